This is an optimization exercise on Yosys and OpenROAD, whose aim is small area, not a production implementation. Only simulation tests tie the RTL to the original design; equivalence was not proved. Runs are listed by start time; runs that overlapped did not see each other's results, and the first one shown may already differ from the original design. Not every run is shown, and edits may drop behaviour that the tests do not exercise. Power figures rest on the tool's default switching activity, not on a simulated workload.

===== design/flow/design.v =====
package dwt_pkg;
    typedef struct packed {
        logic               ovf;
        logic signed [63:0] value;
    } sat_res_t;
    function automatic int clog2(input int n);
        int r;
        r = 0;
        while ((1 << r) < n) r = r + 1;
        clog2 = r;
    endfunction
    function automatic int default_coef(input logic hi_bank, input int k);
        int c;
        case (k)
            0:       c = hi_bank ? -124 : -34;
            1:       c = hi_bank ?  214 :  57;
            2:       c = hi_bank ?  -58 : 214;
            3:       c = hi_bank ?  -34 : 123;
            default: c = 0;
        endcase
        default_coef = c;
    endfunction
    function automatic sat_res_t sat_round(input logic signed [63:0] acc,
                                           input int shift, input int w_out);
        logic signed [63:0] r;
        logic signed [63:0] max_v;
        logic signed [63:0] min_v;
        sat_res_t           res;
        r = acc;
        if (shift > 0) r = (acc + (64'sd1 <<< (shift - 1))) >>> shift;
        res.ovf   = 1'b0;
        res.value = r;
        if (w_out < 64) begin
            max_v = (64'sd1 <<< (w_out - 1)) - 64'sd1;
            min_v = -max_v - 64'sd1;
            if (r > max_v) begin
                res.value = max_v;
                res.ovf   = 1'b1;
            end else if (r < min_v) begin
                res.value = min_v;
                res.ovf   = 1'b1;
            end
        end
        sat_round = res;
    endfunction
endpackage
module dwt_fir_mac
#(
    parameter int W_IN   = 9,
    parameter int C_W    = 9,
    parameter int N_TAPS = 4,
    parameter int W_OUT  = 25,
    parameter int SHIFT  = 0
) (
    input  logic                    clk,
    input  logic                    rstn,
    input  logic                    prod_en,
    input  logic                    sum_en,
    input  logic                    out_en,
    input  logic [N_TAPS*W_IN-1:0]  taps,
    input  logic [N_TAPS*C_W-1:0]   coef,
    output logic signed [W_OUT-1:0] y,
    output logic                    ovf
);
    localparam int P_W   = W_IN + C_W;
    localparam int ACC_W = P_W + dwt_pkg::clog2(N_TAPS);
    logic [N_TAPS*P_W-1:0]   prod_q;
    logic signed [ACC_W-1:0] acc_q;
    logic signed [ACC_W-1:0] acc_d;
    logic signed [W_OUT-1:0] y_q;
    dwt_pkg::sat_res_t                sr;
    always_comb begin
        acc_d = '0;
        for (int k = 0; k < N_TAPS; k++) acc_d = acc_d + ACC_W'($signed(prod_q[k*P_W +: P_W]));
    end
    assign sr = dwt_pkg::sat_round(64'(acc_q), SHIFT, W_OUT);
    always_ff @(posedge clk or negedge rstn) begin
        if (!rstn) begin
            prod_q <= '0;
            acc_q <= '0;
            y_q   <= '0;
        end else begin
            if (prod_en) begin
                for (int k = 0; k < N_TAPS; k++) prod_q[k*P_W +: P_W] <= P_W'($signed(taps[k*W_IN +: W_IN])) * P_W'($signed(coef[k*C_W +: C_W]));
            end
            if (sum_en) acc_q <= acc_d;
            if (out_en) y_q <= W_OUT'(sr.value);
        end
    end
    assign y   = y_q;
    assign ovf = sr.ovf;
endmodule
module dwt_analysis_stage
#(
    parameter int W_IN   = 9,
    parameter int C_W    = 9,
    parameter int N_TAPS = 4,
    parameter int W_OUT  = 16,
    parameter int SHIFT  = 2
) (
    input  logic                    clk,
    input  logic                    rstn,
    input  logic                    clr,
    input  logic                    in_valid,
    input  logic signed [W_IN-1:0]  in_data,
    input  logic                    coef_we,
    input  logic                    coef_sel,
    input  logic [3:0]              coef_addr,
    input  logic signed [C_W-1:0]   coef_wdata,
    output logic signed [W_OUT-1:0] lo_data,
    output logic signed [W_OUT-1:0] hi_data,
    output logic                    out_valid,
    output logic                    sat_flag
);
    logic                  phase_q;
    logic [N_TAPS-1:0][W_IN-1:0] taps_q;
    logic [N_TAPS-1:0][C_W-1:0]  lo_coef_q;
    logic [N_TAPS-1:0][C_W-1:0]  hi_coef_q;
    logic                  wr_pend_q, wr_sel_q;
    logic [3:0]            wr_addr_q;
    logic signed [C_W-1:0]  wr_data_q;
    logic                  v1_q, v2_q, v3_q, out_valid_q;
    logic                  sat_flag_q, sat_flag_d;
    logic                  issue, lo_ovf, hi_ovf;
    assign issue      = in_valid && phase_q && !clr;
    assign sat_flag_d = sat_flag_q | (v3_q & (lo_ovf | hi_ovf));
    always_ff @(posedge clk or negedge rstn) begin
        if (!rstn) begin
            for (int k = 0; k < N_TAPS; k++) taps_q[k] <= '0;
            phase_q     <= 1'b0;
            v1_q        <= 1'b0;
            v2_q        <= 1'b0;
            v3_q        <= 1'b0;
            out_valid_q <= 1'b0;
            sat_flag_q  <= 1'b0;
        end else if (clr) begin
            for (int k = 0; k < N_TAPS; k++) taps_q[k] <= '0;
            phase_q     <= 1'b0;
            v1_q        <= 1'b0;
            v2_q        <= 1'b0;
            v3_q        <= 1'b0;
            out_valid_q <= 1'b0;
            sat_flag_q  <= 1'b0;
        end else begin
            if (in_valid) begin
                taps_q[0] <= in_data;
                for (int k = 1; k < N_TAPS; k++) taps_q[k] <= taps_q[k-1];
                phase_q <= !phase_q;
            end
            v1_q        <= issue;
            v2_q        <= v1_q;
            v3_q        <= v2_q;
            out_valid_q <= v3_q;
            sat_flag_q  <= sat_flag_d;
        end
    end
    always_ff @(posedge clk or negedge rstn) begin
        if (!rstn) begin
            for (int k = 0; k < N_TAPS; k++) begin
                lo_coef_q[k] <= C_W'(dwt_pkg::default_coef(1'b0, k));
                hi_coef_q[k] <= C_W'(dwt_pkg::default_coef(1'b1, k));
            end
            wr_pend_q <= 1'b0;
            wr_sel_q  <= 1'b0;
            wr_addr_q <= '0;
            wr_data_q <= '0;
        end else begin
            wr_pend_q <= coef_we && (int'(coef_addr) < N_TAPS);
            wr_sel_q  <= coef_sel;
            wr_addr_q <= coef_addr;
            wr_data_q <= coef_wdata;
            if (wr_pend_q) begin
                for (int k = 0; k < N_TAPS; k++) begin
                    if (wr_addr_q == 4'(k)) begin
                        if (wr_sel_q) hi_coef_q[k] <= wr_data_q;
                        else          lo_coef_q[k] <= wr_data_q;
                    end
                end
            end
        end
    end
    dwt_fir_mac #(
        .W_IN(W_IN), .C_W(C_W), .N_TAPS(N_TAPS), .W_OUT(W_OUT), .SHIFT(SHIFT)
    ) u_lo (
        .clk(clk), .rstn(rstn),
        .prod_en(v1_q && !clr), .sum_en(v2_q && !clr), .out_en(v3_q && !clr),
        .taps(taps_q), .coef(lo_coef_q), .y(lo_data), .ovf(lo_ovf)
    );
    dwt_fir_mac #(
        .W_IN(W_IN), .C_W(C_W), .N_TAPS(N_TAPS), .W_OUT(W_OUT), .SHIFT(SHIFT)
    ) u_hi (
        .clk(clk), .rstn(rstn),
        .prod_en(v1_q && !clr), .sum_en(v2_q && !clr), .out_en(v3_q && !clr),
        .taps(taps_q), .coef(hi_coef_q), .y(hi_data), .ovf(hi_ovf)
    );
    assign out_valid = out_valid_q;
    assign sat_flag  = sat_flag_q;
endmodule

===== design/flow/run.sh =====
#!/bin/bash
# synth_recipe.tcl (not shown) runs the flow's synth.tcl, then flattens the netlist and writes it again
# the make line also repeats each setting of config.mk as NAME=value (left out here)
make -C /OpenROAD-flow-scripts/flow DESIGN_CONFIG=/design/flow/config.mk WORK_HOME=/design/flow/orfs CLKGATE_MAP_FILE= SYNTH_SCRIPT=/design/flow/synth_recipe.tcl finish

===== design/flow/config.mk =====
export PLATFORM = sky130hd
export DESIGN_NAME = dwt_analysis_stage
export DESIGN_NICKNAME = dwt_analysis_stage
export VERILOG_FILES = /design/flow/design.v
export SDC_FILE = /design/flow/constraint.sdc
export NUM_CORES = 4
export LEC_CHECK = 0
export CAP_MARGIN = 20
export CORE_MARGIN = 2
export CORE_UTILIZATION = 40
export SLEW_MARGIN = 20

===== design/flow/constraint.sdc =====
create_clock -name core_clock -period 7.0 [get_ports {clk}]
set_input_delay 1.4000 -clock core_clock [delete_from_list [all_inputs] [get_ports {clk}]]
set_output_delay 1.4000 -clock core_clock [all_outputs]
set_load 0.01 [all_outputs]

==> impl_metrics.tcl, run 1 <==
set metrics [dict create \
    ys_warn_count 2 \
    min-delay-start "u_lo.y_q[8]" \
    reg2reg_to "u_lo.prod_q[53]" \
    worst_pin_slew_ps 1090 \
    io_pins 62 \
    avgRoutedWirePerCell_um 17.7 \
    clk_pin_slew_ps 60 \
    gr-usage-all-layers 0.194 \
    drive_gt1_frac 0.0546 \
    holdWs_ps 469 \
    drtIter0Drc 1655 \
    cts.sink_count 343 \
    routed_wl_um 96500 \
    synth-async-reset-ratio 1.00 \
    gr-total-overflow 0 \
    worstSetupEndpointType "flip-flop" \
    insertion_delay_ps 620 \
    syn_to_final_growth_pct 7.79 \
    ir_drop_v 0.000147 \
    fin_crit_ps 5740 \
    reg2reg_from "taps_q[26]" \
    ys_ff_latch 343 \
    drv_cap 0 \
    grt_pass1_vias 28900 \
    die_area_um2 104000 \
    vias_per_cell 5.15 \
    r2r_cells 17 \
    syn_area_um2 40500 \
    hold_path_class "reg2reg" \
    p_leak_nw 22.5 \
    grt_first_pass_wirelength_um 158000 \
    die_x_um 322 \
    rrSetupSlack_ps 1260 \
    htreeDepth 2 \
    cts_hold_buf 0 \
    yosysSeqAreaShare 0.213 \
    cts_tree "done" \
    cts_root_buffer "clkbuf_16" \
    setup_viol 0 \
    final_util 0.436 \
    fin_skew_ps 34.4 \
    synth_cell_types 64 \
    coreArea_um2 100000 \
    crit_type "reg2reg" \
    fin_setup_tns_ps 0 \
    critPathLaunchType "flip-flop" \
    dp_hpwl_um 75000 \
    drc 0 \
    status "complete, no violations" \
    postCtsSetupBuffers 0 \
    worstPathArrival_ps 6180 \
    min_path_cells 2 \
    rows 116 \
    gp_congestion 0.845 \
    grt_start_max_net_pins 142 \
    final_nets 5127 \
    antenna_left 0 \
    max_freq_ghz 0.174 \
    detail_route.first_pass.iterations 7 \
    nFillCells 9672 \
    hold_viol 0 \
    clockBufferDepth 3 \
    required_ps 7440 \
    syn_area_per_cell_um2 9.65 \
    die_y_um 322 \
    port-buffer-count 61 \
    rsz0062_at_grt "no" \
    critPathMaxFanout 20 \
    antenna_cells 0 \
    power_density_nw_per_um2 153 \
    numCtsBuffers 44 \
    antenna_found_initial 0 \
    synthCells 4194 \
    min_to "u_lo.y_q[8]" \
    vias 28100 \
    ys.flop_type "dfrtp_1" \
    max_slew_margin 0.275 \
    cts_resized 0 \
    period_share 0.819 \
    slew_viol_final 0 \
    start_util 0.404 \
    synth_edf_count 0 \
]
==> cells by family (layout without fill, tap and decap cells) <==
group,Yosys count,after routing,synth area share
buffers and inverters,796,760,0.0741
DFF,343,343,0.213
muxes,121,121,0.0324
adders and majority gates,977,977,0.419
AOI/OAI and AO/OA,462,462,0.0687
and+or+nand+nor,1306,1306,0.151
xor gates and xnor gates,189,189,0.0409
==> sequential cells by signal (all words and copies together), names as in the netlist, 4 cells and up <==
register     flops
hi_coef_q       36
lo_coef_q       36
taps_q          36
u_hi.acc_q      19
u_hi.prod_q     72
u_hi.y_q        16
u_lo.acc_q      19
u_lo.prod_q     72
u_lo.y_q        16
wr_addr_q        4
wr_data_q        9
==> cell usage in the layout, fill, tap and decap left out, types with 8 or more instances in the layout <==
cell type,n
nand2b_1,31
and3_1,20
a21o_1,23
o31a_1,8
nor4_1,8
mux2i_1,42
and2_1,254
o211ai_1,9
inv_1,601
nor2b_1,59
mux2_2,79
buf_4,15
fa_1,634
a21oi_1,97
xor2_1,70
a31oi_1,17
clkbuf_16,44
xnor2_1,119
clkdlybuf4s50_1,58
nand2_1,683
nor3_1,27
a211oi_1,37
nor2_1,129
clkbuf_1,9
ha_1,342
o31ai_1,20
nand4_1,14
o21bai_1,20
o21a_1,18
nand3_1,42
dfrtp_1,301
o21ai_0,181
dfstp_2,42
==> layout make-up <==
type / instances / area [um^2] / area share
clock buffers: 58 / 1200 / 0.0276
repair buffers: 77 / 738 / 0.0169
inverters: 602 / 2260 / 0.0518
well taps: 1298 / 1620 / 0.0372
clock inverters: 23 / 312 / 0.00714
flip-flops and latches: 343 / 8640 / 0.198
multi-input cells: 3055 / 28900 / 0.662
==> routing by layer <==
metal	track usage	part of all wire
met1	0.281	0.47
met2	0.301	0.45
met3	0.0337	0.061
met4	0.0464	0.023
met5	0.00602	0.00091
==> cell usage after synthesis (5+ instances only) <==
library cell / n / share of area
nand2_1: 683 / 0.063
fa_1: 634 / 0.31
dfstp_2: 42 / 0.027
nor3_1: 27 / 0.0033
o21ai_0: 181 / 0.022
buf_2: 5 / 0.00062
or4_1: 5 / 0.00093
dfrtp_1: 301 / 0.19
and3_1: 20 / 0.0031
nand4_1: 14 / 0.0022
a21oi_1: 97 / 0.012
o2111ai_1: 5 / 0.0011
xor2_1: 70 / 0.015
and2_1: 254 / 0.039
o21bai_1: 20 / 0.0037
nand3_1: 42 / 0.0052
a21boi_0: 6 / 0.0011
a211oi_1: 37 / 0.0069
xnor2_1: 119 / 0.026
clkbuf_1: 181 / 0.017
nor4_1: 8 / 0.0012
nor2b_1: 59 / 0.0091
ha_1: 342 / 0.11
nor3b_1: 7 / 0.0013
inv_1: 601 / 0.056
nand3b_1: 5 / 0.00093
o21a_1: 18 / 0.0033
nor2_1: 130 / 0.012
mux2i_1: 42 / 0.010
nand2b_1: 33 / 0.0051
o31a_1: 8 / 0.0017
mux2_2: 79 / 0.022
o211ai_1: 9 / 0.0017
a21o_1: 23 / 0.0043
a31oi_1: 17 / 0.0026
o31ai_1: 20 / 0.0037
==> worst max-delay path by stage <==
stage	startpoint	to	slack, ps	cells after the start
floorplan	taps_q[34]	u_hi.prod_q[70]	1970	19
global placement	taps_q[26]	u_lo.prod_q[53]	1440	17
detailed placement	taps_q[26]	u_lo.prod_q[53]	1360	17
CTS	taps_q[26]	u_lo.prod_q[53]	1310	17
global route	taps_q[26]	u_lo.prod_q[53]	930	17
finish	taps_q[26]	u_lo.prod_q[53]	1260	17
==> stage by stage <==
step / power (mW) / cells / area, um^2 / setup WS [ps]
final: 6.67 / 5456 / 43600 / 1260
after detailed placement: 4.25 / 5375 / 42100 / 1360
after global routing: 7.08 / 5456 / 43600 / 930
after CTS: 6.75 / 5456 / 43600 / 1310
after floorplan: 3.58 / 4194 / 40500 / 1970
after global placement: 4.23 / 5375 / 42100 / 1440
==> report_power, final <==
group,internal [mW],switching [mW]
Sequential,2.19,0.381
Combinational,0.732,0.910
Clock,1.45,1.01
==> critical path: stages, from the launching register on <==
cell,delay (ps)
dfrtp_1,920
nand2_1,290
fa_1,590
inv_1,50
fa_1,510
inv_1,60
fa_1,480
fa_1,490
inv_1,50
fa_1,430
ha_1,250
a211oi_1,320
nor2_1,120
nor4_1,200
o21ai_0,190
a211oi_1,310
xnor2_1,190
o21ai_0,100
==> run 2: changes to the inputs <==
==> design/flow/design.v (replaced) <==
package dwt_pkg;
    localparam logic signed [8:0] LO_C0 = -9'sd34;
    localparam logic signed [8:0] LO_C1 =  9'sd57;
    localparam logic signed [8:0] LO_C2 =  9'sd214;
    localparam logic signed [8:0] LO_C3 =  9'sd123;
    localparam logic signed [8:0] HI_C0 = -9'sd124;
    localparam logic signed [8:0] HI_C1 =  9'sd214;
    localparam logic signed [8:0] HI_C2 = -9'sd58;
    localparam logic signed [8:0] HI_C3 = -9'sd34;
endpackage
module dwt_fir_mac (
    input  logic [35:0]        taps,    
    input  logic [35:0]        coef,    
    output logic signed [15:0] y,
    output logic               ovf
);
    logic signed [19:0] acc;
    logic signed [17:0] r;
    assign acc = $signed(taps[35:27]) * $signed(coef[35:27])
               + $signed(taps[26:18]) * $signed(coef[26:18])
               + $signed(taps[17:9])  * $signed(coef[17:9])
               + $signed(taps[8:0])   * $signed(coef[8:0])
               + 20'sd2;
    assign r   = acc[19:2];
    assign ovf = (r[17:15] != 3'b000) && (r[17:15] != 3'b111);
    assign y   = ovf ? {r[17], {15{~r[17]}}} : r[15:0];
endmodule
module dwt_analysis_stage (
    input  logic              clk,
    input  logic              rstn,
    input  logic              clr,
    input  logic              in_valid,
    input  logic signed [8:0] in_data,
    input  logic              coef_we,
    input  logic              coef_sel,
    input  logic [3:0]        coef_addr,
    input  logic signed [8:0] coef_wdata,
    output logic signed [15:0] lo_data,
    output logic signed [15:0] hi_data,
    output logic              out_valid,
    output logic              sat_flag
);
    logic phase_q, pv_q, v1_q, v2_q, v3_q, ov_q, sat_q;
    logic issue;
    assign issue = in_valid & phase_q & ~clr;
    always_ff @(posedge clk or negedge rstn) begin
        if (!rstn) begin
            phase_q <= 1'b0;
            pv_q    <= 1'b0;
            v1_q    <= 1'b0;
            v2_q    <= 1'b0;
            v3_q    <= 1'b0;
            ov_q    <= 1'b0;
        end else begin
            phase_q <= ~clr & (phase_q ^ in_valid);
            pv_q    <= ~clr & (pv_q | (in_valid & phase_q));
            v1_q    <= issue;
            v2_q    <= v1_q & ~clr;
            v3_q    <= v2_q & ~clr;
            ov_q    <= v3_q & ~clr;
        end
    end
    logic [8:0]  h_q;
    logic [17:0] p_q, q_q;
    always_ff @(posedge clk) begin
        if (in_valid & ~phase_q) h_q <= in_data;
        if (in_valid & phase_q) begin
            p_q <= {in_data, h_q};
            q_q <= pv_q ? p_q : 18'd0;
        end
    end
    logic       w1v_q, w1s_q, w2v_q;
    logic [1:0] w1a_q, w2a_q;
    logic [8:0] w1d_q, w2d_q;
    always_ff @(posedge clk or negedge rstn) begin
        if (!rstn) begin
            w1v_q <= 1'b0;
            w2v_q <= 1'b0;
        end else begin
            w1v_q <= coef_we & (coef_addr[3:2] == 2'b00);
            w2v_q <= w1v_q & ~w1s_q;
        end
    end
    always_ff @(posedge clk) begin
        w1s_q <= coef_sel;
        w1a_q <= coef_addr[1:0];
        w1d_q <= coef_wdata;
        w2a_q <= w1a_q;
        w2d_q <= w1d_q;
    end
    logic [8:0] lo_c_q [4];
    logic [8:0] hi_c_q [4];
    always_ff @(posedge clk or negedge rstn) begin
        if (!rstn) begin
            lo_c_q[0] <= dwt_pkg::LO_C0;
            lo_c_q[1] <= dwt_pkg::LO_C1;
            lo_c_q[2] <= dwt_pkg::LO_C2;
            lo_c_q[3] <= dwt_pkg::LO_C3;
            hi_c_q[0] <= dwt_pkg::HI_C0;
            hi_c_q[1] <= dwt_pkg::HI_C1;
            hi_c_q[2] <= dwt_pkg::HI_C2;
            hi_c_q[3] <= dwt_pkg::HI_C3;
        end else begin
            for (int k = 0; k < 4; k++) begin
                if (w1v_q & w1s_q & (w1a_q == 2'(k))) hi_c_q[k] <= w1d_q;
                if (w2v_q & (w2a_q == 2'(k)))         lo_c_q[k] <= w2d_q;
            end
        end
    end
    logic [35:0] coef;
    logic signed [15:0] y;
    logic ovf;
    assign coef = v1_q ? {hi_c_q[0], hi_c_q[1], hi_c_q[2], hi_c_q[3]}
                       : {lo_c_q[0], lo_c_q[1], lo_c_q[2], lo_c_q[3]};
    dwt_fir_mac u_mac (.taps({p_q, q_q}), .coef(coef), .y(y), .ovf(ovf));
    logic [15:0] u_q, lo_q, hi_q;
    logic        uo_q, ho_q;
    always_ff @(posedge clk) begin
        u_q  <= y;
        uo_q <= ovf;
        if (v2_q) begin
            hi_q <= u_q;
            ho_q <= uo_q;
        end
        if (v3_q) lo_q <= u_q;
    end
    always_ff @(posedge clk or negedge rstn) begin
        if (!rstn) sat_q <= 1'b0;
        else       sat_q <= ~clr & (sat_q | (v3_q & (ho_q | uo_q)));
    end
    assign lo_data   = lo_q;
    assign hi_data   = hi_q;
    assign out_valid = ov_q;
    assign sat_flag  = sat_q;
endmodule
==> run 2 against run 1 <==
Compared with the run above:
- the layout now fails its checks (setup timing)
- non-clock buffer count grew 318
- worst setup slack lost 2400 ps
- die area shrank 49%
- critical endpoint is now u_q[14]
==> impl_metrics.tcl, run 2 <==
set metrics [dict create \
    syn_area_per_cell_um2 10.9 \
    rows 82 \
    period_share 1.16 \
    syn_area_um2 20500 \
    insertion_delay_ps 480 \
    antenna_cells 0 \
    cts_hold_buf 0 \
    placed_cells 2888 \
    io_pins 62 \
    yosys.area.top_type "fa_1" \
    detail_route.first_pass.iterations 4 \
    fin_skew_ps 16.9 \
    grt_pass1_vias 15300 \
    setup_viol 17 \
    cts.sink_count 199 \
    dp_hpwl_um 41600 \
    slew_viol_final 0 \
    synthCells 1883 \
    antenna_left 0 \
    grt_first_pass_wirelength_um 80500 \
    rsz0062_at_grt "yes" \
    drive_gt1_frac 0.293 \
    drv_cap 0 \
    vias 13900 \
    final_common_cell "inv_1" \
    die_area_um2 53000 \
    drc 0 \
    critPathMaxStageDelay_ps 590 \
    avgRoutedWirePerCell_um 16.7 \
    netlist_top_cells_count "inv_1, fa_1, ha_1, nand2_1, mux2_2" \
    port-buffer-count 61 \
    routed_wl_um 49100 \
    synth-async-reset-ratio 0.407 \
    coreArea_um2 50400 \
    drtIter0Drc 490 \
    gr-total-overflow 0 \
    gp_congestion 0.893 \
    antenna_found_initial 0 \
    crit_type "reg2reg" \
    nFillCells 4464 \
    worst_slack_ps -1100 \
    synth_cell_types 54 \
    fin_cells 2947 \
    worstPathArrival_ps 8470 \
    max_freq_ghz 0.123 \
    ys_ff_latch 199 \
    clk_pin_slew_ps 80 \
    start_util 0.407 \
    hold_path_class "reg2reg" \
    worstSetupEndpointType "flip-flop" \
    critPathLaunchType "flip-flop" \
    cts_tree "done" \
    vias_per_cell 4.70 \
    violatedChecks "setup timing" \
    yosysSeqAreaShare 0.255 \
    numCtsBuffers 17 \
    gr-usage-all-layers 0.196 \
    slowest_stage "fa_1" \
    ys.flop_type "edfxtp_1" \
    synth_edf_count 78 \
    place_ws_ps -1310 \
    rrSetupSlack_ps -1100 \
    cts_root_buffer "clkbuf_16" \
    top_regs "hi_c_q (36), lo_c_q (36)" \
    htreeDepth 4 \
    crit_top_cell "fa_1" \
    critPathMaxFanout 6 \
    yosys-top-cells-area "fa_1, edfxtp_1, ha_1, inv_1, mux2_2" \
    max_slew_margin 0.462 \
    yosysMostFrequentCell "inv_1" \
    worst_pin_slew_ps 806 \
    fin_crit_ps 8100 \
    ys_warn_count 3 \
    die_x_um 230 \
    hold_viol 0 \
    synth_top_area_share 0.309 \
    grt_start_max_net_pins 55 \
    syn_to_final_growth_pct 26.2 \
    status "failed layout checks" \
    required_ps 7370 \
    clockBufferDepth 2 \
    final_nets 2779 \
    final_cell_mix "inv_1, buf_4, fa_1, nand2_1, ha_1" \
    die_y_um 230 \
]
[run 2: changes by cell type in the layout (fill, tap and decap cells not counted), moves of 61 or more]
cell	change
nand2_1	-526
edfxtp_1	+78
xnor2_1	-61
fa_1	-329
buf_4	+301
dfrtp_1	-263
ha_1	-187
a21oi_1	-71
and2_1	-167
inv_1	-236
nor2_1	-92
o21ai_0	-169
[run 2: metal layers]
layer,vias up,track usage,wire length (um)
li1,6591,-,-
met1,6993,0.249,21600
met2,199,0.343,24600
met3,74,0.0280,1450
met4,0,0.0659,1440
met5,-,0,0
[run 2: worst max-delay path, delay by kind of cell, from the launching register on]
family | cells | cell delay [ps]
simple gates | 7 | 650
mux | 1 | 270
compound gates | 7 | 1420
xor+xnor | 2 | 450
buf+inv | 8 | 760
fa+ha+maj | 10 | 3970
flops | 1 | 440
[run 2: cell families after synthesis]
kind of cell	after synthesis	synth area share
multiplexers	111	0.0603
XOR/XNOR	95	0.0419
AND/OR/NAND/NOR	447	0.110
AO/OA/AOI/OAI	127	0.0417
flip-flops	199	0.255
buffers and inverters	415	0.0762
adder cells (fa/ha/maj)	489	0.415
[run 2: cell type report]
| class | count | area, um^2 | area share |
|---|---|---|---|
| inverter | 380 | 1430 | 0.0552 |
| clock inverter | 14 | 164 | 0.00634 |
| sequential | 199 | 5220 | 0.202 |
| tap | 672 | 841 | 0.0325 |
| clock buffer | 18 | 439 | 0.0170 |
| multi-input combinational | 1269 | 14500 | 0.561 |
| timing repair buffer | 395 | 3260 | 0.126 |
[run 2: timing repair]
action	4_1_cts	5_1_grt
resized for setup	84	65
setup buffers	18	8
cloned	2	1
endpoints found under the setup margin	17	17
pin swaps	54	45
[run 2: through the flow]
| step | util | instance area, um^2 | hold slack [ps] | TNS [ps] |
|---|---|---|---|---|
| floorplan | - | 20800 | 366 | -13270 |
| global placement | 0.483 | 24300 | 387 | -19190 |
| detailed placement | 0.483 | 24300 | 391 | -20960 |
| CTS | 0.507 | 25500 | 403 | -16090 |
| global route | 0.513 | 25800 | 418 | -21190 |
| finish | 0.513 | 25800 | 400 | -17130 |
[run 2: path summary, 6_finish.rpt]
check,startpoint,endpoint,cells past startpoint
worst max register to register,v1_q,u_q[14],35
max in group asynchronous,rstn,ov_q,2
worst min register to register,w1a_q[1],w2a_q[1],0
min in group asynchronous,rstn,w1v_q,1
worst min-delay path,w1a_q[1],w2a_q[1],0
worst max-delay path,v1_q,u_q[14],35
Power of run 2 is left out: the tool's default activity adds up to more than one toggle a clock period on the data nets, which glitch-free logic cannot reach.
==> run 3: changes to the inputs <==
--- a/design/flow/design.v
+++ b/design/flow/design.v
@@ -9,20 +9,1575 @@
     localparam logic signed [8:0] HI_C3 = -9'sd34;
 endpackage
+module dwt_fa (input logic a, input logic b, input logic ci, output logic s, output logic co);
+    assign s  = a ^ b ^ ci;
+    assign co = (a & b) | (a & ci) | (b & ci);
+endmodule
 module dwt_fir_mac (
-    input  logic [35:0]        taps,    
-    input  logic [35:0]        coef,    
-    output logic signed [15:0] y,
-    output logic               ovf
+    input  logic [35:0] taps,    
+    input  logic [35:0] coef,    
+    output logic [17:0] r        
 );
-    logic signed [19:0] acc;
-    logic signed [17:0] r;
-    assign acc = $signed(taps[35:27]) * $signed(coef[35:27])
-               + $signed(taps[26:18]) * $signed(coef[26:18])
-               + $signed(taps[17:9])  * $signed(coef[17:9])
-               + $signed(taps[8:0])   * $signed(coef[8:0])
-               + 20'sd2;
-    assign r   = acc[19:2];
-    assign ovf = (r[17:15] != 3'b000) && (r[17:15] != 3'b111);
-    assign y   = ovf ? {r[17], {15{~r[17]}}} : r[15:0];
+    logic [8:0] x0, x1, x2, x3, c0, c1, c2, c3;
+    assign {x0, x1, x2, x3} = taps;
+    assign {c0, c1, c2, c3} = coef;
+    logic k10;
+    logic k100;
+    logic k102;
+    logic k104;
+    logic k106;
+    logic k108;
+    logic k110;
+    logic k112;
+    logic k114;
+    logic k116;
+    logic k118;
+    logic k12;
+    logic k120;
+    logic k122;
+    logic k124;
+    logic k126;
+    logic k128;
+    logic k130;
+    logic k132;
+    logic k134;
+    logic k136;
+    logic k138;
+    logic k14;
+    logic k140;
+    logic k142;
+    logic k144;
+    logic k146;
+    logic k148;
+    logic k150;
+    logic k152;
+    logic k154;
+    logic k156;
+    logic k158;
+    logic k16;
+    logic k160;
+    logic k162;
+    logic k164;
+    logic k166;
+    logic k168;
+    logic k170;
+    logic k172;
+    logic k174;
+    logic k176;
+    logic k178;
+    logic k18;
+    logic k180;
+    logic k182;
+    logic k184;
+    logic k186;
+    logic k188;
+    logic k190;
+    logic k192;
+    logic k194;
+    logic k196;
+    logic k198;
+    logic k2;
+    logic k20;
+    logic k200;
+    logic k202;
+    logic k204;
+    logic k206;
+    logic k208;
+    logic k210;
+    logic k212;
+    logic k214;
+    logic k216;
+    logic k218;
+    logic k22;
+    logic k220;
+    logic k222;
+    logic k224;
+    logic k226;
+    logic k228;
+    logic k230;
+    logic k232;
+    logic k234;
+    logic k236;
+    logic k238;
+    logic k24;
+    logic k240;
+    logic k242;
+    logic k244;
+    logic k246;
+    logic k248;
+    logic k250;
+    logic k252;
+    logic k254;
+    logic k256;
+    logic k258;
+    logic k26;
+    logic k260;
+    logic k262;
+    logic k264;
+    logic k266;
+    logic k268;
+    logic k270;
+    logic k272;
+    logic k274;
+    logic k276;
+    logic k278;
+    logic k28;
+    logic k280;
+    logic k282;
+    logic k284;
+    logic k286;
+    logic k288;
+    logic k290;
+    logic k292;
+    logic k294;
+    logic k296;
+    logic k298;
+    logic k30;
+    logic k300;
+    logic k302;
+    logic k304;
+    logic k306;
+    logic k308;
+    logic k310;
+    logic k312;
+    logic k314;
+    logic k316;
+    logic k318;
+    logic k32;
+    logic k320;
+    logic k322;
+    logic k324;
+    logic k326;
+    logic k328;
+    logic k330;
+    logic k332;
+    logic k334;
+    logic k336;
+    logic k338;
+    logic k34;
+    logic k340;
+    logic k342;
+    logic k344;
+    logic k346;
+    logic k348;
+    logic k350;
+    logic k352;
+    logic k354;
+    logic k356;
+    logic k358;
+    logic k36;
+    logic k360;
+    logic k362;
+    logic k364;
+    logic k366;
+    logic k368;
+    logic k370;
+    logic k372;
+    logic k374;
+    logic k376;
+    logic k378;
+    logic k38;
+    logic k380;
+    logic k382;
+    logic k384;
+    logic k386;
+    logic k388;
+    logic k390;
+    logic k392;
+    logic k394;
+    logic k396;
+    logic k398;
+    logic k4;
+    logic k40;
+    logic k400;
+    logic k402;
+    logic k404;
+    logic k406;
+    logic k408;
+    logic k410;
+    logic k412;
+    logic k414;
+    logic k416;
+    logic k418;
+    logic k42;
+    logic k420;
+    logic k422;
+    logic k424;
+    logic k426;
+    logic k428;
+    logic k430;
+    logic k432;
+    logic k434;
+    logic k436;
+    logic k438;
+    logic k44;
+    logic k440;
+    logic k442;
+    logic k444;
+    logic k446;
+    logic k448;
+    logic k450;
+    logic k452;
+    logic k454;
+    logic k456;
+    logic k458;
+    logic k46;
+    logic k460;
+    logic k462;
+    logic k464;
+    logic k466;
+    logic k468;
+    logic k470;
+    logic k472;
+    logic k474;
+    logic k476;
+    logic k478;
+    logic k48;
+    logic k480;
+    logic k482;
+    logic k484;
+    logic k486;
+    logic k488;
+    logic k490;
+    logic k492;
+    logic k494;
+    logic k496;
+    logic k498;
+    logic k50;
+    logic k500;
+    logic k502;
+    logic k504;
+    logic k506;
+    logic k508;
+    logic k510;
+    logic k512;
+    logic k514;
+    logic k516;
+    logic k518;
+    logic k52;
+    logic k520;
+    logic k522;
+    logic k524;
+    logic k526;
+    logic k528;
+    logic k530;
+    logic k532;
+    logic k534;
+    logic k536;
+    logic k538;
+    logic k54;
+    logic k540;
+    logic k542;
+    logic k544;
+    logic k546;
+    logic k548;
+    logic k550;
+    logic k552;
+    logic k554;
+    logic k556;
+    logic k558;
+    logic k56;
+    logic k560;
+    logic k562;
+    logic k564;
+    logic k566;
+    logic k568;
+    logic k570;
+    logic k572;
+    logic k574;
+    logic k576;
+    logic k578;
+    logic k58;
+    logic k580;
+    logic k582;
+    logic k584;
+    logic k586;
+    logic k588;
+    logic k590;
+    logic k592;
+    logic k594;
+    logic k596;
+    logic k598;
+    logic k6;
+    logic k60;
+    logic k600;
+    logic k602;
+    logic k604;
+    logic k62;
+    logic k64;
+    logic k66;
+    logic k68;
+    logic k70;
+    logic k72;
+    logic k74;
+    logic k76;
+    logic k78;
+    logic k8;
+    logic k80;
+    logic k82;
+    logic k84;
+    logic k86;
+    logic k88;
+    logic k90;
+    logic k92;
+    logic k94;
+    logic k96;
+    logic k98;
+    logic pp0_0_0;
+    logic pp0_0_1;
+    logic pp0_0_2;
+    logic pp0_0_3;
+    logic pp0_0_4;
+    logic pp0_0_5;
+    logic pp0_0_6;
+    logic pp0_0_7;
+    logic pp0_0_8;
+    logic pp0_1_0;
+    logic pp0_1_1;
+    logic pp0_1_2;
+    logic pp0_1_3;
+    logic pp0_1_4;
+    logic pp0_1_5;
+    logic pp0_1_6;
+    logic pp0_1_7;
+    logic pp0_1_8;
+    logic pp0_2_0;
+    logic pp0_2_1;
+    logic pp0_2_2;
+    logic pp0_2_3;
+    logic pp0_2_4;
+    logic pp0_2_5;
+    logic pp0_2_6;
+    logic pp0_2_7;
+    logic pp0_2_8;
+    logic pp0_3_0;
+    logic pp0_3_1;
+    logic pp0_3_2;
+    logic pp0_3_3;
+    logic pp0_3_4;
+    logic pp0_3_5;
+    logic pp0_3_6;
+    logic pp0_3_7;
+    logic pp0_3_8;
+    logic pp0_4_0;
+    logic pp0_4_1;
+    logic pp0_4_2;
+    logic pp0_4_3;
+    logic pp0_4_4;
+    logic pp0_4_5;
+    logic pp0_4_6;
+    logic pp0_4_7;
+    logic pp0_4_8;
+    logic pp0_5_0;
+    logic pp0_5_1;
+    logic pp0_5_2;
+    logic pp0_5_3;
+    logic pp0_5_4;
+    logic pp0_5_5;
+    logic pp0_5_6;
+    logic pp0_5_7;
+    logic pp0_5_8;
+    logic pp0_6_0;
+    logic pp0_6_1;
+    logic pp0_6_2;
+    logic pp0_6_3;
+    logic pp0_6_4;
+    logic pp0_6_5;
+    logic pp0_6_6;
+    logic pp0_6_7;
+    logic pp0_6_8;
+    logic pp0_7_0;
+    logic pp0_7_1;
+    logic pp0_7_2;
+    logic pp0_7_3;
+    logic pp0_7_4;
+    logic pp0_7_5;
+    logic pp0_7_6;
+    logic pp0_7_7;
+    logic pp0_7_8;
+    logic pp0_8_0;
+    logic pp0_8_1;
+    logic pp0_8_2;
+    logic pp0_8_3;
+    logic pp0_8_4;
+    logic pp0_8_5;
+    logic pp0_8_6;
+    logic pp0_8_7;
+    logic pp0_8_8;
+    logic pp1_0_0;
+    logic pp1_0_1;
+    logic pp1_0_2;
+    logic pp1_0_3;
+    logic pp1_0_4;
+    logic pp1_0_5;
+    logic pp1_0_6;
+    logic pp1_0_7;
+    logic pp1_0_8;
+    logic pp1_1_0;
+    logic pp1_1_1;
+    logic pp1_1_2;
+    logic pp1_1_3;
+    logic pp1_1_4;
+    logic pp1_1_5;
+    logic pp1_1_6;
+    logic pp1_1_7;
+    logic pp1_1_8;
+    logic pp1_2_0;
+    logic pp1_2_1;
+    logic pp1_2_2;
+    logic pp1_2_3;
+    logic pp1_2_4;
+    logic pp1_2_5;
+    logic pp1_2_6;
+    logic pp1_2_7;
+    logic pp1_2_8;
+    logic pp1_3_0;
+    logic pp1_3_1;
+    logic pp1_3_2;
+    logic pp1_3_3;
+    logic pp1_3_4;
+    logic pp1_3_5;
+    logic pp1_3_6;
+    logic pp1_3_7;
+    logic pp1_3_8;
+    logic pp1_4_0;
+    logic pp1_4_1;
+    logic pp1_4_2;
+    logic pp1_4_3;
+    logic pp1_4_4;
+    logic pp1_4_5;
+    logic pp1_4_6;
+    logic pp1_4_7;
+    logic pp1_4_8;
+    logic pp1_5_0;
+    logic pp1_5_1;
+    logic pp1_5_2;
+    logic pp1_5_3;
+    logic pp1_5_4;
+    logic pp1_5_5;
+    logic pp1_5_6;
+    logic pp1_5_7;
+    logic pp1_5_8;
+    logic pp1_6_0;
+    logic pp1_6_1;
+    logic pp1_6_2;
+    logic pp1_6_3;
+    logic pp1_6_4;
+    logic pp1_6_5;
+    logic pp1_6_6;
+    logic pp1_6_7;
+    logic pp1_6_8;
+    logic pp1_7_0;
+    logic pp1_7_1;
+    logic pp1_7_2;
+    logic pp1_7_3;
+    logic pp1_7_4;
+    logic pp1_7_5;
+    logic pp1_7_6;
+    logic pp1_7_7;
+    logic pp1_7_8;
+    logic pp1_8_0;
+    logic pp1_8_1;
+    logic pp1_8_2;
+    logic pp1_8_3;
+    logic pp1_8_4;
+    logic pp1_8_5;
+    logic pp1_8_6;
+    logic pp1_8_7;
+    logic pp1_8_8;
+    logic pp2_0_0;
+    logic pp2_0_1;
+    logic pp2_0_2;
+    logic pp2_0_3;
+    logic pp2_0_4;
+    logic pp2_0_5;
+    logic pp2_0_6;
+    logic pp2_0_7;
+    logic pp2_0_8;
+    logic pp2_1_0;
+    logic pp2_1_1;
+    logic pp2_1_2;
+    logic pp2_1_3;
+    logic pp2_1_4;
+    logic pp2_1_5;
+    logic pp2_1_6;
+    logic pp2_1_7;
+    logic pp2_1_8;
+    logic pp2_2_0;
+    logic pp2_2_1;
+    logic pp2_2_2;
+    logic pp2_2_3;
+    logic pp2_2_4;
+    logic pp2_2_5;
+    logic pp2_2_6;
+    logic pp2_2_7;
+    logic pp2_2_8;
+    logic pp2_3_0;
+    logic pp2_3_1;
+    logic pp2_3_2;
+    logic pp2_3_3;
+    logic pp2_3_4;
+    logic pp2_3_5;
+    logic pp2_3_6;
+    logic pp2_3_7;
+    logic pp2_3_8;
+    logic pp2_4_0;
+    logic pp2_4_1;
+    logic pp2_4_2;
+    logic pp2_4_3;
+    logic pp2_4_4;
+    logic pp2_4_5;
+    logic pp2_4_6;
+    logic pp2_4_7;
+    logic pp2_4_8;
+    logic pp2_5_0;
+    logic pp2_5_1;
+    logic pp2_5_2;
+    logic pp2_5_3;
+    logic pp2_5_4;
+    logic pp2_5_5;
+    logic pp2_5_6;
+    logic pp2_5_7;
+    logic pp2_5_8;
+    logic pp2_6_0;
+    logic pp2_6_1;
+    logic pp2_6_2;
+    logic pp2_6_3;
+    logic pp2_6_4;
+    logic pp2_6_5;
+    logic pp2_6_6;
+    logic pp2_6_7;
+    logic pp2_6_8;
+    logic pp2_7_0;
+    logic pp2_7_1;
+    logic pp2_7_2;
+    logic pp2_7_3;
+    logic pp2_7_4;
+    logic pp2_7_5;
+    logic pp2_7_6;
+    logic pp2_7_7;
+    logic pp2_7_8;
+    logic pp2_8_0;
+    logic pp2_8_1;
+    logic pp2_8_2;
+    logic pp2_8_3;
+    logic pp2_8_4;
+    logic pp2_8_5;
+    logic pp2_8_6;
+    logic pp2_8_7;
+    logic pp2_8_8;
+    logic pp3_0_0;
+    logic pp3_0_1;
+    logic pp3_0_2;
+    logic pp3_0_3;
+    logic pp3_0_4;
+    logic pp3_0_5;
+    logic pp3_0_6;
+    logic pp3_0_7;
+    logic pp3_0_8;
+    logic pp3_1_0;
+    logic pp3_1_1;
+    logic pp3_1_2;
+    logic pp3_1_3;
+    logic pp3_1_4;
+    logic pp3_1_5;
+    logic pp3_1_6;
+    logic pp3_1_7;
+    logic pp3_1_8;
+    logic pp3_2_0;
+    logic pp3_2_1;
+    logic pp3_2_2;
+    logic pp3_2_3;
+    logic pp3_2_4;
+    logic pp3_2_5;
+    logic pp3_2_6;
+    logic pp3_2_7;
+    logic pp3_2_8;
+    logic pp3_3_0;
+    logic pp3_3_1;
+    logic pp3_3_2;
+    logic pp3_3_3;
+    logic pp3_3_4;
+    logic pp3_3_5;
+    logic pp3_3_6;
+    logic pp3_3_7;
+    logic pp3_3_8;
+    logic pp3_4_0;
+    logic pp3_4_1;
+    logic pp3_4_2;
+    logic pp3_4_3;
+    logic pp3_4_4;
+    logic pp3_4_5;
+    logic pp3_4_6;
+    logic pp3_4_7;
+    logic pp3_4_8;
+    logic pp3_5_0;
+    logic pp3_5_1;
+    logic pp3_5_2;
+    logic pp3_5_3;
+    logic pp3_5_4;
+    logic pp3_5_5;
+    logic pp3_5_6;
+    logic pp3_5_7;
+    logic pp3_5_8;
+    logic pp3_6_0;
+    logic pp3_6_1;
+    logic pp3_6_2;
+    logic pp3_6_3;
+    logic pp3_6_4;
+    logic pp3_6_5;
+    logic pp3_6_6;
+    logic pp3_6_7;
+    logic pp3_6_8;
+    logic pp3_7_0;
+    logic pp3_7_1;
+    logic pp3_7_2;
+    logic pp3_7_3;
+    logic pp3_7_4;
+    logic pp3_7_5;
+    logic pp3_7_6;
+    logic pp3_7_7;
+    logic pp3_7_8;
+    logic pp3_8_0;
+    logic pp3_8_1;
+    logic pp3_8_2;
+    logic pp3_8_3;
+    logic pp3_8_4;
+    logic pp3_8_5;
+    logic pp3_8_6;
+    logic pp3_8_7;
+    logic pp3_8_8;
+    logic s1;
+    logic s101;
+    logic s103;
+    logic s105;
+    logic s107;
+    logic s109;
+    logic s11;
+    logic s111;
+    logic s113;
+    logic s115;
+    logic s117;
+    logic s119;
+    logic s121;
+    logic s123;
+    logic s125;
+    logic s127;
+    logic s129;
+    logic s13;
+    logic s131;
+    logic s133;
+    logic s135;
+    logic s137;
+    logic s139;
+    logic s141;
+    logic s143;
+    logic s145;
+    logic s147;
+    logic s149;
+    logic s15;
+    logic s151;
+    logic s153;
+    logic s155;
+    logic s157;
+    logic s159;
+    logic s161;
+    logic s163;
+    logic s165;
+    logic s167;
+    logic s169;
+    logic s17;
+    logic s171;
+    logic s173;
+    logic s175;
+    logic s177;
+    logic s179;
+    logic s181;
+    logic s183;
+    logic s185;
+    logic s187;
+    logic s189;
+    logic s19;
+    logic s191;
+    logic s193;
+    logic s195;
+    logic s197;
+    logic s199;
+    logic s201;
+    logic s203;
+    logic s205;
+    logic s207;
+    logic s209;
+    logic s21;
+    logic s211;
+    logic s213;
+    logic s215;
+    logic s217;
+    logic s219;
+    logic s221;
+    logic s223;
+    logic s225;
+    logic s227;
+    logic s229;
+    logic s23;
+    logic s231;
+    logic s233;
+    logic s235;
+    logic s237;
+    logic s239;
+    logic s241;
+    logic s243;
+    logic s245;
+    logic s247;
+    logic s249;
+    logic s25;
+    logic s251;
+    logic s253;
+    logic s255;
+    logic s257;
+    logic s259;
+    logic s261;
+    logic s263;
+    logic s265;
+    logic s267;
+    logic s269;
+    logic s27;
+    logic s271;
+    logic s273;
+    logic s275;
+    logic s277;
+    logic s279;
+    logic s281;
+    logic s283;
+    logic s285;
+    logic s287;
+    logic s289;
+    logic s29;
+    logic s291;
+    logic s293;
+    logic s295;
+    logic s297;
+    logic s299;
+    logic s3;
+    logic s301;
+    logic s303;
+    logic s305;
+    logic s307;
+    logic s309;
+    logic s31;
+    logic s311;
+    logic s313;
+    logic s315;
+    logic s317;
+    logic s319;
+    logic s321;
+    logic s323;
+    logic s325;
+    logic s327;
+    logic s329;
+    logic s33;
+    logic s331;
+    logic s333;
+    logic s335;
+    logic s337;
+    logic s339;
+    logic s341;
+    logic s343;
+    logic s345;
+    logic s347;
+    logic s349;
+    logic s35;
+    logic s351;
+    logic s353;
+    logic s355;
+    logic s357;
+    logic s359;
+    logic s361;
+    logic s363;
+    logic s365;
+    logic s367;
+    logic s369;
+    logic s37;
+    logic s371;
+    logic s373;
+    logic s375;
+    logic s377;
+    logic s379;
+    logic s381;
+    logic s383;
+    logic s385;
+    logic s387;
+    logic s389;
+    logic s39;
+    logic s391;
+    logic s393;
+    logic s395;
+    logic s397;
+    logic s399;
+    logic s401;
+    logic s403;
+    logic s405;
+    logic s407;
+    logic s409;
+    logic s41;
+    logic s411;
+    logic s413;
+    logic s415;
+    logic s417;
+    logic s419;
+    logic s421;
+    logic s423;
+    logic s425;
+    logic s427;
+    logic s429;
+    logic s43;
+    logic s431;
+    logic s433;
+    logic s435;
+    logic s437;
+    logic s439;
+    logic s441;
+    logic s443;
+    logic s445;
+    logic s447;
+    logic s449;
+    logic s45;
+    logic s451;
+    logic s453;
+    logic s455;
+    logic s457;
+    logic s459;
+    logic s461;
+    logic s463;
+    logic s465;
+    logic s467;
+    logic s469;
+    logic s47;
+    logic s471;
+    logic s473;
+    logic s475;
+    logic s477;
+    logic s479;
+    logic s481;
+    logic s483;
+    logic s485;
+    logic s487;
+    logic s489;
+    logic s49;
+    logic s491;
+    logic s493;
+    logic s495;
+    logic s497;
+    logic s499;
+    logic s5;
+    logic s501;
+    logic s503;
+    logic s505;
+    logic s507;
+    logic s509;
+    logic s51;
+    logic s511;
+    logic s513;
+    logic s515;
+    logic s517;
+    logic s519;
+    logic s521;
+    logic s523;
+    logic s525;
+    logic s527;
+    logic s529;
+    logic s53;
+    logic s531;
+    logic s533;
+    logic s535;
+    logic s537;
+    logic s539;
+    logic s541;
+    logic s543;
+    logic s545;
+    logic s547;
+    logic s549;
+    logic s55;
+    logic s551;
+    logic s553;
+    logic s555;
+    logic s557;
+    logic s559;
+    logic s561;
+    logic s563;
+    logic s565;
+    logic s567;
+    logic s569;
+    logic s57;
+    logic s571;
+    logic s573;
+    logic s575;
+    logic s577;
+    logic s579;
+    logic s581;
+    logic s583;
+    logic s585;
+    logic s587;
+    logic s589;
+    logic s59;
+    logic s591;
+    logic s593;
+    logic s595;
+    logic s597;
+    logic s599;
+    logic s601;
+    logic s603;
+    logic s61;
+    logic s63;
+    logic s65;
+    logic s67;
+    logic s69;
+    logic s7;
+    logic s71;
+    logic s73;
+    logic s75;
+    logic s77;
+    logic s79;
+    logic s81;
+    logic s83;
+    logic s85;
+    logic s87;
+    logic s89;
+    logic s9;
+    logic s91;
+    logic s93;
+    logic s95;
+    logic s97;
+    logic s99;
+    assign pp0_0_0 = ~(x0[0] & c0[0]);
+    assign pp0_0_1 = ~(x0[0] & c0[1]);
+    assign pp0_0_2 = ~(x0[0] & c0[2]);
+    assign pp0_0_3 = ~(x0[0] & c0[3]);
+    assign pp0_0_4 = ~(x0[0] & c0[4]);
+    assign pp0_0_5 = ~(x0[0] & c0[5]);
+    assign pp0_0_6 = ~(x0[0] & c0[6]);
+    assign pp0_0_7 = ~(x0[0] & c0[7]);
+    assign pp0_0_8 = x0[0] & c0[8];
+    assign pp0_1_0 = ~(x0[1] & c0[0]);
+    assign pp0_1_1 = ~(x0[1] & c0[1]);
+    assign pp0_1_2 = ~(x0[1] & c0[2]);
+    assign pp0_1_3 = ~(x0[1] & c0[3]);
+    assign pp0_1_4 = ~(x0[1] & c0[4]);
+    assign pp0_1_5 = ~(x0[1] & c0[5]);
+    assign pp0_1_6 = ~(x0[1] & c0[6]);
+    assign pp0_1_7 = ~(x0[1] & c0[7]);
+    assign pp0_1_8 = x0[1] & c0[8];
+    assign pp0_2_0 = ~(x0[2] & c0[0]);
+    assign pp0_2_1 = ~(x0[2] & c0[1]);
+    assign pp0_2_2 = ~(x0[2] & c0[2]);
+    assign pp0_2_3 = ~(x0[2] & c0[3]);
+    assign pp0_2_4 = ~(x0[2] & c0[4]);
+    assign pp0_2_5 = ~(x0[2] & c0[5]);
+    assign pp0_2_6 = ~(x0[2] & c0[6]);
+    assign pp0_2_7 = ~(x0[2] & c0[7]);
+    assign pp0_2_8 = x0[2] & c0[8];
+    assign pp0_3_0 = ~(x0[3] & c0[0]);
+    assign pp0_3_1 = ~(x0[3] & c0[1]);
+    assign pp0_3_2 = ~(x0[3] & c0[2]);
+    assign pp0_3_3 = ~(x0[3] & c0[3]);
+    assign pp0_3_4 = ~(x0[3] & c0[4]);
+    assign pp0_3_5 = ~(x0[3] & c0[5]);
+    assign pp0_3_6 = ~(x0[3] & c0[6]);
+    assign pp0_3_7 = ~(x0[3] & c0[7]);
+    assign pp0_3_8 = x0[3] & c0[8];
+    assign pp0_4_0 = ~(x0[4] & c0[0]);
+    assign pp0_4_1 = ~(x0[4] & c0[1]);
+    assign pp0_4_2 = ~(x0[4] & c0[2]);
+    assign pp0_4_3 = ~(x0[4] & c0[3]);
+    assign pp0_4_4 = ~(x0[4] & c0[4]);
+    assign pp0_4_5 = ~(x0[4] & c0[5]);
+    assign pp0_4_6 = ~(x0[4] & c0[6]);
+    assign pp0_4_7 = ~(x0[4] & c0[7]);
+    assign pp0_4_8 = x0[4] & c0[8];
+    assign pp0_5_0 = ~(x0[5] & c0[0]);
+    assign pp0_5_1 = ~(x0[5] & c0[1]);
+    assign pp0_5_2 = ~(x0[5] & c0[2]);
+    assign pp0_5_3 = ~(x0[5] & c0[3]);
+    assign pp0_5_4 = ~(x0[5] & c0[4]);
+    assign pp0_5_5 = ~(x0[5] & c0[5]);
+    assign pp0_5_6 = ~(x0[5] & c0[6]);
+    assign pp0_5_7 = ~(x0[5] & c0[7]);
+    assign pp0_5_8 = x0[5] & c0[8];
+    assign pp0_6_0 = ~(x0[6] & c0[0]);
+    assign pp0_6_1 = ~(x0[6] & c0[1]);
+    assign pp0_6_2 = ~(x0[6] & c0[2]);
+    assign pp0_6_3 = ~(x0[6] & c0[3]);
+    assign pp0_6_4 = ~(x0[6] & c0[4]);
+    assign pp0_6_5 = ~(x0[6] & c0[5]);
+    assign pp0_6_6 = ~(x0[6] & c0[6]);
+    assign pp0_6_7 = ~(x0[6] & c0[7]);
+    assign pp0_6_8 = x0[6] & c0[8];
+    assign pp0_7_0 = ~(x0[7] & c0[0]);
+    assign pp0_7_1 = ~(x0[7] & c0[1]);
+    assign pp0_7_2 = ~(x0[7] & c0[2]);
+    assign pp0_7_3 = ~(x0[7] & c0[3]);
+    assign pp0_7_4 = ~(x0[7] & c0[4]);
+    assign pp0_7_5 = ~(x0[7] & c0[5]);
+    assign pp0_7_6 = ~(x0[7] & c0[6]);
+    assign pp0_7_7 = ~(x0[7] & c0[7]);
+    assign pp0_7_8 = x0[7] & c0[8];
+    assign pp0_8_0 = x0[8] & c0[0];
+    assign pp0_8_1 = x0[8] & c0[1];
+    assign pp0_8_2 = x0[8] & c0[2];
+    assign pp0_8_3 = x0[8] & c0[3];
+    assign pp0_8_4 = x0[8] & c0[4];
+    assign pp0_8_5 = x0[8] & c0[5];
+    assign pp0_8_6 = x0[8] & c0[6];
+    assign pp0_8_7 = x0[8] & c0[7];
+    assign pp0_8_8 = ~(x0[8] & c0[8]);
+    assign pp1_0_0 = ~(x1[0] & c1[0]);
+    assign pp1_0_1 = ~(x1[0] & c1[1]);
+    assign pp1_0_2 = ~(x1[0] & c1[2]);
+    assign pp1_0_3 = ~(x1[0] & c1[3]);
+    assign pp1_0_4 = ~(x1[0] & c1[4]);
+    assign pp1_0_5 = ~(x1[0] & c1[5]);
+    assign pp1_0_6 = ~(x1[0] & c1[6]);
+    assign pp1_0_7 = ~(x1[0] & c1[7]);
+    assign pp1_0_8 = x1[0] & c1[8];
+    assign pp1_1_0 = ~(x1[1] & c1[0]);
+    assign pp1_1_1 = ~(x1[1] & c1[1]);
+    assign pp1_1_2 = ~(x1[1] & c1[2]);
+    assign pp1_1_3 = ~(x1[1] & c1[3]);
+    assign pp1_1_4 = ~(x1[1] & c1[4]);
+    assign pp1_1_5 = ~(x1[1] & c1[5]);
+    assign pp1_1_6 = ~(x1[1] & c1[6]);
+    assign pp1_1_7 = ~(x1[1] & c1[7]);
+    assign pp1_1_8 = x1[1] & c1[8];
+    assign pp1_2_0 = ~(x1[2] & c1[0]);
+    assign pp1_2_1 = ~(x1[2] & c1[1]);
+    assign pp1_2_2 = ~(x1[2] & c1[2]);
+    assign pp1_2_3 = ~(x1[2] & c1[3]);
+    assign pp1_2_4 = ~(x1[2] & c1[4]);
+    assign pp1_2_5 = ~(x1[2] & c1[5]);
+    assign pp1_2_6 = ~(x1[2] & c1[6]);
+    assign pp1_2_7 = ~(x1[2] & c1[7]);
+    assign pp1_2_8 = x1[2] & c1[8];
+    assign pp1_3_0 = ~(x1[3] & c1[0]);
+    assign pp1_3_1 = ~(x1[3] & c1[1]);
+    assign pp1_3_2 = ~(x1[3] & c1[2]);
+    assign pp1_3_3 = ~(x1[3] & c1[3]);
+    assign pp1_3_4 = ~(x1[3] & c1[4]);
+    assign pp1_3_5 = ~(x1[3] & c1[5]);
+    assign pp1_3_6 = ~(x1[3] & c1[6]);
+    assign pp1_3_7 = ~(x1[3] & c1[7]);
+    assign pp1_3_8 = x1[3] & c1[8];
+    assign pp1_4_0 = ~(x1[4] & c1[0]);
+    assign pp1_4_1 = ~(x1[4] & c1[1]);
+    assign pp1_4_2 = ~(x1[4] & c1[2]);
+    assign pp1_4_3 = ~(x1[4] & c1[3]);
+    assign pp1_4_4 = ~(x1[4] & c1[4]);
+    assign pp1_4_5 = ~(x1[4] & c1[5]);
+    assign pp1_4_6 = ~(x1[4] & c1[6]);
+    assign pp1_4_7 = ~(x1[4] & c1[7]);
+    assign pp1_4_8 = x1[4] & c1[8];
+    assign pp1_5_0 = ~(x1[5] & c1[0]);
+    assign pp1_5_1 = ~(x1[5] & c1[1]);
+    assign pp1_5_2 = ~(x1[5] & c1[2]);
+    assign pp1_5_3 = ~(x1[5] & c1[3]);
+    assign pp1_5_4 = ~(x1[5] & c1[4]);
+    assign pp1_5_5 = ~(x1[5] & c1[5]);
+    assign pp1_5_6 = ~(x1[5] & c1[6]);
+    assign pp1_5_7 = ~(x1[5] & c1[7]);
+    assign pp1_5_8 = x1[5] & c1[8];
+    assign pp1_6_0 = ~(x1[6] & c1[0]);
+    assign pp1_6_1 = ~(x1[6] & c1[1]);
+    assign pp1_6_2 = ~(x1[6] & c1[2]);
+    assign pp1_6_3 = ~(x1[6] & c1[3]);
+    assign pp1_6_4 = ~(x1[6] & c1[4]);
+    assign pp1_6_5 = ~(x1[6] & c1[5]);
+    assign pp1_6_6 = ~(x1[6] & c1[6]);
+    assign pp1_6_7 = ~(x1[6] & c1[7]);
+    assign pp1_6_8 = x1[6] & c1[8];
+    assign pp1_7_0 = ~(x1[7] & c1[0]);
+    assign pp1_7_1 = ~(x1[7] & c1[1]);
+    assign pp1_7_2 = ~(x1[7] & c1[2]);
+    assign pp1_7_3 = ~(x1[7] & c1[3]);
+    assign pp1_7_4 = ~(x1[7] & c1[4]);
+    assign pp1_7_5 = ~(x1[7] & c1[5]);
+    assign pp1_7_6 = ~(x1[7] & c1[6]);
+    assign pp1_7_7 = ~(x1[7] & c1[7]);
+    assign pp1_7_8 = x1[7] & c1[8];
+    assign pp1_8_0 = x1[8] & c1[0];
+    assign pp1_8_1 = x1[8] & c1[1];
+    assign pp1_8_2 = x1[8] & c1[2];
+    assign pp1_8_3 = x1[8] & c1[3];
+    assign pp1_8_4 = x1[8] & c1[4];
+    assign pp1_8_5 = x1[8] & c1[5];
+    assign pp1_8_6 = x1[8] & c1[6];
+    assign pp1_8_7 = x1[8] & c1[7];
+    assign pp1_8_8 = ~(x1[8] & c1[8]);
+    assign pp2_0_0 = ~(x2[0] & c2[0]);
+    assign pp2_0_1 = ~(x2[0] & c2[1]);
+    assign pp2_0_2 = ~(x2[0] & c2[2]);
+    assign pp2_0_3 = ~(x2[0] & c2[3]);
+    assign pp2_0_4 = ~(x2[0] & c2[4]);
+    assign pp2_0_5 = ~(x2[0] & c2[5]);
+    assign pp2_0_6 = ~(x2[0] & c2[6]);
+    assign pp2_0_7 = ~(x2[0] & c2[7]);
+    assign pp2_0_8 = x2[0] & c2[8];
+    assign pp2_1_0 = ~(x2[1] & c2[0]);
+    assign pp2_1_1 = ~(x2[1] & c2[1]);
+    assign pp2_1_2 = ~(x2[1] & c2[2]);
+    assign pp2_1_3 = ~(x2[1] & c2[3]);
+    assign pp2_1_4 = ~(x2[1] & c2[4]);
+    assign pp2_1_5 = ~(x2[1] & c2[5]);
+    assign pp2_1_6 = ~(x2[1] & c2[6]);
+    assign pp2_1_7 = ~(x2[1] & c2[7]);
+    assign pp2_1_8 = x2[1] & c2[8];
+    assign pp2_2_0 = ~(x2[2] & c2[0]);
+    assign pp2_2_1 = ~(x2[2] & c2[1]);
+    assign pp2_2_2 = ~(x2[2] & c2[2]);
+    assign pp2_2_3 = ~(x2[2] & c2[3]);
+    assign pp2_2_4 = ~(x2[2] & c2[4]);
+    assign pp2_2_5 = ~(x2[2] & c2[5]);
+    assign pp2_2_6 = ~(x2[2] & c2[6]);
+    assign pp2_2_7 = ~(x2[2] & c2[7]);
+    assign pp2_2_8 = x2[2] & c2[8];
+    assign pp2_3_0 = ~(x2[3] & c2[0]);
+    assign pp2_3_1 = ~(x2[3] & c2[1]);
+    assign pp2_3_2 = ~(x2[3] & c2[2]);
+    assign pp2_3_3 = ~(x2[3] & c2[3]);
+    assign pp2_3_4 = ~(x2[3] & c2[4]);
+    assign pp2_3_5 = ~(x2[3] & c2[5]);
+    assign pp2_3_6 = ~(x2[3] & c2[6]);
+    assign pp2_3_7 = ~(x2[3] & c2[7]);
+    assign pp2_3_8 = x2[3] & c2[8];
+    assign pp2_4_0 = ~(x2[4] & c2[0]);
+    assign pp2_4_1 = ~(x2[4] & c2[1]);
+    assign pp2_4_2 = ~(x2[4] & c2[2]);
+    assign pp2_4_3 = ~(x2[4] & c2[3]);
+    assign pp2_4_4 = ~(x2[4] & c2[4]);
+    assign pp2_4_5 = ~(x2[4] & c2[5]);
+    assign pp2_4_6 = ~(x2[4] & c2[6]);
+    assign pp2_4_7 = ~(x2[4] & c2[7]);
+    assign pp2_4_8 = x2[4] & c2[8];
+    assign pp2_5_0 = ~(x2[5] & c2[0]);
+    assign pp2_5_1 = ~(x2[5] & c2[1]);
+    assign pp2_5_2 = ~(x2[5] & c2[2]);
+    assign pp2_5_3 = ~(x2[5] & c2[3]);
+    assign pp2_5_4 = ~(x2[5] & c2[4]);
+    assign pp2_5_5 = ~(x2[5] & c2[5]);
+    assign pp2_5_6 = ~(x2[5] & c2[6]);
+    assign pp2_5_7 = ~(x2[5] & c2[7]);
+    assign pp2_5_8 = x2[5] & c2[8];
+    assign pp2_6_0 = ~(x2[6] & c2[0]);
+    assign pp2_6_1 = ~(x2[6] & c2[1]);
+    assign pp2_6_2 = ~(x2[6] & c2[2]);
+    assign pp2_6_3 = ~(x2[6] & c2[3]);
+    assign pp2_6_4 = ~(x2[6] & c2[4]);
+    assign pp2_6_5 = ~(x2[6] & c2[5]);
+    assign pp2_6_6 = ~(x2[6] & c2[6]);
+    assign pp2_6_7 = ~(x2[6] & c2[7]);
+    assign pp2_6_8 = x2[6] & c2[8];
+    assign pp2_7_0 = ~(x2[7] & c2[0]);
+    assign pp2_7_1 = ~(x2[7] & c2[1]);
+    assign pp2_7_2 = ~(x2[7] & c2[2]);
+    assign pp2_7_3 = ~(x2[7] & c2[3]);
+    assign pp2_7_4 = ~(x2[7] & c2[4]);
+    assign pp2_7_5 = ~(x2[7] & c2[5]);
+    assign pp2_7_6 = ~(x2[7] & c2[6]);
+    assign pp2_7_7 = ~(x2[7] & c2[7]);
+    assign pp2_7_8 = x2[7] & c2[8];
+    assign pp2_8_0 = x2[8] & c2[0];
+    assign pp2_8_1 = x2[8] & c2[1];
+    assign pp2_8_2 = x2[8] & c2[2];
+    assign pp2_8_3 = x2[8] & c2[3];
+    assign pp2_8_4 = x2[8] & c2[4];
+    assign pp2_8_5 = x2[8] & c2[5];
+    assign pp2_8_6 = x2[8] & c2[6];
+    assign pp2_8_7 = x2[8] & c2[7];
+    assign pp2_8_8 = ~(x2[8] & c2[8]);
+    assign pp3_0_0 = ~(x3[0] & c3[0]);
+    assign pp3_0_1 = ~(x3[0] & c3[1]);
+    assign pp3_0_2 = ~(x3[0] & c3[2]);
+    assign pp3_0_3 = ~(x3[0] & c3[3]);
+    assign pp3_0_4 = ~(x3[0] & c3[4]);
+    assign pp3_0_5 = ~(x3[0] & c3[5]);
+    assign pp3_0_6 = ~(x3[0] & c3[6]);
+    assign pp3_0_7 = ~(x3[0] & c3[7]);
+    assign pp3_0_8 = x3[0] & c3[8];
+    assign pp3_1_0 = ~(x3[1] & c3[0]);
+    assign pp3_1_1 = ~(x3[1] & c3[1]);
+    assign pp3_1_2 = ~(x3[1] & c3[2]);
+    assign pp3_1_3 = ~(x3[1] & c3[3]);
+    assign pp3_1_4 = ~(x3[1] & c3[4]);
+    assign pp3_1_5 = ~(x3[1] & c3[5]);
+    assign pp3_1_6 = ~(x3[1] & c3[6]);
+    assign pp3_1_7 = ~(x3[1] & c3[7]);
+    assign pp3_1_8 = x3[1] & c3[8];
+    assign pp3_2_0 = ~(x3[2] & c3[0]);
+    assign pp3_2_1 = ~(x3[2] & c3[1]);
+    assign pp3_2_2 = ~(x3[2] & c3[2]);
+    assign pp3_2_3 = ~(x3[2] & c3[3]);
+    assign pp3_2_4 = ~(x3[2] & c3[4]);
+    assign pp3_2_5 = ~(x3[2] & c3[5]);
+    assign pp3_2_6 = ~(x3[2] & c3[6]);
+    assign pp3_2_7 = ~(x3[2] & c3[7]);
+    assign pp3_2_8 = x3[2] & c3[8];
+    assign pp3_3_0 = ~(x3[3] & c3[0]);
+    assign pp3_3_1 = ~(x3[3] & c3[1]);
+    assign pp3_3_2 = ~(x3[3] & c3[2]);
+    assign pp3_3_3 = ~(x3[3] & c3[3]);
+    assign pp3_3_4 = ~(x3[3] & c3[4]);
+    assign pp3_3_5 = ~(x3[3] & c3[5]);
+    assign pp3_3_6 = ~(x3[3] & c3[6]);
+    assign pp3_3_7 = ~(x3[3] & c3[7]);
+    assign pp3_3_8 = x3[3] & c3[8];
+    assign pp3_4_0 = ~(x3[4] & c3[0]);
+    assign pp3_4_1 = ~(x3[4] & c3[1]);
+    assign pp3_4_2 = ~(x3[4] & c3[2]);
+    assign pp3_4_3 = ~(x3[4] & c3[3]);
+    assign pp3_4_4 = ~(x3[4] & c3[4]);
+    assign pp3_4_5 = ~(x3[4] & c3[5]);
+    assign pp3_4_6 = ~(x3[4] & c3[6]);
+    assign pp3_4_7 = ~(x3[4] & c3[7]);
+    assign pp3_4_8 = x3[4] & c3[8];
+    assign pp3_5_0 = ~(x3[5] & c3[0]);
+    assign pp3_5_1 = ~(x3[5] & c3[1]);
+    assign pp3_5_2 = ~(x3[5] & c3[2]);
+    assign pp3_5_3 = ~(x3[5] & c3[3]);
+    assign pp3_5_4 = ~(x3[5] & c3[4]);
+    assign pp3_5_5 = ~(x3[5] & c3[5]);
+    assign pp3_5_6 = ~(x3[5] & c3[6]);
+    assign pp3_5_7 = ~(x3[5] & c3[7]);
+    assign pp3_5_8 = x3[5] & c3[8];
+    assign pp3_6_0 = ~(x3[6] & c3[0]);
+    assign pp3_6_1 = ~(x3[6] & c3[1]);
+    assign pp3_6_2 = ~(x3[6] & c3[2]);
+    assign pp3_6_3 = ~(x3[6] & c3[3]);
+    assign pp3_6_4 = ~(x3[6] & c3[4]);
+    assign pp3_6_5 = ~(x3[6] & c3[5]);
+    assign pp3_6_6 = ~(x3[6] & c3[6]);
+    assign pp3_6_7 = ~(x3[6] & c3[7]);
+    assign pp3_6_8 = x3[6] & c3[8];
+    assign pp3_7_0 = ~(x3[7] & c3[0]);
+    assign pp3_7_1 = ~(x3[7] & c3[1]);
+    assign pp3_7_2 = ~(x3[7] & c3[2]);
+    assign pp3_7_3 = ~(x3[7] & c3[3]);
+    assign pp3_7_4 = ~(x3[7] & c3[4]);
+    assign pp3_7_5 = ~(x3[7] & c3[5]);
+    assign pp3_7_6 = ~(x3[7] & c3[6]);
+    assign pp3_7_7 = ~(x3[7] & c3[7]);
+    assign pp3_7_8 = x3[7] & c3[8];
+    assign pp3_8_0 = x3[8] & c3[0];
+    assign pp3_8_1 = x3[8] & c3[1];
+    assign pp3_8_2 = x3[8] & c3[2];
+    assign pp3_8_3 = x3[8] & c3[3];
+    assign pp3_8_4 = x3[8] & c3[4];
+    assign pp3_8_5 = x3[8] & c3[5];
+    assign pp3_8_6 = x3[8] & c3[6];
+    assign pp3_8_7 = x3[8] & c3[7];
+    assign pp3_8_8 = ~(x3[8] & c3[8]);
+    dwt_fa u_s1 (.a(pp0_0_7), .b(pp0_1_6), .ci(pp0_2_5), .s(s1), .co(k2));
+    dwt_fa u_s3 (.a(pp0_3_4), .b(pp0_4_3), .ci(pp0_5_2), .s(s3), .co(k4));
+    dwt_fa u_s5 (.a(pp0_0_8), .b(pp0_1_7), .ci(pp0_2_6), .s(s5), .co(k6));
+    dwt_fa u_s7 (.a(pp0_3_5), .b(pp0_4_4), .ci(pp0_5_3), .s(s7), .co(k8));
+    dwt_fa u_s9 (.a(pp0_6_2), .b(pp0_7_1), .ci(pp0_8_0), .s(s9), .co(k10));
+    dwt_fa u_s11 (.a(pp1_0_8), .b(pp1_1_7), .ci(pp1_2_6), .s(s11), .co(k12));
+    dwt_fa u_s13 (.a(pp1_3_5), .b(pp1_4_4), .ci(pp1_5_3), .s(s13), .co(k14));
+    dwt_fa u_s15 (.a(pp0_1_8), .b(pp0_2_7), .ci(pp0_3_6), .s(s15), .co(k16));
+    dwt_fa u_s17 (.a(pp0_4_5), .b(pp0_5_4), .ci(pp0_6_3), .s(s17), .co(k18));
+    dwt_fa u_s19 (.a(pp0_7_2), .b(pp0_8_1), .ci(pp1_1_8), .s(s19), .co(k20));
+    dwt_fa u_s21 (.a(pp1_2_7), .b(pp1_3_6), .ci(pp1_4_5), .s(s21), .co(k22));
+    dwt_fa u_s23 (.a(pp1_5_4), .b(pp1_6_3), .ci(1'b1), .s(s23), .co(k24));
+    dwt_fa u_s25 (.a(pp0_2_8), .b(pp0_3_7), .ci(pp0_4_6), .s(s25), .co(k26));
+    dwt_fa u_s27 (.a(pp0_5_5), .b(pp0_6_4), .ci(pp0_7_3), .s(s27), .co(k28));
+    dwt_fa u_s29 (.a(pp0_8_2), .b(pp1_2_8), .ci(1'b1), .s(s29), .co(k30));
+    dwt_fa u_s31 (.a(pp0_0_4), .b(pp0_1_3), .ci(1'b1), .s(s31), .co(k32));
+    dwt_fa u_s33 (.a(pp0_0_5), .b(pp0_1_4), .ci(pp0_2_3), .s(s33), .co(k34));
+    dwt_fa u_s35 (.a(pp0_3_2), .b(pp0_4_1), .ci(pp0_5_0), .s(s35), .co(k36));
+    dwt_fa u_s37 (.a(pp1_0_5), .b(pp1_1_4), .ci(pp1_2_3), .s(s37), .co(k38));
+    dwt_fa u_s39 (.a(pp0_0_6), .b(pp0_1_5), .ci(pp0_2_4), .s(s39), .co(k40));
+    dwt_fa u_s41 (.a(pp0_3_3), .b(pp0_4_2), .ci(pp0_5_1), .s(s41), .co(k42));
+    dwt_fa u_s43 (.a(pp0_6_0), .b(pp1_0_6), .ci(pp1_1_5), .s(s43), .co(k44));
+    dwt_fa u_s45 (.a(pp1_2_4), .b(pp1_3_3), .ci(pp1_4_2), .s(s45), .co(k46));
+    dwt_fa u_s47 (.a(pp1_5_1), .b(pp1_6_0), .ci(pp2_0_6), .s(s47), .co(k48));
+    dwt_fa u_s49 (.a(pp2_1_5), .b(pp2_2_4), .ci(pp2_3_3), .s(s49), .co(k50));
+    dwt_fa u_s51 (.a(pp0_6_1), .b(pp0_7_0), .ci(pp1_0_7), .s(s51), .co(k52));
+    dwt_fa u_s53 (.a(pp1_1_6), .b(pp1_2_5), .ci(pp1_3_4), .s(s53), .co(k54));
+    dwt_fa u_s55 (.a(pp1_4_3), .b(pp1_5_2), .ci(pp1_6_1), .s(s55), .co(k56));
+    dwt_fa u_s57 (.a(pp1_7_0), .b(pp2_0_7), .ci(pp2_1_6), .s(s57), .co(k58));
+    dwt_fa u_s59 (.a(pp2_2_5), .b(pp2_3_4), .ci(pp2_4_3), .s(s59), .co(k60));
+    dwt_fa u_s61 (.a(pp2_5_2), .b(pp2_6_1), .ci(pp2_7_0), .s(s61), .co(k62));
+    dwt_fa u_s63 (.a(pp3_0_7), .b(pp3_1_6), .ci(pp3_2_5), .s(s63), .co(k64));
+    dwt_fa u_s65 (.a(pp3_3_4), .b(pp3_4_3), .ci(1'b1), .s(s65), .co(k66));
+    dwt_fa u_s67 (.a(pp1_6_2), .b(pp1_7_1), .ci(pp1_8_0), .s(s67), .co(k68));
+    dwt_fa u_s69 (.a(pp2_0_8), .b(pp2_1_7), .ci(pp2_2_6), .s(s69), .co(k70));
+    dwt_fa u_s71 (.a(pp2_3_5), .b(pp2_4_4), .ci(pp2_5_3), .s(s71), .co(k72));
+    dwt_fa u_s73 (.a(pp2_6_2), .b(pp2_7_1), .ci(pp2_8_0), .s(s73), .co(k74));
+    dwt_fa u_s75 (.a(pp3_0_8), .b(pp3_1_7), .ci(pp3_2_6), .s(s75), .co(k76));
+    dwt_fa u_s77 (.a(pp3_3_5), .b(pp3_4_4), .ci(pp3_5_3), .s(s77), .co(k78));
+    dwt_fa u_s79 (.a(pp3_6_2), .b(pp3_7_1), .ci(pp3_8_0), .s(s79), .co(k80));
+    dwt_fa u_s81 (.a(k2), .b(k4), .ci(s5), .s(s81), .co(k82));
+    dwt_fa u_s83 (.a(s7), .b(s9), .ci(1'b1), .s(s83), .co(k84));
+    dwt_fa u_s85 (.a(pp1_7_2), .b(pp1_8_1), .ci(pp2_1_8), .s(s85), .co(k86));
+    dwt_fa u_s87 (.a(pp2_2_7), .b(pp2_3_6), .ci(pp2_4_5), .s(s87), .co(k88));
+    dwt_fa u_s89 (.a(pp2_5_4), .b(pp2_6_3), .ci(pp2_7_2), .s(s89), .co(k90));
+    dwt_fa u_s91 (.a(pp2_8_1), .b(pp3_1_8), .ci(pp3_2_7), .s(s91), .co(k92));
+    dwt_fa u_s93 (.a(pp3_3_6), .b(pp3_4_5), .ci(pp3_5_4), .s(s93), .co(k94));
+    dwt_fa u_s95 (.a(pp3_6_3), .b(pp3_7_2), .ci(pp3_8_1), .s(s95), .co(k96));
+    dwt_fa u_s97 (.a(k6), .b(k8), .ci(k10), .s(s97), .co(k98));
+    dwt_fa u_s99 (.a(k12), .b(k14), .ci(s15), .s(s99), .co(k100));
+    dwt_fa u_s101 (.a(s17), .b(s19), .ci(s21), .s(s101), .co(k102));
+    dwt_fa u_s103 (.a(pp1_3_7), .b(pp1_4_6), .ci(pp1_5_5), .s(s103), .co(k104));
+    dwt_fa u_s105 (.a(pp1_6_4), .b(pp1_7_3), .ci(pp1_8_2), .s(s105), .co(k106));
+    dwt_fa u_s107 (.a(pp2_2_8), .b(pp2_3_7), .ci(pp2_4_6), .s(s107), .co(k108));
+    dwt_fa u_s109 (.a(pp2_5_5), .b(pp2_6_4), .ci(pp2_7_3), .s(s109), .co(k110));
+    dwt_fa u_s111 (.a(pp2_8_2), .b(pp3_2_8), .ci(pp3_3_7), .s(s111), .co(k112));
+    dwt_fa u_s113 (.a(pp3_4_6), .b(pp3_5_5), .ci(pp3_6_4), .s(s113), .co(k114));
+    dwt_fa u_s115 (.a(pp3_7_3), .b(pp3_8_2), .ci(k16), .s(s115), .co(k116));
+    dwt_fa u_s117 (.a(k18), .b(k20), .ci(k22), .s(s117), .co(k118));
+    dwt_fa u_s119 (.a(k24), .b(s25), .ci(s27), .s(s119), .co(k120));
+    dwt_fa u_s121 (.a(1'b0), .b(pp0_3_8), .ci(pp0_4_7), .s(s121), .co(k122));
+    dwt_fa u_s123 (.a(pp0_5_6), .b(pp0_6_5), .ci(pp0_7_4), .s(s123), .co(k124));
+    dwt_fa u_s125 (.a(pp0_8_3), .b(pp1_3_8), .ci(pp1_4_7), .s(s125), .co(k126));
+    dwt_fa u_s127 (.a(pp1_5_6), .b(pp1_6_5), .ci(pp1_7_4), .s(s127), .co(k128));
+    dwt_fa u_s129 (.a(pp1_8_3), .b(pp2_3_8), .ci(pp2_4_7), .s(s129), .co(k130));
+    dwt_fa u_s131 (.a(pp2_5_6), .b(pp2_6_5), .ci(pp2_7_4), .s(s131), .co(k132));
+    dwt_fa u_s133 (.a(pp2_8_3), .b(pp3_3_8), .ci(pp3_4_7), .s(s133), .co(k134));
+    dwt_fa u_s135 (.a(pp3_5_6), .b(pp3_6_5), .ci(pp3_7_4), .s(s135), .co(k136));
+    dwt_fa u_s137 (.a(pp3_8_3), .b(k26), .ci(k28), .s(s137), .co(k138));
+    dwt_fa u_s139 (.a(pp0_4_8), .b(pp0_5_7), .ci(pp0_6_6), .s(s139), .co(k140));
+    dwt_fa u_s141 (.a(pp0_7_5), .b(pp0_8_4), .ci(pp1_4_8), .s(s141), .co(k142));
+    dwt_fa u_s143 (.a(pp1_5_7), .b(pp1_6_6), .ci(pp1_7_5), .s(s143), .co(k144));
+    dwt_fa u_s145 (.a(pp1_8_4), .b(pp2_4_8), .ci(pp2_5_7), .s(s145), .co(k146));
+    dwt_fa u_s147 (.a(pp2_6_6), .b(pp2_7_5), .ci(pp2_8_4), .s(s147), .co(k148));
+    dwt_fa u_s149 (.a(pp0_5_8), .b(pp0_6_7), .ci(pp0_7_6), .s(s149), .co(k150));
+    dwt_fa u_s151 (.a(pp0_0_3), .b(pp0_1_2), .ci(pp0_2_1), .s(s151), .co(k152));
+    dwt_fa u_s153 (.a(pp0_3_0), .b(pp1_0_3), .ci(1'b1), .s(s153), .co(k154));
+    dwt_fa u_s155 (.a(pp0_2_2), .b(pp0_3_1), .ci(pp0_4_0), .s(s155), .co(k156));
+    dwt_fa u_s157 (.a(pp1_0_4), .b(pp1_1_3), .ci(pp1_2_2), .s(s157), .co(k158));
+    dwt_fa u_s159 (.a(pp1_3_1), .b(pp1_4_0), .ci(pp2_0_4), .s(s159), .co(k160));
+    dwt_fa u_s161 (.a(pp2_1_3), .b(pp2_2_2), .ci(pp2_3_1), .s(s161), .co(k162));
+    dwt_fa u_s163 (.a(pp1_3_2), .b(pp1_4_1), .ci(pp1_5_0), .s(s163), .co(k164));
+    dwt_fa u_s165 (.a(pp2_0_5), .b(pp2_1_4), .ci(pp2_2_3), .s(s165), .co(k166));
+    dwt_fa u_s167 (.a(pp2_3_2), .b(pp2_4_1), .ci(pp2_5_0), .s(s167), .co(k168));
+    dwt_fa u_s169 (.a(pp3_0_5), .b(pp3_1_4), .ci(pp3_2_3), .s(s169), .co(k170));
+    dwt_fa u_s171 (.a(pp3_3_2), .b(pp3_4_1), .ci(pp3_5_0), .s(s171), .co(k172));
+    dwt_fa u_s173 (.a(pp2_4_2), .b(pp2_5_1), .ci(pp2_6_0), .s(s173), .co(k174));
+    dwt_fa u_s175 (.a(pp3_0_6), .b(pp3_1_5), .ci(pp3_2_4), .s(s175), .co(k176));
+    dwt_fa u_s177 (.a(pp3_3_3), .b(pp3_4_2), .ci(pp3_5_1), .s(s177), .co(k178));
+    dwt_fa u_s179 (.a(pp3_6_0), .b(k34), .ci(k36), .s(s179), .co(k180));
+    dwt_fa u_s181 (.a(k38), .b(s39), .ci(s41), .s(s181), .co(k182));
+    dwt_fa u_s183 (.a(s43), .b(s45), .ci(1'b1), .s(s183), .co(k184));
+    dwt_fa u_s185 (.a(pp3_5_2), .b(pp3_6_1), .ci(pp3_7_0), .s(s185), .co(k186));
+    dwt_fa u_s187 (.a(k40), .b(k42), .ci(k44), .s(s187), .co(k188));
+    dwt_fa u_s189 (.a(k46), .b(k48), .ci(k50), .s(s189), .co(k190));
+    dwt_fa u_s191 (.a(s51), .b(s53), .ci(s55), .s(s191), .co(k192));
+    dwt_fa u_s193 (.a(s57), .b(s59), .ci(s61), .s(s193), .co(k194));
+    dwt_fa u_s195 (.a(s63), .b(s65), .ci(s1), .s(s195), .co(k196));
+    dwt_fa u_s197 (.a(k52), .b(k54), .ci(k56), .s(s197), .co(k198));
+    dwt_fa u_s199 (.a(k58), .b(k60), .ci(k62), .s(s199), .co(k200));
+    dwt_fa u_s201 (.a(k64), .b(k66), .ci(s67), .s(s201), .co(k202));
+    dwt_fa u_s203 (.a(s69), .b(s71), .ci(s73), .s(s203), .co(k204));
+    dwt_fa u_s205 (.a(s75), .b(s77), .ci(s79), .s(s205), .co(k206));
+    dwt_fa u_s207 (.a(s11), .b(s13), .ci(s81), .s(s207), .co(k208));
+    dwt_fa u_s209 (.a(k68), .b(k70), .ci(k72), .s(s209), .co(k210));
+    dwt_fa u_s211 (.a(k74), .b(k76), .ci(k78), .s(s211), .co(k212));
+    dwt_fa u_s213 (.a(k80), .b(s85), .ci(s87), .s(s213), .co(k214));
+    dwt_fa u_s215 (.a(s89), .b(s91), .ci(s93), .s(s215), .co(k216));
+    dwt_fa u_s217 (.a(s95), .b(s23), .ci(k82), .s(s217), .co(k218));
+    dwt_fa u_s219 (.a(k84), .b(s97), .ci(s99), .s(s219), .co(k220));
+    dwt_fa u_s221 (.a(k86), .b(k88), .ci(k90), .s(s221), .co(k222));
+    dwt_fa u_s223 (.a(k92), .b(k94), .ci(k96), .s(s223), .co(k224));
+    dwt_fa u_s225 (.a(s103), .b(s105), .ci(s107), .s(s225), .co(k226));
+    dwt_fa u_s227 (.a(s109), .b(s111), .ci(s113), .s(s227), .co(k228));
+    dwt_fa u_s229 (.a(s29), .b(k98), .ci(k100), .s(s229), .co(k230));
+    dwt_fa u_s231 (.a(k102), .b(s115), .ci(s117), .s(s231), .co(k232));
+    dwt_fa u_s233 (.a(k104), .b(k106), .ci(k108), .s(s233), .co(k234));
+    dwt_fa u_s235 (.a(k110), .b(k112), .ci(k114), .s(s235), .co(k236));
+    dwt_fa u_s237 (.a(s121), .b(s123), .ci(s125), .s(s237), .co(k238));
+    dwt_fa u_s239 (.a(s127), .b(s129), .ci(s131), .s(s239), .co(k240));
+    dwt_fa u_s241 (.a(s133), .b(s135), .ci(k30), .s(s241), .co(k242));
+    dwt_fa u_s243 (.a(k116), .b(k118), .ci(k120), .s(s243), .co(k244));
+    dwt_fa u_s245 (.a(pp3_4_8), .b(pp3_5_7), .ci(pp3_6_6), .s(s245), .co(k246));
+    dwt_fa u_s247 (.a(pp3_7_5), .b(pp3_8_4), .ci(k122), .s(s247), .co(k248));
+    dwt_fa u_s249 (.a(k124), .b(k126), .ci(k128), .s(s249), .co(k250));
+    dwt_fa u_s251 (.a(k130), .b(k132), .ci(k134), .s(s251), .co(k252));
+    dwt_fa u_s253 (.a(k136), .b(s139), .ci(s141), .s(s253), .co(k254));
+    dwt_fa u_s255 (.a(s143), .b(s145), .ci(s147), .s(s255), .co(k256));
+    dwt_fa u_s257 (.a(pp0_8_5), .b(pp1_5_8), .ci(pp1_6_7), .s(s257), .co(k258));
+    dwt_fa u_s259 (.a(pp1_7_6), .b(pp1_8_5), .ci(pp2_5_8), .s(s259), .co(k260));
+    dwt_fa u_s261 (.a(pp2_6_7), .b(pp2_7_6), .ci(pp2_8_5), .s(s261), .co(k262));
+    dwt_fa u_s263 (.a(pp3_5_8), .b(pp3_6_7), .ci(pp3_7_6), .s(s263), .co(k264));
+    dwt_fa u_s265 (.a(pp3_8_5), .b(k140), .ci(k142), .s(s265), .co(k266));
+    dwt_fa u_s267 (.a(k144), .b(k146), .ci(k148), .s(s267), .co(k268));
+    dwt_fa u_s269 (.a(pp0_6_8), .b(pp0_7_7), .ci(pp0_8_6), .s(s269), .co(k270));
+    dwt_fa u_s271 (.a(pp1_6_8), .b(pp1_7_7), .ci(pp1_8_6), .s(s271), .co(k272));
+    dwt_fa u_s273 (.a(pp2_6_8), .b(pp2_7_7), .ci(pp2_8_6), .s(s273), .co(k274));
+    dwt_fa u_s275 (.a(pp0_0_2), .b(pp0_1_1), .ci(pp0_2_0), .s(s275), .co(k276));
+    dwt_fa u_s277 (.a(pp1_0_2), .b(pp1_1_1), .ci(1'b1), .s(s277), .co(k278));
+    dwt_fa u_s279 (.a(pp1_1_2), .b(pp1_2_1), .ci(pp1_3_0), .s(s279), .co(k280));
+    dwt_fa u_s281 (.a(pp2_0_3), .b(pp2_1_2), .ci(pp2_2_1), .s(s281), .co(k282));
+    dwt_fa u_s283 (.a(pp2_3_0), .b(pp3_0_3), .ci(pp3_1_2), .s(s283), .co(k284));
+    dwt_fa u_s285 (.a(pp2_4_0), .b(pp3_0_4), .ci(pp3_1_3), .s(s285), .co(k286));
+    dwt_fa u_s287 (.a(pp3_2_2), .b(pp3_3_1), .ci(pp3_4_0), .s(s287), .co(k288));
+    dwt_fa u_s289 (.a(k152), .b(k154), .ci(s155), .s(s289), .co(k290));
+    dwt_fa u_s291 (.a(s157), .b(s159), .ci(1'b1), .s(s291), .co(k292));
+    dwt_fa u_s293 (.a(k156), .b(k158), .ci(k160), .s(s293), .co(k294));
+    dwt_fa u_s295 (.a(k162), .b(s163), .ci(s165), .s(s295), .co(k296));
+    dwt_fa u_s297 (.a(s167), .b(s169), .ci(s171), .s(s297), .co(k298));
+    dwt_fa u_s299 (.a(k32), .b(s33), .ci(s35), .s(s299), .co(k300));
+    dwt_fa u_s301 (.a(k164), .b(k166), .ci(k168), .s(s301), .co(k302));
+    dwt_fa u_s303 (.a(k170), .b(k172), .ci(s173), .s(s303), .co(k304));
+    dwt_fa u_s305 (.a(s175), .b(s177), .ci(s47), .s(s305), .co(k306));
+    dwt_fa u_s307 (.a(s49), .b(s179), .ci(s181), .s(s307), .co(k308));
+    dwt_fa u_s309 (.a(k174), .b(k176), .ci(k178), .s(s309), .co(k310));
+    dwt_fa u_s311 (.a(s185), .b(s3), .ci(k180), .s(s311), .co(k312));
+    dwt_fa u_s313 (.a(k182), .b(k184), .ci(s187), .s(s313), .co(k314));
+    dwt_fa u_s315 (.a(s189), .b(s191), .ci(s193), .s(s315), .co(k316));
+    dwt_fa u_s317 (.a(k186), .b(k188), .ci(k190), .s(s317), .co(k318));
+    dwt_fa u_s319 (.a(k192), .b(k194), .ci(k196), .s(s319), .co(k320));
+    dwt_fa u_s321 (.a(s197), .b(s199), .ci(s201), .s(s321), .co(k322));
+    dwt_fa u_s323 (.a(s203), .b(s205), .ci(s83), .s(s323), .co(k324));
+    dwt_fa u_s325 (.a(k198), .b(k200), .ci(k202), .s(s325), .co(k326));
+    dwt_fa u_s327 (.a(k204), .b(k206), .ci(s209), .s(s327), .co(k328));
+    dwt_fa u_s329 (.a(s211), .b(s213), .ci(s215), .s(s329), .co(k330));
+    dwt_fa u_s331 (.a(s101), .b(k208), .ci(s217), .s(s331), .co(k332));
+    dwt_fa u_s333 (.a(k210), .b(k212), .ci(k214), .s(s333), .co(k334));
+    dwt_fa u_s335 (.a(k216), .b(s221), .ci(s223), .s(s335), .co(k336));
+    dwt_fa u_s337 (.a(s225), .b(s227), .ci(s119), .s(s337), .co(k338));
+    dwt_fa u_s339 (.a(k218), .b(k220), .ci(s229), .s(s339), .co(k340));
+    dwt_fa u_s341 (.a(k222), .b(k224), .ci(k226), .s(s341), .co(k342));
+    dwt_fa u_s343 (.a(k228), .b(s233), .ci(s235), .s(s343), .co(k344));
+    dwt_fa u_s345 (.a(s237), .b(s239), .ci(s241), .s(s345), .co(k346));
+    dwt_fa u_s347 (.a(s137), .b(k230), .ci(k232), .s(s347), .co(k348));
+    dwt_fa u_s349 (.a(s245), .b(k234), .ci(k236), .s(s349), .co(k350));
+    dwt_fa u_s351 (.a(k238), .b(k240), .ci(k242), .s(s351), .co(k352));
+    dwt_fa u_s353 (.a(s247), .b(s249), .ci(s251), .s(s353), .co(k354));
+    dwt_fa u_s355 (.a(s253), .b(s255), .ci(k138), .s(s355), .co(k356));
+    dwt_fa u_s357 (.a(k246), .b(s257), .ci(s259), .s(s357), .co(k358));
+    dwt_fa u_s359 (.a(s261), .b(s263), .ci(s149), .s(s359), .co(k360));
+    dwt_fa u_s361 (.a(k248), .b(k250), .ci(k252), .s(s361), .co(k362));
+    dwt_fa u_s363 (.a(k254), .b(k256), .ci(s265), .s(s363), .co(k364));
+    dwt_fa u_s365 (.a(pp3_6_8), .b(pp3_7_7), .ci(pp3_8_6), .s(s365), .co(k366));
+    dwt_fa u_s367 (.a(k258), .b(k260), .ci(k262), .s(s367), .co(k368));
+    dwt_fa u_s369 (.a(k264), .b(s269), .ci(s271), .s(s369), .co(k370));
+    dwt_fa u_s371 (.a(s273), .b(k150), .ci(k266), .s(s371), .co(k372));
+    dwt_fa u_s373 (.a(pp0_7_8), .b(pp0_8_7), .ci(pp1_7_8), .s(s373), .co(k374));
+    dwt_fa u_s375 (.a(pp1_8_7), .b(pp2_7_8), .ci(pp2_8_7), .s(s375), .co(k376));
+    dwt_fa u_s377 (.a(pp3_7_8), .b(pp3_8_7), .ci(k270), .s(s377), .co(k378));
+    dwt_fa u_s379 (.a(1'b0), .b(pp0_0_1), .ci(pp0_1_0), .s(s379), .co(k380));
+    dwt_fa u_s381 (.a(pp1_0_1), .b(pp1_1_0), .ci(1'b1), .s(s381), .co(k382));
+    dwt_fa u_s383 (.a(pp1_2_0), .b(pp2_0_2), .ci(pp2_1_1), .s(s383), .co(k384));
+    dwt_fa u_s385 (.a(pp2_2_0), .b(pp3_0_2), .ci(pp3_1_1), .s(s385), .co(k386));
+    dwt_fa u_s387 (.a(pp3_2_0), .b(s275), .ci(1'b1), .s(s387), .co(k388));
+    dwt_fa u_s389 (.a(pp3_2_1), .b(pp3_3_0), .ci(k276), .s(s389), .co(k390));
+    dwt_fa u_s391 (.a(k278), .b(s279), .ci(s281), .s(s391), .co(k392));
+    dwt_fa u_s393 (.a(s283), .b(s151), .ci(s153), .s(s393), .co(k394));
+    dwt_fa u_s395 (.a(k280), .b(k282), .ci(k284), .s(s395), .co(k396));
+    dwt_fa u_s397 (.a(s285), .b(s287), .ci(s161), .s(s397), .co(k398));
+    dwt_fa u_s399 (.a(s31), .b(s289), .ci(s291), .s(s399), .co(k400));
+    dwt_fa u_s401 (.a(k286), .b(k288), .ci(s37), .s(s401), .co(k402));
+    dwt_fa u_s403 (.a(k290), .b(k292), .ci(s293), .s(s403), .co(k404));
+    dwt_fa u_s405 (.a(s295), .b(s297), .ci(s299), .s(s405), .co(k406));
+    dwt_fa u_s407 (.a(k294), .b(k296), .ci(k298), .s(s407), .co(k408));
+    dwt_fa u_s409 (.a(k300), .b(s301), .ci(s303), .s(s409), .co(k410));
+    dwt_fa u_s411 (.a(s305), .b(s183), .ci(s307), .s(s411), .co(k412));
+    dwt_fa u_s413 (.a(k302), .b(k304), .ci(k306), .s(s413), .co(k414));
+    dwt_fa u_s415 (.a(s309), .b(s195), .ci(k308), .s(s415), .co(k416));
+    dwt_fa u_s417 (.a(s311), .b(s313), .ci(s315), .s(s417), .co(k418));
+    dwt_fa u_s419 (.a(k310), .b(k312), .ci(k314), .s(s419), .co(k420));
+    dwt_fa u_s421 (.a(k316), .b(s317), .ci(s319), .s(s421), .co(k422));
+    dwt_fa u_s423 (.a(s321), .b(s323), .ci(s207), .s(s423), .co(k424));
+    dwt_fa u_s425 (.a(k318), .b(k320), .ci(k322), .s(s425), .co(k426));
+    dwt_fa u_s427 (.a(k324), .b(s325), .ci(s327), .s(s427), .co(k428));
+    dwt_fa u_s429 (.a(s329), .b(s219), .ci(s331), .s(s429), .co(k430));
+    dwt_fa u_s431 (.a(k326), .b(k328), .ci(k330), .s(s431), .co(k432));
+    dwt_fa u_s433 (.a(s333), .b(s335), .ci(s337), .s(s433), .co(k434));
+    dwt_fa u_s435 (.a(s231), .b(k332), .ci(s339), .s(s435), .co(k436));
+    dwt_fa u_s437 (.a(k334), .b(k336), .ci(k338), .s(s437), .co(k438));
+    dwt_fa u_s439 (.a(s341), .b(s343), .ci(s345), .s(s439), .co(k440));
+    dwt_fa u_s441 (.a(s243), .b(k340), .ci(s347), .s(s441), .co(k442));
+    dwt_fa u_s443 (.a(k342), .b(k344), .ci(k346), .s(s443), .co(k444));
+    dwt_fa u_s445 (.a(s349), .b(s351), .ci(s353), .s(s445), .co(k446));
+    dwt_fa u_s447 (.a(s355), .b(k244), .ci(k348), .s(s447), .co(k448));
+    dwt_fa u_s449 (.a(s357), .b(s359), .ci(s267), .s(s449), .co(k450));
+    dwt_fa u_s451 (.a(k350), .b(k352), .ci(k354), .s(s451), .co(k452));
+    dwt_fa u_s453 (.a(k356), .b(s361), .ci(s363), .s(s453), .co(k454));
+    dwt_fa u_s455 (.a(s365), .b(k358), .ci(k360), .s(s455), .co(k456));
+    dwt_fa u_s457 (.a(s367), .b(s369), .ci(k268), .s(s457), .co(k458));
+    dwt_fa u_s459 (.a(k362), .b(k364), .ci(s371), .s(s459), .co(k460));
+    dwt_fa u_s461 (.a(k366), .b(s373), .ci(s375), .s(s461), .co(k462));
+    dwt_fa u_s463 (.a(k272), .b(k274), .ci(k368), .s(s463), .co(k464));
+    dwt_fa u_s465 (.a(k370), .b(s377), .ci(k372), .s(s465), .co(k466));
+    dwt_fa u_s467 (.a(pp0_8_8), .b(pp1_8_8), .ci(pp2_8_8), .s(s467), .co(k468));
+    dwt_fa u_s469 (.a(pp3_8_8), .b(k374), .ci(k376), .s(s469), .co(k470));
+    dwt_fa u_s471 (.a(pp2_0_1), .b(pp2_1_0), .ci(pp3_0_1), .s(s471), .co(k472));
+    dwt_fa u_s473 (.a(k380), .b(k382), .ci(s383), .s(s473), .co(k474));
+    dwt_fa u_s475 (.a(s385), .b(s277), .ci(1'b1), .s(s475), .co(k476));
+    dwt_fa u_s477 (.a(k384), .b(k386), .ci(k388), .s(s477), .co(k478));
+    dwt_fa u_s479 (.a(s389), .b(s391), .ci(s393), .s(s479), .co(k480));
+    dwt_fa u_s481 (.a(k390), .b(k392), .ci(k394), .s(s481), .co(k482));
+    dwt_fa u_s483 (.a(s395), .b(s397), .ci(s399), .s(s483), .co(k484));
+    dwt_fa u_s485 (.a(k396), .b(k398), .ci(s401), .s(s485), .co(k486));
+    dwt_fa u_s487 (.a(k400), .b(s403), .ci(s405), .s(s487), .co(k488));
+    dwt_fa u_s489 (.a(k402), .b(k404), .ci(k406), .s(s489), .co(k490));
+    dwt_fa u_s491 (.a(s407), .b(s409), .ci(s411), .s(s491), .co(k492));
+    dwt_fa u_s493 (.a(k408), .b(k410), .ci(s413), .s(s493), .co(k494));
+    dwt_fa u_s495 (.a(k412), .b(s415), .ci(s417), .s(s495), .co(k496));
+    dwt_fa u_s497 (.a(k414), .b(k416), .ci(k418), .s(s497), .co(k498));
+    dwt_fa u_s499 (.a(s419), .b(s421), .ci(s423), .s(s499), .co(k500));
+    dwt_fa u_s501 (.a(k420), .b(k422), .ci(k424), .s(s501), .co(k502));
+    dwt_fa u_s503 (.a(s425), .b(s427), .ci(s429), .s(s503), .co(k504));
+    dwt_fa u_s505 (.a(k426), .b(k428), .ci(s431), .s(s505), .co(k506));
+    dwt_fa u_s507 (.a(s433), .b(k430), .ci(s435), .s(s507), .co(k508));
+    dwt_fa u_s509 (.a(k432), .b(k434), .ci(s437), .s(s509), .co(k510));
+    dwt_fa u_s511 (.a(s439), .b(k436), .ci(s441), .s(s511), .co(k512));
+    dwt_fa u_s513 (.a(k438), .b(k440), .ci(s443), .s(s513), .co(k514));
+    dwt_fa u_s515 (.a(s445), .b(k442), .ci(s447), .s(s515), .co(k516));
+    dwt_fa u_s517 (.a(s449), .b(k444), .ci(k446), .s(s517), .co(k518));
+    dwt_fa u_s519 (.a(s451), .b(s453), .ci(k448), .s(s519), .co(k520));
+    dwt_fa u_s521 (.a(k450), .b(s455), .ci(s457), .s(s521), .co(k522));
+    dwt_fa u_s523 (.a(k452), .b(k454), .ci(s459), .s(s523), .co(k524));
+    dwt_fa u_s525 (.a(s461), .b(k456), .ci(k458), .s(s525), .co(k526));
+    dwt_fa u_s527 (.a(s463), .b(k460), .ci(s465), .s(s527), .co(k528));
+    dwt_fa u_s529 (.a(s467), .b(k462), .ci(s469), .s(s529), .co(k530));
+    dwt_fa u_s531 (.a(k378), .b(k464), .ci(k466), .s(s531), .co(k532));
+    dwt_fa u_s533 (.a(pp0_0_0), .b(pp1_0_0), .ci(1'b1), .s(s533), .co(k534));
+    dwt_fa u_s535 (.a(pp3_1_0), .b(s471), .ci(s379), .s(s535), .co(k536));
+    dwt_fa u_s537 (.a(k472), .b(s473), .ci(s475), .s(s537), .co(k538));
+    dwt_fa u_s539 (.a(k474), .b(k476), .ci(s477), .s(s539), .co(k540));
+    dwt_fa u_s541 (.a(k478), .b(k480), .ci(s481), .s(s541), .co(k542));
+    dwt_fa u_s543 (.a(k482), .b(s485), .ci(k484), .s(s543), .co(k544));
+    dwt_fa u_s545 (.a(k486), .b(k488), .ci(s489), .s(s545), .co(k546));
+    dwt_fa u_s547 (.a(k490), .b(s493), .ci(k492), .s(s547), .co(k548));
+    dwt_fa u_s549 (.a(k494), .b(k496), .ci(s497), .s(s549), .co(k550));
+    dwt_fa u_s551 (.a(k498), .b(k500), .ci(s501), .s(s551), .co(k552));
+    dwt_fa u_s553 (.a(k502), .b(s505), .ci(k504), .s(s553), .co(k554));
+    dwt_fa u_s555 (.a(k506), .b(s509), .ci(k508), .s(s555), .co(k556));
+    dwt_fa u_s557 (.a(k510), .b(s513), .ci(k512), .s(s557), .co(k558));
+    dwt_fa u_s559 (.a(k514), .b(s517), .ci(k516), .s(s559), .co(k560));
+    dwt_fa u_s561 (.a(s521), .b(k518), .ci(s523), .s(s561), .co(k562));
+    dwt_fa u_s563 (.a(k522), .b(s525), .ci(k524), .s(s563), .co(k564));
+    dwt_fa u_s565 (.a(s529), .b(k526), .ci(k528), .s(s565), .co(k566));
+    dwt_fa u_s567 (.a(k468), .b(k470), .ci(k530), .s(s567), .co(k568));
+    dwt_fa u_s569 (.a(pp2_0_0), .b(pp3_0_0), .ci(1'b1), .s(s569), .co(k570));
+    dwt_fa u_s571 (.a(k534), .b(s381), .ci(s535), .s(s571), .co(k572));
+    dwt_fa u_s573 (.a(k536), .b(s387), .ci(s537), .s(s573), .co(k574));
+    dwt_fa u_s575 (.a(k538), .b(s479), .ci(s539), .s(s575), .co(k576));
+    dwt_fa u_s577 (.a(k540), .b(s541), .ci(s483), .s(s577), .co(k578));
+    dwt_fa u_s579 (.a(k542), .b(s487), .ci(s543), .s(s579), .co(k580));
+    dwt_fa u_s581 (.a(k544), .b(s545), .ci(s491), .s(s581), .co(k582));
+    dwt_fa u_s583 (.a(k546), .b(s495), .ci(s547), .s(s583), .co(k584));
+    dwt_fa u_s585 (.a(s499), .b(k548), .ci(s549), .s(s585), .co(k586));
+    dwt_fa u_s587 (.a(k550), .b(s551), .ci(s503), .s(s587), .co(k588));
+    dwt_fa u_s589 (.a(k552), .b(s507), .ci(s553), .s(s589), .co(k590));
+    dwt_fa u_s591 (.a(s511), .b(k554), .ci(s555), .s(s591), .co(k592));
+    dwt_fa u_s593 (.a(s515), .b(k556), .ci(s557), .s(s593), .co(k594));
+    dwt_fa u_s595 (.a(s519), .b(k558), .ci(s559), .s(s595), .co(k596));
+    dwt_fa u_s597 (.a(s561), .b(k520), .ci(k560), .s(s597), .co(k598));
+    dwt_fa u_s599 (.a(s527), .b(k562), .ci(s563), .s(s599), .co(k600));
+    dwt_fa u_s601 (.a(s531), .b(k564), .ci(s565), .s(s601), .co(k602));
+    dwt_fa u_s603 (.a(s567), .b(k532), .ci(k566), .s(s603), .co(k604));
+    logic [19:0] ra_n, rb_n, sum_n;
+    assign ra_n = {1'b0, k604, k602, k600, k598, k596, k594, k592, k590, k588, k586, k584, k582, k580, k578, k576, k574, k572, k570, s569};
+    assign rb_n = {1'b1, k568, s603, s601, s599, s597, s595, s593, s591, s589, s587, s585, s583, s581, s579, s577, s575, s573, s571, s533};
+    assign sum_n = ra_n + rb_n + 20'd1;    
+    assign r = ~sum_n[19:2];
 endmodule
 module dwt_analysis_stage (
@@ -109,23 +1664,24 @@
     end
     logic [35:0] coef;
-    logic signed [15:0] y;
-    logic ovf;
+    logic [17:0] r;
     assign coef = v1_q ? {hi_c_q[0], hi_c_q[1], hi_c_q[2], hi_c_q[3]}
                        : {lo_c_q[0], lo_c_q[1], lo_c_q[2], lo_c_q[3]};
-    dwt_fir_mac u_mac (.taps({p_q, q_q}), .coef(coef), .y(y), .ovf(ovf));
-    logic [15:0] u_q, lo_q, hi_q;
-    logic        uo_q, ho_q;
+    dwt_fir_mac u_mac (.taps({p_q, q_q}), .coef(coef), .r(r));
+    logic [17:0] u_q;
+    logic [15:0] y, lo_q, hi_q;
+    logic        ovf, ho_q;
+    assign ovf = (u_q[17:15] != 3'b000) && (u_q[17:15] != 3'b111);
+    assign y   = ovf ? {u_q[17], {15{~u_q[17]}}} : u_q[15:0];
     always_ff @(posedge clk) begin
-        u_q  <= y;
-        uo_q <= ovf;
+        u_q <= r;
         if (v2_q) begin
-            hi_q <= u_q;
-            ho_q <= uo_q;
+            hi_q <= y;
+            ho_q <= ovf;
         end
-        if (v3_q) lo_q <= u_q;
+        if (v3_q) lo_q <= y;
     end
     always_ff @(posedge clk or negedge rstn) begin
         if (!rstn) sat_q <= 1'b0;
-        else       sat_q <= ~clr & (sat_q | (v3_q & (ho_q | uo_q)));
+        else       sat_q <= ~clr & (sat_q | (v3_q & (ho_q | ovf)));
     end
     assign lo_data   = lo_q;
--- a/design/flow/config.mk
+++ b/design/flow/config.mk
@@ -10,2 +10,4 @@
 export CORE_UTILIZATION = 40
 export SLEW_MARGIN = 20
+export SYNTH_HIERARCHICAL = 1
+export SYNTH_MINIMUM_KEEP_SIZE = 0
==> run 3 against run 2 <==
Compared with the run above:
- clock skew shrank 2.2 ps
- now clean on timing, DRC and antenna
- critical endpoint is now u_q[15]
- first-iteration DRC count rose by 24%
- synthesized cell count fell by 34%
- fmax grew 21%
- highest routed layer unchanged
- worst setup slack better by 1400 ps
- design area fell by 33%
- synthesized area is 23% lower
- register-to-register slack improved by 1400 ps
- wire length is 20% lower
- sequential share of layout area is 10 points higher
==> impl_metrics.tcl, run 3 <==
set metrics [dict create \
    port-buffer-count 61 \
    ys_ff_latch 200 \
    htreeDepth 4 \
    crit_type "reg2reg" \
    gp_congestion 0.920 \
    vias 9409 \
    top_regs "hi_c_q (36), lo_c_q (36)" \
    detail_route.first_pass.iterations 5 \
    syn_to_final_growth_pct 10.6 \
    fin_skew_ps 14.7 \
    yosysMostFrequentCell "fa_1" \
    required_ps 7360 \
    clockBufferDepth 2 \
    slew_viol_final 0 \
    start_util 0.406 \
    rsz0062_at_grt "no" \
    final_cell_mix "fa_1, nand2_1, mux2_2, and2_1, edfxtp_1" \
    drc 0 \
    postLayoutCellArea_um2 17300 \
    cts_root_buffer "clkbuf_16" \
    synth_cell_types 49 \
    critPathLaunchType "flip-flop" \
    antenna_found_initial 0 \
    routed_wl_um 39300 \
    clk_pin_slew_ps 80 \
    die_area_um2 40800 \
    syn_area_per_cell_um2 12.7 \
    antenna_cells 0 \
    numCtsBuffers 17 \
    nFillCells 3494 \
    status "complete, no violations" \
    period_share 0.955 \
    fin_crit_ps 6690 \
    syn_area_um2 15700 \
    die_y_um 202 \
    drv_cap 0 \
    r2r_cells 17 \
    max_slew_margin 0.315 \
    netlist_top_cells_count "fa_1, nand2_1, mux2_2, and2_1, edfxtp_1" \
    insertion_delay_ps 460 \
    cts.sink_count 200 \
    worst_pin_slew_ps 1030 \
    yosysSeqAreaShare 0.335 \
    drive_gt1_frac 0.156 \
    dp_hpwl_um 30700 \
    crit_start "v1_q" \
    setup_viol 0 \
    rows 72 \
    ys.flop_type "edfxtp_1" \
    critPathMaxFanout 37 \
    rrSetupSlack_ps 310 \
    max_freq_ghz 0.150 \
    postCtsSetupBuffers 0 \
    grt_first_pass_wirelength_um 62400 \
    gr-total-overflow 0 \
    yosys-top-cells-area "fa_1, edfxtp_1, mux2_2, nand2_1, dfstp_2" \
    vias_per_cell 5.27 \
    final_nets 1605 \
    cts_tree "done" \
    final_common_cell "fa_1" \
    wl_met1_um 15800 \
    final_util 0.448 \
    top_layer_used "met4" \
    drtIter0Drc 606 \
    hold_path_class "reg2reg" \
    wl_met2_um 19500 \
    antenna_left 0 \
    io_pins 62 \
    fin_setup_tns_ps 0 \
    reg2reg_from "v1_q" \
    min-delay-start "w1d_q[3]" \
    synthCells 1238 \
    gr-usage-all-layers 0.208 \
    placed_cell_area_um2 16700 \
    synth_edf_count 78 \
    avgRoutedWirePerCell_um 22.0 \
    grt_pass1_vias 10600 \
    synth-async-reset-ratio 0.405 \
    worstPathArrival_ps 7050 \
    grt_start_max_net_pins 82 \
    worstSetupEndpointType "flip-flop" \
    yosys.area.top_type "fa_1" \
    synth_top_area_share 0.386 \
    min_path_cells 0 \
    die_x_um 202 \
    ys_warn_count 9 \
    hold_viol 0 \
    coreArea_um2 38600 \
    wl_met3_um 2310 \
]
[run 3: cell types whose count changed after synthesis, moves of 14 or more]
cell / previous run / this run
a21o_1: 22 / 3
a21oi_1: 41 / 13
buf_1: 19 / 0
clkbuf_1: 14 / 74
fa_1: 316 / 302
ha_1: 173 / 20
inv_1: 380 / 7
nand2_1: 170 / 300
nand2b_1: 16 / 2
nor2b_1: 76 / 4
o2bb2ai_1: 0 / 15
or2_2: 20 / 1
xnor2_1: 70 / 11
xor2_1: 23 / 2
[run 3: routing by layer]
metal	track usage	vias to the layer above
li1	-	4036
met1	0.257	4944
met2	0.349	350
met3	0.0461	79
met4	0.0935	0
met5	0	-
[run 3: per-module statistics from Yosys, one instance, submodules excluded]
module	flip-flops and latches	copies in the design
dwt_analysis_stage	200	1
dwt_fir_mac	0	1
dwt_fa	0	302
[run 3: cells by family (layout without fill, tap and decap cells)]
| kind of cell | Yosys count | count (layout) | synth area share |
|---|---|---|---|
| fa+ha+maj | 322 | 322 | 0.402 |
| buf+inv | 86 | 102 | 0.0210 |
| compound gates | 66 | 66 | 0.0314 |
| other cells | 2 | 16 | 0.000479 |
| simple gates | 441 | 441 | 0.126 |
| mux | 108 | 108 | 0.0776 |
| xor+xnor | 13 | 13 | 0.00726 |
| flops | 200 | 200 | 0.335 |
[run 3: per-stage QoR]
stage,worst slack [ps],hold WS [ps],instances
final,314,401,1786
after global routing,82.7,417,1786
after CTS,263,404,1786
after detailed placement,297,393,1754
after global placement,445,395,1754
after floorplan,600,366,1252
[run 3: layout make-up]
type | count | area (um^2) | area share
flip-flops and latches | 200 | 5240 | 0.303
inverters | 7 | 26.3 | 0.00152
well taps | 518 | 648 | 0.0374
repair buffers | 63 | 639 | 0.0369
clock inverters | 14 | 165 | 0.00953
multi-input cells | 966 | 10200 | 0.587
clock buffers | 18 | 439 | 0.0253
[run 3: repair_timing]
action	4_1_cts	5_1_grt
setup endpoints to repair	0	1
gates resized for setup	0	1
hold buffers	0	0
[run 3: worst paths after layout]
| check | end |
|---|---|
| min in group asynchronous | lo_c_q[3][7] |
| hold / removal | w2d_q[3] |
| setup reg to reg | u_q[15] |
| max in group asynchronous | v2_q |
| hold reg to reg | w2d_q[3] |
| setup / recovery | u_q[15] |
[run 3: critical path, stage by stage (launching register included)]
cell	delay [ps]
dfrtp_1	370
buf_12	230
mux2_2	440
and2_1	180
fa_1	570
fa_1	440
fa_1	400
fa_1	590
fa_1	460
fa_1	390
fa_1	510
fa_1	410
ha_1	390
nand2_1	70
o21ai_0	500
a22oi_2	180
o2111a_1	180
a311oi_1	260
Power of run 3 is left out for the same reason.
==> run 4: changes to the inputs <==
--- a/design/flow/config.mk
+++ b/design/flow/config.mk
@@ -9,4 +9,5 @@
 export CORE_MARGIN = 2
 export CORE_UTILIZATION = 40
+export CTS_BUF_LIST = sky130_fd_sc_hd__clkbuf_8
 export SLEW_MARGIN = 20
 export SYNTH_HIERARCHICAL = 1
==> run 4 against run 3 <==
Compared with the run above:
- worst hold slack improved by 0.52 ps
- first-iteration DRC count increased by 1.2%
- register-to-register slack about the same
- global-route usage about the same
==> impl_metrics.tcl, run 4 <==
set metrics [dict create \
    cts_hold_buf 0 \
    die_y_um 202 \
    syn_to_final_growth_pct 9.35 \
    top_regs "hi_c_q (36), lo_c_q (36)" \
    yosys-top-cells-area "fa_1, edfxtp_1, mux2_2, nand2_1, dfstp_2" \
    final_cell_mix "fa_1, nand2_1, mux2_2, and2_1, edfxtp_1" \
    gr-total-overflow 0 \
    start_util 0.406 \
    drtIter0Drc 613 \
    die_x_um 202 \
    fin_skew_ps 19.5 \
    port-buffer-count 61 \
    final_nets 1605 \
    crit_top_cell "fa_1" \
    slowest_stage "fa_1" \
    grt_pass1_vias 10600 \
    numCtsBuffers 17 \
    ys_ff_latch 200 \
    htreeDepth 4 \
    vias 9411 \
    cts_root_buffer "clkbuf_8" \
    yosysSeqAreaShare 0.335 \
    synth_top_area_share 0.386 \
    critPathMaxFanout 37 \
    cts_resized 0 \
    syn_area_per_cell_um2 12.7 \
    drc 0 \
    synthCells 1238 \
    avgRoutedWirePerCell_um 22.0 \
    setup_viol 0 \
    clockBufferDepth 2 \
    rows 72 \
    worst_pin_slew_ps 1010 \
    max_slew_margin 0.324 \
    synth-async-reset-ratio 0.405 \
    cts.sink_count 200 \
    antenna_left 0 \
    status "complete, no violations" \
    critPathMaxStageDelay_ps 590 \
    vias_per_cell 5.27 \
    worstPathArrival_ps 7120 \
    critPathLaunchType "flip-flop" \
    detail_route.first_pass.iterations 5 \
    fin_setup_tns_ps 0 \
    fin_crit_ps 6680 \
    ys_warn_count 9 \
    netlist_top_cells_count "fa_1, nand2_1, mux2_2, and2_1, edfxtp_1" \
    synth_cell_types 49 \
    gr-usage-all-layers 0.207 \
    postCtsSetupBuffers 0 \
    gp_congestion 0.920 \
    grt_first_pass_wirelength_um 62400 \
    drv_cap 0 \
    yosysMostFrequentCell "fa_1" \
    crit_type "reg2reg" \
    dp_hpwl_um 30700 \
    routed_wl_um 39400 \
    io_pins 62 \
    hold_viol 0 \
    antenna_found_initial 1 \
    max_freq_ghz 0.150 \
    worstSetupEndpointType "flip-flop" \
    crit_chain "buf_12 > mux2_2 > and2_1 > fa_1 > fa_1 > fa_1 > fa_1 > fa_1 > fa_1 > fa_1 > fa_1 > ha_1 > nand2_1 > o21ai_0 > a22oi_2 > o2111a_1 > a311oi_1" \
    clk_pin_slew_ps 120 \
    syn_area_um2 15700 \
    cts_tree "done" \
    hold_path_class "reg2reg" \
    drive_gt1_frac 0.156 \
    synth_edf_count 78 \
    ys.flop_type "edfxtp_1" \
    required_ps 7430 \
    grt_start_max_net_pins 82 \
    final_common_cell "fa_1" \
    insertion_delay_ps 530 \
    die_area_um2 40800 \
    period_share 0.955 \
    rsz0062_at_grt "no" \
    yosys.area.top_type "fa_1" \
    coreArea_um2 38600 \
    slew_viol_final 0 \
]
-- run 4: layout make-up --
| cell class | count | area (um^2) |
|---|---|---|
| timing repair buffer | 63 | 639 |
| antenna | 1 | 2.50 |
| clock inverter | 14 | 165 |
| inverter | 7 | 26.3 |
| fill | 3520 | 21500 |
| multi-input combinational | 966 | 10200 |
| clock buffer | 18 | 248 |
| sequential | 200 | 5240 |
| tap | 518 | 648 |
-- run 4: metrics by stage --
stage / std cells / instance area [um^2] / worst slack, ps / hold WS [ps] / utilization
2_1_floorplan: 1252 / 15700 / 600 / 366 / -
4_1_cts: 1786 / 17100 / 260 / 409 / 0.443
5_1_grt: 1787 / 17100 / 71.4 / 417 / 0.443
6_report: 1787 / 17100 / 318 / 402 / 0.443
3_3_place_gp: 1754 / 16700 / 445 / 395 / 0.432
3_5_place_dp: 1754 / 16700 / 297 / 393 / 0.432
-- run 4: cells by family after synthesis --
logic type | count (synthesis) | share of synthesized area
mux | 108 | 0.0776
simple gates | 441 | 0.126
xor+xnor | 13 | 0.00726
buf+inv | 86 | 0.0210
compound gates | 66 | 0.0314
fa+ha+maj | 322 | 0.402
other cells | 2 | 0.000479
flops | 200 | 0.335
-- run 4: modules after synthesis, one instance, submodules excluded --
module              cells  copies in the design
dwt_analysis_stage    428                     1
dwt_fir_mac           508                     1
dwt_fa                  1                   302
-- run 4: worst max-delay path, delay by kind of cell, from the launching register on --
kind                       cells  cell delay (ps)
buffers and inverters          1              230
adders and majority gates      9             4150
muxes                          1              440
and+or+nand+nor                2              250
DFF                            1              390
AOI/OAI and AO/OA              4             1120
-- run 4: worst paths after layout --
kind	startpoint	to	slack, ps	cells past startpoint
worst max-delay path	v1_q	u_q[15]	320	17
worst min-delay path	w1d_q[4]	w2d_q[4]	400	0
worst max register to register	v1_q	u_q[15]	320	17
worst min register to register	w1d_q[4]	w2d_q[4]	400	0
max in group asynchronous	rstn	hi_c_q[3][0]	5580	1
min in group asynchronous	rstn	lo_c_q[3][7]	890	1
-- run 4: per-layer routing --
| layer | track usage | vias to the layer above | part of all wire |
|---|---|---|---|
| li1 | - | 4030 | - |
| met2 | 0.349 | 343 | 0.50 |
| met4 | 0.0953 | 0 | 0.041 |
| met3 | 0.0411 | 82 | 0.058 |
| met1 | 0.259 | 4956 | 0.41 |
| met5 | 0 | - | 0 |
Power of run 4 is left out for the same reason.
==> run 5: changes to the inputs <==
--- a/design/flow/design.v
+++ b/design/flow/design.v
@@ -13,4 +13,8 @@
     assign co = (a & b) | (a & ci) | (b & ci);
 endmodule
+module dwt_ha0 (input logic a, input logic b, output logic s, output logic co);
+    assign s  = a ^ b;
+    assign co = a & b;
+endmodule
 module dwt_fir_mac (
     input  logic [35:0] taps,    
@@ -295,12 +299,6 @@
     logic k590;
     logic k592;
-    logic k594;
-    logic k596;
-    logic k598;
     logic k6;
     logic k60;
-    logic k600;
-    logic k602;
-    logic k604;
     logic k62;
     logic k64;
@@ -921,10 +919,4 @@
     logic s59;
     logic s591;
-    logic s593;
-    logic s595;
-    logic s597;
-    logic s599;
-    logic s601;
-    logic s603;
     logic s61;
     logic s63;
@@ -1284,9 +1276,9 @@
     dwt_fa u_s19 (.a(pp0_7_2), .b(pp0_8_1), .ci(pp1_1_8), .s(s19), .co(k20));
     dwt_fa u_s21 (.a(pp1_2_7), .b(pp1_3_6), .ci(pp1_4_5), .s(s21), .co(k22));
-    dwt_fa u_s23 (.a(pp1_5_4), .b(pp1_6_3), .ci(1'b1), .s(s23), .co(k24));
+    dwt_fa u_s23 (.a(pp1_5_4), .b(pp1_6_3), .ci(pp1_7_2), .s(s23), .co(k24));
     dwt_fa u_s25 (.a(pp0_2_8), .b(pp0_3_7), .ci(pp0_4_6), .s(s25), .co(k26));
     dwt_fa u_s27 (.a(pp0_5_5), .b(pp0_6_4), .ci(pp0_7_3), .s(s27), .co(k28));
-    dwt_fa u_s29 (.a(pp0_8_2), .b(pp1_2_8), .ci(1'b1), .s(s29), .co(k30));
-    dwt_fa u_s31 (.a(pp0_0_4), .b(pp0_1_3), .ci(1'b1), .s(s31), .co(k32));
+    dwt_fa u_s29 (.a(pp0_8_2), .b(pp1_2_8), .ci(pp1_3_7), .s(s29), .co(k30));
+    dwt_fa u_s31 (.a(pp0_0_4), .b(pp0_1_3), .ci(pp0_2_2), .s(s31), .co(k32));
     dwt_fa u_s33 (.a(pp0_0_5), .b(pp0_1_4), .ci(pp0_2_3), .s(s33), .co(k34));
     dwt_fa u_s35 (.a(pp0_3_2), .b(pp0_4_1), .ci(pp0_5_0), .s(s35), .co(k36));
@@ -1305,5 +1297,5 @@
     dwt_fa u_s61 (.a(pp2_5_2), .b(pp2_6_1), .ci(pp2_7_0), .s(s61), .co(k62));
     dwt_fa u_s63 (.a(pp3_0_7), .b(pp3_1_6), .ci(pp3_2_5), .s(s63), .co(k64));
-    dwt_fa u_s65 (.a(pp3_3_4), .b(pp3_4_3), .ci(1'b1), .s(s65), .co(k66));
+    dwt_fa u_s65 (.a(pp3_3_4), .b(pp3_4_3), .ci(pp3_5_2), .s(s65), .co(k66));
     dwt_fa u_s67 (.a(pp1_6_2), .b(pp1_7_1), .ci(pp1_8_0), .s(s67), .co(k68));
     dwt_fa u_s69 (.a(pp2_0_8), .b(pp2_1_7), .ci(pp2_2_6), .s(s69), .co(k70));
@@ -1314,32 +1306,32 @@
     dwt_fa u_s79 (.a(pp3_6_2), .b(pp3_7_1), .ci(pp3_8_0), .s(s79), .co(k80));
     dwt_fa u_s81 (.a(k2), .b(k4), .ci(s5), .s(s81), .co(k82));
-    dwt_fa u_s83 (.a(s7), .b(s9), .ci(1'b1), .s(s83), .co(k84));
-    dwt_fa u_s85 (.a(pp1_7_2), .b(pp1_8_1), .ci(pp2_1_8), .s(s85), .co(k86));
-    dwt_fa u_s87 (.a(pp2_2_7), .b(pp2_3_6), .ci(pp2_4_5), .s(s87), .co(k88));
-    dwt_fa u_s89 (.a(pp2_5_4), .b(pp2_6_3), .ci(pp2_7_2), .s(s89), .co(k90));
-    dwt_fa u_s91 (.a(pp2_8_1), .b(pp3_1_8), .ci(pp3_2_7), .s(s91), .co(k92));
-    dwt_fa u_s93 (.a(pp3_3_6), .b(pp3_4_5), .ci(pp3_5_4), .s(s93), .co(k94));
-    dwt_fa u_s95 (.a(pp3_6_3), .b(pp3_7_2), .ci(pp3_8_1), .s(s95), .co(k96));
-    dwt_fa u_s97 (.a(k6), .b(k8), .ci(k10), .s(s97), .co(k98));
-    dwt_fa u_s99 (.a(k12), .b(k14), .ci(s15), .s(s99), .co(k100));
-    dwt_fa u_s101 (.a(s17), .b(s19), .ci(s21), .s(s101), .co(k102));
-    dwt_fa u_s103 (.a(pp1_3_7), .b(pp1_4_6), .ci(pp1_5_5), .s(s103), .co(k104));
-    dwt_fa u_s105 (.a(pp1_6_4), .b(pp1_7_3), .ci(pp1_8_2), .s(s105), .co(k106));
-    dwt_fa u_s107 (.a(pp2_2_8), .b(pp2_3_7), .ci(pp2_4_6), .s(s107), .co(k108));
-    dwt_fa u_s109 (.a(pp2_5_5), .b(pp2_6_4), .ci(pp2_7_3), .s(s109), .co(k110));
-    dwt_fa u_s111 (.a(pp2_8_2), .b(pp3_2_8), .ci(pp3_3_7), .s(s111), .co(k112));
-    dwt_fa u_s113 (.a(pp3_4_6), .b(pp3_5_5), .ci(pp3_6_4), .s(s113), .co(k114));
-    dwt_fa u_s115 (.a(pp3_7_3), .b(pp3_8_2), .ci(k16), .s(s115), .co(k116));
-    dwt_fa u_s117 (.a(k18), .b(k20), .ci(k22), .s(s117), .co(k118));
-    dwt_fa u_s119 (.a(k24), .b(s25), .ci(s27), .s(s119), .co(k120));
-    dwt_fa u_s121 (.a(1'b0), .b(pp0_3_8), .ci(pp0_4_7), .s(s121), .co(k122));
-    dwt_fa u_s123 (.a(pp0_5_6), .b(pp0_6_5), .ci(pp0_7_4), .s(s123), .co(k124));
-    dwt_fa u_s125 (.a(pp0_8_3), .b(pp1_3_8), .ci(pp1_4_7), .s(s125), .co(k126));
-    dwt_fa u_s127 (.a(pp1_5_6), .b(pp1_6_5), .ci(pp1_7_4), .s(s127), .co(k128));
-    dwt_fa u_s129 (.a(pp1_8_3), .b(pp2_3_8), .ci(pp2_4_7), .s(s129), .co(k130));
-    dwt_fa u_s131 (.a(pp2_5_6), .b(pp2_6_5), .ci(pp2_7_4), .s(s131), .co(k132));
-    dwt_fa u_s133 (.a(pp2_8_3), .b(pp3_3_8), .ci(pp3_4_7), .s(s133), .co(k134));
-    dwt_fa u_s135 (.a(pp3_5_6), .b(pp3_6_5), .ci(pp3_7_4), .s(s135), .co(k136));
-    dwt_fa u_s137 (.a(pp3_8_3), .b(k26), .ci(k28), .s(s137), .co(k138));
+    dwt_fa u_s83 (.a(s7), .b(s9), .ci(s11), .s(s83), .co(k84));
+    dwt_fa u_s85 (.a(pp1_8_1), .b(pp2_1_8), .ci(pp2_2_7), .s(s85), .co(k86));
+    dwt_fa u_s87 (.a(pp2_3_6), .b(pp2_4_5), .ci(pp2_5_4), .s(s87), .co(k88));
+    dwt_fa u_s89 (.a(pp2_6_3), .b(pp2_7_2), .ci(pp2_8_1), .s(s89), .co(k90));
+    dwt_fa u_s91 (.a(pp3_1_8), .b(pp3_2_7), .ci(pp3_3_6), .s(s91), .co(k92));
+    dwt_fa u_s93 (.a(pp3_4_5), .b(pp3_5_4), .ci(pp3_6_3), .s(s93), .co(k94));
+    dwt_fa u_s95 (.a(pp3_7_2), .b(pp3_8_1), .ci(k6), .s(s95), .co(k96));
+    dwt_fa u_s97 (.a(k8), .b(k10), .ci(k12), .s(s97), .co(k98));
+    dwt_fa u_s99 (.a(k14), .b(s15), .ci(s17), .s(s99), .co(k100));
+    dwt_fa u_s101 (.a(s19), .b(s21), .ci(s23), .s(s101), .co(k102));
+    dwt_fa u_s103 (.a(pp1_4_6), .b(pp1_5_5), .ci(pp1_6_4), .s(s103), .co(k104));
+    dwt_fa u_s105 (.a(pp1_7_3), .b(pp1_8_2), .ci(pp2_2_8), .s(s105), .co(k106));
+    dwt_fa u_s107 (.a(pp2_3_7), .b(pp2_4_6), .ci(pp2_5_5), .s(s107), .co(k108));
+    dwt_fa u_s109 (.a(pp2_6_4), .b(pp2_7_3), .ci(pp2_8_2), .s(s109), .co(k110));
+    dwt_fa u_s111 (.a(pp3_2_8), .b(pp3_3_7), .ci(pp3_4_6), .s(s111), .co(k112));
+    dwt_fa u_s113 (.a(pp3_5_5), .b(pp3_6_4), .ci(pp3_7_3), .s(s113), .co(k114));
+    dwt_fa u_s115 (.a(pp3_8_2), .b(k16), .ci(k18), .s(s115), .co(k116));
+    dwt_fa u_s117 (.a(k20), .b(k22), .ci(k24), .s(s117), .co(k118));
+    dwt_fa u_s119 (.a(s25), .b(s27), .ci(s29), .s(s119), .co(k120));
+    dwt_fa u_s121 (.a(pp0_3_8), .b(pp0_4_7), .ci(pp0_5_6), .s(s121), .co(k122));
+    dwt_fa u_s123 (.a(pp0_6_5), .b(pp0_7_4), .ci(pp0_8_3), .s(s123), .co(k124));
+    dwt_fa u_s125 (.a(pp1_3_8), .b(pp1_4_7), .ci(pp1_5_6), .s(s125), .co(k126));
+    dwt_fa u_s127 (.a(pp1_6_5), .b(pp1_7_4), .ci(pp1_8_3), .s(s127), .co(k128));
+    dwt_fa u_s129 (.a(pp2_3_8), .b(pp2_4_7), .ci(pp2_5_6), .s(s129), .co(k130));
+    dwt_fa u_s131 (.a(pp2_6_5), .b(pp2_7_4), .ci(pp2_8_3), .s(s131), .co(k132));
+    dwt_fa u_s133 (.a(pp3_3_8), .b(pp3_4_7), .ci(pp3_5_6), .s(s133), .co(k134));
+    dwt_fa u_s135 (.a(pp3_6_5), .b(pp3_7_4), .ci(pp3_8_3), .s(s135), .co(k136));
+    dwt_fa u_s137 (.a(k26), .b(k28), .ci(k30), .s(s137), .co(k138));
     dwt_fa u_s139 (.a(pp0_4_8), .b(pp0_5_7), .ci(pp0_6_6), .s(s139), .co(k140));
     dwt_fa u_s141 (.a(pp0_7_5), .b(pp0_8_4), .ci(pp1_4_8), .s(s141), .co(k142));
@@ -1349,9 +1341,9 @@
     dwt_fa u_s149 (.a(pp0_5_8), .b(pp0_6_7), .ci(pp0_7_6), .s(s149), .co(k150));
     dwt_fa u_s151 (.a(pp0_0_3), .b(pp0_1_2), .ci(pp0_2_1), .s(s151), .co(k152));
-    dwt_fa u_s153 (.a(pp0_3_0), .b(pp1_0_3), .ci(1'b1), .s(s153), .co(k154));
-    dwt_fa u_s155 (.a(pp0_2_2), .b(pp0_3_1), .ci(pp0_4_0), .s(s155), .co(k156));
-    dwt_fa u_s157 (.a(pp1_0_4), .b(pp1_1_3), .ci(pp1_2_2), .s(s157), .co(k158));
-    dwt_fa u_s159 (.a(pp1_3_1), .b(pp1_4_0), .ci(pp2_0_4), .s(s159), .co(k160));
-    dwt_fa u_s161 (.a(pp2_1_3), .b(pp2_2_2), .ci(pp2_3_1), .s(s161), .co(k162));
+    dwt_fa u_s153 (.a(pp0_3_0), .b(pp1_0_3), .ci(pp1_1_2), .s(s153), .co(k154));
+    dwt_fa u_s155 (.a(pp0_3_1), .b(pp0_4_0), .ci(pp1_0_4), .s(s155), .co(k156));
+    dwt_fa u_s157 (.a(pp1_1_3), .b(pp1_2_2), .ci(pp1_3_1), .s(s157), .co(k158));
+    dwt_fa u_s159 (.a(pp1_4_0), .b(pp2_0_4), .ci(pp2_1_3), .s(s159), .co(k160));
+    dwt_fa u_s161 (.a(pp2_2_2), .b(pp2_3_1), .ci(pp2_4_0), .s(s161), .co(k162));
     dwt_fa u_s163 (.a(pp1_3_2), .b(pp1_4_1), .ci(pp1_5_0), .s(s163), .co(k164));
     dwt_fa u_s165 (.a(pp2_0_5), .b(pp2_1_4), .ci(pp2_2_3), .s(s165), .co(k166));
@@ -1364,11 +1356,11 @@
     dwt_fa u_s179 (.a(pp3_6_0), .b(k34), .ci(k36), .s(s179), .co(k180));
     dwt_fa u_s181 (.a(k38), .b(s39), .ci(s41), .s(s181), .co(k182));
-    dwt_fa u_s183 (.a(s43), .b(s45), .ci(1'b1), .s(s183), .co(k184));
-    dwt_fa u_s185 (.a(pp3_5_2), .b(pp3_6_1), .ci(pp3_7_0), .s(s185), .co(k186));
-    dwt_fa u_s187 (.a(k40), .b(k42), .ci(k44), .s(s187), .co(k188));
-    dwt_fa u_s189 (.a(k46), .b(k48), .ci(k50), .s(s189), .co(k190));
-    dwt_fa u_s191 (.a(s51), .b(s53), .ci(s55), .s(s191), .co(k192));
-    dwt_fa u_s193 (.a(s57), .b(s59), .ci(s61), .s(s193), .co(k194));
-    dwt_fa u_s195 (.a(s63), .b(s65), .ci(s1), .s(s195), .co(k196));
+    dwt_fa u_s183 (.a(s43), .b(s45), .ci(s47), .s(s183), .co(k184));
+    dwt_fa u_s185 (.a(pp3_6_1), .b(pp3_7_0), .ci(k40), .s(s185), .co(k186));
+    dwt_fa u_s187 (.a(k42), .b(k44), .ci(k46), .s(s187), .co(k188));
+    dwt_fa u_s189 (.a(k48), .b(k50), .ci(s51), .s(s189), .co(k190));
+    dwt_fa u_s191 (.a(s53), .b(s55), .ci(s57), .s(s191), .co(k192));
+    dwt_fa u_s193 (.a(s59), .b(s61), .ci(s63), .s(s193), .co(k194));
+    dwt_fa u_s195 (.a(s65), .b(s1), .ci(s3), .s(s195), .co(k196));
     dwt_fa u_s197 (.a(k52), .b(k54), .ci(k56), .s(s197), .co(k198));
     dwt_fa u_s199 (.a(k58), .b(k60), .ci(k62), .s(s199), .co(k200));
@@ -1376,23 +1368,23 @@
     dwt_fa u_s203 (.a(s69), .b(s71), .ci(s73), .s(s203), .co(k204));
     dwt_fa u_s205 (.a(s75), .b(s77), .ci(s79), .s(s205), .co(k206));
-    dwt_fa u_s207 (.a(s11), .b(s13), .ci(s81), .s(s207), .co(k208));
+    dwt_fa u_s207 (.a(s13), .b(s81), .ci(s83), .s(s207), .co(k208));
     dwt_fa u_s209 (.a(k68), .b(k70), .ci(k72), .s(s209), .co(k210));
     dwt_fa u_s211 (.a(k74), .b(k76), .ci(k78), .s(s211), .co(k212));
     dwt_fa u_s213 (.a(k80), .b(s85), .ci(s87), .s(s213), .co(k214));
     dwt_fa u_s215 (.a(s89), .b(s91), .ci(s93), .s(s215), .co(k216));
-    dwt_fa u_s217 (.a(s95), .b(s23), .ci(k82), .s(s217), .co(k218));
-    dwt_fa u_s219 (.a(k84), .b(s97), .ci(s99), .s(s219), .co(k220));
+    dwt_fa u_s217 (.a(k82), .b(k84), .ci(s95), .s(s217), .co(k218));
+    dwt_fa u_s219 (.a(s97), .b(s99), .ci(s101), .s(s219), .co(k220));
     dwt_fa u_s221 (.a(k86), .b(k88), .ci(k90), .s(s221), .co(k222));
-    dwt_fa u_s223 (.a(k92), .b(k94), .ci(k96), .s(s223), .co(k224));
-    dwt_fa u_s225 (.a(s103), .b(s105), .ci(s107), .s(s225), .co(k226));
-    dwt_fa u_s227 (.a(s109), .b(s111), .ci(s113), .s(s227), .co(k228));
-    dwt_fa u_s229 (.a(s29), .b(k98), .ci(k100), .s(s229), .co(k230));
-    dwt_fa u_s231 (.a(k102), .b(s115), .ci(s117), .s(s231), .co(k232));
+    dwt_fa u_s223 (.a(k92), .b(k94), .ci(s103), .s(s223), .co(k224));
+    dwt_fa u_s225 (.a(s105), .b(s107), .ci(s109), .s(s225), .co(k226));
+    dwt_fa u_s227 (.a(s111), .b(s113), .ci(k96), .s(s227), .co(k228));
+    dwt_fa u_s229 (.a(k98), .b(k100), .ci(k102), .s(s229), .co(k230));
+    dwt_fa u_s231 (.a(s115), .b(s117), .ci(s119), .s(s231), .co(k232));
     dwt_fa u_s233 (.a(k104), .b(k106), .ci(k108), .s(s233), .co(k234));
     dwt_fa u_s235 (.a(k110), .b(k112), .ci(k114), .s(s235), .co(k236));
     dwt_fa u_s237 (.a(s121), .b(s123), .ci(s125), .s(s237), .co(k238));
     dwt_fa u_s239 (.a(s127), .b(s129), .ci(s131), .s(s239), .co(k240));
-    dwt_fa u_s241 (.a(s133), .b(s135), .ci(k30), .s(s241), .co(k242));
-    dwt_fa u_s243 (.a(k116), .b(k118), .ci(k120), .s(s243), .co(k244));
+    dwt_fa u_s241 (.a(s133), .b(s135), .ci(k116), .s(s241), .co(k242));
+    dwt_fa u_s243 (.a(k118), .b(k120), .ci(s137), .s(s243), .co(k244));
     dwt_fa u_s245 (.a(pp3_4_8), .b(pp3_5_7), .ci(pp3_6_6), .s(s245), .co(k246));
     dwt_fa u_s247 (.a(pp3_7_5), .b(pp3_8_4), .ci(k122), .s(s247), .co(k248));
@@ -1411,171 +1403,165 @@
     dwt_fa u_s273 (.a(pp2_6_8), .b(pp2_7_7), .ci(pp2_8_6), .s(s273), .co(k274));
     dwt_fa u_s275 (.a(pp0_0_2), .b(pp0_1_1), .ci(pp0_2_0), .s(s275), .co(k276));
-    dwt_fa u_s277 (.a(pp1_0_2), .b(pp1_1_1), .ci(1'b1), .s(s277), .co(k278));
-    dwt_fa u_s279 (.a(pp1_1_2), .b(pp1_2_1), .ci(pp1_3_0), .s(s279), .co(k280));
-    dwt_fa u_s281 (.a(pp2_0_3), .b(pp2_1_2), .ci(pp2_2_1), .s(s281), .co(k282));
-    dwt_fa u_s283 (.a(pp2_3_0), .b(pp3_0_3), .ci(pp3_1_2), .s(s283), .co(k284));
-    dwt_fa u_s285 (.a(pp2_4_0), .b(pp3_0_4), .ci(pp3_1_3), .s(s285), .co(k286));
-    dwt_fa u_s287 (.a(pp3_2_2), .b(pp3_3_1), .ci(pp3_4_0), .s(s287), .co(k288));
-    dwt_fa u_s289 (.a(k152), .b(k154), .ci(s155), .s(s289), .co(k290));
-    dwt_fa u_s291 (.a(s157), .b(s159), .ci(1'b1), .s(s291), .co(k292));
-    dwt_fa u_s293 (.a(k156), .b(k158), .ci(k160), .s(s293), .co(k294));
-    dwt_fa u_s295 (.a(k162), .b(s163), .ci(s165), .s(s295), .co(k296));
-    dwt_fa u_s297 (.a(s167), .b(s169), .ci(s171), .s(s297), .co(k298));
-    dwt_fa u_s299 (.a(k32), .b(s33), .ci(s35), .s(s299), .co(k300));
-    dwt_fa u_s301 (.a(k164), .b(k166), .ci(k168), .s(s301), .co(k302));
-    dwt_fa u_s303 (.a(k170), .b(k172), .ci(s173), .s(s303), .co(k304));
-    dwt_fa u_s305 (.a(s175), .b(s177), .ci(s47), .s(s305), .co(k306));
-    dwt_fa u_s307 (.a(s49), .b(s179), .ci(s181), .s(s307), .co(k308));
-    dwt_fa u_s309 (.a(k174), .b(k176), .ci(k178), .s(s309), .co(k310));
-    dwt_fa u_s311 (.a(s185), .b(s3), .ci(k180), .s(s311), .co(k312));
-    dwt_fa u_s313 (.a(k182), .b(k184), .ci(s187), .s(s313), .co(k314));
-    dwt_fa u_s315 (.a(s189), .b(s191), .ci(s193), .s(s315), .co(k316));
-    dwt_fa u_s317 (.a(k186), .b(k188), .ci(k190), .s(s317), .co(k318));
-    dwt_fa u_s319 (.a(k192), .b(k194), .ci(k196), .s(s319), .co(k320));
-    dwt_fa u_s321 (.a(s197), .b(s199), .ci(s201), .s(s321), .co(k322));
-    dwt_fa u_s323 (.a(s203), .b(s205), .ci(s83), .s(s323), .co(k324));
-    dwt_fa u_s325 (.a(k198), .b(k200), .ci(k202), .s(s325), .co(k326));
-    dwt_fa u_s327 (.a(k204), .b(k206), .ci(s209), .s(s327), .co(k328));
-    dwt_fa u_s329 (.a(s211), .b(s213), .ci(s215), .s(s329), .co(k330));
-    dwt_fa u_s331 (.a(s101), .b(k208), .ci(s217), .s(s331), .co(k332));
-    dwt_fa u_s333 (.a(k210), .b(k212), .ci(k214), .s(s333), .co(k334));
-    dwt_fa u_s335 (.a(k216), .b(s221), .ci(s223), .s(s335), .co(k336));
-    dwt_fa u_s337 (.a(s225), .b(s227), .ci(s119), .s(s337), .co(k338));
-    dwt_fa u_s339 (.a(k218), .b(k220), .ci(s229), .s(s339), .co(k340));
-    dwt_fa u_s341 (.a(k222), .b(k224), .ci(k226), .s(s341), .co(k342));
-    dwt_fa u_s343 (.a(k228), .b(s233), .ci(s235), .s(s343), .co(k344));
-    dwt_fa u_s345 (.a(s237), .b(s239), .ci(s241), .s(s345), .co(k346));
-    dwt_fa u_s347 (.a(s137), .b(k230), .ci(k232), .s(s347), .co(k348));
-    dwt_fa u_s349 (.a(s245), .b(k234), .ci(k236), .s(s349), .co(k350));
-    dwt_fa u_s351 (.a(k238), .b(k240), .ci(k242), .s(s351), .co(k352));
-    dwt_fa u_s353 (.a(s247), .b(s249), .ci(s251), .s(s353), .co(k354));
-    dwt_fa u_s355 (.a(s253), .b(s255), .ci(k138), .s(s355), .co(k356));
-    dwt_fa u_s357 (.a(k246), .b(s257), .ci(s259), .s(s357), .co(k358));
-    dwt_fa u_s359 (.a(s261), .b(s263), .ci(s149), .s(s359), .co(k360));
-    dwt_fa u_s361 (.a(k248), .b(k250), .ci(k252), .s(s361), .co(k362));
-    dwt_fa u_s363 (.a(k254), .b(k256), .ci(s265), .s(s363), .co(k364));
-    dwt_fa u_s365 (.a(pp3_6_8), .b(pp3_7_7), .ci(pp3_8_6), .s(s365), .co(k366));
-    dwt_fa u_s367 (.a(k258), .b(k260), .ci(k262), .s(s367), .co(k368));
-    dwt_fa u_s369 (.a(k264), .b(s269), .ci(s271), .s(s369), .co(k370));
-    dwt_fa u_s371 (.a(s273), .b(k150), .ci(k266), .s(s371), .co(k372));
-    dwt_fa u_s373 (.a(pp0_7_8), .b(pp0_8_7), .ci(pp1_7_8), .s(s373), .co(k374));
-    dwt_fa u_s375 (.a(pp1_8_7), .b(pp2_7_8), .ci(pp2_8_7), .s(s375), .co(k376));
-    dwt_fa u_s377 (.a(pp3_7_8), .b(pp3_8_7), .ci(k270), .s(s377), .co(k378));
-    dwt_fa u_s379 (.a(1'b0), .b(pp0_0_1), .ci(pp0_1_0), .s(s379), .co(k380));
-    dwt_fa u_s381 (.a(pp1_0_1), .b(pp1_1_0), .ci(1'b1), .s(s381), .co(k382));
-    dwt_fa u_s383 (.a(pp1_2_0), .b(pp2_0_2), .ci(pp2_1_1), .s(s383), .co(k384));
-    dwt_fa u_s385 (.a(pp2_2_0), .b(pp3_0_2), .ci(pp3_1_1), .s(s385), .co(k386));
-    dwt_fa u_s387 (.a(pp3_2_0), .b(s275), .ci(1'b1), .s(s387), .co(k388));
-    dwt_fa u_s389 (.a(pp3_2_1), .b(pp3_3_0), .ci(k276), .s(s389), .co(k390));
-    dwt_fa u_s391 (.a(k278), .b(s279), .ci(s281), .s(s391), .co(k392));
-    dwt_fa u_s393 (.a(s283), .b(s151), .ci(s153), .s(s393), .co(k394));
-    dwt_fa u_s395 (.a(k280), .b(k282), .ci(k284), .s(s395), .co(k396));
-    dwt_fa u_s397 (.a(s285), .b(s287), .ci(s161), .s(s397), .co(k398));
-    dwt_fa u_s399 (.a(s31), .b(s289), .ci(s291), .s(s399), .co(k400));
-    dwt_fa u_s401 (.a(k286), .b(k288), .ci(s37), .s(s401), .co(k402));
-    dwt_fa u_s403 (.a(k290), .b(k292), .ci(s293), .s(s403), .co(k404));
-    dwt_fa u_s405 (.a(s295), .b(s297), .ci(s299), .s(s405), .co(k406));
-    dwt_fa u_s407 (.a(k294), .b(k296), .ci(k298), .s(s407), .co(k408));
-    dwt_fa u_s409 (.a(k300), .b(s301), .ci(s303), .s(s409), .co(k410));
-    dwt_fa u_s411 (.a(s305), .b(s183), .ci(s307), .s(s411), .co(k412));
-    dwt_fa u_s413 (.a(k302), .b(k304), .ci(k306), .s(s413), .co(k414));
-    dwt_fa u_s415 (.a(s309), .b(s195), .ci(k308), .s(s415), .co(k416));
-    dwt_fa u_s417 (.a(s311), .b(s313), .ci(s315), .s(s417), .co(k418));
-    dwt_fa u_s419 (.a(k310), .b(k312), .ci(k314), .s(s419), .co(k420));
-    dwt_fa u_s421 (.a(k316), .b(s317), .ci(s319), .s(s421), .co(k422));
-    dwt_fa u_s423 (.a(s321), .b(s323), .ci(s207), .s(s423), .co(k424));
-    dwt_fa u_s425 (.a(k318), .b(k320), .ci(k322), .s(s425), .co(k426));
-    dwt_fa u_s427 (.a(k324), .b(s325), .ci(s327), .s(s427), .co(k428));
-    dwt_fa u_s429 (.a(s329), .b(s219), .ci(s331), .s(s429), .co(k430));
-    dwt_fa u_s431 (.a(k326), .b(k328), .ci(k330), .s(s431), .co(k432));
-    dwt_fa u_s433 (.a(s333), .b(s335), .ci(s337), .s(s433), .co(k434));
-    dwt_fa u_s435 (.a(s231), .b(k332), .ci(s339), .s(s435), .co(k436));
-    dwt_fa u_s437 (.a(k334), .b(k336), .ci(k338), .s(s437), .co(k438));
-    dwt_fa u_s439 (.a(s341), .b(s343), .ci(s345), .s(s439), .co(k440));
-    dwt_fa u_s441 (.a(s243), .b(k340), .ci(s347), .s(s441), .co(k442));
-    dwt_fa u_s443 (.a(k342), .b(k344), .ci(k346), .s(s443), .co(k444));
-    dwt_fa u_s445 (.a(s349), .b(s351), .ci(s353), .s(s445), .co(k446));
-    dwt_fa u_s447 (.a(s355), .b(k244), .ci(k348), .s(s447), .co(k448));
-    dwt_fa u_s449 (.a(s357), .b(s359), .ci(s267), .s(s449), .co(k450));
-    dwt_fa u_s451 (.a(k350), .b(k352), .ci(k354), .s(s451), .co(k452));
-    dwt_fa u_s453 (.a(k356), .b(s361), .ci(s363), .s(s453), .co(k454));
-    dwt_fa u_s455 (.a(s365), .b(k358), .ci(k360), .s(s455), .co(k456));
-    dwt_fa u_s457 (.a(s367), .b(s369), .ci(k268), .s(s457), .co(k458));
-    dwt_fa u_s459 (.a(k362), .b(k364), .ci(s371), .s(s459), .co(k460));
-    dwt_fa u_s461 (.a(k366), .b(s373), .ci(s375), .s(s461), .co(k462));
-    dwt_fa u_s463 (.a(k272), .b(k274), .ci(k368), .s(s463), .co(k464));
-    dwt_fa u_s465 (.a(k370), .b(s377), .ci(k372), .s(s465), .co(k466));
-    dwt_fa u_s467 (.a(pp0_8_8), .b(pp1_8_8), .ci(pp2_8_8), .s(s467), .co(k468));
-    dwt_fa u_s469 (.a(pp3_8_8), .b(k374), .ci(k376), .s(s469), .co(k470));
-    dwt_fa u_s471 (.a(pp2_0_1), .b(pp2_1_0), .ci(pp3_0_1), .s(s471), .co(k472));
-    dwt_fa u_s473 (.a(k380), .b(k382), .ci(s383), .s(s473), .co(k474));
-    dwt_fa u_s475 (.a(s385), .b(s277), .ci(1'b1), .s(s475), .co(k476));
-    dwt_fa u_s477 (.a(k384), .b(k386), .ci(k388), .s(s477), .co(k478));
-    dwt_fa u_s479 (.a(s389), .b(s391), .ci(s393), .s(s479), .co(k480));
-    dwt_fa u_s481 (.a(k390), .b(k392), .ci(k394), .s(s481), .co(k482));
-    dwt_fa u_s483 (.a(s395), .b(s397), .ci(s399), .s(s483), .co(k484));
-    dwt_fa u_s485 (.a(k396), .b(k398), .ci(s401), .s(s485), .co(k486));
-    dwt_fa u_s487 (.a(k400), .b(s403), .ci(s405), .s(s487), .co(k488));
-    dwt_fa u_s489 (.a(k402), .b(k404), .ci(k406), .s(s489), .co(k490));
-    dwt_fa u_s491 (.a(s407), .b(s409), .ci(s411), .s(s491), .co(k492));
-    dwt_fa u_s493 (.a(k408), .b(k410), .ci(s413), .s(s493), .co(k494));
-    dwt_fa u_s495 (.a(k412), .b(s415), .ci(s417), .s(s495), .co(k496));
-    dwt_fa u_s497 (.a(k414), .b(k416), .ci(k418), .s(s497), .co(k498));
-    dwt_fa u_s499 (.a(s419), .b(s421), .ci(s423), .s(s499), .co(k500));
-    dwt_fa u_s501 (.a(k420), .b(k422), .ci(k424), .s(s501), .co(k502));
-    dwt_fa u_s503 (.a(s425), .b(s427), .ci(s429), .s(s503), .co(k504));
-    dwt_fa u_s505 (.a(k426), .b(k428), .ci(s431), .s(s505), .co(k506));
-    dwt_fa u_s507 (.a(s433), .b(k430), .ci(s435), .s(s507), .co(k508));
-    dwt_fa u_s509 (.a(k432), .b(k434), .ci(s437), .s(s509), .co(k510));
-    dwt_fa u_s511 (.a(s439), .b(k436), .ci(s441), .s(s511), .co(k512));
-    dwt_fa u_s513 (.a(k438), .b(k440), .ci(s443), .s(s513), .co(k514));
-    dwt_fa u_s515 (.a(s445), .b(k442), .ci(s447), .s(s515), .co(k516));
-    dwt_fa u_s517 (.a(s449), .b(k444), .ci(k446), .s(s517), .co(k518));
-    dwt_fa u_s519 (.a(s451), .b(s453), .ci(k448), .s(s519), .co(k520));
-    dwt_fa u_s521 (.a(k450), .b(s455), .ci(s457), .s(s521), .co(k522));
-    dwt_fa u_s523 (.a(k452), .b(k454), .ci(s459), .s(s523), .co(k524));
-    dwt_fa u_s525 (.a(s461), .b(k456), .ci(k458), .s(s525), .co(k526));
-    dwt_fa u_s527 (.a(s463), .b(k460), .ci(s465), .s(s527), .co(k528));
-    dwt_fa u_s529 (.a(s467), .b(k462), .ci(s469), .s(s529), .co(k530));
-    dwt_fa u_s531 (.a(k378), .b(k464), .ci(k466), .s(s531), .co(k532));
-    dwt_fa u_s533 (.a(pp0_0_0), .b(pp1_0_0), .ci(1'b1), .s(s533), .co(k534));
-    dwt_fa u_s535 (.a(pp3_1_0), .b(s471), .ci(s379), .s(s535), .co(k536));
-    dwt_fa u_s537 (.a(k472), .b(s473), .ci(s475), .s(s537), .co(k538));
-    dwt_fa u_s539 (.a(k474), .b(k476), .ci(s477), .s(s539), .co(k540));
-    dwt_fa u_s541 (.a(k478), .b(k480), .ci(s481), .s(s541), .co(k542));
-    dwt_fa u_s543 (.a(k482), .b(s485), .ci(k484), .s(s543), .co(k544));
-    dwt_fa u_s545 (.a(k486), .b(k488), .ci(s489), .s(s545), .co(k546));
-    dwt_fa u_s547 (.a(k490), .b(s493), .ci(k492), .s(s547), .co(k548));
-    dwt_fa u_s549 (.a(k494), .b(k496), .ci(s497), .s(s549), .co(k550));
-    dwt_fa u_s551 (.a(k498), .b(k500), .ci(s501), .s(s551), .co(k552));
-    dwt_fa u_s553 (.a(k502), .b(s505), .ci(k504), .s(s553), .co(k554));
-    dwt_fa u_s555 (.a(k506), .b(s509), .ci(k508), .s(s555), .co(k556));
-    dwt_fa u_s557 (.a(k510), .b(s513), .ci(k512), .s(s557), .co(k558));
-    dwt_fa u_s559 (.a(k514), .b(s517), .ci(k516), .s(s559), .co(k560));
-    dwt_fa u_s561 (.a(s521), .b(k518), .ci(s523), .s(s561), .co(k562));
-    dwt_fa u_s563 (.a(k522), .b(s525), .ci(k524), .s(s563), .co(k564));
-    dwt_fa u_s565 (.a(s529), .b(k526), .ci(k528), .s(s565), .co(k566));
-    dwt_fa u_s567 (.a(k468), .b(k470), .ci(k530), .s(s567), .co(k568));
-    dwt_fa u_s569 (.a(pp2_0_0), .b(pp3_0_0), .ci(1'b1), .s(s569), .co(k570));
-    dwt_fa u_s571 (.a(k534), .b(s381), .ci(s535), .s(s571), .co(k572));
-    dwt_fa u_s573 (.a(k536), .b(s387), .ci(s537), .s(s573), .co(k574));
-    dwt_fa u_s575 (.a(k538), .b(s479), .ci(s539), .s(s575), .co(k576));
-    dwt_fa u_s577 (.a(k540), .b(s541), .ci(s483), .s(s577), .co(k578));
-    dwt_fa u_s579 (.a(k542), .b(s487), .ci(s543), .s(s579), .co(k580));
-    dwt_fa u_s581 (.a(k544), .b(s545), .ci(s491), .s(s581), .co(k582));
-    dwt_fa u_s583 (.a(k546), .b(s495), .ci(s547), .s(s583), .co(k584));
-    dwt_fa u_s585 (.a(s499), .b(k548), .ci(s549), .s(s585), .co(k586));
-    dwt_fa u_s587 (.a(k550), .b(s551), .ci(s503), .s(s587), .co(k588));
-    dwt_fa u_s589 (.a(k552), .b(s507), .ci(s553), .s(s589), .co(k590));
-    dwt_fa u_s591 (.a(s511), .b(k554), .ci(s555), .s(s591), .co(k592));
-    dwt_fa u_s593 (.a(s515), .b(k556), .ci(s557), .s(s593), .co(k594));
-    dwt_fa u_s595 (.a(s519), .b(k558), .ci(s559), .s(s595), .co(k596));
-    dwt_fa u_s597 (.a(s561), .b(k520), .ci(k560), .s(s597), .co(k598));
-    dwt_fa u_s599 (.a(s527), .b(k562), .ci(s563), .s(s599), .co(k600));
-    dwt_fa u_s601 (.a(s531), .b(k564), .ci(s565), .s(s601), .co(k602));
-    dwt_fa u_s603 (.a(s567), .b(k532), .ci(k566), .s(s603), .co(k604));
+    dwt_fa u_s277 (.a(pp1_0_2), .b(pp1_1_1), .ci(pp1_2_0), .s(s277), .co(k278));
+    dwt_fa u_s279 (.a(pp1_2_1), .b(pp1_3_0), .ci(pp2_0_3), .s(s279), .co(k280));
+    dwt_fa u_s281 (.a(pp2_1_2), .b(pp2_2_1), .ci(pp2_3_0), .s(s281), .co(k282));
+    dwt_fa u_s283 (.a(pp3_0_3), .b(pp3_1_2), .ci(pp3_2_1), .s(s283), .co(k284));
+    dwt_fa u_s285 (.a(pp3_0_4), .b(pp3_1_3), .ci(pp3_2_2), .s(s285), .co(k286));
+    dwt_fa u_s287 (.a(pp3_3_1), .b(pp3_4_0), .ci(k152), .s(s287), .co(k288));
+    dwt_fa u_s289 (.a(k154), .b(s155), .ci(s157), .s(s289), .co(k290));
+    dwt_fa u_s291 (.a(k156), .b(k158), .ci(k160), .s(s291), .co(k292));
+    dwt_fa u_s293 (.a(k162), .b(s163), .ci(s165), .s(s293), .co(k294));
+    dwt_fa u_s295 (.a(s167), .b(s169), .ci(s171), .s(s295), .co(k296));
+    dwt_fa u_s297 (.a(k32), .b(s33), .ci(s35), .s(s297), .co(k298));
+    dwt_fa u_s299 (.a(k164), .b(k166), .ci(k168), .s(s299), .co(k300));
+    dwt_fa u_s301 (.a(k170), .b(k172), .ci(s173), .s(s301), .co(k302));
+    dwt_fa u_s303 (.a(s175), .b(s177), .ci(s49), .s(s303), .co(k304));
+    dwt_fa u_s305 (.a(s179), .b(s181), .ci(s183), .s(s305), .co(k306));
+    dwt_fa u_s307 (.a(k174), .b(k176), .ci(k178), .s(s307), .co(k308));
+    dwt_fa u_s309 (.a(k180), .b(k182), .ci(k184), .s(s309), .co(k310));
+    dwt_fa u_s311 (.a(s185), .b(s187), .ci(s189), .s(s311), .co(k312));
+    dwt_fa u_s313 (.a(s191), .b(s193), .ci(s195), .s(s313), .co(k314));
+    dwt_fa u_s315 (.a(k186), .b(k188), .ci(k190), .s(s315), .co(k316));
+    dwt_fa u_s317 (.a(k192), .b(k194), .ci(k196), .s(s317), .co(k318));
+    dwt_fa u_s319 (.a(s197), .b(s199), .ci(s201), .s(s319), .co(k320));
+    dwt_fa u_s321 (.a(s203), .b(s205), .ci(s207), .s(s321), .co(k322));
+    dwt_fa u_s323 (.a(k198), .b(k200), .ci(k202), .s(s323), .co(k324));
+    dwt_fa u_s325 (.a(k204), .b(k206), .ci(s209), .s(s325), .co(k326));
+    dwt_fa u_s327 (.a(s211), .b(s213), .ci(s215), .s(s327), .co(k328));
+    dwt_fa u_s329 (.a(k208), .b(s217), .ci(s219), .s(s329), .co(k330));
+    dwt_fa u_s331 (.a(k210), .b(k212), .ci(k214), .s(s331), .co(k332));
+    dwt_fa u_s333 (.a(k216), .b(s221), .ci(s223), .s(s333), .co(k334));
+    dwt_fa u_s335 (.a(s225), .b(k218), .ci(k220), .s(s335), .co(k336));
+    dwt_fa u_s337 (.a(s227), .b(s229), .ci(s231), .s(s337), .co(k338));
+    dwt_fa u_s339 (.a(k222), .b(k224), .ci(k226), .s(s339), .co(k340));
+    dwt_fa u_s341 (.a(s233), .b(s235), .ci(s237), .s(s341), .co(k342));
+    dwt_fa u_s343 (.a(s239), .b(k228), .ci(k230), .s(s343), .co(k344));
+    dwt_fa u_s345 (.a(k232), .b(s241), .ci(s243), .s(s345), .co(k346));
+    dwt_fa u_s347 (.a(s245), .b(k234), .ci(k236), .s(s347), .co(k348));
+    dwt_fa u_s349 (.a(k238), .b(k240), .ci(s247), .s(s349), .co(k350));
+    dwt_fa u_s351 (.a(s249), .b(s251), .ci(s253), .s(s351), .co(k352));
+    dwt_fa u_s353 (.a(s255), .b(k138), .ci(k242), .s(s353), .co(k354));
+    dwt_fa u_s355 (.a(k246), .b(s257), .ci(s259), .s(s355), .co(k356));
+    dwt_fa u_s357 (.a(s261), .b(s263), .ci(s149), .s(s357), .co(k358));
+    dwt_fa u_s359 (.a(k248), .b(k250), .ci(k252), .s(s359), .co(k360));
+    dwt_fa u_s361 (.a(k254), .b(k256), .ci(s265), .s(s361), .co(k362));
+    dwt_fa u_s363 (.a(pp3_6_8), .b(pp3_7_7), .ci(pp3_8_6), .s(s363), .co(k364));
+    dwt_fa u_s365 (.a(k258), .b(k260), .ci(k262), .s(s365), .co(k366));
+    dwt_fa u_s367 (.a(k264), .b(s269), .ci(s271), .s(s367), .co(k368));
+    dwt_fa u_s369 (.a(s273), .b(k150), .ci(k266), .s(s369), .co(k370));
+    dwt_fa u_s371 (.a(pp0_7_8), .b(pp0_8_7), .ci(pp1_7_8), .s(s371), .co(k372));
+    dwt_fa u_s373 (.a(pp1_8_7), .b(pp2_7_8), .ci(pp2_8_7), .s(s373), .co(k374));
+    dwt_fa u_s375 (.a(pp3_7_8), .b(pp3_8_7), .ci(k270), .s(s375), .co(k376));
+    dwt_fa u_s377 (.a(pp0_0_1), .b(pp0_1_0), .ci(pp1_0_1), .s(s377), .co(k378));
+    dwt_fa u_s379 (.a(pp2_0_2), .b(pp2_1_1), .ci(pp2_2_0), .s(s379), .co(k380));
+    dwt_fa u_s381 (.a(pp3_0_2), .b(pp3_1_1), .ci(pp3_2_0), .s(s381), .co(k382));
+    dwt_fa u_s383 (.a(pp3_3_0), .b(k276), .ci(k278), .s(s383), .co(k384));
+    dwt_fa u_s385 (.a(s279), .b(s281), .ci(s283), .s(s385), .co(k386));
+    dwt_fa u_s387 (.a(k280), .b(k282), .ci(k284), .s(s387), .co(k388));
+    dwt_fa u_s389 (.a(s285), .b(s159), .ci(s161), .s(s389), .co(k390));
+    dwt_fa u_s391 (.a(s31), .b(s287), .ci(s289), .s(s391), .co(k392));
+    dwt_fa u_s393 (.a(k286), .b(s37), .ci(k288), .s(s393), .co(k394));
+    dwt_fa u_s395 (.a(k290), .b(s291), .ci(s293), .s(s395), .co(k396));
+    dwt_fa u_s397 (.a(s295), .b(s297), .ci(1'b1), .s(s397), .co(k398));
+    dwt_fa u_s399 (.a(k292), .b(k294), .ci(k296), .s(s399), .co(k400));
+    dwt_fa u_s401 (.a(k298), .b(s299), .ci(s301), .s(s401), .co(k402));
+    dwt_fa u_s403 (.a(s303), .b(s305), .ci(1'b1), .s(s403), .co(k404));
+    dwt_fa u_s405 (.a(k300), .b(k302), .ci(k304), .s(s405), .co(k406));
+    dwt_fa u_s407 (.a(s307), .b(k306), .ci(s309), .s(s407), .co(k408));
+    dwt_fa u_s409 (.a(s311), .b(s313), .ci(1'b1), .s(s409), .co(k410));
+    dwt_fa u_s411 (.a(k308), .b(k310), .ci(k312), .s(s411), .co(k412));
+    dwt_fa u_s413 (.a(k314), .b(s315), .ci(s317), .s(s413), .co(k414));
+    dwt_fa u_s415 (.a(s319), .b(s321), .ci(1'b1), .s(s415), .co(k416));
+    dwt_fa u_s417 (.a(k316), .b(k318), .ci(k320), .s(s417), .co(k418));
+    dwt_fa u_s419 (.a(s323), .b(s325), .ci(s327), .s(s419), .co(k420));
+    dwt_fa u_s421 (.a(k322), .b(s329), .ci(1'b1), .s(s421), .co(k422));
+    dwt_fa u_s423 (.a(k324), .b(k326), .ci(k328), .s(s423), .co(k424));
+    dwt_fa u_s425 (.a(s331), .b(s333), .ci(k330), .s(s425), .co(k426));
+    dwt_fa u_s427 (.a(s335), .b(s337), .ci(1'b1), .s(s427), .co(k428));
+    dwt_fa u_s429 (.a(k332), .b(k334), .ci(s339), .s(s429), .co(k430));
+    dwt_fa u_s431 (.a(s341), .b(k336), .ci(k338), .s(s431), .co(k432));
+    dwt_ha0 u_s433 (.a(s343), .b(s345), .s(s433), .co(k434));
+    dwt_fa u_s435 (.a(k340), .b(k342), .ci(s347), .s(s435), .co(k436));
+    dwt_fa u_s437 (.a(s349), .b(s351), .ci(k244), .s(s437), .co(k438));
+    dwt_fa u_s439 (.a(k344), .b(k346), .ci(s353), .s(s439), .co(k440));
+    dwt_fa u_s441 (.a(s355), .b(s357), .ci(s267), .s(s441), .co(k442));
+    dwt_fa u_s443 (.a(k348), .b(k350), .ci(k352), .s(s443), .co(k444));
+    dwt_fa u_s445 (.a(s359), .b(s361), .ci(k354), .s(s445), .co(k446));
+    dwt_fa u_s447 (.a(s363), .b(k356), .ci(k358), .s(s447), .co(k448));
+    dwt_fa u_s449 (.a(s365), .b(s367), .ci(k268), .s(s449), .co(k450));
+    dwt_fa u_s451 (.a(k360), .b(k362), .ci(s369), .s(s451), .co(k452));
+    dwt_fa u_s453 (.a(k364), .b(s371), .ci(s373), .s(s453), .co(k454));
+    dwt_fa u_s455 (.a(k272), .b(k274), .ci(k366), .s(s455), .co(k456));
+    dwt_fa u_s457 (.a(k368), .b(s375), .ci(k370), .s(s457), .co(k458));
+    dwt_fa u_s459 (.a(pp0_8_8), .b(pp1_8_8), .ci(pp2_8_8), .s(s459), .co(k460));
+    dwt_fa u_s461 (.a(pp3_8_8), .b(k372), .ci(k374), .s(s461), .co(k462));
+    dwt_fa u_s463 (.a(pp1_1_0), .b(pp2_0_1), .ci(pp2_1_0), .s(s463), .co(k464));
+    dwt_fa u_s465 (.a(k378), .b(s379), .ci(s381), .s(s465), .co(k466));
+    dwt_fa u_s467 (.a(k380), .b(k382), .ci(s151), .s(s467), .co(k468));
+    dwt_fa u_s469 (.a(s153), .b(s383), .ci(s385), .s(s469), .co(k470));
+    dwt_fa u_s471 (.a(k384), .b(k386), .ci(s387), .s(s471), .co(k472));
+    dwt_fa u_s473 (.a(s389), .b(s391), .ci(1'b1), .s(s473), .co(k474));
+    dwt_fa u_s475 (.a(k388), .b(k390), .ci(k392), .s(s475), .co(k476));
+    dwt_fa u_s477 (.a(s393), .b(s395), .ci(s397), .s(s477), .co(k478));
+    dwt_fa u_s479 (.a(k394), .b(k396), .ci(k398), .s(s479), .co(k480));
+    dwt_fa u_s481 (.a(s399), .b(s401), .ci(s403), .s(s481), .co(k482));
+    dwt_fa u_s483 (.a(k400), .b(k402), .ci(s405), .s(s483), .co(k484));
+    dwt_fa u_s485 (.a(k404), .b(s407), .ci(s409), .s(s485), .co(k486));
+    dwt_fa u_s487 (.a(k406), .b(k408), .ci(k410), .s(s487), .co(k488));
+    dwt_fa u_s489 (.a(s411), .b(s413), .ci(s415), .s(s489), .co(k490));
+    dwt_fa u_s491 (.a(k412), .b(k414), .ci(s417), .s(s491), .co(k492));
+    dwt_fa u_s493 (.a(s419), .b(k416), .ci(s421), .s(s493), .co(k494));
+    dwt_fa u_s495 (.a(k418), .b(k420), .ci(s423), .s(s495), .co(k496));
+    dwt_fa u_s497 (.a(k422), .b(s425), .ci(s427), .s(s497), .co(k498));
+    dwt_fa u_s499 (.a(k424), .b(s429), .ci(k426), .s(s499), .co(k500));
+    dwt_fa u_s501 (.a(k428), .b(s431), .ci(s433), .s(s501), .co(k502));
+    dwt_fa u_s503 (.a(k430), .b(s435), .ci(s437), .s(s503), .co(k504));
+    dwt_fa u_s505 (.a(k432), .b(k434), .ci(s439), .s(s505), .co(k506));
+    dwt_fa u_s507 (.a(s441), .b(k436), .ci(k438), .s(s507), .co(k508));
+    dwt_fa u_s509 (.a(s443), .b(k440), .ci(s445), .s(s509), .co(k510));
+    dwt_fa u_s511 (.a(k442), .b(s447), .ci(s449), .s(s511), .co(k512));
+    dwt_fa u_s513 (.a(k444), .b(s451), .ci(k446), .s(s513), .co(k514));
+    dwt_fa u_s515 (.a(s453), .b(k448), .ci(k450), .s(s515), .co(k516));
+    dwt_fa u_s517 (.a(s455), .b(k452), .ci(s457), .s(s517), .co(k518));
+    dwt_fa u_s519 (.a(s459), .b(k454), .ci(s461), .s(s519), .co(k520));
+    dwt_fa u_s521 (.a(k376), .b(k456), .ci(k458), .s(s521), .co(k522));
+    dwt_fa u_s523 (.a(pp0_0_0), .b(pp1_0_0), .ci(pp2_0_0), .s(s523), .co(k524));
+    dwt_fa u_s525 (.a(pp3_0_1), .b(pp3_1_0), .ci(s463), .s(s525), .co(k526));
+    dwt_fa u_s527 (.a(k464), .b(s275), .ci(s277), .s(s527), .co(k528));
+    dwt_fa u_s529 (.a(k466), .b(s467), .ci(s469), .s(s529), .co(k530));
+    dwt_fa u_s531 (.a(k468), .b(k470), .ci(s471), .s(s531), .co(k532));
+    dwt_fa u_s533 (.a(k472), .b(k474), .ci(s475), .s(s533), .co(k534));
+    dwt_fa u_s535 (.a(k476), .b(k478), .ci(s479), .s(s535), .co(k536));
+    dwt_fa u_s537 (.a(k480), .b(s483), .ci(k482), .s(s537), .co(k538));
+    dwt_fa u_s539 (.a(k484), .b(k486), .ci(s487), .s(s539), .co(k540));
+    dwt_fa u_s541 (.a(k488), .b(s491), .ci(k490), .s(s541), .co(k542));
+    dwt_fa u_s543 (.a(k492), .b(s495), .ci(k494), .s(s543), .co(k544));
+    dwt_fa u_s545 (.a(k496), .b(k498), .ci(s499), .s(s545), .co(k546));
+    dwt_fa u_s547 (.a(s503), .b(k500), .ci(k502), .s(s547), .co(k548));
+    dwt_fa u_s549 (.a(k504), .b(s507), .ci(k506), .s(s549), .co(k550));
+    dwt_fa u_s551 (.a(s511), .b(k508), .ci(k510), .s(s551), .co(k552));
+    dwt_fa u_s553 (.a(k512), .b(s515), .ci(s517), .s(s553), .co(k554));
+    dwt_fa u_s555 (.a(s519), .b(k516), .ci(k518), .s(s555), .co(k556));
+    dwt_fa u_s557 (.a(k460), .b(k462), .ci(k520), .s(s557), .co(k558));
+    dwt_fa u_s559 (.a(k524), .b(s377), .ci(s525), .s(s559), .co(k560));
+    dwt_fa u_s561 (.a(k526), .b(s527), .ci(s465), .s(s561), .co(k562));
+    dwt_fa u_s563 (.a(k528), .b(s529), .ci(1'b1), .s(s563), .co(k564));
+    dwt_fa u_s565 (.a(k530), .b(s531), .ci(s473), .s(s565), .co(k566));
+    dwt_fa u_s567 (.a(k532), .b(s477), .ci(s533), .s(s567), .co(k568));
+    dwt_fa u_s569 (.a(k534), .b(s535), .ci(s481), .s(s569), .co(k570));
+    dwt_fa u_s571 (.a(k536), .b(s485), .ci(s537), .s(s571), .co(k572));
+    dwt_fa u_s573 (.a(k538), .b(s539), .ci(s489), .s(s573), .co(k574));
+    dwt_fa u_s575 (.a(k540), .b(s493), .ci(s541), .s(s575), .co(k576));
+    dwt_fa u_s577 (.a(s497), .b(k542), .ci(s543), .s(s577), .co(k578));
+    dwt_fa u_s579 (.a(s501), .b(k544), .ci(s545), .s(s579), .co(k580));
+    dwt_fa u_s581 (.a(s505), .b(k546), .ci(s547), .s(s581), .co(k582));
+    dwt_fa u_s583 (.a(s509), .b(k548), .ci(s549), .s(s583), .co(k584));
+    dwt_fa u_s585 (.a(s513), .b(k550), .ci(s551), .s(s585), .co(k586));
+    dwt_fa u_s587 (.a(s553), .b(k514), .ci(k552), .s(s587), .co(k588));
+    dwt_fa u_s589 (.a(s521), .b(k554), .ci(s555), .s(s589), .co(k590));
+    dwt_fa u_s591 (.a(s557), .b(k522), .ci(k556), .s(s591), .co(k592));
     logic [19:0] ra_n, rb_n, sum_n;
-    assign ra_n = {1'b0, k604, k602, k600, k598, k596, k594, k592, k590, k588, k586, k584, k582, k580, k578, k576, k574, k572, k570, s569};
-    assign rb_n = {1'b1, k568, s603, s601, s599, s597, s595, s593, s591, s589, s587, s585, s583, s581, s579, s577, s575, s573, s571, s533};
+    assign ra_n = {1'b0, k592, k590, k588, k586, k584, k582, k580, k578, k576, k574, k572, k570, k568, k566, k564, k562, k560, s559, pp3_0_0};
+    assign rb_n = {1'b1, k558, s591, s589, s587, s585, s583, s581, s579, s577, s575, s573, s571, s569, s567, s565, s563, s561, 1'b0, s523};
     assign sum_n = ra_n + rb_n + 20'd1;    
     assign r = ~sum_n[19:2];
==> run 5 against run 4 <==
Compared with the run above:
- wire length shrank 6.2%
- worst hold slack better by 0.72 ps
- flip-flop and latch count unchanged
- critical path type unchanged
- non-clock buffer count grew 4
- global-route usage down 1.3 points
- critical path depth rose by 1
- clock-buffer cell count grew 1
- synthesized area shrank 0.96%
- die area shrank 0.94%
- final cell count shrank 1.2%
- highest routed layer unchanged
- first-iteration DRC count fell by 16%
==> impl_metrics.tcl, run 5 <==
set metrics [dict create \
    yosysMostFrequentCell "nand2_1" \
    critPathMaxFanout 25 \
    ys_warn_count 9 \
    grt_first_pass_wirelength_um 59500 \
    drv_cap 0 \
    max_freq_ghz 0.148 \
    detail_route.first_pass.iterations 5 \
    antenna_found_initial 0 \
    die_y_um 201 \
    synth_cell_types 52 \
    antenna_cells 0 \
    yosys.area.top_type "fa_1" \
    worst-path-buf-inv 1 \
    final_cell_mix "nand2_1, fa_1, mux2_2, and2_1, edfxtp_1" \
    nFillCells 3539 \
    worst_pin_slew_ps 976 \
    avgRoutedWirePerCell_um 20.9 \
    syn_area_per_cell_um2 12.7 \
    drc 0 \
    port-buffer-count 61 \
    synthCells 1222 \
    coreArea_um2 38500 \
    dp_hpwl_um 29500 \
    setup_viol 0 \
    netlist_top_cells_count "nand2_1, fa_1, mux2_2, and2_1, edfxtp_1" \
    routed_wl_um 37000 \
    io_pins 62 \
    htreeDepth 4 \
    worstPathArrival_ps 7120 \
    die_area_um2 40400 \
    syn_area_um2 15500 \
    crit_family "adder cells" \
    path_depth 18 \
    drive_gt1_frac 0.162 \
    gr-total-overflow 0 \
    worstSetupEndpointType "flip-flop" \
    cts_root_buffer "clkbuf_8" \
    final_nets 1577 \
    reg2reg_from "v1_q" \
    status "complete, no violations" \
    required_ps 7360 \
    gp_congestion 0.897 \
    cts_tree "done" \
    drtIter0Drc 514 \
    grt_pass1_vias 10300 \
    cts_hold_buf 0 \
    start_util 0.404 \
    min_path_cells 0 \
    vias_per_cell 5.28 \
    rows 72 \
    fin_setup_tns_ps 0 \
    max_slew_margin 0.349 \
    postCtsSetupBuffers 0 \
    ys.flop_type "edfxtp_1" \
    cts_resized 0 \
    critPathLaunchType "flip-flop" \
    min-delay-start "w1d_q[5]" \
    fin_skew_ps 20.8 \
    numCtsBuffers 17 \
    antenna_left 0 \
    final_common_cell "nand2_1" \
    rsz0062_at_grt "no" \
    crit_start "v1_q" \
    crit_type "reg2reg" \
    synth-async-reset-ratio 0.405 \
    die_x_um 201 \
    period_share 0.965 \
    hold_path_class "reg2reg" \
    cts.sink_count 200 \
    synth_top_area_share 0.380 \
    yosys-top-cells-area "fa_1, edfxtp_1, mux2_2, nand2_1, dfstp_2" \
    hold_viol 0 \
    grt_start_max_net_pins 82 \
    clk_pin_slew_ps 110 \
    r2r_cells 18 \
    vias 9316 \
    slew_viol_final 0 \
    clockBufferDepth 2 \
    insertion_delay_ps 500 \
    gr-usage-all-layers 0.195 \
    synth_edf_count 78 \
    critPathMaxStageDelay_ps 610 \
    yosysSeqAreaShare 0.338 \
    syn_to_final_growth_pct 9.25 \
    ys_ff_latch 200 \
    crit_chain "buf_12 > mux2_2 > and2_1 > fa_1 > fa_1 > fa_1 > fa_1 > fa_1 > fa_1 > fa_1 > fa_1 > ha_1 > a21o_1 > a21oi_1 > nor2_1 > a211oi_1 > and2_4 > o211ai_1" \
    crit_top_cell "fa_1" \
    slowest_stage "fa_1" \
    fin_crit_ps 6750 \
    top_regs "hi_c_q (36), lo_c_q (36)" \
]
[run 5: worst paths after layout]
check,to,slack (ps)
worst min register to register,w2d_q[5],400
worst max register to register,u_q[16],250
max in group asynchronous,sat_q,5550
min in group asynchronous,hi_c_q[2][5],930
worst min-delay path,w2d_q[5],400
worst max-delay path,u_q[16],250
[run 5: final cells by class]
type	instances	area, um^2	area share
Inverter	6	22.5	0.00133
Clock inverter	13	148	0.00871
Multi-Input combinational cell	942	9970	0.588
Tap cell	518	648	0.0382
Sequential cell	200	5240	0.309
Clock buffer	19	262	0.0154
Timing Repair Buffer	67	669	0.0395
[run 5: routing by layer]
metal,track usage,part of all wire,wire [um],up-vias
met5,0,0,0,-
met4,0.0698,0.030,1100,0
met3,0.0326,0.058,2130,64
met2,0.336,0.50,18600,356
met1,0.248,0.41,15100,4941
li1,-,-,-,3955
[run 5: cells by family (layout without fill, tap and decap cells)]
kind of cell | after synthesis | count (layout) | share of synthesized area
and+or+nand+nor | 446 | 446 | 0.130
adders and majority gates | 315 | 315 | 0.397
DFF | 200 | 200 | 0.338
muxes | 108 | 108 | 0.0783
buffers and inverters | 87 | 105 | 0.0224
AOI/OAI and AO/OA | 55 | 55 | 0.0290
xor gates and xnor gates | 10 | 10 | 0.00564
other | 1 | 8 | 0.000242
[run 5: Yosys stat by module (local to each module, per instance)]
module / cell area, um^2 / flip-flops and latches / cells
dwt_ha0: 12.5 / 0 / 1
dwt_fa: 20.0 / 0 / 1
dwt_analysis_stage: 7140 / 200 / 428
dwt_fir_mac: 2470 / 0 / 498
[run 5: stage by stage]
stage	hold slack (ps)	area [um^2]	utilization	cells	worst slack (ps)
3_3_place_gp	395	16500	0.430	1733	350
6_report	403	17000	0.441	1765	245
2_1_floorplan	366	15500	-	1229	462
3_5_place_dp	392	16500	0.430	1733	283
4_1_cts	407	17000	0.441	1765	259
5_1_grt	424	17000	0.441	1765	47.2
Power of run 5 is left out for the same reason.
==> run 6: changes to the inputs <==
==> design/flow/flow/run.sh (new file) <==
#!/bin/bash
# The standard layout, except that the input and output port buffers use the
# smallest buffer cell instead of the one buffer_ports picks by default.
set -euo pipefail
export BUFFER_PORTS_ARGS="-buffer_cell sky130_fd_sc_hd__buf_1"
bash standard.sh > standard_flow.log 2>&1
==> design/flow/standard.sh (new file) <==
#!/bin/bash
# synth_recipe.tcl (not shown) runs the flow's synth.tcl, then flattens the netlist and writes it again
# the make line also repeats each setting of config.mk as NAME=value (left out here)
make -C /OpenROAD-flow-scripts/flow DESIGN_CONFIG=/design/flow/config.mk WORK_HOME=/design/flow/orfs CLKGATE_MAP_FILE= SYNTH_SCRIPT=/design/flow/synth_recipe.tcl "${@:-finish}"
removed: design/flow/run.sh
==> run 6 against run 5 <==
Compared with the run above:
- clock-buffer cell count fell by 2
- fmax rose by 0.93%
- flip-flop and latch count unchanged
- design area is 2.1% lower
- still clean on timing, DRC and antenna
- die area unchanged
- first-iteration DRC count is 30% higher
- worst hold slack improved by 9.1 ps
- register-to-register slack better by 60 ps
- synthesized cell count is the same
- critical path depth is 1 lower
- final cell count increased by 0.17%
==> impl_metrics.tcl, run 6 <==
set metrics [dict create \
    fin_skew_ps 24.8 \
    htreeDepth 4 \
    synth_cell_types 52 \
    grt_first_pass_wirelength_um 59900 \
    gr-total-overflow 0 \
    coreArea_um2 38500 \
    vias_per_cell 5.26 \
    synth-async-reset-ratio 0.405 \
    yosys.area.top_type "fa_1" \
    drive_gt1_frac 0.167 \
    vias 9308 \
    dp_hpwl_um 29800 \
    antenna_left 0 \
    syn_area_um2 15500 \
    die_x_um 201 \
    cts_root_buffer "clkbuf_8" \
    die_y_um 201 \
    ys_warn_count 9 \
    worstPathArrival_ps 7110 \
    yosys-top-cells-area "fa_1, edfxtp_1, mux2_2, nand2_1, dfstp_2" \
    numCtsBuffers 17 \
    cts_tree "done" \
    yosysSeqAreaShare 0.338 \
    routed_wl_um 37300 \
    place_ws_ps 234 \
    ys_ff_latch 200 \
    final_cell_mix "nand2_1, fa_1, mux2_2, and2_1, edfxtp_1" \
    antenna_found_initial 0 \
    postCtsSetupBuffers 0 \
    setup_viol 0 \
    status "complete, no violations" \
    cts.sink_count 200 \
    reg2reg_from "v1_q" \
    crit_chain "buf_4 > mux2_2 > and2_1 > fa_1 > fa_1 > fa_1 > fa_1 > fa_1 > fa_1 > fa_1 > fa_1 > ha_1 > o21ai_0 > a32o_1 > a211o_1 > and2_4 > a311oi_2" \
    ys.flop_type "edfxtp_1" \
    fin_setup_tns_ps 0 \
    die_area_um2 40400 \
    start_util 0.404 \
    hold_viol 0 \
    grt_start_max_net_pins 43 \
    synth_top_area_share 0.380 \
    synthCells 1222 \
    worst_slack_ps 307 \
    worst-path-buf-inv 1 \
    final_nets 1580 \
    gp_congestion 0.888 \
    syn_area_per_cell_um2 12.7 \
    rsz0062_at_grt "no" \
    detail_route.first_pass.iterations 6 \
    worst_pin_slew_ps 981 \
    clk_pin_slew_ps 120 \
    antenna_cells 0 \
    rows 72 \
    hold_path_class "reg2reg" \
    max_slew_margin 0.346 \
    slew_viol_final 0 \
    max_freq_ghz 0.149 \
    min-delay-start "w1d_q[5]" \
    yosysMostFrequentCell "nand2_1" \
    drc 0 \
    avgRoutedWirePerCell_um 21.1 \
    io_pins 62 \
    drtIter0Drc 670 \
    syn_to_final_growth_pct 6.95 \
    top_regs "hi_c_q (36), lo_c_q (36)" \
    worstSetupEndpointType "flip-flop" \
    port-buffer-count 61 \
    drv_cap 0 \
    insertion_delay_ps 530 \
    fin_crit_ps 6690 \
    final_common_cell "nand2_1" \
    critPathMaxStageDelay_ps 580 \
    required_ps 7420 \
    critPathMaxFanout 16 \
    nFillCells 3579 \
    slowest_stage "fa_1" \
    period_share 0.956 \
    clockBufferDepth 2 \
    crit_family "adder cells" \
    synth_edf_count 78 \
    grt_pass1_vias 10400 \
    critPathLaunchType "flip-flop" \
    crit_top_cell "fa_1" \
    gr-usage-all-layers 0.196 \
    netlist_top_cells_count "nand2_1, fa_1, mux2_2, and2_1, edfxtp_1" \
    crit_type "reg2reg" \
    crit_start "v1_q" \
]
==> run 6: cell counts after synthesis <==
No cell type changed its count.
==> run 6: final timing paths <==
path | depth (start not counted) | to | slack, ps
min | 0 | w2d_q[5] | 410
min reg2reg | 0 | w2d_q[5] | 410
max reg2reg | 17 | u_q[15] | 310
min in group asynchronous | 1 | w2v_q | 900
max | 17 | u_q[15] | 310
max in group asynchronous | 2 | hi_c_q[1][4] | 5140
==> run 6: per-layer routing <==
| layer | share of wire | global-route usage | vias up | wire length, um |
|---|---|---|---|---|
| li1 | - | - | 3963 | - |
| met1 | 0.41 | 0.247 | 4888 | 15400 |
| met2 | 0.49 | 0.328 | 376 | 18300 |
| met3 | 0.057 | 0.0373 | 81 | 2130 |
| met4 | 0.039 | 0.0905 | 0 | 1450 |
| met5 | 0 | 0 | - | 0 |
==> run 6: cell families (layout without fill, tap and decap cells) <==
group,count (synthesis),after routing,synth area share
flip-flops,200,200,0.338
multiplexers,108,108,0.0783
AND/OR/NAND/NOR,446,446,0.130
buffers and inverters,87,108,0.0224
other,1,8,0.000242
XOR/XNOR,10,10,0.00564
AO/OA/AOI/OAI,55,55,0.0290
adder cells (fa/ha/maj),315,315,0.397
==> run 6: worst register-to-register path: stages (launching register included) <==
cell	delay, ps
dfrtp_1	370
buf_4	240
mux2_2	450
and2_1	200
fa_1	560
fa_1	440
fa_1	580
fa_1	460
fa_1	500
fa_1	390
fa_1	500
fa_1	420
ha_1	320
o21ai_0	90
a32o_1	260
a211o_1	340
and2_4	190
a311oi_2	270
==> run 6: stage by stage <==
stage	cell area, um^2	utilization	cells	hold slack (ps)
6_report	16600	0.432	1768	412
3_5_place_dp	16200	0.420	1736	392
4_1_cts	16600	0.431	1768	412
3_3_place_gp	16200	0.420	1736	387
5_1_grt	16600	0.432	1768	421
2_1_floorplan	15500	-	1229	366
==> run 6: area by class of cell <==
class,instances,area [um^2],area share
Sequential cell,200,5240,0.316
Timing Repair Buffer,70,300,0.0181
Clock inverter,15,186,0.0112
Clock buffer,17,234,0.0141
Inverter,6,22.5,0.00136
Multi-Input combinational cell,942,9970,0.600
Tap cell,518,648,0.0390
==> run 6: modules after synthesis (local to each module, per instance) <==
module              flip-flops and latches  cell area (um^2)  cells inside
dwt_analysis_stage                     200              7140           428
dwt_fir_mac                              0              2470           498
dwt_fa                                   0              20.0             1
dwt_ha0                                  0              12.5             1
==> run 6: what timing repair did <==
item / 4_1_cts / 5_1_grt
setup endpoints to repair: 0 / 5
hold buffers: 0 / 0
gates resized for setup: 0 / 1
Power of run 6 is left out for the same reason.
==> run 7: changes to the inputs <==
--- a/design/flow/design.v
+++ b/design/flow/design.v
@@ -13,16 +13,16 @@
     assign co = (a & b) | (a & ci) | (b & ci);
 endmodule
-module dwt_ha0 (input logic a, input logic b, output logic s, output logic co);
+module dwt_ha (input logic a, input logic b, output logic s, output logic co);
     assign s  = a ^ b;
     assign co = a & b;
 endmodule
 module dwt_fir_mac (
-    input  logic [35:0] taps,    
-    input  logic [35:0] coef,    
+    input  logic [35:0] taps_n,  
+    input  logic [35:0] coef_n,  
     output logic [17:0] r        
 );
-    logic [8:0] x0, x1, x2, x3, c0, c1, c2, c3;
-    assign {x0, x1, x2, x3} = taps;
-    assign {c0, c1, c2, c3} = coef;
+    logic [8:0] xn0, xn1, xn2, xn3, cn0, cn1, cn2, cn3;
+    assign {xn0, xn1, xn2, xn3} = taps_n;
+    assign {cn0, cn1, cn2, cn3} = coef_n;
     logic k10;
     logic k100;
@@ -941,328 +941,328 @@
     logic s97;
     logic s99;
-    assign pp0_0_0 = ~(x0[0] & c0[0]);
-    assign pp0_0_1 = ~(x0[0] & c0[1]);
-    assign pp0_0_2 = ~(x0[0] & c0[2]);
-    assign pp0_0_3 = ~(x0[0] & c0[3]);
-    assign pp0_0_4 = ~(x0[0] & c0[4]);
-    assign pp0_0_5 = ~(x0[0] & c0[5]);
-    assign pp0_0_6 = ~(x0[0] & c0[6]);
-    assign pp0_0_7 = ~(x0[0] & c0[7]);
-    assign pp0_0_8 = x0[0] & c0[8];
-    assign pp0_1_0 = ~(x0[1] & c0[0]);
-    assign pp0_1_1 = ~(x0[1] & c0[1]);
-    assign pp0_1_2 = ~(x0[1] & c0[2]);
-    assign pp0_1_3 = ~(x0[1] & c0[3]);
-    assign pp0_1_4 = ~(x0[1] & c0[4]);
-    assign pp0_1_5 = ~(x0[1] & c0[5]);
-    assign pp0_1_6 = ~(x0[1] & c0[6]);
-    assign pp0_1_7 = ~(x0[1] & c0[7]);
-    assign pp0_1_8 = x0[1] & c0[8];
-    assign pp0_2_0 = ~(x0[2] & c0[0]);
-    assign pp0_2_1 = ~(x0[2] & c0[1]);
-    assign pp0_2_2 = ~(x0[2] & c0[2]);
-    assign pp0_2_3 = ~(x0[2] & c0[3]);
-    assign pp0_2_4 = ~(x0[2] & c0[4]);
-    assign pp0_2_5 = ~(x0[2] & c0[5]);
-    assign pp0_2_6 = ~(x0[2] & c0[6]);
-    assign pp0_2_7 = ~(x0[2] & c0[7]);
-    assign pp0_2_8 = x0[2] & c0[8];
-    assign pp0_3_0 = ~(x0[3] & c0[0]);
-    assign pp0_3_1 = ~(x0[3] & c0[1]);
-    assign pp0_3_2 = ~(x0[3] & c0[2]);
-    assign pp0_3_3 = ~(x0[3] & c0[3]);
-    assign pp0_3_4 = ~(x0[3] & c0[4]);
-    assign pp0_3_5 = ~(x0[3] & c0[5]);
-    assign pp0_3_6 = ~(x0[3] & c0[6]);
-    assign pp0_3_7 = ~(x0[3] & c0[7]);
-    assign pp0_3_8 = x0[3] & c0[8];
-    assign pp0_4_0 = ~(x0[4] & c0[0]);
-    assign pp0_4_1 = ~(x0[4] & c0[1]);
-    assign pp0_4_2 = ~(x0[4] & c0[2]);
-    assign pp0_4_3 = ~(x0[4] & c0[3]);
-    assign pp0_4_4 = ~(x0[4] & c0[4]);
-    assign pp0_4_5 = ~(x0[4] & c0[5]);
-    assign pp0_4_6 = ~(x0[4] & c0[6]);
-    assign pp0_4_7 = ~(x0[4] & c0[7]);
-    assign pp0_4_8 = x0[4] & c0[8];
-    assign pp0_5_0 = ~(x0[5] & c0[0]);
-    assign pp0_5_1 = ~(x0[5] & c0[1]);
-    assign pp0_5_2 = ~(x0[5] & c0[2]);
-    assign pp0_5_3 = ~(x0[5] & c0[3]);
-    assign pp0_5_4 = ~(x0[5] & c0[4]);
-    assign pp0_5_5 = ~(x0[5] & c0[5]);
-    assign pp0_5_6 = ~(x0[5] & c0[6]);
-    assign pp0_5_7 = ~(x0[5] & c0[7]);
-    assign pp0_5_8 = x0[5] & c0[8];
-    assign pp0_6_0 = ~(x0[6] & c0[0]);
-    assign pp0_6_1 = ~(x0[6] & c0[1]);
-    assign pp0_6_2 = ~(x0[6] & c0[2]);
-    assign pp0_6_3 = ~(x0[6] & c0[3]);
-    assign pp0_6_4 = ~(x0[6] & c0[4]);
-    assign pp0_6_5 = ~(x0[6] & c0[5]);
-    assign pp0_6_6 = ~(x0[6] & c0[6]);
-    assign pp0_6_7 = ~(x0[6] & c0[7]);
-    assign pp0_6_8 = x0[6] & c0[8];
-    assign pp0_7_0 = ~(x0[7] & c0[0]);
-    assign pp0_7_1 = ~(x0[7] & c0[1]);
-    assign pp0_7_2 = ~(x0[7] & c0[2]);
-    assign pp0_7_3 = ~(x0[7] & c0[3]);
-    assign pp0_7_4 = ~(x0[7] & c0[4]);
-    assign pp0_7_5 = ~(x0[7] & c0[5]);
-    assign pp0_7_6 = ~(x0[7] & c0[6]);
-    assign pp0_7_7 = ~(x0[7] & c0[7]);
-    assign pp0_7_8 = x0[7] & c0[8];
-    assign pp0_8_0 = x0[8] & c0[0];
-    assign pp0_8_1 = x0[8] & c0[1];
-    assign pp0_8_2 = x0[8] & c0[2];
-    assign pp0_8_3 = x0[8] & c0[3];
-    assign pp0_8_4 = x0[8] & c0[4];
-    assign pp0_8_5 = x0[8] & c0[5];
-    assign pp0_8_6 = x0[8] & c0[6];
-    assign pp0_8_7 = x0[8] & c0[7];
-    assign pp0_8_8 = ~(x0[8] & c0[8]);
-    assign pp1_0_0 = ~(x1[0] & c1[0]);
-    assign pp1_0_1 = ~(x1[0] & c1[1]);
-    assign pp1_0_2 = ~(x1[0] & c1[2]);
-    assign pp1_0_3 = ~(x1[0] & c1[3]);
-    assign pp1_0_4 = ~(x1[0] & c1[4]);
-    assign pp1_0_5 = ~(x1[0] & c1[5]);
-    assign pp1_0_6 = ~(x1[0] & c1[6]);
-    assign pp1_0_7 = ~(x1[0] & c1[7]);
-    assign pp1_0_8 = x1[0] & c1[8];
-    assign pp1_1_0 = ~(x1[1] & c1[0]);
-    assign pp1_1_1 = ~(x1[1] & c1[1]);
-    assign pp1_1_2 = ~(x1[1] & c1[2]);
-    assign pp1_1_3 = ~(x1[1] & c1[3]);
-    assign pp1_1_4 = ~(x1[1] & c1[4]);
-    assign pp1_1_5 = ~(x1[1] & c1[5]);
-    assign pp1_1_6 = ~(x1[1] & c1[6]);
-    assign pp1_1_7 = ~(x1[1] & c1[7]);
-    assign pp1_1_8 = x1[1] & c1[8];
-    assign pp1_2_0 = ~(x1[2] & c1[0]);
-    assign pp1_2_1 = ~(x1[2] & c1[1]);
-    assign pp1_2_2 = ~(x1[2] & c1[2]);
-    assign pp1_2_3 = ~(x1[2] & c1[3]);
-    assign pp1_2_4 = ~(x1[2] & c1[4]);
-    assign pp1_2_5 = ~(x1[2] & c1[5]);
-    assign pp1_2_6 = ~(x1[2] & c1[6]);
-    assign pp1_2_7 = ~(x1[2] & c1[7]);
-    assign pp1_2_8 = x1[2] & c1[8];
-    assign pp1_3_0 = ~(x1[3] & c1[0]);
-    assign pp1_3_1 = ~(x1[3] & c1[1]);
-    assign pp1_3_2 = ~(x1[3] & c1[2]);
-    assign pp1_3_3 = ~(x1[3] & c1[3]);
-    assign pp1_3_4 = ~(x1[3] & c1[4]);
-    assign pp1_3_5 = ~(x1[3] & c1[5]);
-    assign pp1_3_6 = ~(x1[3] & c1[6]);
-    assign pp1_3_7 = ~(x1[3] & c1[7]);
-    assign pp1_3_8 = x1[3] & c1[8];
-    assign pp1_4_0 = ~(x1[4] & c1[0]);
-    assign pp1_4_1 = ~(x1[4] & c1[1]);
-    assign pp1_4_2 = ~(x1[4] & c1[2]);
-    assign pp1_4_3 = ~(x1[4] & c1[3]);
-    assign pp1_4_4 = ~(x1[4] & c1[4]);
-    assign pp1_4_5 = ~(x1[4] & c1[5]);
-    assign pp1_4_6 = ~(x1[4] & c1[6]);
-    assign pp1_4_7 = ~(x1[4] & c1[7]);
-    assign pp1_4_8 = x1[4] & c1[8];
-    assign pp1_5_0 = ~(x1[5] & c1[0]);
-    assign pp1_5_1 = ~(x1[5] & c1[1]);
-    assign pp1_5_2 = ~(x1[5] & c1[2]);
-    assign pp1_5_3 = ~(x1[5] & c1[3]);
-    assign pp1_5_4 = ~(x1[5] & c1[4]);
-    assign pp1_5_5 = ~(x1[5] & c1[5]);
-    assign pp1_5_6 = ~(x1[5] & c1[6]);
-    assign pp1_5_7 = ~(x1[5] & c1[7]);
-    assign pp1_5_8 = x1[5] & c1[8];
-    assign pp1_6_0 = ~(x1[6] & c1[0]);
-    assign pp1_6_1 = ~(x1[6] & c1[1]);
-    assign pp1_6_2 = ~(x1[6] & c1[2]);
-    assign pp1_6_3 = ~(x1[6] & c1[3]);
-    assign pp1_6_4 = ~(x1[6] & c1[4]);
-    assign pp1_6_5 = ~(x1[6] & c1[5]);
-    assign pp1_6_6 = ~(x1[6] & c1[6]);
-    assign pp1_6_7 = ~(x1[6] & c1[7]);
-    assign pp1_6_8 = x1[6] & c1[8];
-    assign pp1_7_0 = ~(x1[7] & c1[0]);
-    assign pp1_7_1 = ~(x1[7] & c1[1]);
-    assign pp1_7_2 = ~(x1[7] & c1[2]);
-    assign pp1_7_3 = ~(x1[7] & c1[3]);
-    assign pp1_7_4 = ~(x1[7] & c1[4]);
-    assign pp1_7_5 = ~(x1[7] & c1[5]);
-    assign pp1_7_6 = ~(x1[7] & c1[6]);
-    assign pp1_7_7 = ~(x1[7] & c1[7]);
-    assign pp1_7_8 = x1[7] & c1[8];
-    assign pp1_8_0 = x1[8] & c1[0];
-    assign pp1_8_1 = x1[8] & c1[1];
-    assign pp1_8_2 = x1[8] & c1[2];
-    assign pp1_8_3 = x1[8] & c1[3];
-    assign pp1_8_4 = x1[8] & c1[4];
-    assign pp1_8_5 = x1[8] & c1[5];
-    assign pp1_8_6 = x1[8] & c1[6];
-    assign pp1_8_7 = x1[8] & c1[7];
-    assign pp1_8_8 = ~(x1[8] & c1[8]);
-    assign pp2_0_0 = ~(x2[0] & c2[0]);
-    assign pp2_0_1 = ~(x2[0] & c2[1]);
-    assign pp2_0_2 = ~(x2[0] & c2[2]);
-    assign pp2_0_3 = ~(x2[0] & c2[3]);
-    assign pp2_0_4 = ~(x2[0] & c2[4]);
-    assign pp2_0_5 = ~(x2[0] & c2[5]);
-    assign pp2_0_6 = ~(x2[0] & c2[6]);
-    assign pp2_0_7 = ~(x2[0] & c2[7]);
-    assign pp2_0_8 = x2[0] & c2[8];
-    assign pp2_1_0 = ~(x2[1] & c2[0]);
-    assign pp2_1_1 = ~(x2[1] & c2[1]);
-    assign pp2_1_2 = ~(x2[1] & c2[2]);
-    assign pp2_1_3 = ~(x2[1] & c2[3]);
-    assign pp2_1_4 = ~(x2[1] & c2[4]);
-    assign pp2_1_5 = ~(x2[1] & c2[5]);
-    assign pp2_1_6 = ~(x2[1] & c2[6]);
-    assign pp2_1_7 = ~(x2[1] & c2[7]);
-    assign pp2_1_8 = x2[1] & c2[8];
-    assign pp2_2_0 = ~(x2[2] & c2[0]);
-    assign pp2_2_1 = ~(x2[2] & c2[1]);
-    assign pp2_2_2 = ~(x2[2] & c2[2]);
-    assign pp2_2_3 = ~(x2[2] & c2[3]);
-    assign pp2_2_4 = ~(x2[2] & c2[4]);
-    assign pp2_2_5 = ~(x2[2] & c2[5]);
-    assign pp2_2_6 = ~(x2[2] & c2[6]);
-    assign pp2_2_7 = ~(x2[2] & c2[7]);
-    assign pp2_2_8 = x2[2] & c2[8];
-    assign pp2_3_0 = ~(x2[3] & c2[0]);
-    assign pp2_3_1 = ~(x2[3] & c2[1]);
-    assign pp2_3_2 = ~(x2[3] & c2[2]);
-    assign pp2_3_3 = ~(x2[3] & c2[3]);
-    assign pp2_3_4 = ~(x2[3] & c2[4]);
-    assign pp2_3_5 = ~(x2[3] & c2[5]);
-    assign pp2_3_6 = ~(x2[3] & c2[6]);
-    assign pp2_3_7 = ~(x2[3] & c2[7]);
-    assign pp2_3_8 = x2[3] & c2[8];
-    assign pp2_4_0 = ~(x2[4] & c2[0]);
-    assign pp2_4_1 = ~(x2[4] & c2[1]);
-    assign pp2_4_2 = ~(x2[4] & c2[2]);
-    assign pp2_4_3 = ~(x2[4] & c2[3]);
-    assign pp2_4_4 = ~(x2[4] & c2[4]);
-    assign pp2_4_5 = ~(x2[4] & c2[5]);
-    assign pp2_4_6 = ~(x2[4] & c2[6]);
-    assign pp2_4_7 = ~(x2[4] & c2[7]);
-    assign pp2_4_8 = x2[4] & c2[8];
-    assign pp2_5_0 = ~(x2[5] & c2[0]);
-    assign pp2_5_1 = ~(x2[5] & c2[1]);
-    assign pp2_5_2 = ~(x2[5] & c2[2]);
-    assign pp2_5_3 = ~(x2[5] & c2[3]);
-    assign pp2_5_4 = ~(x2[5] & c2[4]);
-    assign pp2_5_5 = ~(x2[5] & c2[5]);
-    assign pp2_5_6 = ~(x2[5] & c2[6]);
-    assign pp2_5_7 = ~(x2[5] & c2[7]);
-    assign pp2_5_8 = x2[5] & c2[8];
-    assign pp2_6_0 = ~(x2[6] & c2[0]);
-    assign pp2_6_1 = ~(x2[6] & c2[1]);
-    assign pp2_6_2 = ~(x2[6] & c2[2]);
-    assign pp2_6_3 = ~(x2[6] & c2[3]);
-    assign pp2_6_4 = ~(x2[6] & c2[4]);
-    assign pp2_6_5 = ~(x2[6] & c2[5]);
-    assign pp2_6_6 = ~(x2[6] & c2[6]);
-    assign pp2_6_7 = ~(x2[6] & c2[7]);
-    assign pp2_6_8 = x2[6] & c2[8];
-    assign pp2_7_0 = ~(x2[7] & c2[0]);
-    assign pp2_7_1 = ~(x2[7] & c2[1]);
-    assign pp2_7_2 = ~(x2[7] & c2[2]);
-    assign pp2_7_3 = ~(x2[7] & c2[3]);
-    assign pp2_7_4 = ~(x2[7] & c2[4]);
-    assign pp2_7_5 = ~(x2[7] & c2[5]);
-    assign pp2_7_6 = ~(x2[7] & c2[6]);
-    assign pp2_7_7 = ~(x2[7] & c2[7]);
-    assign pp2_7_8 = x2[7] & c2[8];
-    assign pp2_8_0 = x2[8] & c2[0];
-    assign pp2_8_1 = x2[8] & c2[1];
-    assign pp2_8_2 = x2[8] & c2[2];
-    assign pp2_8_3 = x2[8] & c2[3];
-    assign pp2_8_4 = x2[8] & c2[4];
-    assign pp2_8_5 = x2[8] & c2[5];
-    assign pp2_8_6 = x2[8] & c2[6];
-    assign pp2_8_7 = x2[8] & c2[7];
-    assign pp2_8_8 = ~(x2[8] & c2[8]);
-    assign pp3_0_0 = ~(x3[0] & c3[0]);
-    assign pp3_0_1 = ~(x3[0] & c3[1]);
-    assign pp3_0_2 = ~(x3[0] & c3[2]);
-    assign pp3_0_3 = ~(x3[0] & c3[3]);
-    assign pp3_0_4 = ~(x3[0] & c3[4]);
-    assign pp3_0_5 = ~(x3[0] & c3[5]);
-    assign pp3_0_6 = ~(x3[0] & c3[6]);
-    assign pp3_0_7 = ~(x3[0] & c3[7]);
-    assign pp3_0_8 = x3[0] & c3[8];
-    assign pp3_1_0 = ~(x3[1] & c3[0]);
-    assign pp3_1_1 = ~(x3[1] & c3[1]);
-    assign pp3_1_2 = ~(x3[1] & c3[2]);
-    assign pp3_1_3 = ~(x3[1] & c3[3]);
-    assign pp3_1_4 = ~(x3[1] & c3[4]);
-    assign pp3_1_5 = ~(x3[1] & c3[5]);
-    assign pp3_1_6 = ~(x3[1] & c3[6]);
-    assign pp3_1_7 = ~(x3[1] & c3[7]);
-    assign pp3_1_8 = x3[1] & c3[8];
-    assign pp3_2_0 = ~(x3[2] & c3[0]);
-    assign pp3_2_1 = ~(x3[2] & c3[1]);
-    assign pp3_2_2 = ~(x3[2] & c3[2]);
-    assign pp3_2_3 = ~(x3[2] & c3[3]);
-    assign pp3_2_4 = ~(x3[2] & c3[4]);
-    assign pp3_2_5 = ~(x3[2] & c3[5]);
-    assign pp3_2_6 = ~(x3[2] & c3[6]);
-    assign pp3_2_7 = ~(x3[2] & c3[7]);
-    assign pp3_2_8 = x3[2] & c3[8];
-    assign pp3_3_0 = ~(x3[3] & c3[0]);
-    assign pp3_3_1 = ~(x3[3] & c3[1]);
-    assign pp3_3_2 = ~(x3[3] & c3[2]);
-    assign pp3_3_3 = ~(x3[3] & c3[3]);
-    assign pp3_3_4 = ~(x3[3] & c3[4]);
-    assign pp3_3_5 = ~(x3[3] & c3[5]);
-    assign pp3_3_6 = ~(x3[3] & c3[6]);
-    assign pp3_3_7 = ~(x3[3] & c3[7]);
-    assign pp3_3_8 = x3[3] & c3[8];
-    assign pp3_4_0 = ~(x3[4] & c3[0]);
-    assign pp3_4_1 = ~(x3[4] & c3[1]);
-    assign pp3_4_2 = ~(x3[4] & c3[2]);
-    assign pp3_4_3 = ~(x3[4] & c3[3]);
-    assign pp3_4_4 = ~(x3[4] & c3[4]);
-    assign pp3_4_5 = ~(x3[4] & c3[5]);
-    assign pp3_4_6 = ~(x3[4] & c3[6]);
-    assign pp3_4_7 = ~(x3[4] & c3[7]);
-    assign pp3_4_8 = x3[4] & c3[8];
-    assign pp3_5_0 = ~(x3[5] & c3[0]);
-    assign pp3_5_1 = ~(x3[5] & c3[1]);
-    assign pp3_5_2 = ~(x3[5] & c3[2]);
-    assign pp3_5_3 = ~(x3[5] & c3[3]);
-    assign pp3_5_4 = ~(x3[5] & c3[4]);
-    assign pp3_5_5 = ~(x3[5] & c3[5]);
-    assign pp3_5_6 = ~(x3[5] & c3[6]);
-    assign pp3_5_7 = ~(x3[5] & c3[7]);
-    assign pp3_5_8 = x3[5] & c3[8];
-    assign pp3_6_0 = ~(x3[6] & c3[0]);
-    assign pp3_6_1 = ~(x3[6] & c3[1]);
-    assign pp3_6_2 = ~(x3[6] & c3[2]);
-    assign pp3_6_3 = ~(x3[6] & c3[3]);
-    assign pp3_6_4 = ~(x3[6] & c3[4]);
-    assign pp3_6_5 = ~(x3[6] & c3[5]);
-    assign pp3_6_6 = ~(x3[6] & c3[6]);
-    assign pp3_6_7 = ~(x3[6] & c3[7]);
-    assign pp3_6_8 = x3[6] & c3[8];
-    assign pp3_7_0 = ~(x3[7] & c3[0]);
-    assign pp3_7_1 = ~(x3[7] & c3[1]);
-    assign pp3_7_2 = ~(x3[7] & c3[2]);
-    assign pp3_7_3 = ~(x3[7] & c3[3]);
-    assign pp3_7_4 = ~(x3[7] & c3[4]);
-    assign pp3_7_5 = ~(x3[7] & c3[5]);
-    assign pp3_7_6 = ~(x3[7] & c3[6]);
-    assign pp3_7_7 = ~(x3[7] & c3[7]);
-    assign pp3_7_8 = x3[7] & c3[8];
-    assign pp3_8_0 = x3[8] & c3[0];
-    assign pp3_8_1 = x3[8] & c3[1];
-    assign pp3_8_2 = x3[8] & c3[2];
-    assign pp3_8_3 = x3[8] & c3[3];
-    assign pp3_8_4 = x3[8] & c3[4];
-    assign pp3_8_5 = x3[8] & c3[5];
-    assign pp3_8_6 = x3[8] & c3[6];
-    assign pp3_8_7 = x3[8] & c3[7];
-    assign pp3_8_8 = ~(x3[8] & c3[8]);
+    assign pp0_0_0 = ~(xn0[0] | cn0[0]);
+    assign pp0_0_1 = ~(xn0[0] | cn0[1]);
+    assign pp0_0_2 = ~(xn0[0] | cn0[2]);
+    assign pp0_0_3 = ~(xn0[0] | cn0[3]);
+    assign pp0_0_4 = ~(xn0[0] | cn0[4]);
+    assign pp0_0_5 = ~(xn0[0] | cn0[5]);
+    assign pp0_0_6 = ~(xn0[0] | cn0[6]);
+    assign pp0_0_7 = ~(xn0[0] | cn0[7]);
+    assign pp0_0_8 = xn0[0] | cn0[8];
+    assign pp0_1_0 = ~(xn0[1] | cn0[0]);
+    assign pp0_1_1 = ~(xn0[1] | cn0[1]);
+    assign pp0_1_2 = ~(xn0[1] | cn0[2]);
+    assign pp0_1_3 = ~(xn0[1] | cn0[3]);
+    assign pp0_1_4 = ~(xn0[1] | cn0[4]);
+    assign pp0_1_5 = ~(xn0[1] | cn0[5]);
+    assign pp0_1_6 = ~(xn0[1] | cn0[6]);
+    assign pp0_1_7 = ~(xn0[1] | cn0[7]);
+    assign pp0_1_8 = xn0[1] | cn0[8];
+    assign pp0_2_0 = ~(xn0[2] | cn0[0]);
+    assign pp0_2_1 = ~(xn0[2] | cn0[1]);
+    assign pp0_2_2 = ~(xn0[2] | cn0[2]);
+    assign pp0_2_3 = ~(xn0[2] | cn0[3]);
+    assign pp0_2_4 = ~(xn0[2] | cn0[4]);
+    assign pp0_2_5 = ~(xn0[2] | cn0[5]);
+    assign pp0_2_6 = ~(xn0[2] | cn0[6]);
+    assign pp0_2_7 = ~(xn0[2] | cn0[7]);
+    assign pp0_2_8 = xn0[2] | cn0[8];
+    assign pp0_3_0 = ~(xn0[3] | cn0[0]);
+    assign pp0_3_1 = ~(xn0[3] | cn0[1]);
+    assign pp0_3_2 = ~(xn0[3] | cn0[2]);
+    assign pp0_3_3 = ~(xn0[3] | cn0[3]);
+    assign pp0_3_4 = ~(xn0[3] | cn0[4]);
+    assign pp0_3_5 = ~(xn0[3] | cn0[5]);
+    assign pp0_3_6 = ~(xn0[3] | cn0[6]);
+    assign pp0_3_7 = ~(xn0[3] | cn0[7]);
+    assign pp0_3_8 = xn0[3] | cn0[8];
+    assign pp0_4_0 = ~(xn0[4] | cn0[0]);
+    assign pp0_4_1 = ~(xn0[4] | cn0[1]);
+    assign pp0_4_2 = ~(xn0[4] | cn0[2]);
+    assign pp0_4_3 = ~(xn0[4] | cn0[3]);
+    assign pp0_4_4 = ~(xn0[4] | cn0[4]);
+    assign pp0_4_5 = ~(xn0[4] | cn0[5]);
+    assign pp0_4_6 = ~(xn0[4] | cn0[6]);
+    assign pp0_4_7 = ~(xn0[4] | cn0[7]);
+    assign pp0_4_8 = xn0[4] | cn0[8];
+    assign pp0_5_0 = ~(xn0[5] | cn0[0]);
+    assign pp0_5_1 = ~(xn0[5] | cn0[1]);
+    assign pp0_5_2 = ~(xn0[5] | cn0[2]);
+    assign pp0_5_3 = ~(xn0[5] | cn0[3]);
+    assign pp0_5_4 = ~(xn0[5] | cn0[4]);
+    assign pp0_5_5 = ~(xn0[5] | cn0[5]);
+    assign pp0_5_6 = ~(xn0[5] | cn0[6]);
+    assign pp0_5_7 = ~(xn0[5] | cn0[7]);
+    assign pp0_5_8 = xn0[5] | cn0[8];
+    assign pp0_6_0 = ~(xn0[6] | cn0[0]);
+    assign pp0_6_1 = ~(xn0[6] | cn0[1]);
+    assign pp0_6_2 = ~(xn0[6] | cn0[2]);
+    assign pp0_6_3 = ~(xn0[6] | cn0[3]);
+    assign pp0_6_4 = ~(xn0[6] | cn0[4]);
+    assign pp0_6_5 = ~(xn0[6] | cn0[5]);
+    assign pp0_6_6 = ~(xn0[6] | cn0[6]);
+    assign pp0_6_7 = ~(xn0[6] | cn0[7]);
+    assign pp0_6_8 = xn0[6] | cn0[8];
+    assign pp0_7_0 = ~(xn0[7] | cn0[0]);
+    assign pp0_7_1 = ~(xn0[7] | cn0[1]);
+    assign pp0_7_2 = ~(xn0[7] | cn0[2]);
+    assign pp0_7_3 = ~(xn0[7] | cn0[3]);
+    assign pp0_7_4 = ~(xn0[7] | cn0[4]);
+    assign pp0_7_5 = ~(xn0[7] | cn0[5]);
+    assign pp0_7_6 = ~(xn0[7] | cn0[6]);
+    assign pp0_7_7 = ~(xn0[7] | cn0[7]);
+    assign pp0_7_8 = xn0[7] | cn0[8];
+    assign pp0_8_0 = xn0[8] | cn0[0];
+    assign pp0_8_1 = xn0[8] | cn0[1];
+    assign pp0_8_2 = xn0[8] | cn0[2];
+    assign pp0_8_3 = xn0[8] | cn0[3];
+    assign pp0_8_4 = xn0[8] | cn0[4];
+    assign pp0_8_5 = xn0[8] | cn0[5];
+    assign pp0_8_6 = xn0[8] | cn0[6];
+    assign pp0_8_7 = xn0[8] | cn0[7];
+    assign pp0_8_8 = ~(xn0[8] | cn0[8]);
+    assign pp1_0_0 = ~(xn1[0] | cn1[0]);
+    assign pp1_0_1 = ~(xn1[0] | cn1[1]);
+    assign pp1_0_2 = ~(xn1[0] | cn1[2]);
+    assign pp1_0_3 = ~(xn1[0] | cn1[3]);
+    assign pp1_0_4 = ~(xn1[0] | cn1[4]);
+    assign pp1_0_5 = ~(xn1[0] | cn1[5]);
+    assign pp1_0_6 = ~(xn1[0] | cn1[6]);
+    assign pp1_0_7 = ~(xn1[0] | cn1[7]);
+    assign pp1_0_8 = xn1[0] | cn1[8];
+    assign pp1_1_0 = ~(xn1[1] | cn1[0]);
+    assign pp1_1_1 = ~(xn1[1] | cn1[1]);
+    assign pp1_1_2 = ~(xn1[1] | cn1[2]);
+    assign pp1_1_3 = ~(xn1[1] | cn1[3]);
+    assign pp1_1_4 = ~(xn1[1] | cn1[4]);
+    assign pp1_1_5 = ~(xn1[1] | cn1[5]);
+    assign pp1_1_6 = ~(xn1[1] | cn1[6]);
+    assign pp1_1_7 = ~(xn1[1] | cn1[7]);
+    assign pp1_1_8 = xn1[1] | cn1[8];
+    assign pp1_2_0 = ~(xn1[2] | cn1[0]);
+    assign pp1_2_1 = ~(xn1[2] | cn1[1]);
+    assign pp1_2_2 = ~(xn1[2] | cn1[2]);
+    assign pp1_2_3 = ~(xn1[2] | cn1[3]);
+    assign pp1_2_4 = ~(xn1[2] | cn1[4]);
+    assign pp1_2_5 = ~(xn1[2] | cn1[5]);
+    assign pp1_2_6 = ~(xn1[2] | cn1[6]);
+    assign pp1_2_7 = ~(xn1[2] | cn1[7]);
+    assign pp1_2_8 = xn1[2] | cn1[8];
+    assign pp1_3_0 = ~(xn1[3] | cn1[0]);
+    assign pp1_3_1 = ~(xn1[3] | cn1[1]);
+    assign pp1_3_2 = ~(xn1[3] | cn1[2]);
+    assign pp1_3_3 = ~(xn1[3] | cn1[3]);
+    assign pp1_3_4 = ~(xn1[3] | cn1[4]);
+    assign pp1_3_5 = ~(xn1[3] | cn1[5]);
+    assign pp1_3_6 = ~(xn1[3] | cn1[6]);
+    assign pp1_3_7 = ~(xn1[3] | cn1[7]);
+    assign pp1_3_8 = xn1[3] | cn1[8];
+    assign pp1_4_0 = ~(xn1[4] | cn1[0]);
+    assign pp1_4_1 = ~(xn1[4] | cn1[1]);
+    assign pp1_4_2 = ~(xn1[4] | cn1[2]);
+    assign pp1_4_3 = ~(xn1[4] | cn1[3]);
+    assign pp1_4_4 = ~(xn1[4] | cn1[4]);
+    assign pp1_4_5 = ~(xn1[4] | cn1[5]);
+    assign pp1_4_6 = ~(xn1[4] | cn1[6]);
+    assign pp1_4_7 = ~(xn1[4] | cn1[7]);
+    assign pp1_4_8 = xn1[4] | cn1[8];
+    assign pp1_5_0 = ~(xn1[5] | cn1[0]);
+    assign pp1_5_1 = ~(xn1[5] | cn1[1]);
+    assign pp1_5_2 = ~(xn1[5] | cn1[2]);
+    assign pp1_5_3 = ~(xn1[5] | cn1[3]);
+    assign pp1_5_4 = ~(xn1[5] | cn1[4]);
+    assign pp1_5_5 = ~(xn1[5] | cn1[5]);
+    assign pp1_5_6 = ~(xn1[5] | cn1[6]);
+    assign pp1_5_7 = ~(xn1[5] | cn1[7]);
+    assign pp1_5_8 = xn1[5] | cn1[8];
+    assign pp1_6_0 = ~(xn1[6] | cn1[0]);
+    assign pp1_6_1 = ~(xn1[6] | cn1[1]);
+    assign pp1_6_2 = ~(xn1[6] | cn1[2]);
+    assign pp1_6_3 = ~(xn1[6] | cn1[3]);
+    assign pp1_6_4 = ~(xn1[6] | cn1[4]);
+    assign pp1_6_5 = ~(xn1[6] | cn1[5]);
+    assign pp1_6_6 = ~(xn1[6] | cn1[6]);
+    assign pp1_6_7 = ~(xn1[6] | cn1[7]);
+    assign pp1_6_8 = xn1[6] | cn1[8];
+    assign pp1_7_0 = ~(xn1[7] | cn1[0]);
+    assign pp1_7_1 = ~(xn1[7] | cn1[1]);
+    assign pp1_7_2 = ~(xn1[7] | cn1[2]);
+    assign pp1_7_3 = ~(xn1[7] | cn1[3]);
+    assign pp1_7_4 = ~(xn1[7] | cn1[4]);
+    assign pp1_7_5 = ~(xn1[7] | cn1[5]);
+    assign pp1_7_6 = ~(xn1[7] | cn1[6]);
+    assign pp1_7_7 = ~(xn1[7] | cn1[7]);
+    assign pp1_7_8 = xn1[7] | cn1[8];
+    assign pp1_8_0 = xn1[8] | cn1[0];
+    assign pp1_8_1 = xn1[8] | cn1[1];
+    assign pp1_8_2 = xn1[8] | cn1[2];
+    assign pp1_8_3 = xn1[8] | cn1[3];
+    assign pp1_8_4 = xn1[8] | cn1[4];
+    assign pp1_8_5 = xn1[8] | cn1[5];
+    assign pp1_8_6 = xn1[8] | cn1[6];
+    assign pp1_8_7 = xn1[8] | cn1[7];
+    assign pp1_8_8 = ~(xn1[8] | cn1[8]);
+    assign pp2_0_0 = ~(xn2[0] | cn2[0]);
+    assign pp2_0_1 = ~(xn2[0] | cn2[1]);
+    assign pp2_0_2 = ~(xn2[0] | cn2[2]);
+    assign pp2_0_3 = ~(xn2[0] | cn2[3]);
+    assign pp2_0_4 = ~(xn2[0] | cn2[4]);
+    assign pp2_0_5 = ~(xn2[0] | cn2[5]);
+    assign pp2_0_6 = ~(xn2[0] | cn2[6]);
+    assign pp2_0_7 = ~(xn2[0] | cn2[7]);
+    assign pp2_0_8 = xn2[0] | cn2[8];
+    assign pp2_1_0 = ~(xn2[1] | cn2[0]);
+    assign pp2_1_1 = ~(xn2[1] | cn2[1]);
+    assign pp2_1_2 = ~(xn2[1] | cn2[2]);
+    assign pp2_1_3 = ~(xn2[1] | cn2[3]);
+    assign pp2_1_4 = ~(xn2[1] | cn2[4]);
+    assign pp2_1_5 = ~(xn2[1] | cn2[5]);
+    assign pp2_1_6 = ~(xn2[1] | cn2[6]);
+    assign pp2_1_7 = ~(xn2[1] | cn2[7]);
+    assign pp2_1_8 = xn2[1] | cn2[8];
+    assign pp2_2_0 = ~(xn2[2] | cn2[0]);
+    assign pp2_2_1 = ~(xn2[2] | cn2[1]);
+    assign pp2_2_2 = ~(xn2[2] | cn2[2]);
+    assign pp2_2_3 = ~(xn2[2] | cn2[3]);
+    assign pp2_2_4 = ~(xn2[2] | cn2[4]);
+    assign pp2_2_5 = ~(xn2[2] | cn2[5]);
+    assign pp2_2_6 = ~(xn2[2] | cn2[6]);
+    assign pp2_2_7 = ~(xn2[2] | cn2[7]);
+    assign pp2_2_8 = xn2[2] | cn2[8];
+    assign pp2_3_0 = ~(xn2[3] | cn2[0]);
+    assign pp2_3_1 = ~(xn2[3] | cn2[1]);
+    assign pp2_3_2 = ~(xn2[3] | cn2[2]);
+    assign pp2_3_3 = ~(xn2[3] | cn2[3]);
+    assign pp2_3_4 = ~(xn2[3] | cn2[4]);
+    assign pp2_3_5 = ~(xn2[3] | cn2[5]);
+    assign pp2_3_6 = ~(xn2[3] | cn2[6]);
+    assign pp2_3_7 = ~(xn2[3] | cn2[7]);
+    assign pp2_3_8 = xn2[3] | cn2[8];
+    assign pp2_4_0 = ~(xn2[4] | cn2[0]);
+    assign pp2_4_1 = ~(xn2[4] | cn2[1]);
+    assign pp2_4_2 = ~(xn2[4] | cn2[2]);
+    assign pp2_4_3 = ~(xn2[4] | cn2[3]);
+    assign pp2_4_4 = ~(xn2[4] | cn2[4]);
+    assign pp2_4_5 = ~(xn2[4] | cn2[5]);
+    assign pp2_4_6 = ~(xn2[4] | cn2[6]);
+    assign pp2_4_7 = ~(xn2[4] | cn2[7]);
+    assign pp2_4_8 = xn2[4] | cn2[8];
+    assign pp2_5_0 = ~(xn2[5] | cn2[0]);
+    assign pp2_5_1 = ~(xn2[5] | cn2[1]);
+    assign pp2_5_2 = ~(xn2[5] | cn2[2]);
+    assign pp2_5_3 = ~(xn2[5] | cn2[3]);
+    assign pp2_5_4 = ~(xn2[5] | cn2[4]);
+    assign pp2_5_5 = ~(xn2[5] | cn2[5]);
+    assign pp2_5_6 = ~(xn2[5] | cn2[6]);
+    assign pp2_5_7 = ~(xn2[5] | cn2[7]);
+    assign pp2_5_8 = xn2[5] | cn2[8];
+    assign pp2_6_0 = ~(xn2[6] | cn2[0]);
+    assign pp2_6_1 = ~(xn2[6] | cn2[1]);
+    assign pp2_6_2 = ~(xn2[6] | cn2[2]);
+    assign pp2_6_3 = ~(xn2[6] | cn2[3]);
+    assign pp2_6_4 = ~(xn2[6] | cn2[4]);
+    assign pp2_6_5 = ~(xn2[6] | cn2[5]);
+    assign pp2_6_6 = ~(xn2[6] | cn2[6]);
+    assign pp2_6_7 = ~(xn2[6] | cn2[7]);
+    assign pp2_6_8 = xn2[6] | cn2[8];
+    assign pp2_7_0 = ~(xn2[7] | cn2[0]);
+    assign pp2_7_1 = ~(xn2[7] | cn2[1]);
+    assign pp2_7_2 = ~(xn2[7] | cn2[2]);
+    assign pp2_7_3 = ~(xn2[7] | cn2[3]);
+    assign pp2_7_4 = ~(xn2[7] | cn2[4]);
+    assign pp2_7_5 = ~(xn2[7] | cn2[5]);
+    assign pp2_7_6 = ~(xn2[7] | cn2[6]);
+    assign pp2_7_7 = ~(xn2[7] | cn2[7]);
+    assign pp2_7_8 = xn2[7] | cn2[8];
+    assign pp2_8_0 = xn2[8] | cn2[0];
+    assign pp2_8_1 = xn2[8] | cn2[1];
+    assign pp2_8_2 = xn2[8] | cn2[2];
+    assign pp2_8_3 = xn2[8] | cn2[3];
+    assign pp2_8_4 = xn2[8] | cn2[4];
+    assign pp2_8_5 = xn2[8] | cn2[5];
+    assign pp2_8_6 = xn2[8] | cn2[6];
+    assign pp2_8_7 = xn2[8] | cn2[7];
+    assign pp2_8_8 = ~(xn2[8] | cn2[8]);
+    assign pp3_0_0 = ~(xn3[0] | cn3[0]);
+    assign pp3_0_1 = ~(xn3[0] | cn3[1]);
+    assign pp3_0_2 = ~(xn3[0] | cn3[2]);
+    assign pp3_0_3 = ~(xn3[0] | cn3[3]);
+    assign pp3_0_4 = ~(xn3[0] | cn3[4]);
+    assign pp3_0_5 = ~(xn3[0] | cn3[5]);
+    assign pp3_0_6 = ~(xn3[0] | cn3[6]);
+    assign pp3_0_7 = ~(xn3[0] | cn3[7]);
+    assign pp3_0_8 = xn3[0] | cn3[8];
+    assign pp3_1_0 = ~(xn3[1] | cn3[0]);
+    assign pp3_1_1 = ~(xn3[1] | cn3[1]);
+    assign pp3_1_2 = ~(xn3[1] | cn3[2]);
+    assign pp3_1_3 = ~(xn3[1] | cn3[3]);
+    assign pp3_1_4 = ~(xn3[1] | cn3[4]);
+    assign pp3_1_5 = ~(xn3[1] | cn3[5]);
+    assign pp3_1_6 = ~(xn3[1] | cn3[6]);
+    assign pp3_1_7 = ~(xn3[1] | cn3[7]);
+    assign pp3_1_8 = xn3[1] | cn3[8];
+    assign pp3_2_0 = ~(xn3[2] | cn3[0]);
+    assign pp3_2_1 = ~(xn3[2] | cn3[1]);
+    assign pp3_2_2 = ~(xn3[2] | cn3[2]);
+    assign pp3_2_3 = ~(xn3[2] | cn3[3]);
+    assign pp3_2_4 = ~(xn3[2] | cn3[4]);
+    assign pp3_2_5 = ~(xn3[2] | cn3[5]);
+    assign pp3_2_6 = ~(xn3[2] | cn3[6]);
+    assign pp3_2_7 = ~(xn3[2] | cn3[7]);
+    assign pp3_2_8 = xn3[2] | cn3[8];
+    assign pp3_3_0 = ~(xn3[3] | cn3[0]);
+    assign pp3_3_1 = ~(xn3[3] | cn3[1]);
+    assign pp3_3_2 = ~(xn3[3] | cn3[2]);
+    assign pp3_3_3 = ~(xn3[3] | cn3[3]);
+    assign pp3_3_4 = ~(xn3[3] | cn3[4]);
+    assign pp3_3_5 = ~(xn3[3] | cn3[5]);
+    assign pp3_3_6 = ~(xn3[3] | cn3[6]);
+    assign pp3_3_7 = ~(xn3[3] | cn3[7]);
+    assign pp3_3_8 = xn3[3] | cn3[8];
+    assign pp3_4_0 = ~(xn3[4] | cn3[0]);
+    assign pp3_4_1 = ~(xn3[4] | cn3[1]);
+    assign pp3_4_2 = ~(xn3[4] | cn3[2]);
+    assign pp3_4_3 = ~(xn3[4] | cn3[3]);
+    assign pp3_4_4 = ~(xn3[4] | cn3[4]);
+    assign pp3_4_5 = ~(xn3[4] | cn3[5]);
+    assign pp3_4_6 = ~(xn3[4] | cn3[6]);
+    assign pp3_4_7 = ~(xn3[4] | cn3[7]);
+    assign pp3_4_8 = xn3[4] | cn3[8];
+    assign pp3_5_0 = ~(xn3[5] | cn3[0]);
+    assign pp3_5_1 = ~(xn3[5] | cn3[1]);
+    assign pp3_5_2 = ~(xn3[5] | cn3[2]);
+    assign pp3_5_3 = ~(xn3[5] | cn3[3]);
+    assign pp3_5_4 = ~(xn3[5] | cn3[4]);
+    assign pp3_5_5 = ~(xn3[5] | cn3[5]);
+    assign pp3_5_6 = ~(xn3[5] | cn3[6]);
+    assign pp3_5_7 = ~(xn3[5] | cn3[7]);
+    assign pp3_5_8 = xn3[5] | cn3[8];
+    assign pp3_6_0 = ~(xn3[6] | cn3[0]);
+    assign pp3_6_1 = ~(xn3[6] | cn3[1]);
+    assign pp3_6_2 = ~(xn3[6] | cn3[2]);
+    assign pp3_6_3 = ~(xn3[6] | cn3[3]);
+    assign pp3_6_4 = ~(xn3[6] | cn3[4]);
+    assign pp3_6_5 = ~(xn3[6] | cn3[5]);
+    assign pp3_6_6 = ~(xn3[6] | cn3[6]);
+    assign pp3_6_7 = ~(xn3[6] | cn3[7]);
+    assign pp3_6_8 = xn3[6] | cn3[8];
+    assign pp3_7_0 = ~(xn3[7] | cn3[0]);
+    assign pp3_7_1 = ~(xn3[7] | cn3[1]);
+    assign pp3_7_2 = ~(xn3[7] | cn3[2]);
+    assign pp3_7_3 = ~(xn3[7] | cn3[3]);
+    assign pp3_7_4 = ~(xn3[7] | cn3[4]);
+    assign pp3_7_5 = ~(xn3[7] | cn3[5]);
+    assign pp3_7_6 = ~(xn3[7] | cn3[6]);
+    assign pp3_7_7 = ~(xn3[7] | cn3[7]);
+    assign pp3_7_8 = xn3[7] | cn3[8];
+    assign pp3_8_0 = xn3[8] | cn3[0];
+    assign pp3_8_1 = xn3[8] | cn3[1];
+    assign pp3_8_2 = xn3[8] | cn3[2];
+    assign pp3_8_3 = xn3[8] | cn3[3];
+    assign pp3_8_4 = xn3[8] | cn3[4];
+    assign pp3_8_5 = xn3[8] | cn3[5];
+    assign pp3_8_6 = xn3[8] | cn3[6];
+    assign pp3_8_7 = xn3[8] | cn3[7];
+    assign pp3_8_8 = ~(xn3[8] | cn3[8]);
     dwt_fa u_s1 (.a(pp0_0_7), .b(pp0_1_6), .ci(pp0_2_5), .s(s1), .co(k2));
     dwt_fa u_s3 (.a(pp0_3_4), .b(pp0_4_3), .ci(pp0_5_2), .s(s3), .co(k4));
@@ -1463,23 +1463,23 @@
     dwt_fa u_s393 (.a(k286), .b(s37), .ci(k288), .s(s393), .co(k394));
     dwt_fa u_s395 (.a(k290), .b(s291), .ci(s293), .s(s395), .co(k396));
-    dwt_fa u_s397 (.a(s295), .b(s297), .ci(1'b1), .s(s397), .co(k398));
+    dwt_ha u_s397 (.a(s295), .b(s297), .s(s397), .co(k398));
     dwt_fa u_s399 (.a(k292), .b(k294), .ci(k296), .s(s399), .co(k400));
     dwt_fa u_s401 (.a(k298), .b(s299), .ci(s301), .s(s401), .co(k402));
-    dwt_fa u_s403 (.a(s303), .b(s305), .ci(1'b1), .s(s403), .co(k404));
+    dwt_ha u_s403 (.a(s303), .b(s305), .s(s403), .co(k404));
     dwt_fa u_s405 (.a(k300), .b(k302), .ci(k304), .s(s405), .co(k406));
     dwt_fa u_s407 (.a(s307), .b(k306), .ci(s309), .s(s407), .co(k408));
-    dwt_fa u_s409 (.a(s311), .b(s313), .ci(1'b1), .s(s409), .co(k410));
+    dwt_ha u_s409 (.a(s311), .b(s313), .s(s409), .co(k410));
     dwt_fa u_s411 (.a(k308), .b(k310), .ci(k312), .s(s411), .co(k412));
     dwt_fa u_s413 (.a(k314), .b(s315), .ci(s317), .s(s413), .co(k414));
-    dwt_fa u_s415 (.a(s319), .b(s321), .ci(1'b1), .s(s415), .co(k416));
+    dwt_ha u_s415 (.a(s319), .b(s321), .s(s415), .co(k416));
     dwt_fa u_s417 (.a(k316), .b(k318), .ci(k320), .s(s417), .co(k418));
     dwt_fa u_s419 (.a(s323), .b(s325), .ci(s327), .s(s419), .co(k420));
-    dwt_fa u_s421 (.a(k322), .b(s329), .ci(1'b1), .s(s421), .co(k422));
+    dwt_ha u_s421 (.a(k322), .b(s329), .s(s421), .co(k422));
     dwt_fa u_s423 (.a(k324), .b(k326), .ci(k328), .s(s423), .co(k424));
     dwt_fa u_s425 (.a(s331), .b(s333), .ci(k330), .s(s425), .co(k426));
-    dwt_fa u_s427 (.a(s335), .b(s337), .ci(1'b1), .s(s427), .co(k428));
+    dwt_ha u_s427 (.a(s335), .b(s337), .s(s427), .co(k428));
     dwt_fa u_s429 (.a(k332), .b(k334), .ci(s339), .s(s429), .co(k430));
     dwt_fa u_s431 (.a(s341), .b(k336), .ci(k338), .s(s431), .co(k432));
-    dwt_ha0 u_s433 (.a(s343), .b(s345), .s(s433), .co(k434));
+    dwt_fa u_s433 (.a(s343), .b(s345), .ci(1'b1), .s(s433), .co(k434));
     dwt_fa u_s435 (.a(k340), .b(k342), .ci(s347), .s(s435), .co(k436));
     dwt_fa u_s437 (.a(s349), .b(s351), .ci(k244), .s(s437), .co(k438));
@@ -1501,5 +1501,5 @@
     dwt_fa u_s469 (.a(s153), .b(s383), .ci(s385), .s(s469), .co(k470));
     dwt_fa u_s471 (.a(k384), .b(k386), .ci(s387), .s(s471), .co(k472));
-    dwt_fa u_s473 (.a(s389), .b(s391), .ci(1'b1), .s(s473), .co(k474));
+    dwt_ha u_s473 (.a(s389), .b(s391), .s(s473), .co(k474));
     dwt_fa u_s475 (.a(k388), .b(k390), .ci(k392), .s(s475), .co(k476));
     dwt_fa u_s477 (.a(s393), .b(s395), .ci(s397), .s(s477), .co(k478));
@@ -1546,5 +1546,5 @@
     dwt_fa u_s559 (.a(k524), .b(s377), .ci(s525), .s(s559), .co(k560));
     dwt_fa u_s561 (.a(k526), .b(s527), .ci(s465), .s(s561), .co(k562));
-    dwt_fa u_s563 (.a(k528), .b(s529), .ci(1'b1), .s(s563), .co(k564));
+    dwt_ha u_s563 (.a(k528), .b(s529), .s(s563), .co(k564));
     dwt_fa u_s565 (.a(k530), .b(s531), .ci(s473), .s(s565), .co(k566));
     dwt_fa u_s567 (.a(k532), .b(s477), .ci(s533), .s(s567), .co(k568));
@@ -1561,9 +1561,9 @@
     dwt_fa u_s589 (.a(s521), .b(k554), .ci(s555), .s(s589), .co(k590));
     dwt_fa u_s591 (.a(s557), .b(k522), .ci(k556), .s(s591), .co(k592));
-    logic [19:0] ra_n, rb_n, sum_n;
-    assign ra_n = {1'b0, k592, k590, k588, k586, k584, k582, k580, k578, k576, k574, k572, k570, k568, k566, k564, k562, k560, s559, pp3_0_0};
-    assign rb_n = {1'b1, k558, s591, s589, s587, s585, s583, s581, s579, s577, s575, s573, s571, s569, s567, s565, s563, s561, 1'b0, s523};
-    assign sum_n = ra_n + rb_n + 20'd1;    
-    assign r = ~sum_n[19:2];
+    logic [19:0] ra, rb, sum;
+    assign ra = {1'b1, k592, k590, k588, k586, k584, k582, k580, k578, k576, k574, k572, k570, k568, k566, k564, k562, k560, s559, pp3_0_0};
+    assign rb = {1'b0, k558, s591, s589, s587, s585, s583, s581, s579, s577, s575, s573, s571, s569, s567, s565, s563, s561, 1'b1, s523};
+    assign sum = ra + rb;
+    assign r = sum[19:2];
 endmodule
 module dwt_analysis_stage (
@@ -1602,13 +1602,19 @@
         end
     end
-    logic [8:0]  h_q;
+    logic [8:0]  in_n, h_q;
     logic [17:0] p_q, q_q;
+    logic        qv_q;
+    assign in_n = ~in_data;
     always_ff @(posedge clk) begin
-        if (in_valid & ~phase_q) h_q <= in_data;
+        if (in_valid & ~phase_q) h_q <= in_n;
         if (in_valid & phase_q) begin
-            p_q <= {in_data, h_q};
-            q_q <= pv_q ? p_q : 18'd0;
+            p_q <= {in_n, h_q};
+            q_q <= p_q;
         end
     end
+    always_ff @(posedge clk or negedge rstn) begin
+        if (!rstn)                     qv_q <= 1'b0;
+        else if (in_valid & phase_q)   qv_q <= pv_q;
+    end
     logic       w1v_q, w1s_q, w2v_q;
     logic [1:0] w1a_q, w2a_q;
@@ -1649,9 +1655,16 @@
         end
     end
-    logic [35:0] coef;
+    logic [35:0] coef_n;
     logic [17:0] r;
-    assign coef = v1_q ? {hi_c_q[0], hi_c_q[1], hi_c_q[2], hi_c_q[3]}
-                       : {lo_c_q[0], lo_c_q[1], lo_c_q[2], lo_c_q[3]};
-    dwt_fir_mac u_mac (.taps({p_q, q_q}), .coef(coef), .r(r));
+    logic        s_hi, s_lo, s_hi_q, s_lo_q;
+    assign s_hi   = v1_q;
+    assign s_lo   = ~v1_q;
+    assign s_hi_q = v1_q & qv_q;
+    assign s_lo_q = ~v1_q & qv_q;
+    assign coef_n = ~{({9{s_hi}}   & hi_c_q[0]) | ({9{s_lo}}   & lo_c_q[0]),
+                      ({9{s_hi}}   & hi_c_q[1]) | ({9{s_lo}}   & lo_c_q[1]),
+                      ({9{s_hi_q}} & hi_c_q[2]) | ({9{s_lo_q}} & lo_c_q[2]),
+                      ({9{s_hi_q}} & hi_c_q[3]) | ({9{s_lo_q}} & lo_c_q[3])};
+    dwt_fir_mac u_mac (.taps_n({p_q, q_q}), .coef_n(coef_n), .r(r));
     logic [17:0] u_q;
     logic [15:0] y, lo_q, hi_q;
==> run 7 against run 6 <==
Compared with the run above:
- still clean on timing, DRC and antenna
- global-route usage up 0.66 points
- worst setup slack worse by 13 ps
- design area up 3.1%
- register-to-register slack about the same
- first-iteration DRC count up 22%
- clock-buffer cell count up 27
- via count up 3.1%
- non-clock buffer count up 39
- critical path type unchanged
==> impl_metrics.tcl, run 7 <==
set metrics [dict create \
    placed_cell_area_um2 16300 \
    yosysSeqAreaShare 0.342 \
    crit_family "adder cells" \
    critPathMaxFanout 20 \
    ys_ff_latch 201 \
    syn_area_um2 15400 \
    yosys-top-cells-area "fa_1, edfxtp_1, nor2_1, dfstp_2, mux2_2" \
    start_util 0.408 \
    placed_cells 1759 \
    netlist_top_cells_count "nor2_1, fa_1, mux2_2, edfxtp_1, clkbuf_1" \
    io_pins 62 \
    yosys.area.top_type "fa_1" \
    detail_route.first_pass.iterations 5 \
    hold_path_class "reg2reg" \
    cts_resized 0 \
    rows 71 \
    grt_pass1_vias 10500 \
    clk_pin_slew_ps 60 \
    worstPathArrival_ps 7160 \
    final_util 0.453 \
    drv_cap 0 \
    status "complete, no violations" \
    cts_tree "done" \
    fin_skew_ps 38.9 \
    fin_cells 1826 \
    vias_per_cell 5.25 \
    slew_viol_final 0 \
    fin_crit_ps 6710 \
    drive_gt1_frac 0.244 \
    rsz0062_at_grt "no" \
    slowest_stage "fa_1" \
    yosysMostFrequentCell "nor2_1" \
    worstSetupEndpointType "flip-flop" \
    antenna_left 0 \
    worst_pin_slew_ps 1060 \
    max_freq_ghz 0.149 \
    synth_cell_types 60 \
    cts_root_buffer "clkbuf_8" \
    synth-async-reset-ratio 0.408 \
    avgRoutedWirePerCell_um 21.4 \
    cts.sink_count 201 \
    cts_hold_buf 0 \
    clockBufferDepth 3 \
    worst-path-buf-inv 2 \
    final_common_cell "nor2_1" \
    crit_chain "buf_12 > mux2i_1 > buf_4 > nor2_1 > fa_1 > fa_1 > fa_1 > fa_1 > fa_1 > fa_1 > fa_1 > fa_1 > ha_1 > and3_2 > a311oi_1 > o31a_1 > nor4b_2 > a311oi_1" \
    required_ps 7460 \
    ys.flop_type "edfxtp_1" \
    gr-total-overflow 0 \
    top_regs "hi_c_q (36), lo_c_q (36)" \
    drc 0 \
    gr-usage-all-layers 0.203 \
    syn_to_final_growth_pct 11.1 \
    die_y_um 200 \
    period_share 0.958 \
    synth_edf_count 78 \
    vias 9592 \
    critPathMaxStageDelay_ps 610 \
    grt_start_max_net_pins 82 \
    gp_congestion 0.937 \
    fin_setup_tns_ps 0 \
    max_slew_margin 0.293 \
    critPathLaunchType "flip-flop" \
    synth_top_area_share 0.374 \
    syn_area_per_cell_um2 12.6 \
    ys_warn_count 9 \
    antenna_found_initial 0 \
    postCtsSetupBuffers 0 \
    die_x_um 200 \
    routed_wl_um 39100 \
    die_area_um2 40100 \
    dp_hpwl_um 30600 \
    insertion_delay_ps 580 \
    postLayoutCellArea_um2 17100 \
    crit_top_cell "fa_1" \
    port-buffer-count 61 \
    setup_viol 0 \
    grt_first_pass_wirelength_um 61300 \
    crit_type "reg2reg" \
    htreeDepth 2 \
    final_cell_mix "nor2_1, fa_1, mux2_2, edfxtp_1, or2_2" \
    synthCells 1218 \
    hold_viol 0 \
    final_nets 1629 \
    numCtsBuffers 36 \
    coreArea_um2 37800 \
    drtIter0Drc 820 \
]
[run 7: area by class of cell]
| cell class | count | area (um^2) |
|---|---|---|
| diodes | 1 | 2.50 |
| clock inverters | 22 | 156 |
| fillers | 3481 | 20600 |
| inverters | 14 | 52.6 |
| repair buffers | 109 | 622 |
| multi-input cells | 924 | 9760 |
| well taps | 511 | 639 |
| clock buffers | 44 | 606 |
| flip-flops and latches | 201 | 5270 |
[run 7: kinds of logic after synthesis]
logic type / synth area share
and+or+nand+nor: 0.125
adders and majority gates: 0.396
DFF: 0.342
muxes: 0.0783
buffers and inverters: 0.0250
AOI/OAI and AO/OA: 0.0252
xor gates and xnor gates: 0.00740
other: 0.000244
[run 7: worst paths after layout]
path / from / cells after the start / end / slack, ps
max: v1_q / 18 / u_q[15] / 290
min in group asynchronous: rstn / 1 / w1v_q / 620
max in group asynchronous: rstn / 2 / v1_q / 5390
min: w1d_q[7] / 0 / w2d_q[7] / 400
max reg2reg: v1_q / 18 / u_q[15] / 290
min reg2reg: w1d_q[7] / 0 / w2d_q[7] / 400
[run 7: worst register-to-register path: cells and delay by family, from the launching register on]
kind	cells	cell delay [ps]
adder cells (fa/ha/maj)	9	4160
AO/OA/AOI/OAI	3	800
multiplexers	1	450
buffers and inverters	2	430
flip-flops	1	400
AND/OR/NAND/NOR	3	400
[run 7: per-stage QoR]
step	setup slack, ps	hold slack (ps)
after floorplan	343	366
after global routing	2.29	422
final	294	399
after global placement	249	385
after CTS	148	406
after detailed placement	131	397
[run 7: modules after synthesis (local to each module, per instance)]
module | cells | copies in the design
dwt_fir_mac | 516 | 1
dwt_analysis_stage | 406 | 1
dwt_fa | 1 | 288
dwt_ha | 1 | 8
[run 7: per-layer routing]
layer	vias up	track usage	wire length, um
li1	4084	-	-
met2	453	0.332	18800
met5	-	0	0
met1	4962	0.264	16200
met4	0	0.0744	1300
met3	93	0.0457	2810
Power of run 7 is left out for the same reason.
==> run 8: changes to the inputs <==
==> design/flow/flow/run.sh (replaced) <==
#!/bin/bash
# The standard layout with two changes: the input and output port buffers use
# the smallest buffer cell, and clock tree synthesis clusters the flip-flops in groups
# of up to 10 behind clkbuf_4 buffers and adds no dummy loads.
set -euo pipefail
export BUFFER_PORTS_ARGS="-buffer_cell sky130_fd_sc_hd__buf_1"
export CTS_ARGS="-sink_clustering_enable -repair_clock_nets -dont_use_dummy_load -buf_list sky130_fd_sc_hd__clkbuf_4 -sink_clustering_size 10 -sink_clustering_max_diameter 60"
bash standard.sh > standard_flow.log 2>&1
--- a/design/flow/config.mk
+++ b/design/flow/config.mk
@@ -9,5 +9,4 @@
 export CORE_MARGIN = 2
 export CORE_UTILIZATION = 40
-export CTS_BUF_LIST = sky130_fd_sc_hd__clkbuf_8
 export SLEW_MARGIN = 20
 export SYNTH_HIERARCHICAL = 1
==> run 8 against run 7 <==
Compared with the run above:
- sequential share of layout area is 0.94 points higher
- via count is 0.79% lower
- non-clock buffer count is 3 higher
- register-to-register slack worse by 30 ps
- critical path type unchanged
==> impl_metrics.tcl, run 8 <==
set metrics [dict create \
    critPathMaxFanout 20 \
    drv_cap 0 \
    drc 0 \
    worst_pin_slew_ps 1060 \
    fin_skew_ps 77.5 \
    netlist_top_cells_count "nor2_1, fa_1, mux2_2, edfxtp_1, clkbuf_1" \
    hold_viol 0 \
    die_y_um 200 \
    final_common_cell "nor2_1" \
    gr-total-overflow 0 \
    synth_top_area_share 0.374 \
    ys.flop_type "edfxtp_1" \
    synthCells 1218 \
    htreeDepth 1 \
    ys_warn_count 9 \
    final_nets 1622 \
    gp_congestion 0.937 \
    antenna_left 0 \
    cts_hold_buf 0 \
    placed_cells 1759 \
    die_x_um 200 \
    gr-usage-all-layers 0.200 \
    grt_start_max_net_pins 82 \
    worstPathArrival_ps 7280 \
    ys_ff_latch 201 \
    drive_gt1_frac 0.243 \
    avgRoutedWirePerCell_um 21.7 \
    port-buffer-count 61 \
    max_freq_ghz 0.148 \
    syn_to_final_growth_pct 7.84 \
    cts.sink_count 201 \
    detail_route.first_pass.iterations 6 \
    nFillCells 3513 \
    fin_setup_tns_ps 0 \
    worstSetupEndpointType "flip-flop" \
    fin_crit_ps 6740 \
    start_util 0.408 \
    slew_viol_final 0 \
    required_ps 7540 \
    clockBufferDepth 3 \
    synth-async-reset-ratio 0.408 \
    rsz0062_at_grt "no" \
    hold_path_class "reg2reg" \
    multi_input_area_um2 9800 \
    rows 71 \
    cts_root_buffer "clkbuf_4" \
    io_pins 62 \
    syn_area_um2 15400 \
    yosysSeqAreaShare 0.342 \
    cts_tree "done" \
    clk_pin_slew_ps 110 \
    numCtsBuffers 26 \
    vias 9516 \
    top_regs "hi_c_q (36), lo_c_q (36)" \
    routed_wl_um 38900 \
    final_cell_mix "nor2_1, fa_1, mux2_2, edfxtp_1, or2_2" \
    yosys-top-cells-area "fa_1, edfxtp_1, nor2_1, dfstp_2, mux2_2" \
    dp_hpwl_um 30600 \
    period_share 0.962 \
    grt_first_pass_wirelength_um 61100 \
    synth_edf_count 78 \
    crit_type "reg2reg" \
    fin_cells 1790 \
    grt_pass1_vias 10500 \
    yosys.area.top_type "fa_1" \
    drtIter0Drc 665 \
    syn_area_per_cell_um2 12.6 \
    critPathLaunchType "flip-flop" \
    insertion_delay_ps 710 \
    max_slew_margin 0.292 \
    status "complete, no violations" \
    coreArea_um2 37800 \
    die_area_um2 40100 \
    vias_per_cell 5.32 \
    seq_area_um2 5270 \
    synth_cell_types 60 \
    yosysMostFrequentCell "nor2_1" \
    antenna_found_initial 1 \
    setup_viol 0 \
]
run 8: path summary, 6_finish.rpt:
| kind | endpoint | slack (ps) | cells past startpoint | from |
|---|---|---|---|---|
| worst min register to register | w2d_q[0] | 380 | 0 | w1d_q[0] |
| worst min-delay path | w2d_q[0] | 380 | 0 | w1d_q[0] |
| max in group asynchronous | v1_q | 5580 | 2 | rstn |
| min in group asynchronous | w1v_q | 480 | 1 | rstn |
| worst max-delay path | u_q[15] | 260 | 18 | v1_q |
| worst max register to register | u_q[15] | 260 | 18 | v1_q |
run 8: through the flow:
stage | hold WS (ps) | utilization | cell area [um^2] | worst slack (ps)
global placement | 385 | 0.432 | 16300 | 249
finish | 381 | 0.440 | 16600 | 263
detailed placement | 397 | 0.432 | 16300 | 131
global route | 386 | 0.440 | 16600 | 2.69
CTS | 381 | 0.438 | 16500 | 72.9
floorplan | 366 | - | 15400 | 343
run 8: critical path, cell delays in order (launching register included):
cell      delay (ps)
dfrtp_2          420
buf_12           180
mux2i_1          450
buf_4            240
nor2_1            70
fa_1             530
fa_1             420
fa_1             400
fa_1             620
fa_1             460
fa_1             400
fa_1             460
fa_1             500
ha_2             330
and3_2           220
a311oi_1         270
o31a_1           260
nor4b_2           70
a311oi_1         250
run 8: modules after synthesis (local to each module, per instance):
module              flip-flops and latches  cells inside  area, um^2
dwt_analysis_stage                     201           406        6960
dwt_fir_mac                              0           516        2570
dwt_fa                                   0             1        20.0
dwt_ha                                   0             1        12.5
run 8: cell families (layout without fill, tap and decap cells):
logic type / Yosys count / count (layout) / synth area share
AO/OA/AOI/OAI: 54 / 54 / 0.0252
buffers and inverters: 93 / 152 / 0.0250
XOR/XNOR: 13 / 13 / 0.00740
flip-flops: 201 / 201 / 0.342
adder cells (fa/ha/maj): 315 / 315 / 0.396
AND/OR/NAND/NOR: 432 / 432 / 0.125
multiplexers: 109 / 109 / 0.0783
other: 1 / 3 / 0.000244
run 8: routing by layer:
metal  vias up  GRT usage  wire length, um  part of all wire
li1       4048          -                -                 -
met3        84     0.0342             2310             0.059
met1      5006      0.267            16500              0.43
met5         -          0                0                 0
met2       378      0.331            18700              0.48
met4         0     0.0680             1350             0.035
run 8: area by class of cell:
cell class | count | share of cell area
tap | 511 | 0.0385
clock buffer | 26 | 0.0118
sequential | 201 | 0.317
timing repair buffer | 112 | 0.0388
multi-input combinational | 924 | 0.590
inverter | 14 | 0.00317
antenna | 2 | 0.000301
run 8: repair_timing:
action / 4_1_cts / 5_1_grt
setup buffers: 0 / 3
resized for setup: 0 / 20
setup endpoints to repair: 0 / 6
hold endpoints to repair: 0 / 0
Power of run 8 is left out for the same reason.
==> run 9: changes to the inputs <==
==> design/flow/flow/run.sh (replaced) <==
#!/bin/bash
# The standard layout with three changes: the input and output port buffers use
# the smallest buffer cell; clock tree synthesis clusters the flip-flops in groups of
# up to 10 behind clkbuf_4 buffers and adds no dummy loads; after global routing the
# resizer downsizes gates on paths with positive slack (ORFS's RECOVER_POWER step).
set -euo pipefail
export BUFFER_PORTS_ARGS="-buffer_cell sky130_fd_sc_hd__buf_1"
export CTS_ARGS="-sink_clustering_enable -repair_clock_nets -dont_use_dummy_load -buf_list sky130_fd_sc_hd__clkbuf_4 -sink_clustering_size 10 -sink_clustering_max_diameter 60"
export RECOVER_POWER=100
bash standard.sh > standard_flow.log 2>&1
--- a/design/flow/config.mk
+++ b/design/flow/config.mk
@@ -8,5 +8,6 @@
 export CAP_MARGIN = 20
 export CORE_MARGIN = 2
-export CORE_UTILIZATION = 40
+export CORE_UTILIZATION = 50
+export PLACE_DENSITY = 0.7
 export SLEW_MARGIN = 20
 export SYNTH_HIERARCHICAL = 1
==> run 9 against run 8 <==
Compared with the run above:
- the layout now fails its checks (capacitance limit, slew limit)
- global-route usage rose by 4.5 points
- fmax is 0.69% lower
- via count barely moved
- sequential share of layout area is 0.74 points higher
- worst hold slack gained 12 ps
- register-to-register slack worse by 50 ps
- non-clock buffer count decreased by 14
- first-iteration DRC count is 22% higher
- largest cell class unchanged
==> impl_metrics.tcl, run 9 <==
set metrics [dict create \
    cts_tree "done" \
    netlist_top_cells_count "nor2_1, fa_1, mux2_2, edfxtp_1, clkbuf_1" \
    gr-usage-all-layers 0.245 \
    slew_viol_final 123 \
    rsz0062_at_grt "no" \
    status "failed layout checks" \
    die_y_um 179 \
    nFillCells 2612 \
    violatedChecks "capacitance limit, slew limit" \
    clockBufferDepth 3 \
    gp_congestion 0.960 \
    avgRoutedWirePerCell_um 22.8 \
    final_common_cell "nor2_1" \
    period_share 0.969 \
    numCtsBuffers 25 \
    final_nets 1607 \
    crit_chain "buf_12 > mux2_1 > nand2_1 > clkbuf_1 > nor2_1 > fa_1 > fa_1 > fa_1 > fa_1 > fa_1 > fa_1 > fa_1 > ha_1 > buf_4 > nand2_1 > o21ai_1 > a221oi_1 > o31ai_1 > a211oi_1 > xnor2_1" \
    syn_area_per_cell_um2 12.6 \
    crit_type "reg2reg" \
    final_cell_mix "nor2_1, fa_1, mux2_2, edfxtp_1, or2_2" \
    r2r_cells 20 \
    slowest_stage "fa_1" \
    syn_area_um2 15400 \
    synth_edf_count 78 \
    gr-usage-met1 0.328 \
    fin_setup_tns_ps 0 \
    insertion_delay_ps 660 \
    worstPathArrival_ps 7360 \
    use_met3 0.0330 \
    synth_cell_types 60 \
    cts.sink_count 201 \
    reg2reg_from "v1_q" \
    ys.flop_type "edfxtp_1" \
    detail_route.first_pass.iterations 6 \
    reg2reg_to "u_q[16]" \
    top_regs "hi_c_q (36), lo_c_q (36)" \
    htreeDepth 1 \
    drc 0 \
    rows 64 \
    die_area_um2 32200 \
    ys_ff_latch 201 \
    clk_pin_slew_ps 110 \
    routed_wl_um 37800 \
    die_x_um 179 \
    grt_start_max_net_pins 57 \
    worst-path-buf-inv 3 \
    max_freq_ghz 0.147 \
    min_path_cells 0 \
    yosys-top-cells-area "fa_1, edfxtp_1, nor2_1, dfstp_2, mux2_2" \
    syn_to_final_growth_pct 5.37 \
    hold_viol 0 \
    gr-total-overflow 0 \
    rrSetupSlack_ps 220 \
    synth-async-reset-ratio 0.408 \
    antenna_found_initial 1 \
    max_slew_margin -0.956 \
    dp_hpwl_um 30400 \
    yosysSeqAreaShare 0.342 \
    required_ps 7580 \
    grt_first_pass_wirelength_um 60600 \
    cts_hold_buf 0 \
    start_util 0.506 \
    min_to "w2a_q[1]" \
    fin_skew_ps 37.6 \
    crit_top_cell "fa_1" \
    synthCells 1218 \
    fin_crit_ps 6780 \
    drtIter0Drc 809 \
    coreArea_um2 30400 \
    io_pins 62 \
    cts_root_buffer "clkbuf_4" \
    ys_warn_count 9 \
    min-delay-start "w1a_q[1]" \
    drv_cap 4 \
    hold_path_class "reg2reg" \
    vias_per_cell 5.74 \
    critPathMaxFanout 28 \
    crit_family "adder cells" \
    cts_resized 0 \
    antenna_left 0 \
    grt_pass1_vias 10700 \
    critPathLaunchType "flip-flop" \
    synth_top_area_share 0.374 \
    met2_usage 0.409 \
    yosysMostFrequentCell "nor2_1" \
    yosys.area.top_type "fa_1" \
    drive_gt1_frac 0.210 \
    worstSetupEndpointType "flip-flop" \
    critPathMaxStageDelay_ps 610 \
    setup_viol 0 \
    postCtsSetupBuffers 0 \
    port-buffer-count 61 \
    grt-busiest-layer "met2" \
    vias 9521 \
    worst_pin_slew_ps 2930 \
]
==> run 9: modules after synthesis, one instance, submodules excluded <==
module / cells inside / copies in the design / flip-flops and latches / area (um^2)
dwt_fa: 1 / 288 / 0 / 20.0
dwt_fir_mac: 516 / 1 / 0 / 2570
dwt_ha: 1 / 8 / 0 / 12.5
dwt_analysis_stage: 406 / 1 / 201 / 6960
==> run 9: per-layer routing <==
metal,part of all wire,vias up
met5,0,-
met2,0.49,484
met4,0.047,0
met1,0.40,4926
li1,-,4011
met3,0.066,100
==> run 9: layout make-up <==
class,instances,area [um^2],area share
Clock buffer,25,188,0.0116
Multi-Input combinational cell,924,9730,0.600
Timing Repair Buffer,98,489,0.0302
Sequential cell,201,5270,0.325
Tap cell,396,495,0.0305
Inverter,14,52.6,0.00324
Antenna cell,1,2.50,0.000154
==> run 9: logic make-up (layout without fill, tap and decap cells) <==
kind of cell	after synthesis	after routing	share of synthesized area
other cells	1	2	0.000244
compound gates	54	54	0.0252
flops	201	201	0.342
buf+inv	93	137	0.0250
simple gates	432	432	0.125
xor+xnor	13	13	0.00740
fa+ha+maj	315	315	0.396
mux	109	109	0.0783
==> run 9: worst max path at each step <==
stage	slack [ps]	cells after the start	from	to
after floorplan	340	21	v1_q	u_q[16]
after global placement	350	17	v1_q	u_q[15]
after detailed placement	120	17	v1_q	u_q[14]
after CTS	100	17	v1_q	u_q[14]
after global routing	10	20	v1_q	u_q[16]
final	220	20	v1_q	u_q[16]
==> run 9: stage by stage <==
| step | hold WS, ps | worst slack [ps] | cell area (um^2) | std cells | util |
|---|---|---|---|---|---|
| after floorplan | 366 | 343 | 15400 | 1218 | - |
| after global placement | 394 | 349 | 16100 | 1633 | 0.529 |
| after detailed placement | 384 | 122 | 16100 | 1633 | 0.529 |
| after CTS | 406 | 102 | 16300 | 1658 | 0.535 |
| after global routing | 417 | 9.75 | 16200 | 1659 | 0.533 |
| final | 393 | 217 | 16200 | 1659 | 0.533 |
==> run 9: worst reg2reg max path, stage by stage (launching register included) <==
cell and delay [ps]:
dfrtp_1 410, buf_12 230, mux2_1 400, nand2_1 210, clkbuf_1 320, nor2_1 120
fa_1 610, fa_1 460, fa_1 430, fa_1 490, fa_1 520, fa_1 550
fa_1 420, ha_1 310, buf_4 180, nand2_1 110, o21ai_1 120, a221oi_1 320
o31ai_1 110, a211oi_1 280, xnor2_1 140
Power of run 9 is left out for the same reason.
==> run 10: changes to the inputs <==
==> design/flow/flow/run.sh (replaced) <==
#!/bin/bash
# The standard layout with two changes: the input and output port buffers use
# the smallest buffer cell, and clock tree synthesis clusters the flip-flops in groups
# of up to 10 behind clkbuf_4 buffers and adds no dummy loads.
set -euo pipefail
export BUFFER_PORTS_ARGS="-buffer_cell sky130_fd_sc_hd__buf_1"
export CTS_ARGS="-sink_clustering_enable -repair_clock_nets -dont_use_dummy_load -buf_list sky130_fd_sc_hd__clkbuf_4 -sink_clustering_size 10 -sink_clustering_max_diameter 60"
bash standard.sh > standard_flow.log 2>&1
==> run 10 against run 9 <==
Compared with the run above:
- the run now finishes clean
- clock-buffer cell count is the same
- register-to-register slack gained 30 ps
- design area grew 0.50%
- fmax grew 0.48%
- critical path depth shrank 2
- clock skew grew 2.0 ps
- final cell count is the same
- highest routed layer unchanged
- wire length grew 0.38%
==> impl_metrics.tcl, run 10 <==
set metrics [dict create \
    grt_start_max_net_pins 57 \
    numCtsBuffers 25 \
    slew_viol_final 0 \
    syn_area_um2 15400 \
    synth-xor-area-share 0.00740 \
    drc 0 \
    status "complete, no violations" \
    wl_met2_um 18300 \
    grt_first_pass_wirelength_um 60600 \
    gr-total-overflow 0 \
    netlist_top_cells_count "nor2_1, fa_1, mux2_2, edfxtp_1, clkbuf_1" \
    die_x_um 179 \
    rows 64 \
    final_common_cell "nor2_1" \
    top_regs "hi_c_q (36), lo_c_q (36)" \
    dp_hpwl_um 30400 \
    insertion_delay_ps 660 \
    synthCells 1218 \
    drtIter0Drc 847 \
    synth_cell_types 60 \
    clockBufferDepth 3 \
    fin_skew_ps 39.6 \
    port-buffer-count 61 \
    yosysMostFrequentCell "nor2_1" \
    die_y_um 179 \
    synth_comb_area_leader "adder cells" \
    antenna_found_initial 1 \
    rsz0062_at_grt "no" \
    hold_path_class "reg2reg" \
    critPathMaxFanout 28 \
    worst_pin_slew_ps 1070 \
    nFillCells 2592 \
    final_nets 1607 \
    max_slew_margin 0.287 \
    detail_route.first_pass.iterations 5 \
    drv_cap 0 \
    clk_pin_slew_ps 110 \
    cts_hold_buf 0 \
    cts_tree "done" \
    setup_viol 0 \
    synthAdderAreaFrac 0.396 \
    final_cell_mix "nor2_1, fa_1, mux2_2, edfxtp_1, or2_2" \
    period_share 0.964 \
    ys_ff_latch 201 \
    fin_crit_ps 6750 \
    start_util 0.506 \
    syn_to_final_growth_pct 5.90 \
    yosysSeqAreaShare 0.342 \
    synth_edf_count 78 \
    syn_area_per_cell_um2 12.6 \
    yosys-top-cells-area "fa_1, edfxtp_1, nor2_1, dfstp_2, mux2_2" \
    synth_top_area_share 0.374 \
    wl_met3_um 2770 \
    worstPathArrival_ps 7330 \
    htreeDepth 1 \
    max_freq_ghz 0.148 \
    ys.flop_type "edfxtp_1" \
    io_pins 62 \
    avgRoutedWirePerCell_um 22.9 \
    vias_per_cell 5.79 \
    die_area_um2 32200 \
    worstSetupEndpointType "flip-flop" \
    synthMuxAreaShare 0.0783 \
    top_layer_used "met4" \
    vias 9610 \
    hold_viol 0 \
    synth-simple-area-share 0.125 \
    coreArea_um2 30400 \
    yosys.area.top_type "fa_1" \
    cts.sink_count 201 \
    gp_congestion 0.960 \
    ys_warn_count 9 \
    synth-async-reset-ratio 0.408 \
    crit_type "reg2reg" \
    wl_met1_um 14800 \
    required_ps 7580 \
    synth_compound_area_frac 0.0252 \
    antenna_left 0 \
    cts_root_buffer "clkbuf_4" \
    grt_pass1_vias 10700 \
    critPathLaunchType "flip-flop" \
    fin_setup_tns_ps 0 \
    routed_wl_um 37900 \
    drive_gt1_frac 0.225 \
    gr-usage-all-layers 0.245 \
]
## run 10: cell counts after synthesis
No cell type changed its count.
## run 10: final cells by class
class                      count  area, um^2  area share
sequential                   201        5270       0.323
inverter                      14        52.6     0.00322
clock buffer                  25         188      0.0115
timing repair buffer          98         523      0.0321
multi-input combinational    924        9770       0.599
tap                          396         495      0.0304
antenna                        1        2.50    0.000153
## run 10: worst paths after layout
kind	endpoint	slack [ps]	depth (start not counted)	from
max	u_q[16]	250	18	v1_q
min	w2d_q[4]	410	0	w1d_q[4]
max reg2reg	u_q[16]	250	18	v1_q
min reg2reg	w2d_q[4]	410	0	w1d_q[4]
max in group asynchronous	hi_c_q[0][1]	5250	2	rstn
min in group asynchronous	w2v_q	680	1	rstn
## run 10: Yosys stat by module (local to each module, per instance)
module	cells inside	copies in the design
dwt_fa	1	288
dwt_ha	1	8
dwt_analysis_stage	406	1
dwt_fir_mac	516	1
## run 10: stage by stage
step | area, um^2 | setup slack, ps | utilization | hold WS [ps] | std cells
after floorplan | 15400 | 343 | - | 366 | 1218
after global placement | 16100 | 349 | 0.529 | 394 | 1633
after detailed placement | 16100 | 122 | 0.529 | 384 | 1633
after CTS | 16300 | 102 | 0.535 | 406 | 1658
after global routing | 16300 | 21.0 | 0.536 | 417 | 1659
final | 16300 | 249 | 0.536 | 409 | 1659
## run 10: layer usage
metal  track usage  up-vias
li1              -     4012
met1         0.328     4924
met2         0.409      534
met3        0.0330      140
met4         0.101        0
met5             0        -
## run 10: what timing repair did
action                                  CTS  global route
gates resized for setup                   0             8
endpoints found under the hold margin     0             0
endpoints found under the setup margin    0             3
setup buffers                             0             0
## run 10: worst max-delay path: stages, from the launching register on
cell,delay [ps]
dfrtp_1,410
buf_12,230
mux2i_2,470
nor2_1,130
fa_1,500
fa_1,540
fa_1,440
fa_1,470
fa_1,490
fa_1,430
fa_1,530
fa_1,410
ha_1,370
a21o_1,250
a21o_1,210
a221oi_1,250
o31ai_1,110
a211oi_1,280
xnor2_1,140
## run 10: cells by family (layout without fill, tap and decap cells)
logic type | after synthesis | in the layout
mux | 109 | 109
flops | 201 | 201
fa+ha+maj | 315 | 315
other cells | 1 | 2
simple gates | 432 | 432
xor+xnor | 13 | 13
compound gates | 54 | 54
buf+inv | 93 | 137
Power of run 10 is left out for the same reason.
==> run 11: changes to the inputs <==
--- a/design/flow/design.v
+++ b/design/flow/design.v
@@ -1561,9 +1561,18 @@
     dwt_fa u_s589 (.a(s521), .b(k554), .ci(s555), .s(s589), .co(k590));
     dwt_fa u_s591 (.a(s557), .b(k522), .ci(k556), .s(s591), .co(k592));
-    logic [19:0] ra, rb, sum;
-    assign ra = {1'b1, k592, k590, k588, k586, k584, k582, k580, k578, k576, k574, k572, k570, k568, k566, k564, k562, k560, s559, pp3_0_0};
-    assign rb = {1'b0, k558, s591, s589, s587, s585, s583, s581, s579, s577, s575, s573, s571, s569, s567, s565, s563, s561, 1'b1, s523};
-    assign sum = ra + rb;
-    assign r = sum[19:2];
+    logic [6:0] rc;
+    logic [5:2] rs;
+    assign rc[0] = 1'b0;
+    assign rc[1] = pp3_0_0 & s523;
+    assign rc[2] = (s559 & 1'b1) | (s559 & rc[1]) | (1'b1 & rc[1]);
+    dwt_fa u_r2 (.a(k560), .b(s561), .ci(rc[2]), .s(rs[2]), .co(rc[3]));
+    dwt_fa u_r3 (.a(k562), .b(s563), .ci(rc[3]), .s(rs[3]), .co(rc[4]));
+    dwt_fa u_r4 (.a(k564), .b(s565), .ci(rc[4]), .s(rs[4]), .co(rc[5]));
+    dwt_fa u_r5 (.a(k566), .b(s567), .ci(rc[5]), .s(rs[5]), .co(rc[6]));
+    logic [13:0] ha_, hb_, hs_;
+    assign ha_ = {1'b1, k592, k590, k588, k586, k584, k582, k580, k578, k576, k574, k572, k570, k568};
+    assign hb_ = {1'b0, k558, s591, s589, s587, s585, s583, s581, s579, s577, s575, s573, s571, s569};
+    assign hs_ = ha_ + hb_ + 14'(rc[6]);
+    assign r = {hs_, rs[5:2]};
 endmodule
 module dwt_analysis_stage (
==> run 11 against run 10 <==
Compared with the run above:
- final cell count shrank 2.7%
- register-to-register slack improved by 20 ps
- fmax grew 0.31%
- worst setup slack improved by 21 ps
- utilization up 0.45 points
- first-iteration DRC count decreased by 26%
- clock skew shrank 3.4 ps
- wire length down 5.1%
- sequential share of layout area up 0.49 points
- worst hold slack worse by 10 ps
- clock-buffer cell count is 1 lower
- critical endpoint unchanged
- largest cell class unchanged
==> impl_metrics.tcl, run 11 <==
set metrics [dict create \
    synth_edf_count 78 \
    synth_top_area_share 0.389 \
    max_slew_margin 0.386 \
    fin_cells 1615 \
    clk_pin_slew_ps 110 \
    crit_type "reg2reg" \
    io_pins 62 \
    yosysMostFrequentCell "nor2_1" \
    fin_setup_tns_ps 0 \
    drc 0 \
    seq_area_um2 5270 \
    gp_congestion 1.01 \
    placed_cells 1588 \
    insertion_delay_ps 700 \
    gr-total-overflow 0 \
    vias 9171 \
    postCtsSetupBuffers 0 \
    die_x_um 178 \
    required_ps 7620 \
    drive_gt1_frac 0.227 \
    final_cell_mix "nor2_1, fa_1, mux2_2, edfxtp_1, or2_2" \
    worst_slack_ps 270 \
    yosys-top-cells-area "fa_1, edfxtp_1, nor2_1, dfstp_2, mux2_2" \
    ys.flop_type "edfxtp_1" \
    status "complete, no violations" \
    final_nets 1568 \
    period_share 0.961 \
    grt_first_pass_wirelength_um 57600 \
    cts_resized 0 \
    syn_area_um2 15100 \
    rows 63 \
    dp_hpwl_um 28100 \
    avgRoutedWirePerCell_um 22.3 \
    gr-usage-all-layers 0.245 \
    antenna_found_initial 1 \
    slew_viol_final 0 \
    ys_ff_latch 201 \
    start_util 0.510 \
    clockBufferDepth 3 \
    hold_path_class "reg2reg" \
    worstSetupEndpointType "flip-flop" \
    synth_cell_types 55 \
    multi_input_area_um2 9540 \
    cts.sink_count 201 \
    drv_cap 0 \
    synthCells 1173 \
    yosysSeqAreaShare 0.348 \
    critPathLaunchType "flip-flop" \
    fin_skew_ps 36.2 \
    drtIter0Drc 628 \
    antenna_left 0 \
    detail_route.first_pass.iterations 5 \
    ys_warn_count 9 \
    vias_per_cell 5.68 \
    grt_start_max_net_pins 83 \
    cts_tree "done" \
    final_common_cell "nor2_1" \
    critPathMaxFanout 16 \
    place_ws_ps 306 \
    fin_crit_ps 6730 \
    routed_wl_um 36000 \
    cts_root_buffer "clkbuf_4" \
    worstPathArrival_ps 7350 \
    rsz0062_at_grt "no" \
    numCtsBuffers 24 \
    port-buffer-count 61 \
    hold_viol 0 \
    die_area_um2 31700 \
    coreArea_um2 29700 \
    htreeDepth 1 \
    top_regs "hi_c_q (36), lo_c_q (36)" \
    yosys.area.top_type "fa_1" \
    max_freq_ghz 0.149 \
    syn_to_final_growth_pct 6.01 \
    grt_pass1_vias 10300 \
    netlist_top_cells_count "nor2_1, fa_1, mux2_2, edfxtp_1, clkbuf_1" \
    final_util 0.540 \
    syn_area_per_cell_um2 12.9 \
    die_y_um 178 \
    nFillCells 2512 \
    worst_pin_slew_ps 921 \
    setup_viol 0 \
    cts_hold_buf 0 \
    synth-async-reset-ratio 0.408 \
]
[run 11: changes by cell type after synthesis, moves of 3 or more]
cell     before  now
a21o_1       12    1
nor2_1      309  302
fa_1        288  294
ha_1         27   22
nand2_1      29   24
xnor2_1      10    5
a21oi_1      13    9
buf_6         3    0
[run 11: kinds of logic (layout without fill, tap and decap cells)]
family          count (synthesis)  after routing  synth area share
simple gates                  420            420             0.123
fa+ha+maj                     316            316             0.407
flops                         201            201             0.348
mux                           109            109            0.0795
buf+inv                        87            136            0.0225
compound gates                 31             31            0.0159
xor+xnor                        8              8           0.00463
other cells                     1              4          0.000248
[run 11: cell type report]
type | count | share of cell area
Tap cell | 390 | 0.0304
Timing Repair Buffer | 100 | 0.0330
Sequential cell | 201 | 0.328
Antenna cell | 3 | 0.000468
Inverter | 12 | 0.00281
Multi-Input combinational cell | 885 | 0.594
Clock buffer | 24 | 0.0112
[run 11: per-module statistics from Yosys, one instance, submodules excluded]
module / cells / copies in the design / area (um^2)
dwt_fa: 1 / 292 / 20.0
dwt_fir_mac: 467 / 1 / 2240
dwt_ha: 1 / 8 / 12.5
dwt_analysis_stage: 406 / 1 / 6960
[run 11: metrics by stage]
step,cell area (um^2),hold WS (ps)
2_1_floorplan,15100,366
3_3_place_gp,15900,383
3_5_place_dp,15900,387
4_1_cts,16000,354
5_1_grt,16100,375
6_report,16100,398
[run 11: final timing paths]
path	start	end	slack, ps	cells past startpoint
max	v1_q	u_q[16]	270	19
min	w1d_q[7]	w2d_q[7]	400	0
max reg2reg	v1_q	u_q[16]	270	19
min reg2reg	w1d_q[7]	w2d_q[7]	400	0
max in group asynchronous	rstn	lo_c_q[0][0]	5640	2
min in group asynchronous	rstn	w1v_q	820	2
[run 11: critical path: stages (launching register included)]
cell and delay (ps):
dfrtp_1 370, buf_4 270, mux2_2 370, nand2_1 90
nor2_1 80, fa_1 580, fa_1 460, fa_1 540
fa_1 420, ha_1 310, fa_1 420, fa_1 390
fa_1 410, fa_1 460, fa_1 520, a21oi_4 200
o2111ai_2 170, and3_1 240, a41oi_2 210, xnor2_1 140
[run 11: per-layer routing]
layer	GRT usage	routed length (um)	vias to the layer above
met5	0	0	-
met4	0.0891	1480	0
met3	0.0480	2810	93
met2	0.412	17700	432
met1	0.318	14100	4806
li1	-	-	3840
Power of run 11 is left out for the same reason.
==> run 12: changes to the inputs <==
--- a/design/flow/design.v
+++ b/design/flow/design.v
@@ -1647,32 +1647,43 @@
     logic [8:0] lo_c_q [4];
     logic [8:0] hi_c_q [4];
+    logic [3:0] hd_q, ld_q, hi_we, lo_we;
+    for (genvar k = 0; k < 4; k++) begin : g_we
+        assign hi_we[k] = w1v_q & w1s_q & (w1a_q == 2'(k));
+        assign lo_we[k] = w2v_q & (w2a_q == 2'(k));
+    end
+    always_ff @(posedge clk) begin
+        for (int k = 0; k < 4; k++) begin
+            if (hi_we[k]) hi_c_q[k] <= w1d_q;
+            if (lo_we[k]) lo_c_q[k] <= w2d_q;
+        end
+    end
     always_ff @(posedge clk or negedge rstn) begin
         if (!rstn) begin
-            lo_c_q[0] <= dwt_pkg::LO_C0;
-            lo_c_q[1] <= dwt_pkg::LO_C1;
-            lo_c_q[2] <= dwt_pkg::LO_C2;
-            lo_c_q[3] <= dwt_pkg::LO_C3;
-            hi_c_q[0] <= dwt_pkg::HI_C0;
-            hi_c_q[1] <= dwt_pkg::HI_C1;
-            hi_c_q[2] <= dwt_pkg::HI_C2;
-            hi_c_q[3] <= dwt_pkg::HI_C3;
+            hd_q <= 4'hf;
+            ld_q <= 4'hf;
         end else begin
-            for (int k = 0; k < 4; k++) begin
-                if (w1v_q & w1s_q & (w1a_q == 2'(k))) hi_c_q[k] <= w1d_q;
-                if (w2v_q & (w2a_q == 2'(k)))         lo_c_q[k] <= w2d_q;
-            end
+            hd_q <= hd_q & ~hi_we;
+            ld_q <= ld_q & ~lo_we;
         end
     end
     logic [35:0] coef_n;
     logic [17:0] r;
-    logic        s_hi, s_lo, s_hi_q, s_lo_q;
-    assign s_hi   = v1_q;
-    assign s_lo   = ~v1_q;
-    assign s_hi_q = v1_q & qv_q;
-    assign s_lo_q = ~v1_q & qv_q;
-    assign coef_n = ~{({9{s_hi}}   & hi_c_q[0]) | ({9{s_lo}}   & lo_c_q[0]),
-                      ({9{s_hi}}   & hi_c_q[1]) | ({9{s_lo}}   & lo_c_q[1]),
-                      ({9{s_hi_q}} & hi_c_q[2]) | ({9{s_lo_q}} & lo_c_q[2]),
-                      ({9{s_hi_q}} & hi_c_q[3]) | ({9{s_lo_q}} & lo_c_q[3])};
+    logic [3:0]  s_hi, s_lo, shr, shd, slr, sld;
+    assign s_hi = {v1_q, v1_q, v1_q & qv_q, v1_q & qv_q};
+    assign s_lo = {~v1_q, ~v1_q, ~v1_q & qv_q, ~v1_q & qv_q};
+    for (genvar k = 0; k < 4; k++) begin : g_sel
+        assign shr[k] = s_hi[3-k] & ~hd_q[k];
+        assign shd[k] = s_hi[3-k] & hd_q[k];
+        assign slr[k] = s_lo[3-k] & ~ld_q[k];
+        assign sld[k] = s_lo[3-k] & ld_q[k];
+    end
+    localparam logic [35:0] HI_D = {dwt_pkg::HI_C3, dwt_pkg::HI_C2, dwt_pkg::HI_C1, dwt_pkg::HI_C0};
+    localparam logic [35:0] LO_D = {dwt_pkg::LO_C3, dwt_pkg::LO_C2, dwt_pkg::LO_C1, dwt_pkg::LO_C0};
+    for (genvar k = 0; k < 4; k++) begin : g_coef
+        for (genvar j = 0; j < 9; j++) begin : g_bit
+            assign coef_n[(3-k)*9 + j] = ~((shr[k] & hi_c_q[k][j]) | (slr[k] & lo_c_q[k][j])
+                                          | (shd[k] & HI_D[k*9 + j]) | (sld[k] & LO_D[k*9 + j]));
+        end
+    end
     dwt_fir_mac u_mac (.taps_n({p_q, q_q}), .coef_n(coef_n), .r(r));
     logic [17:0] u_q;
==> run 12 against run 11 <==
Compared with the run above:
- fmax about the same
- flip-flop and latch count is 8 higher
- utilization up 0.17 points
- register-to-register slack about the same
- final cell count down 1.6%
- synthesized cell count down 3.6%
- via count down 2.1%
- die area fell by 1.4%
- largest cell class unchanged
- highest routed layer unchanged
==> impl_metrics.tcl, run 12 <==
set metrics [dict create \
    synth_top_area_share 0.394 \
    crit_start "v1_q" \
    yosys-top-cells-area "fa_1, edfxtp_1, nor2_1, dfxtp_1, or2_2" \
    clockBufferDepth 3 \
    netlist_top_cells_count "fa_1, nor2_1, edfxtp_1, clkbuf_1, or2_2" \
    cts_root_buffer "clkbuf_4" \
    ys.flop_type "edfxtp_1" \
    worstSetupEndpointType "flip-flop" \
    slew_viol_final 0 \
    worst_pin_slew_ps 1080 \
    grt_start_max_net_pins 40 \
    rows 63 \
    final_common_cell "fa_1" \
    hold_path_class "reg2reg" \
    ys_warn_count 9 \
    port-buffer-count 61 \
    syn_area_um2 14900 \
    numCtsBuffers 27 \
    reg2reg_from "v1_q" \
    htreeDepth 1 \
    min-delay-start "w1a_q[1]" \
    syn_to_final_growth_pct 7.07 \
    cts_tree "done" \
    critPathLaunchType "flip-flop" \
    gr-total-overflow 0 \
    start_util 0.506 \
    critPathMaxFanout 11 \
    die_y_um 177 \
    drtIter0Drc 679 \
    setup_viol 0 \
    fin_crit_ps 6720 \
    vias_per_cell 5.65 \
    coreArea_um2 29500 \
    grt_first_pass_wirelength_um 55800 \
    syn_area_per_cell_um2 13.2 \
    io_pins 62 \
    die_x_um 177 \
    final_cell_mix "fa_1, nor2_1, edfxtp_1, or2_2, buf_1" \
    insertion_delay_ps 690 \
    final_util 0.542 \
    crit_type "reg2reg" \
    period_share 0.961 \
    fin_skew_ps 55.3 \
    grt_pass1_vias 9816 \
    ys_ff_latch 209 \
    rsz0062_at_grt "no" \
    hold_viol 0 \
    die_area_um2 31200 \
    final_nets 1543 \
    worstPathArrival_ps 7300 \
    vias 8977 \
    clk_pin_slew_ps 100 \
    max_slew_margin 0.275 \
    status "complete, no violations" \
    synth_cell_types 60 \
    synthCells 1131 \
    yosysMostFrequentCell "fa_1" \
    synth_edf_count 150 \
    drc 0 \
    dp_hpwl_um 28300 \
    gr-usage-all-layers 0.242 \
    cts.sink_count 209 \
    drive_gt1_frac 0.152 \
    yosysSeqAreaShare 0.388 \
    antenna_left 0 \
    required_ps 7570 \
    yosys.area.top_type "fa_1" \
    detail_route.first_pass.iterations 5 \
    routed_wl_um 36200 \
    drv_cap 0 \
    avgRoutedWirePerCell_um 22.8 \
    max_freq_ghz 0.149 \
    cts_hold_buf 0 \
    rrSetupSlack_ps 280 \
    gp_congestion 0.928 \
    antenna_found_initial 2 \
    synth-async-reset-ratio 0.0861 \
    top_regs "hi_c_q (36), lo_c_q (36)" \
]
==> run 12: cell count changes in the layout (fill, tap and decap cells not counted), moves of 10 or more <==
cell	previous run	this run
mux2i_1	18	0
dfstp_2	42	8
nand2_1	24	10
dfrtp_1	40	9
nor2b_1	5	25
nor2_1	302	291
buf_4	38	52
o221ai_1	0	11
mux2_2	91	1
edfxtp_1	78	150
a21o_1	1	11
==> run 12: metrics by stage <==
stage	hold WS, ps	area, um^2	setup TNS [ps]	std cells	worst slack, ps
after global placement	372	15700	0	1559	63.5
after global routing	352	16000	0	1589	29.5
after floorplan	364	14900	0	1131	516
after CTS	354	15900	0	1586	49.5
after detailed placement	374	15700	-119	1559	-66.3
final	351	16000	0	1589	276
==> run 12: per-layer routing <==
metal	GRT usage	part of all wire
met5	0	0
met3	0.0623	0.10
met1	0.326	0.40
met4	0.0847	0.036
met2	0.386	0.46
==> run 12: cells by family after synthesis <==
kind of cell / Yosys count / share of synthesized area
muxes: 1 / 0.000754
other: 1 / 0.000251
and+or+nand+nor: 421 / 0.127
adders and majority gates: 316 / 0.413
buffers and inverters: 92 / 0.0250
xor gates and xnor gates: 8 / 0.00470
AOI/OAI and AO/OA: 83 / 0.0415
DFF: 209 / 0.388
==> run 12: timing repair <==
item | 4_1_cts | 5_1_grt
endpoints found under the setup margin | 4 | 5
resized for setup | 1 | 7
setup buffers | 0 | 1
==> run 12: path summary, 6_finish.rpt <==
check	to	cells after the start
setup / recovery	u_q[16]	19
hold reg to reg	w2a_q[1]	0
hold / removal	w2a_q[1]	0
max in group asynchronous	ld_q[3]	2
setup reg to reg	u_q[16]	19
min in group asynchronous	v1_q	2
==> run 12: worst max-delay path, stage by stage, from the launching register on <==
cell       delay [ps]
dfrtp_2           500
buf_4             200
or2_2             320
o22ai_1           210
buf_4             210
nor2_1             70
fa_1              460
fa_1              510
fa_1              430
fa_1              630
fa_1              460
fa_1              420
fa_1              400
fa_1              500
ha_1              380
a21oi_2           190
o2111ai_2         150
and3_1            220
a41oi_2           210
xnor2_1           130
==> run 12: layout make-up <==
cell class / count / area, um^2
inverters: 17 / 63.8
repair buffers: 114 / 627
flip-flops and latches: 209 / 5790
fillers: 2538 / 13500
well taps: 390 / 488
clock buffers: 27 / 203
diodes: 2 / 5.00
multi-input cells: 830 / 8810
==> run 12: Yosys stat by module, one instance, submodules excluded <==
module              copies in the design  cells  flip-flops and latches  cell area (um^2)
dwt_analysis_stage                     1    364                     209              6740
dwt_fir_mac                            1    467                       0              2240
dwt_fa                               292      1                       0              20.0
dwt_ha                                 8      1                       0              12.5
Power of run 12 is not shown: the default activity estimate is doubtful for this run.
==> run 13: changes to the inputs <==
--- a/design/flow/config.mk
+++ b/design/flow/config.mk
@@ -9,5 +9,5 @@
 export CORE_MARGIN = 2
 export CORE_UTILIZATION = 50
-export PLACE_DENSITY = 0.7
+export PLACE_DENSITY = 0.8
 export SLEW_MARGIN = 20
 export SYNTH_HIERARCHICAL = 1
==> run 13 against run 12 <==
Compared with the run above:
- sequential share of layout area grew 0.088 points
- clock-buffer cell count is the same
- clock skew grew 8.1 ps
- critical path depth shrank 1
- still clean on timing, DRC and antenna
- critical path type unchanged
- design area shrank 0.22%
- die area is the same
- utilization shrank 0.12 points
- final cell count shrank 0.31%
- register-to-register slack lost 30 ps
- worst setup slack lost 26 ps
- via count grew 3.9%
- fmax shrank 0.39%
==> impl_metrics.tcl, run 13 <==
set metrics [dict create \
    critPathLaunchType "flip-flop" \
    fin_skew_ps 63.4 \
    placed_cell_area_um2 15700 \
    htreeDepth 1 \
    die_x_um 177 \
    cts.sink_count 209 \
    insertion_delay_ps 670 \
    crit_chain "buf_4 > or2_2 > o22ai_1 > nor2_1 > fa_1 > fa_1 > fa_1 > fa_1 > fa_1 > fa_1 > fa_1 > fa_1 > ha_1 > a21oi_2 > o2111ai_2 > and3_1 > a41oi_2 > xnor2_1" \
    max_freq_ghz 0.148 \
    multi_input_area_um2 8800 \
    numCtsBuffers 27 \
    grt_first_pass_wirelength_um 58300 \
    yosys-top-cells-area "fa_1, edfxtp_1, nor2_1, dfxtp_1, or2_2" \
    avgRoutedWirePerCell_um 23.4 \
    slew_viol_final 0 \
    yosysMostFrequentCell "fa_1" \
    vias 9331 \
    postLayoutCellArea_um2 15900 \
    cts_root_buffer "clkbuf_4" \
    antenna_left 0 \
    ys.flop_type "edfxtp_1" \
    required_ps 7590 \
    synthCells 1131 \
    port-buffer-count 61 \
    grt_start_max_net_pins 40 \
    rsz0062_at_grt "no" \
    detail_route.first_pass.iterations 6 \
    netlist_top_cells_count "fa_1, nor2_1, edfxtp_1, clkbuf_1, or2_2" \
    clockBufferDepth 3 \
    gr-usage-all-layers 0.251 \
    synth-async-reset-ratio 0.0861 \
    critPathMaxFanout 14 \
    routed_wl_um 37100 \
    nFillCells 2485 \
    rows 63 \
    hold_viol 0 \
    crit_top_cell "fa_1" \
    drtIter0Drc 1024 \
    grt_pass1_vias 10400 \
    worstPathArrival_ps 7340 \
    max_slew_margin 0.312 \
    top_regs "hi_c_q (36), lo_c_q (36)" \
    worst_pin_slew_ps 1030 \
    die_area_um2 31200 \
    synth_edf_count 150 \
    die_y_um 177 \
    yosysSeqAreaShare 0.388 \
    ys_warn_count 9 \
    fin_setup_tns_ps 0 \
    final_cell_mix "fa_1, nor2_1, edfxtp_1, or2_2, buf_1" \
    ys_ff_latch 209 \
    hold_path_class "reg2reg" \
    start_util 0.506 \
    vias_per_cell 5.89 \
    period_share 0.964 \
    final_nets 1539 \
    dp_hpwl_um 29100 \
    drc 0 \
    synth_top_area_share 0.394 \
    gr-total-overflow 0 \
    status "complete, no violations" \
    cts_tree "done" \
    drv_cap 0 \
    yosys.area.top_type "fa_1" \
    slowest_stage "fa_1" \
    seq_area_um2 5790 \
    final_common_cell "fa_1" \
    crit_type "reg2reg" \
    fin_crit_ps 6750 \
    cts_hold_buf 0 \
    setup_viol 0 \
    antenna_found_initial 1 \
    io_pins 62 \
    syn_to_final_growth_pct 6.83 \
    coreArea_um2 29500 \
    drive_gt1_frac 0.151 \
    worstSetupEndpointType "flip-flop" \
    critPathMaxStageDelay_ps 550 \
    gp_congestion 0.960 \
    syn_area_um2 14900 \
    synth_cell_types 60 \
    syn_area_per_cell_um2 13.2 \
    clk_pin_slew_ps 90 \
]
-- run 13: changes by cell type in the layout (fill, tap and decap cells not counted), moves of 2 or more --
cell and change:
buf_4 -4, a22oi_2 +2, o22ai_2 -3, o22ai_1 +3, a22oi_1 -2
-- run 13: worst paths after layout --
path                            end  cells past startpoint     start  slack (ps)
setup / recovery            u_q[16]                     18      v1_q         250
hold / removal             w2a_q[1]                      0  w1a_q[1]         400
min in group asynchronous   phase_q                      2      rstn         700
max in group asynchronous      v2_q                      2      rstn        5960
setup reg to reg            u_q[16]                     18      v1_q         250
hold reg to reg            w2a_q[1]                      0  w1a_q[1]         400
-- run 13: what timing repair did --
| action | 4_1_cts | 5_1_grt |
|---|---|---|
| hold endpoints to repair | 0 | 0 |
| setup endpoints to repair | 1 | 5 |
| resized for setup | 1 | 8 |
| setup buffers | 0 | 1 |
-- run 13: metal layers --
layer	vias up	GRT usage	part of all wire
li1	3785	-	-
met1	4803	0.333	0.38
met2	622	0.401	0.47
met3	121	0.0608	0.11
met4	0	0.101	0.044
met5	-	0	0
-- run 13: kinds of logic (layout without fill, tap and decap cells) --
| group | count (synthesis) | in the layout | share of synthesized area |
|---|---|---|---|
| AOI/OAI and AO/OA | 83 | 83 | 0.0415 |
| xor gates and xnor gates | 8 | 8 | 0.00470 |
| adders and majority gates | 316 | 316 | 0.413 |
| buffers and inverters | 92 | 154 | 0.0250 |
| DFF | 209 | 209 | 0.388 |
| muxes | 1 | 1 | 0.000754 |
| other | 1 | 2 | 0.000251 |
| and+or+nand+nor | 421 | 421 | 0.127 |
-- run 13: Yosys stat by module, one instance, submodules excluded --
module	times used	cells inside	flops+latches	cell area (um^2)
dwt_analysis_stage	1	364	209	6740
dwt_fir_mac	1	467	0	2240
dwt_fa	292	1	0	20.0
dwt_ha	8	1	0	12.5
-- run 13: critical path, delay by kind of cell (launching register included) --
family	cells	cell delay (ps)
flip-flops	1	490
AO/OA/AOI/OAI	4	930
AND/OR/NAND/NOR	3	670
adder cells (fa/ha/maj)	9	4210
buffers and inverters	1	210
XOR/XNOR	1	130
-- run 13: per-stage QoR --
stage / setup WS (ps) / hold WS, ps / util / std cells
floorplan: 516 / 364 / - / 1131
global placement: 251 / 374 / 0.533 / 1555
detailed placement: 33.0 / 375 / 0.533 / 1555
CTS: 138 / 397 / 0.539 / 1582
global route: 2.43 / 416 / 0.541 / 1584
finish: 250 / 397 / 0.541 / 1584
-- run 13: final cells by class --
class	count	area share
diodes	1	0.000157
well taps	390	0.0306
clock buffers	27	0.0127
multi-input cells	830	0.552
inverters	17	0.00400
repair buffers	110	0.0374
flip-flops and latches	209	0.363
Power of run 13 is not shown: the default activity estimate is doubtful for this run.

## afterwards: timing with drivers on the ports
The flow's constraints put no driver on any port. The routed layouts listed below were extracted and timed again, unchanged, in two steps.
Step 1: set_driving_cell puts a clkbuf_16 on clk and a buf_2 on each other input, an assumption about the parent block.
Step 2 adds t to the input delays and takes it off the output delays; t is the mean of the earliest and latest rising clock arrival at the registers after step 1. Input paths then give back, and output paths get back, about the clock's delay inside the block.
Slacks: ideal / step 1 / step 2; pairs: ideal / step 1.
run	shift t [ns]	setup slack, ns	hold slack, ns	worst setup path after step 2	worst data-port slew with drivers (ns)
run 1	0.670	1.264 / 1.264 / 1.264	0.469 / 0.469 / 0.469	register to register	0.05
run 2	0.532	-1.098 / -1.098 / -1.098	0.400 / 0.400 / 0.400	register to register	0.04
run 3	0.506	0.314 / 0.314 / 0.314	0.401 / 0.401 / 0.401	register to register	0.04
run 4	0.564	0.318 / 0.318 / 0.318	0.402 / 0.402 / 0.402	register to register	0.04
run 5	0.537	0.245 / 0.245 / 0.245	0.403 / 0.403 / 0.403	register to register	0.04
run 6	0.563	0.307 / 0.307 / 0.307	0.412 / 0.412 / 0.412	register to register	0.03
run 7	0.596	0.294 / 0.294 / 0.294	0.399 / 0.399 / 0.399	register to register	0.03
run 8	0.715	0.263 / 0.263 / 0.263	0.381 / 0.381 / 0.381	register to register	0.03
run 9	0.682	0.217 / 0.217 / 0.217	0.393 / 0.393 / 0.393	register to register	0.04
run 10	0.686	0.249 / 0.249 / 0.249	0.409 / 0.409 / 0.409	register to register	0.04
run 11	0.732	0.270 / 0.270 / 0.270	0.398 / 0.398 / 0.398	register to register	0.05
run 12	0.699	0.276 / 0.276 / 0.276	0.351 / 0.351 / 0.351	register to register	0.03
run 13	0.680	0.250 / 0.250 / 0.250	0.397 / 0.397 / 0.397	register to register	0.03
